Source: an optimization exercise on an open RTL-to-GDS flow (aim: small area). Production flows keep margins and buffers that such runs may drop.
RTL that was checked went through simulation tests only; none was proved equivalent to the original.
The runs stand in the order in which they began. Some may have run side by side, so a run need not build on the results above it, and the first need not be the original design.
The series may have gaps, and a smaller design here may also do less where the tests do not look.
No functional check of the RTL was part of runs 2, 3 and 9.
Power and IR drop assume default switching activity.

### design/flow/config.mk
export PLATFORM = sky130hd
export DESIGN_NAME = feature_pipeline
export DESIGN_NICKNAME = feature_pipeline
export VERILOG_FILES = /design/flow/design.v
export SDC_FILE = /design/flow/constraint.sdc
export NUM_CORES = 4
export LEC_CHECK = 0
export CAP_MARGIN = 20
export CORE_MARGIN = 2
export CORE_UTILIZATION = 40
export SLEW_MARGIN = 20
### design/flow/constraint.sdc
create_clock -name core_clock -period 10.0 [get_ports {clk}]
set_input_delay 2.0000 -clock core_clock [delete_from_list [all_inputs] [get_ports {clk}]]
set_output_delay 2.0000 -clock core_clock [all_outputs]
set_load 0.01 [all_outputs]
### design/flow/design.v
package feature_pkg;
    localparam int unsigned MAG_W      = 16;
    localparam int unsigned SQRT_ITERS = 16;
    localparam int unsigned PIPE_LAT   = 20;
    typedef logic [1:0] sqrt_state_t;
    localparam sqrt_state_t SQRT_IDLE = 2'd0;
    localparam sqrt_state_t SQRT_RUN  = 2'd1;
    localparam sqrt_state_t SQRT_DONE = 2'd2;
    function automatic [MAG_W:0] abs17(input [MAG_W-1:0] v);
        abs17 = v[MAG_W-1] ? ({1'b0, ~v} + (MAG_W+1)'(1)) : {1'b0, v};
    endfunction
endpackage
module isqrt32
(
    input  logic        clk,
    input  logic        reset_n,
    input  logic        start,
    input  logic [31:0] radicand,
    output logic        busy,
    output logic        done,
    output logic [15:0] root
);
    feature_pkg::sqrt_state_t state_d, state_q;
    logic [31:0] op_d, op_q;
    logic [17:0] rem_d, rem_q;
    logic [15:0] root_d, root_q;
    logic [3:0]  iter_d, iter_q;
    logic [19:0] rem_shift;
    logic [19:0] trial;
    always_comb begin
        state_d   = state_q;
        op_d      = op_q;
        rem_d     = rem_q;
        root_d    = root_q;
        iter_d    = iter_q;
        rem_shift = {rem_q, op_q[31:30]};
        trial     = {2'b00, root_q, 2'b01};
        case (state_q)
            feature_pkg::SQRT_IDLE: begin
                if (start) begin
                    op_d    = radicand;
                    rem_d   = '0;
                    root_d  = '0;
                    iter_d  = '0;
                    state_d = feature_pkg::SQRT_RUN;
                end
            end
            feature_pkg::SQRT_RUN: begin
                op_d = {op_q[29:0], 2'b00};
                if (rem_shift >= trial) begin
                    rem_d  = 18'(rem_shift - trial);
                    root_d = {root_q[14:0], 1'b1};
                end else begin
                    rem_d  = rem_shift[17:0];
                    root_d = {root_q[14:0], 1'b0};
                end
                iter_d = iter_q + 4'd1;
                if (iter_q == 4'(feature_pkg::SQRT_ITERS - 1)) begin
                    state_d = feature_pkg::SQRT_DONE;
                end
            end
            feature_pkg::SQRT_DONE: state_d = feature_pkg::SQRT_IDLE;
            default:   state_d = feature_pkg::SQRT_IDLE;
        endcase
    end
    always_ff @(posedge clk) begin
        if (reset_n) begin
            state_q <= feature_pkg::SQRT_IDLE;
            op_q    <= '0;
            rem_q   <= '0;
            root_q  <= '0;
            iter_q  <= '0;
        end else begin
            state_q <= state_d;
            op_q    <= op_d;
            rem_q   <= rem_d;
            root_q  <= root_d;
            iter_q  <= iter_d;
        end
    end
    assign busy = (state_q != feature_pkg::SQRT_IDLE);
    assign done = (state_q == feature_pkg::SQRT_DONE);
    assign root = root_q;
endmodule
module feature_pipeline
#(
    parameter int unsigned WINDOW_LOG2 = 5
) (
    input  logic        clk,
    input  logic        reset_n,
    input  logic        start,
    input  logic [15:0] accel_x,
    input  logic [15:0] accel_y,
    input  logic [15:0] accel_z,
    output logic [15:0] feature_mean,
    output logic [15:0] feature_std,
    output logic        feature_valid
);
    localparam int unsigned SUM_W = feature_pkg::MAG_W + WINDOW_LOG2;
    localparam int unsigned SQ_W  = 2 * feature_pkg::MAG_W + WINDOW_LOG2;
    logic [17:0]            mag_raw;
    logic [feature_pkg::MAG_W-1:0]       mag_d, mag_q;
    logic                   mag_vld_d, mag_vld_q;
    logic [WINDOW_LOG2-1:0] cnt_d, cnt_q;
    logic [SUM_W-1:0]       sum_d, sum_q, sum_ext;
    logic [SQ_W-1:0]        sumsq_d, sumsq_q, sumsq_ext;
    logic [31:0]            mag_sq;
    logic [15:0]            snap_mean_d, snap_mean_q;
    logic [31:0]            snap_ex2_d, snap_ex2_q;
    logic                   snap_vld_d, snap_vld_q;
    logic [31:0]            mean_sq;
    logic [31:0]            var_d, var_q;
    logic                   var_vld_d, var_vld_q;
    logic [15:0]            mean_pend_d, mean_pend_q;
    logic                   sqrt_busy, sqrt_done;
    logic [15:0]            sqrt_root;
    logic [15:0]            feature_mean_d, feature_mean_q;
    logic [15:0]            feature_std_d, feature_std_q;
    logic                   feature_valid_d, feature_valid_q;
    always_comb begin
        mag_raw   = 18'(feature_pkg::abs17(accel_x)) + 18'(feature_pkg::abs17(accel_y)) + 18'(feature_pkg::abs17(accel_z));
        mag_d     = (mag_raw[17:16] != 2'b00) ? '1 : mag_raw[15:0];
        mag_vld_d = start;
    end
    always_comb begin
        mag_sq      = 32'(mag_q) * 32'(mag_q);
        sum_ext     = sum_q + SUM_W'(mag_q);
        sumsq_ext   = sumsq_q + SQ_W'(mag_sq);
        cnt_d       = cnt_q;
        sum_d       = sum_q;
        sumsq_d     = sumsq_q;
        snap_mean_d = snap_mean_q;
        snap_ex2_d  = snap_ex2_q;
        snap_vld_d  = 1'b0;
        if (mag_vld_q) begin
            if (cnt_q == '1) begin
                snap_mean_d = 16'(sum_ext >> WINDOW_LOG2);
                snap_ex2_d  = 32'(sumsq_ext >> WINDOW_LOG2);
                snap_vld_d  = 1'b1;
                sum_d       = '0;
                sumsq_d     = '0;
                cnt_d       = '0;
            end else begin
                sum_d   = sum_ext;
                sumsq_d = sumsq_ext;
                cnt_d   = cnt_q + 1'b1;
            end
        end
    end
    always_comb begin
        mean_sq     = 32'(snap_mean_q) * 32'(snap_mean_q);
        var_d       = var_q;
        mean_pend_d = mean_pend_q;
        var_vld_d   = snap_vld_q;
        if (snap_vld_q) begin
            var_d = (snap_ex2_q >= mean_sq) ? (snap_ex2_q - mean_sq) : '0;
            mean_pend_d = snap_mean_q;
        end
    end
    isqrt32 u_isqrt (
        .clk      (clk),
        .reset_n  (reset_n),
        .start    (var_vld_q & ~sqrt_busy),
        .radicand (var_q),
        .busy     (sqrt_busy),
        .done     (sqrt_done),
        .root     (sqrt_root)
    );
    always_comb begin
        feature_mean_d  = feature_mean_q;
        feature_std_d   = feature_std_q;
        feature_valid_d = sqrt_done;
        if (sqrt_done) begin
            feature_mean_d = mean_pend_q;
            feature_std_d  = sqrt_root;
        end
    end
    always_ff @(posedge clk) begin
        if (reset_n) begin
            mag_q           <= '0;
            mag_vld_q       <= 1'b0;
            cnt_q           <= '0;
            sum_q           <= '0;
            sumsq_q         <= '0;
            snap_mean_q     <= '0;
            snap_ex2_q      <= '0;
            snap_vld_q      <= 1'b0;
            var_q           <= '0;
            var_vld_q       <= 1'b0;
            mean_pend_q     <= '0;
            feature_mean_q  <= '0;
            feature_std_q   <= '0;
            feature_valid_q <= 1'b0;
        end else begin
            mag_q           <= mag_d;
            mag_vld_q       <= mag_vld_d;
            cnt_q           <= cnt_d;
            sum_q           <= sum_d;
            sumsq_q         <= sumsq_d;
            snap_mean_q     <= snap_mean_d;
            snap_ex2_q      <= snap_ex2_d;
            snap_vld_q      <= snap_vld_d;
            var_q           <= var_d;
            var_vld_q       <= var_vld_d;
            mean_pend_q     <= mean_pend_d;
            feature_mean_q  <= feature_mean_d;
            feature_std_q   <= feature_std_d;
            feature_valid_q <= feature_valid_d;
        end
    end
    assign feature_mean  = feature_mean_q;
    assign feature_std   = feature_std_q;
    assign feature_valid = feature_valid_q;
endmodule
### design/flow/run.sh
#!/bin/bash
# synth_recipe.tcl (not shown) runs the flow's synth.tcl, then flattens the netlist and writes it again
# the make line also repeats each setting of config.mk as NAME=value (left out here)
make -C /OpenROAD-flow-scripts/flow DESIGN_CONFIG=/design/flow/config.mk WORK_HOME=/design/flow/orfs CLKGATE_MAP_FILE= SYNTH_SCRIPT=/design/flow/synth_recipe.tcl finish
==> summary.txt, run 1 <==
----------------------------------------------------
[Job]
  Max Cap Viol ... 0

[Logic synthesis]
  Flops & latches, synth ... ~280
  Distinct cell type count of the synthesized netlist ... 78
  Warnings, synthesis ... 2
  Synth Area per Inst ... 8.66 um^2
  Count leader, synth ... sky130_fd_sc_hd__inv_1
  Yosys top cell by area ... sky130_fd_sc_hd__fa_1
  Post-synth EDFFs ... 0
  Share of the yosys chip area belonging to registers ... a little under a fifth
  Area of the mapped netlist ... 30800 um^2
  Area fraction of the dominant cell type after synthesis ... roughly a quarter
  Most frequent cells after synthesis ... sky130_fd_sc_hd__inv_1, sky130_fd_sc_hd__fa_1, sky130_fd_sc_hd__nand2_1, sky130_fd_sc_hd__ha_1, sky130_fd_sc_hd__dfxtp_1
  Main synth FF type ... sky130_fd_sc_hd__dfxtp_1
  Top post-synthesis cells by area ... sky130_fd_sc_hd__fa_1, sky130_fd_sc_hd__dfxtp_1, sky130_fd_sc_hd__ha_1
  Synthesized instance count ... 3557
  Async set-reset flop share out of synthesis ... 0%

[Detailed routing]
  Remaining routing DRC violations ... 0
  First DRT Iteration DRCs ... 1282
  Total routed wire length on the met1 layer ... 35400 um
  Highest metal layer with signal wires ... met4
  Antenna violation net count after detailed routing ... 0
  Post-DR wirelength/cell ... 16.9 um
  Post-Route WL ... between 70000 and 80000 um
  Total met2 wirelength after detailed routing ... 36800 um
  Via density per instance ... 5.14
  Routed via count ... 23800
  First-pass detailed-route iteration total ... 5
  Met3 wire length ... 3490 um

[Floorplan]
  Core outline area ... 76100 um^2
  Initial Utilization ... 40.5%
  Count of boundary I/O pins ... 84
  Vertical extent of the die ... 281 um
  Die span in x ... 281 um
  Number of placement rows ... slightly above 100
  Die footprint ... 79200 um^2

[STA]
  Setup violators final ... 0
  Minimum clock period ... 8.99 ns
  Clock tree skew after final layout ... 0.0139 ns
  Achievable clock frequency ... 111 MHz
  Setup repair after global routing missed its margin ... false
  Actual transition at the worst max-transition pin ... 1.01 ns
  Final setup slack of the worst path ... 1.01 ns
  Fin Setup TNS ... 0 ns
  Final cycle utilization of the critical path ... 89.9%
  Final Hold Vio Count ... 0
  Number of slew-limit violations in the final report ... 0
  Max-slew headroom ... between 30% and 40%

[Worst setup path]
  Arrival time of data at the critical path endpoint ... roughly 9.4 ns
  Delay contributed by the slowest stage of the critical path ... slightly above 0.7 ns
  Capturing element type of the critical path ... register
  CP startpoint kind ... register
  Worst setup path class ... register to register
  CP Data Required Time ... between 10 and 15 ns
  Worst path most repeated cell ... sky130_fd_sc_hd__fa_1
  Critical-path top delay cell ... sky130_fd_sc_hd__dfxtp_1
  Max Fanout on Critical Path ... 15

[Clock tree]
  Number of instances resized during post-cts repair ... 0
  CTS Hold Buffers Added ... 0
  Buffer type at the clock tree root ... sky130_fd_sc_hd__clkbuf_16
  Register clock-pin slew on the reported worst setup and hold paths ... 0.06 ns
  Buffers from clock root to sink, at most ... 3
  Post-CTS Setup Inserts ... 0
  CTS buffer count ... 35
  CTS tree ... built
  Clock sinks ... 283
  H-tree levels ... 2
  Clock insertion delay at the later pin of the skew report ... between 0.5 and 0.6 ns

[Global routing]
  Largest net degree at the start of global routing ... ~70
  Number of antenna violations at the first check in global routing ... 0
  Wire length of the first global-routing pass ... 129000 um
  GR Overflow Total ... 0
  All-layer global routing usage ... 20.3%
  Number of global-route vias before repair ... approximately 24000

[Place]
  Count of buffers inserted at the top-level ports ... 83
  Worst setup slack before clock tree synthesis ... between 1 and 1.5 ns
  Weighted congestion at the end of routability-driven global placement ... 0.946
  Dpl hpwl ... approximately 60000 um

[Min path]
  Hold crit path type ... register to register

[Finish]
  # diodes ... 0
  Layout Area Growth over Synthesis ... 9.76%
  Share of cells above drive strength 1 ... 4.76%
  Net count, final ... 4286

[Status]
  Outcome ... timing/DRC/antenna clean

----------------------------------------------------
==> worst paths after layout <==
path / startpoint / endpoint / slack (ns) / cells after the start
max: snap_mean_q[3] / var_q[25] / 1.01 / 30
max reg2reg: snap_mean_q[3] / var_q[25] / 1.01 / 30
min reg2reg: feature_mean_q[9] / feature_mean_q[9] / 0.46 / 2
min: feature_mean_q[9] / feature_mean_q[9] / 0.46 / 2
==> routing by layer <==
metal	vias up	GRT usage, %
li1	11600	-
met1	11600	27.4
met2	490	34.1
met3	117	2.60
met4	0	5.80
met5	-	0
==> flip-flops by register name, indices dropped and copies added, names as in the netlist, 18 cells and up <==
name / flops
snap_ex2_q: 32
sum_q: 21
sumsq_q: 37
u_isqrt.op_q: 32
u_isqrt.rem_q: 18
var_q: 32
==> layout make-up <==
class,count,area [um^2]
clock buffers,48,995
clock inverters,16,170
fillers,7644,42300
inverters,613,2300
multi-input cells,2512,22300
flip-flops and latches,283,5670
well taps,1030,1290
repair buffers,118,1090
==> kinds of logic (layout without fill, tap and decap cells) <==
family,count (synthesis),in the layout,synth area share (%)
buffers and inverters,764,795,9.37
AND/OR/NAND/NOR,918,918,14.2
adder cells (fa/ha/maj),672,672,36.5
multiplexers,35,35,1.15
XOR/XNOR,178,178,5.06
flip-flops,283,283,18.4
other,1,3,0.0122
AO/OA/AOI/OAI,706,706,15.4
==> metrics by stage <==
step           util, %  area (um^2)  std cells  hold slack [ns]
6_report          44.4        33800       4620            0.455
5_1_grt           44.4        33800       4620            0.482
4_1_cts           44.4        33800       4620            0.457
3_5_place_dp      42.9        32600       4556            0.445
3_3_place_gp      42.9        32600       4556            0.446
2_1_floorplan        -        30800       3559            0.426
==> layout by cell type (no fill, tap or decap), types with 15 or more instances in the layout <==
master,instances
sky130_fd_sc_hd__xor2_1,71
sky130_fd_sc_hd__a21oi_1,218
sky130_fd_sc_hd__nor2b_1,65
sky130_fd_sc_hd__nor2_1,207
sky130_fd_sc_hd__nand2_1,334
sky130_fd_sc_hd__xnor2_1,107
sky130_fd_sc_hd__a22o_1,57
sky130_fd_sc_hd__and2_1,98
sky130_fd_sc_hd__dfxtp_1,281
sky130_fd_sc_hd__o21a_1,21
sky130_fd_sc_hd__buf_4,36
sky130_fd_sc_hd__nand4_1,27
sky130_fd_sc_hd__clkbuf_16,35
sky130_fd_sc_hd__o31ai_1,17
sky130_fd_sc_hd__nand2b_1,39
sky130_fd_sc_hd__nand3_1,40
sky130_fd_sc_hd__clkdlybuf4s50_1,82
sky130_fd_sc_hd__or3_1,22
sky130_fd_sc_hd__a22oi_1,30
sky130_fd_sc_hd__inv_1,611
sky130_fd_sc_hd__mux2i_1,32
sky130_fd_sc_hd__fa_1,375
sky130_fd_sc_hd__and3_1,15
sky130_fd_sc_hd__nor3_1,23
sky130_fd_sc_hd__o221a_2,32
sky130_fd_sc_hd__a31oi_1,25
sky130_fd_sc_hd__a21o_1,71
sky130_fd_sc_hd__ha_1,297
sky130_fd_sc_hd__o21ai_0,130
==> worst max-delay path: cells and delay by family (launching register included) <==
family | cells | cell delay (ns)
buffers and inverters | 5 | 0.67
adder cells (fa/ha/maj) | 8 | 3.54
XOR/XNOR | 2 | 0.38
AND/OR/NAND/NOR | 6 | 1.19
AO/OA/AOI/OAI | 9 | 2.37
flip-flops | 1 | 0.72
Power of run 1 is not shown: default switching activity piles up to over one toggle a cycle in this logic, so the estimate is an artifact.
==> run 2: changes to the inputs <==
==> design/flow/design.v (replaced) <==
package feature_pkg;
    localparam int unsigned MAG_W      = 16;
    localparam int unsigned SQRT_ITERS = 16;
    localparam int unsigned PIPE_LAT   = 20;
    typedef logic [1:0] sqrt_state_t;
    localparam sqrt_state_t SQRT_IDLE = 2'd0;
    localparam sqrt_state_t SQRT_RUN  = 2'd1;
    localparam sqrt_state_t SQRT_DONE = 2'd2;
    function automatic [MAG_W:0] abs17(input [MAG_W-1:0] v);
        abs17 = v[MAG_W-1] ? ({1'b0, ~v} + (MAG_W+1)'(1)) : {1'b0, v};
    endfunction
endpackage
module isqrt32
(
    input  logic        clk,
    input  logic        reset_n,
    input  logic        load,
    input  logic [31:0] ex2,
    input  logic [15:0] mean,
    output logic        valid,
    output logic [15:0] root,
    output logic [15:0] mean_o
);
    logic [4:0]  pcnt_q, pcnt_d;    
    logic [31:0] z_q, z_d;
    logic [15:0] m_q;
    logic        b_q;               
    logic        p_q;
    logic [15:0] rem_q, rem_d;
    logic [15:0] root_q, root_d;
    logic        valid_q;
    logic        phase_a, last_a;
    logic [16:0] nbm;
    logic [16:0] win;
    logic        win_c;
    logic [17:0] rem_shift, ntrial, diff;
    logic        diff_c;
    logic        ge, ge0;
    logic [3:0]  nxt;
    assign phase_a = ~pcnt_q[4];
    assign last_a  = (pcnt_q == 5'd15);
    assign nbm     = {~p_q, ~(m_q & {16{b_q}})};
    assign rem_shift = {rem_q, z_q[13:12]};
    assign ntrial    = ~{root_q, 2'b01};
    assign ge        = diff_c;
    assign ge0       = win[16] | win[15];
    assign nxt       = pcnt_q[3:0] + 4'd1;
    logic wa_0;
    logic wa_1;
    logic wa_2;
    logic wa_3;
    logic wa_4;
    logic wa_5;
    logic wa_6;
    logic wa_7;
    logic wa_8;
    logic wa_9;
    logic wa_10;
    logic wa_11;
    logic wa_12;
    logic wa_13;
    logic wa_14;
    logic wa_15;
    logic wa_16;
    logic wa_17;
    logic wa_18;
    logic wa_19;
    logic wa_20;
    logic wa_21;
    logic wa_22;
    logic wa_23;
    logic wa_24;
    logic wa_25;
    logic wa_26;
    logic wa_27;
    logic wa_28;
    logic wa_29;
    logic wa_30;
    logic wa_31;
    logic wa_32;
    logic wa_33;
    assign wa_0 = z_q[0] ^ nbm[0] ^ 1'b1;
    assign wa_1 = (z_q[0] & nbm[0]) | (z_q[0] & 1'b1) | (nbm[0] & 1'b1);
    assign wa_2 = z_q[1] ^ nbm[1] ^ wa_1;
    assign wa_3 = (z_q[1] & nbm[1]) | (z_q[1] & wa_1) | (nbm[1] & wa_1);
    assign wa_4 = z_q[2] ^ nbm[2] ^ wa_3;
    assign wa_5 = (z_q[2] & nbm[2]) | (z_q[2] & wa_3) | (nbm[2] & wa_3);
    assign wa_6 = z_q[3] ^ nbm[3] ^ wa_5;
    assign wa_7 = (z_q[3] & nbm[3]) | (z_q[3] & wa_5) | (nbm[3] & wa_5);
    assign wa_8 = z_q[4] ^ nbm[4] ^ wa_7;
    assign wa_9 = (z_q[4] & nbm[4]) | (z_q[4] & wa_7) | (nbm[4] & wa_7);
    assign wa_10 = z_q[5] ^ nbm[5] ^ wa_9;
    assign wa_11 = (z_q[5] & nbm[5]) | (z_q[5] & wa_9) | (nbm[5] & wa_9);
    assign wa_12 = z_q[6] ^ nbm[6] ^ wa_11;
    assign wa_13 = (z_q[6] & nbm[6]) | (z_q[6] & wa_11) | (nbm[6] & wa_11);
    assign wa_14 = z_q[7] ^ nbm[7] ^ wa_13;
    assign wa_15 = (z_q[7] & nbm[7]) | (z_q[7] & wa_13) | (nbm[7] & wa_13);
    assign wa_16 = z_q[8] ^ nbm[8] ^ wa_15;
    assign wa_17 = (z_q[8] & nbm[8]) | (z_q[8] & wa_15) | (nbm[8] & wa_15);
    assign wa_18 = z_q[9] ^ nbm[9] ^ wa_17;
    assign wa_19 = (z_q[9] & nbm[9]) | (z_q[9] & wa_17) | (nbm[9] & wa_17);
    assign wa_20 = z_q[10] ^ nbm[10] ^ wa_19;
    assign wa_21 = (z_q[10] & nbm[10]) | (z_q[10] & wa_19) | (nbm[10] & wa_19);
    assign wa_22 = z_q[11] ^ nbm[11] ^ wa_21;
    assign wa_23 = (z_q[11] & nbm[11]) | (z_q[11] & wa_21) | (nbm[11] & wa_21);
    assign wa_24 = z_q[12] ^ nbm[12] ^ wa_23;
    assign wa_25 = (z_q[12] & nbm[12]) | (z_q[12] & wa_23) | (nbm[12] & wa_23);
    assign wa_26 = z_q[13] ^ nbm[13] ^ wa_25;
    assign wa_27 = (z_q[13] & nbm[13]) | (z_q[13] & wa_25) | (nbm[13] & wa_25);
    assign wa_28 = z_q[14] ^ nbm[14] ^ wa_27;
    assign wa_29 = (z_q[14] & nbm[14]) | (z_q[14] & wa_27) | (nbm[14] & wa_27);
    assign wa_30 = z_q[15] ^ nbm[15] ^ wa_29;
    assign wa_31 = (z_q[15] & nbm[15]) | (z_q[15] & wa_29) | (nbm[15] & wa_29);
    assign wa_32 = z_q[16] ^ nbm[16] ^ wa_31;
    assign wa_33 = (z_q[16] & nbm[16]) | (z_q[16] & wa_31) | (nbm[16] & wa_31);
    assign win[0] = wa_0;
    assign win[1] = wa_2;
    assign win[2] = wa_4;
    assign win[3] = wa_6;
    assign win[4] = wa_8;
    assign win[5] = wa_10;
    assign win[6] = wa_12;
    assign win[7] = wa_14;
    assign win[8] = wa_16;
    assign win[9] = wa_18;
    assign win[10] = wa_20;
    assign win[11] = wa_22;
    assign win[12] = wa_24;
    assign win[13] = wa_26;
    assign win[14] = wa_28;
    assign win[15] = wa_30;
    assign win[16] = wa_32;
    assign win_c = wa_33;
    logic rb_0;
    logic rb_1;
    logic rb_2;
    logic rb_3;
    logic rb_4;
    logic rb_5;
    logic rb_6;
    logic rb_7;
    logic rb_8;
    logic rb_9;
    logic rb_10;
    logic rb_11;
    logic rb_12;
    logic rb_13;
    logic rb_14;
    logic rb_15;
    logic rb_16;
    logic rb_17;
    logic rb_18;
    logic rb_19;
    logic rb_20;
    logic rb_21;
    logic rb_22;
    logic rb_23;
    logic rb_24;
    logic rb_25;
    logic rb_26;
    logic rb_27;
    logic rb_28;
    logic rb_29;
    logic rb_30;
    logic rb_31;
    logic rb_32;
    logic rb_33;
    logic rb_34;
    logic rb_35;
    assign rb_0 = rem_shift[0] ^ ntrial[0] ^ 1'b1;
    assign rb_1 = (rem_shift[0] & ntrial[0]) | (rem_shift[0] & 1'b1) | (ntrial[0] & 1'b1);
    assign rb_2 = rem_shift[1] ^ ntrial[1] ^ rb_1;
    assign rb_3 = (rem_shift[1] & ntrial[1]) | (rem_shift[1] & rb_1) | (ntrial[1] & rb_1);
    assign rb_4 = rem_shift[2] ^ ntrial[2] ^ rb_3;
    assign rb_5 = (rem_shift[2] & ntrial[2]) | (rem_shift[2] & rb_3) | (ntrial[2] & rb_3);
    assign rb_6 = rem_shift[3] ^ ntrial[3] ^ rb_5;
    assign rb_7 = (rem_shift[3] & ntrial[3]) | (rem_shift[3] & rb_5) | (ntrial[3] & rb_5);
    assign rb_8 = rem_shift[4] ^ ntrial[4] ^ rb_7;
    assign rb_9 = (rem_shift[4] & ntrial[4]) | (rem_shift[4] & rb_7) | (ntrial[4] & rb_7);
    assign rb_10 = rem_shift[5] ^ ntrial[5] ^ rb_9;
    assign rb_11 = (rem_shift[5] & ntrial[5]) | (rem_shift[5] & rb_9) | (ntrial[5] & rb_9);
    assign rb_12 = rem_shift[6] ^ ntrial[6] ^ rb_11;
    assign rb_13 = (rem_shift[6] & ntrial[6]) | (rem_shift[6] & rb_11) | (ntrial[6] & rb_11);
    assign rb_14 = rem_shift[7] ^ ntrial[7] ^ rb_13;
    assign rb_15 = (rem_shift[7] & ntrial[7]) | (rem_shift[7] & rb_13) | (ntrial[7] & rb_13);
    assign rb_16 = rem_shift[8] ^ ntrial[8] ^ rb_15;
    assign rb_17 = (rem_shift[8] & ntrial[8]) | (rem_shift[8] & rb_15) | (ntrial[8] & rb_15);
    assign rb_18 = rem_shift[9] ^ ntrial[9] ^ rb_17;
    assign rb_19 = (rem_shift[9] & ntrial[9]) | (rem_shift[9] & rb_17) | (ntrial[9] & rb_17);
    assign rb_20 = rem_shift[10] ^ ntrial[10] ^ rb_19;
    assign rb_21 = (rem_shift[10] & ntrial[10]) | (rem_shift[10] & rb_19) | (ntrial[10] & rb_19);
    assign rb_22 = rem_shift[11] ^ ntrial[11] ^ rb_21;
    assign rb_23 = (rem_shift[11] & ntrial[11]) | (rem_shift[11] & rb_21) | (ntrial[11] & rb_21);
    assign rb_24 = rem_shift[12] ^ ntrial[12] ^ rb_23;
    assign rb_25 = (rem_shift[12] & ntrial[12]) | (rem_shift[12] & rb_23) | (ntrial[12] & rb_23);
    assign rb_26 = rem_shift[13] ^ ntrial[13] ^ rb_25;
    assign rb_27 = (rem_shift[13] & ntrial[13]) | (rem_shift[13] & rb_25) | (ntrial[13] & rb_25);
    assign rb_28 = rem_shift[14] ^ ntrial[14] ^ rb_27;
    assign rb_29 = (rem_shift[14] & ntrial[14]) | (rem_shift[14] & rb_27) | (ntrial[14] & rb_27);
    assign rb_30 = rem_shift[15] ^ ntrial[15] ^ rb_29;
    assign rb_31 = (rem_shift[15] & ntrial[15]) | (rem_shift[15] & rb_29) | (ntrial[15] & rb_29);
    assign rb_32 = rem_shift[16] ^ ntrial[16] ^ rb_31;
    assign rb_33 = (rem_shift[16] & ntrial[16]) | (rem_shift[16] & rb_31) | (ntrial[16] & rb_31);
    assign rb_34 = rem_shift[17] ^ ntrial[17] ^ rb_33;
    assign rb_35 = (rem_shift[17] & ntrial[17]) | (rem_shift[17] & rb_33) | (ntrial[17] & rb_33);
    assign diff[0] = rb_0;
    assign diff[1] = rb_2;
    assign diff[2] = rb_4;
    assign diff[3] = rb_6;
    assign diff[4] = rb_8;
    assign diff[5] = rb_10;
    assign diff[6] = rb_12;
    assign diff[7] = rb_14;
    assign diff[8] = rb_16;
    assign diff[9] = rb_18;
    assign diff[10] = rb_20;
    assign diff[11] = rb_22;
    assign diff[12] = rb_24;
    assign diff[13] = rb_26;
    assign diff[14] = rb_28;
    assign diff[15] = rb_30;
    assign diff[16] = rb_32;
    assign diff[17] = rb_34;
    assign diff_c = rb_35;
    always_comb begin
        if (load) begin
            z_d = ex2;
        end else if (phase_a) begin
            z_d = {win[0], z_q[31:17], win[16:1]};
        end else begin
            z_d = {z_q[29:16], 2'b00, z_q[13:0], z_q[31:30]};
        end
        if (phase_a) begin
            rem_d  = {14'd0, win[16] & win[15], win[16] & ~win[15]};
            root_d = {15'd0, ge0};
        end else begin
            rem_d  = ge ? diff[15:0] : rem_shift[15:0];
            root_d = {root_q[14:0], ge};
        end
        if (load)
            pcnt_d = 5'd0;
        else if (pcnt_q == 5'd31)
            pcnt_d = 5'd31;
        else
            pcnt_d = pcnt_q + 5'd1;
    end
    always_ff @(posedge clk) begin
        if (reset_n) begin
            pcnt_q  <= 5'd31;
            valid_q <= 1'b0;
        end else begin
            pcnt_q  <= pcnt_d;
            valid_q <= (pcnt_q == 5'd30);
        end
        if (load) m_q <= mean;
        b_q    <= load ? mean[0] : m_q[nxt];
        p_q    <= phase_a & ~load & ~win_c;
        z_q    <= z_d;
        rem_q  <= rem_d;
        root_q <= root_d;
    end
    assign valid  = valid_q;
    assign root   = root_q;
    assign mean_o = m_q;
endmodule
module feature_pipeline
(
    input  logic        clk,
    input  logic        reset_n,
    input  logic        start,
    input  logic [15:0] accel_x,
    input  logic [15:0] accel_y,
    input  logic [15:0] accel_z,
    output logic [15:0] feature_mean,
    output logic [15:0] feature_std,
    output logic        feature_valid
);
    logic        sx, sy, sz;
    logic [15:0] ax, ay, az;
    logic [16:0] mag_raw;
    logic [15:0] mag_d, mag_q;      
    logic        en;
    logic        vld_q;
    logic [4:0]  cnt_q;
    logic        first;
    logic        load_q;
    logic [20:0] sum_q, sum_d, sum_g;
    logic [36:0] sq_q, sq_d, sq_g;   
    logic        sq_c_q, sq_c_d, sq_cg;  
    logic [31:0] ex2;
    logic [15:0] pp [16];
    assign sx = accel_x[15];
    assign sy = accel_y[15];
    assign sz = accel_z[15];
    assign ax = accel_x ^ {16{sx}};
    assign ay = accel_y ^ {16{sy}};
    assign az = accel_z ^ {16{sz}};
    assign en    = start & ~reset_n;
    assign mag_d = (mag_raw[15:0] | {16{mag_raw[16]}}) & {16{en}};
    assign first = (cnt_q == 5'd0);
    assign sum_g = sum_q & {21{~first}};
    assign sq_g  = sq_q & {37{~first}};
    assign sq_cg = sq_c_q & ~first;
    always_comb begin
        for (int i = 0; i < 16; i++)
            for (int j = 0; j < 16; j++)
                pp[i][j] = mag_q[i] & mag_q[j];
    end
    logic mg_0;
    logic mg_1;
    logic mg_2;
    logic mg_3;
    logic mg_4;
    logic mg_5;
    logic mg_6;
    logic mg_7;
    logic mg_8;
    logic mg_9;
    logic mg_10;
    logic mg_11;
    logic mg_12;
    logic mg_13;
    logic mg_14;
    logic mg_15;
    logic mg_16;
    logic mg_17;
    logic mg_18;
    logic mg_19;
    logic mg_20;
    logic mg_21;
    logic mg_22;
    logic mg_23;
    logic mg_24;
    logic mg_25;
    logic mg_26;
    logic mg_27;
    logic mg_28;
    logic mg_29;
    logic mg_30;
    logic mg_31;
    logic mg_32;
    logic mg_33;
    logic mg_34;
    logic mg_35;
    logic mg_36;
    logic mg_37;
    logic mg_38;
    logic mg_39;
    logic mg_40;
    logic mg_41;
    logic mg_42;
    logic mg_43;
    logic mg_44;
    logic mg_45;
    logic mg_46;
    logic mg_47;
    logic mg_48;
    logic mg_49;
    logic mg_50;
    logic mg_51;
    logic mg_52;
    logic mg_53;
    logic mg_54;
    logic mg_55;
    logic mg_56;
    logic mg_57;
    logic mg_58;
    logic mg_59;
    logic mg_60;
    logic mg_61;
    logic mg_62;
    logic mg_63;
    logic mg_64;
    logic mg_65;
    logic mg_66;
    logic mg_67;
    logic mg_68;
    logic mg_69;
    logic mg_70;
    logic mg_71;
    logic mg_72;
    logic mg_73;
    logic mg_74;
    logic mg_75;
    logic mg_76;
    logic mg_77;
    logic mg_78;
    logic mg_79;
    logic mg_80;
    logic mg_81;
    logic mg_82;
    logic mg_83;
    logic mg_84;
    logic mg_85;
    logic mg_86;
    logic mg_87;
    logic mg_88;
    logic mg_89;
    logic mg_90;
    logic mg_91;
    logic mg_92;
    logic mg_93;
    logic mg_94;
    logic mg_95;
    logic mg_96;
    logic mg_97;
    logic mg_98;
    logic mg_99;
    logic mg_100;
    logic mg_101;
    logic mg_102;
    logic mg_103;
    logic mg_104;
    logic mg_105;
    logic mg_106;
    logic mg_107;
    logic mg_108;
    logic mg_109;
    logic mg_110;
    assign mg_0 = sx ^ sy ^ sz;
    assign mg_1 = (sx & sy) | (sx & sz) | (sy & sz);
    assign mg_2 = ax[0] ^ ay[0];
    assign mg_3 = ax[0] & ay[0];
    assign mg_4 = ax[1] ^ ay[1] ^ az[1];
    assign mg_5 = (ax[1] & ay[1]) | (ax[1] & az[1]) | (ay[1] & az[1]);
    assign mg_6 = ax[2] ^ ay[2];
    assign mg_7 = ax[2] & ay[2];
    assign mg_8 = ax[3] ^ ay[3];
    assign mg_9 = ax[3] & ay[3];
    assign mg_10 = ax[4] ^ ay[4];
    assign mg_11 = ax[4] & ay[4];
    assign mg_12 = ax[5] ^ ay[5];
    assign mg_13 = ax[5] & ay[5];
    assign mg_14 = ax[6] ^ ay[6];
    assign mg_15 = ax[6] & ay[6];
    assign mg_16 = ax[7] ^ ay[7];
    assign mg_17 = ax[7] & ay[7];
    assign mg_18 = ax[8] ^ ay[8];
    assign mg_19 = ax[8] & ay[8];
    assign mg_20 = ax[9] ^ ay[9];
    assign mg_21 = ax[9] & ay[9];
    assign mg_22 = ax[10] ^ ay[10];
    assign mg_23 = ax[10] & ay[10];
    assign mg_24 = ax[11] ^ ay[11];
    assign mg_25 = ax[11] & ay[11];
    assign mg_26 = ax[12] ^ ay[12];
    assign mg_27 = ax[12] & ay[12];
    assign mg_28 = ax[13] ^ ay[13];
    assign mg_29 = ax[13] & ay[13];
    assign mg_30 = ax[14] ^ ay[14];
    assign mg_31 = ax[14] & ay[14];
    assign mg_32 = ax[15] ^ ay[15];
    assign mg_33 = ax[15] & ay[15];
    assign mg_34 = az[0] ^ mg_0;
    assign mg_35 = az[0] & mg_0;
    assign mg_36 = mg_1 ^ mg_3 ^ mg_4;
    assign mg_37 = (mg_1 & mg_3) | (mg_1 & mg_4) | (mg_3 & mg_4);
    assign mg_38 = az[2] ^ mg_6 ^ mg_5;
    assign mg_39 = (az[2] & mg_6) | (az[2] & mg_5) | (mg_6 & mg_5);
    assign mg_40 = az[3] ^ mg_8 ^ mg_7;
    assign mg_41 = (az[3] & mg_8) | (az[3] & mg_7) | (mg_8 & mg_7);
    assign mg_42 = az[4] ^ mg_10 ^ mg_9;
    assign mg_43 = (az[4] & mg_10) | (az[4] & mg_9) | (mg_10 & mg_9);
    assign mg_44 = az[5] ^ mg_12 ^ mg_11;
    assign mg_45 = (az[5] & mg_12) | (az[5] & mg_11) | (mg_12 & mg_11);
    assign mg_46 = az[6] ^ mg_14 ^ mg_13;
    assign mg_47 = (az[6] & mg_14) | (az[6] & mg_13) | (mg_14 & mg_13);
    assign mg_48 = az[7] ^ mg_16 ^ mg_15;
    assign mg_49 = (az[7] & mg_16) | (az[7] & mg_15) | (mg_16 & mg_15);
    assign mg_50 = az[8] ^ mg_18 ^ mg_17;
    assign mg_51 = (az[8] & mg_18) | (az[8] & mg_17) | (mg_18 & mg_17);
    assign mg_52 = az[9] ^ mg_20 ^ mg_19;
    assign mg_53 = (az[9] & mg_20) | (az[9] & mg_19) | (mg_20 & mg_19);
    assign mg_54 = az[10] ^ mg_22 ^ mg_21;
    assign mg_55 = (az[10] & mg_22) | (az[10] & mg_21) | (mg_22 & mg_21);
    assign mg_56 = az[11] ^ mg_24 ^ mg_23;
    assign mg_57 = (az[11] & mg_24) | (az[11] & mg_23) | (mg_24 & mg_23);
    assign mg_58 = az[12] ^ mg_26 ^ mg_25;
    assign mg_59 = (az[12] & mg_26) | (az[12] & mg_25) | (mg_26 & mg_25);
    assign mg_60 = az[13] ^ mg_28 ^ mg_27;
    assign mg_61 = (az[13] & mg_28) | (az[13] & mg_27) | (mg_28 & mg_27);
    assign mg_62 = az[14] ^ mg_30 ^ mg_29;
    assign mg_63 = (az[14] & mg_30) | (az[14] & mg_29) | (mg_30 & mg_29);
    assign mg_64 = az[15] ^ mg_32 ^ mg_31;
    assign mg_65 = (az[15] & mg_32) | (az[15] & mg_31) | (mg_32 & mg_31);
    assign mg_66 = mg_2 ^ mg_34;
    assign mg_67 = mg_2 & mg_34;
    assign mg_68 = mg_36 ^ mg_35 ^ mg_67;
    assign mg_69 = (mg_36 & mg_35) | (mg_36 & mg_67) | (mg_35 & mg_67);
    assign mg_70 = mg_38 ^ mg_37 ^ mg_69;
    assign mg_71 = (mg_38 & mg_37) | (mg_38 & mg_69) | (mg_37 & mg_69);
    assign mg_72 = mg_40 ^ mg_39 ^ mg_71;
    assign mg_73 = (mg_40 & mg_39) | (mg_40 & mg_71) | (mg_39 & mg_71);
    assign mg_74 = mg_42 ^ mg_41 ^ mg_73;
    assign mg_75 = (mg_42 & mg_41) | (mg_42 & mg_73) | (mg_41 & mg_73);
    assign mg_76 = mg_44 ^ mg_43 ^ mg_75;
    assign mg_77 = (mg_44 & mg_43) | (mg_44 & mg_75) | (mg_43 & mg_75);
    assign mg_78 = mg_46 ^ mg_45 ^ mg_77;
    assign mg_79 = (mg_46 & mg_45) | (mg_46 & mg_77) | (mg_45 & mg_77);
    assign mg_80 = mg_48 ^ mg_47 ^ mg_79;
    assign mg_81 = (mg_48 & mg_47) | (mg_48 & mg_79) | (mg_47 & mg_79);
    assign mg_82 = mg_50 ^ mg_49 ^ mg_81;
    assign mg_83 = (mg_50 & mg_49) | (mg_50 & mg_81) | (mg_49 & mg_81);
    assign mg_84 = mg_52 ^ mg_51 ^ mg_83;
    assign mg_85 = (mg_52 & mg_51) | (mg_52 & mg_83) | (mg_51 & mg_83);
    assign mg_86 = mg_54 ^ mg_53 ^ mg_85;
    assign mg_87 = (mg_54 & mg_53) | (mg_54 & mg_85) | (mg_53 & mg_85);
    assign mg_88 = mg_56 ^ mg_55 ^ mg_87;
    assign mg_89 = (mg_56 & mg_55) | (mg_56 & mg_87) | (mg_55 & mg_87);
    assign mg_90 = mg_58 ^ mg_57;
    assign mg_91 = mg_58 & mg_57;
    assign mg_92 = mg_60 ^ mg_59 ^ mg_91;
    assign mg_93 = (mg_60 & mg_59) | (mg_60 & mg_91) | (mg_59 & mg_91);
    assign mg_94 = mg_62 ^ mg_61 ^ mg_93;
    assign mg_95 = (mg_62 & mg_61) | (mg_62 & mg_93) | (mg_61 & mg_93);
    assign mg_96 = mg_64 ^ mg_63 ^ mg_95;
    assign mg_97 = (mg_64 & mg_63) | (mg_64 & mg_95) | (mg_63 & mg_95);
    assign mg_98 = mg_33 ^ mg_65 ^ mg_97;
    assign mg_99 = (mg_33 & mg_65) | (mg_33 & mg_97) | (mg_65 & mg_97);
    assign mg_100 = mg_90 ^ mg_89;
    assign mg_101 = mg_89 & mg_90;
    assign mg_102 = mg_92 ^ mg_101;
    assign mg_103 = mg_101 & mg_92;
    assign mg_104 = mg_94 ^ mg_103;
    assign mg_105 = mg_103 & mg_94;
    assign mg_106 = mg_96 ^ mg_105;
    assign mg_107 = mg_105 & mg_96;
    assign mg_108 = mg_98 ^ mg_107;
    assign mg_109 = mg_107 & mg_98;
    assign mg_110 = mg_99 | mg_109;
    assign mag_raw[0] = mg_66;
    assign mag_raw[1] = mg_68;
    assign mag_raw[2] = mg_70;
    assign mag_raw[3] = mg_72;
    assign mag_raw[4] = mg_74;
    assign mag_raw[5] = mg_76;
    assign mag_raw[6] = mg_78;
    assign mag_raw[7] = mg_80;
    assign mag_raw[8] = mg_82;
    assign mag_raw[9] = mg_84;
    assign mag_raw[10] = mg_86;
    assign mag_raw[11] = mg_88;
    assign mag_raw[12] = mg_100;
    assign mag_raw[13] = mg_102;
    assign mag_raw[14] = mg_104;
    assign mag_raw[15] = mg_106;
    assign mag_raw[16] = mg_108;
    logic sm_0;
    logic sm_1;
    logic sm_2;
    logic sm_3;
    logic sm_4;
    logic sm_5;
    logic sm_6;
    logic sm_7;
    logic sm_8;
    logic sm_9;
    logic sm_10;
    logic sm_11;
    logic sm_12;
    logic sm_13;
    logic sm_14;
    logic sm_15;
    logic sm_16;
    logic sm_17;
    logic sm_18;
    logic sm_19;
    logic sm_20;
    logic sm_21;
    logic sm_22;
    logic sm_23;
    logic sm_24;
    logic sm_25;
    logic sm_26;
    logic sm_27;
    logic sm_28;
    logic sm_29;
    logic sm_30;
    logic sm_31;
    logic sm_32;
    logic sm_33;
    logic sm_34;
    logic sm_35;
    logic sm_36;
    logic sm_37;
    logic sm_38;
    logic sm_39;
    logic sm_40;
    logic sm_41;
    assign sm_0 = sum_g[0] ^ mag_q[0];
    assign sm_1 = sum_g[0] & mag_q[0];
    assign sm_2 = sum_g[1] ^ mag_q[1] ^ sm_1;
    assign sm_3 = (sum_g[1] & mag_q[1]) | (sum_g[1] & sm_1) | (mag_q[1] & sm_1);
    assign sm_4 = sum_g[2] ^ mag_q[2] ^ sm_3;
    assign sm_5 = (sum_g[2] & mag_q[2]) | (sum_g[2] & sm_3) | (mag_q[2] & sm_3);
    assign sm_6 = sum_g[3] ^ mag_q[3] ^ sm_5;
    assign sm_7 = (sum_g[3] & mag_q[3]) | (sum_g[3] & sm_5) | (mag_q[3] & sm_5);
    assign sm_8 = sum_g[4] ^ mag_q[4] ^ sm_7;
    assign sm_9 = (sum_g[4] & mag_q[4]) | (sum_g[4] & sm_7) | (mag_q[4] & sm_7);
    assign sm_10 = sum_g[5] ^ mag_q[5] ^ sm_9;
    assign sm_11 = (sum_g[5] & mag_q[5]) | (sum_g[5] & sm_9) | (mag_q[5] & sm_9);
    assign sm_12 = sum_g[6] ^ mag_q[6] ^ sm_11;
    assign sm_13 = (sum_g[6] & mag_q[6]) | (sum_g[6] & sm_11) | (mag_q[6] & sm_11);
    assign sm_14 = sum_g[7] ^ mag_q[7] ^ sm_13;
    assign sm_15 = (sum_g[7] & mag_q[7]) | (sum_g[7] & sm_13) | (mag_q[7] & sm_13);
    assign sm_16 = sum_g[8] ^ mag_q[8] ^ sm_15;
    assign sm_17 = (sum_g[8] & mag_q[8]) | (sum_g[8] & sm_15) | (mag_q[8] & sm_15);
    assign sm_18 = sum_g[9] ^ mag_q[9] ^ sm_17;
    assign sm_19 = (sum_g[9] & mag_q[9]) | (sum_g[9] & sm_17) | (mag_q[9] & sm_17);
    assign sm_20 = sum_g[10] ^ mag_q[10] ^ sm_19;
    assign sm_21 = (sum_g[10] & mag_q[10]) | (sum_g[10] & sm_19) | (mag_q[10] & sm_19);
    assign sm_22 = sum_g[11] ^ mag_q[11] ^ sm_21;
    assign sm_23 = (sum_g[11] & mag_q[11]) | (sum_g[11] & sm_21) | (mag_q[11] & sm_21);
    assign sm_24 = sum_g[12] ^ mag_q[12] ^ sm_23;
    assign sm_25 = (sum_g[12] & mag_q[12]) | (sum_g[12] & sm_23) | (mag_q[12] & sm_23);
    assign sm_26 = sum_g[13] ^ mag_q[13] ^ sm_25;
    assign sm_27 = (sum_g[13] & mag_q[13]) | (sum_g[13] & sm_25) | (mag_q[13] & sm_25);
    assign sm_28 = sum_g[14] ^ mag_q[14] ^ sm_27;
    assign sm_29 = (sum_g[14] & mag_q[14]) | (sum_g[14] & sm_27) | (mag_q[14] & sm_27);
    assign sm_30 = sum_g[15] ^ mag_q[15] ^ sm_29;
    assign sm_31 = (sum_g[15] & mag_q[15]) | (sum_g[15] & sm_29) | (mag_q[15] & sm_29);
    assign sm_32 = sum_g[16] ^ sm_31;
    assign sm_33 = sum_g[16] & sm_31;
    assign sm_34 = sum_g[17] ^ sm_33;
    assign sm_35 = sum_g[17] & sm_33;
    assign sm_36 = sum_g[18] ^ sm_35;
    assign sm_37 = sum_g[18] & sm_35;
    assign sm_38 = sum_g[19] ^ sm_37;
    assign sm_39 = sum_g[19] & sm_37;
    assign sm_40 = sum_g[20] ^ sm_39;
    assign sm_41 = sum_g[20] & sm_39;
    assign sum_d[0] = sm_0;
    assign sum_d[1] = sm_2;
    assign sum_d[2] = sm_4;
    assign sum_d[3] = sm_6;
    assign sum_d[4] = sm_8;
    assign sum_d[5] = sm_10;
    assign sum_d[6] = sm_12;
    assign sum_d[7] = sm_14;
    assign sum_d[8] = sm_16;
    assign sum_d[9] = sm_18;
    assign sum_d[10] = sm_20;
    assign sum_d[11] = sm_22;
    assign sum_d[12] = sm_24;
    assign sum_d[13] = sm_26;
    assign sum_d[14] = sm_28;
    assign sum_d[15] = sm_30;
    assign sum_d[16] = sm_32;
    assign sum_d[17] = sm_34;
    assign sum_d[18] = sm_36;
    assign sum_d[19] = sm_38;
    assign sum_d[20] = sm_40;
    logic sq_0;
    logic sq_1;
    logic sq_2;
    logic sq_3;
    logic sq_4;
    logic sq_5;
    logic sq_6;
    logic sq_7;
    logic sq_8;
    logic sq_9;
    logic sq_10;
    logic sq_11;
    logic sq_12;
    logic sq_13;
    logic sq_14;
    logic sq_15;
    logic sq_16;
    logic sq_17;
    logic sq_18;
    logic sq_19;
    logic sq_20;
    logic sq_21;
    logic sq_22;
    logic sq_23;
    logic sq_24;
    logic sq_25;
    logic sq_26;
    logic sq_27;
    logic sq_28;
    logic sq_29;
    logic sq_30;
    logic sq_31;
    logic sq_32;
    logic sq_33;
    logic sq_34;
    logic sq_35;
    logic sq_36;
    logic sq_37;
    logic sq_38;
    logic sq_39;
    logic sq_40;
    logic sq_41;
    logic sq_42;
    logic sq_43;
    logic sq_44;
    logic sq_45;
    logic sq_46;
    logic sq_47;
    logic sq_48;
    logic sq_49;
    logic sq_50;
    logic sq_51;
    logic sq_52;
    logic sq_53;
    logic sq_54;
    logic sq_55;
    logic sq_56;
    logic sq_57;
    logic sq_58;
    logic sq_59;
    logic sq_60;
    logic sq_61;
    logic sq_62;
    logic sq_63;
    logic sq_64;
    logic sq_65;
    logic sq_66;
    logic sq_67;
    logic sq_68;
    logic sq_69;
    logic sq_70;
    logic sq_71;
    logic sq_72;
    logic sq_73;
    logic sq_74;
    logic sq_75;
    logic sq_76;
    logic sq_77;
    logic sq_78;
    logic sq_79;
    logic sq_80;
    logic sq_81;
    logic sq_82;
    logic sq_83;
    logic sq_84;
    logic sq_85;
    logic sq_86;
    logic sq_87;
    logic sq_88;
    logic sq_89;
    logic sq_90;
    logic sq_91;
    logic sq_92;
    logic sq_93;
    logic sq_94;
    logic sq_95;
    logic sq_96;
    logic sq_97;
    logic sq_98;
    logic sq_99;
    logic sq_100;
    logic sq_101;
    logic sq_102;
    logic sq_103;
    logic sq_104;
    logic sq_105;
    logic sq_106;
    logic sq_107;
    logic sq_108;
    logic sq_109;
    logic sq_110;
    logic sq_111;
    logic sq_112;
    logic sq_113;
    logic sq_114;
    logic sq_115;
    logic sq_116;
    logic sq_117;
    logic sq_118;
    logic sq_119;
    logic sq_120;
    logic sq_121;
    logic sq_122;
    logic sq_123;
    logic sq_124;
    logic sq_125;
    logic sq_126;
    logic sq_127;
    logic sq_128;
    logic sq_129;
    logic sq_130;
    logic sq_131;
    logic sq_132;
    logic sq_133;
    logic sq_134;
    logic sq_135;
    logic sq_136;
    logic sq_137;
    logic sq_138;
    logic sq_139;
    logic sq_140;
    logic sq_141;
    logic sq_142;
    logic sq_143;
    logic sq_144;
    logic sq_145;
    logic sq_146;
    logic sq_147;
    logic sq_148;
    logic sq_149;
    logic sq_150;
    logic sq_151;
    logic sq_152;
    logic sq_153;
    logic sq_154;
    logic sq_155;
    logic sq_156;
    logic sq_157;
    logic sq_158;
    logic sq_159;
    logic sq_160;
    logic sq_161;
    logic sq_162;
    logic sq_163;
    logic sq_164;
    logic sq_165;
    logic sq_166;
    logic sq_167;
    logic sq_168;
    logic sq_169;
    logic sq_170;
    logic sq_171;
    logic sq_172;
    logic sq_173;
    logic sq_174;
    logic sq_175;
    logic sq_176;
    logic sq_177;
    logic sq_178;
    logic sq_179;
    logic sq_180;
    logic sq_181;
    logic sq_182;
    logic sq_183;
    logic sq_184;
    logic sq_185;
    logic sq_186;
    logic sq_187;
    logic sq_188;
    logic sq_189;
    logic sq_190;
    logic sq_191;
    logic sq_192;
    logic sq_193;
    logic sq_194;
    logic sq_195;
    logic sq_196;
    logic sq_197;
    logic sq_198;
    logic sq_199;
    logic sq_200;
    logic sq_201;
    logic sq_202;
    logic sq_203;
    logic sq_204;
    logic sq_205;
    logic sq_206;
    logic sq_207;
    logic sq_208;
    logic sq_209;
    logic sq_210;
    logic sq_211;
    logic sq_212;
    logic sq_213;
    logic sq_214;
    logic sq_215;
    logic sq_216;
    logic sq_217;
    logic sq_218;
    logic sq_219;
    logic sq_220;
    logic sq_221;
    logic sq_222;
    logic sq_223;
    logic sq_224;
    logic sq_225;
    logic sq_226;
    logic sq_227;
    logic sq_228;
    logic sq_229;
    logic sq_230;
    logic sq_231;
    logic sq_232;
    logic sq_233;
    logic sq_234;
    logic sq_235;
    logic sq_236;
    logic sq_237;
    logic sq_238;
    logic sq_239;
    logic sq_240;
    logic sq_241;
    logic sq_242;
    logic sq_243;
    logic sq_244;
    logic sq_245;
    logic sq_246;
    logic sq_247;
    logic sq_248;
    logic sq_249;
    logic sq_250;
    logic sq_251;
    logic sq_252;
    logic sq_253;
    logic sq_254;
    logic sq_255;
    logic sq_256;
    logic sq_257;
    logic sq_258;
    logic sq_259;
    logic sq_260;
    logic sq_261;
    logic sq_262;
    logic sq_263;
    logic sq_264;
    logic sq_265;
    logic sq_266;
    logic sq_267;
    logic sq_268;
    logic sq_269;
    logic sq_270;
    logic sq_271;
    logic sq_272;
    logic sq_273;
    logic sq_274;
    logic sq_275;
    logic sq_276;
    logic sq_277;
    logic sq_278;
    logic sq_279;
    logic sq_280;
    logic sq_281;
    logic sq_282;
    logic sq_283;
    logic sq_284;
    logic sq_285;
    logic sq_286;
    logic sq_287;
    logic sq_288;
    logic sq_289;
    logic sq_290;
    logic sq_291;
    logic sq_292;
    logic sq_293;
    logic sq_294;
    logic sq_295;
    logic sq_296;
    logic sq_297;
    logic sq_298;
    logic sq_299;
    logic sq_300;
    logic sq_301;
    logic sq_302;
    logic sq_303;
    logic sq_304;
    logic sq_305;
    logic sq_306;
    logic sq_307;
    logic sq_308;
    logic sq_309;
    logic sq_310;
    logic sq_311;
    logic sq_312;
    logic sq_313;
    logic sq_314;
    logic sq_315;
    logic sq_316;
    logic sq_317;
    logic sq_318;
    logic sq_319;
    logic sq_320;
    logic sq_321;
    logic sq_322;
    logic sq_323;
    logic sq_324;
    logic sq_325;
    logic sq_326;
    logic sq_327;
    logic sq_328;
    logic sq_329;
    logic sq_330;
    logic sq_331;
    logic sq_332;
    logic sq_333;
    logic sq_334;
    logic sq_335;
    logic sq_336;
    logic sq_337;
    logic sq_338;
    logic sq_339;
    assign sq_0 = mag_q[8] ^ pp[0][15];
    assign sq_1 = mag_q[8] & pp[0][15];
    assign sq_2 = mag_q[5] ^ pp[0][9];
    assign sq_3 = mag_q[5] & pp[0][9];
    assign sq_4 = pp[0][10] ^ pp[1][9];
    assign sq_5 = pp[0][10] & pp[1][9];
    assign sq_6 = mag_q[6] ^ pp[0][11] ^ pp[1][10];
    assign sq_7 = (mag_q[6] & pp[0][11]) | (mag_q[6] & pp[1][10]) | (pp[0][11] & pp[1][10]);
    assign sq_8 = pp[2][9] ^ pp[3][8];
    assign sq_9 = pp[2][9] & pp[3][8];
    assign sq_10 = pp[0][12] ^ pp[1][11] ^ pp[2][10];
    assign sq_11 = (pp[0][12] & pp[1][11]) | (pp[0][12] & pp[2][10]) | (pp[1][11] & pp[2][10]);
    assign sq_12 = pp[3][9] ^ pp[4][8];
    assign sq_13 = pp[3][9] & pp[4][8];
    assign sq_14 = mag_q[7] ^ pp[0][13] ^ pp[1][12];
    assign sq_15 = (mag_q[7] & pp[0][13]) | (mag_q[7] & pp[1][12]) | (pp[0][13] & pp[1][12]);
    assign sq_16 = pp[2][11] ^ pp[3][10] ^ pp[4][9];
    assign sq_17 = (pp[2][11] & pp[3][10]) | (pp[2][11] & pp[4][9]) | (pp[3][10] & pp[4][9]);
    assign sq_18 = pp[5][8] ^ pp[6][7];
    assign sq_19 = pp[5][8] & pp[6][7];
    assign sq_20 = pp[0][14] ^ pp[1][13] ^ pp[2][12];
    assign sq_21 = (pp[0][14] & pp[1][13]) | (pp[0][14] & pp[2][12]) | (pp[1][13] & pp[2][12]);
    assign sq_22 = pp[3][11] ^ pp[4][10] ^ pp[5][9];
    assign sq_23 = (pp[3][11] & pp[4][10]) | (pp[3][11] & pp[5][9]) | (pp[4][10] & pp[5][9]);
    assign sq_24 = pp[6][8] ^ sq_g[15];
    assign sq_25 = pp[6][8] & sq_g[15];
    assign sq_26 = pp[1][14] ^ pp[2][13] ^ pp[3][12];
    assign sq_27 = (pp[1][14] & pp[2][13]) | (pp[1][14] & pp[3][12]) | (pp[2][13] & pp[3][12]);
    assign sq_28 = pp[4][11] ^ pp[5][10] ^ pp[6][9];
    assign sq_29 = (pp[4][11] & pp[5][10]) | (pp[4][11] & pp[6][9]) | (pp[5][10] & pp[6][9]);
    assign sq_30 = pp[7][8] ^ sq_g[16] ^ sq_0;
    assign sq_31 = (pp[7][8] & sq_g[16]) | (pp[7][8] & sq_0) | (sq_g[16] & sq_0);
    assign sq_32 = pp[1][15] ^ pp[2][14] ^ pp[3][13];
    assign sq_33 = (pp[1][15] & pp[2][14]) | (pp[1][15] & pp[3][13]) | (pp[2][14] & pp[3][13]);
    assign sq_34 = pp[4][12] ^ pp[5][11] ^ pp[6][10];
    assign sq_35 = (pp[4][12] & pp[5][11]) | (pp[4][12] & pp[6][10]) | (pp[5][11] & pp[6][10]);
    assign sq_36 = pp[7][9] ^ sq_g[17] ^ sq_1;
    assign sq_37 = (pp[7][9] & sq_g[17]) | (pp[7][9] & sq_1) | (sq_g[17] & sq_1);
    assign sq_38 = mag_q[9] ^ pp[2][15] ^ pp[3][14];
    assign sq_39 = (mag_q[9] & pp[2][15]) | (mag_q[9] & pp[3][14]) | (pp[2][15] & pp[3][14]);
    assign sq_40 = pp[4][13] ^ pp[5][12] ^ pp[6][11];
    assign sq_41 = (pp[4][13] & pp[5][12]) | (pp[4][13] & pp[6][11]) | (pp[5][12] & pp[6][11]);
    assign sq_42 = pp[7][10] ^ pp[8][9] ^ sq_g[18];
    assign sq_43 = (pp[7][10] & pp[8][9]) | (pp[7][10] & sq_g[18]) | (pp[8][9] & sq_g[18]);
    assign sq_44 = pp[3][15] ^ pp[4][14] ^ pp[5][13];
    assign sq_45 = (pp[3][15] & pp[4][14]) | (pp[3][15] & pp[5][13]) | (pp[4][14] & pp[5][13]);
    assign sq_46 = pp[6][12] ^ pp[7][11] ^ pp[8][10];
    assign sq_47 = (pp[6][12] & pp[7][11]) | (pp[6][12] & pp[8][10]) | (pp[7][11] & pp[8][10]);
    assign sq_48 = sq_g[19] ^ sq_cg;
    assign sq_49 = sq_g[19] & sq_cg;
    assign sq_50 = mag_q[10] ^ pp[4][15] ^ pp[5][14];
    assign sq_51 = (mag_q[10] & pp[4][15]) | (mag_q[10] & pp[5][14]) | (pp[4][15] & pp[5][14]);
    assign sq_52 = pp[6][13] ^ pp[7][12] ^ pp[8][11];
    assign sq_53 = (pp[6][13] & pp[7][12]) | (pp[6][13] & pp[8][11]) | (pp[7][12] & pp[8][11]);
    assign sq_54 = pp[9][10] ^ sq_g[20];
    assign sq_55 = pp[9][10] & sq_g[20];
    assign sq_56 = pp[5][15] ^ pp[6][14] ^ pp[7][13];
    assign sq_57 = (pp[5][15] & pp[6][14]) | (pp[5][15] & pp[7][13]) | (pp[6][14] & pp[7][13]);
    assign sq_58 = pp[8][12] ^ pp[9][11];
    assign sq_59 = pp[8][12] & pp[9][11];
    assign sq_60 = mag_q[11] ^ pp[6][15] ^ pp[7][14];
    assign sq_61 = (mag_q[11] & pp[6][15]) | (mag_q[11] & pp[7][14]) | (pp[6][15] & pp[7][14]);
    assign sq_62 = pp[8][13] ^ pp[9][12];
    assign sq_63 = pp[8][13] & pp[9][12];
    assign sq_64 = pp[7][15] ^ pp[8][14];
    assign sq_65 = pp[7][15] & pp[8][14];
    assign sq_66 = mag_q[12] ^ pp[8][15];
    assign sq_67 = mag_q[12] & pp[8][15];
    assign sq_68 = mag_q[3] ^ pp[0][5];
    assign sq_69 = mag_q[3] & pp[0][5];
    assign sq_70 = pp[0][6] ^ pp[1][5];
    assign sq_71 = pp[0][6] & pp[1][5];
    assign sq_72 = mag_q[4] ^ pp[0][7] ^ pp[1][6];
    assign sq_73 = (mag_q[4] & pp[0][7]) | (mag_q[4] & pp[1][6]) | (pp[0][7] & pp[1][6]);
    assign sq_74 = pp[2][5] ^ pp[3][4];
    assign sq_75 = pp[2][5] & pp[3][4];
    assign sq_76 = pp[0][8] ^ pp[1][7] ^ pp[2][6];
    assign sq_77 = (pp[0][8] & pp[1][7]) | (pp[0][8] & pp[2][6]) | (pp[1][7] & pp[2][6]);
    assign sq_78 = pp[3][5] ^ sq_g[9];
    assign sq_79 = pp[3][5] & sq_g[9];
    assign sq_80 = pp[1][8] ^ pp[2][7] ^ pp[3][6];
    assign sq_81 = (pp[1][8] & pp[2][7]) | (pp[1][8] & pp[3][6]) | (pp[2][7] & pp[3][6]);
    assign sq_82 = pp[4][5] ^ sq_g[10] ^ sq_2;
    assign sq_83 = (pp[4][5] & sq_g[10]) | (pp[4][5] & sq_2) | (sq_g[10] & sq_2);
    assign sq_84 = pp[2][8] ^ pp[3][7] ^ pp[4][6];
    assign sq_85 = (pp[2][8] & pp[3][7]) | (pp[2][8] & pp[4][6]) | (pp[3][7] & pp[4][6]);
    assign sq_86 = sq_g[11] ^ sq_4 ^ sq_3;
    assign sq_87 = (sq_g[11] & sq_4) | (sq_g[11] & sq_3) | (sq_4 & sq_3);
    assign sq_88 = pp[4][7] ^ pp[5][6] ^ sq_g[12];
    assign sq_89 = (pp[4][7] & pp[5][6]) | (pp[4][7] & sq_g[12]) | (pp[5][6] & sq_g[12]);
    assign sq_90 = sq_8 ^ sq_5 ^ sq_6;
    assign sq_91 = (sq_8 & sq_5) | (sq_8 & sq_6) | (sq_5 & sq_6);
    assign sq_92 = pp[5][7] ^ sq_g[13] ^ sq_12;
    assign sq_93 = (pp[5][7] & sq_g[13]) | (pp[5][7] & sq_12) | (sq_g[13] & sq_12);
    assign sq_94 = sq_9 ^ sq_7 ^ sq_10;
    assign sq_95 = (sq_9 & sq_7) | (sq_9 & sq_10) | (sq_7 & sq_10);
    assign sq_96 = sq_g[14] ^ sq_18 ^ sq_13;
    assign sq_97 = (sq_g[14] & sq_18) | (sq_g[14] & sq_13) | (sq_18 & sq_13);
    assign sq_98 = sq_11 ^ sq_14 ^ sq_16;
    assign sq_99 = (sq_11 & sq_14) | (sq_11 & sq_16) | (sq_14 & sq_16);
    assign sq_100 = sq_19 ^ sq_15 ^ sq_17;
    assign sq_101 = (sq_19 & sq_15) | (sq_19 & sq_17) | (sq_15 & sq_17);
    assign sq_102 = sq_20 ^ sq_22 ^ sq_24;
    assign sq_103 = (sq_20 & sq_22) | (sq_20 & sq_24) | (sq_22 & sq_24);
    assign sq_104 = sq_21 ^ sq_23 ^ sq_26;
    assign sq_105 = (sq_21 & sq_23) | (sq_21 & sq_26) | (sq_23 & sq_26);
    assign sq_106 = sq_28 ^ sq_25 ^ sq_30;
    assign sq_107 = (sq_28 & sq_25) | (sq_28 & sq_30) | (sq_25 & sq_30);
    assign sq_108 = sq_27 ^ sq_29 ^ sq_32;
    assign sq_109 = (sq_27 & sq_29) | (sq_27 & sq_32) | (sq_29 & sq_32);
    assign sq_110 = sq_34 ^ sq_31 ^ sq_36;
    assign sq_111 = (sq_34 & sq_31) | (sq_34 & sq_36) | (sq_31 & sq_36);
    assign sq_112 = sq_33 ^ sq_35 ^ sq_38;
    assign sq_113 = (sq_33 & sq_35) | (sq_33 & sq_38) | (sq_35 & sq_38);
    assign sq_114 = sq_40 ^ sq_37 ^ sq_42;
    assign sq_115 = (sq_40 & sq_37) | (sq_40 & sq_42) | (sq_37 & sq_42);
    assign sq_116 = sq_39 ^ sq_41 ^ sq_44;
    assign sq_117 = (sq_39 & sq_41) | (sq_39 & sq_44) | (sq_41 & sq_44);
    assign sq_118 = sq_46 ^ sq_48 ^ sq_43;
    assign sq_119 = (sq_46 & sq_48) | (sq_46 & sq_43) | (sq_48 & sq_43);
    assign sq_120 = sq_45 ^ sq_47 ^ sq_50;
    assign sq_121 = (sq_45 & sq_47) | (sq_45 & sq_50) | (sq_47 & sq_50);
    assign sq_122 = sq_52 ^ sq_54 ^ sq_49;
    assign sq_123 = (sq_52 & sq_54) | (sq_52 & sq_49) | (sq_54 & sq_49);
    assign sq_124 = sq_g[21] ^ sq_58 ^ sq_51;
    assign sq_125 = (sq_g[21] & sq_58) | (sq_g[21] & sq_51) | (sq_58 & sq_51);
    assign sq_126 = sq_53 ^ sq_56 ^ sq_55;
    assign sq_127 = (sq_53 & sq_56) | (sq_53 & sq_55) | (sq_56 & sq_55);
    assign sq_128 = pp[10][11] ^ sq_g[22] ^ sq_62;
    assign sq_129 = (pp[10][11] & sq_g[22]) | (pp[10][11] & sq_62) | (sq_g[22] & sq_62);
    assign sq_130 = sq_59 ^ sq_57 ^ sq_60;
    assign sq_131 = (sq_59 & sq_57) | (sq_59 & sq_60) | (sq_57 & sq_60);
    assign sq_132 = pp[9][13] ^ pp[10][12] ^ sq_g[23];
    assign sq_133 = (pp[9][13] & pp[10][12]) | (pp[9][13] & sq_g[23]) | (pp[10][12] & sq_g[23]);
    assign sq_134 = sq_64 ^ sq_63 ^ sq_61;
    assign sq_135 = (sq_64 & sq_63) | (sq_64 & sq_61) | (sq_63 & sq_61);
    assign sq_136 = pp[9][14] ^ pp[10][13] ^ pp[11][12];
    assign sq_137 = (pp[9][14] & pp[10][13]) | (pp[9][14] & pp[11][12]) | (pp[10][13] & pp[11][12]);
    assign sq_138 = sq_g[24] ^ sq_66 ^ sq_65;
    assign sq_139 = (sq_g[24] & sq_66) | (sq_g[24] & sq_65) | (sq_66 & sq_65);
    assign sq_140 = pp[9][15] ^ pp[10][14] ^ pp[11][13];
    assign sq_141 = (pp[9][15] & pp[10][14]) | (pp[9][15] & pp[11][13]) | (pp[10][14] & pp[11][13]);
    assign sq_142 = sq_g[25] ^ sq_67;
    assign sq_143 = sq_g[25] & sq_67;
    assign sq_144 = mag_q[13] ^ pp[10][15] ^ pp[11][14];
    assign sq_145 = (mag_q[13] & pp[10][15]) | (mag_q[13] & pp[11][14]) | (pp[10][15] & pp[11][14]);
    assign sq_146 = pp[12][13] ^ sq_g[26];
    assign sq_147 = pp[12][13] & sq_g[26];
    assign sq_148 = pp[11][15] ^ pp[12][14];
    assign sq_149 = pp[11][15] & pp[12][14];
    assign sq_150 = mag_q[14] ^ pp[12][15];
    assign sq_151 = mag_q[14] & pp[12][15];
    assign sq_152 = mag_q[2] ^ pp[0][3];
    assign sq_153 = mag_q[2] & pp[0][3];
    assign sq_154 = pp[0][4] ^ pp[1][3];
    assign sq_155 = pp[0][4] & pp[1][3];
    assign sq_156 = pp[1][4] ^ pp[2][3] ^ sq_g[6];
    assign sq_157 = (pp[1][4] & pp[2][3]) | (pp[1][4] & sq_g[6]) | (pp[2][3] & sq_g[6]);
    assign sq_158 = pp[2][4] ^ sq_g[7] ^ sq_70;
    assign sq_159 = (pp[2][4] & sq_g[7]) | (pp[2][4] & sq_70) | (sq_g[7] & sq_70);
    assign sq_160 = sq_g[8] ^ sq_74 ^ sq_71;
    assign sq_161 = (sq_g[8] & sq_74) | (sq_g[8] & sq_71) | (sq_74 & sq_71);
    assign sq_162 = sq_75 ^ sq_73 ^ sq_76;
    assign sq_163 = (sq_75 & sq_73) | (sq_75 & sq_76) | (sq_73 & sq_76);
    assign sq_164 = sq_77 ^ sq_80 ^ sq_79;
    assign sq_165 = (sq_77 & sq_80) | (sq_77 & sq_79) | (sq_80 & sq_79);
    assign sq_166 = sq_81 ^ sq_84 ^ sq_83;
    assign sq_167 = (sq_81 & sq_84) | (sq_81 & sq_83) | (sq_84 & sq_83);
    assign sq_168 = sq_85 ^ sq_87 ^ sq_88;
    assign sq_169 = (sq_85 & sq_87) | (sq_85 & sq_88) | (sq_87 & sq_88);
    assign sq_170 = sq_89 ^ sq_92 ^ sq_91;
    assign sq_171 = (sq_89 & sq_92) | (sq_89 & sq_91) | (sq_92 & sq_91);
    assign sq_172 = sq_93 ^ sq_96 ^ sq_95;
    assign sq_173 = (sq_93 & sq_96) | (sq_93 & sq_95) | (sq_96 & sq_95);
    assign sq_174 = sq_97 ^ sq_100 ^ sq_99;
    assign sq_175 = (sq_97 & sq_100) | (sq_97 & sq_99) | (sq_100 & sq_99);
    assign sq_176 = sq_101 ^ sq_103 ^ sq_104;
    assign sq_177 = (sq_101 & sq_103) | (sq_101 & sq_104) | (sq_103 & sq_104);
    assign sq_178 = sq_105 ^ sq_108 ^ sq_107;
    assign sq_179 = (sq_105 & sq_108) | (sq_105 & sq_107) | (sq_108 & sq_107);
    assign sq_180 = sq_109 ^ sq_112 ^ sq_111;
    assign sq_181 = (sq_109 & sq_112) | (sq_109 & sq_111) | (sq_112 & sq_111);
    assign sq_182 = sq_113 ^ sq_116 ^ sq_118;
    assign sq_183 = (sq_113 & sq_116) | (sq_113 & sq_118) | (sq_116 & sq_118);
    assign sq_184 = sq_117 ^ sq_120 ^ sq_122;
    assign sq_185 = (sq_117 & sq_120) | (sq_117 & sq_122) | (sq_120 & sq_122);
    assign sq_186 = sq_124 ^ sq_121 ^ sq_123;
    assign sq_187 = (sq_124 & sq_121) | (sq_124 & sq_123) | (sq_121 & sq_123);
    assign sq_188 = sq_128 ^ sq_125 ^ sq_127;
    assign sq_189 = (sq_128 & sq_125) | (sq_128 & sq_127) | (sq_125 & sq_127);
    assign sq_190 = sq_129 ^ sq_132 ^ sq_134;
    assign sq_191 = (sq_129 & sq_132) | (sq_129 & sq_134) | (sq_132 & sq_134);
    assign sq_192 = sq_136 ^ sq_133 ^ sq_138;
    assign sq_193 = (sq_136 & sq_133) | (sq_136 & sq_138) | (sq_133 & sq_138);
    assign sq_194 = sq_137 ^ sq_140 ^ sq_142;
    assign sq_195 = (sq_137 & sq_140) | (sq_137 & sq_142) | (sq_140 & sq_142);
    assign sq_196 = sq_141 ^ sq_144 ^ sq_146;
    assign sq_197 = (sq_141 & sq_144) | (sq_141 & sq_146) | (sq_144 & sq_146);
    assign sq_198 = sq_g[27] ^ sq_148 ^ sq_145;
    assign sq_199 = (sq_g[27] & sq_148) | (sq_g[27] & sq_145) | (sq_148 & sq_145);
    assign sq_200 = pp[13][14] ^ sq_g[28] ^ sq_150;
    assign sq_201 = (pp[13][14] & sq_g[28]) | (pp[13][14] & sq_150) | (sq_g[28] & sq_150);
    assign sq_202 = pp[13][15] ^ sq_g[29];
    assign sq_203 = pp[13][15] & sq_g[29];
    assign sq_204 = mag_q[15] ^ pp[14][15];
    assign sq_205 = mag_q[15] & pp[14][15];
    assign sq_206 = mag_q[1] ^ pp[0][1];
    assign sq_207 = mag_q[1] & pp[0][1];
    assign sq_208 = pp[0][2] ^ sq_g[3];
    assign sq_209 = pp[0][2] & sq_g[3];
    assign sq_210 = pp[1][2] ^ sq_g[4] ^ sq_152;
    assign sq_211 = (pp[1][2] & sq_g[4]) | (pp[1][2] & sq_152) | (sq_g[4] & sq_152);
    assign sq_212 = sq_g[5] ^ sq_154 ^ sq_153;
    assign sq_213 = (sq_g[5] & sq_154) | (sq_g[5] & sq_153) | (sq_154 & sq_153);
    assign sq_214 = sq_68 ^ sq_155 ^ sq_156;
    assign sq_215 = (sq_68 & sq_155) | (sq_68 & sq_156) | (sq_155 & sq_156);
    assign sq_216 = sq_69 ^ sq_157 ^ sq_158;
    assign sq_217 = (sq_69 & sq_157) | (sq_69 & sq_158) | (sq_157 & sq_158);
    assign sq_218 = sq_72 ^ sq_159 ^ sq_160;
    assign sq_219 = (sq_72 & sq_159) | (sq_72 & sq_160) | (sq_159 & sq_160);
    assign sq_220 = sq_78 ^ sq_161 ^ sq_162;
    assign sq_221 = (sq_78 & sq_161) | (sq_78 & sq_162) | (sq_161 & sq_162);
    assign sq_222 = sq_82 ^ sq_163 ^ sq_164;
    assign sq_223 = (sq_82 & sq_163) | (sq_82 & sq_164) | (sq_163 & sq_164);
    assign sq_224 = sq_86 ^ sq_165 ^ sq_166;
    assign sq_225 = (sq_86 & sq_165) | (sq_86 & sq_166) | (sq_165 & sq_166);
    assign sq_226 = sq_90 ^ sq_167 ^ sq_168;
    assign sq_227 = (sq_90 & sq_167) | (sq_90 & sq_168) | (sq_167 & sq_168);
    assign sq_228 = sq_94 ^ sq_169 ^ sq_170;
    assign sq_229 = (sq_94 & sq_169) | (sq_94 & sq_170) | (sq_169 & sq_170);
    assign sq_230 = sq_98 ^ sq_171 ^ sq_172;
    assign sq_231 = (sq_98 & sq_171) | (sq_98 & sq_172) | (sq_171 & sq_172);
    assign sq_232 = sq_102 ^ sq_173 ^ sq_174;
    assign sq_233 = (sq_102 & sq_173) | (sq_102 & sq_174) | (sq_173 & sq_174);
    assign sq_234 = sq_106 ^ sq_175 ^ sq_176;
    assign sq_235 = (sq_106 & sq_175) | (sq_106 & sq_176) | (sq_175 & sq_176);
    assign sq_236 = sq_110 ^ sq_177 ^ sq_178;
    assign sq_237 = (sq_110 & sq_177) | (sq_110 & sq_178) | (sq_177 & sq_178);
    assign sq_238 = sq_114 ^ sq_179 ^ sq_180;
    assign sq_239 = (sq_114 & sq_179) | (sq_114 & sq_180) | (sq_179 & sq_180);
    assign sq_240 = sq_115 ^ sq_181 ^ sq_182;
    assign sq_241 = (sq_115 & sq_181) | (sq_115 & sq_182) | (sq_181 & sq_182);
    assign sq_242 = sq_119 ^ sq_184 ^ sq_183;
    assign sq_243 = (sq_119 & sq_184) | (sq_119 & sq_183) | (sq_184 & sq_183);
    assign sq_244 = sq_126 ^ sq_186 ^ sq_185;
    assign sq_245 = (sq_126 & sq_186) | (sq_126 & sq_185) | (sq_186 & sq_185);
    assign sq_246 = sq_130 ^ sq_187 ^ sq_188;
    assign sq_247 = (sq_130 & sq_187) | (sq_130 & sq_188) | (sq_187 & sq_188);
    assign sq_248 = sq_131 ^ sq_189 ^ sq_190;
    assign sq_249 = (sq_131 & sq_189) | (sq_131 & sq_190) | (sq_189 & sq_190);
    assign sq_250 = sq_135 ^ sq_192 ^ sq_191;
    assign sq_251 = (sq_135 & sq_192) | (sq_135 & sq_191) | (sq_192 & sq_191);
    assign sq_252 = sq_139 ^ sq_194 ^ sq_193;
    assign sq_253 = (sq_139 & sq_194) | (sq_139 & sq_193) | (sq_194 & sq_193);
    assign sq_254 = sq_143 ^ sq_196 ^ sq_195;
    assign sq_255 = (sq_143 & sq_196) | (sq_143 & sq_195) | (sq_196 & sq_195);
    assign sq_256 = sq_147 ^ sq_198 ^ sq_197;
    assign sq_257 = (sq_147 & sq_198) | (sq_147 & sq_197) | (sq_198 & sq_197);
    assign sq_258 = sq_149 ^ sq_200 ^ sq_199;
    assign sq_259 = (sq_149 & sq_200) | (sq_149 & sq_199) | (sq_200 & sq_199);
    assign sq_260 = sq_151 ^ sq_202 ^ sq_201;
    assign sq_261 = (sq_151 & sq_202) | (sq_151 & sq_201) | (sq_202 & sq_201);
    assign sq_262 = sq_g[30] ^ sq_204 ^ sq_203;
    assign sq_263 = (sq_g[30] & sq_204) | (sq_g[30] & sq_203) | (sq_204 & sq_203);
    assign sq_264 = sq_g[31] ^ sq_205;
    assign sq_265 = sq_g[31] & sq_205;
    assign sq_266 = mag_q[0] ^ sq_g[0];
    assign sq_267 = mag_q[0] & sq_g[0];
    assign sq_268 = sq_g[1] ^ sq_267;
    assign sq_269 = sq_g[1] & sq_267;
    assign sq_270 = sq_g[2] ^ sq_206 ^ sq_269;
    assign sq_271 = (sq_g[2] & sq_206) | (sq_g[2] & sq_269) | (sq_206 & sq_269);
    assign sq_272 = sq_208 ^ sq_207 ^ sq_271;
    assign sq_273 = (sq_208 & sq_207) | (sq_208 & sq_271) | (sq_207 & sq_271);
    assign sq_274 = sq_210 ^ sq_209 ^ sq_273;
    assign sq_275 = (sq_210 & sq_209) | (sq_210 & sq_273) | (sq_209 & sq_273);
    assign sq_276 = sq_212 ^ sq_211 ^ sq_275;
    assign sq_277 = (sq_212 & sq_211) | (sq_212 & sq_275) | (sq_211 & sq_275);
    assign sq_278 = sq_214 ^ sq_213 ^ sq_277;
    assign sq_279 = (sq_214 & sq_213) | (sq_214 & sq_277) | (sq_213 & sq_277);
    assign sq_280 = sq_216 ^ sq_215 ^ sq_279;
    assign sq_281 = (sq_216 & sq_215) | (sq_216 & sq_279) | (sq_215 & sq_279);
    assign sq_282 = sq_218 ^ sq_217 ^ sq_281;
    assign sq_283 = (sq_218 & sq_217) | (sq_218 & sq_281) | (sq_217 & sq_281);
    assign sq_284 = sq_220 ^ sq_219 ^ sq_283;
    assign sq_285 = (sq_220 & sq_219) | (sq_220 & sq_283) | (sq_219 & sq_283);
    assign sq_286 = sq_222 ^ sq_221 ^ sq_285;
    assign sq_287 = (sq_222 & sq_221) | (sq_222 & sq_285) | (sq_221 & sq_285);
    assign sq_288 = sq_224 ^ sq_223 ^ sq_287;
    assign sq_289 = (sq_224 & sq_223) | (sq_224 & sq_287) | (sq_223 & sq_287);
    assign sq_290 = sq_226 ^ sq_225 ^ sq_289;
    assign sq_291 = (sq_226 & sq_225) | (sq_226 & sq_289) | (sq_225 & sq_289);
    assign sq_292 = sq_228 ^ sq_227 ^ sq_291;
    assign sq_293 = (sq_228 & sq_227) | (sq_228 & sq_291) | (sq_227 & sq_291);
    assign sq_294 = sq_230 ^ sq_229 ^ sq_293;
    assign sq_295 = (sq_230 & sq_229) | (sq_230 & sq_293) | (sq_229 & sq_293);
    assign sq_296 = sq_232 ^ sq_231 ^ sq_295;
    assign sq_297 = (sq_232 & sq_231) | (sq_232 & sq_295) | (sq_231 & sq_295);
    assign sq_298 = sq_234 ^ sq_233 ^ sq_297;
    assign sq_299 = (sq_234 & sq_233) | (sq_234 & sq_297) | (sq_233 & sq_297);
    assign sq_300 = sq_236 ^ sq_235 ^ sq_299;
    assign sq_301 = (sq_236 & sq_235) | (sq_236 & sq_299) | (sq_235 & sq_299);
    assign sq_302 = sq_238 ^ sq_237 ^ sq_301;
    assign sq_303 = (sq_238 & sq_237) | (sq_238 & sq_301) | (sq_237 & sq_301);
    assign sq_304 = sq_240 ^ sq_239;
    assign sq_305 = sq_240 & sq_239;
    assign sq_306 = sq_242 ^ sq_241 ^ sq_305;
    assign sq_307 = (sq_242 & sq_241) | (sq_242 & sq_305) | (sq_241 & sq_305);
    assign sq_308 = sq_244 ^ sq_243 ^ sq_307;
    assign sq_309 = (sq_244 & sq_243) | (sq_244 & sq_307) | (sq_243 & sq_307);
    assign sq_310 = sq_246 ^ sq_245 ^ sq_309;
    assign sq_311 = (sq_246 & sq_245) | (sq_246 & sq_309) | (sq_245 & sq_309);
    assign sq_312 = sq_248 ^ sq_247 ^ sq_311;
    assign sq_313 = (sq_248 & sq_247) | (sq_248 & sq_311) | (sq_247 & sq_311);
    assign sq_314 = sq_250 ^ sq_249 ^ sq_313;
    assign sq_315 = (sq_250 & sq_249) | (sq_250 & sq_313) | (sq_249 & sq_313);
    assign sq_316 = sq_252 ^ sq_251 ^ sq_315;
    assign sq_317 = (sq_252 & sq_251) | (sq_252 & sq_315) | (sq_251 & sq_315);
    assign sq_318 = sq_254 ^ sq_253 ^ sq_317;
    assign sq_319 = (sq_254 & sq_253) | (sq_254 & sq_317) | (sq_253 & sq_317);
    assign sq_320 = sq_256 ^ sq_255 ^ sq_319;
    assign sq_321 = (sq_256 & sq_255) | (sq_256 & sq_319) | (sq_255 & sq_319);
    assign sq_322 = sq_258 ^ sq_257 ^ sq_321;
    assign sq_323 = (sq_258 & sq_257) | (sq_258 & sq_321) | (sq_257 & sq_321);
    assign sq_324 = sq_260 ^ sq_259 ^ sq_323;
    assign sq_325 = (sq_260 & sq_259) | (sq_260 & sq_323) | (sq_259 & sq_323);
    assign sq_326 = sq_262 ^ sq_261 ^ sq_325;
    assign sq_327 = (sq_262 & sq_261) | (sq_262 & sq_325) | (sq_261 & sq_325);
    assign sq_328 = sq_264 ^ sq_263 ^ sq_327;
    assign sq_329 = (sq_264 & sq_263) | (sq_264 & sq_327) | (sq_263 & sq_327);
    assign sq_330 = sq_g[32] ^ sq_265 ^ sq_329;
    assign sq_331 = (sq_g[32] & sq_265) | (sq_g[32] & sq_329) | (sq_265 & sq_329);
    assign sq_332 = sq_g[33] ^ sq_331;
    assign sq_333 = sq_g[33] & sq_331;
    assign sq_334 = sq_g[34] ^ sq_333;
    assign sq_335 = sq_g[34] & sq_333;
    assign sq_336 = sq_g[35] ^ sq_335;
    assign sq_337 = sq_g[35] & sq_335;
    assign sq_338 = sq_g[36] ^ sq_337;
    assign sq_339 = sq_g[36] & sq_337;
    assign sq_d[0] = sq_266;
    assign sq_d[1] = sq_268;
    assign sq_d[2] = sq_270;
    assign sq_d[3] = sq_272;
    assign sq_d[4] = sq_274;
    assign sq_d[5] = sq_276;
    assign sq_d[6] = sq_278;
    assign sq_d[7] = sq_280;
    assign sq_d[8] = sq_282;
    assign sq_d[9] = sq_284;
    assign sq_d[10] = sq_286;
    assign sq_d[11] = sq_288;
    assign sq_d[12] = sq_290;
    assign sq_d[13] = sq_292;
    assign sq_d[14] = sq_294;
    assign sq_d[15] = sq_296;
    assign sq_d[16] = sq_298;
    assign sq_d[17] = sq_300;
    assign sq_d[18] = sq_302;
    assign sq_d[19] = sq_304;
    assign sq_d[20] = sq_306;
    assign sq_d[21] = sq_308;
    assign sq_d[22] = sq_310;
    assign sq_d[23] = sq_312;
    assign sq_d[24] = sq_314;
    assign sq_d[25] = sq_316;
    assign sq_d[26] = sq_318;
    assign sq_d[27] = sq_320;
    assign sq_d[28] = sq_322;
    assign sq_d[29] = sq_324;
    assign sq_d[30] = sq_326;
    assign sq_d[31] = sq_328;
    assign sq_d[32] = sq_330;
    assign sq_d[33] = sq_332;
    assign sq_d[34] = sq_334;
    assign sq_d[35] = sq_336;
    assign sq_d[36] = sq_338;
    assign sq_c_d = sq_303;
    logic sn_0;
    logic sn_1;
    logic sn_2;
    logic sn_3;
    logic sn_4;
    logic sn_5;
    logic sn_6;
    logic sn_7;
    logic sn_8;
    logic sn_9;
    logic sn_10;
    logic sn_11;
    logic sn_12;
    logic sn_13;
    logic sn_14;
    logic sn_15;
    logic sn_16;
    logic sn_17;
    logic sn_18;
    logic sn_19;
    logic sn_20;
    logic sn_21;
    logic sn_22;
    logic sn_23;
    logic sn_24;
    logic sn_25;
    logic sn_26;
    logic sn_27;
    logic sn_28;
    logic sn_29;
    logic sn_30;
    logic sn_31;
    logic sn_32;
    logic sn_33;
    logic sn_34;
    logic sn_35;
    assign sn_0 = sq_q[19] ^ sq_c_q;
    assign sn_1 = sq_c_q & sq_q[19];
    assign sn_2 = sq_q[20] ^ sn_1;
    assign sn_3 = sn_1 & sq_q[20];
    assign sn_4 = sq_q[21] ^ sn_3;
    assign sn_5 = sn_3 & sq_q[21];
    assign sn_6 = sq_q[22] ^ sn_5;
    assign sn_7 = sn_5 & sq_q[22];
    assign sn_8 = sq_q[23] ^ sn_7;
    assign sn_9 = sn_7 & sq_q[23];
    assign sn_10 = sq_q[24] ^ sn_9;
    assign sn_11 = sn_9 & sq_q[24];
    assign sn_12 = sq_q[25] ^ sn_11;
    assign sn_13 = sn_11 & sq_q[25];
    assign sn_14 = sq_q[26] ^ sn_13;
    assign sn_15 = sn_13 & sq_q[26];
    assign sn_16 = sq_q[27] ^ sn_15;
    assign sn_17 = sn_15 & sq_q[27];
    assign sn_18 = sq_q[28] ^ sn_17;
    assign sn_19 = sn_17 & sq_q[28];
    assign sn_20 = sq_q[29] ^ sn_19;
    assign sn_21 = sn_19 & sq_q[29];
    assign sn_22 = sq_q[30] ^ sn_21;
    assign sn_23 = sn_21 & sq_q[30];
    assign sn_24 = sq_q[31] ^ sn_23;
    assign sn_25 = sn_23 & sq_q[31];
    assign sn_26 = sq_q[32] ^ sn_25;
    assign sn_27 = sn_25 & sq_q[32];
    assign sn_28 = sq_q[33] ^ sn_27;
    assign sn_29 = sn_27 & sq_q[33];
    assign sn_30 = sq_q[34] ^ sn_29;
    assign sn_31 = sn_29 & sq_q[34];
    assign sn_32 = sq_q[35] ^ sn_31;
    assign sn_33 = sn_31 & sq_q[35];
    assign sn_34 = sq_q[36] ^ sn_33;
    assign sn_35 = sn_33 & sq_q[36];
    assign ex2[0] = sq_q[5];
    assign ex2[1] = sq_q[6];
    assign ex2[2] = sq_q[7];
    assign ex2[3] = sq_q[8];
    assign ex2[4] = sq_q[9];
    assign ex2[5] = sq_q[10];
    assign ex2[6] = sq_q[11];
    assign ex2[7] = sq_q[12];
    assign ex2[8] = sq_q[13];
    assign ex2[9] = sq_q[14];
    assign ex2[10] = sq_q[15];
    assign ex2[11] = sq_q[16];
    assign ex2[12] = sq_q[17];
    assign ex2[13] = sq_q[18];
    assign ex2[14] = sn_0;
    assign ex2[15] = sn_2;
    assign ex2[16] = sn_4;
    assign ex2[17] = sn_6;
    assign ex2[18] = sn_8;
    assign ex2[19] = sn_10;
    assign ex2[20] = sn_12;
    assign ex2[21] = sn_14;
    assign ex2[22] = sn_16;
    assign ex2[23] = sn_18;
    assign ex2[24] = sn_20;
    assign ex2[25] = sn_22;
    assign ex2[26] = sn_24;
    assign ex2[27] = sn_26;
    assign ex2[28] = sn_28;
    assign ex2[29] = sn_30;
    assign ex2[30] = sn_32;
    assign ex2[31] = sn_34;
    always_ff @(posedge clk) begin
        if (reset_n) begin
            vld_q  <= 1'b0;
            cnt_q  <= '0;
            load_q <= 1'b0;
        end else begin
            vld_q  <= start;
            cnt_q  <= cnt_q + 5'(vld_q);
            load_q <= vld_q & (cnt_q == 5'd31);
        end
        mag_q  <= mag_d;
        sum_q  <= sum_d;
        sq_q   <= sq_d;
        sq_c_q <= sq_c_d;
    end
    isqrt32 u_back (
        .clk     (clk),
        .reset_n (reset_n),
        .load    (load_q),
        .ex2     (ex2),
        .mean    (sum_q[20:5]),
        .valid   (feature_valid),
        .root    (feature_std),
        .mean_o  (feature_mean)
    );
endmodule
==> run 2 against run 1 <==
  * Critical endpoint is now mag_q[3]
  * Area after synthesis decreased by 59%
  * Via count decreased by 67%
  * Die area decreased by 58%
  * Critical path depth decreased by 3
  * Cell area decreased by 57%
  * Clock-buffer cell count decreased by 28
  * Hold slack got worse by 0.038 ns
==> summary.txt, run 2 <==
----------------------------------------------------
[Pwr]
  Proportion of power drawn by combinational gates ... 45.6%
  Standby leakage power ... about 6.9 nW
  Power density normalized to cell area ... between 200 and 250 nW/um^2
  Max IR drop VDD ... between 0.1 and 0.15 mV
  Clock share of power ... between 10% and 20%
  Power after layout ... 0.00311 W
  Internal power component ... 0.00190 W
  Seq pwr share ... 34.7%
  Switching share of power ... about 39%
  Switching Power ... 0.00121 W

[Floorplan]
  Vertical extent of the die ... 182 um (-35%)
  Initial Utilization ... 40.5% (about the same)
  Die footprint ... 33300 um^2 (-58%)
  Die span in x ... 182 um (-35%)
  Core outline area ... 31500 um^2 (-59%)
  Count of boundary I/O pins ... 84 (unchanged)
  Number of placement rows ... 65 (-36%)

[Logic synthesis]
  Main synth FF type ... sky130_fd_sc_hd__dfxtp_1
  Flops & latches, synth ... 170 (-40%)
  Distinct cell type count of the synthesized netlist ... 39 (-50%)
  Top post-synthesis cells by area ... sky130_fd_sc_hd__fa_1, sky130_fd_sc_hd__dfxtp_1, sky130_fd_sc_hd__ha_1
  Yosys top cell by area ... sky130_fd_sc_hd__fa_1
  Synth Area per Inst ... 10.9 um^2 (+26%)
  Count leader, synth ... sky130_fd_sc_hd__fa_1
  Area of the mapped netlist ... 12700 um^2 (-59%)
  Warnings, synthesis ... 3 (+1)
  Post-synth EDFFs ... 16 (+16)
  Area fraction of the dominant cell type after synthesis ... 33.0% (+8.6 points)
  Most frequent cells after synthesis ... sky130_fd_sc_hd__fa_1, sky130_fd_sc_hd__inv_1, sky130_fd_sc_hd__and2_1, sky130_fd_sc_hd__dfxtp_1, sky130_fd_sc_hd__nand2_1
  Share of the yosys chip area belonging to registers ... 28.0% (+9.6 points)
  Synthesized instance count ... 1172 (-67%)
  Async set-reset flop share out of synthesis ... 0% (unchanged)

[Clock tree]
  CTS Hold Buffers Added ... 0 (unchanged)
  Register clock-pin slew on the reported worst setup and hold paths ... 0.06 ns (about the same)
  Buffers from clock root to sink, at most ... 2 (-1)
  CTS buffer count ... 17 (-51%)
  CTS tree ... built
  Post-CTS Setup Inserts ... 0 (unchanged)
  Number of instances resized during post-cts repair ... 0 (unchanged)
  Clock sinks ... 170 (-40%)
  Buffer type at the clock tree root ... sky130_fd_sc_hd__clkbuf_16
  H-tree levels ... 4 (+2)
  Clock insertion delay at the later pin of the skew report ... 0.44 ns (-0.12 ns)

[Worst setup path]
  Arrival time of data at the critical path endpoint ... 9.84 ns (+0.41 ns)
  Startpoint of the worst register-to-register path ... mag_q[13]
  Worst setup path class ... input port to register
  Worst path most repeated cell ... sky130_fd_sc_hd__fa_1
  Max Fanout on Critical Path ... 14 (-1)
  CP Data Required Time ... 10.36 ns (-0.08 ns)
  Delay contributed by the slowest stage of the critical path ... 0.54 ns (-0.18 ns)
  R2r endpoint ... sq_q[36]
  Critical-path top delay cell ... sky130_fd_sc_hd__fa_1
  Capturing element type of the critical path ... register
  CP startpoint kind ... input port
  Worst R2R Setup Slack ... 0.99 ns (-0.02 ns)
  Reg2reg path depth ... 28 (-6.7%)

[Place]
  Weighted congestion at the end of routability-driven global placement ... 0.775 (-18%)
  Worst setup slack before clock tree synthesis ... -0.221 ns (-1.26 ns)
  Area after DPL ... 14000 um^2 (-57%)
  Count of buffers inserted at the top-level ports ... 83 (unchanged)
  Dpl hpwl ... 19500 um (-68%)

[Finish]
  Biggest register ... sq_q
  Most common cell after layout, fill and taps aside ... sky130_fd_sc_hd__fa_1
  Layout Area Growth over Synthesis ... 14.2%
  Design area ... 14600 um^2 (-57%)
  # diodes ... 0 (unchanged)
  Net count, final ... 1584 (-63%)
  Registers with the most flip-flops ... sq_q: 37 flops, u_back.z_q: 32 flops, sum_q: 21 flops
  Fill cell instance count of the final layout ... 2911 (-62%)
  Share of cells above drive strength 1 ... 5.74% (+0.97 points)
  Number of flip-flops under the largest register name ... 37 (unchanged)
  Leading cell types in the layout, fill and taps excluded ... sky130_fd_sc_hd__fa_1, sky130_fd_sc_hd__inv_1, sky130_fd_sc_hd__and2_1

[Detailed routing]
  Post-DR wirelength/cell ... 15.2 um (-9.6%)
  First-pass detailed-route iteration total ... 5 (unchanged)
  Via density per instance ... 4.68 (-9.1%)
  Post-Route WL ... 25200 um (-68%)
  Routed via count ... 7752 (-67%)
  Antenna violation net count after detailed routing ... 0 (unchanged)
  First DRT Iteration DRCs ... 308 (-76%)
  Remaining routing DRC violations ... 0 (unchanged)

[Min path]
  Hold crit path type ... register to register
  Hold-critical path depth ... 0 (-2)
  Worst-case hold path end point ... u_back.m_q[7]
  Worst Hold Launch ... sum_q[12]

[Global routing]
  Largest net degree at the start of global routing ... 89 (+24%)
  Number of antenna violations at the first check in global routing ... 0 (unchanged)
  Wire length of the first global-routing pass ... 43300 um (-66%)
  Number of global-route vias before repair ... 8564 (-65%)
  GR Overflow Total ... 0 (unchanged)
  All-layer global routing usage ... 16.6% (-3.7 points)

[STA]
  Fin Setup TNS ... 0 ns (unchanged)
  Setup violators final ... 0 (unchanged)
  Final Hold Vio Count ... 0 (unchanged)
  Clock tree skew after final layout ... 0.0166 ns (+0.00269 ns)
  Hold Slack ... 0.417 ns (-0.0376 ns)
  Final setup slack of the worst path ... 0.524 ns (-0.487 ns)
  Achievable clock frequency ... 106 MHz (-5.1%)
  Actual transition at the worst max-transition pin ... 0.879 ns (-0.128 ns)
  Number of slew-limit violations in the final report ... 0 (unchanged)
  Minimum clock period ... 9.48 ns (+0.487 ns)
  Setup repair after global routing missed its margin ... false
  Final cycle utilization of the critical path ... 94.8% (+4.9 points)
  Max-slew headroom ... 41.3% (+8.6 points)

[Status]
  Outcome ... timing/DRC/antenna clean

[Job]
  Max Cap Viol ... 0 (unchanged)

----------------------------------------------------
run 2: cell types whose count changed in the layout (fill, tap and decap cells not counted), moves of 37 or more:
cell | before | now
sky130_fd_sc_hd__a21o_1 | 71 | 0
sky130_fd_sc_hd__a21oi_1 | 218 | 8
sky130_fd_sc_hd__a22o_1 | 57 | 2
sky130_fd_sc_hd__and2_1 | 98 | 161
sky130_fd_sc_hd__dfxtp_1 | 281 | 152
sky130_fd_sc_hd__fa_1 | 375 | 210
sky130_fd_sc_hd__ha_1 | 297 | 81
sky130_fd_sc_hd__inv_1 | 611 | 183
sky130_fd_sc_hd__nand2_1 | 334 | 82
sky130_fd_sc_hd__nand3_1 | 40 | 3
sky130_fd_sc_hd__nor2_1 | 207 | 36
sky130_fd_sc_hd__nor2b_1 | 65 | 4
sky130_fd_sc_hd__o21ai_0 | 130 | 36
sky130_fd_sc_hd__xnor2_1 | 107 | 10
run 2: logic make-up after synthesis:
| logic type | share of synthesized area, % |
|---|---|
| AO/OA/AOI/OAI | 3.76 |
| XOR/XNOR | 3.93 |
| adder cells (fa/ha/maj) | 41.0 |
| buffers and inverters | 7.34 |
| flip-flops | 28.0 |
| multiplexers | 3.38 |
| AND/OR/NAND/NOR | 12.7 |
run 2: worst max-delay path, delay by kind of cell:
kind,cells,cell delay (ns)
buf+inv,6,0.76
xor+xnor,2,0.69
fa+ha+maj,17,6.21
simple gates,2,0.17
run 2: power groups by stage:
stage	Sequential (W)	Combinational, W	Clock (W)
2_1_floorplan	0.00102	0.00105	0
3_3_place_gp	0.00110	0.00141	0
5_1_grt	0.00111	0.00167	0.000665
6_report	0.00108	0.00142	0.000613
4_1_cts	0.00109	0.00146	0.000634
3_5_place_dp	0.00110	0.00145	0
run 2: how the worst max path moves through the flow:
stage	end	from	cells past startpoint
finish	mag_q[3]	accel_z[15]	27
global route	mag_q[2]	accel_z[15]	27
CTS	mag_q[10]	accel_z[15]	27
detailed placement	mag_q[10]	accel_z[15]	27
global placement	mag_q[13]	accel_z[15]	27
floorplan	mag_q[10]	accel_z[15]	29
run 2: metrics by stage:
stage,utilization [%],instances
floorplan,-,1172
global placement,44.5,1625
detailed placement,44.5,1625
CTS,46.2,1657
global route,46.2,1657
finish,46.2,1657
run 2: metal layers:
metal	share of wire [%]	vias up	track usage (%)	wire length (um)
li1	-	3712	-	-
met1	46	3953	21.3	11500
met2	51	73	29.3	12900
met4	0.92	0	4.23	231
met5	0	-	0	0
met3	2.1	14	2.45	528
run 2: layout make-up:
class	count	area (um^2)	area share, %
multi-input cells	763	8250	56.7
clock inverters	12	88.8	0.610
well taps	402	503	3.46
flip-flops and latches	170	3570	24.5
clock buffers	20	447	3.07
repair buffers	107	1010	6.95
inverters	183	687	4.72
==> run 3: changes to the inputs <==
--- a/design/flow/config.mk
+++ b/design/flow/config.mk
@@ -8,4 +8,5 @@
 export CAP_MARGIN = 20
 export CORE_MARGIN = 2
 export CORE_UTILIZATION = 40
+export CTS_BUF_LIST = sky130_fd_sc_hd__clkbuf_8
 export SLEW_MARGIN = 20
==> run 3 against run 2 <==
  * Cell area shrank 1.3%
  * Core utilization shrank 0.61 points
  * Area after synthesis stayed put
  * Routed wire length down 0.52%
  * Synthesized cell count did not move
  * Via count fell by 0.48%
  * Worst setup slack improved by 0.016 ns
  * Sequential power is essentially flat
==> summary.txt, run 3 <==
----------------------------------------------------
[Logic synthesis]
  Count leader, synth ... sky130_fd_sc_hd__fa_1
  Synth Area per Inst ... 10.9 um^2 (unchanged)
  Most frequent cells after synthesis ... sky130_fd_sc_hd__fa_1, sky130_fd_sc_hd__inv_1, sky130_fd_sc_hd__and2_1, sky130_fd_sc_hd__dfxtp_1, sky130_fd_sc_hd__nand2_1
  Top post-synthesis cells by area ... sky130_fd_sc_hd__fa_1, sky130_fd_sc_hd__dfxtp_1, sky130_fd_sc_hd__ha_1
  Warnings, synthesis ... 3 (unchanged)
  Area of the mapped netlist ... 12700 um^2 (unchanged)
  Post-synth EDFFs ... 16 (unchanged)
  Flops & latches, synth ... 170 (unchanged)
  Distinct cell type count of the synthesized netlist ... 39 (unchanged)
  Main synth FF type ... sky130_fd_sc_hd__dfxtp_1
  Share of the yosys chip area belonging to registers ... 28.0% (unchanged)
  Synthesized instance count ... 1172 (unchanged)
  Async set-reset flop share out of synthesis ... 0% (unchanged)
  Yosys top cell by area ... sky130_fd_sc_hd__fa_1
  Area fraction of the dominant cell type after synthesis ... 33.0% (unchanged)

[Pwr]
  Power density normalized to cell area ... 205 nW/um^2 (-4.3%)
  Max IR drop VDD ... 0.104 mV (-23%)
  Standby leakage power ... 6.83 nW (-1.1%)
  Power after layout ... 0.00294 W (-5.6%)

[STA]
  Clock tree skew after final layout ... 0.0219 ns (+0.00525 ns)
  Setup repair after global routing missed its margin ... false
  Minimum clock period ... 9.46 ns (-0.0165 ns)
  Number of slew-limit violations in the final report ... 0 (unchanged)
  Actual transition at the worst max-transition pin ... 0.869 ns (-0.00938 ns)
  Achievable clock frequency ... 106 MHz (+0.17%)
  Final Hold Vio Count ... 0 (unchanged)
  Final cycle utilization of the critical path ... 94.6% (-0.16 points)
  Max-slew headroom ... 42.0% (+0.71 points)
  Fin Setup TNS ... 0 ns (unchanged)
  Setup violators final ... 0 (unchanged)

[Place]
  Weighted congestion at the end of routability-driven global placement ... 0.775 (unchanged)
  Area after DPL ... 14000 um^2 (unchanged)
  Count of buffers inserted at the top-level ports ... 83 (unchanged)
  Dpl hpwl ... 19500 um (unchanged)

[Clock tree]
  CTS tree ... built
  CTS Hold Buffers Added ... 0 (unchanged)
  CTS buffer count ... 17 (unchanged)
  Buffers from clock root to sink, at most ... 2 (unchanged)
  H-tree levels ... 4 (unchanged)
  Clock sinks ... 170 (unchanged)
  Register clock-pin slew on the reported worst setup and hold paths ... 0.09 ns (+0.03 ns)
  Buffer type at the clock tree root ... sky130_fd_sc_hd__clkbuf_8
  Clock insertion delay at the later pin of the skew report ... 0.47 ns (+0.03 ns)

[Detailed routing]
  First DRT Iteration DRCs ... 324 (+5.2%)
  Routed via count ... 7715 (-0.48%)
  Post-Route WL ... 25100 um (-0.52%)
  Remaining routing DRC violations ... 0 (unchanged)
  Via density per instance ... 4.66 (-0.48%)
  Post-DR wirelength/cell ... 15.2 um (-0.52%)
  First-pass detailed-route iteration total ... 4 (-1)
  Antenna violation net count after detailed routing ... 0 (unchanged)

[Global routing]
  Wire length of the first global-routing pass ... 43000 um (-0.76%)
  GR Overflow Total ... 0 (unchanged)
  Number of global-route vias before repair ... 8530 (-0.40%)
  All-layer global routing usage ... 16.4% (-0.15 points)
  Largest net degree at the start of global routing ... 89 (unchanged)
  Number of antenna violations at the first check in global routing ... 0 (unchanged)

[Finish]
  Layout Area Growth over Synthesis ... 12.7%
  Biggest register ... sq_q
  Registers with the most flip-flops ... sq_q: 37 flops, u_back.z_q: 32 flops, sum_q: 21 flops
  Net count, final ... 1584 (unchanged)
  Share of cells above drive strength 1 ... 5.74% (unchanged)
  Share of the core filled with cells in the final layout ... 45.6% (-0.61 points)
  Design area ... 14400 um^2 (-1.3%)
  # diodes ... 0 (unchanged)
  Number of flip-flops under the largest register name ... 37 (unchanged)
  Most common cell after layout, fill and taps aside ... sky130_fd_sc_hd__fa_1
  Leading cell types in the layout, fill and taps excluded ... sky130_fd_sc_hd__fa_1, sky130_fd_sc_hd__inv_1, sky130_fd_sc_hd__and2_1

[Worst setup path]
  Arrival time of data at the critical path endpoint ... 9.86 ns (+0.02 ns)
  Max Fanout on Critical Path ... 14 (unchanged)
  CP startpoint kind ... input port
  CP Data Required Time ... 10.40 ns (+0.04 ns)
  Capturing element type of the critical path ... register
  Worst setup path class ... input port to register

[Floorplan]
  Die footprint ... 33300 um^2 (unchanged)
  Count of boundary I/O pins ... 84 (unchanged)
  Vertical extent of the die ... 182 um (unchanged)
  Core outline area ... 31500 um^2 (unchanged)
  Number of placement rows ... 65 (unchanged)
  Initial Utilization ... 40.5% (unchanged)
  Die span in x ... 182 um (unchanged)

[Min path]
  Hold crit path type ... register to register

[Status]
  Outcome ... timing/DRC/antenna clean

[Job]
  Max Cap Viol ... 0 (unchanged)

----------------------------------------------------
## run 3: cell counts after synthesis
Identical to the previous run, type by type.
## run 3: path summary, 6_finish.rpt
check               from  cells after the start  slack, ns             to
min            sum_q[12]                      0       0.41  u_back.m_q[7]
min reg2reg    sum_q[12]                      0       0.41  u_back.m_q[7]
max reg2reg     mag_q[3]                     28       0.98       sq_q[36]
max          accel_z[15]                     27       0.54       mag_q[4]
## run 3: power breakdown
| part | switching [W] | internal [W] |
|---|---|---|
| Clock | 0.000262 | 0.000180 |
| Sequential | 0.000193 | 0.000886 |
| Combinational | 0.000732 | 0.000685 |
| Total | 0.00119 | 0.00175 |
## run 3: routing by layer
metal	part of all wire (%)	vias to the layer above	GRT usage [%]	wire, um
met5	0	-	0	0
met4	0.94	0	3.94	237
met3	2.4	13	2.51	599
met2	51	72	28.9	12800
met1	46	3931	21.2	11500
li1	-	3699	-	-
## run 3: cells by family (layout without fill, tap and decap cells)
kind of cell,after synthesis,after routing,share of synthesized area (%)
XOR/XNOR,55,55,3.93
AO/OA/AOI/OAI,76,76,3.76
flip-flops,170,170,28.0
adder cells (fa/ha/maj),291,291,41.0
AND/OR/NAND/NOR,306,306,12.7
buffers and inverters,239,322,7.34
multiplexers,35,35,3.38
## run 3: layout make-up
cell class | instances | area (um^2)
clock buffers | 18 | 248
clock inverters | 14 | 96.3
fillers | 2931 | 17100
inverters | 183 | 687
multi-input cells | 763 | 8250
flip-flops and latches | 170 | 3570
well taps | 402 | 503
repair buffers | 107 | 1010
## run 3: critical path, stage by stage
cell,delay (ns)
sky130_fd_sc_hd__clkdlybuf4s50_1,0.44
sky130_fd_sc_hd__xnor2_1,0.17
sky130_fd_sc_hd__fa_1,0.54
sky130_fd_sc_hd__inv_1,0.06
sky130_fd_sc_hd__fa_1,0.46
sky130_fd_sc_hd__inv_1,0.08
sky130_fd_sc_hd__fa_1,0.15
sky130_fd_sc_hd__inv_1,0.06
sky130_fd_sc_hd__fa_1,0.45
sky130_fd_sc_hd__fa_1,0.46
sky130_fd_sc_hd__fa_1,0.46
sky130_fd_sc_hd__fa_1,0.47
sky130_fd_sc_hd__fa_1,0.46
sky130_fd_sc_hd__fa_1,0.46
sky130_fd_sc_hd__fa_1,0.46
sky130_fd_sc_hd__fa_1,0.49
sky130_fd_sc_hd__fa_1,0.43
sky130_fd_sc_hd__inv_1,0.08
sky130_fd_sc_hd__fa_1,0.16
sky130_fd_sc_hd__inv_1,0.04
sky130_fd_sc_hd__ha_1,0.17
sky130_fd_sc_hd__ha_1,0.18
sky130_fd_sc_hd__ha_1,0.19
sky130_fd_sc_hd__ha_1,0.22
sky130_fd_sc_hd__xor2_2,0.54
sky130_fd_sc_hd__nor2_1,0.08
sky130_fd_sc_hd__nor2_1,0.10
## run 3: per-stage QoR
step	hold slack, ns	cells	worst slack (ns)
4_1_cts	0.416	1657	0.275
3_5_place_dp	0.406	1625	-0.221
3_3_place_gp	0.406	1625	-0.123
6_report	0.415	1657	0.540
2_1_floorplan	0.400	1172	0.201
5_1_grt	0.423	1657	0.186
## run 3: repair_timing
action | 4_1_cts | 5_1_grt
gates resized for setup | 0 | 1
endpoints found under the setup margin | 0 | 14
setup buffers | 0 | 0
==> run 4: changes to the inputs <==
--- a/design/flow/design.v
+++ b/design/flow/design.v
@@ -964,372 +964,320 @@
     logic sq_311;
     logic sq_312;
     logic sq_313;
-    logic sq_314;
-    logic sq_315;
-    logic sq_316;
-    logic sq_317;
-    logic sq_318;
-    logic sq_319;
-    logic sq_320;
-    logic sq_321;
-    logic sq_322;
-    logic sq_323;
-    logic sq_324;
-    logic sq_325;
-    logic sq_326;
-    logic sq_327;
-    logic sq_328;
-    logic sq_329;
-    logic sq_330;
-    logic sq_331;
-    logic sq_332;
-    logic sq_333;
-    logic sq_334;
-    logic sq_335;
-    logic sq_336;
-    logic sq_337;
-    logic sq_338;
-    logic sq_339;
-    assign sq_0 = mag_q[8] ^ pp[0][15];
-    assign sq_1 = mag_q[8] & pp[0][15];
-    assign sq_2 = mag_q[5] ^ pp[0][9];
-    assign sq_3 = mag_q[5] & pp[0][9];
-    assign sq_4 = pp[0][10] ^ pp[1][9];
-    assign sq_5 = pp[0][10] & pp[1][9];
-    assign sq_6 = mag_q[6] ^ pp[0][11] ^ pp[1][10];
-    assign sq_7 = (mag_q[6] & pp[0][11]) | (mag_q[6] & pp[1][10]) | (pp[0][11] & pp[1][10]);
-    assign sq_8 = pp[2][9] ^ pp[3][8];
-    assign sq_9 = pp[2][9] & pp[3][8];
-    assign sq_10 = pp[0][12] ^ pp[1][11] ^ pp[2][10];
-    assign sq_11 = (pp[0][12] & pp[1][11]) | (pp[0][12] & pp[2][10]) | (pp[1][11] & pp[2][10]);
-    assign sq_12 = pp[3][9] ^ pp[4][8];
-    assign sq_13 = pp[3][9] & pp[4][8];
-    assign sq_14 = mag_q[7] ^ pp[0][13] ^ pp[1][12];
-    assign sq_15 = (mag_q[7] & pp[0][13]) | (mag_q[7] & pp[1][12]) | (pp[0][13] & pp[1][12]);
-    assign sq_16 = pp[2][11] ^ pp[3][10] ^ pp[4][9];
-    assign sq_17 = (pp[2][11] & pp[3][10]) | (pp[2][11] & pp[4][9]) | (pp[3][10] & pp[4][9]);
-    assign sq_18 = pp[5][8] ^ pp[6][7];
-    assign sq_19 = pp[5][8] & pp[6][7];
-    assign sq_20 = pp[0][14] ^ pp[1][13] ^ pp[2][12];
-    assign sq_21 = (pp[0][14] & pp[1][13]) | (pp[0][14] & pp[2][12]) | (pp[1][13] & pp[2][12]);
-    assign sq_22 = pp[3][11] ^ pp[4][10] ^ pp[5][9];
-    assign sq_23 = (pp[3][11] & pp[4][10]) | (pp[3][11] & pp[5][9]) | (pp[4][10] & pp[5][9]);
-    assign sq_24 = pp[6][8] ^ sq_g[15];
-    assign sq_25 = pp[6][8] & sq_g[15];
-    assign sq_26 = pp[1][14] ^ pp[2][13] ^ pp[3][12];
-    assign sq_27 = (pp[1][14] & pp[2][13]) | (pp[1][14] & pp[3][12]) | (pp[2][13] & pp[3][12]);
-    assign sq_28 = pp[4][11] ^ pp[5][10] ^ pp[6][9];
-    assign sq_29 = (pp[4][11] & pp[5][10]) | (pp[4][11] & pp[6][9]) | (pp[5][10] & pp[6][9]);
-    assign sq_30 = pp[7][8] ^ sq_g[16] ^ sq_0;
-    assign sq_31 = (pp[7][8] & sq_g[16]) | (pp[7][8] & sq_0) | (sq_g[16] & sq_0);
-    assign sq_32 = pp[1][15] ^ pp[2][14] ^ pp[3][13];
-    assign sq_33 = (pp[1][15] & pp[2][14]) | (pp[1][15] & pp[3][13]) | (pp[2][14] & pp[3][13]);
-    assign sq_34 = pp[4][12] ^ pp[5][11] ^ pp[6][10];
-    assign sq_35 = (pp[4][12] & pp[5][11]) | (pp[4][12] & pp[6][10]) | (pp[5][11] & pp[6][10]);
-    assign sq_36 = pp[7][9] ^ sq_g[17] ^ sq_1;
-    assign sq_37 = (pp[7][9] & sq_g[17]) | (pp[7][9] & sq_1) | (sq_g[17] & sq_1);
-    assign sq_38 = mag_q[9] ^ pp[2][15] ^ pp[3][14];
-    assign sq_39 = (mag_q[9] & pp[2][15]) | (mag_q[9] & pp[3][14]) | (pp[2][15] & pp[3][14]);
-    assign sq_40 = pp[4][13] ^ pp[5][12] ^ pp[6][11];
-    assign sq_41 = (pp[4][13] & pp[5][12]) | (pp[4][13] & pp[6][11]) | (pp[5][12] & pp[6][11]);
-    assign sq_42 = pp[7][10] ^ pp[8][9] ^ sq_g[18];
-    assign sq_43 = (pp[7][10] & pp[8][9]) | (pp[7][10] & sq_g[18]) | (pp[8][9] & sq_g[18]);
-    assign sq_44 = pp[3][15] ^ pp[4][14] ^ pp[5][13];
-    assign sq_45 = (pp[3][15] & pp[4][14]) | (pp[3][15] & pp[5][13]) | (pp[4][14] & pp[5][13]);
-    assign sq_46 = pp[6][12] ^ pp[7][11] ^ pp[8][10];
-    assign sq_47 = (pp[6][12] & pp[7][11]) | (pp[6][12] & pp[8][10]) | (pp[7][11] & pp[8][10]);
-    assign sq_48 = sq_g[19] ^ sq_cg;
-    assign sq_49 = sq_g[19] & sq_cg;
-    assign sq_50 = mag_q[10] ^ pp[4][15] ^ pp[5][14];
-    assign sq_51 = (mag_q[10] & pp[4][15]) | (mag_q[10] & pp[5][14]) | (pp[4][15] & pp[5][14]);
-    assign sq_52 = pp[6][13] ^ pp[7][12] ^ pp[8][11];
-    assign sq_53 = (pp[6][13] & pp[7][12]) | (pp[6][13] & pp[8][11]) | (pp[7][12] & pp[8][11]);
-    assign sq_54 = pp[9][10] ^ sq_g[20];
-    assign sq_55 = pp[9][10] & sq_g[20];
-    assign sq_56 = pp[5][15] ^ pp[6][14] ^ pp[7][13];
-    assign sq_57 = (pp[5][15] & pp[6][14]) | (pp[5][15] & pp[7][13]) | (pp[6][14] & pp[7][13]);
-    assign sq_58 = pp[8][12] ^ pp[9][11];
-    assign sq_59 = pp[8][12] & pp[9][11];
-    assign sq_60 = mag_q[11] ^ pp[6][15] ^ pp[7][14];
-    assign sq_61 = (mag_q[11] & pp[6][15]) | (mag_q[11] & pp[7][14]) | (pp[6][15] & pp[7][14]);
-    assign sq_62 = pp[8][13] ^ pp[9][12];
-    assign sq_63 = pp[8][13] & pp[9][12];
-    assign sq_64 = pp[7][15] ^ pp[8][14];
-    assign sq_65 = pp[7][15] & pp[8][14];
-    assign sq_66 = mag_q[12] ^ pp[8][15];
-    assign sq_67 = mag_q[12] & pp[8][15];
-    assign sq_68 = mag_q[3] ^ pp[0][5];
-    assign sq_69 = mag_q[3] & pp[0][5];
-    assign sq_70 = pp[0][6] ^ pp[1][5];
-    assign sq_71 = pp[0][6] & pp[1][5];
-    assign sq_72 = mag_q[4] ^ pp[0][7] ^ pp[1][6];
-    assign sq_73 = (mag_q[4] & pp[0][7]) | (mag_q[4] & pp[1][6]) | (pp[0][7] & pp[1][6]);
-    assign sq_74 = pp[2][5] ^ pp[3][4];
-    assign sq_75 = pp[2][5] & pp[3][4];
-    assign sq_76 = pp[0][8] ^ pp[1][7] ^ pp[2][6];
-    assign sq_77 = (pp[0][8] & pp[1][7]) | (pp[0][8] & pp[2][6]) | (pp[1][7] & pp[2][6]);
-    assign sq_78 = pp[3][5] ^ sq_g[9];
-    assign sq_79 = pp[3][5] & sq_g[9];
-    assign sq_80 = pp[1][8] ^ pp[2][7] ^ pp[3][6];
-    assign sq_81 = (pp[1][8] & pp[2][7]) | (pp[1][8] & pp[3][6]) | (pp[2][7] & pp[3][6]);
-    assign sq_82 = pp[4][5] ^ sq_g[10] ^ sq_2;
-    assign sq_83 = (pp[4][5] & sq_g[10]) | (pp[4][5] & sq_2) | (sq_g[10] & sq_2);
-    assign sq_84 = pp[2][8] ^ pp[3][7] ^ pp[4][6];
-    assign sq_85 = (pp[2][8] & pp[3][7]) | (pp[2][8] & pp[4][6]) | (pp[3][7] & pp[4][6]);
-    assign sq_86 = sq_g[11] ^ sq_4 ^ sq_3;
-    assign sq_87 = (sq_g[11] & sq_4) | (sq_g[11] & sq_3) | (sq_4 & sq_3);
-    assign sq_88 = pp[4][7] ^ pp[5][6] ^ sq_g[12];
-    assign sq_89 = (pp[4][7] & pp[5][6]) | (pp[4][7] & sq_g[12]) | (pp[5][6] & sq_g[12]);
-    assign sq_90 = sq_8 ^ sq_5 ^ sq_6;
-    assign sq_91 = (sq_8 & sq_5) | (sq_8 & sq_6) | (sq_5 & sq_6);
-    assign sq_92 = pp[5][7] ^ sq_g[13] ^ sq_12;
-    assign sq_93 = (pp[5][7] & sq_g[13]) | (pp[5][7] & sq_12) | (sq_g[13] & sq_12);
-    assign sq_94 = sq_9 ^ sq_7 ^ sq_10;
-    assign sq_95 = (sq_9 & sq_7) | (sq_9 & sq_10) | (sq_7 & sq_10);
-    assign sq_96 = sq_g[14] ^ sq_18 ^ sq_13;
-    assign sq_97 = (sq_g[14] & sq_18) | (sq_g[14] & sq_13) | (sq_18 & sq_13);
-    assign sq_98 = sq_11 ^ sq_14 ^ sq_16;
-    assign sq_99 = (sq_11 & sq_14) | (sq_11 & sq_16) | (sq_14 & sq_16);
-    assign sq_100 = sq_19 ^ sq_15 ^ sq_17;
-    assign sq_101 = (sq_19 & sq_15) | (sq_19 & sq_17) | (sq_15 & sq_17);
-    assign sq_102 = sq_20 ^ sq_22 ^ sq_24;
-    assign sq_103 = (sq_20 & sq_22) | (sq_20 & sq_24) | (sq_22 & sq_24);
-    assign sq_104 = sq_21 ^ sq_23 ^ sq_26;
-    assign sq_105 = (sq_21 & sq_23) | (sq_21 & sq_26) | (sq_23 & sq_26);
-    assign sq_106 = sq_28 ^ sq_25 ^ sq_30;
-    assign sq_107 = (sq_28 & sq_25) | (sq_28 & sq_30) | (sq_25 & sq_30);
-    assign sq_108 = sq_27 ^ sq_29 ^ sq_32;
-    assign sq_109 = (sq_27 & sq_29) | (sq_27 & sq_32) | (sq_29 & sq_32);
-    assign sq_110 = sq_34 ^ sq_31 ^ sq_36;
-    assign sq_111 = (sq_34 & sq_31) | (sq_34 & sq_36) | (sq_31 & sq_36);
-    assign sq_112 = sq_33 ^ sq_35 ^ sq_38;
-    assign sq_113 = (sq_33 & sq_35) | (sq_33 & sq_38) | (sq_35 & sq_38);
-    assign sq_114 = sq_40 ^ sq_37 ^ sq_42;
-    assign sq_115 = (sq_40 & sq_37) | (sq_40 & sq_42) | (sq_37 & sq_42);
-    assign sq_116 = sq_39 ^ sq_41 ^ sq_44;
-    assign sq_117 = (sq_39 & sq_41) | (sq_39 & sq_44) | (sq_41 & sq_44);
-    assign sq_118 = sq_46 ^ sq_48 ^ sq_43;
-    assign sq_119 = (sq_46 & sq_48) | (sq_46 & sq_43) | (sq_48 & sq_43);
-    assign sq_120 = sq_45 ^ sq_47 ^ sq_50;
-    assign sq_121 = (sq_45 & sq_47) | (sq_45 & sq_50) | (sq_47 & sq_50);
-    assign sq_122 = sq_52 ^ sq_54 ^ sq_49;
-    assign sq_123 = (sq_52 & sq_54) | (sq_52 & sq_49) | (sq_54 & sq_49);
-    assign sq_124 = sq_g[21] ^ sq_58 ^ sq_51;
-    assign sq_125 = (sq_g[21] & sq_58) | (sq_g[21] & sq_51) | (sq_58 & sq_51);
-    assign sq_126 = sq_53 ^ sq_56 ^ sq_55;
-    assign sq_127 = (sq_53 & sq_56) | (sq_53 & sq_55) | (sq_56 & sq_55);
-    assign sq_128 = pp[10][11] ^ sq_g[22] ^ sq_62;
-    assign sq_129 = (pp[10][11] & sq_g[22]) | (pp[10][11] & sq_62) | (sq_g[22] & sq_62);
-    assign sq_130 = sq_59 ^ sq_57 ^ sq_60;
-    assign sq_131 = (sq_59 & sq_57) | (sq_59 & sq_60) | (sq_57 & sq_60);
-    assign sq_132 = pp[9][13] ^ pp[10][12] ^ sq_g[23];
-    assign sq_133 = (pp[9][13] & pp[10][12]) | (pp[9][13] & sq_g[23]) | (pp[10][12] & sq_g[23]);
-    assign sq_134 = sq_64 ^ sq_63 ^ sq_61;
-    assign sq_135 = (sq_64 & sq_63) | (sq_64 & sq_61) | (sq_63 & sq_61);
-    assign sq_136 = pp[9][14] ^ pp[10][13] ^ pp[11][12];
-    assign sq_137 = (pp[9][14] & pp[10][13]) | (pp[9][14] & pp[11][12]) | (pp[10][13] & pp[11][12]);
-    assign sq_138 = sq_g[24] ^ sq_66 ^ sq_65;
-    assign sq_139 = (sq_g[24] & sq_66) | (sq_g[24] & sq_65) | (sq_66 & sq_65);
-    assign sq_140 = pp[9][15] ^ pp[10][14] ^ pp[11][13];
-    assign sq_141 = (pp[9][15] & pp[10][14]) | (pp[9][15] & pp[11][13]) | (pp[10][14] & pp[11][13]);
-    assign sq_142 = sq_g[25] ^ sq_67;
-    assign sq_143 = sq_g[25] & sq_67;
-    assign sq_144 = mag_q[13] ^ pp[10][15] ^ pp[11][14];
-    assign sq_145 = (mag_q[13] & pp[10][15]) | (mag_q[13] & pp[11][14]) | (pp[10][15] & pp[11][14]);
-    assign sq_146 = pp[12][13] ^ sq_g[26];
-    assign sq_147 = pp[12][13] & sq_g[26];
-    assign sq_148 = pp[11][15] ^ pp[12][14];
-    assign sq_149 = pp[11][15] & pp[12][14];
-    assign sq_150 = mag_q[14] ^ pp[12][15];
-    assign sq_151 = mag_q[14] & pp[12][15];
-    assign sq_152 = mag_q[2] ^ pp[0][3];
-    assign sq_153 = mag_q[2] & pp[0][3];
-    assign sq_154 = pp[0][4] ^ pp[1][3];
-    assign sq_155 = pp[0][4] & pp[1][3];
-    assign sq_156 = pp[1][4] ^ pp[2][3] ^ sq_g[6];
-    assign sq_157 = (pp[1][4] & pp[2][3]) | (pp[1][4] & sq_g[6]) | (pp[2][3] & sq_g[6]);
-    assign sq_158 = pp[2][4] ^ sq_g[7] ^ sq_70;
-    assign sq_159 = (pp[2][4] & sq_g[7]) | (pp[2][4] & sq_70) | (sq_g[7] & sq_70);
-    assign sq_160 = sq_g[8] ^ sq_74 ^ sq_71;
-    assign sq_161 = (sq_g[8] & sq_74) | (sq_g[8] & sq_71) | (sq_74 & sq_71);
-    assign sq_162 = sq_75 ^ sq_73 ^ sq_76;
-    assign sq_163 = (sq_75 & sq_73) | (sq_75 & sq_76) | (sq_73 & sq_76);
-    assign sq_164 = sq_77 ^ sq_80 ^ sq_79;
-    assign sq_165 = (sq_77 & sq_80) | (sq_77 & sq_79) | (sq_80 & sq_79);
-    assign sq_166 = sq_81 ^ sq_84 ^ sq_83;
-    assign sq_167 = (sq_81 & sq_84) | (sq_81 & sq_83) | (sq_84 & sq_83);
-    assign sq_168 = sq_85 ^ sq_87 ^ sq_88;
-    assign sq_169 = (sq_85 & sq_87) | (sq_85 & sq_88) | (sq_87 & sq_88);
-    assign sq_170 = sq_89 ^ sq_92 ^ sq_91;
-    assign sq_171 = (sq_89 & sq_92) | (sq_89 & sq_91) | (sq_92 & sq_91);
-    assign sq_172 = sq_93 ^ sq_96 ^ sq_95;
-    assign sq_173 = (sq_93 & sq_96) | (sq_93 & sq_95) | (sq_96 & sq_95);
-    assign sq_174 = sq_97 ^ sq_100 ^ sq_99;
-    assign sq_175 = (sq_97 & sq_100) | (sq_97 & sq_99) | (sq_100 & sq_99);
-    assign sq_176 = sq_101 ^ sq_103 ^ sq_104;
-    assign sq_177 = (sq_101 & sq_103) | (sq_101 & sq_104) | (sq_103 & sq_104);
-    assign sq_178 = sq_105 ^ sq_108 ^ sq_107;
-    assign sq_179 = (sq_105 & sq_108) | (sq_105 & sq_107) | (sq_108 & sq_107);
-    assign sq_180 = sq_109 ^ sq_112 ^ sq_111;
-    assign sq_181 = (sq_109 & sq_112) | (sq_109 & sq_111) | (sq_112 & sq_111);
-    assign sq_182 = sq_113 ^ sq_116 ^ sq_118;
-    assign sq_183 = (sq_113 & sq_116) | (sq_113 & sq_118) | (sq_116 & sq_118);
-    assign sq_184 = sq_117 ^ sq_120 ^ sq_122;
-    assign sq_185 = (sq_117 & sq_120) | (sq_117 & sq_122) | (sq_120 & sq_122);
-    assign sq_186 = sq_124 ^ sq_121 ^ sq_123;
-    assign sq_187 = (sq_124 & sq_121) | (sq_124 & sq_123) | (sq_121 & sq_123);
-    assign sq_188 = sq_128 ^ sq_125 ^ sq_127;
-    assign sq_189 = (sq_128 & sq_125) | (sq_128 & sq_127) | (sq_125 & sq_127);
-    assign sq_190 = sq_129 ^ sq_132 ^ sq_134;
-    assign sq_191 = (sq_129 & sq_132) | (sq_129 & sq_134) | (sq_132 & sq_134);
-    assign sq_192 = sq_136 ^ sq_133 ^ sq_138;
-    assign sq_193 = (sq_136 & sq_133) | (sq_136 & sq_138) | (sq_133 & sq_138);
-    assign sq_194 = sq_137 ^ sq_140 ^ sq_142;
-    assign sq_195 = (sq_137 & sq_140) | (sq_137 & sq_142) | (sq_140 & sq_142);
-    assign sq_196 = sq_141 ^ sq_144 ^ sq_146;
-    assign sq_197 = (sq_141 & sq_144) | (sq_141 & sq_146) | (sq_144 & sq_146);
-    assign sq_198 = sq_g[27] ^ sq_148 ^ sq_145;
-    assign sq_199 = (sq_g[27] & sq_148) | (sq_g[27] & sq_145) | (sq_148 & sq_145);
-    assign sq_200 = pp[13][14] ^ sq_g[28] ^ sq_150;
-    assign sq_201 = (pp[13][14] & sq_g[28]) | (pp[13][14] & sq_150) | (sq_g[28] & sq_150);
-    assign sq_202 = pp[13][15] ^ sq_g[29];
-    assign sq_203 = pp[13][15] & sq_g[29];
-    assign sq_204 = mag_q[15] ^ pp[14][15];
-    assign sq_205 = mag_q[15] & pp[14][15];
-    assign sq_206 = mag_q[1] ^ pp[0][1];
-    assign sq_207 = mag_q[1] & pp[0][1];
-    assign sq_208 = pp[0][2] ^ sq_g[3];
-    assign sq_209 = pp[0][2] & sq_g[3];
-    assign sq_210 = pp[1][2] ^ sq_g[4] ^ sq_152;
-    assign sq_211 = (pp[1][2] & sq_g[4]) | (pp[1][2] & sq_152) | (sq_g[4] & sq_152);
-    assign sq_212 = sq_g[5] ^ sq_154 ^ sq_153;
-    assign sq_213 = (sq_g[5] & sq_154) | (sq_g[5] & sq_153) | (sq_154 & sq_153);
-    assign sq_214 = sq_68 ^ sq_155 ^ sq_156;
-    assign sq_215 = (sq_68 & sq_155) | (sq_68 & sq_156) | (sq_155 & sq_156);
-    assign sq_216 = sq_69 ^ sq_157 ^ sq_158;
-    assign sq_217 = (sq_69 & sq_157) | (sq_69 & sq_158) | (sq_157 & sq_158);
-    assign sq_218 = sq_72 ^ sq_159 ^ sq_160;
-    assign sq_219 = (sq_72 & sq_159) | (sq_72 & sq_160) | (sq_159 & sq_160);
-    assign sq_220 = sq_78 ^ sq_161 ^ sq_162;
-    assign sq_221 = (sq_78 & sq_161) | (sq_78 & sq_162) | (sq_161 & sq_162);
-    assign sq_222 = sq_82 ^ sq_163 ^ sq_164;
-    assign sq_223 = (sq_82 & sq_163) | (sq_82 & sq_164) | (sq_163 & sq_164);
-    assign sq_224 = sq_86 ^ sq_165 ^ sq_166;
-    assign sq_225 = (sq_86 & sq_165) | (sq_86 & sq_166) | (sq_165 & sq_166);
-    assign sq_226 = sq_90 ^ sq_167 ^ sq_168;
-    assign sq_227 = (sq_90 & sq_167) | (sq_90 & sq_168) | (sq_167 & sq_168);
-    assign sq_228 = sq_94 ^ sq_169 ^ sq_170;
-    assign sq_229 = (sq_94 & sq_169) | (sq_94 & sq_170) | (sq_169 & sq_170);
-    assign sq_230 = sq_98 ^ sq_171 ^ sq_172;
-    assign sq_231 = (sq_98 & sq_171) | (sq_98 & sq_172) | (sq_171 & sq_172);
-    assign sq_232 = sq_102 ^ sq_173 ^ sq_174;
-    assign sq_233 = (sq_102 & sq_173) | (sq_102 & sq_174) | (sq_173 & sq_174);
-    assign sq_234 = sq_106 ^ sq_175 ^ sq_176;
-    assign sq_235 = (sq_106 & sq_175) | (sq_106 & sq_176) | (sq_175 & sq_176);
-    assign sq_236 = sq_110 ^ sq_177 ^ sq_178;
-    assign sq_237 = (sq_110 & sq_177) | (sq_110 & sq_178) | (sq_177 & sq_178);
-    assign sq_238 = sq_114 ^ sq_179 ^ sq_180;
-    assign sq_239 = (sq_114 & sq_179) | (sq_114 & sq_180) | (sq_179 & sq_180);
-    assign sq_240 = sq_115 ^ sq_181 ^ sq_182;
-    assign sq_241 = (sq_115 & sq_181) | (sq_115 & sq_182) | (sq_181 & sq_182);
-    assign sq_242 = sq_119 ^ sq_184 ^ sq_183;
-    assign sq_243 = (sq_119 & sq_184) | (sq_119 & sq_183) | (sq_184 & sq_183);
-    assign sq_244 = sq_126 ^ sq_186 ^ sq_185;
-    assign sq_245 = (sq_126 & sq_186) | (sq_126 & sq_185) | (sq_186 & sq_185);
-    assign sq_246 = sq_130 ^ sq_187 ^ sq_188;
-    assign sq_247 = (sq_130 & sq_187) | (sq_130 & sq_188) | (sq_187 & sq_188);
-    assign sq_248 = sq_131 ^ sq_189 ^ sq_190;
-    assign sq_249 = (sq_131 & sq_189) | (sq_131 & sq_190) | (sq_189 & sq_190);
-    assign sq_250 = sq_135 ^ sq_192 ^ sq_191;
-    assign sq_251 = (sq_135 & sq_192) | (sq_135 & sq_191) | (sq_192 & sq_191);
-    assign sq_252 = sq_139 ^ sq_194 ^ sq_193;
-    assign sq_253 = (sq_139 & sq_194) | (sq_139 & sq_193) | (sq_194 & sq_193);
-    assign sq_254 = sq_143 ^ sq_196 ^ sq_195;
-    assign sq_255 = (sq_143 & sq_196) | (sq_143 & sq_195) | (sq_196 & sq_195);
-    assign sq_256 = sq_147 ^ sq_198 ^ sq_197;
-    assign sq_257 = (sq_147 & sq_198) | (sq_147 & sq_197) | (sq_198 & sq_197);
-    assign sq_258 = sq_149 ^ sq_200 ^ sq_199;
-    assign sq_259 = (sq_149 & sq_200) | (sq_149 & sq_199) | (sq_200 & sq_199);
-    assign sq_260 = sq_151 ^ sq_202 ^ sq_201;
-    assign sq_261 = (sq_151 & sq_202) | (sq_151 & sq_201) | (sq_202 & sq_201);
-    assign sq_262 = sq_g[30] ^ sq_204 ^ sq_203;
-    assign sq_263 = (sq_g[30] & sq_204) | (sq_g[30] & sq_203) | (sq_204 & sq_203);
-    assign sq_264 = sq_g[31] ^ sq_205;
-    assign sq_265 = sq_g[31] & sq_205;
+    assign sq_0 = mag_q[1] ^ pp[0][1] ^ sq_g[2];
+    assign sq_1 = (mag_q[1] & pp[0][1]) | (mag_q[1] & sq_g[2]) | (pp[0][1] & sq_g[2]);
+    assign sq_2 = pp[0][2] ^ sq_g[3] ^ sq_1;
+    assign sq_3 = (pp[0][2] & sq_g[3]) | (pp[0][2] & sq_1) | (sq_g[3] & sq_1);
+    assign sq_4 = mag_q[2] ^ pp[0][3] ^ pp[1][2];
+    assign sq_5 = (mag_q[2] & pp[0][3]) | (mag_q[2] & pp[1][2]) | (pp[0][3] & pp[1][2]);
+    assign sq_6 = sq_g[4] ^ sq_4 ^ sq_3;
+    assign sq_7 = (sq_g[4] & sq_4) | (sq_g[4] & sq_3) | (sq_4 & sq_3);
+    assign sq_8 = pp[0][4] ^ pp[1][3] ^ sq_g[5];
+    assign sq_9 = (pp[0][4] & pp[1][3]) | (pp[0][4] & sq_g[5]) | (pp[1][3] & sq_g[5]);
+    assign sq_10 = sq_5 ^ sq_8 ^ sq_7;
+    assign sq_11 = (sq_5 & sq_8) | (sq_5 & sq_7) | (sq_8 & sq_7);
+    assign sq_12 = mag_q[3] ^ pp[0][5] ^ pp[1][4];
+    assign sq_13 = (mag_q[3] & pp[0][5]) | (mag_q[3] & pp[1][4]) | (pp[0][5] & pp[1][4]);
+    assign sq_14 = pp[2][3] ^ sq_g[6] ^ sq_12;
+    assign sq_15 = (pp[2][3] & sq_g[6]) | (pp[2][3] & sq_12) | (sq_g[6] & sq_12);
+    assign sq_16 = sq_9 ^ sq_14 ^ sq_11;
+    assign sq_17 = (sq_9 & sq_14) | (sq_9 & sq_11) | (sq_14 & sq_11);
+    assign sq_18 = pp[0][6] ^ pp[1][5] ^ pp[2][4];
+    assign sq_19 = (pp[0][6] & pp[1][5]) | (pp[0][6] & pp[2][4]) | (pp[1][5] & pp[2][4]);
+    assign sq_20 = sq_g[7] ^ sq_13 ^ sq_18;
+    assign sq_21 = (sq_g[7] & sq_13) | (sq_g[7] & sq_18) | (sq_13 & sq_18);
+    assign sq_22 = sq_15 ^ sq_20 ^ sq_17;
+    assign sq_23 = (sq_15 & sq_20) | (sq_15 & sq_17) | (sq_20 & sq_17);
+    assign sq_24 = mag_q[4] ^ pp[0][7] ^ pp[1][6];
+    assign sq_25 = (mag_q[4] & pp[0][7]) | (mag_q[4] & pp[1][6]) | (pp[0][7] & pp[1][6]);
+    assign sq_26 = pp[2][5] ^ pp[3][4] ^ sq_g[8];
+    assign sq_27 = (pp[2][5] & pp[3][4]) | (pp[2][5] & sq_g[8]) | (pp[3][4] & sq_g[8]);
+    assign sq_28 = sq_19 ^ sq_24 ^ sq_26;
+    assign sq_29 = (sq_19 & sq_24) | (sq_19 & sq_26) | (sq_24 & sq_26);
+    assign sq_30 = sq_21 ^ sq_28 ^ sq_23;
+    assign sq_31 = (sq_21 & sq_28) | (sq_21 & sq_23) | (sq_28 & sq_23);
+    assign sq_32 = pp[0][8] ^ pp[1][7] ^ pp[2][6];
+    assign sq_33 = (pp[0][8] & pp[1][7]) | (pp[0][8] & pp[2][6]) | (pp[1][7] & pp[2][6]);
+    assign sq_34 = pp[3][5] ^ sq_g[9] ^ sq_25;
+    assign sq_35 = (pp[3][5] & sq_g[9]) | (pp[3][5] & sq_25) | (sq_g[9] & sq_25);
+    assign sq_36 = sq_32 ^ sq_27 ^ sq_34;
+    assign sq_37 = (sq_32 & sq_27) | (sq_32 & sq_34) | (sq_27 & sq_34);
+    assign sq_38 = sq_29 ^ sq_36 ^ sq_31;
+    assign sq_39 = (sq_29 & sq_36) | (sq_29 & sq_31) | (sq_36 & sq_31);
+    assign sq_40 = mag_q[5] ^ pp[0][9] ^ pp[1][8];
+    assign sq_41 = (mag_q[5] & pp[0][9]) | (mag_q[5] & pp[1][8]) | (pp[0][9] & pp[1][8]);
+    assign sq_42 = pp[2][7] ^ pp[3][6] ^ pp[4][5];
+    assign sq_43 = (pp[2][7] & pp[3][6]) | (pp[2][7] & pp[4][5]) | (pp[3][6] & pp[4][5]);
+    assign sq_44 = sq_g[10] ^ sq_33 ^ sq_40;
+    assign sq_45 = (sq_g[10] & sq_33) | (sq_g[10] & sq_40) | (sq_33 & sq_40);
+    assign sq_46 = sq_42 ^ sq_35 ^ sq_44;
+    assign sq_47 = (sq_42 & sq_35) | (sq_42 & sq_44) | (sq_35 & sq_44);
+    assign sq_48 = sq_37 ^ sq_46 ^ sq_39;
+    assign sq_49 = (sq_37 & sq_46) | (sq_37 & sq_39) | (sq_46 & sq_39);
+    assign sq_50 = pp[0][10] ^ pp[1][9] ^ pp[2][8];
+    assign sq_51 = (pp[0][10] & pp[1][9]) | (pp[0][10] & pp[2][8]) | (pp[1][9] & pp[2][8]);
+    assign sq_52 = pp[3][7] ^ pp[4][6] ^ sq_g[11];
+    assign sq_53 = (pp[3][7] & pp[4][6]) | (pp[3][7] & sq_g[11]) | (pp[4][6] & sq_g[11]);
+    assign sq_54 = sq_41 ^ sq_43 ^ sq_50;
+    assign sq_55 = (sq_41 & sq_43) | (sq_41 & sq_50) | (sq_43 & sq_50);
+    assign sq_56 = sq_52 ^ sq_45 ^ sq_54;
+    assign sq_57 = (sq_52 & sq_45) | (sq_52 & sq_54) | (sq_45 & sq_54);
+    assign sq_58 = sq_47 ^ sq_56 ^ sq_49;
+    assign sq_59 = (sq_47 & sq_56) | (sq_47 & sq_49) | (sq_56 & sq_49);
+    assign sq_60 = mag_q[6] ^ pp[0][11] ^ pp[1][10];
+    assign sq_61 = (mag_q[6] & pp[0][11]) | (mag_q[6] & pp[1][10]) | (pp[0][11] & pp[1][10]);
+    assign sq_62 = pp[2][9] ^ pp[3][8] ^ pp[4][7];
+    assign sq_63 = (pp[2][9] & pp[3][8]) | (pp[2][9] & pp[4][7]) | (pp[3][8] & pp[4][7]);
+    assign sq_64 = pp[5][6] ^ sq_g[12] ^ sq_51;
+    assign sq_65 = (pp[5][6] & sq_g[12]) | (pp[5][6] & sq_51) | (sq_g[12] & sq_51);
+    assign sq_66 = sq_60 ^ sq_62 ^ sq_53;
+    assign sq_67 = (sq_60 & sq_62) | (sq_60 & sq_53) | (sq_62 & sq_53);
+    assign sq_68 = sq_55 ^ sq_64 ^ sq_66;
+    assign sq_69 = (sq_55 & sq_64) | (sq_55 & sq_66) | (sq_64 & sq_66);
+    assign sq_70 = sq_57 ^ sq_68 ^ sq_59;
+    assign sq_71 = (sq_57 & sq_68) | (sq_57 & sq_59) | (sq_68 & sq_59);
+    assign sq_72 = pp[0][12] ^ pp[1][11] ^ pp[2][10];
+    assign sq_73 = (pp[0][12] & pp[1][11]) | (pp[0][12] & pp[2][10]) | (pp[1][11] & pp[2][10]);
+    assign sq_74 = pp[3][9] ^ pp[4][8] ^ pp[5][7];
+    assign sq_75 = (pp[3][9] & pp[4][8]) | (pp[3][9] & pp[5][7]) | (pp[4][8] & pp[5][7]);
+    assign sq_76 = sq_g[13] ^ sq_61 ^ sq_63;
+    assign sq_77 = (sq_g[13] & sq_61) | (sq_g[13] & sq_63) | (sq_61 & sq_63);
+    assign sq_78 = sq_72 ^ sq_74 ^ sq_65;
+    assign sq_79 = (sq_72 & sq_74) | (sq_72 & sq_65) | (sq_74 & sq_65);
+    assign sq_80 = sq_76 ^ sq_67 ^ sq_78;
+    assign sq_81 = (sq_76 & sq_67) | (sq_76 & sq_78) | (sq_67 & sq_78);
+    assign sq_82 = sq_69 ^ sq_80 ^ sq_71;
+    assign sq_83 = (sq_69 & sq_80) | (sq_69 & sq_71) | (sq_80 & sq_71);
+    assign sq_84 = mag_q[7] ^ pp[0][13] ^ pp[1][12];
+    assign sq_85 = (mag_q[7] & pp[0][13]) | (mag_q[7] & pp[1][12]) | (pp[0][13] & pp[1][12]);
+    assign sq_86 = pp[2][11] ^ pp[3][10] ^ pp[4][9];
+    assign sq_87 = (pp[2][11] & pp[3][10]) | (pp[2][11] & pp[4][9]) | (pp[3][10] & pp[4][9]);
+    assign sq_88 = pp[5][8] ^ pp[6][7] ^ sq_g[14];
+    assign sq_89 = (pp[5][8] & pp[6][7]) | (pp[5][8] & sq_g[14]) | (pp[6][7] & sq_g[14]);
+    assign sq_90 = sq_73 ^ sq_75 ^ sq_84;
+    assign sq_91 = (sq_73 & sq_75) | (sq_73 & sq_84) | (sq_75 & sq_84);
+    assign sq_92 = sq_86 ^ sq_88 ^ sq_77;
+    assign sq_93 = (sq_86 & sq_88) | (sq_86 & sq_77) | (sq_88 & sq_77);
+    assign sq_94 = sq_90 ^ sq_79 ^ sq_92;
+    assign sq_95 = (sq_90 & sq_79) | (sq_90 & sq_92) | (sq_79 & sq_92);
+    assign sq_96 = sq_81 ^ sq_94 ^ sq_83;
+    assign sq_97 = (sq_81 & sq_94) | (sq_81 & sq_83) | (sq_94 & sq_83);
+    assign sq_98 = pp[0][14] ^ pp[1][13] ^ pp[2][12];
+    assign sq_99 = (pp[0][14] & pp[1][13]) | (pp[0][14] & pp[2][12]) | (pp[1][13] & pp[2][12]);
+    assign sq_100 = pp[3][11] ^ pp[4][10] ^ pp[5][9];
+    assign sq_101 = (pp[3][11] & pp[4][10]) | (pp[3][11] & pp[5][9]) | (pp[4][10] & pp[5][9]);
+    assign sq_102 = pp[6][8] ^ sq_g[15] ^ sq_85;
+    assign sq_103 = (pp[6][8] & sq_g[15]) | (pp[6][8] & sq_85) | (sq_g[15] & sq_85);
+    assign sq_104 = sq_87 ^ sq_98 ^ sq_100;
+    assign sq_105 = (sq_87 & sq_98) | (sq_87 & sq_100) | (sq_98 & sq_100);
+    assign sq_106 = sq_89 ^ sq_91 ^ sq_102;
+    assign sq_107 = (sq_89 & sq_91) | (sq_89 & sq_102) | (sq_91 & sq_102);
+    assign sq_108 = sq_104 ^ sq_93 ^ sq_106;
+    assign sq_109 = (sq_104 & sq_93) | (sq_104 & sq_106) | (sq_93 & sq_106);
+    assign sq_110 = sq_95 ^ sq_108 ^ sq_97;
+    assign sq_111 = (sq_95 & sq_108) | (sq_95 & sq_97) | (sq_108 & sq_97);
+    assign sq_112 = mag_q[8] ^ pp[0][15] ^ pp[1][14];
+    assign sq_113 = (mag_q[8] & pp[0][15]) | (mag_q[8] & pp[1][14]) | (pp[0][15] & pp[1][14]);
+    assign sq_114 = pp[2][13] ^ pp[3][12] ^ pp[4][11];
+    assign sq_115 = (pp[2][13] & pp[3][12]) | (pp[2][13] & pp[4][11]) | (pp[3][12] & pp[4][11]);
+    assign sq_116 = pp[5][10] ^ pp[6][9] ^ pp[7][8];
+    assign sq_117 = (pp[5][10] & pp[6][9]) | (pp[5][10] & pp[7][8]) | (pp[6][9] & pp[7][8]);
+    assign sq_118 = sq_g[16] ^ sq_99 ^ sq_101;
+    assign sq_119 = (sq_g[16] & sq_99) | (sq_g[16] & sq_101) | (sq_99 & sq_101);
+    assign sq_120 = sq_112 ^ sq_114 ^ sq_116;
+    assign sq_121 = (sq_112 & sq_114) | (sq_112 & sq_116) | (sq_114 & sq_116);
+    assign sq_122 = sq_103 ^ sq_105 ^ sq_118;
+    assign sq_123 = (sq_103 & sq_105) | (sq_103 & sq_118) | (sq_105 & sq_118);
+    assign sq_124 = sq_120 ^ sq_107 ^ sq_122;
+    assign sq_125 = (sq_120 & sq_107) | (sq_120 & sq_122) | (sq_107 & sq_122);
+    assign sq_126 = sq_109 ^ sq_124 ^ sq_111;
+    assign sq_127 = (sq_109 & sq_124) | (sq_109 & sq_111) | (sq_124 & sq_111);
+    assign sq_128 = pp[1][15] ^ pp[2][14] ^ pp[3][13];
+    assign sq_129 = (pp[1][15] & pp[2][14]) | (pp[1][15] & pp[3][13]) | (pp[2][14] & pp[3][13]);
+    assign sq_130 = pp[4][12] ^ pp[5][11] ^ pp[6][10];
+    assign sq_131 = (pp[4][12] & pp[5][11]) | (pp[4][12] & pp[6][10]) | (pp[5][11] & pp[6][10]);
+    assign sq_132 = pp[7][9] ^ sq_g[17] ^ sq_113;
+    assign sq_133 = (pp[7][9] & sq_g[17]) | (pp[7][9] & sq_113) | (sq_g[17] & sq_113);
+    assign sq_134 = sq_115 ^ sq_117 ^ sq_128;
+    assign sq_135 = (sq_115 & sq_117) | (sq_115 & sq_128) | (sq_117 & sq_128);
+    assign sq_136 = sq_130 ^ sq_119 ^ sq_121;
+    assign sq_137 = (sq_130 & sq_119) | (sq_130 & sq_121) | (sq_119 & sq_121);
+    assign sq_138 = sq_132 ^ sq_134 ^ sq_123;
+    assign sq_139 = (sq_132 & sq_134) | (sq_132 & sq_123) | (sq_134 & sq_123);
+    assign sq_140 = sq_136 ^ sq_125 ^ sq_138;
+    assign sq_141 = (sq_136 & sq_125) | (sq_136 & sq_138) | (sq_125 & sq_138);
+    assign sq_142 = mag_q[9] ^ pp[2][15] ^ pp[3][14];
+    assign sq_143 = (mag_q[9] & pp[2][15]) | (mag_q[9] & pp[3][14]) | (pp[2][15] & pp[3][14]);
+    assign sq_144 = pp[4][13] ^ pp[5][12] ^ pp[6][11];
+    assign sq_145 = (pp[4][13] & pp[5][12]) | (pp[4][13] & pp[6][11]) | (pp[5][12] & pp[6][11]);
+    assign sq_146 = pp[7][10] ^ pp[8][9] ^ sq_g[18];
+    assign sq_147 = (pp[7][10] & pp[8][9]) | (pp[7][10] & sq_g[18]) | (pp[8][9] & sq_g[18]);
+    assign sq_148 = sq_129 ^ sq_131 ^ sq_142;
+    assign sq_149 = (sq_129 & sq_131) | (sq_129 & sq_142) | (sq_131 & sq_142);
+    assign sq_150 = sq_144 ^ sq_146 ^ sq_133;
+    assign sq_151 = (sq_144 & sq_146) | (sq_144 & sq_133) | (sq_146 & sq_133);
+    assign sq_152 = sq_135 ^ sq_148 ^ sq_137;
+    assign sq_153 = (sq_135 & sq_148) | (sq_135 & sq_137) | (sq_148 & sq_137);
+    assign sq_154 = sq_150 ^ sq_139 ^ sq_152;
+    assign sq_155 = (sq_150 & sq_139) | (sq_150 & sq_152) | (sq_139 & sq_152);
+    assign sq_156 = pp[3][15] ^ pp[4][14] ^ pp[5][13];
+    assign sq_157 = (pp[3][15] & pp[4][14]) | (pp[3][15] & pp[5][13]) | (pp[4][14] & pp[5][13]);
+    assign sq_158 = pp[6][12] ^ pp[7][11] ^ pp[8][10];
+    assign sq_159 = (pp[6][12] & pp[7][11]) | (pp[6][12] & pp[8][10]) | (pp[7][11] & pp[8][10]);
+    assign sq_160 = sq_g[19] ^ sq_cg ^ sq_143;
+    assign sq_161 = (sq_g[19] & sq_cg) | (sq_g[19] & sq_143) | (sq_cg & sq_143);
+    assign sq_162 = sq_145 ^ sq_156 ^ sq_158;
+    assign sq_163 = (sq_145 & sq_156) | (sq_145 & sq_158) | (sq_156 & sq_158);
+    assign sq_164 = sq_147 ^ sq_149 ^ sq_160;
+    assign sq_165 = (sq_147 & sq_149) | (sq_147 & sq_160) | (sq_149 & sq_160);
+    assign sq_166 = sq_162 ^ sq_151 ^ sq_164;
+    assign sq_167 = (sq_162 & sq_151) | (sq_162 & sq_164) | (sq_151 & sq_164);
+    assign sq_168 = sq_153 ^ sq_166 ^ sq_155;
+    assign sq_169 = (sq_153 & sq_166) | (sq_153 & sq_155) | (sq_166 & sq_155);
+    assign sq_170 = mag_q[10] ^ pp[4][15] ^ pp[5][14];
+    assign sq_171 = (mag_q[10] & pp[4][15]) | (mag_q[10] & pp[5][14]) | (pp[4][15] & pp[5][14]);
+    assign sq_172 = pp[6][13] ^ pp[7][12] ^ pp[8][11];
+    assign sq_173 = (pp[6][13] & pp[7][12]) | (pp[6][13] & pp[8][11]) | (pp[7][12] & pp[8][11]);
+    assign sq_174 = pp[9][10] ^ sq_g[20] ^ sq_157;
+    assign sq_175 = (pp[9][10] & sq_g[20]) | (pp[9][10] & sq_157) | (sq_g[20] & sq_157);
+    assign sq_176 = sq_159 ^ sq_170 ^ sq_172;
+    assign sq_177 = (sq_159 & sq_170) | (sq_159 & sq_172) | (sq_170 & sq_172);
+    assign sq_178 = sq_161 ^ sq_163 ^ sq_174;
+    assign sq_179 = (sq_161 & sq_163) | (sq_161 & sq_174) | (sq_163 & sq_174);
+    assign sq_180 = sq_176 ^ sq_165 ^ sq_178;
+    assign sq_181 = (sq_176 & sq_165) | (sq_176 & sq_178) | (sq_165 & sq_178);
+    assign sq_182 = sq_167 ^ sq_180 ^ sq_169;
+    assign sq_183 = (sq_167 & sq_180) | (sq_167 & sq_169) | (sq_180 & sq_169);
+    assign sq_184 = pp[5][15] ^ pp[6][14] ^ pp[7][13];
+    assign sq_185 = (pp[5][15] & pp[6][14]) | (pp[5][15] & pp[7][13]) | (pp[6][14] & pp[7][13]);
+    assign sq_186 = pp[8][12] ^ pp[9][11] ^ sq_g[21];
+    assign sq_187 = (pp[8][12] & pp[9][11]) | (pp[8][12] & sq_g[21]) | (pp[9][11] & sq_g[21]);
+    assign sq_188 = sq_171 ^ sq_173 ^ sq_184;
+    assign sq_189 = (sq_171 & sq_173) | (sq_171 & sq_184) | (sq_173 & sq_184);
+    assign sq_190 = sq_186 ^ sq_175 ^ sq_177;
+    assign sq_191 = (sq_186 & sq_175) | (sq_186 & sq_177) | (sq_175 & sq_177);
+    assign sq_192 = sq_188 ^ sq_179 ^ sq_190;
+    assign sq_193 = (sq_188 & sq_179) | (sq_188 & sq_190) | (sq_179 & sq_190);
+    assign sq_194 = sq_181 ^ sq_192 ^ sq_183;
+    assign sq_195 = (sq_181 & sq_192) | (sq_181 & sq_183) | (sq_192 & sq_183);
+    assign sq_196 = mag_q[11] ^ pp[6][15] ^ pp[7][14];
+    assign sq_197 = (mag_q[11] & pp[6][15]) | (mag_q[11] & pp[7][14]) | (pp[6][15] & pp[7][14]);
+    assign sq_198 = pp[8][13] ^ pp[9][12] ^ pp[10][11];
+    assign sq_199 = (pp[8][13] & pp[9][12]) | (pp[8][13] & pp[10][11]) | (pp[9][12] & pp[10][11]);
+    assign sq_200 = sq_g[22] ^ sq_185 ^ sq_196;
+    assign sq_201 = (sq_g[22] & sq_185) | (sq_g[22] & sq_196) | (sq_185 & sq_196);
+    assign sq_202 = sq_198 ^ sq_187 ^ sq_189;
+    assign sq_203 = (sq_198 & sq_187) | (sq_198 & sq_189) | (sq_187 & sq_189);
+    assign sq_204 = sq_200 ^ sq_191 ^ sq_202;
+    assign sq_205 = (sq_200 & sq_191) | (sq_200 & sq_202) | (sq_191 & sq_202);
+    assign sq_206 = sq_193 ^ sq_204 ^ sq_195;
+    assign sq_207 = (sq_193 & sq_204) | (sq_193 & sq_195) | (sq_204 & sq_195);
+    assign sq_208 = pp[7][15] ^ pp[8][14] ^ pp[9][13];
+    assign sq_209 = (pp[7][15] & pp[8][14]) | (pp[7][15] & pp[9][13]) | (pp[8][14] & pp[9][13]);
+    assign sq_210 = pp[10][12] ^ sq_g[23] ^ sq_197;
+    assign sq_211 = (pp[10][12] & sq_g[23]) | (pp[10][12] & sq_197) | (sq_g[23] & sq_197);
+    assign sq_212 = sq_199 ^ sq_208 ^ sq_201;
+    assign sq_213 = (sq_199 & sq_208) | (sq_199 & sq_201) | (sq_208 & sq_201);
+    assign sq_214 = sq_210 ^ sq_203 ^ sq_212;
+    assign sq_215 = (sq_210 & sq_203) | (sq_210 & sq_212) | (sq_203 & sq_212);
+    assign sq_216 = sq_205 ^ sq_214 ^ sq_207;
+    assign sq_217 = (sq_205 & sq_214) | (sq_205 & sq_207) | (sq_214 & sq_207);
+    assign sq_218 = mag_q[12] ^ pp[8][15] ^ pp[9][14];
+    assign sq_219 = (mag_q[12] & pp[8][15]) | (mag_q[12] & pp[9][14]) | (pp[8][15] & pp[9][14]);
+    assign sq_220 = pp[10][13] ^ pp[11][12] ^ sq_g[24];
+    assign sq_221 = (pp[10][13] & pp[11][12]) | (pp[10][13] & sq_g[24]) | (pp[11][12] & sq_g[24]);
+    assign sq_222 = sq_209 ^ sq_218 ^ sq_220;
+    assign sq_223 = (sq_209 & sq_218) | (sq_209 & sq_220) | (sq_218 & sq_220);
+    assign sq_224 = sq_211 ^ sq_222 ^ sq_213;
+    assign sq_225 = (sq_211 & sq_222) | (sq_211 & sq_213) | (sq_222 & sq_213);
+    assign sq_226 = sq_215 ^ sq_224 ^ sq_217;
+    assign sq_227 = (sq_215 & sq_224) | (sq_215 & sq_217) | (sq_224 & sq_217);
+    assign sq_228 = pp[9][15] ^ pp[10][14] ^ pp[11][13];
+    assign sq_229 = (pp[9][15] & pp[10][14]) | (pp[9][15] & pp[11][13]) | (pp[10][14] & pp[11][13]);
+    assign sq_230 = sq_g[25] ^ sq_219 ^ sq_228;
+    assign sq_231 = (sq_g[25] & sq_219) | (sq_g[25] & sq_228) | (sq_219 & sq_228);
+    assign sq_232 = sq_221 ^ sq_230 ^ sq_223;
+    assign sq_233 = (sq_221 & sq_230) | (sq_221 & sq_223) | (sq_230 & sq_223);
+    assign sq_234 = sq_232 ^ sq_225 ^ sq_227;
+    assign sq_235 = (sq_232 & sq_225) | (sq_232 & sq_227) | (sq_225 & sq_227);
+    assign sq_236 = mag_q[13] ^ pp[10][15] ^ pp[11][14];
+    assign sq_237 = (mag_q[13] & pp[10][15]) | (mag_q[13] & pp[11][14]) | (pp[10][15] & pp[11][14]);
+    assign sq_238 = pp[12][13] ^ sq_g[26] ^ sq_229;
+    assign sq_239 = (pp[12][13] & sq_g[26]) | (pp[12][13] & sq_229) | (sq_g[26] & sq_229);
+    assign sq_240 = sq_236 ^ sq_231 ^ sq_238;
+    assign sq_241 = (sq_236 & sq_231) | (sq_236 & sq_238) | (sq_231 & sq_238);
+    assign sq_242 = sq_240 ^ sq_233 ^ sq_235;
+    assign sq_243 = (sq_240 & sq_233) | (sq_240 & sq_235) | (sq_233 & sq_235);
+    assign sq_244 = pp[11][15] ^ pp[12][14] ^ sq_g[27];
+    assign sq_245 = (pp[11][15] & pp[12][14]) | (pp[11][15] & sq_g[27]) | (pp[12][14] & sq_g[27]);
+    assign sq_246 = sq_237 ^ sq_244 ^ sq_239;
+    assign sq_247 = (sq_237 & sq_244) | (sq_237 & sq_239) | (sq_244 & sq_239);
+    assign sq_248 = sq_241 ^ sq_246 ^ sq_243;
+    assign sq_249 = (sq_241 & sq_246) | (sq_241 & sq_243) | (sq_246 & sq_243);
+    assign sq_250 = mag_q[14] ^ pp[12][15] ^ pp[13][14];
+    assign sq_251 = (mag_q[14] & pp[12][15]) | (mag_q[14] & pp[13][14]) | (pp[12][15] & pp[13][14]);
+    assign sq_252 = sq_g[28] ^ sq_250 ^ sq_245;
+    assign sq_253 = (sq_g[28] & sq_250) | (sq_g[28] & sq_245) | (sq_250 & sq_245);
+    assign sq_254 = sq_252 ^ sq_247 ^ sq_249;
+    assign sq_255 = (sq_252 & sq_247) | (sq_252 & sq_249) | (sq_247 & sq_249);
+    assign sq_256 = pp[13][15] ^ sq_g[29] ^ sq_251;
+    assign sq_257 = (pp[13][15] & sq_g[29]) | (pp[13][15] & sq_251) | (sq_g[29] & sq_251);
+    assign sq_258 = sq_256 ^ sq_253 ^ sq_255;
+    assign sq_259 = (sq_256 & sq_253) | (sq_256 & sq_255) | (sq_253 & sq_255);
+    assign sq_260 = mag_q[15] ^ pp[14][15] ^ sq_g[30];
+    assign sq_261 = (mag_q[15] & pp[14][15]) | (mag_q[15] & sq_g[30]) | (pp[14][15] & sq_g[30]);
+    assign sq_262 = sq_260 ^ sq_257 ^ sq_259;
+    assign sq_263 = (sq_260 & sq_257) | (sq_260 & sq_259) | (sq_257 & sq_259);
+    assign sq_264 = sq_g[31] ^ sq_261 ^ sq_263;
+    assign sq_265 = (sq_g[31] & sq_261) | (sq_g[31] & sq_263) | (sq_261 & sq_263);
     assign sq_266 = mag_q[0] ^ sq_g[0];
     assign sq_267 = mag_q[0] & sq_g[0];
     assign sq_268 = sq_g[1] ^ sq_267;
     assign sq_269 = sq_g[1] & sq_267;
-    assign sq_270 = sq_g[2] ^ sq_206 ^ sq_269;
-    assign sq_271 = (sq_g[2] & sq_206) | (sq_g[2] & sq_269) | (sq_206 & sq_269);
-    assign sq_272 = sq_208 ^ sq_207 ^ sq_271;
-    assign sq_273 = (sq_208 & sq_207) | (sq_208 & sq_271) | (sq_207 & sq_271);
-    assign sq_274 = sq_210 ^ sq_209 ^ sq_273;
-    assign sq_275 = (sq_210 & sq_209) | (sq_210 & sq_273) | (sq_209 & sq_273);
-    assign sq_276 = sq_212 ^ sq_211 ^ sq_275;
-    assign sq_277 = (sq_212 & sq_211) | (sq_212 & sq_275) | (sq_211 & sq_275);
-    assign sq_278 = sq_214 ^ sq_213 ^ sq_277;
-    assign sq_279 = (sq_214 & sq_213) | (sq_214 & sq_277) | (sq_213 & sq_277);
-    assign sq_280 = sq_216 ^ sq_215 ^ sq_279;
-    assign sq_281 = (sq_216 & sq_215) | (sq_216 & sq_279) | (sq_215 & sq_279);
-    assign sq_282 = sq_218 ^ sq_217 ^ sq_281;
-    assign sq_283 = (sq_218 & sq_217) | (sq_218 & sq_281) | (sq_217 & sq_281);
-    assign sq_284 = sq_220 ^ sq_219 ^ sq_283;
-    assign sq_285 = (sq_220 & sq_219) | (sq_220 & sq_283) | (sq_219 & sq_283);
-    assign sq_286 = sq_222 ^ sq_221 ^ sq_285;
-    assign sq_287 = (sq_222 & sq_221) | (sq_222 & sq_285) | (sq_221 & sq_285);
-    assign sq_288 = sq_224 ^ sq_223 ^ sq_287;
-    assign sq_289 = (sq_224 & sq_223) | (sq_224 & sq_287) | (sq_223 & sq_287);
-    assign sq_290 = sq_226 ^ sq_225 ^ sq_289;
-    assign sq_291 = (sq_226 & sq_225) | (sq_226 & sq_289) | (sq_225 & sq_289);
-    assign sq_292 = sq_228 ^ sq_227 ^ sq_291;
-    assign sq_293 = (sq_228 & sq_227) | (sq_228 & sq_291) | (sq_227 & sq_291);
-    assign sq_294 = sq_230 ^ sq_229 ^ sq_293;
-    assign sq_295 = (sq_230 & sq_229) | (sq_230 & sq_293) | (sq_229 & sq_293);
-    assign sq_296 = sq_232 ^ sq_231 ^ sq_295;
-    assign sq_297 = (sq_232 & sq_231) | (sq_232 & sq_295) | (sq_231 & sq_295);
-    assign sq_298 = sq_234 ^ sq_233 ^ sq_297;
-    assign sq_299 = (sq_234 & sq_233) | (sq_234 & sq_297) | (sq_233 & sq_297);
-    assign sq_300 = sq_236 ^ sq_235 ^ sq_299;
-    assign sq_301 = (sq_236 & sq_235) | (sq_236 & sq_299) | (sq_235 & sq_299);
-    assign sq_302 = sq_238 ^ sq_237 ^ sq_301;
-    assign sq_303 = (sq_238 & sq_237) | (sq_238 & sq_301) | (sq_237 & sq_301);
-    assign sq_304 = sq_240 ^ sq_239;
-    assign sq_305 = sq_240 & sq_239;
-    assign sq_306 = sq_242 ^ sq_241 ^ sq_305;
-    assign sq_307 = (sq_242 & sq_241) | (sq_242 & sq_305) | (sq_241 & sq_305);
-    assign sq_308 = sq_244 ^ sq_243 ^ sq_307;
-    assign sq_309 = (sq_244 & sq_243) | (sq_244 & sq_307) | (sq_243 & sq_307);
-    assign sq_310 = sq_246 ^ sq_245 ^ sq_309;
-    assign sq_311 = (sq_246 & sq_245) | (sq_246 & sq_309) | (sq_245 & sq_309);
-    assign sq_312 = sq_248 ^ sq_247 ^ sq_311;
-    assign sq_313 = (sq_248 & sq_247) | (sq_248 & sq_311) | (sq_247 & sq_311);
-    assign sq_314 = sq_250 ^ sq_249 ^ sq_313;
-    assign sq_315 = (sq_250 & sq_249) | (sq_250 & sq_313) | (sq_249 & sq_313);
-    assign sq_316 = sq_252 ^ sq_251 ^ sq_315;
-    assign sq_317 = (sq_252 & sq_251) | (sq_252 & sq_315) | (sq_251 & sq_315);
-    assign sq_318 = sq_254 ^ sq_253 ^ sq_317;
-    assign sq_319 = (sq_254 & sq_253) | (sq_254 & sq_317) | (sq_253 & sq_317);
-    assign sq_320 = sq_256 ^ sq_255 ^ sq_319;
-    assign sq_321 = (sq_256 & sq_255) | (sq_256 & sq_319) | (sq_255 & sq_319);
-    assign sq_322 = sq_258 ^ sq_257 ^ sq_321;
-    assign sq_323 = (sq_258 & sq_257) | (sq_258 & sq_321) | (sq_257 & sq_321);
-    assign sq_324 = sq_260 ^ sq_259 ^ sq_323;
-    assign sq_325 = (sq_260 & sq_259) | (sq_260 & sq_323) | (sq_259 & sq_323);
-    assign sq_326 = sq_262 ^ sq_261 ^ sq_325;
-    assign sq_327 = (sq_262 & sq_261) | (sq_262 & sq_325) | (sq_261 & sq_325);
-    assign sq_328 = sq_264 ^ sq_263 ^ sq_327;
-    assign sq_329 = (sq_264 & sq_263) | (sq_264 & sq_327) | (sq_263 & sq_327);
-    assign sq_330 = sq_g[32] ^ sq_265 ^ sq_329;
-    assign sq_331 = (sq_g[32] & sq_265) | (sq_g[32] & sq_329) | (sq_265 & sq_329);
-    assign sq_332 = sq_g[33] ^ sq_331;
-    assign sq_333 = sq_g[33] & sq_331;
-    assign sq_334 = sq_g[34] ^ sq_333;
-    assign sq_335 = sq_g[34] & sq_333;
-    assign sq_336 = sq_g[35] ^ sq_335;
-    assign sq_337 = sq_g[35] & sq_335;
-    assign sq_338 = sq_g[36] ^ sq_337;
-    assign sq_339 = sq_g[36] & sq_337;
+    assign sq_270 = sq_0 ^ sq_269;
+    assign sq_271 = sq_0 & sq_269;
+    assign sq_272 = sq_2 ^ sq_271;
+    assign sq_273 = sq_2 & sq_271;
+    assign sq_274 = sq_6 ^ sq_273;
+    assign sq_275 = sq_6 & sq_273;
+    assign sq_276 = sq_10 ^ sq_275;
+    assign sq_277 = sq_10 & sq_275;
+    assign sq_278 = sq_16 ^ sq_277;
+    assign sq_279 = sq_16 & sq_277;
+    assign sq_280 = sq_22 ^ sq_279;
+    assign sq_281 = sq_22 & sq_279;
+    assign sq_282 = sq_30 ^ sq_281;
+    assign sq_283 = sq_30 & sq_281;
+    assign sq_284 = sq_38 ^ sq_283;
+    assign sq_285 = sq_38 & sq_283;
+    assign sq_286 = sq_48 ^ sq_285;
+    assign sq_287 = sq_48 & sq_285;
+    assign sq_288 = sq_58 ^ sq_287;
+    assign sq_289 = sq_58 & sq_287;
+    assign sq_290 = sq_70 ^ sq_289;
+    assign sq_291 = sq_70 & sq_289;
+    assign sq_292 = sq_82 ^ sq_291;
+    assign sq_293 = sq_82 & sq_291;
+    assign sq_294 = sq_96 ^ sq_293;
+    assign sq_295 = sq_96 & sq_293;
+    assign sq_296 = sq_110 ^ sq_295;
+    assign sq_297 = sq_110 & sq_295;
+    assign sq_298 = sq_126 ^ sq_297;
+    assign sq_299 = sq_126 & sq_297;
+    assign sq_300 = sq_127 ^ sq_140 ^ sq_299;
+    assign sq_301 = (sq_127 & sq_140) | (sq_127 & sq_299) | (sq_140 & sq_299);
+    assign sq_302 = sq_141 ^ sq_154 ^ sq_301;
+    assign sq_303 = (sq_141 & sq_154) | (sq_141 & sq_301) | (sq_154 & sq_301);
+    assign sq_304 = sq_g[32] ^ sq_265;
+    assign sq_305 = sq_g[32] & sq_265;
+    assign sq_306 = sq_g[33] ^ sq_305;
+    assign sq_307 = sq_g[33] & sq_305;
+    assign sq_308 = sq_g[34] ^ sq_307;
+    assign sq_309 = sq_g[34] & sq_307;
+    assign sq_310 = sq_g[35] ^ sq_309;
+    assign sq_311 = sq_g[35] & sq_309;
+    assign sq_312 = sq_g[36] ^ sq_311;
+    assign sq_313 = sq_g[36] & sq_311;
     assign sq_d[0] = sq_266;
     assign sq_d[1] = sq_268;
     assign sq_d[2] = sq_270;
@@ -1349,24 +1297,24 @@
     assign sq_d[16] = sq_298;
     assign sq_d[17] = sq_300;
     assign sq_d[18] = sq_302;
-    assign sq_d[19] = sq_304;
-    assign sq_d[20] = sq_306;
-    assign sq_d[21] = sq_308;
-    assign sq_d[22] = sq_310;
-    assign sq_d[23] = sq_312;
-    assign sq_d[24] = sq_314;
-    assign sq_d[25] = sq_316;
-    assign sq_d[26] = sq_318;
-    assign sq_d[27] = sq_320;
-    assign sq_d[28] = sq_322;
-    assign sq_d[29] = sq_324;
-    assign sq_d[30] = sq_326;
-    assign sq_d[31] = sq_328;
-    assign sq_d[32] = sq_330;
-    assign sq_d[33] = sq_332;
-    assign sq_d[34] = sq_334;
-    assign sq_d[35] = sq_336;
-    assign sq_d[36] = sq_338;
+    assign sq_d[19] = sq_168;
+    assign sq_d[20] = sq_182;
+    assign sq_d[21] = sq_194;
+    assign sq_d[22] = sq_206;
+    assign sq_d[23] = sq_216;
+    assign sq_d[24] = sq_226;
+    assign sq_d[25] = sq_234;
+    assign sq_d[26] = sq_242;
+    assign sq_d[27] = sq_248;
+    assign sq_d[28] = sq_254;
+    assign sq_d[29] = sq_258;
+    assign sq_d[30] = sq_262;
+    assign sq_d[31] = sq_264;
+    assign sq_d[32] = sq_304;
+    assign sq_d[33] = sq_306;
+    assign sq_d[34] = sq_308;
+    assign sq_d[35] = sq_310;
+    assign sq_d[36] = sq_312;
     assign sq_c_d = sq_303;
     logic sn_0;
     logic sn_1;
==> run 4 against run 3 <==
  * Clock power grew 4%
  * Still clean
  * Sequential power shrank 8%
  * First-iteration DRC count shrank 6.2%
  * Total power shrank 6.8%
  * Worst setup slack lost 0.055 ns
  * Cell count shrank 0.97%
  * Clock skew grew 0.0029 ns
  * Die area shrank 1.4%
==> summary.txt, run 4 <==
----------------------------------------------------
[Status]
  Outcome ... timing/DRC/antenna clean

[Floorplan]
  Core outline area ... 30700 um^2 (-2.3%)
  Count of boundary I/O pins ... 84 (unchanged)
  Initial Utilization ... 40.8% (+0.36 points)
  Die footprint ... 32800 um^2 (-1.4%)
  Number of placement rows ... 64 (-1.5%)
  Vertical extent of the die ... 181 um (-0.70%)
  Die span in x ... 181 um (-0.70%)

[Logic synthesis]
  Synth Area per Inst ... 10.8 um^2 (-0.84%)
  Combinational family with the most area after synthesis ... adder cells
  Flops & latches, synth ... 170 (unchanged)
  Warnings, synthesis ... 3 (unchanged)
  Area fraction of the dominant cell type after synthesis ... 32.8% (-0.16 points)
  Fraction of synthesized area in multiplexers ... 3.43% (+0.049 points)
  Post-synthesis xor/xnor area fraction ... 4.26% (+0.34 points)
  Top post-synthesis cells by area ... sky130_fd_sc_hd__fa_1, sky130_fd_sc_hd__dfxtp_1, sky130_fd_sc_hd__and2_1
  Share of the yosys chip area belonging to registers ... 28.4% (+0.41 points)
  Share of the synthesized area in compound gates (AO/OA/AOI/OAI) ... 4.00% (+0.23 points)
  Distinct cell type count of the synthesized netlist ... 38 (-2.6%)
  Main synth FF type ... sky130_fd_sc_hd__dfxtp_1
  Area of the mapped netlist ... 12600 um^2 (-1.4%)
  Adder and majority cell fraction of the synthesized area ... 40.0% (-0.94 points)
  Post-synth EDFFs ... 16 (unchanged)
  Async set-reset flop share out of synthesis ... 0% (unchanged)
  Count leader, synth ... sky130_fd_sc_hd__fa_1
  Fraction of the mapped netlist area in simple logic gates ... 12.5% (-0.15 points)
  Most frequent cells after synthesis ... sky130_fd_sc_hd__fa_1, sky130_fd_sc_hd__inv_1, sky130_fd_sc_hd__dfxtp_1, sky130_fd_sc_hd__and2_1, sky130_fd_sc_hd__nand2_1
  Synthesized instance count ... 1165 (-0.60%)
  Yosys top cell by area ... sky130_fd_sc_hd__fa_1

[Finish]
  Number of flip-flops under the largest register name ... 37 (unchanged)
  Registers with the most flip-flops ... sq_q: 37 flops, u_back.z_q: 32 flops, sum_q: 21 flops
  Leading cell types in the layout, fill and taps excluded ... sky130_fd_sc_hd__fa_1, sky130_fd_sc_hd__inv_1, sky130_fd_sc_hd__dfxtp_1
  Layout Area Growth over Synthesis ... 12.8% (about the same)
  Most common cell after layout, fill and taps aside ... sky130_fd_sc_hd__fa_1
  Biggest register ... sq_q
  Net count, final ... 1562 (-1.4%)
  Fill cell instance count of the final layout ... 2938 (+0.24%)
  Design area ... 14200 um^2 (-1.4%)
  Share of cells above drive strength 1 ... 5.78% (+0.046 points)
  # diodes ... 0 (unchanged)
  Fin cells ... 1641 (-0.97%)
  Share of the core filled with cells in the final layout ... 46.0% (+0.42 points)

[Worst setup path]
  Startpoint of the worst register-to-register path ... mag_q[11]
  Worst R2R Setup Slack ... 0.95 ns (-0.03 ns)
  Max Fanout on Critical Path ... 15 (+1)
  Worst setup path class ... input port to register
  CP startpoint kind ... input port
  Capturing element type of the critical path ... register
  CP Data Required Time ... 10.40 ns (about the same)
  Reg2reg path depth ... 28 (unchanged)
  R2r endpoint ... sq_q[36]
  Arrival time of data at the critical path endpoint ... 9.91 ns (+0.05 ns)

[Detailed routing]
  Post-DR wirelength/cell ... 14.5 um (-4.2%)
  Post-Route WL ... 23800 um (-5.1%)
  First-pass detailed-route iteration total ... 4 (unchanged)
  Remaining routing DRC violations ... 0 (unchanged)
  Via density per instance ... 4.65 (about the same)
  First DRT Iteration DRCs ... 304 (-6.2%)
  Routed via count ... 7633 (-1.1%)
  Antenna violation net count after detailed routing ... 0 (unchanged)

[Clock tree]
  Post-CTS Setup Inserts ... 0 (unchanged)
  Number of instances resized during post-cts repair ... 0 (unchanged)
  Clock insertion delay at the later pin of the skew report ... 0.47 ns (about the same)
  Register clock-pin slew on the reported worst setup and hold paths ... 0.10 ns (about the same)
  Buffer type at the clock tree root ... sky130_fd_sc_hd__clkbuf_8
  CTS Hold Buffers Added ... 0 (unchanged)
  Buffers from clock root to sink, at most ... 2 (unchanged)
  CTS tree ... built
  Clock sinks ... 170 (unchanged)
  CTS buffer count ... 17 (unchanged)
  H-tree levels ... 4 (unchanged)

[STA]
  Clock tree skew after final layout ... 0.0248 ns (+0.00294 ns)
  Actual transition at the worst max-transition pin ... 0.861 ns (-0.00884 ns)
  Max-slew headroom ... 42.5% (+0.51 points)
  Final Hold Vio Count ... 0 (unchanged)
  Achievable clock frequency ... 105 MHz (-0.58%)
  Number of slew-limit violations in the final report ... 0 (unchanged)
  Setup repair after global routing missed its margin ... false
  Minimum clock period ... 9.52 ns (+0.0551 ns)
  Setup violators final ... 0 (unchanged)
  Final cycle utilization of the critical path ... 95.2% (+0.55 points)
  Fin Setup TNS ... 0 ns (unchanged)

[Job]
  Max Cap Viol ... 0 (unchanged)

[Pwr]
  Power after layout ... 0.00274 W (-6.8%)
  Max IR drop VDD ... 0.0786 mV (-25%)
  Standby leakage power ... 6.55 nW (-4.2%)
  Power density normalized to cell area ... 193 nW/um^2 (-5.5%)

[Min path]
  Worst Hold Launch ... sum_q[7]
  Worst-case hold path end point ... u_back.m_q[2]
  Hold-critical path depth ... 0 (unchanged)
  Hold crit path type ... register to register

[Global routing]
  Largest net degree at the start of global routing ... 88 (-1.1%)
  All-layer global routing usage ... 16.0% (-0.45 points)
  GR Overflow Total ... 0 (unchanged)
  Number of global-route vias before repair ... 8593 (+0.74%)
  Wire length of the first global-routing pass ... 42200 um (-2.0%)
  Number of antenna violations at the first check in global routing ... 0 (unchanged)

[Place]
  Dpl hpwl ... 18100 um (-7.3%)
  Weighted congestion at the end of routability-driven global placement ... 0.765 (-1.3%)
  Area after DPL ... 13800 um^2 (-1.4%)
  Post-Place Cells ... 1610 (-0.92%)
  Count of buffers inserted at the top-level ports ... 83 (unchanged)

----------------------------------------------------
==> run 4: kinds of logic (layout without fill, tap and decap cells) <==
family,count (synthesis),in the layout
AO/OA/AOI/OAI,80,80
XOR/XNOR,59,59
adder cells (fa/ha/maj),278,278
buffers and inverters,237,317
flip-flops,170,170
multiplexers,35,35
AND/OR/NAND/NOR,306,306
==> run 4: cell type report <==
cell class	count	area (um^2)	share of cell area (%)
repair buffers	105	996	7.03
flip-flops and latches	170	3570	25.2
multi-input cells	758	8080	57.0
clock inverters	14	111	0.786
inverters	181	679	4.80
well taps	396	495	3.50
clock buffers	17	234	1.65
==> run 4: worst max-delay path, cell delays in order <==
cell                              delay (ns)
sky130_fd_sc_hd__clkdlybuf4s50_1        0.50
sky130_fd_sc_hd__buf_4                  0.28
sky130_fd_sc_hd__fa_1                   0.46
sky130_fd_sc_hd__ha_1                   0.31
sky130_fd_sc_hd__ha_1                   0.20
sky130_fd_sc_hd__inv_1                  0.08
sky130_fd_sc_hd__fa_1                   0.17
sky130_fd_sc_hd__inv_1                  0.05
sky130_fd_sc_hd__fa_1                   0.44
sky130_fd_sc_hd__fa_1                   0.46
sky130_fd_sc_hd__fa_1                   0.46
sky130_fd_sc_hd__fa_1                   0.46
sky130_fd_sc_hd__fa_1                   0.46
sky130_fd_sc_hd__fa_1                   0.45
sky130_fd_sc_hd__fa_1                   0.46
sky130_fd_sc_hd__fa_1                   0.46
sky130_fd_sc_hd__fa_1                   0.42
sky130_fd_sc_hd__inv_1                  0.08
sky130_fd_sc_hd__fa_1                   0.17
sky130_fd_sc_hd__inv_1                  0.04
sky130_fd_sc_hd__ha_1                   0.17
sky130_fd_sc_hd__ha_1                   0.18
sky130_fd_sc_hd__ha_1                   0.20
sky130_fd_sc_hd__ha_1                   0.23
sky130_fd_sc_hd__xor2_2                 0.52
sky130_fd_sc_hd__nor2_1                 0.10
sky130_fd_sc_hd__nor2_1                 0.10
==> run 4: through the flow <==
stage | hold slack, ns | setup WS, ns
detailed placement | 0.409 | -0.304
finish | 0.428 | 0.485
global placement | 0.408 | -0.166
global route | 0.437 | 0.0960
CTS | 0.428 | 0.199
floorplan | 0.400 | 0.201
==> run 4: power breakdown <==
part | switching (W) | internal, W
clock | 0.000280 | 0.000176
sequential | 0.000134 | 0.000856
combinational | 0.000700 | 0.000590
==> run 4: metal layers <==
| metal | share of wire [%] | global-route usage (%) | vias to the layer above |
|---|---|---|---|
| met5 | 0 | 0 | - |
| met4 | 1.3 | 3.97 | 0 |
| met3 | 2.0 | 2.04 | 21 |
| met2 | 50 | 27.8 | 94 |
| met1 | 46 | 21.1 | 3836 |
| li1 | - | - | 3682 |
==> run 4: worst max-delay path by stage <==
stage | to | slack (ns) | from
floorplan | mag_q[0] | 0.20 | accel_z[15]
global placement | mag_q[15] | -0.17 | accel_z[15]
detailed placement | mag_q[5] | -0.30 | accel_z[15]
CTS | mag_q[5] | 0.20 | accel_z[15]
global route | mag_q[5] | 0.1 | accel_z[15]
finish | mag_q[5] | 0.48 | accel_z[15]
==> run 5: changes to the inputs <==
==> design/flow/flow/run.sh (new file) <==
#!/bin/bash
# The standard ORFS layout (standard.sh) with two changes:
#  - SYNTH_ARGS=-noabc: Yosys's early ABC pass inside "synth" is skipped, so the full
#    adders written out in the RTL reach extract_fa as written (the final ABC mapping
#    after flip-flop mapping still runs); flip-flops are mapped exactly as in the
#    standard synthesis;
#  - every input and output port is still buffered, with the smallest buffer.
set -euo pipefail
export SYNTH_ARGS="-noabc"
export BUFFER_PORTS_ARGS="-buffer_cell sky130_fd_sc_hd__buf_1"
bash standard.sh > flow_make.log 2>&1
==> design/flow/standard.sh (new file) <==
#!/bin/bash
# synth_recipe.tcl (not shown) runs the flow's synth.tcl, then flattens the netlist and writes it again
# the make line also repeats each setting of config.mk as NAME=value (left out here)
make -C /OpenROAD-flow-scripts/flow DESIGN_CONFIG=/design/flow/config.mk WORK_HOME=/design/flow/orfs CLKGATE_MAP_FILE= SYNTH_SCRIPT=/design/flow/synth_recipe.tcl "${@:-finish}"
removed: design/flow/run.sh
==> run 5 against run 4 <==
  * Register-to-register slack lost 0.41 ns
  * Critical path depth shrank 2
  * Clock power grew 14%
  * Non-clock buffer count grew 2
  * Cell count shrank 9.6%
  * Via count shrank 6.8%
  * Area after synthesis shrank 3.1%
==> summary.txt, run 5 <==
----------------------------------------------------
[Worst setup path]
  Max Fanout on Critical Path ... 6 (-9)
  Delay contributed by the slowest stage of the critical path ... 0.58 ns (+0.06 ns)
  Critical-path top delay cell ... sky130_fd_sc_hd__or4_4
  Worst path buffer plus inverter count ... 0 (-6)
  Worst setup path class ... register to register
  CP delay by family, top ... adder cells
  Arrival time of data at the critical path endpoint ... 9.82 ns (-0.09 ns)
  Capturing element type of the critical path ... register
  CP Data Required Time ... 10.36 ns (-0.04 ns)
  CP startpoint kind ... register
  Worst path most repeated cell ... sky130_fd_sc_hd__fa_1

[Global routing]
  Number of antenna violations at the first check in global routing ... 0 (unchanged)
  GR Overflow Total ... 0 (unchanged)
  Number of global-route vias before repair ... 8082 (-5.9%)
  All-layer global routing usage ... 16.3% (+0.37 points)
  Wire length of the first global-routing pass ... 40800 um (-3.3%)
  Largest net degree at the start of global routing ... 73 (-17%)

[Finish]
  Design area ... 13300 um^2 (-5.7%)
  Layout Area Growth over Synthesis ... 9.71%
  Most common cell after layout, fill and taps aside ... sky130_fd_sc_hd__fa_1
  Share of cells above drive strength 1 ... 7.59% (+1.8 points)
  Combined flip-flop and latch cell area ... 3570 um^2 (unchanged)
  Number of flip-flops under the largest register name ... 37 (unchanged)
  Fill cell instance count of the final layout ... 2819 (-4.1%)
  Multi-input gate area in the final layout ... 8240 um^2 (+2.1%)
  Leading cell types in the layout, fill and taps excluded ... sky130_fd_sc_hd__fa_1, sky130_fd_sc_hd__dfxtp_1, sky130_fd_sc_hd__and2_1
  Biggest register ... sq_q
  Registers with the most flip-flops ... sq_q: 37 flops, u_back.z_q: 32 flops, sum_q: 21 flops
  # diodes ... 0 (unchanged)
  Net count, final ... 1414 (-9.5%)

[Logic synthesis]
  Warnings, synthesis ... 3 (unchanged)
  Share of the yosys chip area belonging to registers ... 29.3% (+0.91 points)
  Adder and majority cell fraction of the synthesized area ... 42.0% (+1.9 points)
  Main synth FF type ... sky130_fd_sc_hd__dfxtp_1
  Top post-synthesis cells by area ... sky130_fd_sc_hd__fa_1, sky130_fd_sc_hd__dfxtp_1, sky130_fd_sc_hd__and2_1
  Count leader, synth ... sky130_fd_sc_hd__fa_1
  Post-synth EDFFs ... 16 (unchanged)
  Yosys top cell by area ... sky130_fd_sc_hd__fa_1
  Post-synthesis xor/xnor area fraction ... 3.89% (-0.38 points)
  Combinational family with the most area after synthesis ... adder cells
  Distinct cell type count of the synthesized netlist ... 41 (+7.9%)
  Synthesized instance count ... 1003 (-14%)
  Flops & latches, synth ... 170 (unchanged)
  Share of the synthesized area in compound gates (AO/OA/AOI/OAI) ... 3.13% (-0.87 points)
  Fraction of the mapped netlist area in simple logic gates ... 14.4% (+1.9 points)
  Most frequent cells after synthesis ... sky130_fd_sc_hd__fa_1, sky130_fd_sc_hd__dfxtp_1, sky130_fd_sc_hd__and2_1, sky130_fd_sc_hd__ha_1, sky130_fd_sc_hd__nor2b_1
  Area fraction of the dominant cell type after synthesis ... 34.6% (+1.7 points)
  Area of the mapped netlist ... 12200 um^2 (-3.1%)
  Async set-reset flop share out of synthesis ... 0% (unchanged)
  Fraction of synthesized area in multiplexers ... 4.27% (+0.84 points)
  Synth Area per Inst ... 12.1 um^2 (+13%)

[STA]
  Final Hold Vio Count ... 0 (unchanged)
  Final setup slack of the worst path ... 0.536 ns (+0.0511 ns)
  Setup violators final ... 0 (unchanged)
  Setup repair after global routing missed its margin ... false
  Hold Slack ... 0.435 ns (+0.00743 ns)
  Final cycle utilization of the critical path ... 94.6% (-0.51 points)
  Max-slew headroom ... 47.9% (+5.4 points)
  Achievable clock frequency ... 106 MHz (+0.54%)
  Minimum clock period ... 9.46 ns (-0.0511 ns)
  Number of slew-limit violations in the final report ... 0 (unchanged)
  Actual transition at the worst max-transition pin ... 0.781 ns (-0.0797 ns)
  Fin Setup TNS ... 0 ns (unchanged)
  Clock tree skew after final layout ... 0.0176 ns (-0.00720 ns)

[Floorplan]
  Vertical extent of the die ... 178 um (-1.5%)
  Initial Utilization ... 40.8% (about the same)
  Core outline area ... 29800 um^2 (-3.1%)
  Die span in x ... 178 um (-1.5%)
  Die footprint ... 31800 um^2 (-3.0%)
  Count of boundary I/O pins ... 84 (unchanged)
  Number of placement rows ... 63 (-1.6%)

[Place]
  Worst setup slack before clock tree synthesis ... 0.462 ns (+0.766 ns)
  Weighted congestion at the end of routability-driven global placement ... 0.761 (-0.58%)
  Count of buffers inserted at the top-level ports ... 83 (unchanged)
  Area after DPL ... 12900 um^2 (-6.4%)
  Dpl hpwl ... 17800 um (-1.5%)

[Detailed routing]
  Antenna violation net count after detailed routing ... 0 (unchanged)
  Remaining routing DRC violations ... 0 (unchanged)
  Post-Route WL ... 23300 um (-2.4%)
  Routed via count ... 7117 (-6.8%)
  Via density per instance ... 4.80 (+3.1%)
  Post-DR wirelength/cell ... 15.7 um (+7.9%)
  First DRT Iteration DRCs ... 267 (-12%)
  First-pass detailed-route iteration total ... 4 (unchanged)

[Clock tree]
  CTS buffer count ... 17 (unchanged)
  Buffer type at the clock tree root ... sky130_fd_sc_hd__clkbuf_8
  H-tree levels ... 4 (unchanged)
  CTS Hold Buffers Added ... 0 (unchanged)
  Register clock-pin slew on the reported worst setup and hold paths ... 0.10 ns (about the same)
  Clock insertion delay at the later pin of the skew report ... 0.47 ns (about the same)
  Post-CTS Setup Inserts ... 0 (unchanged)
  Number of instances resized during post-cts repair ... 0 (unchanged)
  Clock sinks ... 170 (unchanged)
  CTS tree ... built
  Buffers from clock root to sink, at most ... 2 (unchanged)

[Pwr]
  Power density normalized to cell area ... 243 nW/um^2 (+26%)
  Power after layout ... 0.00325 W (+19%)
  Max IR drop VDD ... 0.0869 mV (+11%)
  Standby leakage power ... 6.15 nW (-6.0%)

[Job]
  Max Cap Viol ... 0 (unchanged)

[Min path]
  Hold crit path type ... register to register

[Status]
  Outcome ... timing/DRC/antenna clean

----------------------------------------------------
## run 5: cell count changes after synthesis, moves of 12 or more
cell,previous run,this run
sky130_fd_sc_hd__nor2b_1,5,59
sky130_fd_sc_hd__clkbuf_1,43,29
sky130_fd_sc_hd__inv_1,181,36
sky130_fd_sc_hd__nor3_1,6,18
sky130_fd_sc_hd__o21ai_1,19,0
sky130_fd_sc_hd__o211a_1,14,0
sky130_fd_sc_hd__nand2_1,95,28
## run 5: worst reg2reg max path, delay by kind of cell (launching register included)
kind | cells | cell delay (ns)
XOR/XNOR | 1 | 0.12
adder cells (fa/ha/maj) | 21 | 8.02
flip-flops | 1 | 0.35
AND/OR/NAND/NOR | 3 | 0.85
## run 5: cell type report
| type | count | area share, % |
|---|---|---|
| multi-input combinational | 748 | 61.8 |
| timing repair buffer | 107 | 3.68 |
| inverter | 37 | 1.04 |
| sequential | 170 | 26.7 |
| clock inverter | 14 | 1.28 |
| tap | 390 | 3.66 |
| clock buffer | 18 | 1.86 |
## run 5: metrics by stage
stage,std cells,utilization (%)
global placement,1452,43.4
detailed placement,1452,43.4
finish,1484,44.8
global route,1484,44.8
floorplan,1003,-
CTS,1484,44.8
## run 5: path summary, 6_finish.rpt
check                                from            end  slack, ns  cells after the start
worst min-delay path            sum_q[13]  u_back.m_q[8]       0.44                      0
worst max register to register   cnt_q[1]       sq_q[36]       0.54                     25
worst max-delay path             cnt_q[1]       sq_q[36]       0.54                     25
worst min register to register  sum_q[13]  u_back.m_q[8]       0.44                      0
## run 5: where the power goes
group	switching [W]	internal (W)	total, W
combinational	0.000879	0.000767	0.00165
sequential	0.000163	0.000919	0.00108
clock	0.000299	0.000220	0.000519
total	0.00134	0.00191	0.00325
## run 5: metal layers
metal / global-route usage [%] / vias up / wire length (um)
met3: 2.32 / 16 / 481
met4: 3.42 / 0 / 220
li1: - / 3370 / -
met2: 28.9 / 62 / 12300
met1: 21.3 / 3669 / 10200
met5: 0 / - / 0
## run 5: cells by family after synthesis
logic type	after synthesis
compound gates	57
simple gates	310
buf+inv	85
fa+ha+maj	282
mux	45
flops	170
xor+xnor	54
==> run 6: changes to the inputs <==
==> design/flow/run.sh (new file) <==
#!/bin/bash
# synth_recipe.tcl (not shown) runs the flow's synth.tcl, then flattens the netlist and writes it again
# the make line also repeats each setting of config.mk as NAME=value (left out here)
make -C /OpenROAD-flow-scripts/flow DESIGN_CONFIG=/design/flow/config.mk WORK_HOME=/design/flow/orfs CLKGATE_MAP_FILE= SYNTH_SCRIPT=/design/flow/synth_recipe.tcl finish
--- a/design/flow/config.mk
+++ b/design/flow/config.mk
@@ -7,6 +7,7 @@
 export LEC_CHECK = 0
 export CAP_MARGIN = 20
 export CORE_MARGIN = 2
-export CORE_UTILIZATION = 40
+export CORE_UTILIZATION = 60
 export CTS_BUF_LIST = sky130_fd_sc_hd__clkbuf_8
+export CTS_CLUSTER_SIZE = 25
 export SLEW_MARGIN = 20
removed: design/flow/flow/run.sh
removed: design/flow/standard.sh
==> run 6 against run 5 <==
  * Sequential cell count unchanged
  * Die area decreased by 31%
  * Sequential power decreased by 7%
  * Combinational power decreased by 22%
  * Worst setup slack improved by 0.0016 ns
  * Via count increased by 9.0%
  * Area after synthesis increased by 3.2%
  * Maximum frequency about the same
  * Still clean on timing, DRC and antenna
  * Cell area increased by 5.3%
  * Cell count increased by 2.2%
  * Total power decreased by 14%
==> summary.txt, run 6 <==
----------------------------------------------------
[STA]
  Final cycle utilization of the critical path ... 94.6% (about the same)
  Achievable clock frequency ... 106 MHz (about the same)
  Minimum clock period ... 9.46 ns (-0.00161 ns)
  Max-slew headroom ... 43.8% (-4.1 points)
  Setup violators final ... 0 (unchanged)
  Clock tree skew after final layout ... 0.0211 ns (+0.00352 ns)
  Actual transition at the worst max-transition pin ... 0.843 ns (+0.0619 ns)
  Hold Slack ... 0.427 ns (-0.00821 ns)
  Setup repair after global routing missed its margin ... false
  Final Hold Vio Count ... 0 (unchanged)
  Number of slew-limit violations in the final report ... 0 (unchanged)

[Detailed routing]
  Antenna violation net count after detailed routing ... 0 (unchanged)
  Routed via count ... 7759 (+9.0%)
  Remaining routing DRC violations ... 0 (unchanged)
  First DRT Iteration DRCs ... 247 (-7.5%)
  Post-DR wirelength/cell ... 15.4 um (-1.9%)
  Via density per instance ... 5.12 (+6.7%)
  Post-Route WL ... 23300 um (+0.25%)
  First-pass detailed-route iteration total ... 4 (unchanged)

[Worst setup path]
  Startpoint of the worst register-to-register path ... mag_q[11]
  Worst R2R Setup Slack ... 1.14 ns (+0.60 ns)
  Delay contributed by the slowest stage of the critical path ... 0.52 ns (-0.06 ns)
  CP delay by family, top ... adder cells
  Worst path buffer plus inverter count ... 6 (+6)
  Reg2reg path depth ... 28 (+12%)
  Max Fanout on Critical Path ... 15 (+9)
  R2r endpoint ... sq_q[36]
  Critical-path top delay cell ... sky130_fd_sc_hd__xor2_2
  CP startpoint kind ... input port
  Worst path most repeated cell ... sky130_fd_sc_hd__fa_1
  CP Data Required Time ... 10.40 ns (+0.04 ns)
  Capturing element type of the critical path ... register
  Arrival time of data at the critical path endpoint ... 9.86 ns (+0.04 ns)
  Worst setup path class ... input port to register

[Finish]
  Number of flip-flops under the largest register name ... 37 (unchanged)
  Net count, final ... 1562 (+10%)
  # diodes ... 0 (unchanged)
  Registers with the most flip-flops ... sq_q: 37 flops, u_back.z_q: 32 flops, sum_q: 21 flops
  Share of cells above drive strength 1 ... 5.94% (-1.6 points)
  Leading cell types in the layout, fill and taps excluded ... sky130_fd_sc_hd__fa_1, sky130_fd_sc_hd__inv_1, sky130_fd_sc_hd__dfxtp_1
  Layout Area Growth over Synthesis ... 12.0%
  Most common cell after layout, fill and taps aside ... sky130_fd_sc_hd__fa_1
  Biggest register ... sq_q

[Logic synthesis]
  Top post-synthesis cells by area ... sky130_fd_sc_hd__fa_1, sky130_fd_sc_hd__dfxtp_1, sky130_fd_sc_hd__and2_1
  Area of the mapped netlist ... 12600 um^2 (+3.2%)
  Flops & latches, synth ... 170 (unchanged)
  Count leader, synth ... sky130_fd_sc_hd__fa_1
  Most frequent cells after synthesis ... sky130_fd_sc_hd__fa_1, sky130_fd_sc_hd__inv_1, sky130_fd_sc_hd__dfxtp_1, sky130_fd_sc_hd__and2_1, sky130_fd_sc_hd__nand2_1
  Distinct cell type count of the synthesized netlist ... 38 (-7.3%)
  Post-synth EDFFs ... 16 (unchanged)
  Synth Area per Inst ... 10.8 um^2 (-11%)
  Synthesized instance count ... 1165 (+16%)
  Main synth FF type ... sky130_fd_sc_hd__dfxtp_1
  Share of the yosys chip area belonging to registers ... 28.4% (-0.91 points)
  Area fraction of the dominant cell type after synthesis ... 32.8% (-1.7 points)
  Async set-reset flop share out of synthesis ... 0% (unchanged)
  Warnings, synthesis ... 3 (unchanged)
  Yosys top cell by area ... sky130_fd_sc_hd__fa_1

[Clock tree]
  Clock sinks ... 170 (unchanged)
  Clock insertion delay at the later pin of the skew report ... 0.47 ns (about the same)
  Buffers from clock root to sink, at most ... 2 (unchanged)
  Post-CTS Setup Inserts ... 0 (unchanged)
  Buffer type at the clock tree root ... sky130_fd_sc_hd__clkbuf_8
  CTS tree ... built
  Register clock-pin slew on the reported worst setup and hold paths ... 0.10 ns (about the same)
  H-tree levels ... 4 (unchanged)
  CTS buffer count ... 17 (unchanged)

[Global routing]
  Number of antenna violations at the first check in global routing ... 0 (unchanged)
  All-layer global routing usage ... 23.8% (+7.4 points)
  Number of global-route vias before repair ... 8683 (+7.4%)
  GR Overflow Total ... 0 (unchanged)
  Largest net degree at the start of global routing ... 88 (+21%)
  Wire length of the first global-routing pass ... 41200 um (+1.1%)

[Floorplan]
  Vertical extent of the die ... 149 um (-17%)
  Die footprint ... 22100 um^2 (-31%)
  Die span in x ... 149 um (-17%)
  Initial Utilization ... 61.7% (+21 points)
  Number of placement rows ... 52 (-17%)
  Count of boundary I/O pins ... 84 (unchanged)
  Core outline area ... 20400 um^2 (-32%)

[Min path]
  Hold crit path type ... register to register
  Worst-case hold path end point ... u_back.m_q[5]
  Hold-critical path depth ... 0 (unchanged)
  Worst Hold Launch ... sum_q[10]

[Place]
  Weighted congestion at the end of routability-driven global placement ... 0.783 (+2.9%)
  Dpl hpwl ... 17900 um (+0.52%)
  Count of buffers inserted at the top-level ports ... 83 (unchanged)

[Pwr]
  Power after layout ... 0.00278 W (-14%)
  Power density normalized to cell area ... 198 nW/um^2 (-19%)
  Standby leakage power ... 6.57 nW (+6.9%)
  Max IR drop VDD ... 0.192 mV (+120%)

[Status]
  Outcome ... timing/DRC/antenna clean

[Job]
  Max Cap Viol ... 0 (unchanged)

----------------------------------------------------
==> run 6: timing repair <==
action	CTS	global route
hold endpoints to repair	0	0
setup endpoints to repair	0	14
resized for setup	0	1
hold buffers	0	0
==> run 6: through the flow <==
step | std cells | setup WS, ns | area, um^2 | utilization, % | TNS, ns
4_1_cts | 1516 | 0.215 | 14100 | 69.0 | 0
3_3_place_gp | 1484 | -0.181 | 13600 | 67.0 | -2.42
3_5_place_dp | 1484 | -0.317 | 13600 | 67.0 | -4.22
2_1_floorplan | 1165 | 0.201 | 12600 | - | 0
5_1_grt | 1516 | 0.0506 | 14100 | 69.0 | 0
6_report | 1516 | 0.538 | 14100 | 69.0 | 0
==> run 6: cells by family after synthesis <==
group | after synthesis | share of synthesized area, %
adders and majority gates | 278 | 40.0
and+or+nand+nor | 306 | 12.5
xor gates and xnor gates | 59 | 4.26
muxes | 35 | 3.43
AOI/OAI and AO/OA | 80 | 4.00
buffers and inverters | 237 | 7.40
DFF | 170 | 28.4
==> run 6: how the worst max path moves through the flow <==
stage,from,to,slack (ns),cells past startpoint
global placement,accel_z[15],mag_q[13],-0.18,27
global route,accel_z[15],mag_q[15],0.05,27
CTS,accel_z[15],mag_q[13],0.21,27
finish,accel_z[15],mag_q[13],0.54,27
floorplan,accel_z[15],mag_q[0],0.20,29
detailed placement,accel_z[15],mag_q[12],-0.32,27
==> run 6: layout make-up <==
class,instances,area (um^2)
Multi-Input combinational cell,758,8080
Fill cell,1624,6300
Sequential cell,170,3570
Timing Repair Buffer,105,996
Inverter,181,679
Tap cell,270,338
Clock buffer,17,234
Clock inverter,15,170
==> run 6: per-layer routing <==
layer	wire, um	track usage, %	up-vias	share of wire (%)
li1	-	-	3680	-
met1	10400	30.9	3950	45
met2	11800	41.2	96	51
met3	602	3.77	33	2.6
met4	522	7.62	0	2.2
met5	0	0	-	0
==> run 6: power by group <==
part	internal (W)	switching [W]
Combinational	0.000592	0.000696
Clock	0.000191	0.000302
Sequential	0.000856	0.000146
==> run 7: changes to the inputs <==
==> design/flow/flow/run.sh (new file) <==
#!/bin/bash
# The standard ORFS layout (standard.sh) with two changes:
#  - SYNTH_ARGS=-noabc: Yosys's early ABC pass inside "synth" is skipped, so the full
#    adders written out in the RTL reach extract_fa as written (the final ABC mapping
#    after flip-flop mapping still runs); flip-flops are mapped exactly as in the
#    standard synthesis;
#  - every input and output port is still buffered, with the smallest buffer.
set -euo pipefail
export SYNTH_ARGS="-noabc"
export BUFFER_PORTS_ARGS="-buffer_cell sky130_fd_sc_hd__buf_1"
bash standard.sh > flow_make.log 2>&1
==> design/flow/standard.sh (new file) <==
#!/bin/bash
# synth_recipe.tcl (not shown) runs the flow's synth.tcl, then flattens the netlist and writes it again
# the make line also repeats each setting of config.mk as NAME=value (left out here)
make -C /OpenROAD-flow-scripts/flow DESIGN_CONFIG=/design/flow/config.mk WORK_HOME=/design/flow/orfs CLKGATE_MAP_FILE= SYNTH_SCRIPT=/design/flow/synth_recipe.tcl "${@:-finish}"
==> design/flow/config.mk (replaced) <==
export PLATFORM = sky130hd
export DESIGN_NAME = feature_pipeline
export DESIGN_NICKNAME = feature_pipeline
export VERILOG_FILES = /design/flow/design.v
export SDC_FILE = /design/flow/constraint.sdc
export NUM_CORES = 4
export LEC_CHECK = 0
export CAP_MARGIN = 0
export CORE_MARGIN = 2
export CORE_UTILIZATION = 40
export CTS_BUF_LIST = sky130_fd_sc_hd__clkbuf_8
export SLEW_MARGIN = 0
removed: design/flow/run.sh
==> run 7 against run 6 <==
  * Sequential power up 8%
  * Total power up 17%
  * Routed wire length down 0.35%
  * Clock skew down 0.0037 ns
  * Clock power up 5.3%
  * Hold slack better by 0.0082 ns
  * First-iteration DRC count up 7.7%
  * Maximum frequency about the same
  * Cell area down 5.1%
  * Still clean
==> summary.txt, run 7 <==
----------------------------------------------------
[Logic synthesis]
  Share of the yosys chip area belonging to registers ... 29.3% (+0.91 points)
  Yosys top cell by area ... sky130_fd_sc_hd__fa_1
  Synth Area per Inst ... 12.1 um^2 (+13%)
  Distinct cell type count of the synthesized netlist ... 41 (+7.9%)
  Main synth FF type ... sky130_fd_sc_hd__dfxtp_1
  Area fraction of the dominant cell type after synthesis ... 34.6% (+1.7 points)
  Most frequent cells after synthesis ... sky130_fd_sc_hd__fa_1, sky130_fd_sc_hd__dfxtp_1, sky130_fd_sc_hd__and2_1, sky130_fd_sc_hd__ha_1, sky130_fd_sc_hd__nor2b_1
  Synthesized instance count ... 1003 (-14%)
  Async set-reset flop share out of synthesis ... 0% (unchanged)
  Flops & latches, synth ... 170 (unchanged)
  Post-synth EDFFs ... 16 (unchanged)
  Count leader, synth ... sky130_fd_sc_hd__fa_1
  Top post-synthesis cells by area ... sky130_fd_sc_hd__fa_1, sky130_fd_sc_hd__dfxtp_1, sky130_fd_sc_hd__and2_1
  Area of the mapped netlist ... 12200 um^2 (-3.1%)
  Warnings, synthesis ... 3 (unchanged)

[Pwr]
  Switching Power ... 0.00134 W (+17%)
  Max IR drop VDD ... 0.0869 mV (-55%)
  Standby leakage power ... 6.15 nW (-6.5%)
  Switching share of power ... 41.3% (+0.17 points)
  Internal power component ... 0.00191 W (+16%)
  Proportion of power drawn by combinational gates ... 50.7% (+4.4 points)
  Clock share of power ... 16.0% (-1.7 points)
  Seq pwr share ... 33.3% (-2.7 points)
  Power density normalized to cell area ... 243 nW/um^2 (+23%)

[Finish]
  # diodes ... 0 (unchanged)
  Number of flip-flops under the largest register name ... 37 (unchanged)
  Registers with the most flip-flops ... sq_q: 37 flops, u_back.z_q: 32 flops, sum_q: 21 flops
  Net count, final ... 1414 (-9.5%)
  Biggest register ... sq_q
  Most common cell after layout, fill and taps aside ... sky130_fd_sc_hd__fa_1
  Layout Area Growth over Synthesis ... 9.65%
  Leading cell types in the layout, fill and taps excluded ... sky130_fd_sc_hd__fa_1, sky130_fd_sc_hd__dfxtp_1, sky130_fd_sc_hd__and2_1
  Fill cell instance count of the final layout ... 2822 (+74%)
  Share of cells above drive strength 1 ... 7.50% (+1.6 points)
  Share of the core filled with cells in the final layout ... 44.8% (-24 points)
  Combined flip-flop and latch cell area ... 3570 um^2 (unchanged)
  Multi-input gate area in the final layout ... 8240 um^2 (+2.0%)

[Floorplan]
  Core outline area ... 29800 um^2 (+46%)
  Vertical extent of the die ... 178 um (+20%)
  Die footprint ... 31800 um^2 (+44%)
  Number of placement rows ... 63 (+21%)
  Die span in x ... 178 um (+20%)
  Initial Utilization ... 40.8% (-21 points)
  Count of boundary I/O pins ... 84 (unchanged)

[Detailed routing]
  Via density per instance ... 4.81 (-6.0%)
  Post-DR wirelength/cell ... 15.7 um (+1.8%)
  Antenna violation net count after detailed routing ... 0 (unchanged)
  Routed via count ... 7136 (-8.0%)
  Post-Route WL ... 23200 um (-0.35%)
  First DRT Iteration DRCs ... 266 (+7.7%)
  Remaining routing DRC violations ... 0 (unchanged)
  First-pass detailed-route iteration total ... 4 (unchanged)

[Worst setup path]
  Capturing element type of the critical path ... register
  Worst setup path class ... register to register
  CP Data Required Time ... 10.36 ns (-0.04 ns)
  Delay contributed by the slowest stage of the critical path ... 0.58 ns (+0.06 ns)
  Worst R2R Setup Slack ... 0.54 ns (-0.60 ns)
  Worst path buffer plus inverter count ... 0 (-6)
  CP delay by family, top ... adder cells
  Startpoint of the worst register-to-register path ... cnt_q[1]
  Max Fanout on Critical Path ... 6 (-9)
  Cell count along the critical path ... 25 (-7.4%)
  Critical-path top delay cell ... sky130_fd_sc_hd__or4_4
  Reg2reg path depth ... 25 (-11%)
  CP startpoint kind ... register
  Arrival time of data at the critical path endpoint ... 9.82 ns (-0.04 ns)
  R2r endpoint ... sq_q[36]
  Worst path most repeated cell ... sky130_fd_sc_hd__fa_1

[Clock tree]
  Clock insertion delay at the later pin of the skew report ... 0.47 ns (about the same)
  H-tree levels ... 4 (unchanged)
  CTS Hold Buffers Added ... 0 (unchanged)
  Clock sinks ... 170 (unchanged)
  Number of instances resized during post-cts repair ... 0 (unchanged)
  Post-CTS Setup Inserts ... 0 (unchanged)
  Buffers from clock root to sink, at most ... 2 (unchanged)
  Register clock-pin slew on the reported worst setup and hold paths ... 0.10 ns (about the same)
  CTS buffer count ... 17 (unchanged)
  CTS tree ... built
  Buffer type at the clock tree root ... sky130_fd_sc_hd__clkbuf_8

[Global routing]
  Number of global-route vias before repair ... 8082 (-6.9%)
  GR Overflow Total ... 0 (unchanged)
  Largest net degree at the start of global routing ... 73 (-17%)
  Number of antenna violations at the first check in global routing ... 0 (unchanged)
  Wire length of the first global-routing pass ... 40800 um (-1.1%)
  All-layer global routing usage ... 16.3% (-7.4 points)

[STA]
  Fin Setup TNS ... 0 ns (unchanged)
  Achievable clock frequency ... 106 MHz (about the same)
  Max-slew headroom ... 29.3% (-15 points)
  Clock tree skew after final layout ... 0.0174 ns (-0.00371 ns)
  Hold Slack ... 0.435 ns (+0.00821 ns)
  Actual transition at the worst max-transition pin ... 1.06 ns (+0.215 ns)
  Final cycle utilization of the critical path ... 94.6% (about the same)
  Final Hold Vio Count ... 0 (unchanged)
  Minimum clock period ... 9.46 ns (+0.00161 ns)
  Number of slew-limit violations in the final report ... 0 (unchanged)
  Setup repair after global routing missed its margin ... false
  Setup violators final ... 0 (unchanged)
  Final setup slack of the worst path ... 0.536 ns (-0.00161 ns)

[Min path]
  Worst Hold Launch ... sum_q[13]
  Worst-case hold path end point ... u_back.m_q[8]
  Hold-critical path depth ... 0 (unchanged)
  Hold crit path type ... register to register

[Place]
  Weighted congestion at the end of routability-driven global placement ... 0.761 (-2.8%)
  Count of buffers inserted at the top-level ports ... 83 (unchanged)
  Dpl hpwl ... 17800 um (-0.52%)
  Worst setup slack before clock tree synthesis ... 0.462 ns (+0.779 ns)

[Job]
  Max Cap Viol ... 0 (unchanged)

[Status]
  Outcome ... timing/DRC/antenna clean

----------------------------------------------------
## run 7: worst max path at each step
stage | end | slack, ns | start
finish | sq_q[36] | 0.54 | cnt_q[1]
global route | sq_q[36] | 0.10 | cnt_q[1]
CTS | sq_q[36] | 0.44 | cnt_q[1]
detailed placement | sq_q[36] | 0.46 | cnt_q[1]
global placement | sq_q[36] | 0.55 | cnt_q[1]
floorplan | sq_q[36] | 0.57 | cnt_q[1]
## run 7: cells by family (layout without fill, tap and decap cells)
family	count (synthesis)	after routing	share of synthesized area, %
xor gates and xnor gates	54	54	3.89
buffers and inverters	85	176	3.05
adders and majority gates	282	282	42.0
AOI/OAI and AO/OA	57	57	3.13
DFF	170	170	29.3
muxes	45	45	4.27
and+or+nand+nor	310	310	14.4
## run 7: worst reg2reg max path: cells and delay by family, from the launching register on
family        cells  cell delay [ns]
xor+xnor          1             0.12
fa+ha+maj        21             8.02
flops             1             0.35
simple gates      3             0.85
## run 7: layout make-up
class	count	share of cell area (%)
clock buffers	18	1.86
clock inverters	14	1.28
inverters	37	1.04
multi-input cells	748	61.7
flip-flops and latches	170	26.7
well taps	390	3.66
repair buffers	107	3.69
## run 7: layer usage
layer,GRT usage [%],up-vias,wire length [um]
met5,0,-,0
met4,3.42,0,220
met3,2.32,16,479
met2,28.9,62,12300
met1,21.3,3687,10200
li1,-,3371,-
## run 7: power groups by stage
stage | Sequential (W) | Combinational (W) | Clock, W
2_1_floorplan | 0.00106 | 0.00125 | 0
3_3_place_gp | 0.00110 | 0.00165 | 0
3_5_place_dp | 0.00110 | 0.00168 | 0
4_1_cts | 0.00109 | 0.00169 | 0.000537
5_1_grt | 0.00111 | 0.00193 | 0.000565
6_report | 0.00108 | 0.00164 | 0.000519
## run 7: metrics by stage
| stage | cell area (um^2) | std cells | power [W] |
|---|---|---|---|
| 3_5_place_dp | 12900 | 1452 | 0.00278 |
| 6_report | 13300 | 1484 | 0.00325 |
| 5_1_grt | 13300 | 1484 | 0.00361 |
| 2_1_floorplan | 12200 | 1003 | 0.00231 |
| 4_1_cts | 13300 | 1484 | 0.00331 |
| 3_3_place_gp | 12900 | 1452 | 0.00275 |
==> run 8: changes to the inputs <==
==> design/flow/config.mk (replaced) <==
export PLATFORM = sky130hd
export DESIGN_NAME = feature_pipeline
export DESIGN_NICKNAME = feature_pipeline
export VERILOG_FILES = /design/flow/design.v
export SDC_FILE = /design/flow/constraint.sdc
export NUM_CORES = 4
export LEC_CHECK = 0
export CAP_MARGIN = 20
export CORE_MARGIN = 2
export CORE_UTILIZATION = 40
export CTS_BUF_LIST = sky130_fd_sc_hd__clkbuf_16
export CTS_CLUSTER_DIAMETER = 100
export CTS_CLUSTER_SIZE = 40
export SLEW_MARGIN = 20
==> run 8 against run 7 <==
  * Worst setup slack got worse by 0.021 ns
  * Largest power group unchanged
  * Register-to-register slack got worse by 0.02 ns
  * Via count fell by 0.38%
  * Non-clock buffer count did not move
  * Routed wire length rose by 0.70%
  * Clock power rose by about 30%
  * Still clean on timing, DRC and antenna
==> summary.txt, run 8 <==
----------------------------------------------------
[Status]
  Outcome ... timing/DRC/antenna clean

[Clock tree]
  Register clock-pin slew on the reported worst setup and hold paths ... 0.07 ns (-0.03 ns)
  CTS tree ... built
  Post-CTS Setup Inserts ... 0 (unchanged)
  CTS Hold Buffers Added ... 0 (unchanged)
  Clock sinks ... 170 (unchanged)
  Buffer type at the clock tree root ... sky130_fd_sc_hd__clkbuf_16
  CTS buffer count ... 17 (unchanged)
  Number of instances resized during post-cts repair ... 0 (unchanged)
  Buffers from clock root to sink, at most ... 2 (unchanged)
  H-tree levels ... 4 (unchanged)
  Clock insertion delay at the later pin of the skew report ... 0.43 ns (-0.04 ns)

[STA]
  Number of slew-limit violations in the final report ... 0 (unchanged)
  Achievable clock frequency ... 105 MHz (-0.22%)
  Setup repair after global routing missed its margin ... false
  Max-slew headroom ... 48.0% (+19 points)
  Minimum clock period ... 9.48 ns (+0.0205 ns)
  Clock tree skew after final layout ... 0.0137 ns (-0.00378 ns)
  Fin Setup TNS ... 0 ns (unchanged)
  Final cycle utilization of the critical path ... 94.8% (+0.21 points)
  Final setup slack of the worst path ... 0.516 ns (-0.0205 ns)
  Actual transition at the worst max-transition pin ... 0.780 ns (-0.278 ns)
  Setup violators final ... 0 (unchanged)
  Final Hold Vio Count ... 0 (unchanged)

[Logic synthesis]
  Share of the synthesized area in compound gates (AO/OA/AOI/OAI) ... 3.13% (unchanged)
  Post-synthesis xor/xnor area fraction ... 3.89% (unchanged)
  Share of the yosys chip area belonging to registers ... 29.3% (unchanged)
  Most frequent cells after synthesis ... sky130_fd_sc_hd__fa_1, sky130_fd_sc_hd__dfxtp_1, sky130_fd_sc_hd__and2_1, sky130_fd_sc_hd__ha_1, sky130_fd_sc_hd__nor2b_1
  Post-synth EDFFs ... 16 (unchanged)
  Fraction of the mapped netlist area in simple logic gates ... 14.4% (unchanged)
  Async set-reset flop share out of synthesis ... 0% (unchanged)
  Main synth FF type ... sky130_fd_sc_hd__dfxtp_1
  Area of the mapped netlist ... 12200 um^2 (unchanged)
  Top post-synthesis cells by area ... sky130_fd_sc_hd__fa_1, sky130_fd_sc_hd__dfxtp_1, sky130_fd_sc_hd__and2_1
  Yosys top cell by area ... sky130_fd_sc_hd__fa_1
  Combinational family with the most area after synthesis ... adder cells
  Flops & latches, synth ... 170 (unchanged)
  Area fraction of the dominant cell type after synthesis ... 34.6% (unchanged)
  Adder and majority cell fraction of the synthesized area ... 42.0% (unchanged)
  Warnings, synthesis ... 3 (unchanged)
  Distinct cell type count of the synthesized netlist ... 41 (unchanged)
  Synth Area per Inst ... 12.1 um^2 (unchanged)
  Fraction of synthesized area in multiplexers ... 4.27% (unchanged)
  Synthesized instance count ... 1003 (unchanged)
  Count leader, synth ... sky130_fd_sc_hd__fa_1

[Detailed routing]
  Post-Route WL ... 23400 um (+0.70%)
  Remaining routing DRC violations ... 0 (unchanged)
  Routed via count ... 7109 (-0.38%)
  First-pass detailed-route iteration total ... 4 (unchanged)
  Post-DR wirelength/cell ... 15.8 um (+0.70%)
  Antenna violation net count after detailed routing ... 0 (unchanged)
  Via density per instance ... 4.79 (-0.38%)
  First DRT Iteration DRCs ... 237 (-11%)

[Finish]
  Layout Area Growth over Synthesis ... 11.2%
  Most common cell after layout, fill and taps aside ... sky130_fd_sc_hd__fa_1
  Net count, final ... 1414 (unchanged)
  Leading cell types in the layout, fill and taps excluded ... sky130_fd_sc_hd__fa_1, sky130_fd_sc_hd__dfxtp_1, sky130_fd_sc_hd__and2_1
  # diodes ... 0 (unchanged)
  Biggest register ... sq_q
  Number of flip-flops under the largest register name ... 37 (unchanged)
  Registers with the most flip-flops ... sq_q: 37 flops, u_back.z_q: 32 flops, sum_q: 21 flops
  Share of cells above drive strength 1 ... 7.50% (unchanged)
  Fill cell instance count of the final layout ... 2799 (-0.82%)

[Worst setup path]
  Delay contributed by the slowest stage of the critical path ... 0.58 ns (about the same)
  Critical Path Source ... cnt_q[1]
  CP delay by family, top ... adder cells
  Max Fanout on Critical Path ... 6 (unchanged)
  Worst setup path class ... register to register
  Arrival time of data at the critical path endpoint ... 9.79 ns (-0.03 ns)
  CP startpoint kind ... register
  Critical-path top delay cell ... sky130_fd_sc_hd__or4_4
  Capturing element type of the critical path ... register
  Worst path most repeated cell ... sky130_fd_sc_hd__fa_1
  Startpoint of the worst register-to-register path ... cnt_q[1]
  Worst path buffer plus inverter count ... 0 (unchanged)
  CP Data Required Time ... 10.31 ns (-0.05 ns)

[Pwr]
  Max IR drop VDD ... 0.129 mV (+49%)
  Power density normalized to cell area ... 252 nW/um^2 (+3.6%)
  Power after layout ... 0.00341 W (+5.0%)
  Standby leakage power ... 6.23 nW (+1.3%)

[Floorplan]
  Initial Utilization ... 40.8% (unchanged)
  Number of placement rows ... 63 (unchanged)
  Die span in x ... 178 um (unchanged)
  Core outline area ... 29800 um^2 (unchanged)
  Count of boundary I/O pins ... 84 (unchanged)
  Die footprint ... 31800 um^2 (unchanged)
  Vertical extent of the die ... 178 um (unchanged)

[Min path]
  Hold crit path type ... register to register
  Worst Hold Launch ... sum_q[18]

[Global routing]
  Number of global-route vias before repair ... 8105 (+0.28%)
  GR Overflow Total ... 0 (unchanged)
  Largest net degree at the start of global routing ... 73 (unchanged)
  Wire length of the first global-routing pass ... 40900 um (+0.24%)
  Number of antenna violations at the first check in global routing ... 0 (unchanged)
  All-layer global routing usage ... 16.4% (+0.034 points)

[Place]
  Weighted congestion at the end of routability-driven global placement ... 0.761 (unchanged)
  Worst setup slack before clock tree synthesis ... 0.462 ns (unchanged)
  Count of buffers inserted at the top-level ports ... 83 (unchanged)
  Dpl hpwl ... 17800 um (unchanged)

[Job]
  Max Cap Viol ... 0 (unchanged)

----------------------------------------------------
==> run 8: changes by cell type in the layout (fill, tap and decap cells not counted) <==
cell / change
sky130_fd_sc_hd__clkbuf_16: +17
sky130_fd_sc_hd__clkbuf_8: -18
sky130_fd_sc_hd__clkinv_1: +1
sky130_fd_sc_hd__xor2_1: -1
sky130_fd_sc_hd__xor2_2: +1
==> run 8: worst paths after layout <==
path                                        to  slack (ns)  depth (start not counted)
worst max-delay path                  sq_q[36]        0.52                         25
worst min-delay path            u_back.m_q[13]        0.43                          0
worst min register to register  u_back.m_q[13]        0.43                          0
worst max register to register        sq_q[36]        0.52                         25
==> run 8: stage by stage <==
step / cells / hold WS, ns / instance area (um^2) / utilization (%)
3_3_place_gp: 1452 / 0.407 / 12900 / 43.4
4_1_cts: 1484 / 0.430 / 13500 / 45.4
5_1_grt: 1484 / 0.438 / 13500 / 45.4
3_5_place_dp: 1452 / 0.410 / 12900 / 43.4
2_1_floorplan: 1003 / 0.401 / 12200 / -
6_report: 1484 / 0.428 / 13500 / 45.4
==> run 8: area by class of cell <==
class	instances	area (um^2)	area share [%]
clock inverter	15	175	1.29
multi-input combinational	748	8240	60.9
inverter	37	139	1.03
sequential	170	3570	26.4
clock buffer	17	425	3.14
tap	390	488	3.61
timing repair buffer	107	492	3.63
==> run 8: metal layers <==
layer  track usage [%]  routed length [um]  part of all wire, %
met1              21.5               10400                   44
met2              28.9               12300                   53
met3              2.11                 439                  1.9
met4              3.66                 243                  1.0
met5                 0                   0                    0
==> run 8: where the power goes <==
part / switching, W / leakage [nW] / internal, W
logic: 0.000882 / 4.53 / 0.000768
registers: 0.000164 / 1.41 / 0.000920
clock network: 0.000316 / 0.296 / 0.000359
total: 0.00136 / 6.23 / 0.00205
==> run 8: kinds of logic after synthesis <==
kind of cell               count (synthesis)
DFF                                      170
and+or+nand+nor                          310
muxes                                     45
xor gates and xnor gates                  54
buffers and inverters                     85
adders and majority gates                282
AOI/OAI and AO/OA                         57
==> run 9: changes to the inputs <==
--- a/design/flow/design.v
+++ b/design/flow/design.v
@@ -282,7 +282,8 @@
     logic        en;
     logic        vld_q;
     logic [4:0]  cnt_q;
-    logic        first;
+    logic        first;           
+    logic        first_q;
     logic        load_q;
     logic [20:0] sum_q, sum_d, sum_g;
     logic [36:0] sq_q, sq_d, sq_g;   
@@ -297,7 +298,7 @@
     assign az = accel_z ^ {16{sz}};
     assign en    = start & ~reset_n;
     assign mag_d = (mag_raw[15:0] | {16{mag_raw[16]}}) & {16{en}};
-    assign first = (cnt_q == 5'd0);
+    assign first = first_q;
     assign sum_g = sum_q & {21{~first}};
     assign sq_g  = sq_q & {37{~first}};
     assign sq_cg = sq_c_q & ~first;
@@ -1425,10 +1426,12 @@
             vld_q  <= 1'b0;
             cnt_q  <= '0;
             load_q <= 1'b0;
+            first_q <= 1'b1;
         end else begin
             vld_q  <= start;
             cnt_q  <= cnt_q + 5'(vld_q);
             load_q <= vld_q & (cnt_q == 5'd31);
+            first_q <= vld_q ? (cnt_q == 5'd31) : first_q;
         end
         mag_q  <= mag_d;
         sum_q  <= sum_d;
==> design/flow/flow/run.sh (replaced) <==
#!/bin/bash
# The standard ORFS layout (standard.sh) with these changes:
#  - SYNTH_ARGS=-noabc: Yosys's early ABC pass inside "synth" is skipped, so the full
#    adders written out in the RTL reach extract_fa as written (the final ABC mapping
#    after flip-flop mapping still runs); flip-flops are mapped exactly as in the
#    standard synthesis;
#  - every input and output port is still buffered, with the smallest buffer;
#  - clock tree synthesis without dummy clock loads.
set -euo pipefail
export SYNTH_ARGS="-noabc"
export BUFFER_PORTS_ARGS="-buffer_cell sky130_fd_sc_hd__buf_1"
export CTS_ARGS="-sink_clustering_enable -repair_clock_nets -dont_use_dummy_load -buf_list sky130_fd_sc_hd__clkbuf_8"
bash standard.sh > flow_make.log 2>&1
--- a/design/flow/config.mk
+++ b/design/flow/config.mk
@@ -8,7 +8,6 @@
 export CAP_MARGIN = 20
 export CORE_MARGIN = 2
 export CORE_UTILIZATION = 40
-export CTS_BUF_LIST = sky130_fd_sc_hd__clkbuf_16
-export CTS_CLUSTER_DIAMETER = 100
-export CTS_CLUSTER_SIZE = 40
+export CTS_BUF_LIST = sky130_fd_sc_hd__clkbuf_8
+export GPL_TIMING_DRIVEN = 0
 export SLEW_MARGIN = 20
==> run 9 against run 8 <==
  * Clock-buffer cell count did not move
  * Sequential power is essentially flat
  * Hold slack worse by 0.0089 ns
  * Clock power fell by 45%
  * Largest cell class unchanged
  * Largest power group unchanged
==> summary.txt, run 9 <==
----------------------------------------------------
[Status]
  Outcome ... timing/DRC/antenna clean

[Logic synthesis]
  Area fraction of the dominant cell type after synthesis ... 34.5% (-0.053 points)
  Warnings, synthesis ... 3 (unchanged)
  Synth Area per Inst ... 12.0 um^2 (-0.83%)
  Most frequent cells after synthesis ... sky130_fd_sc_hd__fa_1, sky130_fd_sc_hd__dfxtp_1, sky130_fd_sc_hd__and2_1, sky130_fd_sc_hd__ha_1, sky130_fd_sc_hd__nor2b_1
  Async set-reset flop share out of synthesis ... 0% (unchanged)
  Share of the yosys chip area belonging to registers ... 29.4% (+0.12 points)
  Flops & latches, synth ... 171 (+0.59%)
  Top post-synthesis cells by area ... sky130_fd_sc_hd__fa_1, sky130_fd_sc_hd__dfxtp_1, sky130_fd_sc_hd__and2_1
  Main synth FF type ... sky130_fd_sc_hd__dfxtp_1
  Synthesized instance count ... 1013 (+1.0%)
  Post-synth EDFFs ... 16 (unchanged)
  Count leader, synth ... sky130_fd_sc_hd__fa_1
  Area of the mapped netlist ... 12200 um^2 (+0.15%)
  Distinct cell type count of the synthesized netlist ... 38 (-7.3%)
  Yosys top cell by area ... sky130_fd_sc_hd__fa_1

[Detailed routing]
  Routed via count ... 7329 (+3.1%)
  Post-Route WL ... 25600 um (+9.3%)
  Antenna violation net count after detailed routing ... 0 (unchanged)
  First DRT Iteration DRCs ... 353 (+49%)
  First-pass detailed-route iteration total ... 5 (+1)
  Post-DR wirelength/cell ... 17.0 um (+8.1%)
  Via density per instance ... 4.88 (+1.9%)
  Remaining routing DRC violations ... 0 (unchanged)

[Finish]
  Fill cell instance count of the final layout ... 2819 (+0.71%)
  Combined flip-flop and latch cell area ... 3610 um^2 (+1.3%)
  Biggest register ... sq_q
  Layout Area Growth over Synthesis ... 9.07%
  Number of flip-flops under the largest register name ... 37 (unchanged)
  Net count, final ... 1446 (+2.3%)
  Multi-input gate area in the final layout ... 8250 um^2 (+0.12%)
  Design area ... 13300 um^2 (-1.8%)
  # diodes ... 0 (unchanged)
  Most common cell after layout, fill and taps aside ... sky130_fd_sc_hd__fa_1
  Share of cells above drive strength 1 ... 6.39% (-1.1 points)
  Registers with the most flip-flops ... sq_q: 37 flops, u_back.z_q: 32 flops, sum_q: 21 flops
  Leading cell types in the layout, fill and taps excluded ... sky130_fd_sc_hd__fa_1, sky130_fd_sc_hd__and2_1, sky130_fd_sc_hd__dfxtp_1

[Pwr]
  Internal power component ... 0.00184 W (-10%)
  Switching Power ... 0.00129 W (-5.6%)
  Max IR drop VDD ... 0.0919 mV (-29%)
  Power after layout ... 0.00313 W (-8.3%)
  Clock share of power ... 11.8% (-8.0 points)
  Proportion of power drawn by combinational gates ... 52.5% (+4.1 points)
  Power density normalized to cell area ... 235 nW/um^2 (-6.7%)
  Seq pwr share ... 35.7% (+3.9 points)
  Standby leakage power ... 6.13 nW (-1.7%)
  Switching share of power ... 41.1% (+1.2 points)

[STA]
  Max-slew headroom ... 40.9% (-7.1 points)
  Final setup slack of the worst path ... 0.406 ns (-0.110 ns)
  Actual transition at the worst max-transition pin ... 0.886 ns (+0.106 ns)
  Setup repair after global routing missed its margin ... false
  Number of slew-limit violations in the final report ... 0 (unchanged)
  Setup violators final ... 0 (unchanged)
  Final Hold Vio Count ... 0 (unchanged)
  Achievable clock frequency ... 104 MHz (-1.1%)
  Minimum clock period ... 9.59 ns (+0.110 ns)
  Clock tree skew after final layout ... 0.0305 ns (+0.0168 ns)
  Final cycle utilization of the critical path ... 95.9% (+1.1 points)
  Hold Slack ... 0.419 ns (-0.00893 ns)

[Floorplan]
  Vertical extent of the die ... 179 um (about the same)
  Initial Utilization ... 40.9% (+0.063 points)
  Die span in x ... 179 um (about the same)
  Die footprint ... 31900 um^2 (+0.15%)
  Number of placement rows ... 63 (unchanged)
  Count of boundary I/O pins ... 84 (unchanged)
  Core outline area ... 29800 um^2 (unchanged)

[Min path]
  Hold crit path type ... register to register
  Hold-critical path depth ... 0 (unchanged)

[Worst setup path]
  CP startpoint kind ... register
  Max Fanout on Critical Path ... 10 (+4)
  Capturing element type of the critical path ... register
  Worst setup path class ... register to register
  Arrival time of data at the critical path endpoint ... 9.94 ns (+0.15 ns)
  Reg2reg path depth ... 25 (unchanged)
  CP Data Required Time ... 10.35 ns (+0.04 ns)

[Global routing]
  Wire length of the first global-routing pass ... 43200 um (+5.7%)
  Number of antenna violations at the first check in global routing ... 0 (unchanged)
  GR Overflow Total ... 0 (unchanged)
  Largest net degree at the start of global routing ... 20 (-73%)
  Number of global-route vias before repair ... 8170 (+0.80%)
  All-layer global routing usage ... 17.7% (+1.4 points)

[Place]
  Worst setup slack before clock tree synthesis ... -0.403 ns (-0.865 ns)
  Count of buffers inserted at the top-level ports ... 83 (unchanged)
  Area after DPL ... 13000 um^2 (+0.49%)
  Weighted congestion at the end of routability-driven global placement ... 0.834 (+9.7%)
  Dpl hpwl ... 20300 um (+14%)

[Clock tree]
  CTS buffer count ... 17 (unchanged)
  H-tree levels ... 4 (unchanged)
  Buffers from clock root to sink, at most ... 2 (unchanged)
  Clock insertion delay at the later pin of the skew report ... 0.45 ns (+0.02 ns)
  Register clock-pin slew on the reported worst setup and hold paths ... 0.09 ns (+0.02 ns)
  CTS Hold Buffers Added ... 0 (unchanged)
  Clock sinks ... 171 (+0.59%)
  CTS tree ... built
  Buffer type at the clock tree root ... sky130_fd_sc_hd__clkbuf_8

[Job]
  Max Cap Viol ... 0 (unchanged)

----------------------------------------------------
-- run 9: power groups by stage --
stage | sequential (W) | combinational [W] | clock (W)
floorplan | 0.00106 | 0.00123 | 0
global placement | 0.00112 | 0.00161 | 0
detailed placement | 0.00112 | 0.00164 | 0
CTS | 0.00111 | 0.00166 | 0.000382
global route | 0.00115 | 0.00190 | 0.000408
finish | 0.00111 | 0.00164 | 0.000368
-- run 9: final timing paths --
check	from	end	slack [ns]
worst max-delay path	mag_q[1]	sq_q[36]	0.41
worst min-delay path	sum_q[14]	u_back.m_q[9]	0.42
worst max register to register	mag_q[1]	sq_q[36]	0.41
worst min register to register	sum_q[14]	u_back.m_q[9]	0.42
-- run 9: per-layer routing --
metal | GRT usage (%) | vias up | wire length (um)
li1 | - | 3426 | -
met1 | 25.4 | 3706 | 12500
met2 | 28.0 | 175 | 11600
met3 | 2.94 | 22 | 1140
met4 | 4.57 | 0 | 350
met5 | 0 | - | 0
-- run 9: logic make-up after synthesis --
family	share of synthesized area, %
and+or+nand+nor	14.4
adders and majority gates	41.9
DFF	29.4
buffers and inverters	2.94
AOI/OAI and AO/OA	3.44
xor gates and xnor gates	3.88
muxes	4.05
-- run 9: worst max-delay path: stages (launching register included) --
cell,delay [ns]
sky130_fd_sc_hd__dfxtp_4,0.38
sky130_fd_sc_hd__clkbuf_4,0.20
sky130_fd_sc_hd__and2_1,0.19
sky130_fd_sc_hd__fa_1,0.49
sky130_fd_sc_hd__fa_1,0.45
sky130_fd_sc_hd__fa_1,0.47
sky130_fd_sc_hd__fa_1,0.47
sky130_fd_sc_hd__fa_1,0.46
sky130_fd_sc_hd__fa_1,0.43
sky130_fd_sc_hd__fa_1,0.42
sky130_fd_sc_hd__fa_1,0.42
sky130_fd_sc_hd__fa_1,0.43
sky130_fd_sc_hd__fa_1,0.44
sky130_fd_sc_hd__fa_1,0.43
sky130_fd_sc_hd__fa_1,0.42
sky130_fd_sc_hd__fa_1,0.45
sky130_fd_sc_hd__fa_2,0.40
sky130_fd_sc_hd__fa_1,0.42
sky130_fd_sc_hd__fa_1,0.45
sky130_fd_sc_hd__fa_1,0.44
sky130_fd_sc_hd__fa_1,0.40
sky130_fd_sc_hd__ha_1,0.19
sky130_fd_sc_hd__ha_1,0.17
sky130_fd_sc_hd__ha_1,0.19
sky130_fd_sc_hd__ha_1,0.19
sky130_fd_sc_hd__xnor2_1,0.12
-- run 9: layout make-up --
cell class	instances	share of cell area [%]
multi-input combinational	753	62.1
sequential	171	27.2
tap	390	3.67
timing repair buffer	83	2.34
buffer	48	1.83
clock buffer	17	1.76
inverter	39	1.10
-- run 9: stage by stage --
| stage | instances | TNS (ns) | utilization [%] |
|---|---|---|---|
| CTS | 1503 | 0 | 44.4 |
| floorplan | 1013 | 0 | - |
| finish | 1501 | 0 | 44.6 |
| detailed placement | 1486 | -3.94 | 43.6 |
| global placement | 1486 | -2.83 | 43.6 |
| global route | 1501 | 0 | 44.6 |
-- run 9: timing repair --
| item | 4_1_cts | 5_1_grt |
|---|---|---|
| setup endpoints to repair | 2 | 13 |
| gates resized for setup | 11 | 48 |
| setup buffers | 0 | 0 |
==> run 10: changes to the inputs <==
--- a/design/flow/design.v
+++ b/design/flow/design.v
@@ -282,8 +282,7 @@
     logic        en;
     logic        vld_q;
     logic [4:0]  cnt_q;
-    logic        first;           
-    logic        first_q;
+    logic        first;
     logic        load_q;
     logic [20:0] sum_q, sum_d, sum_g;
     logic [36:0] sq_q, sq_d, sq_g;   
@@ -298,7 +297,7 @@
     assign az = accel_z ^ {16{sz}};
     assign en    = start & ~reset_n;
     assign mag_d = (mag_raw[15:0] | {16{mag_raw[16]}}) & {16{en}};
-    assign first = first_q;
+    assign first = (cnt_q == 5'd0);
     assign sum_g = sum_q & {21{~first}};
     assign sq_g  = sq_q & {37{~first}};
     assign sq_cg = sq_c_q & ~first;
@@ -1426,12 +1425,10 @@
             vld_q  <= 1'b0;
             cnt_q  <= '0;
             load_q <= 1'b0;
-            first_q <= 1'b1;
         end else begin
             vld_q  <= start;
             cnt_q  <= cnt_q + 5'(vld_q);
             load_q <= vld_q & (cnt_q == 5'd31);
-            first_q <= vld_q ? (cnt_q == 5'd31) : first_q;
         end
         mag_q  <= mag_d;
         sum_q  <= sum_d;
--- a/design/flow/flow/run.sh
+++ b/design/flow/flow/run.sh
@@ -9,5 +9,5 @@
 set -euo pipefail
 export SYNTH_ARGS="-noabc"
 export BUFFER_PORTS_ARGS="-buffer_cell sky130_fd_sc_hd__buf_1"
-export CTS_ARGS="-sink_clustering_enable -repair_clock_nets -dont_use_dummy_load -buf_list sky130_fd_sc_hd__clkbuf_8"
+export CTS_ARGS="-sink_clustering_enable -repair_clock_nets -dont_use_dummy_load -buf_list {sky130_fd_sc_hd__clkbuf_4 sky130_fd_sc_hd__clkbuf_8} -sink_clustering_size 10"
 bash standard.sh > flow_make.log 2>&1
==> run 10 against run 9 <==
  * Total power grew 0.75%
  * Core utilization down 0.076 points
  * Still clean
  * Maximum frequency grew 0.29%
  * Cell count shrank 0.40%
  * Worst setup slack better by 0.028 ns
  * Non-clock buffer count increased by 1
  * Clock power increased by 1%
  * Sequential power is essentially flat
  * Clock skew is 0.0024 ns lower
==> summary.txt, run 10 <==
----------------------------------------------------
[Finish]
  Design area ... 13300 um^2 (-0.17%)
  Number of flip-flops under the largest register name ... 37 (unchanged)
  Registers with the most flip-flops ... sq_q: 37 flops, u_back.z_q: 32 flops, sum_q: 21 flops
  Layout Area Growth over Synthesis ... 9.05% (about the same)
  Leading cell types in the layout, fill and taps excluded ... sky130_fd_sc_hd__fa_1, sky130_fd_sc_hd__and2_1, sky130_fd_sc_hd__dfxtp_1
  Fill cell instance count of the final layout ... 2827 (+0.28%)
  Most common cell after layout, fill and taps aside ... sky130_fd_sc_hd__fa_1
  Biggest register ... sq_q
  Combined flip-flop and latch cell area ... 3580 um^2 (-0.97%)
  Multi-input gate area in the final layout ... 8250 um^2 (unchanged)
  Share of cells above drive strength 1 ... 7.79% (+1.4 points)
  Share of the core filled with cells in the final layout ... 44.5% (-0.076 points)
  Net count, final ... 1439 (-0.48%)

[Logic synthesis]
  Post-synth EDFFs ... 16 (unchanged)
  Most frequent cells after synthesis ... sky130_fd_sc_hd__fa_1, sky130_fd_sc_hd__dfxtp_1, sky130_fd_sc_hd__and2_1, sky130_fd_sc_hd__ha_1, sky130_fd_sc_hd__nor2b_1
  Synthesized instance count ... 1003 (-0.99%)
  Main synth FF type ... sky130_fd_sc_hd__dfxtp_1
  Area fraction of the dominant cell type after synthesis ... 34.6% (+0.053 points)
  Share of the yosys chip area belonging to registers ... 29.3% (-0.12 points)
  Flops & latches, synth ... 170 (-0.58%)
  Yosys top cell by area ... sky130_fd_sc_hd__fa_1
  Synth Area per Inst ... 12.1 um^2 (+0.84%)
  Async set-reset flop share out of synthesis ... 0% (unchanged)
  Warnings, synthesis ... 3 (unchanged)
  Area of the mapped netlist ... 12200 um^2 (-0.15%)
  Top post-synthesis cells by area ... sky130_fd_sc_hd__fa_1, sky130_fd_sc_hd__dfxtp_1, sky130_fd_sc_hd__and2_1
  Distinct cell type count of the synthesized netlist ... 41 (+7.9%)
  Count leader, synth ... sky130_fd_sc_hd__fa_1

[Floorplan]
  Die span in x ... 178 um (about the same)
  Number of placement rows ... 63 (unchanged)
  Vertical extent of the die ... 178 um (about the same)
  Die footprint ... 31800 um^2 (-0.15%)
  Initial Utilization ... 40.8% (-0.063 points)
  Core outline area ... 29800 um^2 (unchanged)
  Count of boundary I/O pins ... 84 (unchanged)

[STA]
  Setup repair after global routing missed its margin ... false
  Minimum clock period ... 9.57 ns (-0.0276 ns)
  Achievable clock frequency ... 105 MHz (+0.29%)
  Clock tree skew after final layout ... 0.0281 ns (-0.00238 ns)
  Final setup slack of the worst path ... 0.434 ns (+0.0276 ns)
  Number of slew-limit violations in the final report ... 0 (unchanged)
  Max-slew headroom ... 47.5% (+6.6 points)
  Final Hold Vio Count ... 0 (unchanged)
  Final cycle utilization of the critical path ... 95.7% (-0.28 points)
  Actual transition at the worst max-transition pin ... 0.787 ns (-0.0985 ns)
  Fin Setup TNS ... 0 ns (unchanged)
  Setup violators final ... 0 (unchanged)

[Worst setup path]
  Delay contributed by the slowest stage of the critical path ... 0.56 ns (+0.07 ns)
  CP Data Required Time ... 10.33 ns (-0.02 ns)
  Max Fanout on Critical Path ... 10 (unchanged)
  Worst path most repeated cell ... sky130_fd_sc_hd__fa_1
  Critical-path top delay cell ... sky130_fd_sc_hd__or4_4
  Capturing element type of the critical path ... register
  Worst R2R Setup Slack ... 0.43 ns (+0.03 ns)
  Arrival time of data at the critical path endpoint ... 9.89 ns (-0.05 ns)
  CP startpoint kind ... register
  Worst setup path class ... register to register

[Job]
  Max Cap Viol ... 0 (unchanged)

[Global routing]
  Number of antenna violations at the first check in global routing ... 0 (unchanged)
  All-layer global routing usage ... 17.5% (-0.22 points)
  Wire length of the first global-routing pass ... 42600 um (-1.5%)
  Number of global-route vias before repair ... 8249 (+0.97%)
  Largest net degree at the start of global routing ... 19 (-5.0%)
  GR Overflow Total ... 0 (unchanged)

[Detailed routing]
  Remaining routing DRC violations ... 0 (unchanged)
  Post-Route WL ... 25500 um (-0.41%)
  First DRT Iteration DRCs ... 391 (+11%)
  First-pass detailed-route iteration total ... 5 (unchanged)
  Via density per instance ... 4.85 (-0.61%)
  Routed via count ... 7255 (-1.0%)
  Antenna violation net count after detailed routing ... 0 (unchanged)
  Highest metal layer with signal wires ... met4
  Total routed wire length on the met1 layer ... 11200 um (-10%)
  Post-DR wirelength/cell ... 17.0 um (about the same)
  Met3 wire length ... 767 um (-33%)
  Total met2 wirelength after detailed routing ... 13000 um (+12%)

[Pwr]
  Standby leakage power ... 6.09 nW (-0.62%)
  Max IR drop VDD ... 0.0968 mV (+5.2%)
  Power density normalized to cell area ... 237 nW/um^2 (+0.92%)
  Power after layout ... 0.00315 W (+0.75%)

[Clock tree]
  CTS Hold Buffers Added ... 0 (unchanged)
  Clock insertion delay at the later pin of the skew report ... 0.46 ns (about the same)
  Buffer type at the clock tree root ... sky130_fd_sc_hd__clkbuf_8
  Register clock-pin slew on the reported worst setup and hold paths ... 0.09 ns (about the same)
  H-tree levels ... 4 (unchanged)
  CTS tree ... built
  CTS buffer count ... 17 (unchanged)
  Buffers from clock root to sink, at most ... 2 (unchanged)
  Clock sinks ... 170 (-0.58%)

[Place]
  Worst setup slack before clock tree synthesis ... -0.322 ns (+0.0815 ns)
  Area after DPL ... 13000 um^2 (-0.14%)
  Count of buffers inserted at the top-level ports ... 83 (unchanged)
  Weighted congestion at the end of routability-driven global placement ... 0.805 (-3.5%)
  Dpl hpwl ... 20200 um (-0.44%)

[Status]
  Outcome ... timing/DRC/antenna clean

[Min path]
  Hold crit path type ... register to register

----------------------------------------------------
[run 10: worst paths after layout]
kind,cells past startpoint,to,from
min reg2reg,0,u_back.m_q[11],sum_q[16]
max,27,sq_q[36],cnt_q[2]
min,0,u_back.m_q[11],sum_q[16]
max reg2reg,27,sq_q[36],cnt_q[2]
[run 10: cell type report]
| cell class | count | share of cell area, % |
|---|---|---|
| diodes | 1 | 0.0189 |
| flip-flops and latches | 170 | 27.0 |
| plain buffers | 47 | 1.85 |
| clock buffers | 17 | 1.76 |
| inverters | 37 | 1.05 |
| multi-input cells | 748 | 62.2 |
| well taps | 390 | 3.68 |
| repair buffers | 85 | 2.46 |
[run 10: repair_timing]
action | CTS | global route
endpoints found under the setup margin | 2 | 13
pin swaps | 0 | 0
setup buffers | 0 | 2
gates resized for setup | 10 | 21
[run 10: critical path: cells and delay by family (launching register included)]
| family | cells | cell delay [ns] |
|---|---|---|
| adder cells (fa/ha/maj) | 21 | 7.90 |
| AND/OR/NAND/NOR | 3 | 0.77 |
| flip-flops | 1 | 0.35 |
| buffers and inverters | 2 | 0.31 |
| XOR/XNOR | 1 | 0.12 |
[run 10: cells by family after synthesis]
| group | after synthesis | share of synthesized area, % |
|---|---|---|
| and+or+nand+nor | 310 | 14.4 |
| adders and majority gates | 282 | 42.0 |
| DFF | 170 | 29.3 |
| buffers and inverters | 85 | 3.05 |
| AOI/OAI and AO/OA | 57 | 3.13 |
| xor gates and xnor gates | 54 | 3.89 |
| muxes | 45 | 4.27 |
[run 10: routing by layer]
layer  vias to the layer above  track usage, %
li1                       3403               -
met2                       105            30.6
met4                         0            4.54
met1                      3717            22.6
met5                         -               0
met3                        30            2.75
[run 10: per-stage QoR]
step	std cells	hold slack, ns
6_report	1495	0.407
5_1_grt	1494	0.427
4_1_cts	1493	0.409
3_5_place_dp	1476	0.409
3_3_place_gp	1476	0.408
2_1_floorplan	1003	0.401
[run 10: where the power goes]
group / leakage [nW] / internal [W] / switching, W / total [W]
registers: 1.41 / 0.000923 / 0.000189 / 0.00111
clock network: 0.122 / 0.000151 / 0.000223 / 0.000373
logic: 4.55 / 0.000769 / 0.000894 / 0.00166
total: 6.09 / 0.00184 / 0.00131 / 0.00315
==> run 11: changes to the inputs <==
--- a/design/flow/flow/run.sh
+++ b/design/flow/flow/run.sh
@@ -9,5 +9,5 @@
 set -euo pipefail
 export SYNTH_ARGS="-noabc"
 export BUFFER_PORTS_ARGS="-buffer_cell sky130_fd_sc_hd__buf_1"
-export CTS_ARGS="-sink_clustering_enable -repair_clock_nets -dont_use_dummy_load -buf_list {sky130_fd_sc_hd__clkbuf_4 sky130_fd_sc_hd__clkbuf_8} -sink_clustering_size 10"
+export CTS_ARGS="-sink_clustering_enable -repair_clock_nets -dont_use_dummy_load -buf_list sky130_fd_sc_hd__clkbuf_8"
 bash standard.sh > flow_make.log 2>&1
--- a/design/flow/config.mk
+++ b/design/flow/config.mk
@@ -7,7 +7,8 @@
 export LEC_CHECK = 0
 export CAP_MARGIN = 20
 export CORE_MARGIN = 2
-export CORE_UTILIZATION = 40
+export CORE_UTILIZATION = 65
 export CTS_BUF_LIST = sky130_fd_sc_hd__clkbuf_8
 export GPL_TIMING_DRIVEN = 0
+export PLACE_DENSITY = 0.75
 export SLEW_MARGIN = 20
==> run 11 against run 10 <==
  * Hold slack improved by 0.0082 ns
  * Worst setup slack worse by 0.039 ns
  * Global-route usage rose by 9.4 points
  * Non-clock buffer count increased by 1
  * Via count increased by 1.6%
  * First-iteration DRC count is 10% higher
  * Clock power decreased by 2%
  * Core utilization grew 26 points
  * Cell count decreased by 10%
==> summary.txt, run 11 <==
----------------------------------------------------
[Status]
  Outcome ... timing/DRC/antenna clean

[Logic synthesis]
  Distinct cell type count of the synthesized netlist ... 41 (unchanged)
  Area of the mapped netlist ... 12200 um^2 (unchanged)
  Adder and majority cell fraction of the synthesized area ... 42.0% (unchanged)
  Flops & latches, synth ... 170 (unchanged)
  Share of the yosys chip area belonging to registers ... 29.3% (unchanged)
  Area fraction of the dominant cell type after synthesis ... 34.6% (unchanged)
  Warnings, synthesis ... 3 (unchanged)
  Combinational family with the most area after synthesis ... adder cells
  Main synth FF type ... sky130_fd_sc_hd__dfxtp_1
  Yosys top cell by area ... sky130_fd_sc_hd__fa_1
  Top post-synthesis cells by area ... sky130_fd_sc_hd__fa_1, sky130_fd_sc_hd__dfxtp_1, sky130_fd_sc_hd__and2_1
  Fraction of synthesized area in multiplexers ... 4.27% (unchanged)
  Synth Area per Inst ... 12.1 um^2 (unchanged)
  Async set-reset flop share out of synthesis ... 0% (unchanged)
  Fraction of the mapped netlist area in simple logic gates ... 14.4% (unchanged)
  Synthesized instance count ... 1003 (unchanged)
  Post-synthesis xor/xnor area fraction ... 3.89% (unchanged)
  Most frequent cells after synthesis ... sky130_fd_sc_hd__fa_1, sky130_fd_sc_hd__dfxtp_1, sky130_fd_sc_hd__and2_1, sky130_fd_sc_hd__ha_1, sky130_fd_sc_hd__nor2b_1
  Share of the synthesized area in compound gates (AO/OA/AOI/OAI) ... 3.13% (unchanged)
  Count leader, synth ... sky130_fd_sc_hd__fa_1
  Post-synth EDFFs ... 16 (unchanged)

[Detailed routing]
  Routed via count ... 7369 (+1.6%)
  Post-Route WL ... 24300 um (-4.6%)
  First DRT Iteration DRCs ... 432 (+10%)
  Antenna violation net count after detailed routing ... 0 (unchanged)
  Remaining routing DRC violations ... 0 (unchanged)
  Via density per instance ... 5.50 (+13%)
  Post-DR wirelength/cell ... 18.2 um (+6.6%)
  First-pass detailed-route iteration total ... 5 (unchanged)

[Floorplan]
  Die footprint ... 19800 um^2 (-38%)
  Core outline area ... 18500 um^2 (-38%)
  Initial Utilization ... 65.7% (+25 points)
  Vertical extent of the die ... 141 um (-21%)
  Die span in x ... 141 um (-21%)
  Count of boundary I/O pins ... 84 (unchanged)
  Number of placement rows ... 50 (-21%)

[Worst setup path]
  Reg2reg path depth ... 27 (unchanged)
  Delay contributed by the slowest stage of the critical path ... 0.56 ns (about the same)
  Critical-path top delay cell ... sky130_fd_sc_hd__or4_4
  Worst path most repeated cell ... sky130_fd_sc_hd__fa_1
  Arrival time of data at the critical path endpoint ... 9.98 ns (+0.09 ns)
  Max Fanout on Critical Path ... 10 (unchanged)
  Capturing element type of the critical path ... register
  CP Data Required Time ... 10.37 ns (+0.04 ns)
  Worst setup path class ... register to register
  CP startpoint kind ... register

[Global routing]
  Wire length of the first global-routing pass ... 41000 um (-3.8%)
  Number of antenna violations at the first check in global routing ... 0 (unchanged)
  GR Overflow Total ... 0 (unchanged)
  Number of global-route vias before repair ... 8096 (-1.9%)
  Largest net degree at the start of global routing ... 19 (unchanged)
  All-layer global routing usage ... 26.9% (+9.4 points)

[Finish]
  # diodes ... 0 (-1)
  Share of cells above drive strength 1 ... 8.05% (+0.26 points)
  Leading cell types in the layout, fill and taps excluded ... sky130_fd_sc_hd__fa_1, sky130_fd_sc_hd__and2_1, sky130_fd_sc_hd__dfxtp_1
  Net count, final ... 1440 (+0.069%)
  Layout Area Growth over Synthesis ... 7.49%
  Biggest register ... sq_q
  Most common cell after layout, fill and taps aside ... sky130_fd_sc_hd__fa_1
  Fill cell instance count of the final layout ... 1390 (-51%)
  Number of flip-flops under the largest register name ... 37 (unchanged)
  Design area ... 13100 um^2 (-1.4%)
  Registers with the most flip-flops ... sq_q: 37 flops, u_back.z_q: 32 flops, sum_q: 21 flops

[Clock tree]
  Buffer type at the clock tree root ... sky130_fd_sc_hd__clkbuf_8
  Buffers from clock root to sink, at most ... 2 (unchanged)
  CTS buffer count ... 17 (unchanged)
  Register clock-pin slew on the reported worst setup and hold paths ... 0.09 ns (about the same)
  Clock insertion delay at the later pin of the skew report ... 0.45 ns (about the same)
  H-tree levels ... 4 (unchanged)
  CTS tree ... built
  Clock sinks ... 170 (unchanged)

[Place]
  Count of buffers inserted at the top-level ports ... 83 (unchanged)
  Area after DPL ... 12800 um^2 (-1.5%)
  Weighted congestion at the end of routability-driven global placement ... 0.897 (+12%)
  Dpl hpwl ... 19100 um (-5.6%)

[Pwr]
  Power density normalized to cell area ... 239 nW/um^2 (+0.87%)
  Proportion of power drawn by combinational gates ... 52.8% (about the same)
  Switching Power ... 0.00129 W (-1.1%)
  Seq pwr share ... 35.5% (+0.2 points)
  Internal power component ... 0.00184 W (-0.21%)
  Standby leakage power ... 6.10 nW (+0.17%)
  Switching share of power ... 41.3% (-0.21 points)
  Clock share of power ... 11.7% (-0.2 points)
  Max IR drop VDD ... 0.142 mV (+46%)

[STA]
  Minimum clock period ... 9.61 ns (+0.0387 ns)
  Final cycle utilization of the critical path ... 96.1% (+0.39 points)
  Achievable clock frequency ... 104 MHz (-0.40%)
  Number of slew-limit violations in the final report ... 0 (unchanged)
  Fin Setup TNS ... 0 ns (unchanged)
  Setup repair after global routing missed its margin ... false
  Setup violators final ... 0 (unchanged)
  Clock tree skew after final layout ... 0.0257 ns (-0.00242 ns)
  Max-slew headroom ... 47.8% (+0.36 points)
  Actual transition at the worst max-transition pin ... 0.782 ns (-0.00533 ns)
  Final Hold Vio Count ... 0 (unchanged)

[Min path]
  Hold crit path type ... register to register
  Hold-critical path depth ... 0 (unchanged)

[Job]
  Max Cap Viol ... 0 (unchanged)

----------------------------------------------------
==> run 11: final cells by class <==
type                            count  area (um^2)  share of cell area [%]
Buffer                             47          248                    1.89
Inverter                           37          139                    1.06
Sequential cell                   170         3580                    27.3
Clock buffer                       17          234                    1.79
Timing Repair Buffer               86          334                    2.55
Multi-Input combinational cell    748         8250                    63.1
Tap cell                          234          293                    2.24
==> run 11: cells by family (layout without fill, tap and decap cells) <==
| family | count (synthesis) | after routing |
|---|---|---|
| AO/OA/AOI/OAI | 57 | 57 |
| adder cells (fa/ha/maj) | 282 | 282 |
| buffers and inverters | 85 | 187 |
| multiplexers | 45 | 45 |
| AND/OR/NAND/NOR | 310 | 310 |
| XOR/XNOR | 54 | 54 |
| flip-flops | 170 | 170 |
==> run 11: what timing repair did <==
action,CTS,global route
gates cloned,0,0
pin swaps,0,0
endpoints found under the setup margin,1,13
hold buffers,0,0
resized for setup,3,36
setup buffers,0,3
==> run 11: power by group through the flow <==
stage / sequential (W) / combinational, W / clock [W]
finish: 0.00111 / 0.00165 / 0.000367
global route: 0.00114 / 0.00191 / 0.000397
CTS: 0.00111 / 0.00166 / 0.000372
detailed placement: 0.00112 / 0.00165 / 0
global placement: 0.00112 / 0.00160 / 0
floorplan: 0.00106 / 0.00125 / 0
==> run 11: metrics by stage <==
stage | total power [W] | std cells | setup slack (ns) | util [%] | hold WS, ns
6_report | 0.00313 | 1339 | 0.395 | 70.6 | 0.415
4_1_cts | 0.00314 | 1337 | 0.00194 | 70.3 | 0.416
3_3_place_gp | 0.00271 | 1320 | -0.311 | 69.0 | 0.405
2_1_floorplan | 0.00231 | 1003 | 0.565 | - | 0.401
5_1_grt | 0.00345 | 1339 | 0.0196 | 70.6 | 0.425
3_5_place_dp | 0.00277 | 1320 | -0.424 | 69.0 | 0.406
==> run 11: critical path, delay by kind of cell (launching register included) <==
kind                       cells  cell delay, ns
adders and majority gates     21            7.87
and+or+nand+nor                3            0.76
xor gates and xnor gates       1            0.18
buffers and inverters          2            0.34
DFF                            1            0.36
==> run 11: path summary, 6_finish.rpt <==
path | slack [ns] | start | to
worst max-delay path | 0.39 | cnt_q[2] | sq_q[36]
worst min-delay path | 0.42 | sum_q[12] | u_back.m_q[7]
worst max register to register | 0.39 | cnt_q[2] | sq_q[36]
worst min register to register | 0.42 | sum_q[12] | u_back.m_q[7]
==> run 11: per-layer routing <==
layer | share of wire (%) | vias up | GRT usage [%]
met5 | 0 | - | 0
met4 | 1.5 | 0 | 6.21
met3 | 4.7 | 25 | 5.60
met2 | 49 | 158 | 44.3
met1 | 45 | 3787 | 37.2
li1 | - | 3399 | -
==> run 12: changes to the inputs <==
--- a/design/flow/config.mk
+++ b/design/flow/config.mk
@@ -7,8 +7,7 @@
 export LEC_CHECK = 0
 export CAP_MARGIN = 20
 export CORE_MARGIN = 2
-export CORE_UTILIZATION = 65
+export CORE_UTILIZATION = 40
 export CTS_BUF_LIST = sky130_fd_sc_hd__clkbuf_8
 export GPL_TIMING_DRIVEN = 0
-export PLACE_DENSITY = 0.75
 export SLEW_MARGIN = 20
==> run 12 against run 11 <==
  * Clock power increased by 2%
  * Synthesized cell count unchanged
  * Hold slack got worse by 0.0082 ns
  * Maximum frequency increased by 0.40%
  * Area after synthesis unchanged
  * Clock skew increased by 0.0024 ns
  * Combinational power about the same
  * Register-to-register slack improved by 0.04 ns
  * Cell count increased by 12%
==> summary.txt, run 12 <==
----------------------------------------------------
[Clock tree]
  CTS tree ... built
  CTS Hold Buffers Added ... 0 (unchanged)
  Buffers from clock root to sink, at most ... 2 (unchanged)
  H-tree levels ... 4 (unchanged)
  Buffer type at the clock tree root ... sky130_fd_sc_hd__clkbuf_8
  Register clock-pin slew on the reported worst setup and hold paths ... 0.09 ns (about the same)
  CTS buffer count ... 17 (unchanged)
  Clock insertion delay at the later pin of the skew report ... 0.46 ns (about the same)
  Clock sinks ... 170 (unchanged)

[Global routing]
  Wire length of the first global-routing pass ... 42600 um (+4.0%)
  GR Overflow Total ... 0 (unchanged)
  Largest net degree at the start of global routing ... 19 (unchanged)
  All-layer global routing usage ... 17.5% (-9.4 points)
  Number of global-route vias before repair ... 8249 (+1.9%)
  Number of antenna violations at the first check in global routing ... 0 (unchanged)

[Min path]
  Worst-case hold path end point ... u_back.m_q[11]
  Hold crit path type ... register to register
  Hold-critical path depth ... 0 (unchanged)
  Worst Hold Launch ... sum_q[16]

[Worst setup path]
  Worst path most repeated cell ... sky130_fd_sc_hd__fa_1
  Capturing element type of the critical path ... register
  R2r endpoint ... sq_q[36]
  Reg2reg path depth ... 27 (unchanged)
  CP Data Required Time ... 10.33 ns (-0.04 ns)
  CP startpoint kind ... register
  Arrival time of data at the critical path endpoint ... 9.89 ns (-0.09 ns)
  Critical-path top delay cell ... sky130_fd_sc_hd__or4_4
  Startpoint of the worst register-to-register path ... cnt_q[2]
  Worst R2R Setup Slack ... 0.43 ns (+0.04 ns)
  Max Fanout on Critical Path ... 10 (unchanged)
  Delay contributed by the slowest stage of the critical path ... 0.56 ns (about the same)
  Worst setup path class ... register to register
  Worst path buffer plus inverter count ... 2 (unchanged)
  CP delay by family, top ... adder cells

[Detailed routing]
  First DRT Iteration DRCs ... 391 (-9.5%)
  Antenna violation net count after detailed routing ... 0 (unchanged)
  First-pass detailed-route iteration total ... 5 (unchanged)
  Via density per instance ... 4.85 (-12%)
  Post-Route WL ... 25500 um (+4.8%)
  Remaining routing DRC violations ... 0 (unchanged)
  Post-DR wirelength/cell ... 17.0 um (-6.2%)
  Routed via count ... 7255 (-1.5%)

[Logic synthesis]
  Distinct cell type count of the synthesized netlist ... 41 (unchanged)
  Area of the mapped netlist ... 12200 um^2 (unchanged)
  Post-synthesis xor/xnor area fraction ... 3.89% (unchanged)
  Flops & latches, synth ... 170 (unchanged)
  Top post-synthesis cells by area ... sky130_fd_sc_hd__fa_1, sky130_fd_sc_hd__dfxtp_1, sky130_fd_sc_hd__and2_1
  Count leader, synth ... sky130_fd_sc_hd__fa_1
  Fraction of the mapped netlist area in simple logic gates ... 14.4% (unchanged)
  Combinational family with the most area after synthesis ... adder cells
  Share of the yosys chip area belonging to registers ... 29.3% (unchanged)
  Main synth FF type ... sky130_fd_sc_hd__dfxtp_1
  Yosys top cell by area ... sky130_fd_sc_hd__fa_1
  Async set-reset flop share out of synthesis ... 0% (unchanged)
  Adder and majority cell fraction of the synthesized area ... 42.0% (unchanged)
  Share of the synthesized area in compound gates (AO/OA/AOI/OAI) ... 3.13% (unchanged)
  Warnings, synthesis ... 3 (unchanged)
  Most frequent cells after synthesis ... sky130_fd_sc_hd__fa_1, sky130_fd_sc_hd__dfxtp_1, sky130_fd_sc_hd__and2_1, sky130_fd_sc_hd__ha_1, sky130_fd_sc_hd__nor2b_1
  Post-synth EDFFs ... 16 (unchanged)
  Synthesized instance count ... 1003 (unchanged)
  Fraction of synthesized area in multiplexers ... 4.27% (unchanged)
  Synth Area per Inst ... 12.1 um^2 (unchanged)
  Area fraction of the dominant cell type after synthesis ... 34.6% (unchanged)

[Place]
  Post-Place Cells ... 1476 (+12%)
  Count of buffers inserted at the top-level ports ... 83 (unchanged)
  Worst setup slack before clock tree synthesis ... -0.322 ns (+0.102 ns)
  Weighted congestion at the end of routability-driven global placement ... 0.805 (-10%)
  Dpl hpwl ... 20200 um (+5.9%)

[Pwr]
  Power density normalized to cell area ... 237 nW/um^2 (-0.86%)
  Max IR drop VDD ... 0.0968 mV (-32%)
  Standby leakage power ... 6.09 nW (-0.17%)

[Floorplan]
  Vertical extent of the die ... 178 um (+27%)
  Number of placement rows ... 63 (+26%)
  Die footprint ... 31800 um^2 (+61%)
  Core outline area ... 29800 um^2 (+61%)
  Initial Utilization ... 40.8% (-25 points)
  Count of boundary I/O pins ... 84 (unchanged)
  Die span in x ... 178 um (+27%)

[STA]
  Number of slew-limit violations in the final report ... 0 (unchanged)
  Achievable clock frequency ... 105 MHz (+0.40%)
  Setup violators final ... 0 (unchanged)
  Clock tree skew after final layout ... 0.0281 ns (+0.00242 ns)
  Final setup slack of the worst path ... 0.434 ns (+0.0387 ns)
  Fin Setup TNS ... 0 ns (unchanged)
  Final Hold Vio Count ... 0 (unchanged)
  Actual transition at the worst max-transition pin ... 0.787 ns (+0.00533 ns)
  Setup repair after global routing missed its margin ... false
  Final cycle utilization of the critical path ... 95.7% (-0.39 points)
  Max-slew headroom ... 47.5% (-0.36 points)
  Minimum clock period ... 9.57 ns (-0.0387 ns)

[Job]
  Max Cap Viol ... 0 (unchanged)

[Finish]
  Registers with the most flip-flops ... sq_q: 37 flops, u_back.z_q: 32 flops, sum_q: 21 flops
  Fin cells ... 1495 (+12%)
  Fill cell instance count of the final layout ... 2827 (+100%)
  Biggest register ... sq_q
  Leading cell types in the layout, fill and taps excluded ... sky130_fd_sc_hd__fa_1, sky130_fd_sc_hd__and2_1, sky130_fd_sc_hd__dfxtp_1
  Number of flip-flops under the largest register name ... 37 (unchanged)
  Layout Area Growth over Synthesis ... 9.05%
  Share of the core filled with cells in the final layout ... 44.5% (-26 points)
  Share of cells above drive strength 1 ... 7.79% (-0.26 points)
  Net count, final ... 1439 (-0.069%)
  Most common cell after layout, fill and taps aside ... sky130_fd_sc_hd__fa_1

[Status]
  Outcome ... timing/DRC/antenna clean

----------------------------------------------------
[run 12: cell types whose count changed in the layout (fill, tap and decap cells not counted)]
cell and delta:
sky130_fd_sc_hd__clkbuf_1 +2, sky130_fd_sc_hd__diode_2 +1, sky130_fd_sc_hd__dfxtp_4 +1, sky130_fd_sc_hd__dfxtp_2 -1, sky130_fd_sc_hd__buf_4 -1, sky130_fd_sc_hd__clkbuf_2 -2
[run 12: area by class of cell]
class | count | area (um^2) | area share [%]
antenna | 1 | 2.50 | 0.0189
buffer | 47 | 245 | 1.85
clock buffer | 17 | 234 | 1.76
inverter | 37 | 139 | 1.05
multi-input combinational | 748 | 8250 | 62.2
sequential | 170 | 3580 | 27.0
tap | 390 | 488 | 3.68
timing repair buffer | 85 | 327 | 2.46
[run 12: cell families (layout without fill, tap and decap cells)]
family          after synthesis  in the layout
compound gates               57             57
xor+xnor                     54             54
fa+ha+maj                   282            282
buf+inv                      85            186
flops                       170            170
other cells                   0              1
mux                          45             45
simple gates                310            310
[run 12: worst max path at each step]
stage	start	end	cells after the start
after floorplan	cnt_q[1]	sq_q[36]	27
after global placement	accel_y[15]	mag_q[1]	25
after detailed placement	accel_x[15]	mag_q[12]	25
after CTS	cnt_q[2]	sq_q[36]	27
after global routing	cnt_q[2]	sq_q[36]	27
final	cnt_q[2]	sq_q[36]	27
[run 12: repair_timing]
item,4_1_cts,5_1_grt
setup buffers,0,2
gates cloned,0,0
endpoints found under the setup margin,2,13
hold endpoints to repair,0,0
resized for setup,10,21
[run 12: routing by layer]
metal	wire (um)	GRT usage (%)	part of all wire, %	up-vias
li1	-	-	-	3403
met1	11200	22.6	44	3717
met2	13000	30.6	51	105
met3	767	2.75	3.0	30
met4	475	4.54	1.9	0
met5	0	0	0	-
[run 12: power breakdown]
part	internal [W]	total, W	switching [W]
Combinational	0.000769	0.00166	0.000894
Sequential	0.000923	0.00111	0.000189
Clock	0.000151	0.000373	0.000223
[run 12: metrics by stage]
| stage | power (W) | hold WS [ns] | cell area (um^2) |
|---|---|---|---|
| after floorplan | 0.00231 | 0.401 | 12200 |
| after global placement | 0.00276 | 0.408 | 13000 |
| after detailed placement | 0.00281 | 0.409 | 13000 |
| after CTS | 0.00319 | 0.409 | 13200 |
| after global routing | 0.00348 | 0.427 | 13300 |
| final | 0.00315 | 0.407 | 13300 |
==> run 13: changes to the inputs <==
==> design/flow/run.sh (new file) <==
#!/bin/bash
# synth_recipe.tcl (not shown) runs the flow's synth.tcl, then flattens the netlist and writes it again
# the make line also repeats each setting of config.mk as NAME=value (left out here)
make -C /OpenROAD-flow-scripts/flow DESIGN_CONFIG=/design/flow/config.mk WORK_HOME=/design/flow/orfs CLKGATE_MAP_FILE= SYNTH_SCRIPT=/design/flow/synth_recipe.tcl finish
removed: design/flow/flow/run.sh
removed: design/flow/standard.sh
==> run 13 against run 12 <==
  * Synthesized cell count increased by 16%
  * Die area increased by 3.1%
  * Cell area increased by 8.1%
  * Via count increased by 8.8%
  * Worst setup slack improved by 0.18 ns
  * Sequential share of layout area decreased by 2.1 points
  * Combinational power decreased by 21%
  * Maximum frequency increased by 1.9%
  * Highest routed layer unchanged
  * Sequential cell count unchanged
==> summary.txt, run 13 <==
----------------------------------------------------
[Finish]
  Leading cell types in the layout, fill and taps excluded ... sky130_fd_sc_hd__fa_1, sky130_fd_sc_hd__inv_1, sky130_fd_sc_hd__dfxtp_1
  Registers with the most flip-flops ... sq_q: 37 flops, u_back.z_q: 32 flops, sum_q: 21 flops
  Fill cell instance count of the final layout ... 2941 (+4.0%)
  Net count, final ... 1594 (+11%)
  Most common cell after layout, fill and taps aside ... sky130_fd_sc_hd__fa_1
  Biggest register ... sq_q
  Share of cells above drive strength 1 ... 5.24% (-2.5 points)
  # diodes ... 0 (-1)
  Number of flip-flops under the largest register name ... 37 (unchanged)
  Layout Area Growth over Synthesis ... 14.2%
  Design area ... 14300 um^2 (+8.1%)

[Floorplan]
  Vertical extent of the die ... 181 um (+1.6%)
  Core outline area ... 30700 um^2 (+3.2%)
  Count of boundary I/O pins ... 84 (unchanged)
  Initial Utilization ... 40.8% (about the same)
  Die span in x ... 181 um (+1.6%)
  Number of placement rows ... 64 (+1.6%)
  Die footprint ... 32800 um^2 (+3.1%)

[Pwr]
  Switching Power ... 0.00120 W (-8.4%)
  Internal power component ... 0.00167 W (-9.6%)
  Proportion of power drawn by combinational gates ... 45.6% (-7.2 points)
  Clock share of power ... 18.4% (+6.5 points)
  Switching share of power ... 41.8% (+0.33 points)
  Seq pwr share ... 35.9% (+0.6 points)
  Power density normalized to cell area ... 200 nW/um^2 (-16%)
  Max IR drop VDD ... 0.0977 mV (+0.94%)
  Standby leakage power ... 6.60 nW (+8.5%)

[Clock tree]
  Buffers from clock root to sink, at most ... 2 (unchanged)
  CTS buffer count ... 17 (unchanged)
  Register clock-pin slew on the reported worst setup and hold paths ... 0.10 ns (about the same)
  CTS tree ... built
  Buffer type at the clock tree root ... sky130_fd_sc_hd__clkbuf_8
  CTS Hold Buffers Added ... 0 (unchanged)
  Clock sinks ... 170 (unchanged)
  H-tree levels ... 4 (unchanged)
  Clock insertion delay at the later pin of the skew report ... 0.48 ns (+0.02 ns)

[Logic synthesis]
  Area of the mapped netlist ... 12600 um^2 (+3.2%)
  Flops & latches, synth ... 170 (unchanged)
  Most frequent cells after synthesis ... sky130_fd_sc_hd__fa_1, sky130_fd_sc_hd__inv_1, sky130_fd_sc_hd__dfxtp_1, sky130_fd_sc_hd__and2_1, sky130_fd_sc_hd__nand2_1
  Yosys top cell by area ... sky130_fd_sc_hd__fa_1
  Synthesized instance count ... 1165 (+16%)
  Count leader, synth ... sky130_fd_sc_hd__fa_1
  Warnings, synthesis ... 3 (unchanged)
  Post-synth EDFFs ... 16 (unchanged)
  Async set-reset flop share out of synthesis ... 0% (unchanged)
  Share of the yosys chip area belonging to registers ... 28.4% (-0.91 points)
  Synth Area per Inst ... 10.8 um^2 (-11%)
  Main synth FF type ... sky130_fd_sc_hd__dfxtp_1
  Area fraction of the dominant cell type after synthesis ... 32.8% (-1.7 points)
  Top post-synthesis cells by area ... sky130_fd_sc_hd__fa_1, sky130_fd_sc_hd__dfxtp_1, sky130_fd_sc_hd__and2_1
  Distinct cell type count of the synthesized netlist ... 38 (-7.3%)

[Detailed routing]
  Post-Route WL ... 26800 um (+5.3%)
  Antenna violation net count after detailed routing ... 0 (unchanged)
  Post-DR wirelength/cell ... 16.0 um (-6.0%)
  First-pass detailed-route iteration total ... 5 (unchanged)
  Remaining routing DRC violations ... 0 (unchanged)
  Via density per instance ... 4.72 (-2.8%)
  First DRT Iteration DRCs ... 293 (-25%)
  Routed via count ... 7897 (+8.8%)

[STA]
  Final Hold Vio Count ... 0 (unchanged)
  Actual transition at the worst max-transition pin ... 0.706 ns (-0.0814 ns)
  Hold Slack ... 0.432 ns (+0.0248 ns)
  Achievable clock frequency ... 107 MHz (+1.9%)
  Number of slew-limit violations in the final report ... 0 (unchanged)
  Clock tree skew after final layout ... 0.0197 ns (-0.00845 ns)
  Final cycle utilization of the critical path ... 93.8% (-1.8 points)
  Max-slew headroom ... 52.9% (+5.4 points)
  Setup repair after global routing missed its margin ... false
  Minimum clock period ... 9.38 ns (-0.183 ns)
  Setup violators final ... 0 (unchanged)

[Place]
  Weighted congestion at the end of routability-driven global placement ... 0.817 (+1.5%)
  Dpl hpwl ... 21700 um (+6.9%)
  Count of buffers inserted at the top-level ports ... 83 (unchanged)
  Area after DPL ... 13900 um^2 (+7.1%)

[Global routing]
  All-layer global routing usage ... 18.1% (+0.60 points)
  Largest net degree at the start of global routing ... 20 (+1)
  Number of global-route vias before repair ... 8881 (+7.7%)
  Wire length of the first global-routing pass ... 46300 um (+8.8%)
  Number of antenna violations at the first check in global routing ... 0 (unchanged)
  GR Overflow Total ... 0 (unchanged)

[Worst setup path]
  CP Data Required Time ... 10.36 ns (+0.03 ns)
  Capturing element type of the critical path ... register
  Max Fanout on Critical Path ... 10 (unchanged)
  Critical-path top delay cell ... sky130_fd_sc_hd__fa_1
  Arrival time of data at the critical path endpoint ... 9.74 ns (-0.15 ns)
  Delay contributed by the slowest stage of the critical path ... 0.54 ns (-0.02 ns)
  Worst path most repeated cell ... sky130_fd_sc_hd__fa_1
  CP startpoint kind ... input port
  Worst setup path class ... input port to register
  Worst path buffer plus inverter count ... 8 (+6)
  CP delay by family, top ... adder cells

[Status]
  Outcome ... timing/DRC/antenna clean

[Min path]
  Hold crit path type ... register to register

[Job]
  Max Cap Viol ... 0 (unchanged)

----------------------------------------------------
[run 13: changes by cell type after synthesis, sizes merged, moves of 7 or more]
cell / before / now
mux2i: 26 / 19
o21ai: 24 / 47
buf: 19 / 11
o211a: 0 / 14
nand2: 28 / 95
clkbuf: 29 / 45
nor2b: 59 / 5
a211oi: 10 / 0
inv: 37 / 181
xnor2: 4 / 14
nor3: 18 / 6
[run 13: power groups by stage]
stage	clock (W)	combinational (W)	sequential, W
5_1_grt	0.000571	0.00154	0.00105
3_3_place_gp	0	0.00128	0.00105
6_report	0.000527	0.00131	0.00103
3_5_place_dp	0	0.00132	0.00105
2_1_floorplan	0	0.000966	0.000968
4_1_cts	0.000544	0.00133	0.00103
[run 13: cell families (layout without fill, tap and decap cells)]
group / Yosys count / after routing / synth area share (%)
simple gates: 306 / 306 / 12.5
fa+ha+maj: 278 / 278 / 40.0
buf+inv: 237 / 350 / 7.40
flops: 170 / 170 / 28.4
compound gates: 80 / 80 / 4.00
xor+xnor: 59 / 59 / 4.26
mux: 35 / 35 / 3.43
[run 13: layout make-up]
class	count	area [um^2]	area share (%)
sequential	170	3560	24.8
inverter	181	679	4.74
buffer	53	264	1.84
clock buffer	17	234	1.63
timing repair buffer	84	831	5.79
multi-input combinational	758	8080	56.3
clock inverter	15	195	1.36
tap	396	495	3.45
[run 13: worst paths after layout]
| path | to | slack [ns] | startpoint | depth (start not counted) |
|---|---|---|---|---|
| max | mag_q[8] | 0.62 | accel_z[15] | 29 |
| min | u_back.m_q[12] | 0.43 | sum_q[17] | 0 |
| max reg2reg | sq_q[36] | 0.67 | mag_q[14] | 29 |
| min reg2reg | u_back.m_q[12] | 0.43 | sum_q[17] | 0 |
[run 13: repair_timing]
item | 4_1_cts | 5_1_grt
resized for setup | 10 | 13
pin swaps | 1 | 0
setup buffers | 0 | 1
setup endpoints to repair | 16 | 17
[run 13: routing by layer]
layer | GRT usage (%) | vias to the layer above | wire [um] | share of wire, %
met5 | 0 | - | 0 | 0
met4 | 5.33 | 0 | 557 | 2.1
met3 | 2.80 | 35 | 996 | 3.7
met2 | 30.6 | 153 | 13000 | 49
met1 | 24.1 | 3957 | 12200 | 46
li1 | - | 3752 | - | -
[run 13: stage by stage]
stage                     total power [W]  setup TNS (ns)  instances  setup WS (ns)  util, %
after detailed placement          0.00236          -16.69       1644          -1.25     45.1
final                             0.00286               0       1674          0.616     46.7
after CTS                         0.00291               0       1674         0.0189     46.6
after global routing              0.00317               0       1674          0.143     46.7
after floorplan                   0.00193               0       1165          0.201        -
after global placement            0.00233          -15.73       1644          -1.18     45.1
[run 13: worst register-to-register path: cells and delay by family (launching register included)]
family                     cells  cell delay (ns)
and+or+nand+nor                1             0.24
xor gates and xnor gates       1             0.12
DFF                            1             0.70
adders and majority gates     22             7.43
buffers and inverters          5             0.75
==> run 14: changes to the inputs <==
==> design/flow/design.v (replaced) <==
package feature_pkg;
    localparam int unsigned MAG_W      = 16;
    localparam int unsigned SQRT_ITERS = 16;
    localparam int unsigned PIPE_LAT   = 20;
    typedef logic [1:0] sqrt_state_t;
    localparam sqrt_state_t SQRT_IDLE = 2'd0;
    localparam sqrt_state_t SQRT_RUN  = 2'd1;
    localparam sqrt_state_t SQRT_DONE = 2'd2;
    function automatic [MAG_W:0] abs17(input [MAG_W-1:0] v);
        abs17 = v[MAG_W-1] ? ({1'b0, ~v} + (MAG_W+1)'(1)) : {1'b0, v};
    endfunction
endpackage
module fp_fa
(
    input  logic a,
    input  logic b,
    input  logic c,
    output logic s,
    output logic co
);
    assign s  = a ^ b ^ c;
    assign co = (a & b) | (a & c) | (b & c);
endmodule
module fp_xor
(
    input  logic a,
    input  logic b,
    output logic y
);
    assign y = a ^ b;
endmodule
module fp_or
(
    input  logic a,
    input  logic b,
    output logic y
);
    assign y = a | b;
endmodule
module fp_ha
(
    input  logic a,
    input  logic b,
    output logic s,
    output logic co
);
    assign s  = a ^ b;
    assign co = a & b;
endmodule
module isqrt32
(
    input  logic        clk,
    input  logic        reset_n,
    input  logic        load,
    input  logic [31:0] ex2,
    input  logic [15:0] mean,
    output logic        valid,
    output logic [15:0] root,
    output logic [15:0] mean_o
);
    logic [4:0]  pcnt_q, pcnt_d;    
    logic [31:0] z_q, z_d;
    logic [15:0] m_q;
    logic        b_q;               
    logic        p_q;
    logic [15:0] nrem_q, nrem_d;    
    logic [15:0] root_q, root_d;
    logic        valid_q;
    logic        phase_a, last_a;
    logic [16:0] nbm;
    logic [16:0] win;
    logic        win_c;
    logic [17:0] nrem_shift, trial, ndiff;
    logic        diff_c;
    logic        ge, ge0;
    logic [3:0]  nxt;
    assign phase_a = ~pcnt_q[4];
    assign last_a  = (pcnt_q == 5'd15);
    assign nbm     = {~p_q, ~(m_q & {16{b_q}})};
    assign nrem_shift = {nrem_q, ~z_q[13:12]};
    assign trial     = {root_q, 2'b01};
    assign ge        = ~diff_c;
    assign ge0       = win[16] | win[15];
    assign nxt       = pcnt_q[3:0] + 4'd1;
    logic wa_0;
    logic wa_1;
    logic wa_2;
    logic wa_3;
    logic wa_4;
    logic wa_5;
    logic wa_6;
    logic wa_7;
    logic wa_8;
    logic wa_9;
    logic wa_10;
    logic wa_11;
    logic wa_12;
    logic wa_13;
    logic wa_14;
    logic wa_15;
    logic wa_16;
    logic wa_17;
    logic wa_18;
    logic wa_19;
    logic wa_20;
    logic wa_21;
    logic wa_22;
    logic wa_23;
    logic wa_24;
    logic wa_25;
    logic wa_26;
    logic wa_27;
    logic wa_28;
    logic wa_29;
    logic wa_30;
    logic wa_31;
    logic wa_32;
    logic wa_33;
    assign wa_0 = z_q[0] ^ nbm[0] ^ 1'b1;
    assign wa_1 = (z_q[0] & nbm[0]) | (z_q[0] & 1'b1) | (nbm[0] & 1'b1);
    fp_fa u_wa_2 (.a(z_q[1]), .b(nbm[1]), .c(wa_1), .s(wa_2), .co(wa_3));
    fp_fa u_wa_4 (.a(z_q[2]), .b(nbm[2]), .c(wa_3), .s(wa_4), .co(wa_5));
    fp_fa u_wa_6 (.a(z_q[3]), .b(nbm[3]), .c(wa_5), .s(wa_6), .co(wa_7));
    fp_fa u_wa_8 (.a(z_q[4]), .b(nbm[4]), .c(wa_7), .s(wa_8), .co(wa_9));
    fp_fa u_wa_10 (.a(z_q[5]), .b(nbm[5]), .c(wa_9), .s(wa_10), .co(wa_11));
    fp_fa u_wa_12 (.a(z_q[6]), .b(nbm[6]), .c(wa_11), .s(wa_12), .co(wa_13));
    fp_fa u_wa_14 (.a(z_q[7]), .b(nbm[7]), .c(wa_13), .s(wa_14), .co(wa_15));
    fp_fa u_wa_16 (.a(z_q[8]), .b(nbm[8]), .c(wa_15), .s(wa_16), .co(wa_17));
    fp_fa u_wa_18 (.a(z_q[9]), .b(nbm[9]), .c(wa_17), .s(wa_18), .co(wa_19));
    fp_fa u_wa_20 (.a(z_q[10]), .b(nbm[10]), .c(wa_19), .s(wa_20), .co(wa_21));
    fp_fa u_wa_22 (.a(z_q[11]), .b(nbm[11]), .c(wa_21), .s(wa_22), .co(wa_23));
    fp_fa u_wa_24 (.a(z_q[12]), .b(nbm[12]), .c(wa_23), .s(wa_24), .co(wa_25));
    fp_fa u_wa_26 (.a(z_q[13]), .b(nbm[13]), .c(wa_25), .s(wa_26), .co(wa_27));
    fp_fa u_wa_28 (.a(z_q[14]), .b(nbm[14]), .c(wa_27), .s(wa_28), .co(wa_29));
    fp_fa u_wa_30 (.a(z_q[15]), .b(nbm[15]), .c(wa_29), .s(wa_30), .co(wa_31));
    fp_fa u_wa_32 (.a(z_q[16]), .b(nbm[16]), .c(wa_31), .s(wa_32), .co(wa_33));
    assign win[0] = wa_0;
    assign win[1] = wa_2;
    assign win[2] = wa_4;
    assign win[3] = wa_6;
    assign win[4] = wa_8;
    assign win[5] = wa_10;
    assign win[6] = wa_12;
    assign win[7] = wa_14;
    assign win[8] = wa_16;
    assign win[9] = wa_18;
    assign win[10] = wa_20;
    assign win[11] = wa_22;
    assign win[12] = wa_24;
    assign win[13] = wa_26;
    assign win[14] = wa_28;
    assign win[15] = wa_30;
    assign win[16] = wa_32;
    assign win_c = wa_33;
    logic rb_0;
    logic rb_1;
    logic rb_2;
    logic rb_3;
    logic rb_4;
    logic rb_5;
    logic rb_6;
    logic rb_7;
    logic rb_8;
    logic rb_9;
    logic rb_10;
    logic rb_11;
    logic rb_12;
    logic rb_13;
    logic rb_14;
    logic rb_15;
    logic rb_16;
    logic rb_17;
    logic rb_18;
    logic rb_19;
    logic rb_20;
    logic rb_21;
    logic rb_22;
    logic rb_23;
    logic rb_24;
    logic rb_25;
    logic rb_26;
    logic rb_27;
    logic rb_28;
    logic rb_29;
    logic rb_30;
    logic rb_31;
    logic rb_32;
    logic rb_33;
    logic rb_34;
    logic rb_35;
    fp_ha u_rb_0 (.a(nrem_shift[0]), .b(trial[0]), .s(rb_0), .co(rb_1));
    fp_fa u_rb_2 (.a(nrem_shift[1]), .b(trial[1]), .c(rb_1), .s(rb_2), .co(rb_3));
    fp_fa u_rb_4 (.a(nrem_shift[2]), .b(trial[2]), .c(rb_3), .s(rb_4), .co(rb_5));
    fp_fa u_rb_6 (.a(nrem_shift[3]), .b(trial[3]), .c(rb_5), .s(rb_6), .co(rb_7));
    fp_fa u_rb_8 (.a(nrem_shift[4]), .b(trial[4]), .c(rb_7), .s(rb_8), .co(rb_9));
    fp_fa u_rb_10 (.a(nrem_shift[5]), .b(trial[5]), .c(rb_9), .s(rb_10), .co(rb_11));
    fp_fa u_rb_12 (.a(nrem_shift[6]), .b(trial[6]), .c(rb_11), .s(rb_12), .co(rb_13));
    fp_fa u_rb_14 (.a(nrem_shift[7]), .b(trial[7]), .c(rb_13), .s(rb_14), .co(rb_15));
    fp_fa u_rb_16 (.a(nrem_shift[8]), .b(trial[8]), .c(rb_15), .s(rb_16), .co(rb_17));
    fp_fa u_rb_18 (.a(nrem_shift[9]), .b(trial[9]), .c(rb_17), .s(rb_18), .co(rb_19));
    fp_fa u_rb_20 (.a(nrem_shift[10]), .b(trial[10]), .c(rb_19), .s(rb_20), .co(rb_21));
    fp_fa u_rb_22 (.a(nrem_shift[11]), .b(trial[11]), .c(rb_21), .s(rb_22), .co(rb_23));
    fp_fa u_rb_24 (.a(nrem_shift[12]), .b(trial[12]), .c(rb_23), .s(rb_24), .co(rb_25));
    fp_fa u_rb_26 (.a(nrem_shift[13]), .b(trial[13]), .c(rb_25), .s(rb_26), .co(rb_27));
    fp_fa u_rb_28 (.a(nrem_shift[14]), .b(trial[14]), .c(rb_27), .s(rb_28), .co(rb_29));
    fp_fa u_rb_30 (.a(nrem_shift[15]), .b(trial[15]), .c(rb_29), .s(rb_30), .co(rb_31));
    fp_fa u_rb_32 (.a(nrem_shift[16]), .b(trial[16]), .c(rb_31), .s(rb_32), .co(rb_33));
    fp_fa u_rb_34 (.a(nrem_shift[17]), .b(trial[17]), .c(rb_33), .s(rb_34), .co(rb_35));
    assign ndiff[0] = rb_0;
    assign ndiff[1] = rb_2;
    assign ndiff[2] = rb_4;
    assign ndiff[3] = rb_6;
    assign ndiff[4] = rb_8;
    assign ndiff[5] = rb_10;
    assign ndiff[6] = rb_12;
    assign ndiff[7] = rb_14;
    assign ndiff[8] = rb_16;
    assign ndiff[9] = rb_18;
    assign ndiff[10] = rb_20;
    assign ndiff[11] = rb_22;
    assign ndiff[12] = rb_24;
    assign ndiff[13] = rb_26;
    assign ndiff[14] = rb_28;
    assign ndiff[15] = rb_30;
    assign ndiff[16] = rb_32;
    assign ndiff[17] = rb_34;
    assign diff_c = rb_35;
    always_comb begin
        if (load) begin
            z_d = ex2;
        end else if (phase_a) begin
            z_d = {win[0], z_q[31:17], win[16:1]};
        end else begin
            z_d = {z_q[29:16], 2'b00, z_q[13:0], z_q[31:30]};
        end
        if (phase_a) begin
            nrem_d = ~{14'd0, win[16] & win[15], win[16] & ~win[15]};
            root_d = {15'd0, ge0};
        end else begin
            nrem_d = ge ? ndiff[15:0] : nrem_shift[15:0];
            root_d = {root_q[14:0], ge};
        end
        if (load)
            pcnt_d = 5'd0;
        else if (pcnt_q == 5'd31)
            pcnt_d = 5'd31;
        else
            pcnt_d = pcnt_q + 5'd1;
    end
    always_ff @(posedge clk) begin
        if (reset_n) begin
            pcnt_q  <= 5'd31;
            valid_q <= 1'b0;
        end else begin
            pcnt_q  <= pcnt_d;
            valid_q <= (pcnt_q == 5'd30);
        end
        if (load) m_q <= mean;
        b_q    <= load ? mean[0] : m_q[nxt];
        p_q    <= phase_a & ~load & ~win_c;
        z_q    <= z_d;
        nrem_q <= nrem_d;
        root_q <= root_d;
    end
    assign valid  = valid_q;
    assign root   = root_q;
    assign mean_o = m_q;
endmodule
module feature_pipeline
(
    input  logic        clk,
    input  logic        reset_n,
    input  logic        start,
    input  logic [15:0] accel_x,
    input  logic [15:0] accel_y,
    input  logic [15:0] accel_z,
    output logic [15:0] feature_mean,
    output logic [15:0] feature_std,
    output logic        feature_valid
);
    logic        sx, sy, sz;
    logic [15:0] ax, ay, az;
    logic [16:0] mag_raw;
    logic [15:0] mag_d, mag_q;      
    logic        en;
    logic        vld_q;
    logic [4:0]  cnt_q;
    logic        first;
    logic        load_q;
    logic [20:0] sum_q, sum_d, sum_g;
    logic [36:0] sq_q, sq_d, sq_t, nsq_g;  
    logic        sq_c_q, sq_c_d, sq_c_t, nsq_cg;  
    logic [15:0] nmag;
    logic [15:0] npp [16];
    logic [31:0] ex2;
    assign sx = accel_x[15];
    assign sy = accel_y[15];
    assign sz = accel_z[15];
    assign ax = accel_x ^ {16{sx}};
    assign ay = accel_y ^ {16{sy}};
    assign az = accel_z ^ {16{sz}};
    assign en    = start & ~reset_n;
    assign mag_d = (mag_raw[15:0] | {16{mag_raw[16]}}) & {16{en}};
    assign first = (cnt_q == 5'd0);
    assign sum_g = sum_q & {21{~first}};
    assign sq_c_t = ~sq_c_q;
    assign nsq_cg = sq_c_q | first;
    assign nmag   = ~mag_q;
    always_comb begin
        for (int i = 0; i < 16; i++)
            for (int j = 0; j < 16; j++)
                npp[i][j] = ~(mag_q[i] & mag_q[j]);
    end
    logic mg_0;
    logic mg_1;
    logic mg_2;
    logic mg_3;
    logic mg_4;
    logic mg_5;
    logic mg_6;
    logic mg_7;
    logic mg_8;
    logic mg_9;
    logic mg_10;
    logic mg_11;
    logic mg_12;
    logic mg_13;
    logic mg_14;
    logic mg_15;
    logic mg_16;
    logic mg_17;
    logic mg_18;
    logic mg_19;
    logic mg_20;
    logic mg_21;
    logic mg_22;
    logic mg_23;
    logic mg_24;
    logic mg_25;
    logic mg_26;
    logic mg_27;
    logic mg_28;
    logic mg_29;
    logic mg_30;
    logic mg_31;
    logic mg_32;
    logic mg_33;
    logic mg_34;
    logic mg_35;
    logic mg_36;
    logic mg_37;
    logic mg_38;
    logic mg_39;
    logic mg_40;
    logic mg_41;
    logic mg_42;
    logic mg_43;
    logic mg_44;
    logic mg_45;
    logic mg_46;
    logic mg_47;
    logic mg_48;
    logic mg_49;
    logic mg_50;
    logic mg_51;
    logic mg_52;
    logic mg_53;
    logic mg_54;
    logic mg_55;
    logic mg_56;
    logic mg_57;
    logic mg_58;
    logic mg_59;
    logic mg_60;
    logic mg_61;
    logic mg_62;
    logic mg_63;
    logic mg_64;
    logic mg_65;
    logic mg_66;
    logic mg_67;
    logic mg_68;
    logic mg_69;
    logic mg_70;
    logic mg_71;
    logic mg_72;
    logic mg_73;
    logic mg_74;
    logic mg_75;
    logic mg_76;
    logic mg_77;
    logic mg_78;
    logic mg_79;
    logic mg_80;
    logic mg_81;
    logic mg_82;
    logic mg_83;
    logic mg_84;
    logic mg_85;
    logic mg_86;
    logic mg_87;
    logic mg_88;
    logic mg_89;
    logic mg_90;
    logic mg_91;
    logic mg_92;
    logic mg_93;
    logic mg_94;
    logic mg_95;
    logic mg_96;
    logic mg_97;
    logic mg_98;
    logic mg_99;
    logic mg_100;
    logic mg_101;
    logic mg_102;
    logic mg_103;
    logic mg_104;
    logic mg_105;
    logic mg_106;
    logic mg_107;
    logic mg_108;
    logic mg_109;
    logic mg_110;
    assign mg_110 = mg_99 | mg_109;
    fp_fa u_mg_0 (.a(sx), .b(sy), .c(sz), .s(mg_0), .co(mg_1));
    fp_ha u_mg_2 (.a(ax[0]), .b(ay[0]), .s(mg_2), .co(mg_3));
    fp_fa u_mg_4 (.a(ax[1]), .b(ay[1]), .c(az[1]), .s(mg_4), .co(mg_5));
    fp_ha u_mg_6 (.a(ax[2]), .b(ay[2]), .s(mg_6), .co(mg_7));
    fp_ha u_mg_8 (.a(ax[3]), .b(ay[3]), .s(mg_8), .co(mg_9));
    fp_ha u_mg_10 (.a(ax[4]), .b(ay[4]), .s(mg_10), .co(mg_11));
    fp_ha u_mg_12 (.a(ax[5]), .b(ay[5]), .s(mg_12), .co(mg_13));
    fp_ha u_mg_14 (.a(ax[6]), .b(ay[6]), .s(mg_14), .co(mg_15));
    fp_ha u_mg_16 (.a(ax[7]), .b(ay[7]), .s(mg_16), .co(mg_17));
    fp_ha u_mg_18 (.a(ax[8]), .b(ay[8]), .s(mg_18), .co(mg_19));
    fp_ha u_mg_20 (.a(ax[9]), .b(ay[9]), .s(mg_20), .co(mg_21));
    fp_ha u_mg_22 (.a(ax[10]), .b(ay[10]), .s(mg_22), .co(mg_23));
    fp_ha u_mg_24 (.a(ax[11]), .b(ay[11]), .s(mg_24), .co(mg_25));
    fp_ha u_mg_26 (.a(ax[12]), .b(ay[12]), .s(mg_26), .co(mg_27));
    fp_ha u_mg_28 (.a(ax[13]), .b(ay[13]), .s(mg_28), .co(mg_29));
    fp_ha u_mg_30 (.a(ax[14]), .b(ay[14]), .s(mg_30), .co(mg_31));
    fp_ha u_mg_32 (.a(ax[15]), .b(ay[15]), .s(mg_32), .co(mg_33));
    fp_ha u_mg_34 (.a(az[0]), .b(mg_0), .s(mg_34), .co(mg_35));
    fp_fa u_mg_36 (.a(mg_1), .b(mg_3), .c(mg_4), .s(mg_36), .co(mg_37));
    fp_fa u_mg_38 (.a(az[2]), .b(mg_6), .c(mg_5), .s(mg_38), .co(mg_39));
    fp_fa u_mg_40 (.a(az[3]), .b(mg_8), .c(mg_7), .s(mg_40), .co(mg_41));
    fp_fa u_mg_42 (.a(az[4]), .b(mg_10), .c(mg_9), .s(mg_42), .co(mg_43));
    fp_fa u_mg_44 (.a(az[5]), .b(mg_12), .c(mg_11), .s(mg_44), .co(mg_45));
    fp_fa u_mg_46 (.a(az[6]), .b(mg_14), .c(mg_13), .s(mg_46), .co(mg_47));
    fp_fa u_mg_48 (.a(az[7]), .b(mg_16), .c(mg_15), .s(mg_48), .co(mg_49));
    fp_fa u_mg_50 (.a(az[8]), .b(mg_18), .c(mg_17), .s(mg_50), .co(mg_51));
    fp_fa u_mg_52 (.a(az[9]), .b(mg_20), .c(mg_19), .s(mg_52), .co(mg_53));
    fp_fa u_mg_54 (.a(az[10]), .b(mg_22), .c(mg_21), .s(mg_54), .co(mg_55));
    fp_fa u_mg_56 (.a(az[11]), .b(mg_24), .c(mg_23), .s(mg_56), .co(mg_57));
    fp_fa u_mg_58 (.a(az[12]), .b(mg_26), .c(mg_25), .s(mg_58), .co(mg_59));
    fp_fa u_mg_60 (.a(az[13]), .b(mg_28), .c(mg_27), .s(mg_60), .co(mg_61));
    fp_fa u_mg_62 (.a(az[14]), .b(mg_30), .c(mg_29), .s(mg_62), .co(mg_63));
    fp_fa u_mg_64 (.a(az[15]), .b(mg_32), .c(mg_31), .s(mg_64), .co(mg_65));
    fp_ha u_mg_66 (.a(mg_2), .b(mg_34), .s(mg_66), .co(mg_67));
    fp_fa u_mg_68 (.a(mg_36), .b(mg_35), .c(mg_67), .s(mg_68), .co(mg_69));
    fp_fa u_mg_70 (.a(mg_38), .b(mg_37), .c(mg_69), .s(mg_70), .co(mg_71));
    fp_fa u_mg_72 (.a(mg_40), .b(mg_39), .c(mg_71), .s(mg_72), .co(mg_73));
    fp_fa u_mg_74 (.a(mg_42), .b(mg_41), .c(mg_73), .s(mg_74), .co(mg_75));
    fp_fa u_mg_76 (.a(mg_44), .b(mg_43), .c(mg_75), .s(mg_76), .co(mg_77));
    fp_fa u_mg_78 (.a(mg_46), .b(mg_45), .c(mg_77), .s(mg_78), .co(mg_79));
    fp_fa u_mg_80 (.a(mg_48), .b(mg_47), .c(mg_79), .s(mg_80), .co(mg_81));
    fp_fa u_mg_82 (.a(mg_50), .b(mg_49), .c(mg_81), .s(mg_82), .co(mg_83));
    fp_fa u_mg_84 (.a(mg_52), .b(mg_51), .c(mg_83), .s(mg_84), .co(mg_85));
    fp_fa u_mg_86 (.a(mg_54), .b(mg_53), .c(mg_85), .s(mg_86), .co(mg_87));
    fp_fa u_mg_88 (.a(mg_56), .b(mg_55), .c(mg_87), .s(mg_88), .co(mg_89));
    fp_ha u_mg_90 (.a(mg_58), .b(mg_57), .s(mg_90), .co(mg_91));
    fp_fa u_mg_92 (.a(mg_60), .b(mg_59), .c(mg_91), .s(mg_92), .co(mg_93));
    fp_fa u_mg_94 (.a(mg_62), .b(mg_61), .c(mg_93), .s(mg_94), .co(mg_95));
    fp_fa u_mg_96 (.a(mg_64), .b(mg_63), .c(mg_95), .s(mg_96), .co(mg_97));
    fp_fa u_mg_98 (.a(mg_33), .b(mg_65), .c(mg_97), .s(mg_98), .co(mg_99));
    fp_ha u_mg_100 (.a(mg_90), .b(mg_89), .s(mg_100), .co(mg_101));
    fp_ha u_mg_102 (.a(mg_92), .b(mg_101), .s(mg_102), .co(mg_103));
    fp_ha u_mg_104 (.a(mg_94), .b(mg_103), .s(mg_104), .co(mg_105));
    fp_ha u_mg_106 (.a(mg_96), .b(mg_105), .s(mg_106), .co(mg_107));
    fp_ha u_mg_108 (.a(mg_98), .b(mg_107), .s(mg_108), .co(mg_109));
    assign mag_raw[0] = mg_66;
    assign mag_raw[1] = mg_68;
    assign mag_raw[2] = mg_70;
    assign mag_raw[3] = mg_72;
    assign mag_raw[4] = mg_74;
    assign mag_raw[5] = mg_76;
    assign mag_raw[6] = mg_78;
    assign mag_raw[7] = mg_80;
    assign mag_raw[8] = mg_82;
    assign mag_raw[9] = mg_84;
    assign mag_raw[10] = mg_86;
    assign mag_raw[11] = mg_88;
    assign mag_raw[12] = mg_100;
    assign mag_raw[13] = mg_102;
    assign mag_raw[14] = mg_104;
    assign mag_raw[15] = mg_106;
    assign mag_raw[16] = mg_108;
    logic sm_0;
    logic sm_1;
    logic sm_2;
    logic sm_3;
    logic sm_4;
    logic sm_5;
    logic sm_6;
    logic sm_7;
    logic sm_8;
    logic sm_9;
    logic sm_10;
    logic sm_11;
    logic sm_12;
    logic sm_13;
    logic sm_14;
    logic sm_15;
    logic sm_16;
    logic sm_17;
    logic sm_18;
    logic sm_19;
    logic sm_20;
    logic sm_21;
    logic sm_22;
    logic sm_23;
    logic sm_24;
    logic sm_25;
    logic sm_26;
    logic sm_27;
    logic sm_28;
    logic sm_29;
    logic sm_30;
    logic sm_31;
    logic sm_32;
    logic sm_33;
    logic sm_34;
    logic sm_35;
    logic sm_36;
    logic sm_37;
    logic sm_38;
    logic sm_39;
    logic sm_40;
    logic sm_41;
    fp_ha u_sm_0 (.a(sum_g[0]), .b(mag_q[0]), .s(sm_0), .co(sm_1));
    fp_fa u_sm_2 (.a(sum_g[1]), .b(mag_q[1]), .c(sm_1), .s(sm_2), .co(sm_3));
    fp_fa u_sm_4 (.a(sum_g[2]), .b(mag_q[2]), .c(sm_3), .s(sm_4), .co(sm_5));
    fp_fa u_sm_6 (.a(sum_g[3]), .b(mag_q[3]), .c(sm_5), .s(sm_6), .co(sm_7));
    fp_fa u_sm_8 (.a(sum_g[4]), .b(mag_q[4]), .c(sm_7), .s(sm_8), .co(sm_9));
    fp_fa u_sm_10 (.a(sum_g[5]), .b(mag_q[5]), .c(sm_9), .s(sm_10), .co(sm_11));
    fp_fa u_sm_12 (.a(sum_g[6]), .b(mag_q[6]), .c(sm_11), .s(sm_12), .co(sm_13));
    fp_fa u_sm_14 (.a(sum_g[7]), .b(mag_q[7]), .c(sm_13), .s(sm_14), .co(sm_15));
    fp_fa u_sm_16 (.a(sum_g[8]), .b(mag_q[8]), .c(sm_15), .s(sm_16), .co(sm_17));
    fp_fa u_sm_18 (.a(sum_g[9]), .b(mag_q[9]), .c(sm_17), .s(sm_18), .co(sm_19));
    fp_fa u_sm_20 (.a(sum_g[10]), .b(mag_q[10]), .c(sm_19), .s(sm_20), .co(sm_21));
    fp_fa u_sm_22 (.a(sum_g[11]), .b(mag_q[11]), .c(sm_21), .s(sm_22), .co(sm_23));
    fp_fa u_sm_24 (.a(sum_g[12]), .b(mag_q[12]), .c(sm_23), .s(sm_24), .co(sm_25));
    fp_fa u_sm_26 (.a(sum_g[13]), .b(mag_q[13]), .c(sm_25), .s(sm_26), .co(sm_27));
    fp_fa u_sm_28 (.a(sum_g[14]), .b(mag_q[14]), .c(sm_27), .s(sm_28), .co(sm_29));
    fp_fa u_sm_30 (.a(sum_g[15]), .b(mag_q[15]), .c(sm_29), .s(sm_30), .co(sm_31));
    fp_ha u_sm_32 (.a(sum_g[16]), .b(sm_31), .s(sm_32), .co(sm_33));
    fp_ha u_sm_34 (.a(sum_g[17]), .b(sm_33), .s(sm_34), .co(sm_35));
    fp_ha u_sm_36 (.a(sum_g[18]), .b(sm_35), .s(sm_36), .co(sm_37));
    fp_ha u_sm_38 (.a(sum_g[19]), .b(sm_37), .s(sm_38), .co(sm_39));
    fp_ha u_sm_40 (.a(sum_g[20]), .b(sm_39), .s(sm_40), .co(sm_41));
    assign sum_d[0] = sm_0;
    assign sum_d[1] = sm_2;
    assign sum_d[2] = sm_4;
    assign sum_d[3] = sm_6;
    assign sum_d[4] = sm_8;
    assign sum_d[5] = sm_10;
    assign sum_d[6] = sm_12;
    assign sum_d[7] = sm_14;
    assign sum_d[8] = sm_16;
    assign sum_d[9] = sm_18;
    assign sum_d[10] = sm_20;
    assign sum_d[11] = sm_22;
    assign sum_d[12] = sm_24;
    assign sum_d[13] = sm_26;
    assign sum_d[14] = sm_28;
    assign sum_d[15] = sm_30;
    assign sum_d[16] = sm_32;
    assign sum_d[17] = sm_34;
    assign sum_d[18] = sm_36;
    assign sum_d[19] = sm_38;
    assign sum_d[20] = sm_40;
    logic sq_0;
    logic sq_1;
    logic sq_2;
    logic sq_3;
    logic sq_4;
    logic sq_5;
    logic sq_6;
    logic sq_7;
    logic sq_8;
    logic sq_9;
    logic sq_10;
    logic sq_11;
    logic sq_12;
    logic sq_13;
    logic sq_14;
    logic sq_15;
    logic sq_16;
    logic sq_17;
    logic sq_18;
    logic sq_19;
    logic sq_20;
    logic sq_21;
    logic sq_22;
    logic sq_23;
    logic sq_24;
    logic sq_25;
    logic sq_26;
    logic sq_27;
    logic sq_28;
    logic sq_29;
    logic sq_30;
    logic sq_31;
    logic sq_32;
    logic sq_33;
    logic sq_34;
    logic sq_35;
    logic sq_36;
    logic sq_37;
    logic sq_38;
    logic sq_39;
    logic sq_40;
    logic sq_41;
    logic sq_42;
    logic sq_43;
    logic sq_44;
    logic sq_45;
    logic sq_46;
    logic sq_47;
    logic sq_48;
    logic sq_49;
    logic sq_50;
    logic sq_51;
    logic sq_52;
    logic sq_53;
    logic sq_54;
    logic sq_55;
    logic sq_56;
    logic sq_57;
    logic sq_58;
    logic sq_59;
    logic sq_60;
    logic sq_61;
    logic sq_62;
    logic sq_63;
    logic sq_64;
    logic sq_65;
    logic sq_66;
    logic sq_67;
    logic sq_68;
    logic sq_69;
    logic sq_70;
    logic sq_71;
    logic sq_72;
    logic sq_73;
    logic sq_74;
    logic sq_75;
    logic sq_76;
    logic sq_77;
    logic sq_78;
    logic sq_79;
    logic sq_80;
    logic sq_81;
    logic sq_82;
    logic sq_83;
    logic sq_84;
    logic sq_85;
    logic sq_86;
    logic sq_87;
    logic sq_88;
    logic sq_89;
    logic sq_90;
    logic sq_91;
    logic sq_92;
    logic sq_93;
    logic sq_94;
    logic sq_95;
    logic sq_96;
    logic sq_97;
    logic sq_98;
    logic sq_99;
    logic sq_100;
    logic sq_101;
    logic sq_102;
    logic sq_103;
    logic sq_104;
    logic sq_105;
    logic sq_106;
    logic sq_107;
    logic sq_108;
    logic sq_109;
    logic sq_110;
    logic sq_111;
    logic sq_112;
    logic sq_113;
    logic sq_114;
    logic sq_115;
    logic sq_116;
    logic sq_117;
    logic sq_118;
    logic sq_119;
    logic sq_120;
    logic sq_121;
    logic sq_122;
    logic sq_123;
    logic sq_124;
    logic sq_125;
    logic sq_126;
    logic sq_127;
    logic sq_128;
    logic sq_129;
    logic sq_130;
    logic sq_131;
    logic sq_132;
    logic sq_133;
    logic sq_134;
    logic sq_135;
    logic sq_136;
    logic sq_137;
    logic sq_138;
    logic sq_139;
    logic sq_140;
    logic sq_141;
    logic sq_142;
    logic sq_143;
    logic sq_144;
    logic sq_145;
    logic sq_146;
    logic sq_147;
    logic sq_148;
    logic sq_149;
    logic sq_150;
    logic sq_151;
    logic sq_152;
    logic sq_153;
    logic sq_154;
    logic sq_155;
    logic sq_156;
    logic sq_157;
    logic sq_158;
    logic sq_159;
    logic sq_160;
    logic sq_161;
    logic sq_162;
    logic sq_163;
    logic sq_164;
    logic sq_165;
    logic sq_166;
    logic sq_167;
    logic sq_168;
    logic sq_169;
    logic sq_170;
    logic sq_171;
    logic sq_172;
    logic sq_173;
    logic sq_174;
    logic sq_175;
    logic sq_176;
    logic sq_177;
    logic sq_178;
    logic sq_179;
    logic sq_180;
    logic sq_181;
    logic sq_182;
    logic sq_183;
    logic sq_184;
    logic sq_185;
    logic sq_186;
    logic sq_187;
    logic sq_188;
    logic sq_189;
    logic sq_190;
    logic sq_191;
    logic sq_192;
    logic sq_193;
    logic sq_194;
    logic sq_195;
    logic sq_196;
    logic sq_197;
    logic sq_198;
    logic sq_199;
    logic sq_200;
    logic sq_201;
    logic sq_202;
    logic sq_203;
    logic sq_204;
    logic sq_205;
    logic sq_206;
    logic sq_207;
    logic sq_208;
    logic sq_209;
    logic sq_210;
    logic sq_211;
    logic sq_212;
    logic sq_213;
    logic sq_214;
    logic sq_215;
    logic sq_216;
    logic sq_217;
    logic sq_218;
    logic sq_219;
    logic sq_220;
    logic sq_221;
    logic sq_222;
    logic sq_223;
    logic sq_224;
    logic sq_225;
    logic sq_226;
    logic sq_227;
    logic sq_228;
    logic sq_229;
    logic sq_230;
    logic sq_231;
    logic sq_232;
    logic sq_233;
    logic sq_234;
    logic sq_235;
    logic sq_236;
    logic sq_237;
    logic sq_238;
    logic sq_239;
    logic sq_240;
    logic sq_241;
    logic sq_242;
    logic sq_243;
    logic sq_244;
    logic sq_245;
    logic sq_246;
    logic sq_247;
    logic sq_248;
    logic sq_249;
    logic sq_250;
    logic sq_251;
    logic sq_252;
    logic sq_253;
    logic sq_254;
    logic sq_255;
    logic sq_256;
    logic sq_257;
    logic sq_258;
    logic sq_259;
    logic sq_260;
    logic sq_261;
    logic sq_262;
    logic sq_263;
    logic sq_264;
    logic sq_265;
    logic sq_266;
    logic sq_267;
    logic sq_268;
    logic sq_269;
    logic sq_270;
    logic sq_271;
    logic sq_272;
    logic sq_273;
    logic sq_274;
    logic sq_275;
    logic sq_276;
    logic sq_277;
    logic sq_278;
    logic sq_279;
    logic sq_280;
    logic sq_281;
    logic sq_282;
    logic sq_283;
    logic sq_284;
    logic sq_285;
    logic sq_286;
    logic sq_287;
    logic sq_288;
    logic sq_289;
    logic sq_290;
    logic sq_291;
    logic sq_292;
    logic sq_293;
    logic sq_294;
    logic sq_295;
    logic sq_296;
    logic sq_297;
    logic sq_298;
    logic sq_299;
    logic sq_300;
    logic sq_301;
    logic sq_302;
    logic sq_303;
    logic sq_304;
    logic sq_305;
    logic sq_306;
    logic sq_307;
    logic sq_308;
    logic sq_309;
    logic sq_310;
    logic sq_311;
    logic sq_312;
    logic sq_313;
    fp_fa u_sq_0 (.a(nmag[1]), .b(npp[0][1]), .c(nsq_g[2]), .s(sq_0), .co(sq_1));
    fp_fa u_sq_2 (.a(npp[0][2]), .b(nsq_g[3]), .c(sq_1), .s(sq_2), .co(sq_3));
    fp_fa u_sq_4 (.a(nmag[2]), .b(npp[0][3]), .c(npp[1][2]), .s(sq_4), .co(sq_5));
    fp_fa u_sq_6 (.a(nsq_g[4]), .b(sq_4), .c(sq_3), .s(sq_6), .co(sq_7));
    fp_fa u_sq_8 (.a(npp[0][4]), .b(npp[1][3]), .c(nsq_g[5]), .s(sq_8), .co(sq_9));
    fp_fa u_sq_10 (.a(sq_5), .b(sq_8), .c(sq_7), .s(sq_10), .co(sq_11));
    fp_fa u_sq_12 (.a(nmag[3]), .b(npp[0][5]), .c(npp[1][4]), .s(sq_12), .co(sq_13));
    fp_fa u_sq_14 (.a(npp[2][3]), .b(nsq_g[6]), .c(sq_12), .s(sq_14), .co(sq_15));
    fp_fa u_sq_16 (.a(sq_9), .b(sq_14), .c(sq_11), .s(sq_16), .co(sq_17));
    fp_fa u_sq_18 (.a(npp[0][6]), .b(npp[1][5]), .c(npp[2][4]), .s(sq_18), .co(sq_19));
    fp_fa u_sq_20 (.a(nsq_g[7]), .b(sq_13), .c(sq_18), .s(sq_20), .co(sq_21));
    fp_fa u_sq_22 (.a(sq_15), .b(sq_20), .c(sq_17), .s(sq_22), .co(sq_23));
    fp_fa u_sq_24 (.a(nmag[4]), .b(npp[0][7]), .c(npp[1][6]), .s(sq_24), .co(sq_25));
    fp_fa u_sq_26 (.a(npp[2][5]), .b(npp[3][4]), .c(nsq_g[8]), .s(sq_26), .co(sq_27));
    fp_fa u_sq_28 (.a(sq_19), .b(sq_24), .c(sq_26), .s(sq_28), .co(sq_29));
    fp_fa u_sq_30 (.a(sq_21), .b(sq_28), .c(sq_23), .s(sq_30), .co(sq_31));
    fp_fa u_sq_32 (.a(npp[0][8]), .b(npp[1][7]), .c(npp[2][6]), .s(sq_32), .co(sq_33));
    fp_fa u_sq_34 (.a(npp[3][5]), .b(nsq_g[9]), .c(sq_25), .s(sq_34), .co(sq_35));
    fp_fa u_sq_36 (.a(sq_32), .b(sq_27), .c(sq_34), .s(sq_36), .co(sq_37));
    fp_fa u_sq_38 (.a(sq_29), .b(sq_36), .c(sq_31), .s(sq_38), .co(sq_39));
    fp_fa u_sq_40 (.a(nmag[5]), .b(npp[0][9]), .c(npp[1][8]), .s(sq_40), .co(sq_41));
    fp_fa u_sq_42 (.a(npp[2][7]), .b(npp[3][6]), .c(npp[4][5]), .s(sq_42), .co(sq_43));
    fp_fa u_sq_44 (.a(nsq_g[10]), .b(sq_33), .c(sq_40), .s(sq_44), .co(sq_45));
    fp_fa u_sq_46 (.a(sq_42), .b(sq_35), .c(sq_44), .s(sq_46), .co(sq_47));
    fp_fa u_sq_48 (.a(sq_37), .b(sq_46), .c(sq_39), .s(sq_48), .co(sq_49));
    fp_fa u_sq_50 (.a(npp[0][10]), .b(npp[1][9]), .c(npp[2][8]), .s(sq_50), .co(sq_51));
    fp_fa u_sq_52 (.a(npp[3][7]), .b(npp[4][6]), .c(nsq_g[11]), .s(sq_52), .co(sq_53));
    fp_fa u_sq_54 (.a(sq_41), .b(sq_43), .c(sq_50), .s(sq_54), .co(sq_55));
    fp_fa u_sq_56 (.a(sq_52), .b(sq_45), .c(sq_54), .s(sq_56), .co(sq_57));
    fp_fa u_sq_58 (.a(sq_47), .b(sq_56), .c(sq_49), .s(sq_58), .co(sq_59));
    fp_fa u_sq_60 (.a(nmag[6]), .b(npp[0][11]), .c(npp[1][10]), .s(sq_60), .co(sq_61));
    fp_fa u_sq_62 (.a(npp[2][9]), .b(npp[3][8]), .c(npp[4][7]), .s(sq_62), .co(sq_63));
    fp_fa u_sq_64 (.a(npp[5][6]), .b(nsq_g[12]), .c(sq_51), .s(sq_64), .co(sq_65));
    fp_fa u_sq_66 (.a(sq_60), .b(sq_62), .c(sq_53), .s(sq_66), .co(sq_67));
    fp_fa u_sq_68 (.a(sq_55), .b(sq_64), .c(sq_66), .s(sq_68), .co(sq_69));
    fp_fa u_sq_70 (.a(sq_57), .b(sq_68), .c(sq_59), .s(sq_70), .co(sq_71));
    fp_fa u_sq_72 (.a(npp[0][12]), .b(npp[1][11]), .c(npp[2][10]), .s(sq_72), .co(sq_73));
    fp_fa u_sq_74 (.a(npp[3][9]), .b(npp[4][8]), .c(npp[5][7]), .s(sq_74), .co(sq_75));
    fp_fa u_sq_76 (.a(nsq_g[13]), .b(sq_61), .c(sq_63), .s(sq_76), .co(sq_77));
    fp_fa u_sq_78 (.a(sq_72), .b(sq_74), .c(sq_65), .s(sq_78), .co(sq_79));
    fp_fa u_sq_80 (.a(sq_76), .b(sq_67), .c(sq_78), .s(sq_80), .co(sq_81));
    fp_fa u_sq_82 (.a(sq_69), .b(sq_80), .c(sq_71), .s(sq_82), .co(sq_83));
    fp_fa u_sq_84 (.a(nmag[7]), .b(npp[0][13]), .c(npp[1][12]), .s(sq_84), .co(sq_85));
    fp_fa u_sq_86 (.a(npp[2][11]), .b(npp[3][10]), .c(npp[4][9]), .s(sq_86), .co(sq_87));
    fp_fa u_sq_88 (.a(npp[5][8]), .b(npp[6][7]), .c(nsq_g[14]), .s(sq_88), .co(sq_89));
    fp_fa u_sq_90 (.a(sq_73), .b(sq_75), .c(sq_84), .s(sq_90), .co(sq_91));
    fp_fa u_sq_92 (.a(sq_86), .b(sq_88), .c(sq_77), .s(sq_92), .co(sq_93));
    fp_fa u_sq_94 (.a(sq_90), .b(sq_79), .c(sq_92), .s(sq_94), .co(sq_95));
    fp_fa u_sq_96 (.a(sq_81), .b(sq_94), .c(sq_83), .s(sq_96), .co(sq_97));
    fp_fa u_sq_98 (.a(npp[0][14]), .b(npp[1][13]), .c(npp[2][12]), .s(sq_98), .co(sq_99));
    fp_fa u_sq_100 (.a(npp[3][11]), .b(npp[4][10]), .c(npp[5][9]), .s(sq_100), .co(sq_101));
    fp_fa u_sq_102 (.a(npp[6][8]), .b(nsq_g[15]), .c(sq_85), .s(sq_102), .co(sq_103));
    fp_fa u_sq_104 (.a(sq_87), .b(sq_98), .c(sq_100), .s(sq_104), .co(sq_105));
    fp_fa u_sq_106 (.a(sq_89), .b(sq_91), .c(sq_102), .s(sq_106), .co(sq_107));
    fp_fa u_sq_108 (.a(sq_104), .b(sq_93), .c(sq_106), .s(sq_108), .co(sq_109));
    fp_fa u_sq_110 (.a(sq_95), .b(sq_108), .c(sq_97), .s(sq_110), .co(sq_111));
    fp_fa u_sq_112 (.a(nmag[8]), .b(npp[0][15]), .c(npp[1][14]), .s(sq_112), .co(sq_113));
    fp_fa u_sq_114 (.a(npp[2][13]), .b(npp[3][12]), .c(npp[4][11]), .s(sq_114), .co(sq_115));
    fp_fa u_sq_116 (.a(npp[5][10]), .b(npp[6][9]), .c(npp[7][8]), .s(sq_116), .co(sq_117));
    fp_fa u_sq_118 (.a(nsq_g[16]), .b(sq_99), .c(sq_101), .s(sq_118), .co(sq_119));
    fp_fa u_sq_120 (.a(sq_112), .b(sq_114), .c(sq_116), .s(sq_120), .co(sq_121));
    fp_fa u_sq_122 (.a(sq_103), .b(sq_105), .c(sq_118), .s(sq_122), .co(sq_123));
    fp_fa u_sq_124 (.a(sq_120), .b(sq_107), .c(sq_122), .s(sq_124), .co(sq_125));
    fp_fa u_sq_126 (.a(sq_109), .b(sq_124), .c(sq_111), .s(sq_126), .co(sq_127));
    fp_fa u_sq_128 (.a(npp[1][15]), .b(npp[2][14]), .c(npp[3][13]), .s(sq_128), .co(sq_129));
    fp_fa u_sq_130 (.a(npp[4][12]), .b(npp[5][11]), .c(npp[6][10]), .s(sq_130), .co(sq_131));
    fp_fa u_sq_132 (.a(npp[7][9]), .b(nsq_g[17]), .c(sq_113), .s(sq_132), .co(sq_133));
    fp_fa u_sq_134 (.a(sq_115), .b(sq_117), .c(sq_128), .s(sq_134), .co(sq_135));
    fp_fa u_sq_136 (.a(sq_130), .b(sq_119), .c(sq_121), .s(sq_136), .co(sq_137));
    fp_fa u_sq_138 (.a(sq_132), .b(sq_134), .c(sq_123), .s(sq_138), .co(sq_139));
    fp_fa u_sq_140 (.a(sq_136), .b(sq_125), .c(sq_138), .s(sq_140), .co(sq_141));
    fp_fa u_sq_142 (.a(nmag[9]), .b(npp[2][15]), .c(npp[3][14]), .s(sq_142), .co(sq_143));
    fp_fa u_sq_144 (.a(npp[4][13]), .b(npp[5][12]), .c(npp[6][11]), .s(sq_144), .co(sq_145));
    fp_fa u_sq_146 (.a(npp[7][10]), .b(npp[8][9]), .c(nsq_g[18]), .s(sq_146), .co(sq_147));
    fp_fa u_sq_148 (.a(sq_129), .b(sq_131), .c(sq_142), .s(sq_148), .co(sq_149));
    fp_fa u_sq_150 (.a(sq_144), .b(sq_146), .c(sq_133), .s(sq_150), .co(sq_151));
    fp_fa u_sq_152 (.a(sq_135), .b(sq_148), .c(sq_137), .s(sq_152), .co(sq_153));
    fp_fa u_sq_154 (.a(sq_150), .b(sq_139), .c(sq_152), .s(sq_154), .co(sq_155));
    fp_fa u_sq_156 (.a(npp[3][15]), .b(npp[4][14]), .c(npp[5][13]), .s(sq_156), .co(sq_157));
    fp_fa u_sq_158 (.a(npp[6][12]), .b(npp[7][11]), .c(npp[8][10]), .s(sq_158), .co(sq_159));
    fp_fa u_sq_160 (.a(nsq_g[19]), .b(nsq_cg), .c(sq_143), .s(sq_160), .co(sq_161));
    fp_fa u_sq_162 (.a(sq_145), .b(sq_156), .c(sq_158), .s(sq_162), .co(sq_163));
    fp_fa u_sq_164 (.a(sq_147), .b(sq_149), .c(sq_160), .s(sq_164), .co(sq_165));
    fp_fa u_sq_166 (.a(sq_162), .b(sq_151), .c(sq_164), .s(sq_166), .co(sq_167));
    fp_fa u_sq_168 (.a(sq_153), .b(sq_166), .c(sq_155), .s(sq_168), .co(sq_169));
    fp_fa u_sq_170 (.a(nmag[10]), .b(npp[4][15]), .c(npp[5][14]), .s(sq_170), .co(sq_171));
    fp_fa u_sq_172 (.a(npp[6][13]), .b(npp[7][12]), .c(npp[8][11]), .s(sq_172), .co(sq_173));
    fp_fa u_sq_174 (.a(npp[9][10]), .b(nsq_g[20]), .c(sq_157), .s(sq_174), .co(sq_175));
    fp_fa u_sq_176 (.a(sq_159), .b(sq_170), .c(sq_172), .s(sq_176), .co(sq_177));
    fp_fa u_sq_178 (.a(sq_161), .b(sq_163), .c(sq_174), .s(sq_178), .co(sq_179));
    fp_fa u_sq_180 (.a(sq_176), .b(sq_165), .c(sq_178), .s(sq_180), .co(sq_181));
    fp_fa u_sq_182 (.a(sq_167), .b(sq_180), .c(sq_169), .s(sq_182), .co(sq_183));
    fp_fa u_sq_184 (.a(npp[5][15]), .b(npp[6][14]), .c(npp[7][13]), .s(sq_184), .co(sq_185));
    fp_fa u_sq_186 (.a(npp[8][12]), .b(npp[9][11]), .c(nsq_g[21]), .s(sq_186), .co(sq_187));
    fp_fa u_sq_188 (.a(sq_171), .b(sq_173), .c(sq_184), .s(sq_188), .co(sq_189));
    fp_fa u_sq_190 (.a(sq_186), .b(sq_175), .c(sq_177), .s(sq_190), .co(sq_191));
    fp_fa u_sq_192 (.a(sq_188), .b(sq_179), .c(sq_190), .s(sq_192), .co(sq_193));
    fp_fa u_sq_194 (.a(sq_181), .b(sq_192), .c(sq_183), .s(sq_194), .co(sq_195));
    fp_fa u_sq_196 (.a(nmag[11]), .b(npp[6][15]), .c(npp[7][14]), .s(sq_196), .co(sq_197));
    fp_fa u_sq_198 (.a(npp[8][13]), .b(npp[9][12]), .c(npp[10][11]), .s(sq_198), .co(sq_199));
    fp_fa u_sq_200 (.a(nsq_g[22]), .b(sq_185), .c(sq_196), .s(sq_200), .co(sq_201));
    fp_fa u_sq_202 (.a(sq_198), .b(sq_187), .c(sq_189), .s(sq_202), .co(sq_203));
    fp_fa u_sq_204 (.a(sq_200), .b(sq_191), .c(sq_202), .s(sq_204), .co(sq_205));
    fp_fa u_sq_206 (.a(sq_193), .b(sq_204), .c(sq_195), .s(sq_206), .co(sq_207));
    fp_fa u_sq_208 (.a(npp[7][15]), .b(npp[8][14]), .c(npp[9][13]), .s(sq_208), .co(sq_209));
    fp_fa u_sq_210 (.a(npp[10][12]), .b(nsq_g[23]), .c(sq_197), .s(sq_210), .co(sq_211));
    fp_fa u_sq_212 (.a(sq_199), .b(sq_208), .c(sq_201), .s(sq_212), .co(sq_213));
    fp_fa u_sq_214 (.a(sq_210), .b(sq_203), .c(sq_212), .s(sq_214), .co(sq_215));
    fp_fa u_sq_216 (.a(sq_205), .b(sq_214), .c(sq_207), .s(sq_216), .co(sq_217));
    fp_fa u_sq_218 (.a(nmag[12]), .b(npp[8][15]), .c(npp[9][14]), .s(sq_218), .co(sq_219));
    fp_fa u_sq_220 (.a(npp[10][13]), .b(npp[11][12]), .c(nsq_g[24]), .s(sq_220), .co(sq_221));
    fp_fa u_sq_222 (.a(sq_209), .b(sq_218), .c(sq_220), .s(sq_222), .co(sq_223));
    fp_fa u_sq_224 (.a(sq_211), .b(sq_222), .c(sq_213), .s(sq_224), .co(sq_225));
    fp_fa u_sq_226 (.a(sq_215), .b(sq_224), .c(sq_217), .s(sq_226), .co(sq_227));
    fp_fa u_sq_228 (.a(npp[9][15]), .b(npp[10][14]), .c(npp[11][13]), .s(sq_228), .co(sq_229));
    fp_fa u_sq_230 (.a(nsq_g[25]), .b(sq_219), .c(sq_228), .s(sq_230), .co(sq_231));
    fp_fa u_sq_232 (.a(sq_221), .b(sq_230), .c(sq_223), .s(sq_232), .co(sq_233));
    fp_fa u_sq_234 (.a(sq_232), .b(sq_225), .c(sq_227), .s(sq_234), .co(sq_235));
    fp_fa u_sq_236 (.a(nmag[13]), .b(npp[10][15]), .c(npp[11][14]), .s(sq_236), .co(sq_237));
    fp_fa u_sq_238 (.a(npp[12][13]), .b(nsq_g[26]), .c(sq_229), .s(sq_238), .co(sq_239));
    fp_fa u_sq_240 (.a(sq_236), .b(sq_231), .c(sq_238), .s(sq_240), .co(sq_241));
    fp_fa u_sq_242 (.a(sq_240), .b(sq_233), .c(sq_235), .s(sq_242), .co(sq_243));
    fp_fa u_sq_244 (.a(npp[11][15]), .b(npp[12][14]), .c(nsq_g[27]), .s(sq_244), .co(sq_245));
    fp_fa u_sq_246 (.a(sq_237), .b(sq_244), .c(sq_239), .s(sq_246), .co(sq_247));
    fp_fa u_sq_248 (.a(sq_241), .b(sq_246), .c(sq_243), .s(sq_248), .co(sq_249));
    fp_fa u_sq_250 (.a(nmag[14]), .b(npp[12][15]), .c(npp[13][14]), .s(sq_250), .co(sq_251));
    fp_fa u_sq_252 (.a(nsq_g[28]), .b(sq_250), .c(sq_245), .s(sq_252), .co(sq_253));
    fp_fa u_sq_254 (.a(sq_252), .b(sq_247), .c(sq_249), .s(sq_254), .co(sq_255));
    fp_fa u_sq_256 (.a(npp[13][15]), .b(nsq_g[29]), .c(sq_251), .s(sq_256), .co(sq_257));
    fp_fa u_sq_258 (.a(sq_256), .b(sq_253), .c(sq_255), .s(sq_258), .co(sq_259));
    fp_fa u_sq_260 (.a(nmag[15]), .b(npp[14][15]), .c(nsq_g[30]), .s(sq_260), .co(sq_261));
    fp_fa u_sq_262 (.a(sq_260), .b(sq_257), .c(sq_259), .s(sq_262), .co(sq_263));
    fp_fa u_sq_264 (.a(nsq_g[31]), .b(sq_261), .c(sq_263), .s(sq_264), .co(sq_265));
    fp_xor u_sq_266 (.a(nmag[0]), .b(nsq_g[0]), .y(sq_266));
    fp_or u_sq_267 (.a(nmag[0]), .b(nsq_g[0]), .y(sq_267));
    fp_xor u_sq_268 (.a(nsq_g[1]), .b(sq_267), .y(sq_268));
    fp_or u_sq_269 (.a(nsq_g[1]), .b(sq_267), .y(sq_269));
    fp_xor u_sq_270 (.a(sq_0), .b(sq_269), .y(sq_270));
    fp_or u_sq_271 (.a(sq_0), .b(sq_269), .y(sq_271));
    fp_xor u_sq_272 (.a(sq_2), .b(sq_271), .y(sq_272));
    fp_or u_sq_273 (.a(sq_2), .b(sq_271), .y(sq_273));
    fp_xor u_sq_274 (.a(sq_6), .b(sq_273), .y(sq_274));
    fp_or u_sq_275 (.a(sq_6), .b(sq_273), .y(sq_275));
    fp_xor u_sq_276 (.a(sq_10), .b(sq_275), .y(sq_276));
    fp_or u_sq_277 (.a(sq_10), .b(sq_275), .y(sq_277));
    fp_xor u_sq_278 (.a(sq_16), .b(sq_277), .y(sq_278));
    fp_or u_sq_279 (.a(sq_16), .b(sq_277), .y(sq_279));
    fp_xor u_sq_280 (.a(sq_22), .b(sq_279), .y(sq_280));
    fp_or u_sq_281 (.a(sq_22), .b(sq_279), .y(sq_281));
    fp_xor u_sq_282 (.a(sq_30), .b(sq_281), .y(sq_282));
    fp_or u_sq_283 (.a(sq_30), .b(sq_281), .y(sq_283));
    fp_xor u_sq_284 (.a(sq_38), .b(sq_283), .y(sq_284));
    fp_or u_sq_285 (.a(sq_38), .b(sq_283), .y(sq_285));
    fp_xor u_sq_286 (.a(sq_48), .b(sq_285), .y(sq_286));
    fp_or u_sq_287 (.a(sq_48), .b(sq_285), .y(sq_287));
    fp_xor u_sq_288 (.a(sq_58), .b(sq_287), .y(sq_288));
    fp_or u_sq_289 (.a(sq_58), .b(sq_287), .y(sq_289));
    fp_xor u_sq_290 (.a(sq_70), .b(sq_289), .y(sq_290));
    fp_or u_sq_291 (.a(sq_70), .b(sq_289), .y(sq_291));
    fp_xor u_sq_292 (.a(sq_82), .b(sq_291), .y(sq_292));
    fp_or u_sq_293 (.a(sq_82), .b(sq_291), .y(sq_293));
    fp_xor u_sq_294 (.a(sq_96), .b(sq_293), .y(sq_294));
    fp_or u_sq_295 (.a(sq_96), .b(sq_293), .y(sq_295));
    fp_xor u_sq_296 (.a(sq_110), .b(sq_295), .y(sq_296));
    fp_or u_sq_297 (.a(sq_110), .b(sq_295), .y(sq_297));
    fp_xor u_sq_298 (.a(sq_126), .b(sq_297), .y(sq_298));
    fp_or u_sq_299 (.a(sq_126), .b(sq_297), .y(sq_299));
    fp_fa u_sq_300 (.a(sq_127), .b(sq_140), .c(sq_299), .s(sq_300), .co(sq_301));
    fp_fa u_sq_302 (.a(sq_141), .b(sq_154), .c(sq_301), .s(sq_302), .co(sq_303));
    fp_xor u_sq_304 (.a(nsq_g[32]), .b(sq_265), .y(sq_304));
    fp_or u_sq_305 (.a(nsq_g[32]), .b(sq_265), .y(sq_305));
    fp_xor u_sq_306 (.a(nsq_g[33]), .b(sq_305), .y(sq_306));
    fp_or u_sq_307 (.a(nsq_g[33]), .b(sq_305), .y(sq_307));
    fp_xor u_sq_308 (.a(nsq_g[34]), .b(sq_307), .y(sq_308));
    fp_or u_sq_309 (.a(nsq_g[34]), .b(sq_307), .y(sq_309));
    fp_xor u_sq_310 (.a(nsq_g[35]), .b(sq_309), .y(sq_310));
    fp_or u_sq_311 (.a(nsq_g[35]), .b(sq_309), .y(sq_311));
    fp_xor u_sq_312 (.a(nsq_g[36]), .b(sq_311), .y(sq_312));
    fp_or u_sq_313 (.a(nsq_g[36]), .b(sq_311), .y(sq_313));
    assign sq_d[0] = sq_266;
    assign sq_t[0] = sq_q[0];
    assign nsq_g[0] = ~(sq_q[0] & ~first);
    assign sq_d[1] = sq_268;
    assign sq_t[1] = sq_q[1];
    assign nsq_g[1] = ~(sq_q[1] & ~first);
    assign sq_d[2] = sq_270;
    assign sq_t[2] = sq_q[2];
    assign nsq_g[2] = ~(sq_q[2] & ~first);
    assign sq_d[3] = sq_272;
    assign sq_t[3] = sq_q[3];
    assign nsq_g[3] = ~(sq_q[3] & ~first);
    assign sq_d[4] = sq_274;
    assign sq_t[4] = sq_q[4];
    assign nsq_g[4] = ~(sq_q[4] & ~first);
    assign sq_d[5] = sq_276;
    assign sq_t[5] = sq_q[5];
    assign nsq_g[5] = ~(sq_q[5] & ~first);
    assign sq_d[6] = sq_278;
    assign sq_t[6] = sq_q[6];
    assign nsq_g[6] = ~(sq_q[6] & ~first);
    assign sq_d[7] = sq_280;
    assign sq_t[7] = sq_q[7];
    assign nsq_g[7] = ~(sq_q[7] & ~first);
    assign sq_d[8] = sq_282;
    assign sq_t[8] = sq_q[8];
    assign nsq_g[8] = ~(sq_q[8] & ~first);
    assign sq_d[9] = sq_284;
    assign sq_t[9] = sq_q[9];
    assign nsq_g[9] = ~(sq_q[9] & ~first);
    assign sq_d[10] = sq_286;
    assign sq_t[10] = sq_q[10];
    assign nsq_g[10] = ~(sq_q[10] & ~first);
    assign sq_d[11] = sq_288;
    assign sq_t[11] = sq_q[11];
    assign nsq_g[11] = ~(sq_q[11] & ~first);
    assign sq_d[12] = sq_290;
    assign sq_t[12] = sq_q[12];
    assign nsq_g[12] = ~(sq_q[12] & ~first);
    assign sq_d[13] = sq_292;
    assign sq_t[13] = sq_q[13];
    assign nsq_g[13] = ~(sq_q[13] & ~first);
    assign sq_d[14] = sq_294;
    assign sq_t[14] = sq_q[14];
    assign nsq_g[14] = ~(sq_q[14] & ~first);
    assign sq_d[15] = sq_296;
    assign sq_t[15] = sq_q[15];
    assign nsq_g[15] = ~(sq_q[15] & ~first);
    assign sq_d[16] = sq_298;
    assign sq_t[16] = sq_q[16];
    assign nsq_g[16] = ~(sq_q[16] & ~first);
    assign sq_d[17] = sq_300;
    assign sq_t[17] = ~sq_q[17];
    assign nsq_g[17] = sq_q[17] | first;
    assign sq_d[18] = sq_302;
    assign sq_t[18] = ~sq_q[18];
    assign nsq_g[18] = sq_q[18] | first;
    assign sq_d[19] = sq_168;
    assign sq_t[19] = ~sq_q[19];
    assign nsq_g[19] = sq_q[19] | first;
    assign sq_d[20] = sq_182;
    assign sq_t[20] = ~sq_q[20];
    assign nsq_g[20] = sq_q[20] | first;
    assign sq_d[21] = sq_194;
    assign sq_t[21] = ~sq_q[21];
    assign nsq_g[21] = sq_q[21] | first;
    assign sq_d[22] = sq_206;
    assign sq_t[22] = ~sq_q[22];
    assign nsq_g[22] = sq_q[22] | first;
    assign sq_d[23] = sq_216;
    assign sq_t[23] = ~sq_q[23];
    assign nsq_g[23] = sq_q[23] | first;
    assign sq_d[24] = sq_226;
    assign sq_t[24] = ~sq_q[24];
    assign nsq_g[24] = sq_q[24] | first;
    assign sq_d[25] = sq_234;
    assign sq_t[25] = ~sq_q[25];
    assign nsq_g[25] = sq_q[25] | first;
    assign sq_d[26] = sq_242;
    assign sq_t[26] = ~sq_q[26];
    assign nsq_g[26] = sq_q[26] | first;
    assign sq_d[27] = sq_248;
    assign sq_t[27] = ~sq_q[27];
    assign nsq_g[27] = sq_q[27] | first;
    assign sq_d[28] = sq_254;
    assign sq_t[28] = ~sq_q[28];
    assign nsq_g[28] = sq_q[28] | first;
    assign sq_d[29] = sq_258;
    assign sq_t[29] = ~sq_q[29];
    assign nsq_g[29] = sq_q[29] | first;
    assign sq_d[30] = sq_262;
    assign sq_t[30] = ~sq_q[30];
    assign nsq_g[30] = sq_q[30] | first;
    assign sq_d[31] = sq_264;
    assign sq_t[31] = ~sq_q[31];
    assign nsq_g[31] = sq_q[31] | first;
    assign sq_d[32] = sq_304;
    assign sq_t[32] = sq_q[32];
    assign nsq_g[32] = ~(sq_q[32] & ~first);
    assign sq_d[33] = sq_306;
    assign sq_t[33] = sq_q[33];
    assign nsq_g[33] = ~(sq_q[33] & ~first);
    assign sq_d[34] = sq_308;
    assign sq_t[34] = sq_q[34];
    assign nsq_g[34] = ~(sq_q[34] & ~first);
    assign sq_d[35] = sq_310;
    assign sq_t[35] = sq_q[35];
    assign nsq_g[35] = ~(sq_q[35] & ~first);
    assign sq_d[36] = sq_312;
    assign sq_t[36] = sq_q[36];
    assign nsq_g[36] = ~(sq_q[36] & ~first);
    assign sq_c_d = sq_303;
    logic sn_0;
    logic sn_1;
    logic sn_2;
    logic sn_3;
    logic sn_4;
    logic sn_5;
    logic sn_6;
    logic sn_7;
    logic sn_8;
    logic sn_9;
    logic sn_10;
    logic sn_11;
    logic sn_12;
    logic sn_13;
    logic sn_14;
    logic sn_15;
    logic sn_16;
    logic sn_17;
    logic sn_18;
    logic sn_19;
    logic sn_20;
    logic sn_21;
    logic sn_22;
    logic sn_23;
    logic sn_24;
    logic sn_25;
    logic sn_26;
    logic sn_27;
    logic sn_28;
    logic sn_29;
    logic sn_30;
    logic sn_31;
    logic sn_32;
    logic sn_33;
    logic sn_34;
    logic sn_35;
    fp_ha u_sn_0 (.a(sq_t[19]), .b(sq_c_t), .s(sn_0), .co(sn_1));
    fp_ha u_sn_2 (.a(sq_t[20]), .b(sn_1), .s(sn_2), .co(sn_3));
    fp_ha u_sn_4 (.a(sq_t[21]), .b(sn_3), .s(sn_4), .co(sn_5));
    fp_ha u_sn_6 (.a(sq_t[22]), .b(sn_5), .s(sn_6), .co(sn_7));
    fp_ha u_sn_8 (.a(sq_t[23]), .b(sn_7), .s(sn_8), .co(sn_9));
    fp_ha u_sn_10 (.a(sq_t[24]), .b(sn_9), .s(sn_10), .co(sn_11));
    fp_ha u_sn_12 (.a(sq_t[25]), .b(sn_11), .s(sn_12), .co(sn_13));
    fp_ha u_sn_14 (.a(sq_t[26]), .b(sn_13), .s(sn_14), .co(sn_15));
    fp_ha u_sn_16 (.a(sq_t[27]), .b(sn_15), .s(sn_16), .co(sn_17));
    fp_ha u_sn_18 (.a(sq_t[28]), .b(sn_17), .s(sn_18), .co(sn_19));
    fp_ha u_sn_20 (.a(sq_t[29]), .b(sn_19), .s(sn_20), .co(sn_21));
    fp_ha u_sn_22 (.a(sq_t[30]), .b(sn_21), .s(sn_22), .co(sn_23));
    fp_ha u_sn_24 (.a(sq_t[31]), .b(sn_23), .s(sn_24), .co(sn_25));
    fp_ha u_sn_26 (.a(sq_t[32]), .b(sn_25), .s(sn_26), .co(sn_27));
    fp_ha u_sn_28 (.a(sq_t[33]), .b(sn_27), .s(sn_28), .co(sn_29));
    fp_ha u_sn_30 (.a(sq_t[34]), .b(sn_29), .s(sn_30), .co(sn_31));
    fp_ha u_sn_32 (.a(sq_t[35]), .b(sn_31), .s(sn_32), .co(sn_33));
    fp_ha u_sn_34 (.a(sq_t[36]), .b(sn_33), .s(sn_34), .co(sn_35));
    assign ex2[0] = sq_t[5];
    assign ex2[1] = sq_t[6];
    assign ex2[2] = sq_t[7];
    assign ex2[3] = sq_t[8];
    assign ex2[4] = sq_t[9];
    assign ex2[5] = sq_t[10];
    assign ex2[6] = sq_t[11];
    assign ex2[7] = sq_t[12];
    assign ex2[8] = sq_t[13];
    assign ex2[9] = sq_t[14];
    assign ex2[10] = sq_t[15];
    assign ex2[11] = sq_t[16];
    assign ex2[12] = sq_t[17];
    assign ex2[13] = sq_t[18];
    assign ex2[14] = sn_0;
    assign ex2[15] = sn_2;
    assign ex2[16] = sn_4;
    assign ex2[17] = sn_6;
    assign ex2[18] = sn_8;
    assign ex2[19] = sn_10;
    assign ex2[20] = sn_12;
    assign ex2[21] = sn_14;
    assign ex2[22] = sn_16;
    assign ex2[23] = sn_18;
    assign ex2[24] = sn_20;
    assign ex2[25] = sn_22;
    assign ex2[26] = sn_24;
    assign ex2[27] = sn_26;
    assign ex2[28] = sn_28;
    assign ex2[29] = sn_30;
    assign ex2[30] = sn_32;
    assign ex2[31] = sn_34;
    always_ff @(posedge clk) begin
        if (reset_n) begin
            vld_q  <= 1'b0;
            cnt_q  <= '0;
            load_q <= 1'b0;
        end else begin
            vld_q  <= start;
            cnt_q  <= cnt_q + 5'(vld_q);
            load_q <= vld_q & (cnt_q == 5'd31);
        end
        mag_q  <= mag_d;
        sum_q  <= sum_d;
        sq_q   <= sq_d;
        sq_c_q <= sq_c_d;
    end
    isqrt32 u_back (
        .clk     (clk),
        .reset_n (reset_n),
        .load    (load_q),
        .ex2     (ex2),
        .mean    (sum_q[20:5]),
        .valid   (feature_valid),
        .root    (feature_std),
        .mean_o  (feature_mean)
    );
endmodule
==> design/flow/flow/run.sh (new file) <==
#!/bin/bash
# The standard ORFS layout (standard.sh) with these changes:
#    adders written out in the RTL reach extract_fa as written (the final ABC mapping
#    after flip-flop mapping still runs); flip-flops are mapped exactly as in the
#    standard synthesis;
#  - every input and output port is still buffered, with the smallest buffer;
#  - clock tree synthesis without dummy clock loads.
set -euo pipefail
export BUFFER_PORTS_ARGS="-buffer_cell sky130_fd_sc_hd__buf_1"
export CTS_ARGS="-sink_clustering_enable -repair_clock_nets -dont_use_dummy_load -buf_list sky130_fd_sc_hd__clkbuf_8"
bash standard.sh > flow_make.log 2>&1
==> design/flow/standard.sh (new file) <==
#!/bin/bash
# synth_recipe.tcl (not shown) runs the flow's synth.tcl, then flattens the netlist and writes it again
# the make line also repeats each setting of config.mk as NAME=value (left out here)
make -C /OpenROAD-flow-scripts/flow DESIGN_CONFIG=/design/flow/config.mk WORK_HOME=/design/flow/orfs CLKGATE_MAP_FILE= SYNTH_SCRIPT=/design/flow/synth_recipe.tcl "${@:-finish}"
--- a/design/flow/config.mk
+++ b/design/flow/config.mk
@@ -11,3 +11,4 @@
 export CTS_BUF_LIST = sky130_fd_sc_hd__clkbuf_8
 export GPL_TIMING_DRIVEN = 0
 export SLEW_MARGIN = 20
+export SYNTH_HIERARCHICAL = 1
removed: design/flow/run.sh
==> run 14 against run 13 <==
  * Still clean
  * Clock skew grew 0.028 ns
  * Core utilization down 2.5 points
  * Combinational power shrank 9.9%
  * Area after synthesis fell by 4.6%
  * Largest cell class unchanged
  * Highest routed layer unchanged
==> summary.txt, run 14 <==
----------------------------------------------------
[STA]
  Final Hold Vio Count ... 0 (unchanged)
  Max-slew headroom ... 51.6% (-1.3 points)
  Minimum clock period ... 9.66 ns (+0.279 ns)
  Clock tree skew after final layout ... 0.0478 ns (+0.0281 ns)
  Final cycle utilization of the critical path ... 96.6% (+2.8 points)
  Setup repair after global routing missed its margin ... false
  Fin Setup TNS ... 0 ns (unchanged)
  Actual transition at the worst max-transition pin ... 0.725 ns (+0.0195 ns)
  Achievable clock frequency ... 103 MHz (-2.9%)
  Setup violators final ... 0 (unchanged)
  Number of slew-limit violations in the final report ... 0 (unchanged)

[Job]
  Max Cap Viol ... 0 (unchanged)

[Place]
  Dpl hpwl ... 19900 um (-8.1%)
  Area after DPL ... 12800 um^2 (-7.9%)
  Count of buffers inserted at the top-level ports ... 83 (unchanged)
  Weighted congestion at the end of routability-driven global placement ... 0.843 (+3.2%)

[Detailed routing]
  Routed via count ... 7370 (-6.7%)
  Post-Route WL ... 24100 um (-10%)
  Remaining routing DRC violations ... 0 (unchanged)
  First DRT Iteration DRCs ... 357 (+22%)
  Post-DR wirelength/cell ... 15.6 um (-2.5%)
  Antenna violation net count after detailed routing ... 0 (unchanged)
  Via density per instance ... 4.78 (+1.3%)
  First-pass detailed-route iteration total ... 5 (unchanged)

[Global routing]
  All-layer global routing usage ... 16.7% (-1.4 points)
  Wire length of the first global-routing pass ... 40900 um (-12%)
  Number of antenna violations at the first check in global routing ... 0 (unchanged)
  GR Overflow Total ... 0 (unchanged)
  Number of global-route vias before repair ... 8220 (-7.4%)
  Largest net degree at the start of global routing ... 20 (unchanged)

[Clock tree]
  Register clock-pin slew on the reported worst setup and hold paths ... 0.11 ns (about the same)
  Buffer type at the clock tree root ... sky130_fd_sc_hd__clkbuf_8
  CTS tree ... built
  H-tree levels ... 4 (unchanged)
  Clock sinks ... 170 (unchanged)
  CTS buffer count ... 17 (unchanged)
  Clock insertion delay at the later pin of the skew report ... 0.46 ns (-0.02 ns)
  Buffers from clock root to sink, at most ... 2 (unchanged)

[Worst setup path]
  Worst path most repeated cell ... sky130_fd_sc_hd__fa_1
  Critical Path Source ... mag_q[14]
  Max Fanout on Critical Path ... 10 (unchanged)
  CP startpoint kind ... register
  Worst path buffer plus inverter count ... 1 (-7)
  Capturing element type of the critical path ... register
  Worst setup path class ... register to register
  CP delay by family, top ... adder cells
  Delay contributed by the slowest stage of the critical path ... 0.54 ns (about the same)
  Arrival time of data at the critical path endpoint ... 9.96 ns (+0.22 ns)
  Critical-path top delay cell ... sky130_fd_sc_hd__dfxtp_1
  Worst R2R Setup Slack ... 0.34 ns (-0.33 ns)
  Reg2reg path depth ... 25 (-14%)
  R2r endpoint ... sq_q[36]
  Startpoint of the worst register-to-register path ... mag_q[14]
  CP Data Required Time ... 10.30 ns (-0.06 ns)
  Cell count along the critical path ... 25 (-14%)

[Logic synthesis]
  Yosys top cell by area ... sky130_fd_sc_hd__fa_1
  Share of the yosys chip area belonging to registers ... 29.7% (+1.4 points)
  Most frequent cells after synthesis ... sky130_fd_sc_hd__fa_1, sky130_fd_sc_hd__nand2_1, sky130_fd_sc_hd__dfxtp_1, sky130_fd_sc_hd__o21ai_0, sky130_fd_sc_hd__xor2_1
  Top post-synthesis cells by area ... sky130_fd_sc_hd__fa_1, sky130_fd_sc_hd__dfxtp_1, sky130_fd_sc_hd__nand2_1
  Post-synth EDFFs ... 16 (unchanged)
  Area fraction of the dominant cell type after synthesis ... 35.9% (+3.1 points)
  Distinct cell type count of the synthesized netlist ... 38 (unchanged)
  Flops & latches, synth ... 170 (unchanged)
  Count leader, synth ... sky130_fd_sc_hd__fa_1
  Warnings, synthesis ... 10 (+7)
  Synth Area per Inst ... 11.3 um^2 (+4.9%)
  Area of the mapped netlist ... 12000 um^2 (-4.6%)
  Synthesized instance count ... 1060 (-9.0%)
  Async set-reset flop share out of synthesis ... 0% (unchanged)
  Main synth FF type ... sky130_fd_sc_hd__dfxtp_1

[Floorplan]
  Count of boundary I/O pins ... 84 (unchanged)
  Core outline area ... 29600 um^2 (-3.9%)
  Die footprint ... 31400 um^2 (-4.5%)
  Number of placement rows ... 63 (-1.6%)
  Vertical extent of the die ... 177 um (-2.3%)
  Die span in x ... 177 um (-2.3%)
  Initial Utilization ... 40.5% (-0.29 points)

[Finish]
  Layout Area Growth over Synthesis ... 8.82%
  Share of cells above drive strength 1 ... 5.30% (+0.053 points)
  # diodes ... 0 (unchanged)
  Net count, final ... 1473 (-7.6%)
  Share of the core filled with cells in the final layout ... 44.1% (-2.5 points)
  Design area ... 13000 um^2 (-9.1%)
  Number of flip-flops under the largest register name ... 37 (unchanged)
  Biggest register ... sq_q
  Leading cell types in the layout, fill and taps excluded ... sky130_fd_sc_hd__fa_1, sky130_fd_sc_hd__nand2_1, sky130_fd_sc_hd__dfxtp_1
  Most common cell after layout, fill and taps aside ... sky130_fd_sc_hd__fa_1
  Registers with the most flip-flops ... sq_q: 37 flops, u_back.z_q: 32 flops, sum_q: 21 flops

[Min path]
  Worst-case hold path end point ... u_back.m_q[3]
  Hold crit path type ... register to register
  Hold-critical path depth ... 0 (unchanged)
  Worst Hold Launch ... sum_q[8]

[Pwr]
  Power density normalized to cell area ... 194 nW/um^2 (-2.9%)
  Standby leakage power ... 4.69 nW (-29%)
  Max IR drop VDD ... 0.0865 mV (-11%)

[Status]
  Outcome ... timing/DRC/antenna clean

----------------------------------------------------
## run 14: how the worst max path moves through the flow
stage                          end
after global placement    sq_q[36]
after detailed placement  sq_q[36]
final                     sq_q[36]
after floorplan           sq_q[36]
after global routing      sq_q[36]
after CTS                 sq_q[36]
## run 14: area by class of cell
class | instances | area [um^2]
buffer | 66 | 314
multi-input combinational | 775 | 7970
timing repair buffer | 83 | 312
inverter | 41 | 154
fill | 2846 | 16500
clock buffer | 17 | 234
tap | 390 | 488
sequential | 170 | 3570
## run 14: logic make-up after synthesis
kind of cell / after synthesis / share of synthesized area [%]
AND/OR/NAND/NOR: 277 / 9.91
adder cells (fa/ha/maj): 268 / 41.4
flip-flops: 170 / 29.7
buffers and inverters: 117 / 3.96
AO/OA/AOI/OAI: 104 / 4.95
XOR/XNOR: 70 / 5.12
multiplexers: 51 / 4.79
other: 3 / 0.0940
## run 14: repair_timing
item | 4_1_cts | 5_1_grt
setup buffers | 0 | 0
gates resized for setup | 12 | 31
endpoints found under the setup margin | 2 | 2
pin swaps | 0 | 1
hold buffers | 0 | 0
## run 14: power by group
group | switching, W | internal [W]
combinational | 0.000659 | 0.000521
clock | 0.000215 | 0.000151
sequential | 0.000127 | 0.000854
total | 0.00100 | 0.00153
## run 14: routing by layer
layer | GRT usage (%) | part of all wire (%) | wire length [um] | vias to the layer above
li1 | - | - | - | 3511
met1 | 22.5 | 45 | 10900 | 3695
met2 | 28.3 | 50 | 11900 | 144
met3 | 2.45 | 3.4 | 811 | 20
met4 | 4.55 | 1.8 | 425 | 0
met5 | 0 | 0 | 0 | -
## run 14: modules after synthesis, one instance, submodules excluded
module,copies in the design,flip-flops and latches
fp_ha,48,0
fp_xor,22,0
fp_fa,215,0
fp_or,21,0
isqrt32,1,88
feature_pipeline,1,82
## run 14: per-stage QoR
step | hold slack (ns) | instances | power, W | setup slack [ns]
after global placement | 0.414 | 1535 | 0.00216 | -0.0918
after floorplan | 0.409 | 1062 | 0.00187 | 0.731
after global routing | 0.432 | 1542 | 0.00280 | 0.0204
final | 0.431 | 1542 | 0.00253 | 0.337
after CTS | 0.419 | 1551 | 0.00257 | 0.0103
after detailed placement | 0.420 | 1535 | 0.00219 | -0.191
==> run 15: changes to the inputs <==
==> design/flow/run.sh (new file) <==
#!/bin/bash
# synth_recipe.tcl (not shown) runs the flow's synth.tcl, then flattens the netlist and writes it again
# the make line also repeats each setting of config.mk as NAME=value (left out here)
make -C /OpenROAD-flow-scripts/flow DESIGN_CONFIG=/design/flow/config.mk WORK_HOME=/design/flow/orfs CLKGATE_MAP_FILE= SYNTH_SCRIPT=/design/flow/synth_recipe.tcl finish
--- a/design/flow/config.mk
+++ b/design/flow/config.mk
@@ -9,6 +9,5 @@
 export CORE_MARGIN = 2
 export CORE_UTILIZATION = 40
 export CTS_BUF_LIST = sky130_fd_sc_hd__clkbuf_8
-export GPL_TIMING_DRIVEN = 0
 export SLEW_MARGIN = 20
 export SYNTH_HIERARCHICAL = 1
removed: design/flow/flow/run.sh
removed: design/flow/standard.sh
==> run 15 against run 14 <==
  * Global-route usage increased by 0.088 points
  * Area after synthesis unchanged
  * Routed wire length increased by 1.1%
  * Combinational power increased by 3%
  * Sequential cell count unchanged
  * Critical path depth decreased by 1
  * Synthesized cell count unchanged
  * Via count decreased by 1.2%
  * Worst setup slack improved by 0.18 ns
  * Sequential share of layout area decreased by 1.2 points
  * Die area unchanged
==> summary.txt, run 15 <==
----------------------------------------------------
[Detailed routing]
  Post-Route WL ... 24300 um (+1.1%)
  Routed via count ... 7285 (-1.2%)
  Via density per instance ... 4.80 (+0.48%)
  Post-DR wirelength/cell ... 16.0 um (+2.8%)
  Remaining routing DRC violations ... 0 (unchanged)
  Antenna violation net count after detailed routing ... 0 (unchanged)
  First-pass detailed-route iteration total ... 4 (-1)
  First DRT Iteration DRCs ... 375 (+5.0%)

[Logic synthesis]
  Yosys top cell by area ... sky130_fd_sc_hd__fa_1
  Area fraction of the dominant cell type after synthesis ... 35.9% (unchanged)
  Post-synth EDFFs ... 16 (unchanged)
  Most frequent cells after synthesis ... sky130_fd_sc_hd__fa_1, sky130_fd_sc_hd__nand2_1, sky130_fd_sc_hd__dfxtp_1, sky130_fd_sc_hd__o21ai_0, sky130_fd_sc_hd__xor2_1
  Distinct cell type count of the synthesized netlist ... 38 (unchanged)
  Main synth FF type ... sky130_fd_sc_hd__dfxtp_1
  Top post-synthesis cells by area ... sky130_fd_sc_hd__fa_1, sky130_fd_sc_hd__dfxtp_1, sky130_fd_sc_hd__nand2_1
  Synthesized instance count ... 1060 (unchanged)
  Area of the mapped netlist ... 12000 um^2 (unchanged)
  Share of the yosys chip area belonging to registers ... 29.7% (unchanged)
  Warnings, synthesis ... 10 (unchanged)
  Count leader, synth ... sky130_fd_sc_hd__fa_1
  Flops & latches, synth ... 170 (unchanged)
  Synth Area per Inst ... 11.3 um^2 (unchanged)
  Async set-reset flop share out of synthesis ... 0% (unchanged)

[STA]
  Final cycle utilization of the critical path ... 94.8% (-1.8 points)
  Actual transition at the worst max-transition pin ... 1.03 ns (+0.310 ns)
  Max-slew headroom ... 30.8% (-21 points)
  Setup violators final ... 0 (unchanged)
  Number of slew-limit violations in the final report ... 0 (unchanged)
  Achievable clock frequency ... 105 MHz (+1.9%)
  Clock tree skew after final layout ... 0.0259 ns (-0.0218 ns)
  Fin Setup TNS ... 0 ns (unchanged)
  Minimum clock period ... 9.48 ns (-0.184 ns)
  Setup repair after global routing missed its margin ... false
  Final Hold Vio Count ... 0 (unchanged)

[Finish]
  Number of flip-flops under the largest register name ... 37 (unchanged)
  Biggest register ... sq_q
  Layout Area Growth over Synthesis ... 13.4%
  Multi-input gate area in the final layout ... 7950 um^2 (-0.17%)
  Leading cell types in the layout, fill and taps excluded ... sky130_fd_sc_hd__fa_1, sky130_fd_sc_hd__nand2_1, sky130_fd_sc_hd__dfxtp_1
  Most common cell after layout, fill and taps aside ... sky130_fd_sc_hd__fa_1
  # diodes ... 0 (unchanged)
  Combined flip-flop and latch cell area ... 3570 um^2 (-0.14%)
  Registers with the most flip-flops ... sq_q: 37 flops, u_back.z_q: 32 flops, sum_q: 21 flops
  Fill cell instance count of the final layout ... 2751 (-3.3%)
  Share of cells above drive strength 1 ... 6.03% (+0.74 points)
  Net count, final ... 1433 (-2.7%)

[Clock tree]
  H-tree levels ... 4 (unchanged)
  Post-CTS Setup Inserts ... 0 (unchanged)
  CTS buffer count ... 17 (unchanged)
  Number of instances resized during post-cts repair ... 0 (-12)
  Clock insertion delay at the later pin of the skew report ... 0.47 ns (about the same)
  CTS tree ... built
  Buffer type at the clock tree root ... sky130_fd_sc_hd__clkbuf_8
  CTS Hold Buffers Added ... 0 (unchanged)
  Buffers from clock root to sink, at most ... 2 (unchanged)
  Clock sinks ... 170 (unchanged)
  Register clock-pin slew on the reported worst setup and hold paths ... 0.11 ns (about the same)

[Worst setup path]
  CP Data Required Time ... 10.34 ns (+0.04 ns)
  Worst setup path class ... register to register
  Delay contributed by the slowest stage of the critical path ... 0.62 ns (+0.08 ns)
  CP startpoint kind ... register
  Series of cell instances along the critical path ... or4_1, o21ai_0, fa_1, fa_1, fa_1, fa_1, fa_1, fa_1, fa_1, fa_1, fa_1, fa_1, fa_1, fa_1, fa_1, fa_1, fa_1, fa_1, fa_1, or2_1, or2_1, or2_1, or2_1, xor2_1
  Worst path buffer plus inverter count ... 0 (-1)
  Capturing element type of the critical path ... register
  Arrival time of data at the critical path endpoint ... 9.82 ns (-0.14 ns)
  Critical-path top delay cell ... sky130_fd_sc_hd__or4_1
  Max Fanout on Critical Path ... 4 (-6)
  CP delay by family, top ... adder cells
  Worst path most repeated cell ... sky130_fd_sc_hd__fa_1

[Pwr]
  Proportion of power drawn by combinational gates ... 45.3% (-1.4 points)
  Standby leakage power ... 4.95 nW (+5.6%)
  Switching share of power ... 40.8% (+1.2 points)
  Power after layout ... 0.00268 W (+6.2%)
  Max IR drop VDD ... 0.105 mV (+22%)
  Clock share of power ... 18.5% (+4.0 points)
  Power density normalized to cell area ... 197 nW/um^2 (+1.9%)
  Switching Power ... 0.00110 W (+9.3%)
  Internal power component ... 0.00159 W (+4.1%)
  Seq pwr share ... 36.2% (-2.6 points)

[Place]
  Dpl hpwl ... 19000 um (-4.6%)
  Count of buffers inserted at the top-level ports ... 83 (unchanged)
  Weighted congestion at the end of routability-driven global placement ... 0.794 (-5.8%)

[Floorplan]
  Number of placement rows ... 63 (unchanged)
  Initial Utilization ... 40.5% (unchanged)
  Core outline area ... 29600 um^2 (unchanged)
  Die span in x ... 177 um (unchanged)
  Die footprint ... 31400 um^2 (unchanged)
  Count of boundary I/O pins ... 84 (unchanged)
  Vertical extent of the die ... 177 um (unchanged)

[Job]
  Max Cap Viol ... 0 (unchanged)

[Min path]
  Hold crit path type ... register to register

[Status]
  Outcome ... timing/DRC/antenna clean

[Global routing]
  Number of antenna violations at the first check in global routing ... 0 (unchanged)
  GR Overflow Total ... 0 (unchanged)
  Largest net degree at the start of global routing ... 89 (+350%)
  Number of global-route vias before repair ... 8019 (-2.4%)
  All-layer global routing usage ... 16.8% (+0.088 points)
  Wire length of the first global-routing pass ... 41400 um (+1.1%)

----------------------------------------------------
==> run 15: cell counts after synthesis <==
No cell type changed its count.
==> run 15: area by class of cell <==
type / instances / share of cell area (%)
Sequential cell: 170 / 26.2
Clock buffer: 17 / 1.72
Tap cell: 390 / 3.59
Inverter: 41 / 1.13
Clock inverter: 15 / 1.27
Multi-Input combinational cell: 775 / 58.5
Timing Repair Buffer: 109 / 7.55
==> run 15: path summary, 6_finish.rpt <==
| kind | startpoint | slack (ns) | to | depth (start not counted) |
|---|---|---|---|---|
| min | sum_q[13] | 0.44 | u_back.m_q[8] | 0 |
| max reg2reg | cnt_q[4] | 0.52 | sq_q[36] | 24 |
| min reg2reg | sum_q[13] | 0.44 | u_back.m_q[8] | 0 |
| max | cnt_q[4] | 0.52 | sq_q[36] | 24 |
==> run 15: per-stage QoR <==
stage	worst slack, ns	hold WS [ns]	instances	instance area (um^2)	utilization (%)
2_1_floorplan	0.731	0.409	1062	12000	-
3_3_place_gp	0.374	0.417	1485	13200	44.6
3_5_place_dp	0.274	0.421	1485	13200	44.6
4_1_cts	0.533	0.446	1517	13600	46.0
5_1_grt	0.236	0.452	1517	13600	46.0
6_report	0.521	0.444	1517	13600	46.0
==> run 15: layer usage <==
layer	GRT usage (%)	wire, um	vias to the layer above
met3	2.45	833	14
met5	0	0	-
met4	4.17	227	0
met2	28.4	12000	145
met1	22.8	11300	3678
li1	-	-	3448
==> run 15: power groups by stage <==
stage               Combinational, W  Clock, W  Sequential [W]
finish                       0.00122  0.000495        0.000972
global route                 0.00141  0.000536        0.000997
CTS                          0.00124  0.000511        0.000974
detailed placement           0.00123         0        0.000989
global placement             0.00121         0        0.000987
floorplan                   0.000932         0        0.000934
==> run 15: modules after synthesis, one instance, submodules excluded <==
module            area [um^2]  cells inside
feature_pipeline         3440           446
fp_xor                   8.76             1
fp_or                    6.26             1
fp_fa                    20.0             1
isqrt32                  3310           308
fp_ha                    12.5             1
==> run 15: cell families (layout without fill, tap and decap cells) <==
group / Yosys count / in the layout / synth area share (%)
xor+xnor: 70 / 70 / 5.12
fa+ha+maj: 268 / 268 / 41.4
flops: 170 / 170 / 29.7
other cells: 3 / 5 / 0.0940
buf+inv: 117 / 182 / 3.96
mux: 51 / 51 / 4.79
compound gates: 104 / 104 / 4.95
simple gates: 277 / 277 / 9.91
==> run 16: changes to the inputs <==
==> design/flow/flow/run.sh (new file) <==
#!/bin/bash
set -euo pipefail
export BUFFER_PORTS_ARGS="-buffer_cell sky130_fd_sc_hd__buf_1"
export CTS_ARGS="-sink_clustering_enable -repair_clock_nets -dont_use_dummy_load -buf_list sky130_fd_sc_hd__clkbuf_8"
bash standard.sh > flow_make.log 2>&1
==> design/flow/standard.sh (new file) <==
#!/bin/bash
# synth_recipe.tcl (not shown) runs the flow's synth.tcl, then flattens the netlist and writes it again
# the make line also repeats each setting of config.mk as NAME=value (left out here)
make -C /OpenROAD-flow-scripts/flow DESIGN_CONFIG=/design/flow/config.mk WORK_HOME=/design/flow/orfs CLKGATE_MAP_FILE= SYNTH_SCRIPT=/design/flow/synth_recipe.tcl "${@:-finish}"
--- a/design/flow/config.mk
+++ b/design/flow/config.mk
@@ -9,5 +9,6 @@
 export CORE_MARGIN = 2
 export CORE_UTILIZATION = 40
 export CTS_BUF_LIST = sky130_fd_sc_hd__clkbuf_8
+export GPL_TIMING_DRIVEN = 0
 export SLEW_MARGIN = 20
 export SYNTH_HIERARCHICAL = 1
removed: design/flow/run.sh
==> run 16 against run 15 <==
  * Sequential cell count is the same
  * Sequential share of layout area rose by 1.2 points
  * Worst setup slack got worse by 0.18 ns
  * Synthesized cell count did not move
  * Clock skew increased by 0.022 ns
  * Cell count is 1.6% higher
  * Die area unchanged
  * Non-clock buffer count increased by 40
  * Core utilization is 1.9 points lower
  * Routed wire length shrank 1.1%
  * Hold slack got worse by 0.013 ns
  * Area after synthesis is the same
==> summary.txt, run 16 <==
----------------------------------------------------
[Worst setup path]
  Arrival time of data at the critical path endpoint ... 9.96 ns (+0.14 ns)
  CP startpoint kind ... register
  CP Data Required Time ... 10.30 ns (-0.04 ns)
  Capturing element type of the critical path ... register
  Worst setup path class ... register to register
  Max Fanout on Critical Path ... 10 (+6)

[Pwr]
  Proportion of power drawn by combinational gates ... 46.7% (+1.4 points)
  Max IR drop VDD ... 0.0865 mV (-18%)
  Power density normalized to cell area ... 194 nW/um^2 (-1.8%)
  Internal power component ... 0.00153 W (-4.0%)
  Standby leakage power ... 4.69 nW (-5.3%)
  Clock share of power ... 14.5% (-4.0 points)
  Switching share of power ... 39.6% (-1.2 points)
  Seq pwr share ... 38.8% (+2.6 points)
  Switching Power ... 0.00100 W (-8.5%)

[Global routing]
  Largest net degree at the start of global routing ... 20 (-78%)
  Number of global-route vias before repair ... 8220 (+2.5%)
  All-layer global routing usage ... 16.7% (-0.088 points)
  Wire length of the first global-routing pass ... 40900 um (-1.1%)
  Number of antenna violations at the first check in global routing ... 0 (unchanged)
  GR Overflow Total ... 0 (unchanged)

[Finish]
  Number of flip-flops under the largest register name ... 37 (unchanged)
  # diodes ... 0 (unchanged)
  Leading cell types in the layout, fill and taps excluded ... sky130_fd_sc_hd__fa_1, sky130_fd_sc_hd__nand2_1, sky130_fd_sc_hd__dfxtp_1
  Most common cell after layout, fill and taps aside ... sky130_fd_sc_hd__fa_1
  Share of cells above drive strength 1 ... 5.30% (-0.74 points)
  Net count, final ... 1473 (+2.8%)
  Registers with the most flip-flops ... sq_q: 37 flops, u_back.z_q: 32 flops, sum_q: 21 flops
  Layout Area Growth over Synthesis ... 8.82%
  Fill cell instance count of the final layout ... 2846 (+3.5%)
  Biggest register ... sq_q
  Fin cells ... 1542 (+1.6%)

[Logic synthesis]
  Share of the yosys chip area belonging to registers ... 29.7% (unchanged)
  Area of the mapped netlist ... 12000 um^2 (unchanged)
  Area fraction of the dominant cell type after synthesis ... 35.9% (unchanged)
  Post-synth EDFFs ... 16 (unchanged)
  Top post-synthesis cells by area ... sky130_fd_sc_hd__fa_1, sky130_fd_sc_hd__dfxtp_1, sky130_fd_sc_hd__nand2_1
  Count leader, synth ... sky130_fd_sc_hd__fa_1
  Synth Area per Inst ... 11.3 um^2 (unchanged)
  Async set-reset flop share out of synthesis ... 0% (unchanged)
  Synthesized instance count ... 1060 (unchanged)
  Distinct cell type count of the synthesized netlist ... 38 (unchanged)
  Main synth FF type ... sky130_fd_sc_hd__dfxtp_1
  Flops & latches, synth ... 170 (unchanged)
  Warnings, synthesis ... 10 (unchanged)
  Yosys top cell by area ... sky130_fd_sc_hd__fa_1
  Most frequent cells after synthesis ... sky130_fd_sc_hd__fa_1, sky130_fd_sc_hd__nand2_1, sky130_fd_sc_hd__dfxtp_1, sky130_fd_sc_hd__o21ai_0, sky130_fd_sc_hd__xor2_1

[Floorplan]
  Count of boundary I/O pins ... 84 (unchanged)
  Die span in x ... 177 um (unchanged)
  Number of placement rows ... 63 (unchanged)
  Vertical extent of the die ... 177 um (unchanged)
  Initial Utilization ... 40.5% (unchanged)
  Die footprint ... 31400 um^2 (unchanged)
  Core outline area ... 29600 um^2 (unchanged)

[Clock tree]
  Post-CTS Setup Inserts ... 0 (unchanged)
  CTS Hold Buffers Added ... 0 (unchanged)
  Clock sinks ... 170 (unchanged)
  Clock insertion delay at the later pin of the skew report ... 0.46 ns (about the same)
  CTS buffer count ... 17 (unchanged)
  Register clock-pin slew on the reported worst setup and hold paths ... 0.11 ns (about the same)
  Buffers from clock root to sink, at most ... 2 (unchanged)
  H-tree levels ... 4 (unchanged)
  Buffer type at the clock tree root ... sky130_fd_sc_hd__clkbuf_8
  CTS tree ... built

[STA]
  Setup violators final ... 0 (unchanged)
  Achievable clock frequency ... 103 MHz (-1.9%)
  Final cycle utilization of the critical path ... 96.6% (+1.8 points)
  Setup repair after global routing missed its margin ... false
  Number of slew-limit violations in the final report ... 0 (unchanged)
  Max-slew headroom ... 51.6% (+21 points)
  Clock tree skew after final layout ... 0.0478 ns (+0.0218 ns)
  Fin Setup TNS ... 0 ns (unchanged)
  Minimum clock period ... 9.66 ns (+0.184 ns)
  Final Hold Vio Count ... 0 (unchanged)
  Actual transition at the worst max-transition pin ... 0.725 ns (-0.310 ns)

[Detailed routing]
  Via density per instance ... 4.78 (-0.47%)
  First-pass detailed-route iteration total ... 5 (+1)
  Post-DR wirelength/cell ... 15.6 um (-2.7%)
  Antenna violation net count after detailed routing ... 0 (unchanged)
  Routed via count ... 7370 (+1.2%)
  Post-Route WL ... 24100 um (-1.1%)
  Remaining routing DRC violations ... 0 (unchanged)
  First DRT Iteration DRCs ... 357 (-4.8%)

[Place]
  Dpl hpwl ... 19900 um (+4.8%)
  Count of buffers inserted at the top-level ports ... 83 (unchanged)
  Post-Place Cells ... 1535 (+3.4%)
  Weighted congestion at the end of routability-driven global placement ... 0.843 (+6.2%)

[Job]
  Max Cap Viol ... 0 (unchanged)

[Min path]
  Hold crit path type ... register to register

[Status]
  Outcome ... timing/DRC/antenna clean

----------------------------------------------------
[run 16: critical path: stages, from the launching register on]
cell and delay (ns):
sky130_fd_sc_hd__dfxtp_1 0.54, sky130_fd_sc_hd__clkbuf_4 0.32, sky130_fd_sc_hd__nand2_1 0.10, sky130_fd_sc_hd__fa_1 0.46, sky130_fd_sc_hd__fa_1 0.43, sky130_fd_sc_hd__fa_1 0.42, sky130_fd_sc_hd__fa_1 0.48, sky130_fd_sc_hd__fa_1 0.39
sky130_fd_sc_hd__fa_1 0.39, sky130_fd_sc_hd__fa_1 0.39, sky130_fd_sc_hd__fa_1 0.39, sky130_fd_sc_hd__fa_1 0.39, sky130_fd_sc_hd__fa_1 0.40, sky130_fd_sc_hd__fa_1 0.40, sky130_fd_sc_hd__fa_1 0.42, sky130_fd_sc_hd__fa_1 0.40
sky130_fd_sc_hd__fa_1 0.43, sky130_fd_sc_hd__fa_1 0.40, sky130_fd_sc_hd__fa_1 0.40, sky130_fd_sc_hd__fa_1 0.40, sky130_fd_sc_hd__fa_2 0.39, sky130_fd_sc_hd__or2_1 0.26, sky130_fd_sc_hd__or2_1 0.25, sky130_fd_sc_hd__or2_1 0.25
sky130_fd_sc_hd__or2_1 0.24, sky130_fd_sc_hd__xor2_1 0.15
[run 16: logic make-up (layout without fill, tap and decap cells)]
logic type	Yosys count	count (layout)	share of synthesized area (%)
AOI/OAI and AO/OA	104	104	4.95
xor gates and xnor gates	70	70	5.12
adders and majority gates	268	268	41.4
buffers and inverters	117	207	3.96
DFF	170	170	29.7
muxes	51	51	4.79
other	3	5	0.0940
and+or+nand+nor	277	277	9.91
[run 16: layout make-up]
| cell class | count | area [um^2] | area share [%] |
|---|---|---|---|
| buffer | 66 | 314 | 2.41 |
| clock buffer | 17 | 234 | 1.79 |
| inverter | 41 | 154 | 1.18 |
| multi-input combinational | 775 | 7970 | 61.1 |
| sequential | 170 | 3570 | 27.4 |
| tap | 390 | 488 | 3.74 |
| timing repair buffer | 83 | 312 | 2.39 |
[run 16: routing by layer]
metal / share of wire (%) / vias up / track usage, %
met5: 0 / - / 0
met4: 1.8 / 0 / 4.55
met3: 3.4 / 20 / 2.45
met2: 50 / 144 / 28.3
met1: 45 / 3695 / 22.5
li1: - / 3511 / -
[run 16: worst paths after layout]
path | start | to | slack, ns | depth (start not counted)
max | mag_q[14] | sq_q[36] | 0.34 | 25
max reg2reg | mag_q[14] | sq_q[36] | 0.34 | 25
min | sum_q[8] | u_back.m_q[3] | 0.43 | 0
min reg2reg | sum_q[8] | u_back.m_q[3] | 0.43 | 0
[run 16: metrics by stage]
stage               area [um^2]  hold WS (ns)  utilization [%]  setup slack, ns  power [W]
global placement          12800         0.414             43.3          -0.0918    0.00216
floorplan                 12000         0.409                -            0.731    0.00187
global route              13000         0.432             44.1           0.0204    0.00280
detailed placement        12800         0.420             43.3           -0.191    0.00219
finish                    13000         0.431             44.1            0.337    0.00253
CTS                       13000         0.419             44.1           0.0103    0.00257
[run 16: per-module statistics from Yosys (local to each module, per instance)]
module / flip-flops and latches / cells / area, um^2 / times used
feature_pipeline: 82 / 446 / 3440 / 1
fp_ha: 0 / 1 / 12.5 / 48
fp_fa: 0 / 1 / 20.0 / 215
isqrt32: 88 / 308 / 3310 / 1
fp_xor: 0 / 1 / 8.76 / 22
fp_or: 0 / 1 / 6.26 / 21
[run 16: power groups by stage]
stage / registers (W) / clock network (W) / logic (W)
finish: 0.000981 / 0.000366 / 0.00118
global route: 0.00100 / 0.000408 / 0.00139
CTS: 0.000958 / 0.000382 / 0.00123
detailed placement: 0.000969 / 0 / 0.00122
global placement: 0.000968 / 0 / 0.00119
floorplan: 0.000934 / 0 / 0.000932
[run 16: timing repair]
item / 4_1_cts / 5_1_grt
resized for setup: 12 / 31
pin swaps: 0 / 1
setup endpoints to repair: 2 / 2
==> run 17: changes to the inputs <==
--- a/design/flow/design.v
+++ b/design/flow/design.v
@@ -37,6 +37,18 @@
 );
     assign y = a | b;
 endmodule
+module fp_mux3
+(
+    input  logic a,
+    input  logic sa,
+    input  logic b,
+    input  logic sb,
+    input  logic c,
+    input  logic sc,
+    output logic y
+);
+    assign y = (a & sa) | (b & sb) | (c & sc);
+endmodule
 module fp_ha
 (
     input  logic a,
@@ -225,14 +237,17 @@
     assign ndiff[16] = rb_32;
     assign ndiff[17] = rb_34;
     assign diff_c = rb_35;
+    logic        sel_l, sel_a, sel_b;
+    logic [31:0] za, zb;
+    assign sel_l = load;
+    assign sel_a = ~load & phase_a;
+    assign sel_b = ~load & ~phase_a;
+    assign za    = {win[0], z_q[31:17], win[16:1]};
+    assign zb    = {z_q[29:16], 2'b00, z_q[13:0], z_q[31:30]};
+    for (genvar k = 0; k < 32; k++) begin : g_zmux
+        fp_mux3 u_zmux (.a(ex2[k]), .sa(sel_l), .b(za[k]), .sb(sel_a), .c(zb[k]), .sc(sel_b), .y(z_d[k]));
+    end
     always_comb begin
-        if (load) begin
-            z_d = ex2;
-        end else if (phase_a) begin
-            z_d = {win[0], z_q[31:17], win[16:1]};
-        end else begin
-            z_d = {z_q[29:16], 2'b00, z_q[13:0], z_q[31:30]};
-        end
         if (phase_a) begin
             nrem_d = ~{14'd0, win[16] & win[15], win[16] & ~win[15]};
             root_d = {15'd0, ge0};
==> design/flow/run.sh (new file) <==
#!/bin/bash
# synth_recipe.tcl (not shown) runs the flow's synth.tcl, then flattens the netlist and writes it again
# the make line also repeats each setting of config.mk as NAME=value (left out here)
make -C /OpenROAD-flow-scripts/flow DESIGN_CONFIG=/design/flow/config.mk WORK_HOME=/design/flow/orfs CLKGATE_MAP_FILE= SYNTH_SCRIPT=/design/flow/synth_recipe.tcl finish
--- a/design/flow/config.mk
+++ b/design/flow/config.mk
@@ -9,6 +9,5 @@
 export CORE_MARGIN = 2
 export CORE_UTILIZATION = 40
 export CTS_BUF_LIST = sky130_fd_sc_hd__clkbuf_8
-export GPL_TIMING_DRIVEN = 0
 export SLEW_MARGIN = 20
 export SYNTH_HIERARCHICAL = 1
removed: design/flow/flow/run.sh
removed: design/flow/standard.sh
==> run 17 against run 16 <==
  * Still clean on timing, DRC and antenna
  * Sequential share of layout area down 0.98 points
  * Sequential cell count unchanged
  * Clock-buffer cell count unchanged
  * Synthesized cell count down 3.5%
  * Cell area up 3.5%
  * First-iteration DRC count up 23%
  * Critical path type unchanged
  * Largest power group unchanged
==> summary.txt, run 17 <==
----------------------------------------------------
[Floorplan]
  Core outline area ... 28900 um^2 (-2.4%)
  Number of placement rows ... 62 (-1.6%)
  Die footprint ... 30900 um^2 (-1.4%)
  Count of boundary I/O pins ... 84 (unchanged)
  Initial Utilization ... 40.9% (+0.38 points)
  Die span in x ... 176 um (-0.71%)
  Vertical extent of the die ... 176 um (-0.71%)

[STA]
  Clock tree skew after final layout ... 0.0227 ns (-0.0251 ns)
  Final cycle utilization of the critical path ... 95.7% (-0.97 points)
  Setup repair after global routing missed its margin ... false
  Fin Setup TNS ... 0 ns (unchanged)
  Actual transition at the worst max-transition pin ... 1.05 ns (+0.322 ns)
  Number of slew-limit violations in the final report ... 0 (unchanged)
  Setup violators final ... 0 (unchanged)
  Achievable clock frequency ... 105 MHz (+1.0%)
  Final Hold Vio Count ... 0 (unchanged)
  Max-slew headroom ... 30.0% (-22 points)
  Minimum clock period ... 9.57 ns (-0.0971 ns)

[Worst setup path]
  CP startpoint kind ... register
  Max Fanout on Critical Path ... 4 (-6)
  CP delay by family, top ... adder cells
  Worst path buffer plus inverter count ... 0 (-1)
  Critical Path Source ... cnt_q[4]
  Capturing element type of the critical path ... register
  Worst setup path class ... register to register
  Critical-path top delay cell ... sky130_fd_sc_hd__or4_1
  CP Data Required Time ... 10.35 ns (+0.05 ns)
  Arrival time of data at the critical path endpoint ... 9.91 ns (-0.05 ns)
  Series of cell instances along the critical path ... or4_1, o21ai_0, fa_1, fa_1, fa_1, fa_1, fa_1, fa_1, fa_1, fa_1, fa_1, fa_1, fa_1, fa_1, fa_1, fa_1, fa_1, fa_1, fa_1, or2_1, or2_1, or2_1, or2_1, xor2_1
  Delay contributed by the slowest stage of the critical path ... 0.63 ns (+0.09 ns)
  Startpoint of the worst register-to-register path ... cnt_q[4]
  Worst path most repeated cell ... sky130_fd_sc_hd__fa_1

[Detailed routing]
  Post-DR wirelength/cell ... 16.3 um (+4.6%)
  Post-Route WL ... 24400 um (+1.1%)
  Antenna violation net count after detailed routing ... 0 (unchanged)
  First DRT Iteration DRCs ... 440 (+23%)
  Remaining routing DRC violations ... 0 (unchanged)
  Via density per instance ... 4.93 (+3.3%)
  Routed via count ... 7358 (-0.16%)
  First-pass detailed-route iteration total ... 12 (+7)

[Clock tree]
  Post-CTS Setup Inserts ... 0 (unchanged)
  Clock sinks ... 170 (unchanged)
  Clock insertion delay at the later pin of the skew report ... 0.47 ns (about the same)
  Number of instances resized during post-cts repair ... 0 (-12)
  Buffer type at the clock tree root ... sky130_fd_sc_hd__clkbuf_8
  CTS tree ... built
  CTS Hold Buffers Added ... 0 (unchanged)
  CTS buffer count ... 17 (unchanged)
  Buffers from clock root to sink, at most ... 2 (unchanged)
  Register clock-pin slew on the reported worst setup and hold paths ... 0.11 ns (about the same)
  H-tree levels ... 4 (unchanged)

[Global routing]
  All-layer global routing usage ... 16.9% (+0.14 points)
  Number of global-route vias before repair ... 7983 (-2.9%)
  Wire length of the first global-routing pass ... 41000 um (+0.27%)
  GR Overflow Total ... 0 (unchanged)
  Largest net degree at the start of global routing ... 60 (+200%)
  Number of antenna violations at the first check in global routing ... 0 (unchanged)

[Finish]
  # diodes ... 0 (unchanged)
  Share of the core filled with cells in the final layout ... 46.8% (+2.7 points)
  Leading cell types in the layout, fill and taps excluded ... sky130_fd_sc_hd__fa_1, sky130_fd_sc_hd__nand2_1, sky130_fd_sc_hd__dfxtp_1
  Net count, final ... 1413 (-4.1%)
  Layout Area Growth over Synthesis ... 14.3%
  Share of cells above drive strength 1 ... 6.50% (+1.2 points)
  Registers with the most flip-flops ... sq_q: 37 flops, u_back.z_q: 32 flops, sum_q: 21 flops
  Fill cell instance count of the final layout ... 2693 (-5.4%)
  Most common cell after layout, fill and taps aside ... sky130_fd_sc_hd__fa_1
  Number of flip-flops under the largest register name ... 37 (unchanged)
  Design area ... 13500 um^2 (+3.5%)
  Biggest register ... sq_q

[Logic synthesis]
  Top post-synthesis cells by area ... sky130_fd_sc_hd__fa_1, sky130_fd_sc_hd__dfxtp_1, sky130_fd_sc_hd__ha_1
  Yosys top cell by area ... sky130_fd_sc_hd__fa_1
  Synthesized instance count ... 1023 (-3.5%)
  Post-synth EDFFs ... 16 (unchanged)
  Count leader, synth ... sky130_fd_sc_hd__fa_1
  Share of the yosys chip area belonging to registers ... 30.2% (+0.44 points)
  Warnings, synthesis ... 10 (unchanged)
  Most frequent cells after synthesis ... sky130_fd_sc_hd__fa_1, sky130_fd_sc_hd__dfxtp_1, sky130_fd_sc_hd__nand2_1, sky130_fd_sc_hd__inv_1, sky130_fd_sc_hd__xor2_1
  Main synth FF type ... sky130_fd_sc_hd__dfxtp_1
  Async set-reset flop share out of synthesis ... 0% (unchanged)
  Synth Area per Inst ... 11.5 um^2 (+2.1%)
  Flops & latches, synth ... 170 (unchanged)
  Area of the mapped netlist ... 11800 um^2 (-1.5%)
  Distinct cell type count of the synthesized netlist ... 37 (-2.6%)
  Area fraction of the dominant cell type after synthesis ... 36.4% (+0.53 points)

[Place]
  Count of buffers inserted at the top-level ports ... 83 (unchanged)
  Dpl hpwl ... 19100 um (-3.9%)
  Weighted congestion at the end of routability-driven global placement ... 0.803 (-4.8%)
  Area after DPL ... 13100 um^2 (+2.3%)

[Pwr]
  Power density normalized to cell area ... 210 nW/um^2 (+8.6%)
  Max IR drop VDD ... 0.0980 mV (+13%)
  Power after layout ... 0.00284 W (+12%)
  Standby leakage power ... 4.85 nW (+3.4%)

[Status]
  Outcome ... timing/DRC/antenna clean

[Min path]
  Worst Hold Launch ... sum_q[12]
  Hold crit path type ... register to register

[Job]
  Max Cap Viol ... 0 (unchanged)

----------------------------------------------------
[run 17: modules after synthesis, one instance, submodules excluded]
module            flops+latches  area [um^2]
feature_pipeline             82         3440
isqrt32                      88         2700
fp_fa                         0         20.0
fp_mux3                       0         13.8
fp_ha                         0         12.5
fp_xor                        0         8.76
fp_or                         0         6.26
[run 17: cells by family after synthesis]
kind of cell | count (synthesis) | synth area share (%)
and+or+nand+nor | 250 | 9.21
adders and majority gates | 268 | 42.1
xor gates and xnor gates | 70 | 5.19
AOI/OAI and AO/OA | 103 | 6.23
muxes | 22 | 2.40
other | 3 | 0.0953
buffers and inverters | 137 | 4.64
DFF | 170 | 30.2
[run 17: cell type report]
type	instances	area, um^2	share of cell area, %
inverters	72	270	2.00
multi-input cells	720	7720	57.2
repair buffers	113	1060	7.82
clock inverters	15	174	1.29
well taps	384	480	3.56
flip-flops and latches	170	3570	26.4
clock buffers	17	234	1.73
[run 17: layer usage]
metal | part of all wire [%] | up-vias | global-route usage [%]
li1 | - | 3420 | -
met1 | 45 | 3736 | 22.6
met2 | 50 | 187 | 28.9
met3 | 4.3 | 15 | 2.75
met4 | 0.98 | 0 | 3.75
met5 | 0 | - | 0
[run 17: worst paths after layout]
check	end	slack (ns)	cells after the start
worst min-delay path	u_back.m_q[7]	0.44	0
worst min register to register	u_back.m_q[7]	0.44	0
worst max-delay path	sq_q[36]	0.43	24
worst max register to register	sq_q[36]	0.43	24
[run 17: power by group]
| group | leakage [nW] | switching, W | internal (W) |
|---|---|---|---|
| clock network | 0.208 | 0.000299 | 0.000191 |
| registers | 1.42 | 0.000142 | 0.000874 |
| logic | 3.22 | 0.000718 | 0.000616 |
| total | 4.85 | 0.00116 | 0.00168 |
[run 17: stage by stage]
stage	cells	worst slack (ns)	hold slack (ns)
4_1_cts	1491	0.429	0.435
6_report	1491	0.434	0.441
5_1_grt	1491	0.112	0.447
3_5_place_dp	1459	0.244	0.417
3_3_place_gp	1459	0.384	0.412
2_1_floorplan	1027	0.731	0.409
==> run 18: changes to the inputs <==
==> design/flow/flow/run.sh (new file) <==
#!/bin/bash
set -euo pipefail
export BUFFER_PORTS_ARGS="-buffer_cell sky130_fd_sc_hd__buf_1"
export CTS_ARGS="-sink_clustering_enable -repair_clock_nets -dont_use_dummy_load -buf_list sky130_fd_sc_hd__clkbuf_8"
bash standard.sh > flow_make.log 2>&1
==> design/flow/standard.sh (new file) <==
#!/bin/bash
# synth_recipe.tcl (not shown) runs the flow's synth.tcl, then flattens the netlist and writes it again
# the make line also repeats each setting of config.mk as NAME=value (left out here)
make -C /OpenROAD-flow-scripts/flow DESIGN_CONFIG=/design/flow/config.mk WORK_HOME=/design/flow/orfs CLKGATE_MAP_FILE= SYNTH_SCRIPT=/design/flow/synth_recipe.tcl "${@:-finish}"
--- a/design/flow/config.mk
+++ b/design/flow/config.mk
@@ -9,5 +9,6 @@
 export CORE_MARGIN = 2
 export CORE_UTILIZATION = 40
 export CTS_BUF_LIST = sky130_fd_sc_hd__clkbuf_8
+export GPL_TIMING_DRIVEN = 0
 export SLEW_MARGIN = 20
 export SYNTH_HIERARCHICAL = 1
removed: design/flow/run.sh
==> run 18 against run 17 <==
  * Critical endpoint unchanged
  * Core utilization is 2.1 points lower
  * Cell area is 4.6% lower
  * Largest cell class unchanged
  * Cell count is 0.67% higher
  * Clock skew is 0.0083 ns higher
  * Highest routed layer unchanged
  * Worst setup slack worse by 0.17 ns
  * Maximum frequency is 1.7% lower
  * Largest power group unchanged
  * Area after synthesis stayed put
  * Via count is 0.34% higher
  * Global-route usage is 0.25 points higher
==> summary.txt, run 18 <==
----------------------------------------------------
[Clock tree]
  CTS tree ... built
  Clock insertion delay at the later pin of the skew report ... 0.46 ns (about the same)
  Register clock-pin slew on the reported worst setup and hold paths ... 0.08 ns (-0.03 ns)
  CTS buffer count ... 17 (unchanged)
  Buffers from clock root to sink, at most ... 2 (unchanged)
  Post-CTS Setup Inserts ... 0 (unchanged)
  H-tree levels ... 4 (unchanged)
  Buffer type at the clock tree root ... sky130_fd_sc_hd__clkbuf_8
  Clock sinks ... 170 (unchanged)
  CTS Hold Buffers Added ... 0 (unchanged)

[Detailed routing]
  Routed via count ... 7383 (+0.34%)
  Remaining routing DRC violations ... 0 (unchanged)
  First DRT Iteration DRCs ... 505 (+15%)
  Total met2 wirelength after detailed routing ... 11900 um (-1.2%)
  Post-Route WL ... 24500 um (+0.69%)
  Met3 wire length ... 991 um (-4.6%)
  Via density per instance ... 4.92 (-0.33%)
  Post-DR wirelength/cell ... 16.3 um (about the same)
  Antenna violation net count after detailed routing ... 0 (unchanged)
  Total routed wire length on the met1 layer ... 11300 um (+2.5%)
  First-pass detailed-route iteration total ... 8 (-4)
  Highest metal layer with signal wires ... met4

[Floorplan]
  Vertical extent of the die ... 176 um (unchanged)
  Count of boundary I/O pins ... 84 (unchanged)
  Number of placement rows ... 62 (unchanged)
  Die span in x ... 176 um (unchanged)
  Initial Utilization ... 40.9% (unchanged)
  Die footprint ... 30900 um^2 (unchanged)
  Core outline area ... 28900 um^2 (unchanged)

[Worst setup path]
  Delay contributed by the slowest stage of the critical path ... 0.51 ns (-0.12 ns)
  Max Fanout on Critical Path ... 10 (+6)
  CP delay by family, top ... adder cells
  Worst path most repeated cell ... sky130_fd_sc_hd__fa_1
  Critical-path top delay cell ... sky130_fd_sc_hd__fa_1
  Cell count along the critical path ... 26 (+8.3%)
  Startpoint of the worst register-to-register path ... mag_q[0]
  Arrival time of data at the critical path endpoint ... 10.06 ns (+0.15 ns)
  R2r endpoint ... sq_q[36]
  Worst setup path class ... register to register
  Capturing element type of the critical path ... register
  CP startpoint kind ... register
  Reg2reg path depth ... 26 (+8.3%)
  Worst path buffer plus inverter count ... 2 (+2)
  Worst R2R Setup Slack ... 0.27 ns (-0.17 ns)
  CP Data Required Time ... 10.32 ns (-0.03 ns)

[Logic synthesis]
  Distinct cell type count of the synthesized netlist ... 37 (unchanged)
  Area of the mapped netlist ... 11800 um^2 (unchanged)
  Yosys top cell by area ... sky130_fd_sc_hd__fa_1
  Async set-reset flop share out of synthesis ... 0% (unchanged)
  Post-synthesis xor/xnor area fraction ... 5.19% (unchanged)
  Area fraction of the dominant cell type after synthesis ... 36.4% (unchanged)
  Flops & latches, synth ... 170 (unchanged)
  Share of the yosys chip area belonging to registers ... 30.2% (unchanged)
  Most frequent cells after synthesis ... sky130_fd_sc_hd__fa_1, sky130_fd_sc_hd__dfxtp_1, sky130_fd_sc_hd__nand2_1, sky130_fd_sc_hd__inv_1, sky130_fd_sc_hd__xor2_1
  Main synth FF type ... sky130_fd_sc_hd__dfxtp_1
  Synth Area per Inst ... 11.5 um^2 (unchanged)
  Fraction of synthesized area in multiplexers ... 2.40% (unchanged)
  Synthesized instance count ... 1023 (unchanged)
  Fraction of the mapped netlist area in simple logic gates ... 9.21% (unchanged)
  Adder and majority cell fraction of the synthesized area ... 42.1% (unchanged)
  Top post-synthesis cells by area ... sky130_fd_sc_hd__fa_1, sky130_fd_sc_hd__dfxtp_1, sky130_fd_sc_hd__ha_1
  Combinational family with the most area after synthesis ... adder cells
  Count leader, synth ... sky130_fd_sc_hd__fa_1
  Warnings, synthesis ... 10 (unchanged)
  Post-synth EDFFs ... 16 (unchanged)
  Share of the synthesized area in compound gates (AO/OA/AOI/OAI) ... 6.23% (unchanged)

[STA]
  Max-slew headroom ... 46.9% (+17 points)
  Minimum clock period ... 9.73 ns (+0.167 ns)
  Final cycle utilization of the critical path ... 97.3% (+1.7 points)
  Setup repair after global routing missed its margin ... false
  Clock tree skew after final layout ... 0.0310 ns (+0.00832 ns)
  Actual transition at the worst max-transition pin ... 0.795 ns (-0.252 ns)
  Number of slew-limit violations in the final report ... 0 (unchanged)
  Achievable clock frequency ... 103 MHz (-1.7%)
  Final setup slack of the worst path ... 0.267 ns (-0.167 ns)
  Final Hold Vio Count ... 0 (unchanged)
  Hold Slack ... 0.436 ns (-0.00497 ns)
  Setup violators final ... 0 (unchanged)

[Place]
  Area after DPL ... 12700 um^2 (-3.3%)
  Post-Place Cells ... 1495 (+2.5%)
  Weighted congestion at the end of routability-driven global placement ... 0.823 (+2.5%)
  Dpl hpwl ... 19900 um (+4.1%)
  Count of buffers inserted at the top-level ports ... 83 (unchanged)
  Worst setup slack before clock tree synthesis ... -0.138 ns (-0.382 ns)

[Finish]
  Fin cells ... 1501 (+0.67%)
  Leading cell types in the layout, fill and taps excluded ... sky130_fd_sc_hd__fa_1, sky130_fd_sc_hd__nand2_1, sky130_fd_sc_hd__dfxtp_1
  # diodes ... 0 (unchanged)
  Share of cells above drive strength 1 ... 5.55% (-0.95 points)
  Number of flip-flops under the largest register name ... 37 (unchanged)
  Net count, final ... 1438 (+1.8%)
  Registers with the most flip-flops ... sq_q: 37 flops, u_back.z_q: 32 flops, sum_q: 21 flops
  Design area ... 12900 um^2 (-4.6%)
  Layout Area Growth over Synthesis ... 9.07%
  Fill cell instance count of the final layout ... 2754 (+2.3%)
  Most common cell after layout, fill and taps aside ... sky130_fd_sc_hd__fa_1
  Biggest register ... sq_q

[Pwr]
  Seq pwr share ... 38.3% (+2.5 points)
  Standby leakage power ... 4.55 nW (-6.0%)
  Switching Power ... 0.00108 W (-6.9%)
  Clock share of power ... 13.6% (-3.7 points)
  Max IR drop VDD ... 0.0834 mV (-15%)
  Power after layout ... 0.00268 W (-5.8%)
  Power density normalized to cell area ... 208 nW/um^2 (-1.3%)
  Switching share of power ... 40.3% (-0.50 points)
  Internal power component ... 0.00160 W (-5.0%)
  Proportion of power drawn by combinational gates ... 48.1% (+1.1 points)

[Min path]
  Worst Hold Launch ... sum_q[11]
  Worst-case hold path end point ... u_back.m_q[6]
  Hold-critical path depth ... 0 (unchanged)
  Hold crit path type ... register to register

[Global routing]
  All-layer global routing usage ... 17.1% (+0.25 points)
  Number of global-route vias before repair ... 8021 (+0.48%)
  Wire length of the first global-routing pass ... 41400 um (+1.0%)
  Number of antenna violations at the first check in global routing ... 0 (unchanged)
  GR Overflow Total ... 0 (unchanged)
  Largest net degree at the start of global routing ... 39 (-35%)

[Status]
  Outcome ... timing/DRC/antenna clean

[Job]
  Max Cap Viol ... 0 (unchanged)

----------------------------------------------------
==> run 18: power groups by stage <==
| stage | registers (W) | logic [W] | clock network, W |
|---|---|---|---|
| global route | 0.00106 | 0.00151 | 0.000404 |
| floorplan | 0.000978 | 0.00101 | 0 |
| detailed placement | 0.00101 | 0.00133 | 0 |
| global placement | 0.00101 | 0.00129 | 0 |
| CTS | 0.000998 | 0.00134 | 0.000378 |
| finish | 0.00102 | 0.00129 | 0.000365 |
==> run 18: logic make-up after synthesis <==
| family | after synthesis |
|---|---|
| DFF | 170 |
| and+or+nand+nor | 250 |
| adders and majority gates | 268 |
| xor gates and xnor gates | 70 |
| AOI/OAI and AO/OA | 103 |
| other | 3 |
| muxes | 22 |
| buffers and inverters | 137 |
==> run 18: worst max-delay path by stage <==
| stage | startpoint | to | slack (ns) |
|---|---|---|---|
| floorplan | mag_q[15] | sq_q[36] | 0.73 |
| global placement | mag_q[8] | sq_q[36] | -0.11 |
| detailed placement | mag_q[14] | sq_q[36] | -0.14 |
| CTS | cnt_q[4] | sq_q[36] | 0.01 |
| global route | mag_q[6] | sq_q[36] | 0.002 |
| finish | mag_q[0] | sq_q[36] | 0.27 |
==> run 18: per-layer routing <==
metal / track usage (%) / up-vias
met5: 0 / -
met1: 23.4 / 3717
met3: 2.64 / 23
met4: 4.20 / 0
li1: - / 3448
met2: 28.7 / 195
==> run 18: layout make-up <==
class	instances	area, um^2	area share (%)
clock buffer	17	234	1.82
multi-input combinational	720	7730	60.0
tap	384	480	3.73
buffer	54	256	1.99
sequential	170	3580	27.8
timing repair buffer	84	332	2.57
inverter	72	270	2.10
==> run 18: metrics by stage <==
stage	setup TNS (ns)	utilization (%)
floorplan	0	-
finish	0	44.6
detailed placement	-0.528	43.8
global route	0	44.6
CTS	0	44.7
global placement	-0.114	43.7
==> run 18: what timing repair did <==
action | in CTS | in global routing
endpoints found under the setup margin | 1 | 2
gates cloned | 0 | 0
resized for setup | 10 | 22
==> run 18: worst reg2reg max path: stages (launching register included) <==
cell and delay (ns):
sky130_fd_sc_hd__dfxtp_1 0.35, sky130_fd_sc_hd__clkbuf_2 0.23, sky130_fd_sc_hd__clkbuf_4 0.27, sky130_fd_sc_hd__nand2_1 0.09, sky130_fd_sc_hd__fa_1 0.51, sky130_fd_sc_hd__fa_1 0.46
sky130_fd_sc_hd__fa_1 0.39, sky130_fd_sc_hd__fa_1 0.47, sky130_fd_sc_hd__fa_1 0.39, sky130_fd_sc_hd__fa_1 0.40, sky130_fd_sc_hd__fa_1 0.39, sky130_fd_sc_hd__fa_1 0.38
sky130_fd_sc_hd__fa_1 0.40, sky130_fd_sc_hd__fa_1 0.41, sky130_fd_sc_hd__fa_1 0.40, sky130_fd_sc_hd__fa_1 0.40, sky130_fd_sc_hd__fa_1 0.39, sky130_fd_sc_hd__fa_1 0.42
sky130_fd_sc_hd__fa_1 0.40, sky130_fd_sc_hd__fa_1 0.41, sky130_fd_sc_hd__fa_1 0.42, sky130_fd_sc_hd__fa_1 0.46, sky130_fd_sc_hd__or2_1 0.29, sky130_fd_sc_hd__or2_1 0.25
sky130_fd_sc_hd__or2_1 0.26, sky130_fd_sc_hd__or2_1 0.24, sky130_fd_sc_hd__xor2_1 0.16
==> run 18: modules after synthesis (local to each module, per instance) <==
module	cells	cell area [um^2]	flip-flops and latches	copies in the design
fp_fa	1	20.0	0	215
fp_or	1	6.26	0	21
feature_pipeline	446	3440	82	1
fp_xor	1	8.76	0	22
fp_mux3	2	13.8	0	32
isqrt32	207	2700	88	1
fp_ha	1	12.5	0	48
==> run 19: changes to the inputs <==
--- a/design/flow/design.v
+++ b/design/flow/design.v
@@ -245,7 +245,11 @@
     assign za    = {win[0], z_q[31:17], win[16:1]};
     assign zb    = {z_q[29:16], 2'b00, z_q[13:0], z_q[31:30]};
     for (genvar k = 0; k < 32; k++) begin : g_zmux
-        fp_mux3 u_zmux (.a(ex2[k]), .sa(sel_l), .b(za[k]), .sb(sel_a), .c(zb[k]), .sc(sel_b), .y(z_d[k]));
+        if (k == 16 || k == 17) begin : g_z0
+            assign z_d[k] = (ex2[k] & sel_l) | (za[k] & sel_a);
+        end else begin : g_z
+            fp_mux3 u_zmux (.a(ex2[k]), .sa(sel_l), .b(za[k]), .sb(sel_a), .c(zb[k]), .sc(sel_b), .y(z_d[k]));
+        end
     end
     always_comb begin
         if (phase_a) begin
==> design/flow/flow/run.sh (replaced) <==
#!/bin/bash
set -euo pipefail
export BUFFER_PORTS_ARGS="-buffer_cell sky130_fd_sc_hd__buf_1"
export REMOVE_ABC_BUFFERS=1
export CTS_ARGS="-sink_clustering_enable -repair_clock_nets -dont_use_dummy_load -buf_list sky130_fd_sc_hd__clkbuf_8"
bash standard.sh > flow_make.log 2>&1
==> run 19 against run 18 <==
  * Still clean on timing, DRC and antenna
  * Global-route usage down 1.2 points
  * Sequential power increased by 4%
  * Total power down 7.4%
  * First-iteration DRC count shrank 13%
  * Clock power hardly changed
  * Combinational power shrank 19%
  * Via count down 3.4%
  * Maximum frequency rose by 0.70%
  * Die area decreased by 0.15%
  * Core utilization is 0.88 points lower
  * Hold slack worse by 0.0034 ns
  * Clock-buffer cell count did not move
  * Critical path type unchanged
  * Largest cell class unchanged
  * Highest routed layer unchanged
==> summary.txt, run 19 <==
----------------------------------------------------
[Status]
  Outcome ... timing/DRC/antenna clean

[Logic synthesis]
  Synth Area per Inst ... 11.6 um^2 (about the same)
  Async set-reset flop share out of synthesis ... 0% (unchanged)
  Distinct cell type count of the synthesized netlist ... 38 (+2.7%)
  Flops & latches, synth ... 170 (unchanged)
  Most frequent cells after synthesis ... sky130_fd_sc_hd__fa_1, sky130_fd_sc_hd__dfxtp_1, sky130_fd_sc_hd__nand2_1, sky130_fd_sc_hd__inv_1, sky130_fd_sc_hd__xor2_1
  Area fraction of the dominant cell type after synthesis ... 36.5% (+0.054 points)
  Synthesized instance count ... 1021 (-0.20%)
  Area of the mapped netlist ... 11800 um^2 (-0.15%)
  Main synth FF type ... sky130_fd_sc_hd__dfxtp_1
  Count leader, synth ... sky130_fd_sc_hd__fa_1
  Share of the yosys chip area belonging to registers ... 30.2% (+0.045 points)
  Warnings, synthesis ... 10 (unchanged)
  Top post-synthesis cells by area ... sky130_fd_sc_hd__fa_1, sky130_fd_sc_hd__dfxtp_1, sky130_fd_sc_hd__ha_1
  Post-synth EDFFs ... 16 (unchanged)
  Yosys top cell by area ... sky130_fd_sc_hd__fa_1

[STA]
  Actual transition at the worst max-transition pin ... 1.03 ns (+0.237 ns)
  Number of slew-limit violations in the final report ... 0 (unchanged)
  Final cycle utilization of the critical path ... 96.7% (-0.68 points)
  Minimum clock period ... 9.67 ns (-0.0677 ns)
  Setup repair after global routing missed its margin ... false
  Setup violators final ... 0 (unchanged)
  Hold Slack ... 0.433 ns (-0.00343 ns)
  Fin Setup TNS ... 0 ns (unchanged)
  Clock tree skew after final layout ... 0.0322 ns (+0.00122 ns)
  Max-slew headroom ... 31.0% (-16 points)
  Final Hold Vio Count ... 0 (unchanged)
  Achievable clock frequency ... 103 MHz (+0.70%)

[Global routing]
  Largest net degree at the start of global routing ... 60 (+54%)
  Wire length of the first global-routing pass ... 39000 um (-5.8%)
  Number of antenna violations at the first check in global routing ... 1 (+1)
  GR Overflow Total ... 0 (unchanged)
  All-layer global routing usage ... 15.9% (-1.2 points)
  Number of global-route vias before repair ... 7982 (-0.49%)

[Pwr]
  Standby leakage power ... 4.54 nW (-0.25%)
  Power density normalized to cell area ... 196 nW/um^2 (-5.5%)
  Max IR drop VDD ... 0.0948 mV (+14%)

[Worst setup path]
  Startpoint of the worst register-to-register path ... mag_q[9]
  CP startpoint kind ... register
  Worst setup path class ... register to register
  Reg2reg path depth ... 24 (-7.7%)
  Max Fanout on Critical Path ... 17 (+7)
  Capturing element type of the critical path ... register
  Worst R2R Setup Slack ... 0.33 ns (+0.07 ns)
  CP Data Required Time ... 10.32 ns (about the same)
  R2r endpoint ... sq_q[36]
  Delay contributed by the slowest stage of the critical path ... 0.86 ns (+0.35 ns)
  Arrival time of data at the critical path endpoint ... 9.99 ns (-0.07 ns)
  Series of cell instances along the critical path ... nand2_1, fa_1, fa_1, fa_1, fa_1, fa_1, fa_1, fa_1, fa_1, fa_1, fa_1, fa_1, fa_1, fa_1, fa_1, fa_1, fa_1, fa_1, fa_1, or2_1, or2_1, or2_1, or2_1, xor2_1
  Critical-path top delay cell ... sky130_fd_sc_hd__dfxtp_1
  Worst path most repeated cell ... sky130_fd_sc_hd__fa_1

[Floorplan]
  Die span in x ... 176 um (about the same)
  Vertical extent of the die ... 176 um (about the same)
  Count of boundary I/O pins ... 84 (unchanged)
  Die footprint ... 30900 um^2 (-0.15%)
  Core outline area ... 28900 um^2 (unchanged)
  Initial Utilization ... 40.9% (-0.061 points)
  Number of placement rows ... 62 (unchanged)

[Finish]
  Net count, final ... 1381 (-4.0%)
  Combined flip-flop and latch cell area ... 3580 um^2 (about the same)
  Number of flip-flops under the largest register name ... 37 (unchanged)
  Biggest register ... sq_q
  Leading cell types in the layout, fill and taps excluded ... sky130_fd_sc_hd__fa_1, sky130_fd_sc_hd__nand2_1, sky130_fd_sc_hd__dfxtp_1
  # diodes ... 0 (unchanged)
  Most common cell after layout, fill and taps aside ... sky130_fd_sc_hd__fa_1
  Multi-input gate area in the final layout ... 7720 um^2 (-0.18%)
  Share of cells above drive strength 1 ... 3.96% (-1.6 points)
  Layout Area Growth over Synthesis ... 7.09%
  Registers with the most flip-flops ... sq_q: 37 flops, u_back.z_q: 32 flops, sum_q: 21 flops
  Fill cell instance count of the final layout ... 2791 (+1.3%)

[Clock tree]
  Buffer type at the clock tree root ... sky130_fd_sc_hd__clkbuf_8
  CTS Hold Buffers Added ... 0 (unchanged)
  CTS buffer count ... 17 (unchanged)
  Clock insertion delay at the later pin of the skew report ... 0.46 ns (about the same)
  Post-CTS Setup Inserts ... 0 (unchanged)
  CTS tree ... built
  Clock sinks ... 170 (unchanged)
  Buffers from clock root to sink, at most ... 2 (unchanged)
  Register clock-pin slew on the reported worst setup and hold paths ... 0.08 ns (about the same)
  H-tree levels ... 4 (unchanged)

[Detailed routing]
  First DRT Iteration DRCs ... 438 (-13%)
  Via density per instance ... 4.94 (+0.40%)
  Post-Route WL ... 22400 um (-8.5%)
  First-pass detailed-route iteration total ... 8 (unchanged)
  Post-DR wirelength/cell ... 15.5 um (-4.9%)
  Remaining routing DRC violations ... 0 (unchanged)
  Antenna violation net count after detailed routing ... 0 (unchanged)
  Routed via count ... 7131 (-3.4%)

[Place]
  Weighted congestion at the end of routability-driven global placement ... 0.779 (-5.3%)
  Dpl hpwl ... 16500 um (-17%)
  Count of buffers inserted at the top-level ports ... 83 (unchanged)

[Min path]
  Hold crit path type ... register to register
  Worst-case hold path end point ... u_back.m_q[6]
  Hold-critical path depth ... 0 (unchanged)
  Worst Hold Launch ... sum_q[11]

[Job]
  Max Cap Viol ... 0 (unchanged)

----------------------------------------------------
-- run 19: cell types whose count changed after synthesis, sizes merged --
| cell | previous run | this run |
|---|---|---|
| a222oi | 32 | 30 |
| a22o | 0 | 2 |
| inv | 72 | 70 |
-- run 19: routing by layer --
layer / GRT usage [%] / up-vias / part of all wire (%)
met3: 2.97 / 14 / 3.1
met5: 0 / - / 0
met4: 3.27 / 0 / 0.89
li1: - / 3326 / -
met1: 20.3 / 3681 / 44
met2: 28.1 / 110 / 52
-- run 19: kinds of logic (layout without fill, tap and decap cells) --
family	Yosys count	in the layout	synth area share, %
and+or+nand+nor	250	250	9.22
xor gates and xnor gates	70	70	5.20
DFF	170	170	30.2
buffers and inverters	135	172	4.55
other	3	5	0.0955
muxes	22	22	2.38
adders and majority gates	268	268	42.1
AOI/OAI and AO/OA	103	103	6.22
-- run 19: critical path: cells and delay by family, from the launching register on --
kind,cells,cell delay [ns]
flip-flops,1,0.86
XOR/XNOR,1,0.16
AND/OR/NAND/NOR,5,1.20
adder cells (fa/ha/maj),18,7.31
-- run 19: how the worst max path moves through the flow --
stage                     startpoint       end  slack (ns)  cells after the start
final                       mag_q[9]  sq_q[36]        0.33                     24
after global routing        mag_q[5]  sq_q[36]        0.03                     24
after CTS                   mag_q[8]  sq_q[36]        0.20                     24
after detailed placement    cnt_q[4]  sq_q[36]       -0.09                     25
after global placement      cnt_q[2]  sq_q[36]       -0.66                     23
after floorplan             cnt_q[4]  sq_q[36]        0.44                     24
-- run 19: per-module statistics from Yosys, one instance, submodules excluded --
| module | times used | area [um^2] | flip-flops and latches |
|---|---|---|---|
| feature_pipeline | 1 | 3440 | 82 |
| isqrt32 | 1 | 2710 | 88 |
| fp_fa | 215 | 20.0 | 0 |
| fp_mux3 | 30 | 13.8 | 0 |
| fp_ha | 48 | 12.5 | 0 |
| fp_xor | 22 | 8.76 | 0 |
| fp_or | 21 | 6.26 | 0 |
-- run 19: repair_timing --
action / 4_1_cts / 5_1_grt
hold endpoints to repair: 0 / 0
endpoints found under the setup margin: 1 / 1
resized for setup: 1 / 7
-- run 19: through the flow --
| stage | power, W | util, % | worst slack [ns] | cell area (um^2) | cells |
|---|---|---|---|---|---|
| 6_report | 0.00248 | 43.8 | 0.335 | 12600 | 1444 |
| 5_1_grt | 0.00276 | 43.8 | 0.0318 | 12600 | 1444 |
| 4_1_cts | 0.00253 | 43.7 | 0.198 | 12600 | 1444 |
| 3_5_place_dp | 0.00215 | 42.9 | -0.0943 | 12400 | 1427 |
| 3_3_place_gp | 0.00211 | 42.7 | -0.658 | 12300 | 1425 |
| 2_1_floorplan | 0.00183 | - | 0.439 | 11500 | 958 |
-- run 19: report_power, final --
part,internal (W),total [W],leakage (nW),switching [W]
clock,0.000150,0.000368,0.122,0.000217
sequential,0.000852,0.00106,1.41,0.000211
combinational,0.000496,0.00105,3.02,0.000551
total,0.00150,0.00248,4.54,0.000979
-- run 19: cell type report --
type,count,share of cell area (%)
multi-input combinational,718,61.1
sequential,170,28.3
tap,384,3.80
timing repair buffer,85,2.81
inverter,70,2.08
clock buffer,17,1.85
==> run 20: changes to the inputs <==
--- a/design/flow/design.v
+++ b/design/flow/design.v
@@ -200,8 +200,9 @@
     logic rb_33;
     logic rb_34;
     logic rb_35;
-    fp_ha u_rb_0 (.a(nrem_shift[0]), .b(trial[0]), .s(rb_0), .co(rb_1));
-    fp_fa u_rb_2 (.a(nrem_shift[1]), .b(trial[1]), .c(rb_1), .s(rb_2), .co(rb_3));
+    assign rb_0 = nrem_shift[0] ^ 1'b1;
+    assign rb_1 = nrem_shift[0] & 1'b1;
+    fp_ha u_rb_2 (.a(nrem_shift[1]), .b(rb_1), .s(rb_2), .co(rb_3));
     fp_fa u_rb_4 (.a(nrem_shift[2]), .b(trial[2]), .c(rb_3), .s(rb_4), .co(rb_5));
     fp_fa u_rb_6 (.a(nrem_shift[3]), .b(trial[3]), .c(rb_5), .s(rb_6), .co(rb_7));
     fp_fa u_rb_8 (.a(nrem_shift[4]), .b(trial[4]), .c(rb_7), .s(rb_8), .co(rb_9));
@@ -434,14 +435,6 @@
     logic mg_101;
     logic mg_102;
     logic mg_103;
-    logic mg_104;
-    logic mg_105;
-    logic mg_106;
-    logic mg_107;
-    logic mg_108;
-    logic mg_109;
-    logic mg_110;
-    assign mg_110 = mg_99 | mg_109;
     fp_fa u_mg_0 (.a(sx), .b(sy), .c(sz), .s(mg_0), .co(mg_1));
     fp_ha u_mg_2 (.a(ax[0]), .b(ay[0]), .s(mg_2), .co(mg_3));
     fp_fa u_mg_4 (.a(ax[1]), .b(ay[1]), .c(az[1]), .s(mg_4), .co(mg_5));
@@ -458,62 +451,59 @@
     fp_ha u_mg_26 (.a(ax[12]), .b(ay[12]), .s(mg_26), .co(mg_27));
     fp_ha u_mg_28 (.a(ax[13]), .b(ay[13]), .s(mg_28), .co(mg_29));
     fp_ha u_mg_30 (.a(ax[14]), .b(ay[14]), .s(mg_30), .co(mg_31));
-    fp_ha u_mg_32 (.a(ax[15]), .b(ay[15]), .s(mg_32), .co(mg_33));
-    fp_ha u_mg_34 (.a(az[0]), .b(mg_0), .s(mg_34), .co(mg_35));
-    fp_fa u_mg_36 (.a(mg_1), .b(mg_3), .c(mg_4), .s(mg_36), .co(mg_37));
-    fp_fa u_mg_38 (.a(az[2]), .b(mg_6), .c(mg_5), .s(mg_38), .co(mg_39));
-    fp_fa u_mg_40 (.a(az[3]), .b(mg_8), .c(mg_7), .s(mg_40), .co(mg_41));
-    fp_fa u_mg_42 (.a(az[4]), .b(mg_10), .c(mg_9), .s(mg_42), .co(mg_43));
-    fp_fa u_mg_44 (.a(az[5]), .b(mg_12), .c(mg_11), .s(mg_44), .co(mg_45));
-    fp_fa u_mg_46 (.a(az[6]), .b(mg_14), .c(mg_13), .s(mg_46), .co(mg_47));
-    fp_fa u_mg_48 (.a(az[7]), .b(mg_16), .c(mg_15), .s(mg_48), .co(mg_49));
-    fp_fa u_mg_50 (.a(az[8]), .b(mg_18), .c(mg_17), .s(mg_50), .co(mg_51));
-    fp_fa u_mg_52 (.a(az[9]), .b(mg_20), .c(mg_19), .s(mg_52), .co(mg_53));
-    fp_fa u_mg_54 (.a(az[10]), .b(mg_22), .c(mg_21), .s(mg_54), .co(mg_55));
-    fp_fa u_mg_56 (.a(az[11]), .b(mg_24), .c(mg_23), .s(mg_56), .co(mg_57));
-    fp_fa u_mg_58 (.a(az[12]), .b(mg_26), .c(mg_25), .s(mg_58), .co(mg_59));
-    fp_fa u_mg_60 (.a(az[13]), .b(mg_28), .c(mg_27), .s(mg_60), .co(mg_61));
-    fp_fa u_mg_62 (.a(az[14]), .b(mg_30), .c(mg_29), .s(mg_62), .co(mg_63));
-    fp_fa u_mg_64 (.a(az[15]), .b(mg_32), .c(mg_31), .s(mg_64), .co(mg_65));
-    fp_ha u_mg_66 (.a(mg_2), .b(mg_34), .s(mg_66), .co(mg_67));
-    fp_fa u_mg_68 (.a(mg_36), .b(mg_35), .c(mg_67), .s(mg_68), .co(mg_69));
-    fp_fa u_mg_70 (.a(mg_38), .b(mg_37), .c(mg_69), .s(mg_70), .co(mg_71));
-    fp_fa u_mg_72 (.a(mg_40), .b(mg_39), .c(mg_71), .s(mg_72), .co(mg_73));
-    fp_fa u_mg_74 (.a(mg_42), .b(mg_41), .c(mg_73), .s(mg_74), .co(mg_75));
-    fp_fa u_mg_76 (.a(mg_44), .b(mg_43), .c(mg_75), .s(mg_76), .co(mg_77));
-    fp_fa u_mg_78 (.a(mg_46), .b(mg_45), .c(mg_77), .s(mg_78), .co(mg_79));
-    fp_fa u_mg_80 (.a(mg_48), .b(mg_47), .c(mg_79), .s(mg_80), .co(mg_81));
-    fp_fa u_mg_82 (.a(mg_50), .b(mg_49), .c(mg_81), .s(mg_82), .co(mg_83));
-    fp_fa u_mg_84 (.a(mg_52), .b(mg_51), .c(mg_83), .s(mg_84), .co(mg_85));
-    fp_fa u_mg_86 (.a(mg_54), .b(mg_53), .c(mg_85), .s(mg_86), .co(mg_87));
-    fp_fa u_mg_88 (.a(mg_56), .b(mg_55), .c(mg_87), .s(mg_88), .co(mg_89));
-    fp_ha u_mg_90 (.a(mg_58), .b(mg_57), .s(mg_90), .co(mg_91));
-    fp_fa u_mg_92 (.a(mg_60), .b(mg_59), .c(mg_91), .s(mg_92), .co(mg_93));
-    fp_fa u_mg_94 (.a(mg_62), .b(mg_61), .c(mg_93), .s(mg_94), .co(mg_95));
-    fp_fa u_mg_96 (.a(mg_64), .b(mg_63), .c(mg_95), .s(mg_96), .co(mg_97));
-    fp_fa u_mg_98 (.a(mg_33), .b(mg_65), .c(mg_97), .s(mg_98), .co(mg_99));
-    fp_ha u_mg_100 (.a(mg_90), .b(mg_89), .s(mg_100), .co(mg_101));
-    fp_ha u_mg_102 (.a(mg_92), .b(mg_101), .s(mg_102), .co(mg_103));
-    fp_ha u_mg_104 (.a(mg_94), .b(mg_103), .s(mg_104), .co(mg_105));
-    fp_ha u_mg_106 (.a(mg_96), .b(mg_105), .s(mg_106), .co(mg_107));
-    fp_ha u_mg_108 (.a(mg_98), .b(mg_107), .s(mg_108), .co(mg_109));
-    assign mag_raw[0] = mg_66;
-    assign mag_raw[1] = mg_68;
-    assign mag_raw[2] = mg_70;
-    assign mag_raw[3] = mg_72;
-    assign mag_raw[4] = mg_74;
-    assign mag_raw[5] = mg_76;
-    assign mag_raw[6] = mg_78;
-    assign mag_raw[7] = mg_80;
-    assign mag_raw[8] = mg_82;
-    assign mag_raw[9] = mg_84;
-    assign mag_raw[10] = mg_86;
-    assign mag_raw[11] = mg_88;
-    assign mag_raw[12] = mg_100;
-    assign mag_raw[13] = mg_102;
-    assign mag_raw[14] = mg_104;
-    assign mag_raw[15] = mg_106;
-    assign mag_raw[16] = mg_108;
+    fp_ha u_mg_32 (.a(az[0]), .b(mg_0), .s(mg_32), .co(mg_33));
+    fp_fa u_mg_34 (.a(mg_1), .b(mg_3), .c(mg_4), .s(mg_34), .co(mg_35));
+    fp_fa u_mg_36 (.a(az[2]), .b(mg_6), .c(mg_5), .s(mg_36), .co(mg_37));
+    fp_fa u_mg_38 (.a(az[3]), .b(mg_8), .c(mg_7), .s(mg_38), .co(mg_39));
+    fp_fa u_mg_40 (.a(az[4]), .b(mg_10), .c(mg_9), .s(mg_40), .co(mg_41));
+    fp_fa u_mg_42 (.a(az[5]), .b(mg_12), .c(mg_11), .s(mg_42), .co(mg_43));
+    fp_fa u_mg_44 (.a(az[6]), .b(mg_14), .c(mg_13), .s(mg_44), .co(mg_45));
+    fp_fa u_mg_46 (.a(az[7]), .b(mg_16), .c(mg_15), .s(mg_46), .co(mg_47));
+    fp_fa u_mg_48 (.a(az[8]), .b(mg_18), .c(mg_17), .s(mg_48), .co(mg_49));
+    fp_fa u_mg_50 (.a(az[9]), .b(mg_20), .c(mg_19), .s(mg_50), .co(mg_51));
+    fp_fa u_mg_52 (.a(az[10]), .b(mg_22), .c(mg_21), .s(mg_52), .co(mg_53));
+    fp_fa u_mg_54 (.a(az[11]), .b(mg_24), .c(mg_23), .s(mg_54), .co(mg_55));
+    fp_fa u_mg_56 (.a(az[12]), .b(mg_26), .c(mg_25), .s(mg_56), .co(mg_57));
+    fp_fa u_mg_58 (.a(az[13]), .b(mg_28), .c(mg_27), .s(mg_58), .co(mg_59));
+    fp_fa u_mg_60 (.a(az[14]), .b(mg_30), .c(mg_29), .s(mg_60), .co(mg_61));
+    fp_ha u_mg_62 (.a(mg_2), .b(mg_32), .s(mg_62), .co(mg_63));
+    fp_fa u_mg_64 (.a(mg_34), .b(mg_33), .c(mg_63), .s(mg_64), .co(mg_65));
+    fp_fa u_mg_66 (.a(mg_36), .b(mg_35), .c(mg_65), .s(mg_66), .co(mg_67));
+    fp_fa u_mg_68 (.a(mg_38), .b(mg_37), .c(mg_67), .s(mg_68), .co(mg_69));
+    fp_fa u_mg_70 (.a(mg_40), .b(mg_39), .c(mg_69), .s(mg_70), .co(mg_71));
+    fp_fa u_mg_72 (.a(mg_42), .b(mg_41), .c(mg_71), .s(mg_72), .co(mg_73));
+    fp_fa u_mg_74 (.a(mg_44), .b(mg_43), .c(mg_73), .s(mg_74), .co(mg_75));
+    fp_fa u_mg_76 (.a(mg_46), .b(mg_45), .c(mg_75), .s(mg_76), .co(mg_77));
+    fp_fa u_mg_78 (.a(mg_48), .b(mg_47), .c(mg_77), .s(mg_78), .co(mg_79));
+    fp_fa u_mg_80 (.a(mg_50), .b(mg_49), .c(mg_79), .s(mg_80), .co(mg_81));
+    fp_fa u_mg_82 (.a(mg_52), .b(mg_51), .c(mg_81), .s(mg_82), .co(mg_83));
+    fp_fa u_mg_84 (.a(mg_54), .b(mg_53), .c(mg_83), .s(mg_84), .co(mg_85));
+    fp_ha u_mg_86 (.a(mg_56), .b(mg_55), .s(mg_86), .co(mg_87));
+    fp_fa u_mg_88 (.a(mg_58), .b(mg_57), .c(mg_87), .s(mg_88), .co(mg_89));
+    fp_fa u_mg_90 (.a(mg_60), .b(mg_59), .c(mg_89), .s(mg_90), .co(mg_91));
+    fp_fa u_mg_92 (.a(mg_31), .b(mg_61), .c(mg_91), .s(mg_92), .co(mg_93));
+    fp_ha u_mg_94 (.a(mg_86), .b(mg_85), .s(mg_94), .co(mg_95));
+    fp_ha u_mg_96 (.a(mg_88), .b(mg_95), .s(mg_96), .co(mg_97));
+    fp_ha u_mg_98 (.a(mg_90), .b(mg_97), .s(mg_98), .co(mg_99));
+    fp_ha u_mg_100 (.a(mg_92), .b(mg_99), .s(mg_100), .co(mg_101));
+    fp_ha u_mg_102 (.a(mg_93), .b(mg_101), .s(mg_102), .co(mg_103));
+    assign mag_raw[0] = mg_62;
+    assign mag_raw[1] = mg_64;
+    assign mag_raw[2] = mg_66;
+    assign mag_raw[3] = mg_68;
+    assign mag_raw[4] = mg_70;
+    assign mag_raw[5] = mg_72;
+    assign mag_raw[6] = mg_74;
+    assign mag_raw[7] = mg_76;
+    assign mag_raw[8] = mg_78;
+    assign mag_raw[9] = mg_80;
+    assign mag_raw[10] = mg_82;
+    assign mag_raw[11] = mg_84;
+    assign mag_raw[12] = mg_94;
+    assign mag_raw[13] = mg_96;
+    assign mag_raw[14] = mg_98;
+    assign mag_raw[15] = mg_100;
+    assign mag_raw[16] = mg_102;
     logic sm_0;
     logic sm_1;
     logic sm_2;
==> run 20 against run 19 <==
  * Sequential power decreased by 4%
  * Maximum frequency about the same
  * Routed wire length decreased by 0.21%
  * Worst setup slack improved by 0.0016 ns
  * Synthesized cell count decreased by 0.29%
  * Cell count decreased by 0.42%
  * Critical path depth unchanged
  * Global-route usage increased by 0.085 points
  * Largest power group unchanged
==> summary.txt, run 20 <==
----------------------------------------------------
[STA]
  Final Hold Vio Count ... 0 (unchanged)
  Hold Slack ... 0.431 ns (-0.00211 ns)
  Setup repair after global routing missed its margin ... false
  Final setup slack of the worst path ... 0.336 ns (+0.00159 ns)
  Actual transition at the worst max-transition pin ... 1.02 ns (-0.0155 ns)
  Max-slew headroom ... 32.0% (+1.0 points)
  Setup violators final ... 0 (unchanged)
  Clock tree skew after final layout ... 0.0316 ns (-0.000605 ns)
  Minimum clock period ... 9.66 ns (-0.00159 ns)
  Number of slew-limit violations in the final report ... 0 (unchanged)
  Final cycle utilization of the critical path ... 96.6% (about the same)
  Achievable clock frequency ... 103 MHz (about the same)

[Worst setup path]
  Critical-path top delay cell ... sky130_fd_sc_hd__dfxtp_1
  Capturing element type of the critical path ... register
  Delay contributed by the slowest stage of the critical path ... 0.86 ns (about the same)
  Series of cell instances along the critical path ... nand2_1, fa_1, fa_1, fa_1, fa_1, fa_1, fa_1, fa_1, fa_1, fa_1, fa_1, fa_1, fa_1, fa_1, fa_1, fa_1, fa_1, fa_1, fa_1, or2_1, or2_1, or2_1, or2_1, xor2_1
  CP startpoint kind ... register
  Arrival time of data at the critical path endpoint ... 9.98 ns (about the same)
  Worst path most repeated cell ... sky130_fd_sc_hd__fa_1
  CP Data Required Time ... 10.32 ns (about the same)
  Worst setup path class ... register to register
  Worst R2R Setup Slack ... 0.34 ns (about the same)
  Max Fanout on Critical Path ... 17 (unchanged)

[Finish]
  Fill cell instance count of the final layout ... 2758 (-1.2%)
  Net count, final ... 1371 (-0.72%)
  Most common cell after layout, fill and taps aside ... sky130_fd_sc_hd__fa_1
  Combined flip-flop and latch cell area ... 3570 um^2 (-0.14%)
  Share of cells above drive strength 1 ... 3.42% (-0.55 points)
  # diodes ... 0 (unchanged)
  Share of the core filled with cells in the final layout ... 43.6% (-0.16 points)
  Leading cell types in the layout, fill and taps excluded ... sky130_fd_sc_hd__fa_1, sky130_fd_sc_hd__nand2_1, sky130_fd_sc_hd__dfxtp_1
  Biggest register ... sq_q
  Number of flip-flops under the largest register name ... 37 (unchanged)
  Multi-input gate area in the final layout ... 7640 um^2 (-0.99%)
  Registers with the most flip-flops ... sq_q: 37 flops, u_back.z_q: 32 flops, sum_q: 21 flops
  Fin cells ... 1438 (-0.42%)
  Layout Area Growth over Synthesis ... 6.85%

[Detailed routing]
  Post-Route WL ... 22400 um (-0.21%)
  First-pass detailed-route iteration total ... 9 (+1)
  Routed via count ... 7137 (+0.084%)
  First DRT Iteration DRCs ... 499 (+14%)
  Remaining routing DRC violations ... 0 (unchanged)
  Antenna violation net count after detailed routing ... 0 (unchanged)
  Via density per instance ... 4.96 (+0.50%)
  Post-DR wirelength/cell ... 15.6 um (+0.20%)

[Clock tree]
  Register clock-pin slew on the reported worst setup and hold paths ... 0.07 ns (about the same)
  CTS tree ... built
  CTS buffer count ... 17 (unchanged)
  H-tree levels ... 4 (unchanged)
  Buffer type at the clock tree root ... sky130_fd_sc_hd__clkbuf_8
  Buffers from clock root to sink, at most ... 2 (unchanged)
  Clock sinks ... 170 (unchanged)
  CTS Hold Buffers Added ... 0 (unchanged)
  Clock insertion delay at the later pin of the skew report ... 0.46 ns (about the same)

[Pwr]
  Clock share of power ... 15.6% (+0.8 points)
  Switching share of power ... 39.2% (-0.30 points)
  Power density normalized to cell area ... 187 nW/um^2 (-4.7%)
  Switching Power ... 0.000920 W (-6.0%)
  Max IR drop VDD ... 0.0898 mV (-5.3%)
  Internal power component ... 0.00143 W (-4.8%)
  Proportion of power drawn by combinational gates ... 40.7% (-1.6 points)
  Seq pwr share ... 43.6% (+0.7 points)
  Power after layout ... 0.00235 W (-5.3%)
  Standby leakage power ... 4.51 nW (-0.64%)

[Logic synthesis]
  Share of the yosys chip area belonging to registers ... 30.3% (+0.13 points)
  Flops & latches, synth ... 170 (unchanged)
  Yosys top cell by area ... sky130_fd_sc_hd__fa_1
  Area fraction of the dominant cell type after synthesis ... 36.1% (-0.36 points)
  Async set-reset flop share out of synthesis ... 0% (unchanged)
  Synthesized instance count ... 1018 (-0.29%)
  Main synth FF type ... sky130_fd_sc_hd__dfxtp_1
  Count leader, synth ... sky130_fd_sc_hd__fa_1
  Most frequent cells after synthesis ... sky130_fd_sc_hd__fa_1, sky130_fd_sc_hd__dfxtp_1, sky130_fd_sc_hd__nand2_1, sky130_fd_sc_hd__inv_1, sky130_fd_sc_hd__xor2_1
  Warnings, synthesis ... 10 (unchanged)
  Synth Area per Inst ... 11.5 um^2 (-0.13%)
  Post-synth EDFFs ... 16 (unchanged)
  Top post-synthesis cells by area ... sky130_fd_sc_hd__fa_1, sky130_fd_sc_hd__dfxtp_1, sky130_fd_sc_hd__ha_1
  Distinct cell type count of the synthesized netlist ... 36 (-5.3%)
  Area of the mapped netlist ... 11700 um^2 (-0.42%)

[Min path]
  Hold crit path type ... register to register

[Floorplan]
  Vertical extent of the die ... 175 um (-0.21%)
  Die span in x ... 175 um (-0.21%)
  Die footprint ... 30700 um^2 (-0.41%)
  Core outline area ... 28800 um^2 (-0.27%)
  Number of placement rows ... 62 (unchanged)
  Count of boundary I/O pins ... 84 (unchanged)
  Initial Utilization ... 40.8% (-0.064 points)

[Global routing]
  GR Overflow Total ... 0 (unchanged)
  Number of global-route vias before repair ... 8034 (+0.65%)
  Largest net degree at the start of global routing ... 60 (unchanged)
  Number of antenna violations at the first check in global routing ... 0 (-1)
  All-layer global routing usage ... 16.0% (+0.085 points)
  Wire length of the first global-routing pass ... 39400 um (+0.95%)

[Place]
  Weighted congestion at the end of routability-driven global placement ... 0.779 (about the same)
  Worst setup slack before clock tree synthesis ... -0.0612 ns (+0.0331 ns)
  Dpl hpwl ... 16300 um (-1.0%)
  Count of buffers inserted at the top-level ports ... 83 (unchanged)
  Post-Place Cells ... 1421 (-0.42%)

[Status]
  Outcome ... timing/DRC/antenna clean

[Job]
  Max Cap Viol ... 0 (unchanged)

----------------------------------------------------
## run 20: cell type report
| class | count | area share [%] |
|---|---|---|
| multi-input cells | 712 | 60.9 |
| flip-flops and latches | 170 | 28.5 |
| inverters | 70 | 2.09 |
| repair buffers | 85 | 2.83 |
| well taps | 384 | 3.83 |
| clock buffers | 17 | 1.86 |
## run 20: cells by family after synthesis
kind of cell | after synthesis | synth area share [%]
and+or+nand+nor | 253 | 9.31
DFF | 170 | 30.3
xor gates and xnor gates | 71 | 5.30
buffers and inverters | 136 | 4.73
AOI/OAI and AO/OA | 102 | 6.22
adders and majority gates | 264 | 41.7
muxes | 22 | 2.41
## run 20: path summary, 6_finish.rpt
check	start	endpoint	cells past startpoint
setup / recovery	mag_q[12]	sq_q[36]	24
hold / removal	sum_q[10]	u_back.m_q[5]	0
setup reg to reg	mag_q[12]	sq_q[36]	24
hold reg to reg	sum_q[10]	u_back.m_q[5]	0
## run 20: timing repair
action | in CTS | in global routing
gates resized for setup | 1 | 3
pin swaps | 0 | 0
setup buffers | 0 | 0
setup endpoints to repair | 1 | 1
## run 20: power by group through the flow
stage          Sequential, W  Clock (W)  Combinational, W
2_1_floorplan       0.000957          0          0.000761
3_3_place_gp         0.00104          0          0.000949
3_5_place_dp         0.00104          0          0.000974
4_1_cts              0.00103   0.000385          0.000984
5_1_grt              0.00105   0.000411           0.00114
6_report             0.00102   0.000367          0.000956
## run 20: routing by layer
layer	share of wire, %	wire length [um]	vias to the layer above	track usage [%]
met2	52	11700	135	28.0
met1	44	9760	3674	20.7
met5	0	0	-	0
li1	-	-	3317	-
met3	3.5	790	11	2.79
met4	0.86	192	0	3.75
## run 20: per-module statistics from Yosys, one instance, submodules excluded
| module | times used | flops+latches | area [um^2] |
|---|---|---|---|
| fp_xor | 22 | 0 | 8.76 |
| fp_ha | 47 | 0 | 12.5 |
| fp_or | 21 | 0 | 6.26 |
| isqrt32 | 1 | 88 | 2730 |
| fp_mux3 | 30 | 0 | 13.8 |
| fp_fa | 212 | 0 | 20.0 |
| feature_pipeline | 1 | 82 | 3440 |
## run 20: per-stage QoR
step	area [um^2]	TNS, ns
final	12500	0
after global routing	12500	0
after CTS	12500	0
after detailed placement	12300	-0.549
after global placement	12200	-1.18
after floorplan	11400	0
## run 20: worst max-delay path, delay by kind of cell, from the launching register on
family / cells / cell delay, ns
flops: 1 / 0.86
xor+xnor: 1 / 0.16
fa+ha+maj: 18 / 7.31
simple gates: 5 / 1.20
==> run 21: changes to the inputs <==
--- a/design/flow/config.mk
+++ b/design/flow/config.mk
@@ -7,7 +7,7 @@
 export LEC_CHECK = 0
 export CAP_MARGIN = 20
 export CORE_MARGIN = 2
-export CORE_UTILIZATION = 40
+export CORE_UTILIZATION = 60
 export CTS_BUF_LIST = sky130_fd_sc_hd__clkbuf_8
 export GPL_TIMING_DRIVEN = 0
 export SLEW_MARGIN = 20
==> run 21 against run 20 <==
  * Still clean on timing, DRC and antenna
  * Global-route usage up 7.4 points
  * Hold slack worse by 0.014 ns
  * Synthesized cell count unchanged
  * Clock power barely moved
  * Worst setup slack gained 0.0030 ns
  * Die area shrank 33%
==> summary.txt, run 21 <==
----------------------------------------------------
[Pwr]
  Standby leakage power ... 4.51 nW (about the same)
  Power after layout ... 0.00235 W (+0.16%)
  Max IR drop VDD ... 0.164 mV (+83%)
  Power density normalized to cell area ... 190 nW/um^2 (+1.3%)

[Worst setup path]
  Reg2reg path depth ... 24 (unchanged)
  Delay contributed by the slowest stage of the critical path ... 0.85 ns (about the same)
  R2r endpoint ... sq_q[36]
  Worst path most repeated cell ... sky130_fd_sc_hd__fa_1
  Arrival time of data at the critical path endpoint ... 10.02 ns (+0.04 ns)
  Startpoint of the worst register-to-register path ... mag_q[15]
  CP Data Required Time ... 10.36 ns (+0.04 ns)
  CP startpoint kind ... register
  Series of cell instances along the critical path ... nand2_1, fa_1, fa_1, fa_1, fa_1, fa_1, fa_1, fa_1, fa_1, fa_1, fa_1, fa_1, fa_1, fa_1, fa_1, fa_1, fa_1, fa_1, fa_1, or2_1, or2_1, or2_1, or2_1, xor2_1
  Worst R2R Setup Slack ... 0.34 ns (about the same)
  Capturing element type of the critical path ... register
  Critical-path top delay cell ... sky130_fd_sc_hd__dfxtp_1
  Max Fanout on Critical Path ... 17 (unchanged)
  Worst setup path class ... register to register

[Floorplan]
  Die footprint ... 20700 um^2 (-33%)
  Die span in x ... 144 um (-18%)
  Count of boundary I/O pins ... 84 (unchanged)
  Number of placement rows ... 51 (-18%)
  Vertical extent of the die ... 144 um (-18%)
  Core outline area ... 19300 um^2 (-33%)
  Initial Utilization ... 60.7% (+20 points)

[Detailed routing]
  Post-DR wirelength/cell ... 16.5 um (+6.0%)
  Post-Route WL ... 21800 um (-2.8%)
  Via density per instance ... 5.43 (+9.3%)
  Remaining routing DRC violations ... 0 (unchanged)
  First DRT Iteration DRCs ... 437 (-12%)
  Routed via count ... 7157 (+0.28%)
  Antenna violation net count after detailed routing ... 0 (unchanged)
  First-pass detailed-route iteration total ... 9 (unchanged)

[Finish]
  Leading cell types in the layout, fill and taps excluded ... sky130_fd_sc_hd__fa_1, sky130_fd_sc_hd__nand2_1, sky130_fd_sc_hd__dfxtp_1
  # diodes ... 0 (unchanged)
  Combined flip-flop and latch cell area ... 3570 um^2 (about the same)
  Most common cell after layout, fill and taps aside ... sky130_fd_sc_hd__fa_1
  Net count, final ... 1371 (unchanged)
  Registers with the most flip-flops ... sq_q: 37 flops, u_back.z_q: 32 flops, sum_q: 21 flops
  Fin cells ... 1319 (-8.3%)
  Number of flip-flops under the largest register name ... 37 (unchanged)
  Design area ... 12400 um^2 (-1.2%)
  Share of cells above drive strength 1 ... 3.51% (+0.095 points)
  Fill cell instance count of the final layout ... 1635 (-41%)
  Multi-input gate area in the final layout ... 7640 um^2 (unchanged)
  Layout Area Growth over Synthesis ... 5.59%
  Biggest register ... sq_q

[Job]
  Max Cap Viol ... 0 (unchanged)

[STA]
  Minimum clock period ... 9.66 ns (-0.00300 ns)
  Setup repair after global routing missed its margin ... false
  Fin Setup TNS ... 0 ns (unchanged)
  Final cycle utilization of the critical path ... 96.6% (about the same)
  Achievable clock frequency ... 104 MHz (about the same)
  Setup violators final ... 0 (unchanged)
  Max-slew headroom ... 31.5% (-0.51 points)
  Clock tree skew after final layout ... 0.0444 ns (+0.0128 ns)
  Number of slew-limit violations in the final report ... 0 (unchanged)
  Actual transition at the worst max-transition pin ... 1.02 ns (+0.00762 ns)
  Final Hold Vio Count ... 0 (unchanged)

[Logic synthesis]
  Fraction of the mapped netlist area in simple logic gates ... 9.31% (unchanged)
  Adder and majority cell fraction of the synthesized area ... 41.7% (unchanged)
  Synth Area per Inst ... 11.5 um^2 (unchanged)
  Async set-reset flop share out of synthesis ... 0% (unchanged)
  Area fraction of the dominant cell type after synthesis ... 36.1% (unchanged)
  Share of the yosys chip area belonging to registers ... 30.3% (unchanged)
  Warnings, synthesis ... 10 (unchanged)
  Post-synth EDFFs ... 16 (unchanged)
  Combinational family with the most area after synthesis ... adder cells
  Yosys top cell by area ... sky130_fd_sc_hd__fa_1
  Fraction of synthesized area in multiplexers ... 2.41% (unchanged)
  Area of the mapped netlist ... 11700 um^2 (unchanged)
  Count leader, synth ... sky130_fd_sc_hd__fa_1
  Post-synthesis xor/xnor area fraction ... 5.30% (unchanged)
  Distinct cell type count of the synthesized netlist ... 36 (unchanged)
  Main synth FF type ... sky130_fd_sc_hd__dfxtp_1
  Share of the synthesized area in compound gates (AO/OA/AOI/OAI) ... 6.22% (unchanged)
  Top post-synthesis cells by area ... sky130_fd_sc_hd__fa_1, sky130_fd_sc_hd__dfxtp_1, sky130_fd_sc_hd__ha_1
  Flops & latches, synth ... 170 (unchanged)
  Synthesized instance count ... 1018 (unchanged)
  Most frequent cells after synthesis ... sky130_fd_sc_hd__fa_1, sky130_fd_sc_hd__dfxtp_1, sky130_fd_sc_hd__nand2_1, sky130_fd_sc_hd__inv_1, sky130_fd_sc_hd__xor2_1

[Global routing]
  Number of global-route vias before repair ... 7847 (-2.3%)
  All-layer global routing usage ... 23.4% (+7.4 points)
  Number of antenna violations at the first check in global routing ... 0 (unchanged)
  Wire length of the first global-routing pass ... 37400 um (-5.0%)
  Largest net degree at the start of global routing ... 60 (unchanged)
  GR Overflow Total ... 0 (unchanged)

[Min path]
  Worst-case hold path end point ... u_back.m_q[5]
  Worst Hold Launch ... sum_q[10]
  Hold crit path type ... register to register
  Hold-critical path depth ... 0 (unchanged)

[Clock tree]
  Register clock-pin slew on the reported worst setup and hold paths ... 0.11 ns (+0.04 ns)
  Buffer type at the clock tree root ... sky130_fd_sc_hd__clkbuf_8
  CTS tree ... built
  CTS Hold Buffers Added ... 0 (unchanged)
  H-tree levels ... 4 (unchanged)
  Buffers from clock root to sink, at most ... 2 (unchanged)
  CTS buffer count ... 17 (unchanged)
  Post-CTS Setup Inserts ... 0 (unchanged)
  Number of instances resized during post-cts repair ... 1 (unchanged)
  Clock insertion delay at the later pin of the skew report ... 0.46 ns (about the same)
  Clock sinks ... 170 (unchanged)

[Place]
  Count of buffers inserted at the top-level ports ... 83 (unchanged)
  Dpl hpwl ... 16100 um (-1.7%)
  Weighted congestion at the end of routability-driven global placement ... 0.781 (+0.21%)
  Area after DPL ... 12200 um^2 (-1.2%)
  Post-Place Cells ... 1302 (-8.4%)

[Status]
  Outcome ... timing/DRC/antenna clean

----------------------------------------------------
-- run 21: cell counts after synthesis --
No cell type changed its count.
-- run 21: metrics by stage --
step / worst slack (ns) / hold WS (ns) / util, %
floorplan: 0.435 / 0.409 / -
global placement: -0.610 / 0.410 / 62.5
detailed placement: -0.0836 / 0.417 / 62.9
CTS: 0.272 / 0.425 / 64.1
global route: 0.00480 / 0.423 / 64.1
finish: 0.339 / 0.417 / 64.1
-- run 21: worst max-delay path, delay by kind of cell, from the launching register on --
family | cells | cell delay (ns)
xor+xnor | 1 | 0.16
simple gates | 5 | 1.20
flops | 1 | 0.85
fa+ha+maj | 18 | 7.37
-- run 21: worst max path at each step --
stage | startpoint | end | slack (ns) | depth (start not counted)
after floorplan | cnt_q[4] | sq_q[36] | 0.44 | 24
after global placement | cnt_q[2] | sq_q[36] | -0.61 | 23
after detailed placement | accel_x[15] | mag_q[12] | -0.08 | 22
after CTS | cnt_q[4] | sq_q[36] | 0.27 | 25
after global routing | mag_q[9] | sq_q[36] | 0.005 | 24
final | mag_q[15] | sq_q[36] | 0.34 | 24
-- run 21: final cells by class --
cell class              instances  share of cell area [%]
repair buffers                 85                    2.87
clock buffers                  17                    1.89
well taps                     265                    2.67
multi-input cells             712                    61.6
flip-flops and latches        170                    28.8
inverters                      70                    2.12
-- run 21: power breakdown --
group	leakage [nW]	switching (W)	internal (W)
clock	0.122	0.000218	0.000151
combinational	2.99	0.000504	0.000453
sequential	1.40	0.000201	0.000824
total	4.51	0.000923	0.00143
-- run 21: routing by layer --
layer  global-route usage [%]  vias to the layer above  share of wire [%]
li1                         -                     3314                  -
met1                     31.3                     3699                 43
met2                     40.2                      121                 52
met3                     3.43                       23                3.6
met4                     6.19                        0                1.5
met5                        0                        -                  0
-- run 21: logic make-up (layout without fill, tap and decap cells) --
kind of cell / after synthesis / in the layout
and+or+nand+nor: 253 / 253
DFF: 170 / 170
buffers and inverters: 136 / 172
muxes: 22 / 22
AOI/OAI and AO/OA: 102 / 102
xor gates and xnor gates: 71 / 71
adders and majority gates: 264 / 264
-- run 21: per-module statistics from Yosys (local to each module, per instance) --
module            area [um^2]  times used
feature_pipeline         3440           1
isqrt32                  2730           1
fp_fa                    20.0         212
fp_mux3                  13.8          30
fp_ha                    12.5          47
fp_xor                   8.76          22
fp_or                    6.26          21
==> run 22: changes to the inputs <==
==> design/flow/run.sh (new file) <==
#!/bin/bash
# synth_recipe.tcl (not shown) runs the flow's synth.tcl, then flattens the netlist and writes it again
# the make line also repeats each setting of config.mk as NAME=value (left out here)
make -C /OpenROAD-flow-scripts/flow DESIGN_CONFIG=/design/flow/config.mk WORK_HOME=/design/flow/orfs CLKGATE_MAP_FILE= SYNTH_SCRIPT=/design/flow/synth_recipe.tcl finish
--- a/design/flow/config.mk
+++ b/design/flow/config.mk
@@ -7,8 +7,7 @@
 export LEC_CHECK = 0
 export CAP_MARGIN = 20
 export CORE_MARGIN = 2
-export CORE_UTILIZATION = 60
+export CORE_UTILIZATION = 40
 export CTS_BUF_LIST = sky130_fd_sc_hd__clkbuf_8
-export GPL_TIMING_DRIVEN = 0
 export SLEW_MARGIN = 20
 export SYNTH_HIERARCHICAL = 1
removed: design/flow/flow/run.sh
removed: design/flow/standard.sh
==> run 22 against run 21 <==
  * Clock power increased by 32%
  * Sequential share of layout area shrank 2.2 points
  * First-iteration DRC count is 37% higher
  * Clock-buffer cell count is 1 higher
  * Area after synthesis unchanged
  * Sequential cell count is the same
  * Cell area is 7.8% higher
  * Critical path type unchanged
  * Still clean on timing, DRC and antenna
  * Non-clock buffer count up 23
  * Critical endpoint unchanged
  * Worst setup slack better by 0.12 ns
==> summary.txt, run 22 <==
----------------------------------------------------
[Clock tree]
  CTS buffer count ... 17 (unchanged)
  Buffers from clock root to sink, at most ... 2 (unchanged)
  CTS tree ... built
  Number of instances resized during post-cts repair ... 0 (-1)
  Post-CTS Setup Inserts ... 0 (unchanged)
  Clock sinks ... 170 (unchanged)
  CTS Hold Buffers Added ... 0 (unchanged)
  Buffer type at the clock tree root ... sky130_fd_sc_hd__clkbuf_8
  Register clock-pin slew on the reported worst setup and hold paths ... 0.11 ns (about the same)
  Clock insertion delay at the later pin of the skew report ... 0.47 ns (about the same)
  H-tree levels ... 4 (unchanged)

[Logic synthesis]
  Post-synth EDFFs ... 16 (unchanged)
  Synthesized instance count ... 1018 (unchanged)
  Warnings, synthesis ... 10 (unchanged)
  Area of the mapped netlist ... 11700 um^2 (unchanged)
  Main synth FF type ... sky130_fd_sc_hd__dfxtp_1
  Async set-reset flop share out of synthesis ... 0% (unchanged)
  Flops & latches, synth ... 170 (unchanged)
  Yosys top cell by area ... sky130_fd_sc_hd__fa_1
  Count leader, synth ... sky130_fd_sc_hd__fa_1
  Area fraction of the dominant cell type after synthesis ... 36.1% (unchanged)
  Distinct cell type count of the synthesized netlist ... 36 (unchanged)
  Synth Area per Inst ... 11.5 um^2 (unchanged)
  Most frequent cells after synthesis ... sky130_fd_sc_hd__fa_1, sky130_fd_sc_hd__dfxtp_1, sky130_fd_sc_hd__nand2_1, sky130_fd_sc_hd__inv_1, sky130_fd_sc_hd__xor2_1
  Top post-synthesis cells by area ... sky130_fd_sc_hd__fa_1, sky130_fd_sc_hd__dfxtp_1, sky130_fd_sc_hd__ha_1
  Share of the yosys chip area belonging to registers ... 30.3% (unchanged)

[Worst setup path]
  Max Fanout on Critical Path ... 4 (-13)
  Critical-path top delay cell ... sky130_fd_sc_hd__or4_1
  Worst path most repeated cell ... sky130_fd_sc_hd__fa_1
  CP startpoint kind ... register
  Arrival time of data at the critical path endpoint ... 9.88 ns (-0.14 ns)
  Worst path buffer plus inverter count ... 0 (unchanged)
  Capturing element type of the critical path ... register
  Worst setup path class ... register to register
  CP Data Required Time ... 10.33 ns (-0.03 ns)
  CP delay by family, top ... adder cells
  Series of cell instances along the critical path ... or4_1, o21ai_0, fa_1, fa_1, fa_1, fa_1, fa_1, fa_1, fa_1, fa_1, fa_1, fa_1, fa_1, fa_1, fa_1, fa_1, fa_1, fa_1, fa_1, or2_1, or2_1, or2_1, or2_1, xor2_1
  Delay contributed by the slowest stage of the critical path ... 0.69 ns (-0.16 ns)

[STA]
  Setup violators final ... 0 (unchanged)
  Number of slew-limit violations in the final report ... 0 (unchanged)
  Clock tree skew after final layout ... 0.0240 ns (-0.0204 ns)
  Setup repair after global routing missed its margin ... false
  Fin Setup TNS ... 0 ns (unchanged)
  Achievable clock frequency ... 105 MHz (+1.2%)
  Max-slew headroom ... 33.3% (+1.8 points)
  Minimum clock period ... 9.54 ns (-0.118 ns)
  Actual transition at the worst max-transition pin ... 0.997 ns (-0.0275 ns)
  Final Hold Vio Count ... 0 (unchanged)
  Hold Slack ... 0.441 ns (+0.0242 ns)
  Final cycle utilization of the critical path ... 95.4% (-1.2 points)

[Global routing]
  Number of antenna violations at the first check in global routing ... 0 (unchanged)
  Number of global-route vias before repair ... 8088 (+3.1%)
  Wire length of the first global-routing pass ... 40700 um (+8.7%)
  Largest net degree at the start of global routing ... 60 (unchanged)
  All-layer global routing usage ... 16.7% (-6.7 points)
  GR Overflow Total ... 0 (unchanged)

[Detailed routing]
  Post-DR wirelength/cell ... 16.3 um (-1.5%)
  Remaining routing DRC violations ... 0 (unchanged)
  Post-Route WL ... 24000 um (+10%)
  Routed via count ... 7256 (+1.4%)
  Via density per instance ... 4.92 (-9.4%)
  First DRT Iteration DRCs ... 598 (+37%)
  Antenna violation net count after detailed routing ... 0 (unchanged)
  First-pass detailed-route iteration total ... 11 (+2)

[Finish]
  Number of flip-flops under the largest register name ... 37 (unchanged)
  Net count, final ... 1394 (+1.7%)
  Leading cell types in the layout, fill and taps excluded ... sky130_fd_sc_hd__fa_1, sky130_fd_sc_hd__nand2_1, sky130_fd_sc_hd__dfxtp_1
  Layout Area Growth over Synthesis ... 13.9%
  Most common cell after layout, fill and taps aside ... sky130_fd_sc_hd__fa_1
  Biggest register ... sq_q
  Share of cells above drive strength 1 ... 6.14% (+2.6 points)
  # diodes ... 0 (unchanged)
  Registers with the most flip-flops ... sq_q: 37 flops, u_back.z_q: 32 flops, sum_q: 21 flops

[Floorplan]
  Die footprint ... 30700 um^2 (+48%)
  Count of boundary I/O pins ... 84 (unchanged)
  Number of placement rows ... 62 (+22%)
  Core outline area ... 28800 um^2 (+49%)
  Initial Utilization ... 40.8% (-20 points)
  Vertical extent of the die ... 175 um (+22%)
  Die span in x ... 175 um (+22%)

[Job]
  Max Cap Viol ... 0 (unchanged)

[Pwr]
  Max IR drop VDD ... 0.0901 mV (-45%)
  Power density normalized to cell area ... 191 nW/um^2 (+0.53%)
  Standby leakage power ... 4.92 nW (+8.9%)

[Status]
  Outcome ... timing/DRC/antenna clean

[Place]
  Count of buffers inserted at the top-level ports ... 83 (unchanged)
  Dpl hpwl ... 18700 um (+17%)
  Weighted congestion at the end of routability-driven global placement ... 0.786 (+0.69%)

[Min path]
  Hold crit path type ... register to register

----------------------------------------------------
[run 22: cell types whose count changed in the layout (fill, tap and decap cells not counted), sizes merged]
cell / before / now
buf: 82 / 25
clkdlybuf4s50: 0 / 83
clkbuf: 20 / 18
clkinvlp: 0 / 2
clkinv: 0 / 5
inv: 70 / 77
[run 22: final timing paths]
| check | start | end | slack (ns) | cells after the start |
|---|---|---|---|---|
| setup / recovery | cnt_q[4] | sq_q[36] | 0.46 | 24 |
| hold / removal | sum_q[20] | u_back.m_q[15] | 0.44 | 0 |
| hold reg to reg | sum_q[20] | u_back.m_q[15] | 0.44 | 0 |
| setup reg to reg | cnt_q[4] | sq_q[36] | 0.46 | 24 |
[run 22: area by class of cell]
| type | instances | area (um^2) |
|---|---|---|
| Fill cell | 2659 | 15400 |
| Clock inverter | 14 | 150 |
| Sequential cell | 170 | 3570 |
| Clock buffer | 18 | 248 |
| Tap cell | 384 | 480 |
| Timing Repair Buffer | 108 | 1030 |
| Inverter | 70 | 263 |
| Multi-Input combinational cell | 712 | 7630 |
[run 22: through the flow]
step / cells / util (%) / setup slack, ns / power [W] / instance area, um^2
after floorplan: 1018 / - / 0.731 / 0.00176 / 11700
after global placement: 1444 / 45.1 / 0.395 / 0.00207 / 13000
after detailed placement: 1444 / 45.1 / 0.252 / 0.00210 / 13000
after CTS: 1476 / 46.4 / 0.421 / 0.00259 / 13400
after global routing: 1476 / 46.5 / 0.122 / 0.00279 / 13400
final: 1476 / 46.5 / 0.457 / 0.00255 / 13400
[run 22: worst register-to-register path, stage by stage, from the launching register on]
cell	delay, ns
sky130_fd_sc_hd__dfxtp_1	0.34
sky130_fd_sc_hd__or4_1	0.69
sky130_fd_sc_hd__o21ai_0	0.36
sky130_fd_sc_hd__fa_1	0.46
sky130_fd_sc_hd__fa_1	0.39
sky130_fd_sc_hd__fa_1	0.40
sky130_fd_sc_hd__fa_1	0.41
sky130_fd_sc_hd__fa_1	0.39
sky130_fd_sc_hd__fa_1	0.38
sky130_fd_sc_hd__fa_1	0.39
sky130_fd_sc_hd__fa_1	0.39
sky130_fd_sc_hd__fa_1	0.38
sky130_fd_sc_hd__fa_1	0.38
sky130_fd_sc_hd__fa_1	0.39
sky130_fd_sc_hd__fa_1	0.39
sky130_fd_sc_hd__fa_1	0.39
sky130_fd_sc_hd__fa_1	0.42
sky130_fd_sc_hd__fa_1	0.44
sky130_fd_sc_hd__fa_1	0.41
sky130_fd_sc_hd__fa_1	0.43
sky130_fd_sc_hd__or2_1	0.27
sky130_fd_sc_hd__or2_1	0.26
sky130_fd_sc_hd__or2_1	0.25
sky130_fd_sc_hd__or2_1	0.24
sky130_fd_sc_hd__xor2_1	0.16
[run 22: kinds of logic after synthesis]
kind of cell,after synthesis,share of synthesized area [%]
adder cells (fa/ha/maj),264,41.7
AND/OR/NAND/NOR,253,9.31
flip-flops,170,30.3
buffers and inverters,136,4.73
AO/OA/AOI/OAI,102,6.22
XOR/XNOR,71,5.30
multiplexers,22,2.41
[run 22: per-module statistics from Yosys (local to each module, per instance)]
module | cells | copies in the design | area [um^2]
feature_pipeline | 446 | 1 | 3440
fp_fa | 1 | 212 | 20.0
fp_ha | 1 | 47 | 12.5
fp_mux3 | 2 | 30 | 13.8
fp_or | 1 | 21 | 6.26
fp_xor | 1 | 22 | 8.76
isqrt32 | 210 | 1 | 2730
[run 22: per-layer routing]
layer | part of all wire (%) | global-route usage [%]
met1 | 46 | 22.7
met2 | 49 | 28.0
met3 | 3.7 | 2.81
met4 | 0.85 | 3.75
met5 | 0 | 0
[run 22: where the power goes]
group / switching (W) / total [W] / internal [W]
sequential: 0.000115 / 0.000938 / 0.000823
clock: 0.000294 / 0.000488 / 0.000194
combinational: 0.000614 / 0.00112 / 0.000508
total: 0.00102 / 0.00255 / 0.00153

[what the ideal ports hide]
In the flow no input, the clock included, has a driving cell. The finished layouts below were timed again as built, in two steps.
Step 1 (the two cells are an assumption about what drives the block):
set clk [get_ports {clk}]
set_driving_cell -lib_cell sky130_fd_sc_hd__clkbuf_16 $clk
set_driving_cell -lib_cell sky130_fd_sc_hd__buf_2 [delete_from_list [all_inputs] $clk]
Step 2 also shifts input and output timing later by t, the mid clock arrival at the registers, as if the neighbouring blocks saw the same clock.
Three values: no drivers, after step 1, after step 2; two values: the first two.
run	shift t [ns]	setup WS [ns]	worst setup path after step 2	clock arrival spread, ns	cell pins on the clock port's net
run 1	0.614	1.011 / 1.011 / 1.011	register to register	0.018 / 0.018	1
run 2	0.487	0.524 / 0.551 / 0.063	input to register	0.016 / 0.017	1
run 3	0.508	0.540 / 0.562 / 0.054	input to register	0.021 / 0.022	1
run 4	0.496	0.485 / 0.504 / 0.007	input to register	0.029 / 0.029	1
run 5	0.508	0.536 / 0.536 / 0.536	register to register	0.020 / 0.020	1
run 6	0.508	0.538 / 0.555 / 0.047	input to register	0.022 / 0.022	1
run 7	0.508	0.536 / 0.536 / 0.532	input to register	0.020 / 0.020	1
run 8	0.470	0.516 / 0.516 / 0.516	register to register	0.014 / 0.013	1
run 9	0.485	0.406 / 0.406 / -0.045	input to register	0.036 / 0.037	1
run 10	0.488	0.434 / 0.434 / 0.010	input to register	0.032 / 0.032	1
run 11	0.474	0.395 / 0.395 / 0.079	input to register	0.025 / 0.026	1
run 12	0.488	0.434 / 0.434 / 0.010	input to register	0.032 / 0.032	1
run 13	0.516	0.616 / 0.631 / 0.115	input to register	0.020 / 0.020	1
run 14	0.470	0.337 / 0.337 / 0.054	input to register	0.048 / 0.048	1
run 15	0.494	0.521 / 0.521 / 0.277	input to register	0.029 / 0.029	1
run 16	0.470	0.337 / 0.337 / 0.054	input to register	0.048 / 0.048	1
run 17	0.504	0.434 / 0.434 / 0.260	input to register	0.026 / 0.025	1
run 18	0.488	0.267 / 0.267 / 0.007	input to register	0.038 / 0.038	1
run 19	0.484	0.335 / 0.335 / 0.335	register to register	0.032 / 0.032	1
run 20	0.488	0.336 / 0.336 / 0.336	register to register	0.036 / 0.036	1
run 21	0.476	0.339 / 0.339 / 0.339	register to register	0.045 / 0.045	1
run 22	0.497	0.457 / 0.457 / 0.280	input to register	0.025 / 0.025	1
Met with ideal ports but missed after step 2: setup timing in run 9. The setup slack of run 13, which loses most, moves by +0.015 ns with the drivers and by -0.501 ns with both steps.
